What follows belongs to an exercise in optimizing a design on an open flow for small area and a short achievable clock period; a production flow would make more cautious choices.
RTL that was checked went through simulation tests only; none was proved equivalent to the original.
The runs stand in the order in which they began. Some may have run side by side, so a run need not build on the results above it, and the first need not be the original design.
Some runs may be left out. An edit can pass the tests and still lose a function that they never use.
For runs 1 to 4, 7, 8 and 11 to 14, only the layout was checked, not whether the RTL still works.
The flow treats the clock pin as an ideal source, which a real chip does not have.
No activity file was given, so power comes from the tool's default toggle rates.

File: config.mk
export PLATFORM = sky130hd
export DESIGN_NAME = fir_filter
export DESIGN_NICKNAME = fir_filter
export VERILOG_FILES = /design/flow/design.v
export SDC_FILE = /design/flow/constraint.sdc
export NUM_CORES = 4
export LEC_CHECK = 0
export CAP_MARGIN = 20
export CORE_MARGIN = 2
export CORE_UTILIZATION = 40
export SETUP_SLACK_MARGIN = 3.5
export SLEW_MARGIN = 20
File: constraint.sdc
create_clock -name core_clock -period 6.0 [get_ports {clk}]
set_input_delay 1.2000 -clock core_clock [delete_from_list [all_inputs] [get_ports {clk}]]
set_output_delay 1.2000 -clock core_clock [all_outputs]
set_load 0.01 [all_outputs]
File: design.v
module fir_filter (
   input  logic               clk,
   input  logic               rst,
   input  logic signed [15:0] inp,
   output logic signed [39:0] outp
);
   logic signed [15:0] line [16];
   logic signed [20:0] kc;
   logic signed [20:0] g;
   logic signed [23:0] y;
   logic        [3:0]  cnt;     
   logic               v13;     
   always_ff @(posedge clk) begin
      for (int k = 1; k < 14; k++) line[k] <= line[k-1];
      if (rst) begin
         line[0]  <= 16'sd0;
         line[14] <= 16'sd0;
         line[15] <= 16'sd0;
         kc       <= 21'sd0;
         g        <= 21'sd0;
         y        <= 24'sd0;
         cnt      <= 4'd0;
         v13      <= 1'b0;
      end else begin
         line[0]  <= inp;
         line[14] <= v13 ? line[13] : 16'sd0;
         line[15] <= line[14];
         kc       <= (21'(line[15]) <<< 4) - (21'(line[14]) <<< 4) - 21'(line[14]);
         g        <= g + 21'(line[0]) + kc;
         y        <= y + 24'(g) + 24'(line[0]);
         if (cnt != 4'd15) cnt <= cnt + 4'd1;
         v13      <= (cnt >= 4'd12);
      end
   end
   assign outp = 40'(y);
endmodule
File: run.sh
#!/bin/bash
# synth_recipe.tcl (not shown) runs the flow's synth.tcl, then flattens the netlist and writes it again
# the make line also repeats each setting of config.mk as NAME=value (left out here)
make -C /OpenROAD-flow-scripts/flow DESIGN_CONFIG=/design/flow/config.mk WORK_HOME=/design/flow/orfs CLKGATE_MAP_FILE= SYNTH_SCRIPT=/design/flow/synth_recipe.tcl finish
==> results of run 1 <==
-- cells by family after synthesis --
logic type      synth area share [%]
simple gates                    9.83
xor+xnor                        3.00
buf+inv                         3.10
flops                           56.0
fa+ha+maj                       17.1
mux                            0.676
compound gates                  10.4
-- cell usage in the layout, fill, tap and decap left out, types with 5 or more instances in the layout --
cell and count:
sky130_fd_sc_hd__inv_2 16, sky130_fd_sc_hd__dlygate4sd2_1 40, sky130_fd_sc_hd__a211oi_2 9, sky130_fd_sc_hd__a21oi_2 12, sky130_fd_sc_hd__xnor2_1 18, sky130_fd_sc_hd__a211oi_1 9, sky130_fd_sc_hd__buf_4 42, sky130_fd_sc_hd__buf_6 9
sky130_fd_sc_hd__a31oi_4 6, sky130_fd_sc_hd__ha_4 20, sky130_fd_sc_hd__nor2_1 94, sky130_fd_sc_hd__inv_1 18, sky130_fd_sc_hd__xor2_1 20, sky130_fd_sc_hd__nor2b_1 28, sky130_fd_sc_hd__clkbuf_16 35, sky130_fd_sc_hd__o21ai_1 6
sky130_fd_sc_hd__ha_1 39, sky130_fd_sc_hd__nand2_1 28, sky130_fd_sc_hd__clkdlybuf4s50_1 16, sky130_fd_sc_hd__fa_1 54, sky130_fd_sc_hd__o21ai_2 6, sky130_fd_sc_hd__clkbuf_1 8, sky130_fd_sc_hd__fa_2 6, sky130_fd_sc_hd__nand3_1 10
sky130_fd_sc_hd__a21oi_4 5, sky130_fd_sc_hd__a21oi_1 29, sky130_fd_sc_hd__and2_1 20, sky130_fd_sc_hd__dfxtp_2 22, sky130_fd_sc_hd__dfxtp_1 301, sky130_fd_sc_hd__nor3_1 7, sky130_fd_sc_hd__o21ai_0 23, sky130_fd_sc_hd__a21o_1 25
sky130_fd_sc_hd__o21a_1 9
-- worst max-delay path, stage by stage (launching register included) --
cell and delay (ns):
sky130_fd_sc_hd__dfxtp_2 0.33, sky130_fd_sc_hd__fa_1 0.58, sky130_fd_sc_hd__ha_4 0.17, sky130_fd_sc_hd__inv_2 0.04
sky130_fd_sc_hd__fa_2 0.37, sky130_fd_sc_hd__nor2b_4 0.13, sky130_fd_sc_hd__o31ai_2 0.08, sky130_fd_sc_hd__a211o_1 0.28
sky130_fd_sc_hd__a21o_1 0.21, sky130_fd_sc_hd__a21boi_2 0.15, sky130_fd_sc_hd__o31a_1 0.17, sky130_fd_sc_hd__mux2_4 0.29
-- metal layers --
layer | vias to the layer above | share of wire (%) | global-route usage [%]
met3 | 40 | 3.7 | 2.59
met4 | 0 | 2.1 | 4.58
li1 | 3511 | - | -
met2 | 129 | 46 | 23.2
met1 | 3377 | 48 | 19.0
met5 | - | 0 | 0
-- through the flow --
step                      utilization [%]  hold slack (ns)  power, mW  worst slack, ns  cell area [µm²]
after global routing                 51.0            0.326       6.29             2.97            14600
after floorplan                         -            0.310       3.50             3.17            11800
after CTS                            49.7            0.322       5.95             3.07            14300
final                                51.0            0.319       5.94             3.07            14600
after global placement               43.9            0.310       3.89             3.00            12600
after detailed placement             43.9            0.312       3.89             2.97            12600
-- flip-flops by register name (all words and copies together), names as in the netlist --
signal / flops
line: 256
kc: 20
v13: 1
y: 24
g: 21
cnt: 4
-- repair_timing --
action	in CTS	in global routing
hold endpoints to repair	0	0
gates resized for setup	127	54
setup buffers	31	18
setup endpoints to repair	72	37
pin swaps	66	45
-- how the worst max path moves through the flow --
stage	start	to	slack, ns	depth (start not counted)
CTS	y[1]	y[21]	3.07	11
floorplan	line[0][1]	y[21]	3.17	11
finish	y[1]	y[21]	3.07	11
global placement	line[0][1]	y[21]	3.00	11
global route	y[1]	y[21]	2.97	11
detailed placement	line[0][1]	y[21]	2.97	11
-- layout make-up --
type / instances / area, µm² / share of cell area (%)
flip-flops and latches: 326 / 6570 / 44.8
well taps: 384 / 480 / 3.28
clock inverters: 14 / 126 / 0.863
repair buffers: 107 / 927 / 6.33
inverters: 36 / 140 / 0.957
clock buffers: 47 / 961 / 6.56
multi-input cells: 581 / 5440 / 37.2
-- report_power, final --
group          internal [mW]  total [mW]  switching, mW
clock network           1.18        2.01          0.832
logic                  0.684        1.44          0.755
registers               2.35        2.49          0.135
==> run_results.csv, run 1 <==
group,metric,value,unit
synth,synth_seq_cells,326,
synth,most_frequently_used_cell_type_in_the_post_synthesis_netlist,"sky130_fd_sc_hd__dfxtp_1",
setup_path,critPathCaptureType,"flop",
die,die_w,175,µm
clocking,worstSkewPairLatency,0.50,ns
hold_path,min_delay_path_depth,0,
final_layout,design.final.nets,1227,
route,num_vias,7057,
setup_path,path_max_fanout,3,
sta,fmaxAchievable,341,MHz
die,initial_core_util,40.6,%
route,route.detailed.vias_per_inst,4.72,
route,drc_errors_left,0,
route,drt-initial-drc-count,336,
place,gp_congestion,0.806,
synth,syn-mean-instance-area,11.9,µm²
synth,synth-seq-area-share,56.0,%
route,ant_nets,0,
synth,netlist.top_cell.by_area,"sky130_fd_sc_hd__dfxtp_1",
clocking,ctsHtreeMaxLevel,2,
route,postRouteWirelength,21.5,mm
pwr,max-vdd-ir-drop,0.000286,V
pwr,leakage,6.25,nW
clocking,clock_pin_slew_worst_setup_and_hold_paths,0.06,ns
synth,post_synth_inst_count,979,
sta,post-route-period-util,48.9,%
synth,mappedNetlistNets,1120,
setup_path,timing.reg2reg.worst_path_depth,11,
sta,finalCriticalPeriod,2.93,ns
place,placed_cells,1385,
setup_path,worstReg2RegEnd,"y[21]",
final_layout,diodes,0,
flow_run,maxCapViolations,0,
hold_path,min_path_type,"flop to flop",
clocking,cts.sinks,326,
global_routing,grt.overflow.total,0,
hold_path,startpoint_of_the_most_critical_hold_path,"line[4][5]",
final_layout,fill_cells,2530,
synth,postSynth.asyncResetShare,0,%
sta,max_transition_viols_final,0,
setup_path,worst_setup_path_start_kind,"flop",
synth,synth_edf_count,0,
global_routing,grt_start_max_net_pins,69,
die,dieHeight,175,µm
clocking,tritoncts,"done",
sta,final.setup.tns,0,ns
setup_path,cp_data_arrival_time,3.31,ns
sta,grt_setup_unrepaired,"yes",
pwr,pwr_density_cell,405,nW/µm²
sta,finalSetupViolCount,0,
die,boundaryPins,58,
synth,ys_warn_count,2,
route,routed_wire_length_per_instance,14.4,µm
die,placement_rows,62,
synth,synth_top_flop_cell,"sky130_fd_sc_hd__dfxtp_1",
global_routing,grtUsageTotal,14.2,%
clocking,tritoncts.num_buffers,34,
place,placement.io_buffers,57,
synth,yosys-top-cells-count,"sky130_fd_sc_hd__dfxtp_1, sky130_fd_sc_hd__nor2_1, sky130_fd_sc_hd__ha_1",
global_routing,grt_pass1_vias,7232,
final_layout,area.growth.synth_to_final,25.5,%
global_routing,antenna_found_initial,0,
global_routing,grt_pass1_wl,35.2,mm
clocking,clock_path_buffers,3,
sta,worst_clock_skew,0.0102,ns
clocking,holdBufCountCts,0,
final_layout,finish.cell_count_without_fillers,1495,
synth,synth.cell_area,11700,µm²
sta,final-hold-violation-count,0,
sta,timing.max_slew.rel_slack,47.9,%
die,die_footprint,30500,µm²
outcome,outcome,"finished clean",
hold_path,min_to,"line[5][5]",
synth,synth_largest_type_area_fraction,56.0,%
sta,timing_worst_slew_pin_value,0.781,ns
setup_path,setup.worst_path.class,"flop to flop",
die,core_region_area,28700,µm²
route,drtPass1Iterations,4,
clocking,root_buffer,"sky130_fd_sc_hd__clkbuf_16",
setup_path,worst_ep_required_time,6.38,ns
final_layout,post_route_cells_drive_above_1_share,22.8,%
synth,synth.lib_cells_used.distinct,67,
setup_path,critical_path.reg2reg.startpoint,"y[1]",
synth,synth.area.top_cells,"sky130_fd_sc_hd__dfxtp_1, sky130_fd_sc_hd__fa_1, sky130_fd_sc_hd__ha_1",
setup_path,r2r_slack,3.07,ns
place,post_dp_hpwl,13.9,mm
==> inputs of run 2 (changes only) <==
--- a/config.mk
+++ b/config.mk
@@ -8,5 +8,4 @@
 export CAP_MARGIN = 20
 export CORE_MARGIN = 2
 export CORE_UTILIZATION = 40
-export SETUP_SLACK_MARGIN = 3.5
 export SLEW_MARGIN = 20
==> run_results.csv, run 2 <==
group,metric,value,unit
sta,max_transition_viols_final,0,
synth,synth_seq_cells,326,
route,ant_nets,0,
place,place_worst_setup_slack,2.71,ns
pwr,max-vdd-ir-drop,0.000318,V
hold_path,min_path_type,"flop to flop",
pwr,pwr_density_cell,431,nW/µm²
hold_path,startpoint_of_the_most_critical_hold_path,"line[2][10]",
final_layout,diodes,0,
clocking,cts_resized,0,
die,die_w,175,µm
setup_path,path_max_fanout,15,
clocking,worstSkewPairLatency,0.56,ns
route,drc_errors_left,0,
sta,grt_setup_unrepaired,"no",
final_layout,post_route_cells_drive_above_1_share,7.09,%
final_layout,largest_reg_flops,256,
route,drt-initial-drc-count,290,
setup_path,critPathCaptureType,"flop",
outcome,outcome,"finished clean",
flow_run,maxCapViolations,0,
setup_path,worst_setup_path_start_kind,"flop",
route,drtPass1Iterations,7,
synth,synth_edf_count,0,
final_layout,largestRegisters,"line (256), y (24), g (21)",
final_layout,final_common_cell,"sky130_fd_sc_hd__dfxtp_1",
die,initial_core_util,40.6,%
die,core_region_area,28700,µm²
place,post_dp_hpwl,13.6,mm
clocking,tritoncts,"done",
global_routing,grt_pass1_wl,32.9,mm
global_routing,grt_start_max_net_pins,66,
synth,synth.cell_area,11700,µm²
synth,synth-seq-area-share,56.0,%
sta,final.setup.tns,0,ns
final_layout,largest-register,"line",
synth,synth.lib_cells_used.distinct,67,
die,dieHeight,175,µm
die,placement_rows,62,
place,placement.io_buffers,57,
synth,mappedNetlistNets,1120,
clocking,clock_path_buffers,3,
final_layout,mostFrequentLayoutCells,"sky130_fd_sc_hd__dfxtp_1, sky130_fd_sc_hd__nor2_1, sky130_fd_sc_hd__ha_1",
route,route.detailed.vias_per_inst,4.63,
synth,synth.area.top_cells,"sky130_fd_sc_hd__dfxtp_1, sky130_fd_sc_hd__fa_1, sky130_fd_sc_hd__ha_1",
setup_path,setup.worst_path.class,"flop to flop",
global_routing,grt_pass1_vias,6695,
sta,final-hold-violation-count,0,
synth,synth_top_flop_cell,"sky130_fd_sc_hd__dfxtp_1",
clocking,ctsHtreeMaxLevel,1,
sta,timing_worst_slew_pin_value,0.817,ns
synth,syn-mean-instance-area,11.9,µm²
global_routing,grtUsageTotal,13.0,%
sta,finalSetupViolCount,0,
route,num_vias,6677,
synth,netlist.top_cell.by_area,"sky130_fd_sc_hd__dfxtp_1",
synth,postSynth.asyncResetShare,0,%
setup_path,worstSetupStartpoint,"line[0][15]",
die,boundaryPins,58,
sta,fmaxAchievable,305,MHz
place,gp_congestion,0.812,
clocking,holdBufCountCts,0,
sta,layout_setup_ws,2.72,ns
clocking,root_buffer,"sky130_fd_sc_hd__clkbuf_16",
sta,worst_clock_skew,0.0121,ns
global_routing,grt.overflow.total,0,
global_routing,antenna_found_initial,0,
final_layout,area.growth.synth_to_final,16.5,%
synth,yosys-top-cells-count,"sky130_fd_sc_hd__dfxtp_1, sky130_fd_sc_hd__nor2_1, sky130_fd_sc_hd__ha_1",
synth,post_synth_inst_count,979,
sta,post-route-period-util,54.6,%
setup_path,critical_path.reg2reg.startpoint,"line[0][15]",
sta,finalCriticalPeriod,3.28,ns
clocking,post_cts_buffers,0,
clocking,cts.sinks,326,
setup_path,cp_data_arrival_time,3.72,ns
setup_path,worst_ep_required_time,6.45,ns
sta,timing.max_slew.rel_slack,45.4,%
sta,fin_hold_ws,0.320,ns
synth,ys_warn_count,2,
synth,synth_largest_type_area_fraction,56.0,%
die,die_footprint,30500,µm²
synth,most_frequently_used_cell_type_in_the_post_synthesis_netlist,"sky130_fd_sc_hd__dfxtp_1",
clocking,tritoncts.num_buffers,31,
pwr,leakage,5.77,nW
final_layout,design.final.nets,1175,
route,postRouteWirelength,19.4,mm
route,routed_wire_length_per_instance,13.5,µm
clocking,clock_pin_slew_worst_setup_and_hold_paths,0.06,ns
[run 2: cell counts after synthesis]
No cell type changed its count.
[run 2: layout make-up]
type / instances / area (µm²)
Tap cell: 384 / 480
Inverter: 36 / 135
Fill cell: 2679 / 15100
Multi-Input combinational cell: 581 / 4780
Sequential cell: 326 / 6530
Timing Repair Buffer: 58 / 576
Clock buffer: 40 / 870
Clock inverter: 17 / 219
[run 2: logic make-up after synthesis]
family | after synthesis | share of synthesized area, %
flip-flops | 326 | 56.0
AO/OA/AOI/OAI | 180 | 10.4
adder cells (fa/ha/maj) | 123 | 17.1
multiplexers | 7 | 0.676
AND/OR/NAND/NOR | 231 | 9.83
buffers and inverters | 72 | 3.10
XOR/XNOR | 40 | 3.00
[run 2: final timing paths]
path	slack (ns)	cells past startpoint	endpoint
max	2.72	8	y[21]
min	0.32	0	line[3][10]
max reg2reg	2.72	8	y[21]
min reg2reg	0.32	0	line[3][10]
[run 2: through the flow]
stage | power [mW] | cells | utilization, % | cell area, µm²
2_1_floorplan | 3.50 | 979 | - | 11700
3_3_place_gp | 3.88 | 1385 | 43.5 | 12500
6_report | 5.86 | 1442 | 47.3 | 13600
4_1_cts | 5.93 | 1442 | 47.3 | 13600
3_5_place_dp | 3.89 | 1385 | 43.5 | 12500
5_1_grt | 6.21 | 1442 | 47.3 | 13600
[run 2: routing by layer]
| metal | up-vias | track usage (%) | routed length (µm) |
|---|---|---|---|
| met2 | 108 | 20.3 | 8350 |
| met5 | - | 0 | 0 |
| li1 | 3400 | - | - |
| met3 | 27 | 2.09 | 695 |
| met1 | 3142 | 18.7 | 9980 |
| met4 | 0 | 3.99 | 378 |
[run 2: critical path, cell delays in order, from the launching register on]
cell                      delay, ns
sky130_fd_sc_hd__dfxtp_1       0.85
sky130_fd_sc_hd__fa_1          0.55
sky130_fd_sc_hd__ha_1          0.37
sky130_fd_sc_hd__a21o_1        0.19
sky130_fd_sc_hd__a21o_1        0.20
sky130_fd_sc_hd__o21a_1        0.21
sky130_fd_sc_hd__o21a_1        0.20
sky130_fd_sc_hd__o31a_1        0.30
sky130_fd_sc_hd__mux2_4        0.29
[run 2: report_power, final]
group	internal [mW]	switching, mW	total, mW	leakage [nW]
logic	0.665	0.696	1.36	2.55
clock network	1.20	0.815	2.02	0.520
registers	2.35	0.138	2.49	2.70
total	4.21	1.65	5.86	5.77
==> inputs of run 3 (changes only) <==
--- a/config.mk
+++ b/config.mk
@@ -8,4 +8,8 @@
 export CAP_MARGIN = 20
 export CORE_MARGIN = 2
 export CORE_UTILIZATION = 40
+export CTS_BUF_LIST = sky130_fd_sc_hd__clkbuf_16
+export CTS_CLUSTER_DIAMETER = 80
+export CTS_CLUSTER_SIZE = 24
+export SETUP_SLACK_MARGIN = 3.5
 export SLEW_MARGIN = 20
==> run_results.csv, run 3 <==
group,metric,value,unit
synth,synth_seq_cells,326,
route,postRouteWirelength,20.7,mm
route,drt-initial-drc-count,308,
synth,yosys-top-cells-count,"sky130_fd_sc_hd__dfxtp_1, sky130_fd_sc_hd__nor2_1, sky130_fd_sc_hd__ha_1",
pwr,power.share.combinational,28.2,%
final_layout,post_route_cells_drive_above_1_share,22.2,%
route,routed_wire_length_per_instance,14.2,µm
synth,synth.area.top_cells,"sky130_fd_sc_hd__dfxtp_1, sky130_fd_sc_hd__fa_1, sky130_fd_sc_hd__ha_1",
clocking,tritoncts.num_buffers,18,
pwr,clock_power,1.28,mW
sta,timing.max_slew.rel_slack,48.7,%
setup_path,worstSetupStartpoint,"y[1]",
synth,synth-seq-area-share,56.0,%
final_layout,largest_reg_flops,256,
place,post_dp_hpwl,13.9,mm
final_layout,fin_util,49.4,%
synth,synth_edf_count,0,
sta,fmaxAchievable,337,MHz
setup_path,cp_data_arrival_time,3.35,ns
synth,most_frequently_used_cell_type_in_the_post_synthesis_netlist,"sky130_fd_sc_hd__dfxtp_1",
place,place_worst_setup_slack,2.97,ns
setup_path,path_max_fanout,3,
synth,synth_top_flop_cell,"sky130_fd_sc_hd__dfxtp_1",
clocking,clock_path_buffers,3,
final_layout,largestRegisters,"line (256), y (24), g (21)",
pwr,maxPowerGroup,"sequential cells",
global_routing,antenna_found_initial,0,
synth,synth.lib_cells_used.distinct,67,
route,route.detailed.vias_per_inst,4.73,
sta,post-route-period-util,49.4,%
die,boundaryPins,58,
pwr,leakage,6.17,nW
clocking,post_cts_buffers,31,
die,dieHeight,175,µm
clocking,tritoncts,"done",
final_layout,finish.cell_count_without_fillers,1456,
sta,timing_worst_slew_pin_value,0.770,ns
synth,synth.cell_area,11700,µm²
clocking,cts_resized,123,
flow_run,maxCapViolations,0,
hold_path,min_path_type,"flop to flop",
global_routing,grt_pass1_wl,34.3,mm
global_routing,grt_pass1_vias,6942,
clocking,clock_pin_slew_worst_setup_and_hold_paths,0.09,ns
hold_path,startpoint_of_the_most_critical_hold_path,"line[3][15]",
clocking,worstSkewPairLatency,0.52,ns
place,placed_cells,1385,
synth,yosys.area_share.adder,17.1,%
sta,worst_clock_skew,0.0338,ns
final_layout,largest-register,"line",
final_layout,final_common_cell,"sky130_fd_sc_hd__dfxtp_1",
final_layout,mostFrequentLayoutCells,"sky130_fd_sc_hd__dfxtp_1, sky130_fd_sc_hd__nor2_1, sky130_fd_sc_hd__fa_1",
clocking,ctsHtreeMaxLevel,1,
pwr,pwr_density_cell,370,nW/µm²
pwr,pwr-share-seq,47.3,%
setup_path,critical_path.reg2reg.startpoint,"y[1]",
pwr,internal_power,3.67,mW
route,ant_nets,0,
die,die_w,175,µm
synth,postSynth.asyncResetShare,0,%
clocking,cts.sinks,326,
sta,max_transition_viols_final,0,
setup_path,critPathCaptureType,"flop",
synth,synth_largest_type_area_fraction,56.0,%
outcome,outcome,"finished clean",
pwr,combinational_cell_power_consumption,1.48,mW
route,num_vias,6883,
global_routing,grt.overflow.total,0,
route,drtPass1Iterations,5,
sta,layout_setup_ws,3.04,ns
final_layout,area.growth.synth_to_final,21.6,%
synth,ys_warn_count,2,
setup_path,worst_ep_required_time,6.39,ns
final_layout,design.final.nets,1209,
pwr,p_switching,1.58,mW
synth,post_synth_inst_count,979,
die,placement_rows,62,
synth,muxShareOfSynthArea,0.676,%
sta,grt_setup_unrepaired,"yes",
synth,netlist.top_cell.by_area,"sky130_fd_sc_hd__dfxtp_1",
clocking,root_buffer,"sky130_fd_sc_hd__clkbuf_16",
synth,largest_family_of_logic_cells_by_synthesized_area,"adder cells",
synth,synth_compound_gate_area_share,10.4,%
synth,synth_simple_gate_area_share,9.83,%
setup_path,worst_setup_path_start_kind,"flop",
route,drc_errors_left,0,
sta,final.setup.tns,0,ns
die,die_footprint,30500,µm²
pwr,max-vdd-ir-drop,0.000308,V
synth,syn-mean-instance-area,11.9,µm²
place,placement.io_buffers,57,
sta,finalCriticalPeriod,2.96,ns
pwr,p_clk_share,24.5,%
final_layout,diodes,0,
setup_path,setup.worst_path.class,"flop to flop",
pwr,switching_share,30.2,%
place,gp_congestion,0.806,
die,core_region_area,28700,µm²
global_routing,grt_start_max_net_pins,69,
pwr,seq_pwr,2.48,mW
sta,finalSetupViolCount,0,
synth,mappedNetlistNets,1120,
synth,post_synth_xor_area_fraction,3.00,%
sta,final-hold-violation-count,0,
die,initial_core_util,40.6,%
global_routing,grtUsageTotal,13.6,%
clocking,holdBufCountCts,0,
-- run 3: cell types whose count changed in the layout (fill, tap and decap cells not counted), sizes merged, moves of 5 or more --
cell and change:
clkinvlp -5, clkdlybuf4s50 -40, dlygate4sd2 +23, clkbuf -20
buf +47, dlymetal6s2s +15
-- run 3: worst paths after layout --
kind	cells past startpoint	end	slack [ns]
setup reg to reg	11	y[21]	3.04
hold / removal	0	line[4][15]	0.32
setup / recovery	11	y[21]	3.04
hold reg to reg	0	line[4][15]	0.32
-- run 3: critical path, stage by stage, from the launching register on --
cell and delay, ns:
sky130_fd_sc_hd__dfxtp_2 0.34, sky130_fd_sc_hd__fa_1 0.58, sky130_fd_sc_hd__ha_4 0.17, sky130_fd_sc_hd__inv_2 0.04, sky130_fd_sc_hd__fa_2 0.37, sky130_fd_sc_hd__nor2b_4 0.15
sky130_fd_sc_hd__o31ai_4 0.07, sky130_fd_sc_hd__a211o_1 0.28, sky130_fd_sc_hd__a21o_1 0.21, sky130_fd_sc_hd__a21boi_2 0.15, sky130_fd_sc_hd__o31a_1 0.17, sky130_fd_sc_hd__mux2_4 0.29
-- run 3: logic make-up (layout without fill, tap and decap cells) --
family,after synthesis,in the layout
AOI/OAI and AO/OA,180,180
xor gates and xnor gates,40,40
adders and majority gates,123,123
buffers and inverters,72,165
DFF,326,326
muxes,7,7
and+or+nand+nor,231,231
-- run 3: final cells by class --
type | count | area (µm²)
sequential | 326 | 6590
clock buffer | 18 | 450
multi-input combinational | 581 | 5470
timing repair buffer | 105 | 946
clock inverter | 6 | 90.1
inverter | 36 | 145
fill | 2567 | 14500
tap | 384 | 480
-- run 3: routing by layer --
layer  GRT usage [%]  wire, µm  part of all wire [%]  vias up
li1                -         -                     -     3451
met1            19.1     10200                    49     3298
met2            22.5      9460                    46      103
met3            1.72       628                   3.0       31
met4            3.30       405                   2.0        0
met5               0         0                     0        -
-- run 3: metrics by stage --
step | hold WS, ns | power, mW | instance area [µm²]
5_1_grt | 0.322 | 5.58 | 14200
3_5_place_dp | 0.312 | 3.89 | 12600
6_report | 0.317 | 5.25 | 14200
4_1_cts | 0.320 | 5.23 | 13800
2_1_floorplan | 0.310 | 3.50 | 11800
3_3_place_gp | 0.310 | 3.89 | 12600
==> inputs of run 4 (changes only) <==
--- a/config.mk
+++ b/config.mk
@@ -8,8 +8,8 @@
 export CAP_MARGIN = 20
 export CORE_MARGIN = 2
 export CORE_UTILIZATION = 40
-export CTS_BUF_LIST = sky130_fd_sc_hd__clkbuf_16
-export CTS_CLUSTER_DIAMETER = 80
-export CTS_CLUSTER_SIZE = 24
+export CTS_BUF_LIST = sky130_fd_sc_hd__clkbuf_8
+export CTS_CLUSTER_DIAMETER = 50
+export CTS_CLUSTER_SIZE = 12
 export SETUP_SLACK_MARGIN = 3.5
 export SLEW_MARGIN = 20
==> run_results.csv, run 4 <==
group,metric,value,unit
outcome,outcome,"finished clean",
sta,fmaxAchievable,339,MHz
synth,postSynth.asyncResetShare,0,%
route,drc_errors_left,0,
final_layout,final_common_cell,"sky130_fd_sc_hd__dfxtp_1",
route,drt-initial-drc-count,284,
synth,post_synth_inst_count,979,
pwr,maxPowerGroup,"sequential cells",
pwr,switching_share,30.3,%
die,die_w,175,µm
flow_run,maxCapViolations,0,
sta,timing_worst_slew_pin_value,0.787,ns
route,num_vias,7001,
synth,syn-mean-instance-area,11.9,µm²
pwr,internal_power,3.81,mW
die,boundaryPins,58,
synth,muxShareOfSynthArea,0.676,%
pwr,combinational_cell_power_consumption,1.49,mW
final_layout,post_route_cells_drive_above_1_share,23.0,%
die,initial_core_util,40.6,%
synth,ys_warn_count,2,
setup_path,worstPathCellList,"fa_1, ha_4, inv_2, fa_2, nor2b_4, o31ai_2, a211o_1, a21o_1, a21boi_2, o31a_1, mux2_4",
die,core_region_area,28700,µm²
clocking,worstSkewPairLatency,0.55,ns
synth,largest_family_of_logic_cells_by_synthesized_area,"adder cells",
place,placement.io_buffers,57,
synth,synth_simple_gate_area_share,9.83,%
pwr,seq_pwr,2.48,mW
clocking,root_buffer,"sky130_fd_sc_hd__clkbuf_8",
sta,finalSetupViolCount,0,
sta,finalCriticalPeriod,2.95,ns
pwr,power.share.combinational,27.3,%
sta,final-hold-violation-count,0,
synth,synth_largest_type_area_fraction,56.0,%
route,postRouteWirelength,21.3,mm
synth,synth.area.top_cells,"sky130_fd_sc_hd__dfxtp_1, sky130_fd_sc_hd__fa_1, sky130_fd_sc_hd__ha_1",
synth,synth_compound_gate_area_share,10.4,%
setup_path,worst_ep_required_time,6.41,ns
final_layout,largest-register,"line",
die,die_footprint,30500,µm²
sta,final.setup.tns,0,ns
global_routing,grt_start_max_net_pins,69,
final_layout,diodes,0,
final_layout,fill_cells,2573,
clocking,ctsHtreeMaxLevel,2,
global_routing,grt.overflow.total,0,
synth,synth_edf_count,0,
place,post_dp_hpwl,13.9,mm
place,placed_cells,1385,
hold_path,min_path_type,"flop to flop",
final_layout,fin_util,49.8,%
place,gp_congestion,0.806,
clocking,clock_path_buffers,3,
place,placement.cell_area,12600,µm²
sta,max_transition_viols_final,0,
synth,netlist.top_cell.by_area,"sky130_fd_sc_hd__dfxtp_1",
clocking,cts.sinks,326,
setup_path,cp_data_arrival_time,3.36,ns
sta,post-route-period-util,49.1,%
clocking,clock_pin_slew_worst_setup_and_hold_paths,0.08,ns
final_layout,mostFrequentLayoutCells,"sky130_fd_sc_hd__dfxtp_1, sky130_fd_sc_hd__nor2_1, sky130_fd_sc_hd__fa_1",
clocking,tritoncts.num_buffers,37,
synth,yosys-top-cells-count,"sky130_fd_sc_hd__dfxtp_1, sky130_fd_sc_hd__nor2_1, sky130_fd_sc_hd__ha_1",
sta,grt_setup_unrepaired,"yes",
final_layout,design.final.nets,1222,
route,routed_wire_length_per_instance,14.4,µm
route,route.detailed.vias_per_inst,4.73,
final_layout,area.growth.synth_to_final,22.6,%
pwr,leakage,6.26,nW
setup_path,path_max_fanout,3,
pwr,p_clk_share,27.3,%
route,drtPass1Iterations,4,
synth,synth.cell_area,11700,µm²
setup_path,setup.worst_path.class,"flop to flop",
global_routing,grtUsageTotal,14.1,%
route,ant_nets,0,
pwr,pwr-share-seq,45.4,%
setup_path,critical_path_s_largest_stage_delay,0.57,ns
synth,mappedNetlistNets,1120,
final_layout,finish.cell_count_without_fillers,1479,
global_routing,antenna_found_initial,0,
final_layout,largestRegisters,"line (256), y (24), g (21)",
setup_path,worst_path_max_delay_cell,"sky130_fd_sc_hd__fa_1",
synth,synth-seq-area-share,56.0,%
sta,timing.max_slew.rel_slack,47.6,%
synth,synth_seq_cells,326,
die,dieHeight,175,µm
synth,yosys.area_share.adder,17.1,%
synth,synth_top_flop_cell,"sky130_fd_sc_hd__dfxtp_1",
synth,post_synth_xor_area_fraction,3.00,%
die,placement_rows,62,
final_layout,largest_reg_flops,256,
clocking,tritoncts,"done",
synth,synth.lib_cells_used.distinct,67,
pwr,p_switching,1.65,mW
setup_path,critPathCaptureType,"flop",
pwr,max-vdd-ir-drop,0.000278,V
global_routing,grt_pass1_wl,35.0,mm
global_routing,grt_pass1_vias,7085,
pwr,clock_power,1.49,mW
sta,worst_clock_skew,0.0309,ns
synth,most_frequently_used_cell_type_in_the_post_synthesis_netlist,"sky130_fd_sc_hd__dfxtp_1",
setup_path,worst_setup_path_start_kind,"flop",
pwr,pwr_density_cell,382,nW/µm²
final_layout,fin_area,14300,µm²
==> run 4: cell counts after synthesis <==
Identical to the previous run, type by type.
==> run 4: timing repair <==
action / in CTS / in global routing
hold buffers: 0 / 0
hold endpoints to repair: 0 / 0
pin swaps: 65 / 23
setup buffers: 32 / 9
setup endpoints to repair: 73 / 55
gates resized for setup: 116 / 76
==> run 4: path summary, 6_finish.rpt <==
check	end	cells after the start	start	slack, ns
setup / recovery	y[21]	11	y[1]	3.05
hold / removal	line[11][9]	0	line[10][9]	0.32
setup reg to reg	y[21]	11	y[1]	3.05
hold reg to reg	line[11][9]	0	line[10][9]	0.32
==> run 4: layout make-up <==
type | count | area (µm²) | share of cell area, %
clock inverters | 13 | 161 | 1.13
well taps | 384 | 480 | 3.36
multi-input cells | 581 | 5470 | 38.3
flip-flops and latches | 326 | 6580 | 46.0
clock buffers | 40 | 551 | 3.85
inverters | 36 | 138 | 0.962
repair buffers | 99 | 917 | 6.41
==> run 4: metrics by stage <==
step | power, mW | hold WS [ns] | setup WS, ns
2_1_floorplan | 3.50 | 0.310 | 3.17
3_3_place_gp | 3.89 | 0.310 | 3.00
3_5_place_dp | 3.89 | 0.312 | 2.97
4_1_cts | 5.46 | 0.315 | 3.04
5_1_grt | 5.82 | 0.316 | 2.94
6_report | 5.47 | 0.319 | 3.05
==> run 4: kinds of logic after synthesis <==
logic type | after synthesis
compound gates | 180
xor+xnor | 40
fa+ha+maj | 123
buf+inv | 72
flops | 326
mux | 7
simple gates | 231
==> run 4: critical path: cells and delay by family (launching register included) <==
family / cells / cell delay [ns]
adder cells (fa/ha/maj): 3 / 1.11
AO/OA/AOI/OAI: 5 / 0.88
AND/OR/NAND/NOR: 1 / 0.13
multiplexers: 1 / 0.29
flip-flops: 1 / 0.34
buffers and inverters: 1 / 0.04
==> run 4: routing by layer <==
metal | share of wire [%] | track usage (%) | vias to the layer above
met5 | 0 | 0 | -
met4 | 1.9 | 4.41 | 0
met3 | 3.8 | 2.52 | 33
met2 | 45 | 22.7 | 127
met1 | 49 | 19.3 | 3360
li1 | - | - | 3481
==> inputs of run 5 (changes only) <==
==> design.v (replaced) <==
module fir_filter (
   input  logic               clk,
   input  logic               rst,
   input  logic signed [15:0] inp,
   output logic signed [39:0] outp
);
   logic signed [15:0] line [16];
   logic signed [16:0] d;
   logic        [23:0] gs, gc;
   logic        [23:0] ys, yc;
   logic signed [23:0] y;
   logic        [3:0]  cnt;     
   logic               v13;     
   logic        [23:0] x_e, d16_e, nt14_e;
   logic        [23:0] gs1, gc1, gs2, gc2, gs3, gc3;
   logic        [23:0] ys1, yc1, ys2, yc2, ys3, yc3;
   always_comb begin
      x_e    = {{8{inp[15]}}, inp};
      d16_e  = {{3{d[16]}}, d, 4'd0};
      nt14_e = ~{{8{line[14][15]}}, line[14]};    
      gs1 = gs ^ gc ^ d16_e;
      gc1 = ((gs & gc) | (gs & d16_e) | (gc & d16_e)) << 1;
      gs2 = gs1 ^ gc1 ^ nt14_e;
      gc2 = (((gs1 & gc1) | (gs1 & nt14_e) | (gc1 & nt14_e)) << 1) | 24'd1;
      gs3 = gs2 ^ gc2 ^ x_e;
      gc3 = ((gs2 & gc2) | (gs2 & x_e) | (gc2 & x_e)) << 1;
      ys1 = ys ^ yc ^ gs;
      yc1 = ((ys & yc) | (ys & gs) | (yc & gs)) << 1;
      ys2 = ys1 ^ yc1 ^ gc;
      yc2 = ((ys1 & yc1) | (ys1 & gc) | (yc1 & gc)) << 1;
      ys3 = ys2 ^ yc2 ^ x_e;
      yc3 = ((ys2 & yc2) | (ys2 & x_e) | (yc2 & x_e)) << 1;
   end
   always_ff @(posedge clk) begin
      for (int k = 1; k < 14; k++) line[k] <= line[k-1];
      if (rst) begin
         line[0]  <= 16'sd0;
         line[14] <= 16'sd0;
         line[15] <= 16'sd0;
         d        <= 17'sd0;
         gs       <= 24'd0;
         gc       <= 24'd0;
         ys       <= 24'd0;
         yc       <= 24'd0;
         y        <= 24'sd0;
         cnt      <= 4'd0;
         v13      <= 1'b0;
      end else begin
         line[0]  <= inp;
         line[14] <= v13 ? line[13] : 16'sd0;
         line[15] <= line[14];
         d        <= 17'(line[14]) - 17'(v13 ? line[13] : 16'sd0);
         gs       <= gs3;
         gc       <= gc3;
         ys       <= ys3;
         yc       <= yc3;
         y        <= ys + yc;
         if (cnt != 4'd15) cnt <= cnt + 4'd1;
         v13      <= (cnt >= 4'd12);
      end
   end
   assign outp = 40'(y);
endmodule
--- a/config.mk
+++ b/config.mk
@@ -8,8 +8,4 @@
 export CAP_MARGIN = 20
 export CORE_MARGIN = 2
 export CORE_UTILIZATION = 40
-export CTS_BUF_LIST = sky130_fd_sc_hd__clkbuf_8
-export CTS_CLUSTER_DIAMETER = 50
-export CTS_CLUSTER_SIZE = 12
-export SETUP_SLACK_MARGIN = 3.5
 export SLEW_MARGIN = 20
==> run_results.csv, run 5 <==
group,metric,value,unit
synth,yosys-top-cells-count,"sky130_fd_sc_hd__dfxtp_1, sky130_fd_sc_hd__nor2_1, sky130_fd_sc_hd__inv_1",
sta,layout_setup_ws,3.08,ns
synth,synth.cell_area,13800,µm²
sta,final-hold-violation-count,0,
outcome,outcome,"finished clean",
place,place_worst_setup_slack,3.16,ns
sta,worst_clock_skew,0.0107,ns
synth,syn-mean-instance-area,11.9,µm²
route,drt-initial-drc-count,356,
hold_path,min_path_type,"flop to flop",
die,die_footprint,36000,µm²
synth,synth_largest_type_area_fraction,55.1,%
clocking,holdBufCountCts,0,
synth,most_frequently_used_cell_type_in_the_post_synthesis_netlist,"sky130_fd_sc_hd__dfxtp_1",
final_layout,final_common_cell,"sky130_fd_sc_hd__dfxtp_1",
global_routing,antenna_found_initial,0,
synth,synth.area.top_cells,"sky130_fd_sc_hd__dfxtp_1, sky130_fd_sc_hd__fa_1, sky130_fd_sc_hd__nor2_1",
synth,netlist.top_cell.by_area,"sky130_fd_sc_hd__dfxtp_1",
pwr,pwr_density_cell,533,nW/µm²
synth,synth_edf_count,0,
die,dieHeight,190,µm
place,placement.io_buffers,57,
global_routing,grt.met2_usage,22.1,%
setup_path,critPathCaptureType,"output port",
synth,synth_top_flop_cell,"sky130_fd_sc_hd__dfxtp_1",
setup_path,worstPathCellList,"clkdlybuf4s50_1",
final_layout,diodes,0,
sta,max_transition_viols_final,0,
clocking,tritoncts.num_buffers,39,
synth,ys_warn_count,2,
clocking,worstSkewPairLatency,0.52,ns
final_layout,largest_reg_flops,240,
setup_path,worst_ep_required_time,4.80,ns
setup_path,timing.critical_path.buf_inv,1,
synth,synth-seq-area-share,55.1,%
setup_path,critical_path.reg2reg.startpoint,"v13",
synth,post_synth_inst_count,1165,
final_layout,mostFrequentLayoutCells,"sky130_fd_sc_hd__dfxtp_1, sky130_fd_sc_hd__nor2_1, sky130_fd_sc_hd__inv_1",
flow_run,maxCapViolations,0,
sta,finalSetupViolCount,0,
final_layout,area.growth.synth_to_final,16.7,%
sta,fmaxAchievable,343,MHz
global_routing,grt.overflow.total,0,
sta,timing.max_slew.rel_slack,43.3,%
setup_path,timing.reg2reg.worst_path_depth,8,
clocking,cts_resized,0,
clocking,cts.sinks,380,
clocking,post_cts_buffers,0,
clocking,clock_path_buffers,3,
synth,postSynth.asyncResetShare,0,%
die,placement_rows,68,
sta,finalCriticalPeriod,2.92,ns
die,initial_core_util,40.3,%
setup_path,r2r_slack,3.25,ns
global_routing,grt_start_max_net_pins,86,
route,num_vias,7548,
place,post_dp_hpwl,16.4,mm
pwr,max-vdd-ir-drop,0.000287,V
route,route.detailed.vias_per_inst,4.42,
final_layout,post_route_cells_drive_above_1_share,5.90,%
global_routing,met3_usage,2.45,%
clocking,ctsHtreeMaxLevel,2,
setup_path,path_max_fanout,17,
setup_path,worstSetupStartpoint,"y[23]",
synth,synth_seq_cells,380,
setup_path,cp_num_cells,1,
clocking,root_buffer,"sky130_fd_sc_hd__clkbuf_16",
sta,timing_worst_slew_pin_value,0.844,ns
route,drc_errors_left,0,
global_routing,grtUsageTotal,13.3,%
clocking,tritoncts,"done",
sta,post-route-period-util,48.7,%
place,gp_congestion,0.775,
global_routing,grt_pass1_wl,38.7,mm
route,ant_nets,0,
setup_path,setup.worst_path.class,"flop to output port",
sta,final.setup.tns,0,ns
synth,synth.lib_cells_used.distinct,51,
route,postRouteWirelength,22.5,mm
setup_path,cp_data_arrival_time,1.72,ns
final_layout,design.final.nets,1421,
global_routing,globalRouteMet1Util,17.9,%
final_layout,largest-register,"line",
pwr,leakage,6.86,nW
setup_path,worst_setup_path_start_kind,"flop",
setup_path,worst_setup_path_endpoint,"outp[29]",
die,die_w,190,µm
die,core_region_area,34300,µm²
setup_path,worstReg2RegEnd,"d[15]",
synth,mappedNetlistNets,1360,
setup_path,worst_path_max_delay_cell,"sky130_fd_sc_hd__clkdlybuf4s50_1",
route,routed_wire_length_per_instance,13.2,µm
global_routing,grt_pass1_vias,7873,
global_routing,globalRoute.busiestLayer,"met2",
setup_path,cp_top_family,"buffers and inverters",
sta,grt_setup_unrepaired,"no",
die,boundaryPins,58,
route,drtPass1Iterations,4,
setup_path,critical_path_s_largest_stage_delay,0.62,ns
clocking,clock_pin_slew_worst_setup_and_hold_paths,0.06,ns
==> run 5: cell count changes in the layout (fill, tap and decap cells not counted), moves of 36 or more <==
| cell | delta |
|---|---|
| sky130_fd_sc_hd__dfxtp_1 | +93 |
| sky130_fd_sc_hd__inv_1 | +123 |
| sky130_fd_sc_hd__clkbuf_16 | +39 |
| sky130_fd_sc_hd__clkdlybuf4s50_1 | +40 |
| sky130_fd_sc_hd__nor2_1 | +81 |
| sky130_fd_sc_hd__dfxtp_2 | -36 |
| sky130_fd_sc_hd__fa_1 | +73 |
==> run 5: cell families after synthesis <==
| kind of cell | share of synthesized area [%] |
|---|---|
| compound gates | 4.87 |
| buf+inv | 5.54 |
| fa+ha+maj | 23.1 |
| mux | 0.707 |
| simple gates | 8.59 |
| flops | 55.1 |
| xor+xnor | 2.16 |
==> run 5: how the worst min path moves through the flow <==
stage,startpoint,endpoint,slack (ns),cells after the start
after detailed placement,line[9][5],line[10][5],0.31,0
after global routing,line[3][12],line[4][12],0.32,0
after floorplan,line[9][0],line[10][0],0.31,0
final,line[11][0],line[12][0],0.32,0
after global placement,line[11][8],line[12][8],0.31,0
after CTS,line[7][6],line[8][6],0.32,0
==> run 5: stage by stage <==
step	utilization [%]	instances	hold slack (ns)	cell area, µm²	power, mW
global route	47.0	1709	0.325	16100	9.37
floorplan	-	1165	0.310	13800	5.40
finish	47.0	1709	0.322	16100	8.59
detailed placement	43.0	1640	0.312	14800	6.19
CTS	47.0	1709	0.324	16100	8.74
global placement	43.0	1640	0.310	14800	6.08
==> run 5: power breakdown <==
part | switching [mW] | internal [mW] | total, mW
sequential | 0.269 | 2.95 | 3.21
clock | 0.963 | 1.54 | 2.50
combinational | 1.50 | 1.38 | 2.88
total | 2.73 | 5.86 | 8.59
==> run 5: final cells by class <==
class | instances | area (µm²)
Clock buffer | 51 | 1080
Clock inverter | 18 | 279
Fill cell | 3077 | 18200
Inverter | 145 | 544
Multi-Input combinational cell | 600 | 5440
Sequential cell | 380 | 7610
Tap cell | 455 | 569
Timing Repair Buffer | 60 | 594
==> run 5: per-layer routing <==
layer / share of wire [%] / routed length, µm / up-vias
met3: 4.4 / 998 / 30
li1: - / - / 3728
met2: 46 / 10500 / 147
met1: 47 / 10600 / 3643
met4: 2.1 / 465 / 0
met5: 0 / 0 / -
==> inputs of run 6 (changes only) <==
--- a/config.mk
+++ b/config.mk
@@ -8,4 +8,8 @@
 export CAP_MARGIN = 20
 export CORE_MARGIN = 2
 export CORE_UTILIZATION = 40
+export CTS_BUF_LIST = sky130_fd_sc_hd__clkbuf_16
+export CTS_CLUSTER_DIAMETER = 80
+export CTS_CLUSTER_SIZE = 24
+export SETUP_SLACK_MARGIN = 3.6
 export SLEW_MARGIN = 20
==> run_results.csv, run 6 <==
group,metric,value,unit
outcome,outcome,"finished clean",
die,die_w,190,µm
synth,netlist.top_cell.by_area,"sky130_fd_sc_hd__dfxtp_1",
die,placement_rows,68,
final_layout,largest_reg_flops,240,
sta,grt_setup_unrepaired,"yes",
hold_path,min_path_type,"flop to flop",
pwr,power,7.53,mW
place,placed_cells,1638,
route,postRouteWirelength,22.4,mm
clocking,cts.sinks,380,
route,drtPass1Iterations,4,
route,num_vias,7437,
final_layout,post_route_cells_drive_above_1_share,7.64,%
global_routing,antenna_found_initial,0,
die,core_region_area,34300,µm²
die,boundaryPins,58,
setup_path,setup.worst_path.class,"flop to output port",
place,placement.io_buffers,57,
setup_path,critPathCaptureType,"output port",
clocking,tritoncts,"done",
setup_path,cp_data_arrival_time,1.25,ns
route,drc_errors_left,0,
global_routing,grtUsageTotal,12.9,%
sta,post-route-period-util,40.8,%
route,wl_met2,10.1,mm
clocking,worstSkewPairLatency,0.53,ns
route,m1WireLength,10.8,mm
synth,synth_edf_count,0,
global_routing,grt_pass1_wl,37.6,mm
pwr,max-vdd-ir-drop,0.000262,V
final_layout,mostFrequentLayoutCells,"sky130_fd_sc_hd__dfxtp_1, sky130_fd_sc_hd__nor2_1, sky130_fd_sc_hd__inv_1",
final_layout,diodes,0,
place,post_dp_hpwl,16.1,mm
sta,timing_worst_slew_pin_value,0.846,ns
clocking,tritoncts.num_buffers,20,
final_layout,largest-register,"line",
synth,post_synth_inst_count,1165,
final_layout,design.final.nets,1409,
setup_path,worst_ep_required_time,4.80,ns
global_routing,grt_start_max_net_pins,129,
synth,most_frequently_used_cell_type_in_the_post_synthesis_netlist,"sky130_fd_sc_hd__dfxtp_1",
die,die_footprint,36000,µm²
pwr,pwr_density_cell,484,nW/µm²
setup_path,path_max_fanout,8,
synth,synth.cell_area,13800,µm²
setup_path,worst_path_max_delay_cell,"sky130_fd_sc_hd__dfxtp_4",
clocking,clock_pin_slew_worst_setup_and_hold_paths,0.10,ns
sta,max_transition_viols_final,0,
setup_path,worstPathCellList,"buf_4, clkdlybuf4s15_1",
synth,synth_seq_cells,380,
sta,timing.max_slew.rel_slack,43.6,%
sta,worst_clock_skew,0.0175,ns
route,top_signal_layer_used,"met4",
synth,synth_simple_gate_area_share,8.59,%
route,routed_wire_length_per_instance,13.4,µm
setup_path,critical_path_s_largest_stage_delay,0.35,ns
clocking,ctsHtreeMaxLevel,1,
route,ant_nets,0,
final_layout,fin_util,45.4,%
synth,muxShareOfSynthArea,0.707,%
route,routed-wl-met3,852,µm
route,route.detailed.vias_per_inst,4.45,
pwr,leakage,6.67,nW
synth,yosys-top-cells-count,"sky130_fd_sc_hd__dfxtp_1, sky130_fd_sc_hd__nor2_1, sky130_fd_sc_hd__inv_1",
die,dieHeight,190,µm
synth,post_synth_xor_area_fraction,2.16,%
setup_path,worst_setup_path_start_kind,"flop",
synth,yosys.area_share.adder,23.1,%
final_layout,final_common_cell,"sky130_fd_sc_hd__dfxtp_1",
synth,synth.area.top_cells,"sky130_fd_sc_hd__dfxtp_1, sky130_fd_sc_hd__fa_1, sky130_fd_sc_hd__nor2_1",
synth,synth.lib_cells_used.distinct,51,
sta,final.setup.tns,0,ns
route,drt-initial-drc-count,364,
synth,postSynth.asyncResetShare,0,%
clocking,clock_path_buffers,3,
sta,finalCriticalPeriod,2.45,ns
synth,synth_largest_type_area_fraction,55.1,%
synth,synth_top_flop_cell,"sky130_fd_sc_hd__dfxtp_1",
sta,final-hold-violation-count,0,
clocking,root_buffer,"sky130_fd_sc_hd__clkbuf_16",
synth,synth-seq-area-share,55.1,%
sta,finalSetupViolCount,0,
die,initial_core_util,40.3,%
synth,mappedNetlistNets,1360,
synth,syn-mean-instance-area,11.9,µm²
synth,ys_warn_count,2,
synth,synth_compound_gate_area_share,4.87,%
synth,largest_family_of_logic_cells_by_synthesized_area,"adder cells",
final_layout,area.growth.synth_to_final,12.7,%
sta,fmaxAchievable,409,MHz
global_routing,grt_pass1_vias,7715,
final_layout,finish.cell_count_without_fillers,1672,
place,gp_congestion,0.825,
global_routing,grt.overflow.total,0,
flow_run,maxCapViolations,0,
[run 6: cell counts after synthesis]
Identical to the previous run, type by type.
[run 6: critical path, delay by kind of cell, from the launching register on]
family                 cells  cell delay, ns
DFF                        1            0.35
buffers and inverters      2            0.38
[run 6: layer usage]
metal | GRT usage (%) | vias up
met5 | 0 | -
met4 | 3.64 | 0
met3 | 1.81 | 33
met2 | 21.4 | 107
met1 | 17.8 | 3627
li1 | - | 3670
[run 6: final cells by class]
class                      count  area [µm²]
clock buffer                  20         500
tap                          455         569
fill                        3160       18700
sequential                   380        7620
clock inverter                 5        77.6
multi-input combinational    600        5670
timing repair buffer          67         576
inverter                     145         548
[run 6: path summary, 6_finish.rpt]
path	endpoint	depth (start not counted)	slack, ns	start
setup / recovery	outp[25]	2	3.55	y[23]
hold reg to reg	line[13][15]	0	0.33	line[12][15]
hold / removal	line[13][15]	0	0.33	line[12][15]
setup reg to reg	y[15]	8	3.68	yc[1]
[run 6: repair_timing]
item | CTS | global route
hold buffers | 0 | 0
pin swaps | 2 | 10
gates resized for setup | 90 | 48
setup endpoints to repair | 96 | 32
setup buffers | 6 | 3
[run 6: stage by stage]
| step | cell area (µm²) | hold slack, ns | setup WS [ns] |
|---|---|---|---|
| after floorplan | 13800 | 0.310 | 3.60 |
| final | 15600 | 0.328 | 3.55 |
| after global placement | 14700 | 0.310 | 2.78 |
| after CTS | 15400 | 0.329 | 3.47 |
| after detailed placement | 14700 | 0.312 | 2.77 |
| after global routing | 15600 | 0.334 | 3.50 |
[run 6: cell families (layout without fill, tap and decap cells)]
logic type / after synthesis / count (layout)
adders and majority gates: 177 / 177
buffers and inverters: 185 / 237
AOI/OAI and AO/OA: 104 / 104
muxes: 9 / 9
xor gates and xnor gates: 34 / 34
and+or+nand+nor: 276 / 276
DFF: 380 / 380
[run 6: report_power, final]
part           total (mW)  switching (mW)  internal, mW  leakage [nW]
Sequential           3.20           0.257          2.94          3.16
Combinational        2.90            1.55          1.34          3.23
Clock                1.44           0.778         0.658         0.282
Total                7.53            2.59          4.95          6.67
==> inputs of run 7 (changes only) <==
==> design.v (replaced) <==
module fir_filter (
   input  logic               clk,
   input  logic               rst,
   input  logic signed [15:0] inp,
   output logic signed [39:0] outp
);
   localparam logic [23:0] G_RESET = 24'hFF8000;    
   localparam logic [23:0] G_CONST = 24'hEF0001;
   logic signed [15:0] line [15];
   logic signed [16:0] d;
   logic        [23:0] gs, gc;
   logic        [23:0] ys, yc;
   logic signed [23:0] y;
   logic        [3:0]  cnt;     
   logic               v13;     
   logic        [23:0] xo, do16, nlo, gk;
   logic        [23:0] gs1, gc1, gs2, gc2, gs3, gc3;
   logic        [23:0] ys1, yc1, ys2, yc2, ys3, yc3;
   logic signed [15:0] m13;
   always_comb begin
      xo   = {8'd0, ~inp[15], inp[14:0]};                      
      do16 = {3'd0, ~d[16], d[15:0], 4'd0};                    
      nlo  = {8'd0, line[14][15], ~line[14][14:0]};           
      gk   = G_CONST;
      gs1 = gs ^ gc ^ do16;
      gc1 = ((gs & gc) | (gs & do16) | (gc & do16)) << 1;
      gs2 = gs1 ^ gc1 ^ nlo;
      gc2 = (((gs1 & gc1) | (gs1 & nlo) | (gc1 & nlo)) << 1) | (gk & 24'd1);
      gs3 = gs2 ^ gc2 ^ (xo | (gk & ~24'd1)) ;
      gc3 = ((gs2 & gc2) | (gs2 & (xo | (gk & ~24'd1))) | (gc2 & (xo | (gk & ~24'd1)))) << 1;
      ys1 = ys ^ yc ^ gs;
      yc1 = ((ys & yc) | (ys & gs) | (yc & gs)) << 1;
      ys2 = ys1 ^ yc1 ^ gc;
      yc2 = ((ys1 & yc1) | (ys1 & gc) | (yc1 & gc)) << 1;
      ys3 = ys2 ^ yc2 ^ xo;
      yc3 = ((ys2 & yc2) | (ys2 & xo) | (yc2 & xo)) << 1;
      m13 = v13 ? line[13] : 16'sd0;
   end
   always_ff @(posedge clk) begin
      line[0] <= inp;
      for (int k = 1; k < 14; k++) line[k] <= line[k-1];
      if (rst) begin
         line[14] <= 16'sd0;
         d        <= 17'sd0;
         gs       <= G_RESET;
         gc       <= 24'd0;
         ys       <= 24'd0;
         yc       <= 24'd0;
         y        <= 24'sd0;
         cnt      <= 4'd0;
         v13      <= 1'b0;
      end else begin
         line[14] <= m13;
         d        <= 17'(line[14]) - 17'(m13);
         gs       <= gs3;
         gc       <= gc3;
         ys       <= ys3;
         yc       <= yc3;
         y        <= ys + yc;
         if (cnt != 4'd15) cnt <= cnt + 4'd1;
         v13      <= (cnt >= 4'd13);
      end
   end
   assign outp = 40'(y);
endmodule
--- a/config.mk
+++ b/config.mk
@@ -11,5 +11,5 @@
 export CTS_BUF_LIST = sky130_fd_sc_hd__clkbuf_16
 export CTS_CLUSTER_DIAMETER = 80
 export CTS_CLUSTER_SIZE = 24
-export SETUP_SLACK_MARGIN = 3.6
+export SETUP_SLACK_MARGIN = 3.9
 export SLEW_MARGIN = 20
==> run_results.csv, run 7 <==
group,metric,value,unit
outcome,outcome,"finished clean",
final_layout,design.final.nets,1391,
synth,yosys-top-cells-count,"sky130_fd_sc_hd__dfxtp_1, sky130_fd_sc_hd__inv_1, sky130_fd_sc_hd__nor2_1",
sta,final.setup.tns,0,ns
flow_run,maxCapViolations,0,
setup_path,setup.worst_path.class,"flop to flop",
synth,synth.cell_area,13500,µm²
clocking,tritoncts.num_buffers,23,
clocking,tritoncts,"done",
hold_path,min_to,"line[5][13]",
synth,ys_warn_count,2,
die,core_region_area,33400,µm²
die,die_w,188,µm
synth,postSynth.asyncResetShare,0,%
sta,grt_setup_unrepaired,"yes",
global_routing,grt.overflow.total,0,
setup_path,worst_ep_required_time,6.43,ns
synth,synth_top_flop_cell,"sky130_fd_sc_hd__dfxtp_1",
synth,synth-seq-area-share,56.4,%
synth,synth.lib_cells_used.distinct,54,
pwr,leakage,7.11,nW
synth,mappedNetlistNets,1299,
place,placement.io_buffers,57,
pwr,max-vdd-ir-drop,0.000247,V
sta,timing_worst_slew_pin_value,0.941,ns
clocking,ctsHtreeMaxLevel,1,
die,die_footprint,35200,µm²
synth,syn-mean-instance-area,12.2,µm²
setup_path,timing.reg2reg.worst_path_depth,11,
final_layout,fin_area,16200,µm²
sta,finalSetupViolCount,0,
die,dieHeight,188,µm
synth,most_frequently_used_cell_type_in_the_post_synthesis_netlist,"sky130_fd_sc_hd__dfxtp_1",
global_routing,antenna_found_initial,0,
global_routing,grt_pass1_wl,37.6,mm
sta,finalCriticalPeriod,2.47,ns
final_layout,diodes,0,
sta,fmaxAchievable,405,MHz
synth,synth.area.top_cells,"sky130_fd_sc_hd__dfxtp_1, sky130_fd_sc_hd__fa_1, sky130_fd_sc_hd__ha_1",
sta,timing.max_slew.rel_slack,37.3,%
route,drc_errors_left,0,
clocking,clock_pin_slew_worst_setup_and_hold_paths,0.09,ns
route,drtPass1Iterations,4,
clocking,holdBufCountCts,0,
sta,post-route-period-util,41.1,%
setup_path,worst_path_max_delay_cell,"sky130_fd_sc_hd__dfxtp_4",
setup_path,cp_data_arrival_time,2.90,ns
final_layout,post_route_cells_drive_above_1_share,21.5,%
clocking,root_buffer,"sky130_fd_sc_hd__clkbuf_16",
final_layout,largest-register,"line",
die,initial_core_util,40.4,%
place,post_dp_hpwl,15.1,mm
synth,synth_largest_type_area_fraction,56.4,%
die,boundaryPins,58,
setup_path,path_max_fanout,3,
route,postRouteWirelength,22.0,mm
global_routing,grt_pass1_vias,7742,
die,placement_rows,67,
setup_path,critical_path_s_largest_stage_delay,0.36,ns
hold_path,min_delay_path_depth,0,
route,drt-initial-drc-count,336,
setup_path,critical_path.reg2reg.startpoint,"ys[1]",
sta,worst_clock_skew,0.0218,ns
clocking,clock_path_buffers,3,
setup_path,worstPathCellList,"ha_4, fa_2, a21o_1, a221o_1, a21oi_4, buf_12, buf_4, o311a_4, nand2b_1, xnor2_1, nor2_1",
synth,netlist.top_cell.by_area,"sky130_fd_sc_hd__dfxtp_1",
final_layout,final_common_cell,"sky130_fd_sc_hd__dfxtp_1",
global_routing,grtUsageTotal,12.9,%
synth,post_synth_inst_count,1102,
route,ant_nets,0,
route,routed_wire_length_per_instance,13.3,µm
setup_path,cp_top_family,"compound AO/OA/AOI/OAI gates",
final_layout,area.growth.synth_to_final,20.1,%
setup_path,critPathCaptureType,"flop",
final_layout,largest_reg_flops,240,
route,num_vias,7213,
pwr,pwr_density_cell,479,nW/µm²
hold_path,startpoint_of_the_most_critical_hold_path,"line[4][13]",
setup_path,r2r_slack,3.53,ns
sta,final-hold-violation-count,0,
sta,max_transition_viols_final,0,
clocking,worstSkewPairLatency,0.54,ns
final_layout,mostFrequentLayoutCells,"sky130_fd_sc_hd__dfxtp_1, sky130_fd_sc_hd__inv_1, sky130_fd_sc_hd__nor2_1",
setup_path,timing.critical_path.buf_inv,2,
global_routing,grt_start_max_net_pins,87,
route,route.detailed.vias_per_inst,4.37,
clocking,cts.sinks,380,
synth,synth_seq_cells,380,
place,gp_congestion,0.767,
setup_path,worst_setup_path_start_kind,"flop",
synth,synth_edf_count,0,
hold_path,min_path_type,"flop to flop",
setup_path,worstReg2RegEnd,"y[19]",
place,placement.cell_area,14600,µm²
==> run 7: timing repair <==
| action | in CTS | in global routing |
|---|---|---|
| endpoints found under the setup margin | 76 | 135 |
| gates resized for setup | 266 | 79 |
| pin swaps | 74 | 34 |
| cloned | 0 | 1 |
| setup buffers | 31 | 12 |
==> run 7: logic make-up after synthesis <==
logic type / share of synthesized area [%]
fa+ha+maj: 22.5
compound gates: 5.18
flops: 56.4
mux: 0.436
xor+xnor: 2.21
buf+inv: 5.22
simple gates: 8.03
==> run 7: final cells by class <==
class	count	area (µm²)
Sequential cell	380	7680
Inverter	135	507
Clock buffer	23	576
Fill cell	3032	17200
Timing Repair Buffer	103	1010
Tap cell	448	561
Multi-Input combinational cell	551	5710
Clock inverter	12	134
==> run 7: how the worst max path moves through the flow <==
| stage | from | to | slack [ns] | depth (start not counted) |
|---|---|---|---|---|
| final | ys[1] | y[19] | 3.53 | 11 |
| after global routing | ys[1] | y[17] | 3.43 | 10 |
| after CTS | y[23] | outp[34] | 3.51 | 2 |
| after detailed placement | inp[14] | gs[14] | 3.32 | 4 |
| after global placement | inp[14] | ys[14] | 3.32 | 4 |
| after floorplan | v13 | d[13] | 3.79 | 9 |
==> run 7: routing by layer <==
| layer | share of wire (%) | track usage, % |
|---|---|---|
| met1 | 47 | 17.2 |
| met2 | 48 | 21.9 |
| met3 | 3.2 | 2.19 |
| met4 | 1.8 | 3.18 |
| met5 | 0 | 0 |
==> run 7: where the power goes <==
group | leakage, nW | switching, mW | internal [mW]
registers | 3.19 | 0.268 | 2.97
logic | 3.57 | 1.43 | 1.49
clock network | 0.349 | 0.861 | 0.734
==> run 7: stage by stage <==
step	worst slack, ns	util [%]	std cells	total power [mW]	hold slack [ns]
finish	3.53	48.5	1652	7.75	0.316
floorplan	3.79	-	1102	5.28	0.310
CTS	3.51	47.2	1639	7.77	0.326
global placement	3.32	43.6	1573	5.96	0.310
global route	3.43	48.5	1652	8.52	0.330
detailed placement	3.32	43.6	1573	6.04	0.312
==> inputs of run 8 (changes only) <==
--- a/config.mk
+++ b/config.mk
@@ -11,5 +11,5 @@
 export CTS_BUF_LIST = sky130_fd_sc_hd__clkbuf_16
 export CTS_CLUSTER_DIAMETER = 80
 export CTS_CLUSTER_SIZE = 24
-export SETUP_SLACK_MARGIN = 3.9
+export SETUP_SLACK_MARGIN = 3.7
 export SLEW_MARGIN = 20
==> run_results.csv, run 8 <==
group,metric,value,unit
sta,post-route-period-util,41.6,%
synth,most_frequently_used_cell_type_in_the_post_synthesis_netlist,"sky130_fd_sc_hd__dfxtp_1",
clocking,post_cts_buffers,14,
clocking,root_buffer,"sky130_fd_sc_hd__clkbuf_16",
sta,timing_worst_slew_pin_value,0.629,ns
clocking,cts_resized,170,
hold_path,min_path_type,"flop to flop",
synth,synth_simple_gate_area_share,8.03,%
place,post_dp_hpwl,15.0,mm
synth,synth_edf_count,0,
setup_path,r2r_slack,3.50,ns
die,dieHeight,188,µm
setup_path,critPathCaptureType,"flop",
clocking,worstSkewPairLatency,0.52,ns
route,routed_wire_length_per_instance,13.1,µm
route,drc_errors_left,0,
pwr,leakage,6.89,nW
final_layout,design.final.nets,1367,
synth,syn-mean-instance-area,12.2,µm²
sta,finalCriticalPeriod,2.50,ns
clocking,ctsHtreeMaxLevel,1,
synth,post_synth_xor_area_fraction,2.21,%
route,drtPass1Iterations,6,
hold_path,min_delay_path_depth,0,
pwr,power,7.47,mW
setup_path,cp_data_arrival_time,2.89,ns
die,die_w,188,µm
synth,synth.area.top_cells,"sky130_fd_sc_hd__dfxtp_1, sky130_fd_sc_hd__fa_1, sky130_fd_sc_hd__ha_1",
synth,synth-seq-area-share,56.4,%
synth,synth.cell_area,13500,µm²
outcome,outcome,"finished clean",
route,drt-initial-drc-count,286,
global_routing,grt_pass1_wl,37.5,mm
synth,post_synth_inst_count,1102,
sta,timing.max_slew.rel_slack,58.1,%
clocking,tritoncts.num_buffers,21,
final_layout,area.growth.synth_to_final,15.6,%
synth,ys_warn_count,2,
synth,synth_top_flop_cell,"sky130_fd_sc_hd__dfxtp_1",
clocking,clock_path_buffers,3,
synth,synth.lib_cells_used.distinct,54,
synth,synth_compound_gate_area_share,5.18,%
global_routing,antenna_found_initial,0,
setup_path,worstReg2RegEnd,"y[17]",
sta,worst_clock_skew,0.0182,ns
synth,mappedNetlistNets,1299,
route,postRouteWirelength,21.4,mm
sta,final-hold-violation-count,0,
final_layout,fin_area,15600,µm²
synth,synth_largest_type_area_fraction,56.4,%
pwr,pwr_density_cell,479,nW/µm²
global_routing,grt_pass1_vias,7593,
synth,largest_family_of_logic_cells_by_synthesized_area,"adder cells",
synth,postSynth.asyncResetShare,0,%
sta,grt_setup_unrepaired,"yes",
die,boundaryPins,58,
setup_path,path_max_fanout,3,
final_layout,final_common_cell,"sky130_fd_sc_hd__dfxtp_1",
global_routing,grt.overflow.total,0,
clocking,holdBufCountCts,0,
die,initial_core_util,40.4,%
place,placed_cells,1572,
final_layout,diodes,0,
synth,netlist.top_cell.by_area,"sky130_fd_sc_hd__dfxtp_1",
setup_path,worst_ep_required_time,6.40,ns
setup_path,worst_setup_path_start_kind,"flop",
global_routing,grtUsageTotal,12.8,%
clocking,clock_pin_slew_worst_setup_and_hold_paths,0.09,ns
sta,max_transition_viols_final,0,
clocking,cts.sinks,380,
sta,fin_hold_ws,0.321,ns
synth,yosys.area_share.adder,22.5,%
clocking,tritoncts,"done",
hold_path,startpoint_of_the_most_critical_hold_path,"line[10][7]",
route,ant_nets,0,
place,placement.io_buffers,57,
hold_path,min_to,"line[11][7]",
route,num_vias,7099,
synth,synth_seq_cells,380,
setup_path,timing.reg2reg.worst_path_depth,9,
final_layout,largest-register,"line",
sta,finalSetupViolCount,0,
synth,yosys-top-cells-count,"sky130_fd_sc_hd__dfxtp_1, sky130_fd_sc_hd__inv_1, sky130_fd_sc_hd__nor2_1",
sta,final.setup.tns,0,ns
final_layout,post_route_cells_drive_above_1_share,14.3,%
die,die_footprint,35200,µm²
sta,fmaxAchievable,400,MHz
flow_run,maxCapViolations,0,
die,core_region_area,33400,µm²
pwr,max-vdd-ir-drop,0.000250,V
final_layout,mostFrequentLayoutCells,"sky130_fd_sc_hd__dfxtp_1, sky130_fd_sc_hd__inv_1, sky130_fd_sc_hd__nor2_1",
route,route.detailed.vias_per_inst,4.37,
synth,muxShareOfSynthArea,0.436,%
place,gp_congestion,0.780,
final_layout,fill_cells,3100,
place,placement.cell_area,14400,µm²
setup_path,setup.worst_path.class,"flop to flop",
die,placement_rows,67,
final_layout,finish.cell_count_without_fillers,1626,
final_layout,largest_reg_flops,240,
global_routing,grt_start_max_net_pins,85,
setup_path,critical_path.reg2reg.startpoint,"yc[1]",
-- run 8: cells by family after synthesis --
logic type | Yosys count
flip-flops | 380
XOR/XNOR | 34
AND/OR/NAND/NOR | 235
buffers and inverters | 171
adder cells (fa/ha/maj) | 179
AO/OA/AOI/OAI | 98
multiplexers | 5
-- run 8: how the worst max path moves through the flow --
stage                         to  start  cells past startpoint
after floorplan            d[13]    v13                      9
after global placement      d[5]    rst                      3
after detailed placement  cnt[2]    rst                      3
after CTS                  y[17]  yc[1]                      9
after global routing       y[17]  yc[1]                      9
final                      y[17]  yc[1]                      9
-- run 8: worst max-delay path, cell delays in order (launching register included) --
cell	delay, ns
sky130_fd_sc_hd__dfxtp_2	0.34
sky130_fd_sc_hd__ha_4	0.17
sky130_fd_sc_hd__fa_2	0.37
sky130_fd_sc_hd__a21o_1	0.21
sky130_fd_sc_hd__a221o_2	0.41
sky130_fd_sc_hd__a21oi_4	0.28
sky130_fd_sc_hd__o21bai_4	0.09
sky130_fd_sc_hd__a221oi_2	0.28
sky130_fd_sc_hd__xor2_1	0.18
sky130_fd_sc_hd__nor2_1	0.05
-- run 8: cell type report --
cell class              instances  area [µm²]  share of cell area (%)
flip-flops and latches        380        7640                    49.0
multi-input cells             551        5510                    35.4
repair buffers                 81         738                    4.74
well taps                     448         561                    3.60
clock buffers                  21         526                    3.37
inverters                     135         507                    3.25
clock inverters                10         103                   0.658
-- run 8: routing by layer --
layer / part of all wire, % / wire [µm] / up-vias / global-route usage (%)
met3: 3.4 / 725 / 37 / 1.70
met2: 47 / 10100 / 86 / 21.9
met4: 2.8 / 597 / 0 / 4.03
met5: 0 / 0 / - / 0
met1: 46 / 9930 / 3433 / 17.0
li1: - / - / 3543 / -
-- run 8: power breakdown --
group	switching, mW	internal [mW]	leakage (nW)	total (mW)
clock	0.795	0.698	0.312	1.49
combinational	1.39	1.37	3.40	2.77
sequential	0.260	2.95	3.18	3.21
total	2.45	5.02	6.89	7.47
-- run 8: stage by stage --
step | worst slack, ns | util, %
final | 3.50 | 46.7
after global routing | 3.40 | 46.7
after CTS | 3.49 | 45.8
after detailed placement | 2.98 | 43.2
after global placement | 3.01 | 43.2
after floorplan | 3.70 | -
==> inputs of run 9 (changes only) <==
==> design.v (replaced) <==
module fir_filter (
   input  logic               clk,
   input  logic               rst,
   input  logic signed [15:0] inp,
   output logic signed [39:0] outp
);
   logic signed [15:0] line [16];
   logic signed [16:0] d;
   logic        [23:0] gs, gc;
   logic        [23:0] ys, yc;
   logic signed [23:0] y;
   logic        [3:0]  cnt;     
   logic               v13;     
   logic        [23:0] x_e, d16_e, nt14_e;
   logic        [23:0] gs1, gc1, gs2, gc2, gs3, gc3;
   logic        [23:0] ys1, yc1, ys2, yc2, ys3, yc3;
   always_comb begin
      x_e    = {{8{inp[15]}}, inp};
      d16_e  = {{3{d[16]}}, d, 4'd0};
      nt14_e = ~{{8{line[14][15]}}, line[14]};    
      gs1 = gs ^ gc ^ d16_e;
      gc1 = ((gs & gc) | (gs & d16_e) | (gc & d16_e)) << 1;
      gs2 = gs1 ^ gc1 ^ nt14_e;
      gc2 = (((gs1 & gc1) | (gs1 & nt14_e) | (gc1 & nt14_e)) << 1) | 24'd1;
      gs3 = gs2 ^ gc2 ^ x_e;
      gc3 = ((gs2 & gc2) | (gs2 & x_e) | (gc2 & x_e)) << 1;
      ys1 = ys ^ yc ^ gs;
      yc1 = ((ys & yc) | (ys & gs) | (yc & gs)) << 1;
      ys2 = ys1 ^ yc1 ^ gc;
      yc2 = ((ys1 & yc1) | (ys1 & gc) | (yc1 & gc)) << 1;
      ys3 = ys2 ^ yc2 ^ x_e;
      yc3 = ((ys2 & yc2) | (ys2 & x_e) | (yc2 & x_e)) << 1;
   end
   always_ff @(posedge clk) begin
      for (int k = 1; k < 14; k++) line[k] <= line[k-1];
      if (rst) begin
         line[0]  <= 16'sd0;
         line[14] <= 16'sd0;
         line[15] <= 16'sd0;
         d        <= 17'sd0;
         gs       <= 24'd0;
         gc       <= 24'd0;
         ys       <= 24'd0;
         yc       <= 24'd0;
         y        <= 24'sd0;
         cnt      <= 4'd0;
         v13      <= 1'b0;
      end else begin
         line[0]  <= inp;
         line[14] <= v13 ? line[13] : 16'sd0;
         line[15] <= line[14];
         d        <= 17'(line[14]) - 17'(v13 ? line[13] : 16'sd0);
         gs       <= gs3;
         gc       <= gc3;
         ys       <= ys3;
         yc       <= yc3;
         y        <= ys + yc;
         if (cnt != 4'd15) cnt <= cnt + 4'd1;
         v13      <= (cnt >= 4'd12);
      end
   end
   assign outp = 40'(y);
endmodule
--- a/config.mk
+++ b/config.mk
@@ -11,5 +11,5 @@
 export CTS_BUF_LIST = sky130_fd_sc_hd__clkbuf_16
 export CTS_CLUSTER_DIAMETER = 80
 export CTS_CLUSTER_SIZE = 24
-export SETUP_SLACK_MARGIN = 3.7
+export SETUP_SLACK_MARGIN = 3.9
 export SLEW_MARGIN = 20
==> run_results.csv, run 9 <==
group,metric,value,unit
final_layout,largest-register,"line",
synth,most_frequently_used_cell_type_in_the_post_synthesis_netlist,"sky130_fd_sc_hd__dfxtp_1",
sta,max_transition_viols_final,0,
route,postRouteWirelength,22.4,mm
place,placement.cell_area,14800,µm²
global_routing,antenna_found_initial,0,
die,core_region_area,34300,µm²
final_layout,finish.cell_count_without_fillers,1692,
sta,timing.max_slew.rel_slack,62.7,%
sta,grt_setup_unrepaired,"yes",
synth,mappedNetlistNets,1360,
sta,final-hold-violation-count,0,
clocking,holdBufCountCts,0,
final_layout,area.growth.synth_to_final,16.5,%
final_layout,post_route_cells_drive_above_1_share,19.6,%
die,initial_core_util,40.3,%
synth,syn-mean-instance-area,11.9,µm²
setup_path,path_max_fanout,9,
synth,synth_edf_count,0,
final_layout,fill_cells,3127,
pwr,power,7.59,mW
place,placed_cells,1638,
place,place_worst_setup_slack,2.89,ns
route,num_vias,7489,
final_layout,final_common_cell,"sky130_fd_sc_hd__dfxtp_1",
pwr,max-vdd-ir-drop,0.000266,V
synth,synth.cell_area,13800,µm²
clocking,clock_pin_slew_worst_setup_and_hold_paths,0.10,ns
final_layout,design.final.nets,1430,
final_layout,largest_reg_flops,240,
sta,layout_setup_ws,3.66,ns
sta,finalSetupViolCount,0,
die,dieHeight,190,µm
clocking,cts.sinks,380,
route,drt-initial-drc-count,255,
clocking,tritoncts.num_buffers,19,
setup_path,critPathCaptureType,"output port",
global_routing,grt.overflow.total,0,
synth,postSynth.asyncResetShare,0,%
sta,post-route-period-util,39.0,%
setup_path,setup.worst_path.class,"flop to output port",
global_routing,grt_start_max_net_pins,123,
final_layout,register_area,7710,µm²
synth,synth.area.top_cells,"sky130_fd_sc_hd__dfxtp_1, sky130_fd_sc_hd__fa_1, sky130_fd_sc_hd__nor2_1",
route,ant_nets,0,
die,boundaryPins,58,
route,drtPass1Iterations,4,
sta,fmaxAchievable,427,MHz
clocking,worstSkewPairLatency,0.52,ns
setup_path,timing.reg2reg.worst_path_depth,9,
clocking,ctsHtreeMaxLevel,1,
clocking,clock_path_buffers,3,
final_layout,fin_util,46.9,%
sta,finalCriticalPeriod,2.34,ns
hold_path,min_path_type,"flop to flop",
final_layout,diodes,0,
setup_path,worst_setup_path_start_kind,"flop",
global_routing,grt_pass1_wl,38.2,mm
final_layout,fin_area,16100,µm²
route,drc_errors_left,0,
final_layout,multi_input_area,5970,µm²
synth,synth_seq_cells,380,
synth,yosys-top-cells-count,"sky130_fd_sc_hd__dfxtp_1, sky130_fd_sc_hd__nor2_1, sky130_fd_sc_hd__inv_1",
global_routing,grtUsageTotal,12.9,%
synth,synth.lib_cells_used.distinct,51,
global_routing,grt_pass1_vias,7906,
clocking,root_buffer,"sky130_fd_sc_hd__clkbuf_16",
place,post_dp_hpwl,15.9,mm
pwr,leakage,6.82,nW
sta,timing_worst_slew_pin_value,0.560,ns
sta,final.setup.tns,0,ns
sta,fin_hold_ws,0.322,ns
synth,synth-seq-area-share,55.1,%
final_layout,mostFrequentLayoutCells,"sky130_fd_sc_hd__dfxtp_1, sky130_fd_sc_hd__nor2_1, sky130_fd_sc_hd__inv_1",
sta,worst_clock_skew,0.0125,ns
setup_path,cp_data_arrival_time,1.14,ns
setup_path,worst_ep_required_time,4.80,ns
outcome,outcome,"finished clean",
hold_path,min_delay_path_depth,0,
place,gp_congestion,0.766,
route,route.detailed.vias_per_inst,4.43,
die,die_footprint,36000,µm²
synth,synth_largest_type_area_fraction,55.1,%
die,die_w,190,µm
pwr,pwr_density_cell,472,nW/µm²
synth,post_synth_inst_count,1165,
place,placement.io_buffers,57,
synth,ys_warn_count,2,
die,placement_rows,68,
synth,netlist.top_cell.by_area,"sky130_fd_sc_hd__dfxtp_1",
flow_run,maxCapViolations,0,
clocking,tritoncts,"done",
synth,synth_top_flop_cell,"sky130_fd_sc_hd__dfxtp_1",
route,routed_wire_length_per_instance,13.2,µm
-- run 9: cell type report --
cell class	count	share of cell area, %
Multi-Input combinational cell	600	37.1
Clock buffer	19	2.96
Inverter	145	3.43
Timing Repair Buffer	89	4.84
Clock inverter	4	0.124
Tap cell	455	3.54
Sequential cell	380	48.0
-- run 9: worst max-delay path, cell delays in order (launching register included) --
cell and delay (ns):
sky130_fd_sc_hd__dfxtp_4 0.37, sky130_fd_sc_hd__buf_12 0.13, sky130_fd_sc_hd__buf_4 0.13
-- run 9: what timing repair did --
| action | 4_1_cts | 5_1_grt |
|---|---|---|
| endpoints found under the setup margin | 160 | 101 |
| gates cloned | 0 | 0 |
| pin swaps | 48 | 73 |
| setup buffers | 19 | 12 |
| gates resized for setup | 264 | 93 |
-- run 9: worst paths after layout --
| check | from | to | slack [ns] |
|---|---|---|---|
| max | y[23] | outp[28] | 3.66 |
| min | line[3][12] | line[4][12] | 0.32 |
| min reg2reg | line[3][12] | line[4][12] | 0.32 |
| max reg2reg | v13 | d[15] | 3.70 |
-- run 9: kinds of logic after synthesis --
logic type / count (synthesis) / share of synthesized area [%]
flip-flops: 380 / 55.1
AND/OR/NAND/NOR: 276 / 8.59
buffers and inverters: 185 / 5.54
adder cells (fa/ha/maj): 177 / 23.1
AO/OA/AOI/OAI: 104 / 4.87
XOR/XNOR: 34 / 2.16
multiplexers: 9 / 0.707
-- run 9: power breakdown --
part	switching, mW	internal (mW)
clock	0.732	0.574
combinational	1.58	1.44
sequential	0.281	2.98
-- run 9: per-layer routing --
metal  vias up  share of wire (%)  track usage, %
li1       3713                  -               -
met1      3668                 46            16.9
met2        86                 49            23.1
met3        22                3.0            1.77
met4         0                1.6            2.42
met5         -                  0               0
==> inputs of run 10 (changes only) <==
==> flow/run.sh (new file) <==
#!/bin/bash
# The standard layout, with plain buffers on the ports and timing repair
# free to resize across cell footprints.
set -e
bash standard.sh MATCH_CELL_FOOTPRINT=0 "BUFFER_PORTS_ARGS=-buffer_cell sky130_fd_sc_hd__buf_4" finish > standard.log 2>&1
==> standard.sh (new file) <==
#!/bin/bash
# synth_recipe.tcl (not shown) runs the flow's synth.tcl, then flattens the netlist and writes it again
# the make line also repeats each setting of config.mk as NAME=value (left out here)
make -C /OpenROAD-flow-scripts/flow DESIGN_CONFIG=/design/flow/config.mk WORK_HOME=/design/flow/orfs CLKGATE_MAP_FILE= SYNTH_SCRIPT=/design/flow/synth_recipe.tcl "${@:-finish}"
removed: run.sh
==> run_results.csv, run 10 <==
group,metric,value,unit
setup_path,critical_path.reg2reg.startpoint,"v13",
setup_path,cp_common_cell,"sky130_fd_sc_hd__o31a_1",
pwr,pwr-share-seq,42.5,%
final_layout,mostFrequentLayoutCells,"sky130_fd_sc_hd__dfxtp_1, sky130_fd_sc_hd__nor2_1, sky130_fd_sc_hd__inv_1",
route,route.detailed.vias_per_inst,4.46,
final_layout,multi_input_area,5920,µm²
hold_path,startpoint_of_the_most_critical_hold_path,"line[11][6]",
clocking,cts.sinks,380,
clocking,tritoncts.num_buffers,20,
setup_path,worst_ep_required_time,6.42,ns
synth,synth_largest_type_area_fraction,55.1,%
die,die_w,190,µm
sta,max_transition_viols_final,0,
sta,final-hold-violation-count,0,
place,post_dp_hpwl,15.7,mm
die,num_tap_cells,455,
route,drtPass1Iterations,4,
place,place_worst_setup_slack,3.12,ns
setup_path,worstPathCellList,"nand2_4, ha_4, nor2b_4, o31a_1, o31a_1, o211ai_1, o21a_1, mux2_4",
clocking,clock_pin_slew_worst_setup_and_hold_paths,0.10,ns
die,boundaryPins,58,
clocking,ctsHtreeMaxLevel,1,
final_layout,clk_buffers,20,
final_layout,design.final.nets,1427,
hold_path,min_path_type,"flop to flop",
global_routing,grtUsageTotal,12.8,%
final_layout,n_all_inverters,145,
final_layout,post_route_cells_drive_above_1_share,20.8,%
pwr,p_clk_share,18.1,%
route,wl_met2,10.6,mm
die,core_region_area,34300,µm²
sta,final.setup.tns,0,ns
setup_path,critical_path_s_largest_stage_delay,0.44,ns
global_routing,grt_pass1_wl,37.8,mm
final_layout,fin_area,16100,µm²
clocking,root_buffer,"sky130_fd_sc_hd__clkbuf_16",
clocking,tritoncts,"done",
global_routing,antenna_found_initial,0,
sta,timing.max_slew.rel_slack,49.8,%
synth,postSynth.asyncResetShare,0,%
sta,layout_setup_ws,3.68,ns
hold_path,min_delay_path_depth,0,
pwr,switching_share,34.2,%
final_layout,register_area,7730,µm²
place,placement.io_buffers,57,
global_routing,globalRoute.busiestLayer,"met2",
die,die_footprint,36000,µm²
place,placement.cell_area,14700,µm²
final_layout,fin_util,47.0,%
final_layout,flip_flop_and_latch_count,380,
route,drt-initial-drc-count,292,
clocking,clock_path_buffers,3,
flow_run,maxCapViolations,0,
synth,synth.area.top_cells,"sky130_fd_sc_hd__dfxtp_1, sky130_fd_sc_hd__fa_1, sky130_fd_sc_hd__nor2_1",
synth,netlist.top_cell.by_area,"sky130_fd_sc_hd__dfxtp_1",
sta,finalCriticalPeriod,2.32,ns
final_layout,largest-register,"line",
die,dieHeight,190,µm
global_routing,globalRouteMet1Util,17.1,%
sta,timing_worst_slew_pin_value,0.754,ns
setup_path,critPathCaptureType,"flop",
sta,grt_setup_unrepaired,"yes",
sta,fmaxAchievable,431,MHz
synth,post_synth_inst_count,1165,
final_layout,seq_share,47.9,%
synth,synth_edf_count,0,
global_routing,met3_usage,1.90,%
synth,synth_top_flop_cell,"sky130_fd_sc_hd__dfxtp_1",
final_layout,num-multi-input-gates,600,
synth,yosys-top-cells-count,"sky130_fd_sc_hd__dfxtp_1, sky130_fd_sc_hd__nor2_1, sky130_fd_sc_hd__inv_1",
setup_path,worstReg2RegEnd,"d[15]",
final_layout,fill_cells,3071,
route,routed_wire_length_per_instance,13.2,µm
final_layout,largest_reg_flops,240,
final_layout,clock_tree_area_fraction,3.44,%
setup_path,worst_setup_path_start_kind,"flop",
synth,synth.cell_area,13800,µm²
die,initial_core_util,40.3,%
pwr,max-vdd-ir-drop,0.000236,V
route,ant_nets,0,
route,routed-wl-met3,721,µm
pwr,p_switching,2.64,mW
setup_path,r2r_slack,3.68,ns
synth,synth.lib_cells_used.distinct,51,
setup_path,timing.reg2reg.worst_path_depth,8,
global_routing,grt.overflow.total,0,
pwr,internal_power,5.09,mW
setup_path,cp_data_arrival_time,2.75,ns
final_layout,final_common_cell,"sky130_fd_sc_hd__dfxtp_1",
synth,synth-seq-area-share,55.1,%
global_routing,grt_start_max_net_pins,119,
final_layout,area.growth.synth_to_final,16.8,%
final_layout,diodes,0,
clocking,worstSkewPairLatency,0.53,ns
outcome,outcome,"finished clean",
final_layout,layout.cells.largest_class,"registers",
setup_path,path_max_fanout,5,
hold_path,min_to,"line[12][6]",
setup_path,setup.worst_path.class,"flop to flop",
sta,finalSetupViolCount,0,
die,placement_rows,68,
global_routing,grt.met2_usage,22.2,%
[run 10: cell types whose count changed in the layout (fill, tap and decap cells not counted), moves of 5 or more]
cell,previous run,this run
sky130_fd_sc_hd__buf_2,26,0
sky130_fd_sc_hd__nand2_4,6,1
sky130_fd_sc_hd__buf_4,21,54
sky130_fd_sc_hd__dfxtp_2,41,51
sky130_fd_sc_hd__inv_2,8,2
sky130_fd_sc_hd__dfxtp_1,324,313
sky130_fd_sc_hd__nand2_1,28,33
sky130_fd_sc_hd__buf_6,21,26
sky130_fd_sc_hd__clkdlybuf4s50_1,15,0
[run 10: repair_timing]
item	CTS	global route
resized for setup	116	73
pin swaps	45	38
hold buffers	0	0
setup buffers	15	11
gates cloned	0	1
endpoints found under the setup margin	144	141
[run 10: cells by family after synthesis]
logic type,after synthesis,synth area share (%)
multiplexers,9,0.707
XOR/XNOR,34,2.16
AND/OR/NAND/NOR,276,8.59
buffers and inverters,185,5.54
AO/OA/AOI/OAI,104,4.87
flip-flops,380,55.1
adder cells (fa/ha/maj),177,23.1
[run 10: critical path: cells and delay by family (launching register included)]
kind	cells	cell delay [ns]
flip-flops	1	0.44
adder cells (fa/ha/maj)	1	0.21
multiplexers	1	0.30
AO/OA/AOI/OAI	4	1.06
AND/OR/NAND/NOR	2	0.20
[run 10: worst max path at each step]
| stage | start | endpoint | slack (ns) | depth (start not counted) |
|---|---|---|---|---|
| floorplan | inp[15] | ys[15] | 3.74 | 3 |
| global placement | rst | y[4] | 3.16 | 3 |
| detailed placement | rst | cnt[2] | 3.12 | 3 |
| CTS | y[23] | outp[26] | 3.66 | 1 |
| global route | y[23] | outp[27] | 3.62 | 1 |
| finish | v13 | d[15] | 3.68 | 8 |
[run 10: power groups by stage]
| stage | registers [mW] | logic [mW] | clock network [mW] |
|---|---|---|---|
| 3_5_place_dp | 3.29 | 2.91 | 0 |
| 4_1_cts | 3.28 | 3.05 | 1.45 |
| 5_1_grt | 3.34 | 3.59 | 1.55 |
| 6_report | 3.28 | 3.05 | 1.40 |
| 3_3_place_gp | 3.28 | 2.83 | 0 |
| 2_1_floorplan | 3.24 | 2.21 | 0 |
==> inputs of run 11 (changes only) <==
==> design.v (replaced) <==
module fir_filter (
   input  logic               clk,
   input  logic               rst,
   input  logic signed [15:0] inp,
   output logic signed [39:0] outp
);
   localparam logic [23:0] G_RESET = 24'hFF8000;    
   localparam logic [23:0] G_CONST = 24'hEF0001;
   logic signed [15:0] line [15];
   logic signed [16:0] d;
   logic        [23:0] gs, gc;
   logic        [23:0] ys, yc;
   logic signed [23:0] y;
   logic        [3:0]  cnt;     
   logic               v12;     
   logic        [23:0] xo, do16, nlo, gk;
   logic        [23:0] gs1, gc1, gs2, gc2, gs3, gc3;
   logic        [23:0] ys1, yc1, ys2, yc2, ys3, yc3;
   always_comb begin
      xo   = {8'd0, ~inp[15], inp[14:0]};                      
      do16 = {3'd0, ~d[16], d[15:0], 4'd0};                    
      nlo  = {8'd0, line[14][15], ~line[14][14:0]};           
      gk   = G_CONST;
      gs1 = gs ^ gc ^ do16;
      gc1 = ((gs & gc) | (gs & do16) | (gc & do16)) << 1;
      gs2 = gs1 ^ gc1 ^ nlo;
      gc2 = (((gs1 & gc1) | (gs1 & nlo) | (gc1 & nlo)) << 1) | (gk & 24'd1);
      gs3 = gs2 ^ gc2 ^ (xo | (gk & ~24'd1)) ;
      gc3 = ((gs2 & gc2) | (gs2 & (xo | (gk & ~24'd1))) | (gc2 & (xo | (gk & ~24'd1)))) << 1;
      ys1 = ys ^ yc ^ gs;
      yc1 = ((ys & yc) | (ys & gs) | (yc & gs)) << 1;
      ys2 = ys1 ^ yc1 ^ gc;
      yc2 = ((ys1 & yc1) | (ys1 & gc) | (yc1 & gc)) << 1;
      ys3 = ys2 ^ yc2 ^ xo;
      yc3 = ((ys2 & yc2) | (ys2 & xo) | (yc2 & xo)) << 1;
   end
   always_ff @(posedge clk) begin
      line[0] <= inp;
      for (int k = 1; k < 13; k++) line[k] <= line[k-1];
      if (rst) begin
         line[13] <= 16'sd0;
         line[14] <= 16'sd0;
         d        <= 17'sd0;
         gs       <= G_RESET;
         gc       <= 24'd0;
         ys       <= 24'd0;
         yc       <= 24'd0;
         y        <= 24'sd0;
         cnt      <= 4'd0;
         v12      <= 1'b0;
      end else begin
         line[13] <= v12 ? line[12] : 16'sd0;
         line[14] <= line[13];
         d        <= 17'(line[14]) - 17'(line[13]);
         gs       <= gs3;
         gc       <= gc3;
         ys       <= ys3;
         yc       <= yc3;
         y        <= ys + yc;
         if (cnt != 4'd15) cnt <= cnt + 4'd1;
         v12      <= (cnt >= 4'd12);
      end
   end
   assign outp = 40'(y);
endmodule
==> flow/run.sh (replaced) <==
#!/bin/bash
# The standard layout, with plain buffers on the ports and timing repair
# free to resize cells across footprints.
set -e
bash standard.sh MATCH_CELL_FOOTPRINT=0 "BUFFER_PORTS_ARGS=-buffer_cell sky130_fd_sc_hd__buf_2" finish > standard.log 2>&1
--- a/config.mk
+++ b/config.mk
@@ -11,5 +11,5 @@
 export CTS_BUF_LIST = sky130_fd_sc_hd__clkbuf_16
 export CTS_CLUSTER_DIAMETER = 80
 export CTS_CLUSTER_SIZE = 24
-export SETUP_SLACK_MARGIN = 3.9
+export SETUP_SLACK_MARGIN = 3.8
 export SLEW_MARGIN = 20
==> run_results.csv, run 11 <==
group,metric,value,unit
outcome,outcome,"finished clean",
synth,netlist.top_cell.by_area,"sky130_fd_sc_hd__dfxtp_1",
setup_path,worst_path_max_delay_cell,"sky130_fd_sc_hd__fa_2",
global_routing,grt_pass1_vias,7586,
sta,grt_setup_unrepaired,"yes",
synth,postSynth.asyncResetShare,0,%
pwr,pwr_density_cell,491,nW/µm²
final_layout,diodes,0,
setup_path,timing.reg2reg.worst_path_depth,9,
setup_path,path_max_fanout,3,
synth,synth_largest_type_area_fraction,55.6,%
die,die_w,189,µm
synth,synth.cell_area,13700,µm²
final_layout,fin_util,46.7,%
sta,fmaxAchievable,409,MHz
sta,final.setup.tns,0,ns
die,die_footprint,35700,µm²
synth,synth_top_flop_cell,"sky130_fd_sc_hd__dfxtp_1",
clocking,clock_pin_slew_worst_setup_and_hold_paths,0.09,ns
synth,ys_warn_count,2,
route,drt-initial-drc-count,362,
setup_path,worst_setup_path_start_kind,"flop",
setup_path,r2r_slack,3.55,ns
final_layout,final_common_cell,"sky130_fd_sc_hd__dfxtp_1",
synth,synth.area.top_cells,"sky130_fd_sc_hd__dfxtp_1, sky130_fd_sc_hd__fa_1, sky130_fd_sc_hd__ha_1",
setup_path,critPathCaptureType,"flop",
die,core_region_area,33600,µm²
route,routed_wire_length_per_instance,13.4,µm
setup_path,setup.worst_path.class,"flop to flop",
route,route.detailed.vias_per_inst,4.42,
sta,max_transition_viols_final,0,
setup_path,critical_path.reg2reg.startpoint,"ys[1]",
clocking,cts.sinks,380,
sta,finalSetupViolCount,0,
pwr,leakage,6.86,nW
hold_path,min_path_type,"flop to flop",
sta,timing.max_slew.rel_slack,56.1,%
clocking,holdBufCountCts,0,
setup_path,worstSetupStartpoint,"ys[1]",
sta,layout_setup_ws,3.55,ns
setup_path,cp_data_arrival_time,2.86,ns
final_layout,mostFrequentLayoutCells,"sky130_fd_sc_hd__dfxtp_1, sky130_fd_sc_hd__inv_1, sky130_fd_sc_hd__nor2_1",
die,dieHeight,189,µm
global_routing,grt_pass1_wl,37.3,mm
sta,final-hold-violation-count,0,
final_layout,design.final.nets,1403,
die,initial_core_util,40.7,%
sta,worst_clock_skew,0.0196,ns
setup_path,cp_common_cell,"sky130_fd_sc_hd__a211oi_4",
die,placement_rows,67,
synth,yosys-top-cells-count,"sky130_fd_sc_hd__dfxtp_1, sky130_fd_sc_hd__inv_1, sky130_fd_sc_hd__nor2_1",
final_layout,post_route_cells_drive_above_1_share,15.8,%
clocking,root_buffer,"sky130_fd_sc_hd__clkbuf_16",
setup_path,worst_ep_required_time,6.41,ns
synth,synth-seq-area-share,55.6,%
place,post_dp_hpwl,16.1,mm
clocking,clock_path_buffers,3,
setup_path,cp_num_cells,9,
global_routing,grt.overflow.total,0,
sta,fin_hold_ws,0.320,ns
place,place_worst_setup_slack,3.04,ns
clocking,cts_resized,62,
route,drtPass1Iterations,4,
sta,timing_worst_slew_pin_value,0.658,ns
clocking,post_cts_buffers,14,
synth,most_frequently_used_cell_type_in_the_post_synthesis_netlist,"sky130_fd_sc_hd__dfxtp_1",
route,ant_nets,0,
global_routing,grtUsageTotal,12.8,%
route,num_vias,7365,
global_routing,antenna_found_initial,0,
sta,finalCriticalPeriod,2.45,ns
setup_path,timing.critical_path.buf_inv,1,
global_routing,grt_start_max_net_pins,89,
synth,mappedNetlistNets,1339,
synth,synth_edf_count,0,
place,placement.io_buffers,57,
setup_path,critical_path_s_largest_stage_delay,0.37,ns
clocking,worstSkewPairLatency,0.53,ns
pwr,max-vdd-ir-drop,0.000267,V
route,postRouteWirelength,22.3,mm
synth,synth.lib_cells_used.distinct,59,
route,drc_errors_left,0,
synth,post_synth_inst_count,1144,
clocking,tritoncts,"done",
final_layout,fill_cells,3078,
flow_run,maxCapViolations,0,
clocking,tritoncts.num_buffers,23,
setup_path,cp_top_family,"compound AO/OA/AOI/OAI gates",
setup_path,worst_setup_path_endpoint,"y[21]",
place,gp_congestion,0.772,
final_layout,largest_reg_flops,240,
synth,synth_seq_cells,380,
setup_path,worstReg2RegEnd,"y[21]",
sta,post-route-period-util,40.8,%
synth,syn-mean-instance-area,12.0,µm²
clocking,ctsHtreeMaxLevel,1,
final_layout,largest-register,"line",
final_layout,area.growth.synth_to_final,14.6,%
setup_path,worstPathCellList,"ha_4, fa_2, a211oi_4, o21bai_4, a211oi_4, buf_6, nand2_4, a311oi_2, mux2_4",
die,boundaryPins,58,
-- run 11: cell types whose count changed after synthesis, moves of 7 or more --
cell                      before  now
sky130_fd_sc_hd__ha_1         48   71
sky130_fd_sc_hd__nor2_1      175  134
sky130_fd_sc_hd__and2_1        1   20
sky130_fd_sc_hd__nor2b_1      16   39
sky130_fd_sc_hd__o21ai_1      14    1
sky130_fd_sc_hd__fa_1        129  106
sky130_fd_sc_hd__buf_1         1    8
sky130_fd_sc_hd__nand2_1      39   24
sky130_fd_sc_hd__a21oi_1      30   21
-- run 11: logic make-up (layout without fill, tap and decap cells) --
family	count (synthesis)	in the layout	synth area share, %
AO/OA/AOI/OAI	96	96	5.07
AND/OR/NAND/NOR	271	271	9.43
adder cells (fa/ha/maj)	177	177	22.0
buffers and inverters	184	258	5.49
XOR/XNOR	25	25	1.60
multiplexers	11	11	0.877
flip-flops	380	380	55.6
-- run 11: how the worst min path moves through the flow --
stage	start	endpoint	slack (ns)	cells after the start
2_1_floorplan	line[9][0]	line[10][0]	0.31	0
6_report	line[2][7]	line[3][7]	0.32	0
3_5_place_dp	line[11][13]	line[12][13]	0.31	0
4_1_cts	line[2][7]	line[3][7]	0.32	0
3_3_place_gp	line[7][6]	line[8][6]	0.31	0
5_1_grt	line[2][7]	line[3][7]	0.32	0
-- run 11: cell type report --
| cell class | instances | area [µm²] | area share (%) |
|---|---|---|---|
| multi-input combinational | 580 | 5540 | 35.3 |
| clock inverter | 12 | 125 | 0.797 |
| tap | 448 | 561 | 3.57 |
| inverter | 146 | 548 | 3.49 |
| clock buffer | 23 | 576 | 3.67 |
| sequential | 380 | 7640 | 48.7 |
| timing repair buffer | 77 | 703 | 4.48 |
-- run 11: where the power goes --
part	switching (mW)	internal (mW)
Sequential	0.268	2.94
Combinational	1.46	1.43
Clock	0.870	0.735
Total	2.60	5.11
-- run 11: metrics by stage --
stage / std cells / power (mW) / cell area (µm²)
after CTS: 1661 / 7.77 / 15500
after global placement: 1612 / 5.82 / 14400
after floorplan: 1144 / 5.26 / 13700
final: 1666 / 7.70 / 15700
after detailed placement: 1612 / 5.96 / 14400
after global routing: 1666 / 8.44 / 15700
-- run 11: routing by layer --
metal  track usage, %  vias up  wire, µm
met5                0        -         0
met4             3.37        0       471
met3             2.26       33       802
met2             20.6       76     10100
met1             17.9     3568     10900
li1                 -     3688         -
==> inputs of run 12 (changes only) <==
--- a/config.mk
+++ b/config.mk
@@ -11,5 +11,5 @@
 export CTS_BUF_LIST = sky130_fd_sc_hd__clkbuf_16
 export CTS_CLUSTER_DIAMETER = 80
 export CTS_CLUSTER_SIZE = 24
-export SETUP_SLACK_MARGIN = 3.8
+export SETUP_SLACK_MARGIN = 4.0
 export SLEW_MARGIN = 20
==> run_results.csv, run 12 <==
group,metric,value,unit
clocking,root_buffer,"sky130_fd_sc_hd__clkbuf_16",
clocking,worstSkewPairLatency,0.52,ns
final_layout,diodes,0,
synth,synth_compound_gate_area_share,5.07,%
final_layout,largest-register,"line",
setup_path,r2r_slack,3.46,ns
sta,timing.max_slew.rel_slack,67.1,%
clocking,holdBufCountCts,0,
setup_path,path_max_fanout,3,
setup_path,cp_top_family,"compound AO/OA/AOI/OAI gates",
outcome,outcome,"finished clean",
sta,final.setup.tns,0,ns
setup_path,worstReg2RegEnd,"y[17]",
setup_path,cp_num_cells,8,
global_routing,antenna_found_initial,0,
route,drt-initial-drc-count,339,
synth,muxShareOfSynthArea,0.877,%
global_routing,grt.overflow.total,0,
final_layout,fin_util,47.7,%
sta,finalSetupViolCount,0,
setup_path,setup.worst_path.class,"flop to flop",
synth,yosys.area_share.adder,22.0,%
final_layout,fin_area,16000,µm²
synth,synth_edf_count,0,
place,place_worst_setup_slack,3.01,ns
route,route.detailed.vias_per_inst,4.43,
setup_path,worst_setup_path_start_kind,"flop",
pwr,p_clk_share,18.6,%
pwr,max-vdd-ir-drop,0.000272,V
sta,final-hold-violation-count,0,
sta,fin_hold_ws,0.321,ns
setup_path,critical_path.reg2reg.startpoint,"ys[1]",
setup_path,critical_path_s_largest_stage_delay,0.37,ns
die,initial_core_util,40.7,%
final_layout,area.growth.synth_to_final,17.0,%
synth,netlist.top_cell.by_area,"sky130_fd_sc_hd__dfxtp_1",
final_layout,design.final.nets,1420,
place,post_dp_hpwl,15.8,mm
pwr,pwr_density_cell,477,nW/µm²
pwr,leakage,6.91,nW
setup_path,cp_data_arrival_time,2.94,ns
pwr,power.share.combinational,39.0,%
place,placed_cells,1614,
synth,largest_family_of_logic_cells_by_synthesized_area,"adder cells",
setup_path,worst_path_max_delay_cell,"sky130_fd_sc_hd__fa_2",
clocking,tritoncts,"done",
final_layout,finish.cell_count_without_fillers,1676,
synth,synth_largest_type_area_fraction,55.6,%
synth,postSynth.asyncResetShare,0,%
pwr,power,7.64,mW
die,die_footprint,35700,µm²
synth,syn-mean-instance-area,12.0,µm²
die,placement_rows,67,
route,postRouteWirelength,22.3,mm
die,core_region_area,33600,µm²
route,num_vias,7424,
route,drtPass1Iterations,6,
final_layout,largest_reg_flops,240,
sta,finalCriticalPeriod,2.54,ns
hold_path,min_path_type,"flop to flop",
die,boundaryPins,58,
pwr,pwr-share-seq,42.4,%
clocking,clock_path_buffers,3,
synth,most_frequently_used_cell_type_in_the_post_synthesis_netlist,"sky130_fd_sc_hd__dfxtp_1",
setup_path,critPathCaptureType,"flop",
synth,synth.area.top_cells,"sky130_fd_sc_hd__dfxtp_1, sky130_fd_sc_hd__fa_1, sky130_fd_sc_hd__ha_1",
route,ant_nets,0,
synth,synth_seq_cells,380,
setup_path,worstPathCellList,"ha_4, fa_2, a211oi_4, o21bai_4, a211oi_4, nand2_2, a311oi_2, mux2_1",
synth,synth-seq-area-share,55.6,%
sta,post-route-period-util,42.3,%
synth,yosys-top-cells-count,"sky130_fd_sc_hd__dfxtp_1, sky130_fd_sc_hd__inv_1, sky130_fd_sc_hd__nor2_1",
setup_path,worst_setup_path_endpoint,"y[17]",
synth,post_synth_inst_count,1144,
route,routed_wire_length_per_instance,13.3,µm
setup_path,cp_common_cell,"sky130_fd_sc_hd__a211oi_4",
global_routing,grt_pass1_wl,37.7,mm
sta,layout_setup_ws,3.46,ns
setup_path,worst_ep_required_time,6.41,ns
route,drc_errors_left,0,
final_layout,final_common_cell,"sky130_fd_sc_hd__dfxtp_1",
synth,synth_simple_gate_area_share,9.43,%
place,placement.cell_area,14400,µm²
die,die_w,189,µm
global_routing,grt_pass1_vias,7629,
synth,synth.lib_cells_used.distinct,59,
clocking,tritoncts.num_buffers,20,
synth,mappedNetlistNets,1339,
global_routing,grt_start_max_net_pins,76,
final_layout,post_route_cells_drive_above_1_share,24.3,%
synth,synth_top_flop_cell,"sky130_fd_sc_hd__dfxtp_1",
synth,synth.cell_area,13700,µm²
pwr,switching_share,33.1,%
setup_path,worstSetupStartpoint,"ys[1]",
sta,worst_clock_skew,0.0173,ns
sta,timing_worst_slew_pin_value,0.494,ns
synth,ys_warn_count,2,
global_routing,grtUsageTotal,13.0,%
final_layout,mostFrequentLayoutCells,"sky130_fd_sc_hd__dfxtp_1, sky130_fd_sc_hd__inv_1, sky130_fd_sc_hd__nor2_1",
sta,fmaxAchievable,394,MHz
pwr,internal_power,5.11,mW
pwr,p_switching,2.53,mW
==> run 12: metal layers <==
layer  routed length [µm]  GRT usage (%)
met1                11200           18.3
met2                 9860           20.7
met3                  789           2.06
met4                  542           3.64
met5                    0              0
==> run 12: worst reg2reg max path, cell delays in order (launching register included) <==
cell and delay, ns:
sky130_fd_sc_hd__dfxtp_4 0.36, sky130_fd_sc_hd__ha_4 0.16, sky130_fd_sc_hd__fa_2 0.37, sky130_fd_sc_hd__a211oi_4 0.27
sky130_fd_sc_hd__o21bai_4 0.13, sky130_fd_sc_hd__a211oi_4 0.37, sky130_fd_sc_hd__nand2_2 0.13, sky130_fd_sc_hd__a311oi_2 0.29
sky130_fd_sc_hd__mux2_1 0.34
==> run 12: worst min-delay path by stage <==
stage / startpoint / endpoint / cells past startpoint
2_1_floorplan: line[9][0] / line[10][0] / 0
3_3_place_gp: line[6][15] / line[7][15] / 0
3_5_place_dp: line[2][2] / line[3][2] / 0
4_1_cts: line[10][0] / line[11][0] / 0
5_1_grt: line[10][0] / line[11][0] / 0
6_report: line[10][0] / line[11][0] / 0
==> run 12: repair_timing <==
| action | CTS | global route |
|---|---|---|
| setup buffers | 27 | 10 |
| pin swaps | 58 | 48 |
| endpoints found under the setup margin | 177 | 124 |
| resized for setup | 131 | 85 |
==> run 12: power by group through the flow <==
stage | sequential (mW) | clock [mW] | combinational [mW]
after floorplan | 3.22 | 0 | 2.04
after global placement | 3.25 | 0 | 2.54
after detailed placement | 3.25 | 0 | 2.65
after CTS | 3.24 | 1.48 | 2.89
after global routing | 3.30 | 1.57 | 3.52
final | 3.24 | 1.42 | 2.98
==> run 12: final cells by class <==
class / count / area (µm²)
clock buffer: 21 / 526
clock inverter: 4 / 40.0
fill: 2987 / 17600
inverter: 146 / 548
multi-input combinational: 580 / 5820
sequential: 380 / 7720
tap: 448 / 561
timing repair buffer: 97 / 813
==> run 12: logic make-up (layout without fill, tap and decap cells) <==
family | after synthesis | in the layout
adders and majority gates | 177 | 177
and+or+nand+nor | 271 | 271
muxes | 11 | 11
xor gates and xnor gates | 25 | 25
AOI/OAI and AO/OA | 96 | 96
DFF | 380 | 380
buffers and inverters | 184 | 268
==> inputs of run 13 (changes only) <==
--- a/design.v
+++ b/design.v
@@ -7,6 +7,8 @@
    localparam logic [23:0] G_RESET = 24'hFF8000;    
    localparam logic [23:0] G_CONST = 24'hEF0001;
    logic signed [15:0] line [15];
+   logic        [23:0] ysum;        
+   logic        [16:0] dsum;        
    logic signed [16:0] d;
    logic        [23:0] gs, gc;
    logic        [23:0] ys, yc;
@@ -51,15 +53,49 @@
       end else begin
          line[13] <= v12 ? line[12] : 16'sd0;
          line[14] <= line[13];
-         d        <= 17'(line[14]) - 17'(line[13]);
+         d        <= dsum;
          gs       <= gs3;
          gc       <= gc3;
          ys       <= ys3;
          yc       <= yc3;
-         y        <= ys + yc;
+         y        <= ysum;
          if (cnt != 4'd15) cnt <= cnt + 4'd1;
          v12      <= (cnt >= 4'd12);
       end
    end
+   add_pp #(.W(24)) u_ysum (.a(ys), .b(yc), .ci(1'b0), .s(ysum));
+   add_pp #(.W(17)) u_dsum (.a({line[14][15], line[14]}), .b(~{line[13][15], line[13]}), .ci(1'b1), .s(dsum));
    assign outp = 40'(y);
 endmodule
+module add_pp #(
+   parameter int W = 24
+) (
+   input  logic [W-1:0] a,
+   input  logic [W-1:0] b,
+   input  logic         ci,
+   output logic [W-1:0] s
+);
+   localparam int L = $clog2(W);
+   logic [W-1:0] p, g;
+   logic [W-1:0] gp [L+1];
+   logic [W-1:0] pp [L+1];
+   always_comb begin
+      p = a ^ b;
+      g = a & b;
+      gp[0] = g;
+      pp[0] = p;
+      gp[0][0] = g[0] | (p[0] & ci);
+      for (int l = 0; l < L; l++) begin
+         gp[l+1] = gp[l];
+         pp[l+1] = pp[l];
+         for (int i = 0; i < W; i++) begin
+            if (((i >> l) & 1) == 1) begin
+               gp[l+1][i] = gp[l][i] | (pp[l][i] & gp[l][((i >> l) << l) - 1]);
+               pp[l+1][i] = pp[l][i] & pp[l][((i >> l) << l) - 1];
+            end
+         end
+      end
+      s[0] = p[0] ^ ci;
+      for (int i = 1; i < W; i++) s[i] = p[i] ^ gp[L][i-1];
+   end
+endmodule
==> run.sh (new file) <==
#!/bin/bash
# synth_recipe.tcl (not shown) runs the flow's synth.tcl, then flattens the netlist and writes it again
# the make line also repeats each setting of config.mk as NAME=value (left out here)
make -C /OpenROAD-flow-scripts/flow DESIGN_CONFIG=/design/flow/config.mk WORK_HOME=/design/flow/orfs CLKGATE_MAP_FILE= SYNTH_SCRIPT=/design/flow/synth_recipe.tcl finish
--- a/config.mk
+++ b/config.mk
@@ -11,5 +11,5 @@
 export CTS_BUF_LIST = sky130_fd_sc_hd__clkbuf_16
 export CTS_CLUSTER_DIAMETER = 80
 export CTS_CLUSTER_SIZE = 24
-export SETUP_SLACK_MARGIN = 4.0
+export SETUP_SLACK_MARGIN = 3.8
 export SLEW_MARGIN = 20
removed: flow/run.sh
removed: standard.sh
==> run_results.csv, run 13 <==
group,metric,value,unit
setup_path,cp_data_arrival_time,2.83,ns
final_layout,finish.cell_count_without_fillers,1607,
sta,layout_setup_ws,3.63,ns
synth,synth_seq_cells,380,
synth,synth_largest_type_area_fraction,57.1,%
setup_path,critical_path.reg2reg.startpoint,"line[13][0]",
synth,synth.area.top_cells,"sky130_fd_sc_hd__dfxtp_1, sky130_fd_sc_hd__fa_1, sky130_fd_sc_hd__ha_1",
setup_path,timing.reg2reg.worst_path_depth,11,
pwr,power,7.61,mW
synth,syn-mean-instance-area,12.4,µm²
pwr,leakage,6.74,nW
synth,mappedNetlistNets,1274,
pwr,pwr_density_cell,485,nW/µm²
setup_path,path_max_fanout,3,
clocking,tritoncts,"done",
setup_path,worst_ep_required_time,6.47,ns
place,place_worst_setup_slack,2.98,ns
outcome,outcome,"finished clean",
global_routing,grt.met2_usage,20.1,%
pwr,power.share.combinational,37.5,%
final_layout,design.final.nets,1359,
pwr,switching_share,32.6,%
setup_path,worstReg2RegEnd,"d[8]",
final_layout,fin_area,15700,µm²
clocking,worstSkewPairLatency,0.53,ns
final_layout,mostFrequentLayoutCells,"sky130_fd_sc_hd__dfxtp_1, sky130_fd_sc_hd__inv_1, sky130_fd_sc_hd__nor2_1",
setup_path,worstPathCellList,"ha_4, inv_2, fa_2, a21o_1, nand4_1, nand2_1, a21o_1, nand2_1, nand2_2, fa_2, nor2b_1",
pwr,combinational_cell_power_consumption,2.85,mW
die,die_footprint,34800,µm²
sta,final.setup.tns,0,ns
place,placed_cells,1541,
sta,timing.max_slew.rel_slack,61.7,%
synth,synth_top_flop_cell,"sky130_fd_sc_hd__dfxtp_1",
synth,postSynth.asyncResetShare,0,%
route,drt-initial-drc-count,295,
synth,ys_warn_count,8,
final_layout,final_common_cell,"sky130_fd_sc_hd__dfxtp_1",
synth,yosys-top-cells-count,"sky130_fd_sc_hd__dfxtp_1, sky130_fd_sc_hd__inv_1, sky130_fd_sc_hd__fa_1",
synth,netlist.top_cell.by_area,"sky130_fd_sc_hd__dfxtp_1",
synth,synth.cell_area,13300,µm²
place,placement.cell_area,14300,µm²
die,placement_rows,66,
pwr,internal_power,5.13,mW
place,placement.io_buffers,57,
route,routed_wire_length_per_instance,13.1,µm
pwr,clock_power,1.50,mW
die,core_region_area,32700,µm²
final_layout,largest-register,"line",
synth,synth_edf_count,0,
clocking,clock_path_buffers,3,
global_routing,grt_pass1_wl,35.8,mm
sta,grt_setup_unrepaired,"yes",
route,drtPass1Iterations,4,
pwr,p_switching,2.48,mW
global_routing,grt_pass1_vias,7173,
setup_path,cp_top_family,"adder cells",
sta,fmaxAchievable,422,MHz
hold_path,startpoint_of_the_most_critical_hold_path,"line[11][1]",
global_routing,globalRoute.busiestLayer,"met2",
pwr,seq_pwr,3.26,mW
global_routing,grt.overflow.total,0,
route,postRouteWirelength,21.0,mm
sta,finalCriticalPeriod,2.37,ns
global_routing,grtUsageTotal,12.5,%
setup_path,critPathCaptureType,"flop",
sta,worst_clock_skew,0.0288,ns
clocking,ctsHtreeMaxLevel,1,
sta,final-hold-violation-count,0,
route,route.detailed.vias_per_inst,4.30,
global_routing,grt_start_max_net_pins,75,
place,post_dp_hpwl,14.8,mm
hold_path,min_to,"line[12][1]",
synth,synth-seq-area-share,57.1,%
die,initial_core_util,40.7,%
die,dieHeight,186,µm
final_layout,post_route_cells_drive_above_1_share,18.4,%
die,boundaryPins,58,
sta,post-route-period-util,39.4,%
sta,max_transition_viols_final,0,
die,die_w,186,µm
setup_path,worst_path_max_delay_cell,"sky130_fd_sc_hd__fa_2",
global_routing,met3_usage,1.99,%
synth,most_frequently_used_cell_type_in_the_post_synthesis_netlist,"sky130_fd_sc_hd__dfxtp_1",
setup_path,critical_path_s_largest_stage_delay,0.52,ns
synth,post_synth_inst_count,1074,
clocking,root_buffer,"sky130_fd_sc_hd__clkbuf_16",
flow_run,maxCapViolations,0,
global_routing,globalRouteMet1Util,17.6,%
pwr,pwr-share-seq,42.8,%
hold_path,min_path_type,"flop to flop",
setup_path,worst_setup_path_start_kind,"flop",
global_routing,antenna_found_initial,0,
route,ant_nets,0,
synth,synth.lib_cells_used.distinct,46,
clocking,cts.sinks,380,
final_layout,area.growth.synth_to_final,17.7,%
sta,timing_worst_slew_pin_value,0.574,ns
pwr,p_clk_share,19.7,%
setup_path,r2r_slack,3.63,ns
sta,finalSetupViolCount,0,
route,drc_errors_left,0,
place,gp_congestion,0.742,
## run 13: cell types whose count changed in the layout (fill, tap and decap cells not counted), moves of 16 or more
| cell | before | now |
|---|---|---|
| sky130_fd_sc_hd__nor2_1 | 131 | 109 |
| sky130_fd_sc_hd__buf_2 | 33 | 8 |
| sky130_fd_sc_hd__fa_1 | 82 | 106 |
| sky130_fd_sc_hd__dfxtp_1 | 312 | 332 |
| sky130_fd_sc_hd__clkdlybuf4s50_1 | 0 | 16 |
| sky130_fd_sc_hd__inv_1 | 135 | 152 |
| sky130_fd_sc_hd__fa_2 | 24 | 6 |
| sky130_fd_sc_hd__dfxtp_2 | 58 | 39 |
## run 13: per-layer routing
metal | vias to the layer above | wire length [µm] | share of wire, %
li1 | 3432 | - | -
met1 | 3397 | 10300 | 49
met2 | 61 | 9660 | 46
met3 | 23 | 687 | 3.3
met4 | 0 | 334 | 1.6
met5 | - | 0 | 0
## run 13: cell type report
class | count | area (µm²)
clock buffers | 21 | 526
clock inverters | 8 | 108
fillers | 2938 | 17000
inverters | 155 | 582
multi-input cells | 504 | 5320
flip-flops and latches | 380 | 7690
well taps | 442 | 553
repair buffers | 97 | 902
## run 13: timing repair
action / CTS / global route
setup buffers: 23 / 14
hold buffers: 0 / 0
setup endpoints to repair: 127 / 65
pin swaps: 28 / 33
gates resized for setup: 275 / 46
hold endpoints to repair: 0 / 0
## run 13: cell families after synthesis
group | count (synthesis) | share of synthesized area (%)
buffers and inverters | 190 | 5.80
xor gates and xnor gates | 24 | 1.58
muxes | 4 | 0.319
DFF | 380 | 57.1
adders and majority gates | 182 | 23.4
AOI/OAI and AO/OA | 63 | 3.44
and+or+nand+nor | 231 | 8.35
## run 13: metrics by stage
step / util (%) / hold slack, ns
CTS: 47.1 / 0.305
floorplan: - / 0.310
global placement: 43.7 / 0.310
global route: 47.9 / 0.308
detailed placement: 43.7 / 0.312
finish: 47.9 / 0.313
## run 13: how the worst max path moves through the flow
| stage | cells past startpoint | startpoint | to |
|---|---|---|---|
| 3_5_place_dp | 5 | rst | d[12] |
| 2_1_floorplan | 4 | rst | v12 |
| 5_1_grt | 12 | line[14][0] | d[8] |
| 3_3_place_gp | 5 | rst | d[12] |
| 6_report | 11 | line[13][0] | d[8] |
| 4_1_cts | 2 | y[23] | outp[25] |
==> inputs of run 14 (changes only) <==
==> flow/run.sh (new file) <==
#!/bin/bash
# The standard layout, with plain buffers on the ports and timing repair
# free to resize cells across footprints.
set -e
bash standard.sh MATCH_CELL_FOOTPRINT=0 "BUFFER_PORTS_ARGS=-buffer_cell sky130_fd_sc_hd__buf_2" finish > standard.log 2>&1
==> standard.sh (new file) <==
#!/bin/bash
# synth_recipe.tcl (not shown) runs the flow's synth.tcl, then flattens the netlist and writes it again
# the make line also repeats each setting of config.mk as NAME=value (left out here)
make -C /OpenROAD-flow-scripts/flow DESIGN_CONFIG=/design/flow/config.mk WORK_HOME=/design/flow/orfs CLKGATE_MAP_FILE= SYNTH_SCRIPT=/design/flow/synth_recipe.tcl "${@:-finish}"
removed: run.sh
==> run_results.csv, run 14 <==
group,metric,value,unit
place,gp_congestion,0.755,
final_layout,final_common_cell,"sky130_fd_sc_hd__dfxtp_1",
sta,timing_worst_slew_pin_value,0.710,ns
clocking,clock_path_buffers,3,
synth,muxShareOfSynthArea,0.319,%
final_layout,mostFrequentLayoutCells,"sky130_fd_sc_hd__dfxtp_1, sky130_fd_sc_hd__inv_1, sky130_fd_sc_hd__nor2_1",
place,placed_cells,1540,
synth,synth.cell_area,13300,µm²
route,drt-initial-drc-count,320,
synth,yosys.area_share.adder,23.4,%
clocking,root_buffer,"sky130_fd_sc_hd__clkbuf_16",
clocking,ctsHtreeMaxLevel,1,
sta,final-hold-violation-count,0,
die,core_region_area,32700,µm²
synth,largest_family_of_logic_cells_by_synthesized_area,"adder cells",
setup_path,worstPathCellList,"buf_8, buf_6",
global_routing,grt_start_max_net_pins,58,
route,route.detailed.vias_per_inst,4.27,
sta,fmaxAchievable,428,MHz
hold_path,min_path_type,"flop to flop",
clocking,cts.sinks,380,
setup_path,timing.reg2reg.worst_path_depth,8,
die,dieHeight,186,µm
route,drc_errors_left,0,
final_layout,design.final.nets,1349,
die,placement_rows,66,
pwr,power,7.51,mW
synth,netlist.top_cell.by_area,"sky130_fd_sc_hd__dfxtp_1",
route,drtPass1Iterations,5,
final_layout,largest_reg_flops,240,
synth,synth_compound_gate_area_share,3.44,%
clocking,tritoncts,"done",
clocking,worstSkewPairLatency,0.53,ns
route,num_vias,6814,
place,placement.io_buffers,57,
synth,post_synth_inst_count,1074,
sta,final.setup.tns,0,ns
clocking,holdBufCountCts,0,
synth,ys_warn_count,8,
final_layout,largest-register,"line",
sta,grt_setup_unrepaired,"yes",
route,routed_wire_length_per_instance,13.3,µm
clocking,tritoncts.num_buffers,21,
synth,synth-seq-area-share,57.1,%
global_routing,grt.overflow.total,0,
setup_path,worst_setup_path_start_kind,"flop",
final_layout,post_route_cells_drive_above_1_share,18.0,%
synth,yosys-top-cells-count,"sky130_fd_sc_hd__dfxtp_1, sky130_fd_sc_hd__inv_1, sky130_fd_sc_hd__fa_1",
sta,finalCriticalPeriod,2.34,ns
hold_path,min_delay_path_depth,0,
final_layout,fin_area,15400,µm²
clocking,clock_pin_slew_worst_setup_and_hold_paths,0.09,ns
die,boundaryPins,58,
global_routing,antenna_found_initial,0,
route,postRouteWirelength,21.2,mm
outcome,outcome,"finished clean",
setup_path,setup.worst_path.class,"flop to output port",
synth,postSynth.asyncResetShare,0,%
sta,worst_clock_skew,0.0156,ns
synth,synth.lib_cells_used.distinct,46,
final_layout,finish.cell_count_without_fillers,1596,
setup_path,critPathCaptureType,"output port",
die,initial_core_util,40.7,%
place,post_dp_hpwl,14.7,mm
synth,synth_top_flop_cell,"sky130_fd_sc_hd__dfxtp_1",
sta,post-route-period-util,38.9,%
sta,layout_setup_ws,3.66,ns
synth,post_synth_xor_area_fraction,1.58,%
final_layout,area.growth.synth_to_final,15.8,%
synth,syn-mean-instance-area,12.4,µm²
synth,most_frequently_used_cell_type_in_the_post_synthesis_netlist,"sky130_fd_sc_hd__dfxtp_1",
flow_run,maxCapViolations,0,
global_routing,grt_pass1_wl,36.2,mm
pwr,pwr_density_cell,487,nW/µm²
setup_path,worst_path_max_delay_cell,"sky130_fd_sc_hd__dfxtp_4",
synth,synth.area.top_cells,"sky130_fd_sc_hd__dfxtp_1, sky130_fd_sc_hd__fa_1, sky130_fd_sc_hd__ha_1",
pwr,max-vdd-ir-drop,0.000199,V
pwr,leakage,6.68,nW
global_routing,grtUsageTotal,12.7,%
sta,timing.max_slew.rel_slack,52.5,%
synth,mappedNetlistNets,1274,
synth,synth_seq_cells,380,
global_routing,grt_pass1_vias,7157,
setup_path,path_max_fanout,9,
synth,synth_largest_type_area_fraction,57.1,%
setup_path,cp_data_arrival_time,1.14,ns
die,die_w,186,µm
synth,synth_simple_gate_area_share,8.35,%
setup_path,critical_path_s_largest_stage_delay,0.36,ns
die,die_footprint,34800,µm²
synth,synth_edf_count,0,
place,place_worst_setup_slack,2.79,ns
final_layout,diodes,0,
sta,finalSetupViolCount,0,
route,ant_nets,0,
place,placement.cell_area,14000,µm²
setup_path,worst_ep_required_time,4.80,ns
sta,max_transition_viols_final,0,
-- run 14: changes by cell type in the layout (fill, tap and decap cells not counted), moves of 3 or more --
cell	change
sky130_fd_sc_hd__buf_2	+19
sky130_fd_sc_hd__buf_4	-9
sky130_fd_sc_hd__buf_6	-7
sky130_fd_sc_hd__clkdlybuf4s50_1	-16
sky130_fd_sc_hd__dfxtp_1	+11
sky130_fd_sc_hd__dfxtp_2	-6
sky130_fd_sc_hd__dfxtp_4	-5
sky130_fd_sc_hd__fa_1	+3
sky130_fd_sc_hd__fa_2	-3
-- run 14: critical path: cells and delay by family (launching register included) --
kind,cells,cell delay [ns]
flip-flops,1,0.36
buffers and inverters,2,0.26
-- run 14: through the flow --
stage               hold slack (ns)  util (%)
floorplan                     0.310         -
global placement              0.309      42.8
detailed placement            0.312      42.8
CTS                           0.326      46.1
global route                  0.328      47.2
finish                        0.321      47.2
-- run 14: path summary, 6_finish.rpt --
kind / slack (ns) / start / endpoint
max: 3.66 / y[23] / outp[36]
min: 0.32 / line[8][13] / line[9][13]
max reg2reg: 3.69 / yc[2] / y[22]
min reg2reg: 0.32 / line[8][13] / line[9][13]
-- run 14: cell type report --
type | instances | area [µm²]
clock inverter | 7 | 63.8
timing repair buffer | 87 | 734
tap | 442 | 553
inverter | 155 | 582
multi-input combinational | 504 | 5300
sequential | 380 | 7660
clock buffer | 21 | 526
fill | 2967 | 17300
-- run 14: cell families after synthesis --
family	after synthesis
compound gates	63
simple gates	231
xor+xnor	24
fa+ha+maj	182
mux	4
flops	380
buf+inv	190
-- run 14: routing by layer --
metal	wire length, µm	vias to the layer above	share of wire [%]	GRT usage (%)
met3	848	25	4.0	2.05
met2	9470	78	45	20.2
met5	0	-	0	0
met1	10600	3302	50	18.3
li1	-	3409	-	-
met4	348	0	1.6	3.08
-- run 14: power breakdown --
part	internal, mW	switching, mW	leakage, nW
Combinational	1.43	1.39	3.20
Sequential	2.95	0.286	3.18
Clock	0.652	0.802	0.293
Total	5.03	2.48	6.68
-- run 14: repair_timing --
| item | 4_1_cts | 5_1_grt |
|---|---|---|
| setup buffers | 18 | 10 |
| resized for setup | 77 | 64 |
| setup endpoints to repair | 123 | 69 |
| pin swaps | 22 | 23 |
==> inputs of run 15 (changes only) <==
--- a/design.v
+++ b/design.v
@@ -75,7 +75,7 @@
    input  logic         ci,
    output logic [W-1:0] s
 );
-   localparam int L = $clog2(W);
+   localparam int L = (W > 16) ? 5 : (W > 8) ? 4 : (W > 4) ? 3 : 2;    
    logic [W-1:0] p, g;
    logic [W-1:0] gp [L+1];
    logic [W-1:0] pp [L+1];
==> run_results.csv, run 15 <==
group,metric,value,unit
place,gp_congestion,0.755,
synth,ys_warn_count,8,
final_layout,multi_input_area,5300,µm²
synth,synth-seq-area-share,57.1,%
sta,timing.max_slew.rel_slack,52.5,%
sta,fmaxAchievable,428,MHz
synth,netlist.top_cell.by_area,"sky130_fd_sc_hd__dfxtp_1",
setup_path,worst_ep_required_time,4.80,ns
sta,post-route-period-util,38.9,%
final_layout,post_route_cells_drive_above_1_share,18.0,%
clocking,root_buffer,"sky130_fd_sc_hd__clkbuf_16",
setup_path,cp_data_arrival_time,1.14,ns
sta,max_transition_viols_final,0,
route,postRouteWirelength,21.2,mm
pwr,pwr_density_cell,487,nW/µm²
sta,grt_setup_unrepaired,"yes",
pwr,leakage,6.68,nW
place,placement.io_buffers,57,
global_routing,antenna_found_initial,0,
global_routing,grt_pass1_wl,36.2,mm
final_layout,mostFrequentLayoutCells,"sky130_fd_sc_hd__dfxtp_1, sky130_fd_sc_hd__inv_1, sky130_fd_sc_hd__nor2_1",
pwr,p_clk_share,19.4,%
place,post_dp_hpwl,14.7,mm
sta,layout_setup_ws,3.66,ns
clocking,tritoncts,"done",
final_layout,fin_area,15400,µm²
die,die_w,186,µm
pwr,p_switching,2.48,mW
clocking,worstSkewPairLatency,0.53,ns
global_routing,grt.overflow.total,0,
route,drc_errors_left,0,
synth,mappedNetlistNets,1274,
synth,most_frequently_used_cell_type_in_the_post_synthesis_netlist,"sky130_fd_sc_hd__dfxtp_1",
final_layout,largest-register,"line",
sta,final.setup.tns,0,ns
place,place_worst_setup_slack,2.79,ns
die,boundaryPins,58,
global_routing,grt_start_max_net_pins,58,
sta,worst_clock_skew,0.0156,ns
die,dieHeight,186,µm
sta,timing_worst_slew_pin_value,0.710,ns
route,route.detailed.vias_per_inst,4.27,
final_layout,diodes,0,
route,drt-initial-drc-count,320,
synth,synth_top_flop_cell,"sky130_fd_sc_hd__dfxtp_1",
synth,post_synth_inst_count,1074,
pwr,pwr-share-seq,43.1,%
synth,synth_largest_type_area_fraction,57.1,%
clocking,clock_pin_slew_worst_setup_and_hold_paths,0.09,ns
setup_path,critPathCaptureType,"output port",
hold_path,min_path_type,"flop to flop",
clocking,ctsHtreeMaxLevel,1,
die,initial_core_util,40.7,%
synth,synth_seq_cells,380,
route,drtPass1Iterations,5,
global_routing,grtUsageTotal,12.7,%
flow_run,maxCapViolations,0,
pwr,switching_share,33.0,%
die,core_region_area,32700,µm²
die,die_footprint,34800,µm²
pwr,internal_power,5.03,mW
synth,yosys-top-cells-count,"sky130_fd_sc_hd__dfxtp_1, sky130_fd_sc_hd__inv_1, sky130_fd_sc_hd__fa_1",
sta,final-hold-violation-count,0,
clocking,cts.sinks,380,
sta,finalSetupViolCount,0,
final_layout,largest_reg_flops,240,
sta,finalCriticalPeriod,2.34,ns
synth,synth.cell_area,13300,µm²
final_layout,design.final.nets,1349,
final_layout,final_common_cell,"sky130_fd_sc_hd__dfxtp_1",
place,placement.cell_area,14000,µm²
pwr,max-vdd-ir-drop,0.000199,V
synth,synth.area.top_cells,"sky130_fd_sc_hd__dfxtp_1, sky130_fd_sc_hd__fa_1, sky130_fd_sc_hd__ha_1",
sta,fin_hold_ws,0.321,ns
route,num_vias,6814,
die,placement_rows,66,
setup_path,path_max_fanout,9,
route,ant_nets,0,
final_layout,fill_cells,2967,
outcome,outcome,"finished clean",
synth,synth.lib_cells_used.distinct,46,
clocking,tritoncts.num_buffers,21,
setup_path,worst_setup_path_start_kind,"flop",
clocking,clock_path_buffers,3,
synth,postSynth.asyncResetShare,0,%
route,routed_wire_length_per_instance,13.3,µm
setup_path,setup.worst_path.class,"flop to output port",
pwr,power.share.combinational,37.5,%
synth,syn-mean-instance-area,12.4,µm²
final_layout,fin_util,47.2,%
global_routing,grt_pass1_vias,7157,
final_layout,register_area,7660,µm²
synth,synth_edf_count,0,
final_layout,area.growth.synth_to_final,15.8,%
[run 15: cell type report]
class | count | share of cell area, %
flip-flops and latches | 380 | 49.7
multi-input cells | 504 | 34.4
repair buffers | 87 | 4.76
inverters | 155 | 3.77
well taps | 442 | 3.59
clock buffers | 21 | 3.41
clock inverters | 7 | 0.414
[run 15: layer usage]
layer | vias up | track usage (%) | share of wire [%]
met5 | - | 0 | 0
met4 | 0 | 3.08 | 1.6
met3 | 25 | 2.05 | 4.0
met2 | 78 | 20.2 | 45
met1 | 3302 | 18.3 | 50
li1 | 3409 | - | -
[run 15: metrics by stage]
| stage | power, mW | instances |
|---|---|---|
| 3_3_place_gp | 5.74 | 1540 |
| 3_5_place_dp | 5.81 | 1540 |
| 2_1_floorplan | 5.17 | 1074 |
| 5_1_grt | 8.25 | 1596 |
| 4_1_cts | 7.50 | 1586 |
| 6_report | 7.51 | 1596 |
[run 15: cell families (layout without fill, tap and decap cells)]
group | Yosys count | in the layout | synth area share [%]
AOI/OAI and AO/OA | 63 | 63 | 3.44
xor gates and xnor gates | 24 | 24 | 1.58
adders and majority gates | 182 | 182 | 23.4
buffers and inverters | 190 | 270 | 5.80
DFF | 380 | 380 | 57.1
muxes | 4 | 4 | 0.319
and+or+nand+nor | 231 | 231 | 8.35
[run 15: power groups by stage]
| stage | sequential (mW) | combinational, mW | clock, mW |
|---|---|---|---|
| floorplan | 3.21 | 1.95 | 0 |
| global placement | 3.25 | 2.50 | 0 |
| detailed placement | 3.25 | 2.56 | 0 |
| CTS | 3.24 | 2.74 | 1.52 |
| global route | 3.30 | 3.34 | 1.62 |
| finish | 3.24 | 2.82 | 1.45 |
[run 15: path summary, 6_finish.rpt]
kind         cells after the start  slack [ns]         from           to
max reg2reg                      8        3.69        yc[2]        y[22]
min                              0        0.32  line[8][13]  line[9][13]
max                              2        3.66        y[23]     outp[36]
min reg2reg                      0        0.32  line[8][13]  line[9][13]
[run 15: repair_timing]
action	4_1_cts	5_1_grt
gates resized for setup	77	64
setup buffers	18	10
cloned	0	0
setup endpoints to repair	123	69
pin swaps	22	23
hold buffers	0	0
[run 15: worst max-delay path: stages, from the launching register on]
cell and delay (ns):
sky130_fd_sc_hd__dfxtp_4 0.36, sky130_fd_sc_hd__buf_8 0.14, sky130_fd_sc_hd__buf_6 0.12
==> inputs of run 16 (changes only) <==
--- a/config.mk
+++ b/config.mk
@@ -7,7 +7,7 @@
 export LEC_CHECK = 0
 export CAP_MARGIN = 20
 export CORE_MARGIN = 2
-export CORE_UTILIZATION = 40
+export CORE_UTILIZATION = 55
 export CTS_BUF_LIST = sky130_fd_sc_hd__clkbuf_16
 export CTS_CLUSTER_DIAMETER = 80
 export CTS_CLUSTER_SIZE = 24
==> run_results.csv, run 16 <==
group,metric,value,unit
pwr,max-vdd-ir-drop,0.000287,V
setup_path,timing.reg2reg.worst_path_depth,12,
setup_path,worstSetupStartpoint,"line[14][0]",
synth,synth.cell_area,13300,µm²
synth,yosys-top-cells-count,"sky130_fd_sc_hd__dfxtp_1, sky130_fd_sc_hd__inv_1, sky130_fd_sc_hd__fa_1",
synth,netlist.top_cell.by_area,"sky130_fd_sc_hd__dfxtp_1",
clocking,tritoncts,"done",
setup_path,timing.critical_path.buf_inv,2,
route,drt-initial-drc-count,337,
global_routing,grt.overflow.total,0,
die,dieHeight,160,µm
clocking,worstSkewPairLatency,0.52,ns
clocking,clock_pin_slew_worst_setup_and_hold_paths,0.10,ns
synth,synth.lib_cells_used.distinct,46,
sta,max_transition_viols_final,0,
setup_path,setup.worst_path.class,"flop to flop",
setup_path,worstReg2RegEnd,"d[8]",
global_routing,grt_pass1_wl,35.0,mm
synth,synth_largest_type_area_fraction,57.1,%
final_layout,area.growth.synth_to_final,13.3,%
place,placement.io_buffers,57,
synth,synth-seq-area-share,57.1,%
sta,post-route-period-util,38.1,%
place,post_dp_hpwl,14.4,mm
clocking,holdBufCountCts,0,
route,ant_nets,0,
die,core_region_area,23600,µm²
sta,grt_setup_unrepaired,"yes",
sta,worst_clock_skew,0.0168,ns
hold_path,min_delay_path_depth,0,
outcome,outcome,"finished clean",
final_layout,final_common_cell,"sky130_fd_sc_hd__dfxtp_1",
pwr,leakage,6.60,nW
clocking,tritoncts.num_buffers,19,
setup_path,worst_ep_required_time,6.46,ns
route,route.detailed.vias_per_inst,4.58,
synth,mappedNetlistNets,1274,
synth,syn-mean-instance-area,12.4,µm²
sta,timing_worst_slew_pin_value,0.658,ns
setup_path,cp_common_cell,"sky130_fd_sc_hd__nand2_1",
hold_path,min_to,"line[5][15]",
place,gp_congestion,0.751,
die,initial_core_util,56.4,%
global_routing,grtUsageTotal,17.1,%
route,routed_wire_length_per_instance,14.1,µm
route,drc_errors_left,0,
synth,synth_seq_cells,380,
route,num_vias,6717,
setup_path,r2r_slack,3.71,ns
clocking,cts.sinks,380,
die,die_footprint,25500,µm²
setup_path,worst_path_max_delay_cell,"sky130_fd_sc_hd__fa_2",
final_layout,diodes,0,
global_routing,grt_start_max_net_pins,87,
sta,fmaxAchievable,437,MHz
global_routing,grt_pass1_vias,6973,
setup_path,worstPathCellList,"inv_2, ha_4, inv_2, fa_2, a21o_1, nand4_1, nand2_1, a21o_1, nand2_1, nand2_1, fa_2, nor2b_2",
setup_path,critical_path_s_largest_stage_delay,0.51,ns
sta,final.setup.tns,0,ns
setup_path,critPathCaptureType,"flop",
flow_run,maxCapViolations,0,
final_layout,finish.cell_count_without_fillers,1465,
clocking,ctsHtreeMaxLevel,1,
setup_path,worst_setup_path_endpoint,"d[8]",
place,placement.cell_area,13800,µm²
global_routing,antenna_found_initial,0,
die,die_w,160,µm
hold_path,startpoint_of_the_most_critical_hold_path,"line[4][15]",
setup_path,cp_num_cells,12,
route,postRouteWirelength,20.7,mm
setup_path,path_max_fanout,3,
synth,postSynth.asyncResetShare,0,%
synth,synth_top_flop_cell,"sky130_fd_sc_hd__dfxtp_1",
setup_path,cp_data_arrival_time,2.75,ns
clocking,clock_path_buffers,3,
synth,post_synth_inst_count,1074,
pwr,power,7.36,mW
hold_path,min_path_type,"flop to flop",
final_layout,largest-register,"line",
final_layout,largest_reg_flops,240,
place,placed_cells,1417,
sta,finalCriticalPeriod,2.29,ns
setup_path,cp_top_family,"adder cells",
synth,synth.area.top_cells,"sky130_fd_sc_hd__dfxtp_1, sky130_fd_sc_hd__fa_1, sky130_fd_sc_hd__ha_1",
final_layout,design.final.nets,1346,
setup_path,critical_path.reg2reg.startpoint,"line[14][0]",
route,drtPass1Iterations,4,
final_layout,fin_area,15100,µm²
sta,finalSetupViolCount,0,
die,boundaryPins,58,
synth,ys_warn_count,8,
pwr,pwr_density_cell,488,nW/µm²
final_layout,fin_util,63.9,%
final_layout,mostFrequentLayoutCells,"sky130_fd_sc_hd__dfxtp_1, sky130_fd_sc_hd__inv_1, sky130_fd_sc_hd__nor2_1",
synth,synth_edf_count,0,
final_layout,post_route_cells_drive_above_1_share,18.7,%
setup_path,worst_setup_path_start_kind,"flop",
sta,final-hold-violation-count,0,
synth,most_frequently_used_cell_type_in_the_post_synthesis_netlist,"sky130_fd_sc_hd__dfxtp_1",
clocking,root_buffer,"sky130_fd_sc_hd__clkbuf_16",
sta,timing.max_slew.rel_slack,56.1,%
die,placement_rows,56,
==> run 16: cell counts after synthesis <==
Identical to the previous run, type by type.
==> run 16: per-stage QoR <==
stage / setup WS (ns) / hold slack, ns
floorplan: 3.80 / 0.310
global placement: 3.11 / 0.310
detailed placement: 3.07 / 0.312
CTS: 3.67 / 0.324
global route: 3.60 / 0.332
finish: 3.71 / 0.324
==> run 16: final cells by class <==
cell class                      count  area, µm²
Fill cell                        1940       8520
Multi-Input combinational cell    504       5350
Clock inverter                      2       38.8
Clock buffer                       19        475
Inverter                          155        582
Timing Repair Buffer               86        569
Tap cell                          319        399
Sequential cell                   380       7680
==> run 16: metal layers <==
| layer | global-route usage [%] | wire [µm] | vias to the layer above |
|---|---|---|---|
| met5 | 0 | 0 | - |
| met4 | 4.46 | 380 | 0 |
| met3 | 2.16 | 536 | 22 |
| met2 | 27.5 | 9480 | 57 |
| met1 | 24.6 | 10300 | 3257 |
| li1 | - | - | 3381 |
==> run 16: worst reg2reg max path, stage by stage, from the launching register on <==
cell                      delay [ns]
sky130_fd_sc_hd__dfxtp_2        0.33
sky130_fd_sc_hd__inv_2          0.06
sky130_fd_sc_hd__ha_4           0.12
sky130_fd_sc_hd__inv_2          0.03
sky130_fd_sc_hd__fa_2           0.34
sky130_fd_sc_hd__a21o_1         0.18
sky130_fd_sc_hd__nand4_1        0.12
sky130_fd_sc_hd__nand2_1        0.10
sky130_fd_sc_hd__a21o_1         0.20
sky130_fd_sc_hd__nand2_1        0.06
sky130_fd_sc_hd__nand2_1        0.07
sky130_fd_sc_hd__fa_2           0.51
sky130_fd_sc_hd__nor2b_2        0.12
==> run 16: logic make-up after synthesis <==
logic type / share of synthesized area [%]
XOR/XNOR: 1.58
AO/OA/AOI/OAI: 3.44
AND/OR/NAND/NOR: 8.35
flip-flops: 57.1
multiplexers: 0.319
adder cells (fa/ha/maj): 23.4
buffers and inverters: 5.80
==> run 16: repair_timing <==
item,in CTS,in global routing
cloned,0,0
resized for setup,67,67
pin swaps,26,25
endpoints found under the hold margin,0,0
setup buffers,16,11
setup endpoints to repair,64,48
==> run 16: power by group <==
part           switching, mW  internal (mW)  total, mW
clock                  0.741          0.616       1.36
sequential             0.286           2.96       3.25
combinational           1.39           1.37       2.76
total                   2.41           4.95       7.36
==> inputs of run 17 (changes only) <==
--- a/config.mk
+++ b/config.mk
@@ -7,7 +7,7 @@
 export LEC_CHECK = 0
 export CAP_MARGIN = 20
 export CORE_MARGIN = 2
-export CORE_UTILIZATION = 55
+export CORE_UTILIZATION = 70
 export CTS_BUF_LIST = sky130_fd_sc_hd__clkbuf_16
 export CTS_CLUSTER_DIAMETER = 80
 export CTS_CLUSTER_SIZE = 24
==> run_results.csv, run 17 <==
group,metric,value,unit
clocking,clock_pin_slew_worst_setup_and_hold_paths,0.09,ns
die,die_w,142,µm
final_layout,diodes,0,
pwr,leakage,6.70,nW
sta,grt_setup_unrepaired,"yes",
place,post_dp_hpwl,14.4,mm
synth,postSynth.asyncResetShare,0,%
clocking,ctsHtreeMaxLevel,1,
setup_path,critPathCaptureType,"output port",
route,num_vias,6992,
setup_path,critical_path_s_largest_stage_delay,0.36,ns
clocking,tritoncts,"done",
place,placed_cells,1333,
global_routing,grt_pass1_wl,36.5,mm
sta,max_transition_viols_final,0,
clocking,root_buffer,"sky130_fd_sc_hd__clkbuf_16",
place,gp_congestion,0.816,
synth,synth_seq_cells,380,
die,dieHeight,142,µm
synth,yosys.area_share.adder,23.4,%
route,drtPass1Iterations,4,
synth,synth_edf_count,0,
die,boundaryPins,58,
global_routing,grt_pass1_vias,7534,
synth,yosys-top-cells-count,"sky130_fd_sc_hd__dfxtp_1, sky130_fd_sc_hd__inv_1, sky130_fd_sc_hd__fa_1",
setup_path,worstPathCellList,"buf_4, buf_2",
clocking,clock_path_buffers,3,
final_layout,area.growth.synth_to_final,13.7,%
die,core_region_area,18700,µm²
final_layout,finish.cell_count_without_fillers,1399,
synth,ys_warn_count,8,
final_layout,largest_reg_flops,240,
route,postRouteWirelength,22.5,mm
global_routing,grt.overflow.total,0,
synth,post_synth_inst_count,1074,
sta,timing.max_slew.rel_slack,63.3,%
place,placement.cell_area,13700,µm²
synth,post_synth_xor_area_fraction,1.58,%
setup_path,cp_data_arrival_time,1.16,ns
die,die_footprint,20100,µm²
synth,most_frequently_used_cell_type_in_the_post_synthesis_netlist,"sky130_fd_sc_hd__dfxtp_1",
route,drc_errors_left,0,
synth,syn-mean-instance-area,12.4,µm²
final_layout,post_route_cells_drive_above_1_share,19.7,%
outcome,outcome,"finished clean",
route,routed_wire_length_per_instance,16.1,µm
synth,largest_family_of_logic_cells_by_synthesized_area,"adder cells",
final_layout,fin_area,15100,µm²
synth,synth_top_flop_cell,"sky130_fd_sc_hd__dfxtp_1",
place,placement.io_buffers,57,
hold_path,min_path_type,"flop to flop",
synth,muxShareOfSynthArea,0.319,%
die,initial_core_util,71.2,%
synth,synth_largest_type_area_fraction,57.1,%
pwr,pwr_density_cell,493,nW/µm²
final_layout,design.final.nets,1364,
sta,timing_worst_slew_pin_value,0.550,ns
synth,synth.area.top_cells,"sky130_fd_sc_hd__dfxtp_1, sky130_fd_sc_hd__fa_1, sky130_fd_sc_hd__ha_1",
final_layout,fill_cells,1059,
synth,mappedNetlistNets,1274,
sta,fmaxAchievable,424,MHz
synth,netlist.top_cell.by_area,"sky130_fd_sc_hd__dfxtp_1",
clocking,cts.sinks,380,
die,placement_rows,50,
setup_path,worst_ep_required_time,4.80,ns
pwr,max-vdd-ir-drop,0.000308,V
synth,synth_simple_gate_area_share,8.35,%
route,route.detailed.vias_per_inst,5.00,
final_layout,final_common_cell,"sky130_fd_sc_hd__dfxtp_1",
final_layout,mostFrequentLayoutCells,"sky130_fd_sc_hd__dfxtp_1, sky130_fd_sc_hd__inv_1, sky130_fd_sc_hd__nor2_1",
sta,finalSetupViolCount,0,
flow_run,maxCapViolations,0,
setup_path,worst_setup_path_start_kind,"flop",
synth,synth-seq-area-share,57.1,%
global_routing,grtUsageTotal,23.2,%
synth,synth.cell_area,13300,µm²
global_routing,antenna_found_initial,0,
synth,synth.lib_cells_used.distinct,46,
sta,post-route-period-util,39.3,%
setup_path,timing.critical_path.buf_inv,2,
final_layout,largest-register,"line",
global_routing,grt_start_max_net_pins,61,
sta,worst_clock_skew,0.0175,ns
sta,final.setup.tns,0,ns
setup_path,setup.worst_path.class,"flop to output port",
route,ant_nets,0,
sta,layout_setup_ws,3.64,ns
final_layout,multi_input_area,5330,µm²
final_layout,register_area,7680,µm²
setup_path,worst_path_max_delay_cell,"sky130_fd_sc_hd__dfxtp_4",
setup_path,path_max_fanout,9,
setup_path,cp_top_family,"flip-flops",
synth,synth_compound_gate_area_share,3.44,%
clocking,worstSkewPairLatency,0.52,ns
final_layout,fin_util,81.0,%
route,drt-initial-drc-count,249,
sta,final-hold-violation-count,0,
place,place_worst_setup_slack,3.10,ns
clocking,tritoncts.num_buffers,19,
sta,finalCriticalPeriod,2.36,ns
-- run 17: final timing paths --
| check | startpoint | end | slack [ns] | depth (start not counted) |
|---|---|---|---|---|
| max | y[23] | outp[26] | 3.64 | 2 |
| max reg2reg | line[14][0] | d[8] | 3.67 | 12 |
| min reg2reg | line[7][15] | line[8][15] | 0.32 | 0 |
| min | line[7][15] | line[8][15] | 0.32 | 0 |
-- run 17: timing repair --
item | in CTS | in global routing
endpoints found under the setup margin | 61 | 57
endpoints found under the hold margin | 0 | 0
hold buffers | 0 | 0
resized for setup | 79 | 63
pin swaps | 28 | 26
setup buffers | 29 | 15
cloned | 0 | 0
-- run 17: cells by family after synthesis --
logic type / count (synthesis)
flip-flops: 380
AND/OR/NAND/NOR: 231
buffers and inverters: 190
adder cells (fa/ha/maj): 182
AO/OA/AOI/OAI: 63
XOR/XNOR: 24
multiplexers: 4
-- run 17: layout make-up --
type	count	share of cell area [%]
flip-flops and latches	380	50.7
multi-input cells	504	35.2
repair buffers	104	5.15
inverters	155	3.84
clock buffers	19	3.14
well taps	234	1.93
clock inverters	3	0.116
-- run 17: report_power, final --
part	total [mW]	internal, mW	leakage (nW)	switching, mW
Clock	1.31	0.575	0.248	0.740
Sequential	3.24	2.96	3.19	0.278
Combinational	2.92	1.44	3.27	1.48
Total	7.47	4.97	6.70	2.50
-- run 17: per-stage QoR --
stage               hold slack [ns]  power (mW)
finish                        0.323        7.47
global route                  0.334        8.13
CTS                           0.325        7.35
detailed placement            0.312        5.82
global placement              0.310        5.71
floorplan                     0.310        5.17
-- run 17: layer usage --
layer / vias up / track usage (%) / part of all wire [%]
met3: 32 / 3.23 / 3.8
met1: 3422 / 30.2 / 43
met5: - / 0 / 0
li1: 3432 / - / -
met2: 106 / 41.1 / 51
met4: 0 / 6.32 / 2.0
-- run 17: worst register-to-register path, delay by kind of cell (launching register included) --
kind,cells,cell delay [ns]
AO/OA/AOI/OAI,2,0.39
adder cells (fa/ha/maj),3,0.99
buffers and inverters,2,0.10
flip-flops,1,0.32
AND/OR/NAND/NOR,5,0.47
==> inputs of run 18 (changes only) <==
==> flow/run.sh (replaced) <==
#!/bin/bash
# The standard layout with three changes:
#  - the netlist from the standard synthesis gets an inverter-removal pass
#    (flow/polarity.py) before floorplanning; registers and ports are untouched
#  - the ports get plain buffers (buf_2) instead of delay cells
#  - timing repair may resize cells across footprints
set -e
R=orfs/results/sky130hd/fir_filter/base
VARS=(MATCH_CELL_FOOTPRINT=0 "BUFFER_PORTS_ARGS=-buffer_cell sky130_fd_sc_hd__buf_2")
bash standard.sh "${VARS[@]}" synth > synth.log 2>&1
cp $R/1_2_yosys.v synth_netlist.v.log
python3 flow/polarity.py $R/1_2_yosys.v $R/1_2_yosys_pol.v 20000 > polarity.log 2>&1
mv $R/1_2_yosys_pol.v $R/1_2_yosys.v
rm -f $R/1_synth.odb $R/1_synth.sdc
bash standard.sh "${VARS[@]}" finish > standard.log 2>&1
==> flow/polarity.py (new file) <==
#!/usr/bin/env python3
"""Inverter removal for a flat sky130hd gate netlist written by Yosys.

Full adders are self-dual: fa(~a, ~b, ~c) = (~sum, ~cout).  Synthesis leaves
many inverters between full adders (and between flip-flops and full adders)
because it chose the adders' polarity locally.  This pass chooses, for every
full adder, whether it computes the true or the complemented signals, so as to
need as few inverters as possible.  Two-input AND-of-literal gates (nor2,
nor2b, and2) are re-typed to take whichever polarity of an input is at hand.
Every other cell input, every flip-flop and every port keeps its exact logic
value, so the netlist stays equivalent to the input, register for register.

usage: polarity.py IN.v OUT.v
"""
import re
import sys
from collections import defaultdict

P = 'sky130_fd_sc_hd__'
OUTPINS = {'X', 'Y', 'Q', 'SUM', 'COUT', 'HI', 'LO'}
AREA = {'inv_1': 3.7536, 'nor2_1': 3.7536, 'nor2b_1': 6.256, 'and2_1': 6.256}


def parse(text):
    m = re.search(r'^module .*?;\n', text, re.M | re.S)
    head_end = m.end()
    body = text[head_end:]
    decl_lines = []
    cells = []
    pos = 0
    inst_re = re.compile(r'\s*(\S+)\s+(\S+|\\\S+ )\s*\((.*?)\);\n', re.S)
    lines = body.split('\n')
    # declarations: lines starting with input/output/wire; instances after
    i = 0
    while i < len(lines) and re.match(r'\s*(input|output|wire|inout)\b', lines[i]) or (i < len(lines) and lines[i].strip() == ''):
        decl_lines.append(lines[i])
        i += 1
    rest = '\n'.join(lines[i:])
    endm = rest.rindex('endmodule')
    inst_text = rest[:endm]
    for m in re.finditer(r'(\S+)\s+(\\\S+ |\S+)\s*\((.*?)\);', inst_text, re.S):
        typ, name, conns = m.group(1), m.group(2), m.group(3)
        pins = []
        for pm in re.finditer(r'\.(\w+)\(((?:\\\S+ |[^()])*)\)', conns):
            pins.append((pm.group(1), pm.group(2).strip()))
        cells.append({'type': typ, 'name': name, 'pins': pins})
    leftover = re.sub(r'(\S+)\s+(\\\S+ |\S+)\s*\((.*?)\);', '', inst_text, flags=re.S).strip()
    if leftover:
        raise SystemExit('unparsed netlist text: ' + leftover[:200])
    return text[:head_end], decl_lines, cells


def key(net):
    return net.strip()


def main():
    src, dst = sys.argv[1], sys.argv[2]
    text = open(src).read()
    head, decls, cells = parse(text)

    driver = {}
    loads = defaultdict(list)
    for ci, c in enumerate(cells):
        for p, n in c['pins']:
            if p in OUTPINS:
                driver[key(n)] = (ci, p)
            else:
                loads[key(n)].append((ci, p))

    def is_inv(ci):
        return cells[ci]['type'] == P + 'inv_1'

    def pin(ci, name):
        for p, n in cells[ci]['pins']:
            if p == name:
                return key(n)
        return None

    # base signal and inversion of every net
    base = {}

    def resolve(n):
        if n in base:
            return base[n]
        d = driver.get(n)
        if d is not None and is_inv(d[0]):
            b, v = resolve(pin(d[0], 'A'))
            base[n] = (b, v ^ 1)
        else:
            base[n] = (n, 0)
        return base[n]

    fas = [ci for ci, c in enumerate(cells) if c['type'].startswith(P + 'fa_')]
    fa_index = {ci: k for k, ci in enumerate(fas)}
    andlits = {P + 'nor2_1': {'A': 1, 'B': 1}, P + 'nor2b_1': {'A': 1, 'B_N': 0},
               P + 'and2_1': {'A': 0, 'B': 0}}

    # every non-inverter load pin: (cell, pin, base signal, needed inversion)
    uses = []
    for ci, c in enumerate(cells):
        if is_inv(ci):
            continue
        for p, n in c['pins']:
            if p in OUTPINS:
                continue
            k = key(n)
            if k in ('', "1'b0", "1'b1") or k.startswith("1'"):
                uses.append((ci, p, None, 0))
                continue
            b, v = resolve(k)
            if c['type'] in andlits:
                # literal polarity inside the AND: needed value = signal ^ (pin is inverting)
                v = v ^ andlits[c['type']][p]
            uses.append((ci, p, b, v))
    # output ports read nets directly: inverters that drive ports must stay
    port_nets = set()
    for dl in decls:
        m = re.match(r'\s*output\s+(\[(\d+):(\d+)\]\s+)?(\S+);', dl)
        if m:
            if m.group(1):
                for i in range(int(m.group(3)), int(m.group(2)) + 1):
                    port_nets.add('%s[%d]' % (m.group(4), i))
            else:
                port_nets.add(m.group(4))
    for pn in port_nets:
        if pn in driver:
            b, v = resolve(pn)
            uses.append((None, pn, b, v))

    flip = [0] * len(fas)

    def phys(b):
        d = driver.get(b)
        if d is not None and d[0] in fa_index:
            return flip[fa_index[d[0]]]
        return 0

    def cost():
        need = set()
        area = 0.0
        groups = defaultdict(list)
        for ci, p, b, v in uses:
            if b is None:
                continue
            if ci is not None and ci in fa_index:
                v ^= flip[fa_index[ci]]
            if ci is not None and cells[ci]['type'] in andlits:
                groups[ci].append((p, b, v))
                continue
            if v != phys(b):
                need.add(b)
        for ci, lits in groups.items():
            # choose per literal the polarity at hand; count the cell area
            npos = 0
            for p, b, v in lits:
                # literal wants value sig^v ... v is the required inversion of
                # the base signal inside the AND; 1 means the AND uses ~base
                have = phys(b)
                # if the physical net is the complement of base, the literal
                # ~base is available uninverted
                lit_neg = v ^ have  # 1: gate pin must invert its input
                npos += (lit_neg == 0)
            area += {0: AREA['nor2_1'], 1: AREA['nor2b_1'], 2: AREA['and2_1']}[npos]
        return len(need) * AREA['inv_1'] + area

    import random
    rng = random.Random(1)
    start = cost()

    def greedy():
        best = cost()
        improved = True
        while improved:
            improved = False
            for k in range(len(fas)):
                flip[k] ^= 1
                c = cost()
                if c < best - 1e-9:
                    best = c
                    improved = True
                else:
                    flip[k] ^= 1
        return best

    best = greedy()
    best_flip = list(flip)
    # annealing from the greedy result
    cur = best
    T = 4.0
    for it in range(int(sys.argv[3]) if len(sys.argv) > 3 else 20000):
        k = rng.randrange(len(fas))
        flip[k] ^= 1
        c = cost()
        if c <= cur or rng.random() < pow(2.718, (cur - c) / T):
            cur = c
            if c < best - 1e-9:
                best = c
                best_flip = list(flip)
        else:
            flip[k] ^= 1
        T = max(0.05, T * 0.9997)
    flip[:] = best_flip
    best = greedy()
    sys.stderr.write('polarity: cost %.1f -> %.1f um2 (%d of %d full adders flipped)\n'
                     % (start, best, sum(flip), len(fas)))

    # rebuild the netlist
    inv_net = {}
    new_wires = []
    new_cells = []

    def inverted(b):
        if b not in inv_net:
            n = '_pol%04d_' % len(inv_net)
            inv_net[b] = n
            new_wires.append(n)
            new_cells.append({'type': P + 'inv_1', 'name': '_polinv%04d_' % (len(inv_net) - 1),
                              'pins': [('A', b), ('Y', n)]})
        return inv_net[b]

    def netfor(b, v):
        return b if v == phys(b) else inverted(b)

    use_of = {}
    for ci, p, b, v in uses:
        use_of[(ci, p)] = (b, v)
    out_cells = []
    keep_inv = set()
    # inverters driving output ports directly are kept only if still needed
    for ci, c in enumerate(cells):
        if is_inv(ci):
            continue
        nc = {'type': c['type'], 'name': c['name'], 'pins': []}
        if c['type'] in andlits:
            lits = []
            for p, n in c['pins']:
                if p in OUTPINS:
                    continue
                b, v = use_of[(ci, p)]
                lits.append((b, v))
            outp = [(p, n) for p, n in c['pins'] if p in OUTPINS]
            pos = []
            neg = []
            for b, v in lits:
                if b is None:
                    raise SystemExit('constant on AND gate')
                if v ^ phys(b):
                    neg.append(b)
                else:
                    pos.append(b)
            if len(pos) == 0:
                nc['type'] = P + 'nor2_1'
                nc['pins'] = [('A', neg[0]), ('B', neg[1])] + outp
            elif len(pos) == 1:
                nc['type'] = P + 'nor2b_1'
                nc['pins'] = [('A', neg[0]), ('B_N', pos[0])] + outp
            else:
                nc['type'] = P + 'and2_1'
                nc['pins'] = [('A', pos[0]), ('B', pos[1])] + outp
            out_cells.append(nc)
            continue
        for p, n in c['pins']:
            if p in OUTPINS or (ci, p) not in use_of or use_of[(ci, p)][0] is None:
                nc['pins'].append((p, n))
                continue
            b, v = use_of[(ci, p)]
            if ci in fa_index:
                v ^= flip[fa_index[ci]]
            nc['pins'].append((p, netfor(b, v)))
        out_cells.append(nc)
    # output ports: drive each port net with the right polarity
    for pn in sorted(port_nets):
        d = driver.get(pn)
        if d is None:
            continue
        if is_inv(d[0]):
            b, v = base[pn]
            src_net = netfor(b, v ^ 1)
            # port net must carry base^v: invert a net carrying base^(v^1)
            out_cells.append({'type': P + 'inv_1', 'name': cells[d[0]]['name'],
                              'pins': [('A', src_net), ('Y', pn)]})
        else:
            b, v = base[pn]
            if v != 0 or phys(b) != 0:
                raise SystemExit('port %s driven by a flipped cell' % pn)
    out_cells += new_cells

    lines = [head.rstrip('\n')]
    lines += [d for d in decls if d.strip()]
    for w in new_wires:
        lines.append('  wire %s;' % w)
    for c in out_cells:
        lines.append('  %s %s (' % (c['type'], c['name']))
        lines.append(',\n'.join('    .%s(%s)' % (p, n + ' ' if n.startswith('\\') else n) for p, n in c['pins']))
        lines.append('  );')
    lines.append('endmodule')
    open(dst, 'w').write('\n'.join(lines) + '\n')
    n_inv_before = sum(1 for c in cells if c['type'] == P + 'inv_1')
    n_inv_after = sum(1 for c in out_cells if c['type'] == P + 'inv_1')
    sys.stderr.write('polarity: inverters %d -> %d\n' % (n_inv_before, n_inv_after))


if __name__ == '__main__':
    main()
--- a/config.mk
+++ b/config.mk
@@ -7,7 +7,7 @@
 export LEC_CHECK = 0
 export CAP_MARGIN = 20
 export CORE_MARGIN = 2
-export CORE_UTILIZATION = 70
+export CORE_UTILIZATION = 55
 export CTS_BUF_LIST = sky130_fd_sc_hd__clkbuf_16
 export CTS_CLUSTER_DIAMETER = 80
 export CTS_CLUSTER_SIZE = 24
==> run_results.csv, run 18 <==
group,metric,value,unit
setup_path,worst_setup_path_start_kind,"flop",
sta,fmaxAchievable,418,MHz
pwr,leakage,6.34,nW
setup_path,setup.worst_path.class,"flop to flop",
pwr,pwr_density_cell,491,nW/µm²
global_routing,antenna_found_initial,0,
place,gp_congestion,0.760,
place,placed_cells,1315,
synth,mappedNetlistNets,1173,
die,die_w,158,µm
clocking,clock_pin_slew_worst_setup_and_hold_paths,0.09,ns
place,post_dp_hpwl,13.5,mm
final_layout,fin_area,14900,µm²
final_layout,largest_reg_flops,240,
synth,syn-mean-instance-area,13.5,µm²
synth,post_synth_inst_count,973,
final_layout,finish.cell_count_without_fillers,1363,
sta,finalSetupViolCount,0,
final_layout,mostFrequentLayoutCells,"sky130_fd_sc_hd__dfxtp_1, sky130_fd_sc_hd__fa_1, sky130_fd_sc_hd__nor2b_1",
place,placement.io_buffers,57,
clocking,worstSkewPairLatency,0.51,ns
pwr,power,7.33,mW
route,routed_wire_length_per_instance,14.7,µm
route,postRouteWirelength,20.0,mm
final_layout,diodes,0,
route,drtPass1Iterations,4,
final_layout,fill_cells,1789,
pwr,internal_power,5.08,mW
setup_path,critical_path_s_largest_stage_delay,0.45,ns
clocking,tritoncts,"done",
final_layout,final_common_cell,"sky130_fd_sc_hd__dfxtp_1",
route,drt-initial-drc-count,358,
outcome,outcome,"finished clean",
setup_path,critPathCaptureType,"flop",
clocking,cts.sinks,380,
clocking,root_buffer,"sky130_fd_sc_hd__clkbuf_16",
sta,grt_setup_unrepaired,"yes",
die,boundaryPins,58,
die,dieHeight,158,µm
final_layout,fin_util,63.7,%
sta,post-route-period-util,39.8,%
die,placement_rows,56,
final_layout,largest-register,"line",
sta,final-hold-violation-count,0,
sta,final.setup.tns,0,ns
die,initial_core_util,55.9,%
route,ant_nets,0,
global_routing,grt_pass1_wl,32.6,mm
setup_path,path_max_fanout,2,
sta,finalCriticalPeriod,2.39,ns
pwr,switching_share,30.8,%
pwr,power.share.combinational,37.3,%
sta,max_transition_viols_final,0,
synth,synth.cell_area,13100,µm²
global_routing,grt_pass1_vias,6394,
final_layout,post_route_cells_drive_above_1_share,18.6,%
place,placement.cell_area,13700,µm²
clocking,ctsHtreeMaxLevel,1,
setup_path,worst_path_max_delay_cell,"sky130_fd_sc_hd__fa_2",
flow_run,maxCapViolations,0,
die,die_footprint,25100,µm²
route,num_vias,6237,
pwr,max-vdd-ir-drop,0.000359,V
hold_path,min_path_type,"flop to flop",
sta,worst_clock_skew,0.0180,ns
final_layout,area.growth.synth_to_final,14.0,%
sta,timing_worst_slew_pin_value,0.632,ns
global_routing,grt_start_max_net_pins,93,
clocking,tritoncts.num_buffers,19,
synth,ys_warn_count,8,
clocking,clock_path_buffers,3,
global_routing,grtUsageTotal,16.7,%
pwr,pwr-share-seq,44.5,%
route,route.detailed.vias_per_inst,4.58,
pwr,p_switching,2.26,mW
setup_path,worst_ep_required_time,6.38,ns
global_routing,grt.overflow.total,0,
route,drc_errors_left,0,
final_layout,design.final.nets,1245,
sta,timing.max_slew.rel_slack,57.9,%
setup_path,worstPathCellList,"inv_2, ha_4, fa_2, inv_2, a21o_1, nand4_1, nand2_1, a21o_1, nand2_1, nand2_2, fa_2, nor2b_1",
setup_path,cp_data_arrival_time,2.77,ns
die,core_region_area,23500,µm²
pwr,p_clk_share,18.3,%
run 18: final timing paths:
path,start,endpoint,slack [ns],cells past startpoint
worst max-delay path,line[14][0],d[8],3.61,12
worst min-delay path,line[11][3],line[12][3],0.33,0
worst min register to register,line[11][3],line[12][3],0.33,0
worst max register to register,line[14][0],d[8],3.61,12
run 18: per-layer routing:
metal | GRT usage (%) | vias to the layer above | part of all wire [%]
li1 | - | 3191 | -
met1 | 25.1 | 2969 | 52
met2 | 25.7 | 57 | 43
met3 | 2.59 | 20 | 3.1
met4 | 3.82 | 0 | 2.0
met5 | 0 | - | 0
run 18: what timing repair did:
| action | CTS | global route |
|---|---|---|
| setup buffers | 17 | 11 |
| endpoints found under the setup margin | 115 | 55 |
| gates resized for setup | 60 | 76 |
| hold buffers | 0 | 0 |
| pin swaps | 23 | 22 |
run 18: area by class of cell:
class                      instances  area [µm²]  share of cell area, %
clock buffer                      19         475                   3.18
clock inverter                     1        30.0                  0.201
inverter                          54         203                   1.36
multi-input combinational        504        5410                   36.2
sequential                       380        7670                   51.3
tap                              319         399                   2.67
timing repair buffer              86         759                   5.08
run 18: power by group through the flow:
stage	clock [mW]	combinational (mW)	sequential [mW]
floorplan	0	1.91	3.24
global placement	0	2.49	3.29
detailed placement	0	2.48	3.28
CTS	1.40	2.63	3.26
global route	1.48	3.21	3.32
finish	1.34	2.73	3.26
run 18: stage by stage:
step                hold WS (ns)  worst slack (ns)
finish                     0.327              3.61
global route               0.335              3.49
global placement           0.310              2.78
detailed placement         0.312              2.78
floorplan                  0.310              3.80
CTS                        0.328              3.68
run 18: critical path: cells and delay by family (launching register included):
family | cells | cell delay, ns
flip-flops | 1 | 0.33
adder cells (fa/ha/maj) | 3 | 0.94
AND/OR/NAND/NOR | 5 | 0.58
buffers and inverters | 2 | 0.11
AO/OA/AOI/OAI | 2 | 0.31
==> inputs of run 19 (changes only) <==
==> flow/run.sh (replaced) <==
#!/bin/bash
# The standard layout with three changes:
#  - the netlist from the standard synthesis gets an inverter-removal pass
#    (flow/polarity.py) before floorplanning; registers and ports are untouched,
#    and the pass is kept only if Yosys proves the result equivalent
#  - the ports get plain buffers (buf_2) instead of delay cells
#  - timing repair may resize cells across footprints
set -e
R=orfs/results/sky130hd/fir_filter/base
VARS=(MATCH_CELL_FOOTPRINT=0 "BUFFER_PORTS_ARGS=-buffer_cell sky130_fd_sc_hd__buf_2")
bash standard.sh "${VARS[@]}" synth > synth.log 2>&1
cp $R/1_2_yosys.v before.v
python3 flow/polarity.py before.v after.v 20000 > polarity.log 2>&1
# internal nets of the two netlists must not pair by name: the pass flips some
sed -E 's/\b(_[0-9]{4}_)/\1g/g; s/\b(_pol[0-9]{4}_)/\1g/g; s/\\(dsum|ysum)\[/\\\1g[/g' after.v > after_renamed.v
sed "s#LIBFILE#$FLOW_HOME/platforms/sky130hd/lib/sky130_fd_sc_hd__tt_025C_1v80.lib#" flow/eq.ys > eq.ys
YOSYS=$(command -v yosys || echo /OpenROAD-flow-scripts/tools/install/yosys/bin/yosys)
if "$YOSYS" -q -l eq.log eq.ys > eq_stdout.log 2>&1; then
  echo "equivalence proven, using the pass" >> polarity.log
  cp after.v $R/1_2_yosys.v
  rm -f $R/1_synth.odb $R/1_synth.sdc
else
  echo "equivalence NOT proven, keeping the standard netlist" >> polarity.log
fi
bash standard.sh "${VARS[@]}" finish > standard.log 2>&1
==> flow/eq.ys (new file) <==
# Equivalence of the netlist before and after flow/polarity.py, registers paired by name.
read_liberty -ignore_miss_func -overwrite -setattr liberty_cell LIBFILE
read_verilog before.v
rename fir_filter gold
read_verilog after_renamed.v
rename fir_filter gate
hierarchy -check
flatten
opt_clean
equiv_make gold gate eq
hierarchy -top eq
equiv_simple -seq 1
equiv_induct
equiv_status -assert
--- a/flow/polarity.py
+++ b/flow/polarity.py
@@ -239,7 +239,7 @@
                     continue
                 b, v = use_of[(ci, p)]
                 lits.append((b, v))
-            outp = [(p, n) for p, n in c['pins'] if p in OUTPINS]
+            outnet = [n for p, n in c['pins'] if p in OUTPINS][0]
             pos = []
             neg = []
             for b, v in lits:
@@ -251,13 +251,13 @@
                     pos.append(b)
             if len(pos) == 0:
                 nc['type'] = P + 'nor2_1'
-                nc['pins'] = [('A', neg[0]), ('B', neg[1])] + outp
+                nc['pins'] = [('A', neg[0]), ('B', neg[1]), ('Y', outnet)]
             elif len(pos) == 1:
                 nc['type'] = P + 'nor2b_1'
-                nc['pins'] = [('A', neg[0]), ('B_N', pos[0])] + outp
+                nc['pins'] = [('A', neg[0]), ('B_N', pos[0]), ('Y', outnet)]
             else:
                 nc['type'] = P + 'and2_1'
-                nc['pins'] = [('A', pos[0]), ('B', pos[1])] + outp
+                nc['pins'] = [('A', pos[0]), ('B', pos[1]), ('X', outnet)]
             out_cells.append(nc)
             continue
         for p, n in c['pins']:
--- a/config.mk
+++ b/config.mk
@@ -11,5 +11,5 @@
 export CTS_BUF_LIST = sky130_fd_sc_hd__clkbuf_16
 export CTS_CLUSTER_DIAMETER = 80
 export CTS_CLUSTER_SIZE = 24
-export SETUP_SLACK_MARGIN = 3.8
+export SETUP_SLACK_MARGIN = 3.55
 export SLEW_MARGIN = 20
==> run_results.csv, run 19 <==
group,metric,value,unit
die,boundaryPins,58,
final_layout,fill_cells,1912,
sta,fmaxAchievable,423,MHz
sta,timing_worst_slew_pin_value,0.735,ns
clocking,clock_path_buffers,3,
setup_path,cp_top_family,"adder cells",
clocking,worstSkewPairLatency,0.52,ns
sta,timing.max_slew.rel_slack,51.0,%
clocking,cts.sinks,380,
pwr,leakage,6.16,nW
final_layout,design.final.nets,1227,
global_routing,grt_pass1_wl,32.8,mm
pwr,max-vdd-ir-drop,0.000292,V
setup_path,worst_path_max_delay_cell,"sky130_fd_sc_hd__fa_1",
route,num_vias,6226,
final_layout,multi_input_area,5250,µm²
route,postRouteWirelength,19.4,mm
global_routing,grt_pass1_vias,6435,
final_layout,area.growth.synth_to_final,9.18,%
synth,syn-mean-instance-area,13.5,µm²
die,die_footprint,25100,µm²
synth,synth.cell_area,13100,µm²
die,dieHeight,158,µm
die,core_region_area,23500,µm²
place,post_dp_hpwl,13.6,mm
synth,ys_warn_count,8,
route,drc_errors_left,0,
sta,final-hold-violation-count,0,
route,drt-initial-drc-count,284,
sta,finalCriticalPeriod,2.37,ns
global_routing,grt_start_max_net_pins,73,
pwr,pwr_density_cell,490,nW/µm²
sta,grt_setup_unrepaired,"yes",
place,gp_congestion,0.759,
die,die_w,158,µm
die,placement_rows,56,
sta,worst_clock_skew,0.0302,ns
clocking,clock_pin_slew_worst_setup_and_hold_paths,0.10,ns
global_routing,grtUsageTotal,16.7,%
die,initial_core_util,55.9,%
clocking,ctsHtreeMaxLevel,1,
global_routing,antenna_found_initial,0,
outcome,outcome,"finished clean",
setup_path,setup.worst_path.class,"flop to flop",
final_layout,post_route_cells_drive_above_1_share,11.7,%
sta,final.setup.tns,0,ns
sta,fin_hold_ws,0.321,ns
sta,max_transition_viols_final,0,
setup_path,worst_setup_path_start_kind,"flop",
route,drtPass1Iterations,4,
synth,mappedNetlistNets,1173,
flow_run,maxCapViolations,0,
setup_path,cp_common_cell,"sky130_fd_sc_hd__nand2_1",
final_layout,final_common_cell,"sky130_fd_sc_hd__dfxtp_1",
clocking,tritoncts,"done",
route,ant_nets,0,
clocking,tritoncts.num_buffers,19,
setup_path,critPathCaptureType,"flop",
hold_path,min_path_type,"flop to flop",
sta,post-route-period-util,39.4,%
final_layout,register_area,7610,µm²
final_layout,diodes,0,
route,routed_wire_length_per_instance,14.4,µm
final_layout,mostFrequentLayoutCells,"sky130_fd_sc_hd__dfxtp_1, sky130_fd_sc_hd__fa_1, sky130_fd_sc_hd__nor2b_1",
setup_path,cp_data_arrival_time,2.75,ns
setup_path,worstPathCellList,"inv_2, ha_2, fa_2, inv_2, a21o_1, nand4_1, nand2_1, a21o_1, nand2_1, nand2_1, fa_1, xnor2_2, nor2_1",
final_layout,largest_reg_flops,240,
setup_path,worst_ep_required_time,6.39,ns
clocking,root_buffer,"sky130_fd_sc_hd__clkbuf_16",
route,route.detailed.vias_per_inst,4.63,
setup_path,critical_path_s_largest_stage_delay,0.46,ns
global_routing,grt.overflow.total,0,
place,placement.io_buffers,57,
final_layout,largest-register,"line",
setup_path,timing.critical_path.buf_inv,2,
synth,post_synth_inst_count,973,
setup_path,path_max_fanout,3,
sta,finalSetupViolCount,0,
[run 19: path summary, 6_finish.rpt]
| path | slack (ns) | from | depth (start not counted) | endpoint |
|---|---|---|---|---|
| setup / recovery | 3.63 | line[14][0] | 13 | d[9] |
| setup reg to reg | 3.63 | line[14][0] | 13 | d[9] |
| hold reg to reg | 0.32 | line[11][10] | 0 | line[12][10] |
| hold / removal | 0.32 | line[11][10] | 0 | line[12][10] |
[run 19: report_power, final]
group | internal, mW | switching, mW | total [mW]
combinational | 1.33 | 1.16 | 2.48
clock | 0.571 | 0.732 | 1.30
sequential | 2.93 | 0.293 | 3.22
[run 19: metrics by stage]
step	setup WS (ns)	area [µm²]	power (mW)	instances	utilization, %
2_1_floorplan	3.73	13100	5.13	973	-
3_3_place_gp	3.11	13600	5.74	1316	58.0
3_5_place_dp	3.09	13600	5.73	1316	58.0
4_1_cts	3.55	14200	7.11	1342	60.4
5_1_grt	3.50	14300	7.73	1346	61.0
6_report	3.63	14300	7.01	1346	61.0
[run 19: worst reg2reg max path, cell delays in order (launching register included)]
cell                      delay (ns)
sky130_fd_sc_hd__dfxtp_2        0.32
sky130_fd_sc_hd__inv_2          0.07
sky130_fd_sc_hd__ha_2           0.19
sky130_fd_sc_hd__fa_2           0.20
sky130_fd_sc_hd__inv_2          0.04
sky130_fd_sc_hd__a21o_1         0.20
sky130_fd_sc_hd__nand4_1        0.13
sky130_fd_sc_hd__nand2_1        0.10
sky130_fd_sc_hd__a21o_1         0.18
sky130_fd_sc_hd__nand2_1        0.07
sky130_fd_sc_hd__nand2_1        0.07
sky130_fd_sc_hd__fa_1           0.46
sky130_fd_sc_hd__xnor2_2        0.17
sky130_fd_sc_hd__nor2_1         0.06
[run 19: per-layer routing]
layer	GRT usage (%)	wire (µm)	up-vias
li1	-	-	3155
met1	25.5	10200	2978
met2	25.3	8160	66
met3	2.59	676	27
met4	3.82	360	0
met5	0	0	-
[run 19: repair_timing]
action / in CTS / in global routing
gates cloned: 0 / 0
setup buffers: 5 / 4
gates resized for setup: 7 / 20
endpoints found under the hold margin: 0 / 0
endpoints found under the setup margin: 26 / 22
pin swaps: 7 / 11
hold buffers: 0 / 0
[run 19: cell type report]
type	count	area share, %
clock buffer	19	3.32
clock inverter	2	0.0612
inverter	54	1.42
multi-input combinational	504	36.7
sequential	380	53.2
tap	319	2.79
timing repair buffer	68	2.59
==> inputs of run 20 (changes only) <==
--- a/config.mk
+++ b/config.mk
@@ -11,5 +11,5 @@
 export CTS_BUF_LIST = sky130_fd_sc_hd__clkbuf_16
 export CTS_CLUSTER_DIAMETER = 80
 export CTS_CLUSTER_SIZE = 24
-export SETUP_SLACK_MARGIN = 3.55
+export SETUP_SLACK_MARGIN = 3.5
 export SLEW_MARGIN = 20
==> run_results.csv, run 20 <==
group,metric,value,unit
global_routing,grtUsageTotal,16.7,%
hold_path,min_delay_path_depth,0,
sta,worst_clock_skew,0.0299,ns
setup_path,worst_setup_path_start_kind,"flop",
clocking,clock_pin_slew_worst_setup_and_hold_paths,0.10,ns
hold_path,startpoint_of_the_most_critical_hold_path,"line[11][10]",
clocking,clock_path_buffers,3,
die,die_w,158,µm
final_layout,largest-register,"line",
route,routed_wire_length_per_instance,14.4,µm
place,gp_congestion,0.759,
route,drc_errors_left,0,
final_layout,design.final.nets,1226,
outcome,outcome,"finished clean",
die,boundaryPins,58,
setup_path,setup.worst_path.class,"flop to flop",
hold_path,min_path_type,"flop to flop",
global_routing,grt_pass1_vias,6422,
route,routed-wl-met3,707,µm
pwr,pwr_density_cell,490,nW/µm²
sta,timing_worst_slew_pin_value,0.793,ns
global_routing,grt_start_max_net_pins,73,
pwr,power,6.98,mW
clocking,ctsHtreeMaxLevel,1,
sta,max_transition_viols_final,0,
setup_path,path_max_fanout,3,
final_layout,mostFrequentLayoutCells,"sky130_fd_sc_hd__dfxtp_1, sky130_fd_sc_hd__fa_1, sky130_fd_sc_hd__nor2b_1",
place,placement.cell_area,13600,µm²
die,initial_core_util,55.9,%
route,num_vias,6215,
route,drtPass1Iterations,4,
final_layout,fill_cells,1923,
global_routing,grt.overflow.total,0,
setup_path,critical_path.reg2reg.startpoint,"line[14][0]",
sta,finalSetupViolCount,0,
synth,ys_warn_count,8,
global_routing,grt.met2_usage,25.2,%
global_routing,globalRouteMet1Util,25.4,%
flow_run,maxCapViolations,0,
setup_path,worst_ep_required_time,6.40,ns
synth,post_synth_inst_count,973,
route,route.detailed.vias_per_inst,4.62,
global_routing,globalRoute.busiestLayer,"met1",
clocking,worstSkewPairLatency,0.52,ns
route,ant_nets,0,
place,post_dp_hpwl,13.6,mm
route,postRouteWirelength,19.4,mm
route,top_signal_layer_used,"met4",
synth,syn-mean-instance-area,13.5,µm²
global_routing,antenna_found_initial,0,
die,placement_rows,56,
synth,mappedNetlistNets,1173,
final_layout,area.growth.synth_to_final,8.57,%
sta,finalCriticalPeriod,2.39,ns
setup_path,critPathCaptureType,"flop",
pwr,leakage,6.15,nW
final_layout,fin_area,14200,µm²
final_layout,post_route_cells_drive_above_1_share,10.6,%
final_layout,diodes,0,
setup_path,worstSetupStartpoint,"line[14][0]",
clocking,tritoncts.num_buffers,19,
setup_path,cp_data_arrival_time,2.79,ns
place,placement.io_buffers,57,
final_layout,finish.cell_count_without_fillers,1345,
sta,final-hold-violation-count,0,
clocking,holdBufCountCts,0,
clocking,cts.sinks,380,
sta,grt_setup_unrepaired,"yes",
global_routing,grt_pass1_wl,32.8,mm
final_layout,final_common_cell,"sky130_fd_sc_hd__dfxtp_1",
global_routing,met3_usage,2.59,%
sta,fmaxAchievable,418,MHz
route,drt-initial-drc-count,242,
die,dieHeight,158,µm
sta,final.setup.tns,0,ns
clocking,root_buffer,"sky130_fd_sc_hd__clkbuf_16",
route,wl_met2,8.12,mm
die,die_footprint,25100,µm²
sta,timing.max_slew.rel_slack,46.9,%
setup_path,timing.reg2reg.worst_path_depth,12,
synth,synth.cell_area,13100,µm²
die,core_region_area,23500,µm²
sta,post-route-period-util,39.8,%
place,placed_cells,1316,
final_layout,largest_reg_flops,240,
pwr,max-vdd-ir-drop,0.000291,V
route,m1WireLength,10.2,mm
clocking,tritoncts,"done",
-- run 20: changes by cell type in the layout (fill, tap and decap cells not counted), moves of 2 or more --
cell                      before  now
sky130_fd_sc_hd__dfxtp_2       4    2
sky130_fd_sc_hd__dfxtp_1     376  378
sky130_fd_sc_hd__ha_4          6    3
sky130_fd_sc_hd__ha_1         63   66
-- run 20: worst paths after layout --
| check | slack, ns | end |
|---|---|---|
| setup reg to reg | 3.61 | d[8] |
| hold reg to reg | 0.32 | line[12][10] |
| setup / recovery | 3.61 | d[8] |
| hold / removal | 0.32 | line[12][10] |
-- run 20: per-stage QoR --
step / setup WS [ns] / util (%) / hold slack (ns)
after floorplan: 3.73 / - / 0.310
after global placement: 3.11 / 58.0 / 0.310
after detailed placement: 3.09 / 58.0 / 0.312
after CTS: 3.50 / 60.3 / 0.316
after global routing: 3.47 / 60.7 / 0.326
final: 3.61 / 60.7 / 0.320
-- run 20: area by class of cell --
class                   count  area (µm²)  share of cell area [%]
repair buffers             67         363                    2.55
flip-flops and latches    380        7610                    53.5
well taps                 319         399                    2.80
clock inverters             2        8.76                  0.0615
clock buffers              19         475                    3.34
inverters                  54         203                    1.42
multi-input cells         504        5180                    36.4
-- run 20: repair_timing --
action / CTS / global route
gates resized for setup: 3 / 12
endpoints found under the setup margin: 22 / 15
setup buffers: 3 / 5
pin swaps: 3 / 8
-- run 20: report_power, final --
part           internal (mW)  total, mW  switching, mW
Clock                  0.571       1.30          0.734
Combinational           1.31       2.46           1.15
Sequential              2.93       3.22          0.286
-- run 20: worst max-delay path, cell delays in order (launching register included) --
cell and delay [ns]:
sky130_fd_sc_hd__dfxtp_1 0.32, sky130_fd_sc_hd__inv_1 0.07, sky130_fd_sc_hd__ha_2 0.18, sky130_fd_sc_hd__fa_1 0.43
sky130_fd_sc_hd__inv_2 0.07, sky130_fd_sc_hd__a21o_1 0.15, sky130_fd_sc_hd__nand4_1 0.15, sky130_fd_sc_hd__nand2_1 0.13
sky130_fd_sc_hd__a21o_1 0.14, sky130_fd_sc_hd__nand2_1 0.07, sky130_fd_sc_hd__nand2_2 0.08, sky130_fd_sc_hd__fa_1 0.37
sky130_fd_sc_hd__nor2b_1 0.13
==> inputs of run 21 (changes only) <==
--- a/config.mk
+++ b/config.mk
@@ -11,5 +11,5 @@
 export CTS_BUF_LIST = sky130_fd_sc_hd__clkbuf_16
 export CTS_CLUSTER_DIAMETER = 80
 export CTS_CLUSTER_SIZE = 24
-export SETUP_SLACK_MARGIN = 3.5
+export SETUP_SLACK_MARGIN = 3.6
 export SLEW_MARGIN = 20
==> run_results.csv, run 21 <==
group,metric,value,unit
route,drt-initial-drc-count,253,
synth,post_synth_inst_count,973,
die,initial_core_util,55.9,%
final_layout,diodes,0,
final_layout,final_common_cell,"sky130_fd_sc_hd__dfxtp_1",
sta,max_transition_viols_final,0,
clocking,worstSkewPairLatency,0.52,ns
pwr,p_clk_share,18.6,%
route,route.detailed.vias_per_inst,4.60,
pwr,power.share.combinational,35.4,%
clocking,clock_path_buffers,3,
clocking,clock_pin_slew_worst_setup_and_hold_paths,0.09,ns
clocking,tritoncts.num_buffers,19,
setup_path,critPathCaptureType,"flop",
clocking,ctsHtreeMaxLevel,1,
setup_path,worstSetupStartpoint,"yc[3]",
hold_path,startpoint_of_the_most_critical_hold_path,"line[11][10]",
final_layout,fill_cells,1912,
final_layout,design.final.nets,1230,
setup_path,worst_setup_path_start_kind,"flop",
sta,timing_worst_slew_pin_value,0.803,ns
sta,worst_clock_skew,0.0295,ns
global_routing,antenna_found_initial,0,
synth,mappedNetlistNets,1173,
place,post_dp_hpwl,13.6,mm
die,core_region_area,23500,µm²
sta,grt_setup_unrepaired,"yes",
setup_path,critical_path_s_largest_stage_delay,0.42,ns
hold_path,min_path_type,"flop to flop",
sta,fin_hold_ws,0.323,ns
setup_path,cp_data_arrival_time,2.74,ns
place,placement.io_buffers,57,
global_routing,grt.overflow.total,0,
setup_path,path_max_fanout,3,
die,dieHeight,158,µm
place,placement.cell_area,13600,µm²
final_layout,area.growth.synth_to_final,9.29,%
sta,final-hold-violation-count,0,
place,gp_congestion,0.759,
sta,timing.max_slew.rel_slack,46.2,%
final_layout,multi_input_area,5240,µm²
final_layout,fin_util,61.1,%
setup_path,setup.worst_path.class,"flop to flop",
die,placement_rows,56,
pwr,leakage,6.17,nW
pwr,max-vdd-ir-drop,0.000292,V
final_layout,largest_reg_flops,240,
setup_path,worstPathCellList,"ha_1, o211ai_1, nor3_1, o2111ai_2, nand2_1, fa_1, inv_1, xor2_1, nor2_1",
setup_path,critical_path.reg2reg.startpoint,"yc[3]",
sta,fmaxAchievable,424,MHz
synth,synth.cell_area,13100,µm²
die,die_footprint,25100,µm²
global_routing,grt_pass1_vias,6465,
route,routed_wire_length_per_instance,14.4,µm
clocking,root_buffer,"sky130_fd_sc_hd__clkbuf_16",
pwr,switching_share,31.1,%
sta,finalSetupViolCount,0,
pwr,pwr_density_cell,489,nW/µm²
setup_path,worst_path_max_delay_cell,"sky130_fd_sc_hd__fa_1",
global_routing,grtUsageTotal,16.8,%
global_routing,grt_start_max_net_pins,73,
final_layout,register_area,7620,µm²
sta,finalCriticalPeriod,2.36,ns
pwr,p_switching,2.18,mW
outcome,outcome,"finished clean",
synth,syn-mean-instance-area,13.5,µm²
final_layout,fin_area,14300,µm²
synth,ys_warn_count,8,
route,postRouteWirelength,19.5,mm
pwr,internal_power,4.82,mW
clocking,tritoncts,"done",
final_layout,mostFrequentLayoutCells,"sky130_fd_sc_hd__dfxtp_1, sky130_fd_sc_hd__fa_1, sky130_fd_sc_hd__nor2b_1",
flow_run,maxCapViolations,0,
pwr,pwr-share-seq,46.0,%
route,ant_nets,0,
final_layout,largest-register,"line",
pwr,power,7.00,mW
route,num_vias,6208,
final_layout,post_route_cells_drive_above_1_share,11.9,%
die,die_w,158,µm
route,drtPass1Iterations,4,
route,drc_errors_left,0,
setup_path,worst_ep_required_time,6.39,ns
clocking,cts.sinks,380,
global_routing,grt_pass1_wl,33.0,mm
sta,post-route-period-util,39.3,%
die,boundaryPins,58,
sta,final.setup.tns,0,ns
==> run 21: area by class of cell <==
| class | instances | area share (%) |
|---|---|---|
| Tap cell | 319 | 2.79 |
| Sequential cell | 380 | 53.1 |
| Clock buffer | 19 | 3.32 |
| Clock inverter | 2 | 0.0611 |
| Multi-Input combinational cell | 504 | 36.5 |
| Timing Repair Buffer | 71 | 2.74 |
| Inverter | 54 | 1.41 |
==> run 21: path summary, 6_finish.rpt <==
check / end / slack, ns / cells after the start
worst min register to register: line[12][10] / 0.32 / 0
worst max-delay path: y[17] / 3.64 / 9
worst max register to register: y[17] / 3.64 / 9
worst min-delay path: line[12][10] / 0.32 / 0
==> run 21: repair_timing <==
action	4_1_cts	5_1_grt
gates cloned	0	0
pin swaps	8	8
gates resized for setup	12	17
setup endpoints to repair	28	50
hold endpoints to repair	0	0
hold buffers	0	0
setup buffers	7	5
==> run 21: worst max-delay path: cells and delay by family, from the launching register on <==
| family | cells | cell delay (ns) |
|---|---|---|
| AND/OR/NAND/NOR | 3 | 0.35 |
| adder cells (fa/ha/maj) | 2 | 0.76 |
| flip-flops | 1 | 0.34 |
| buffers and inverters | 1 | 0.07 |
| XOR/XNOR | 1 | 0.14 |
| AO/OA/AOI/OAI | 2 | 0.58 |
==> run 21: per-layer routing <==
layer,global-route usage (%),up-vias,part of all wire (%)
li1,-,3162,-
met1,25.5,2957,52
met2,25.5,63,42
met3,2.50,26,3.5
met4,3.82,0,1.8
met5,0,-,0
==> run 21: per-stage QoR <==
step | cells | setup WS [ns]
final | 1349 | 3.64
after global placement | 1316 | 3.11
after global routing | 1349 | 3.48
after floorplan | 973 | 3.73
after detailed placement | 1316 | 3.09
after CTS | 1344 | 3.60
==> run 21: power groups by stage <==
stage / clock network [mW] / logic (mW) / registers, mW
5_1_grt: 1.44 / 2.99 / 3.29
6_report: 1.30 / 2.48 / 3.22
3_5_place_dp: 0 / 2.45 / 3.27
4_1_cts: 1.36 / 2.54 / 3.23
3_3_place_gp: 0 / 2.46 / 3.28
2_1_floorplan: 0 / 1.90 / 3.23
==> inputs of run 22 (changes only) <==
--- a/config.mk
+++ b/config.mk
@@ -11,5 +11,5 @@
 export CTS_BUF_LIST = sky130_fd_sc_hd__clkbuf_16
 export CTS_CLUSTER_DIAMETER = 80
 export CTS_CLUSTER_SIZE = 24
-export SETUP_SLACK_MARGIN = 3.6
+export SETUP_SLACK_MARGIN = 3.65
 export SLEW_MARGIN = 20
==> run_results.csv, run 22 <==
group,metric,value,unit
sta,max_transition_viols_final,0,
die,boundaryPins,58,
setup_path,worst_setup_path_start_kind,"flop",
clocking,worstSkewPairLatency,0.52,ns
final_layout,fin_area,14600,µm²
place,gp_congestion,0.759,
sta,fin_hold_ws,0.320,ns
sta,final-hold-violation-count,0,
sta,timing_worst_slew_pin_value,0.543,ns
setup_path,path_max_fanout,9,
clocking,cts.sinks,380,
die,die_w,158,µm
route,postRouteWirelength,19.8,mm
clocking,tritoncts,"done",
final_layout,finish.cell_count_without_fillers,1356,
setup_path,worst_ep_required_time,4.80,ns
final_layout,final_common_cell,"sky130_fd_sc_hd__dfxtp_1",
route,ant_nets,0,
sta,finalCriticalPeriod,2.37,ns
pwr,leakage,6.24,nW
setup_path,critPathCaptureType,"output port",
synth,mappedNetlistNets,1173,
clocking,clock_path_buffers,3,
place,placement.io_buffers,57,
synth,synth.cell_area,13100,µm²
route,drt-initial-drc-count,258,
clocking,tritoncts.num_buffers,19,
die,placement_rows,56,
sta,post-route-period-util,39.4,%
place,post_dp_hpwl,13.6,mm
route,num_vias,6275,
route,routed_wire_length_per_instance,14.6,µm
sta,worst_clock_skew,0.0295,ns
final_layout,design.final.nets,1237,
clocking,ctsHtreeMaxLevel,1,
sta,fmaxAchievable,423,MHz
pwr,pwr_density_cell,489,nW/µm²
hold_path,min_path_type,"flop to flop",
setup_path,setup.worst_path.class,"flop to output port",
setup_path,cp_data_arrival_time,1.17,ns
final_layout,fin_util,62.0,%
clocking,holdBufCountCts,0,
synth,post_synth_inst_count,973,
final_layout,register_area,7630,µm²
place,placement.cell_area,13600,µm²
sta,timing.max_slew.rel_slack,63.5,%
synth,syn-mean-instance-area,13.5,µm²
setup_path,r2r_slack,3.68,ns
route,drtPass1Iterations,4,
final_layout,multi_input_area,5330,µm²
final_layout,area.growth.synth_to_final,11.0,%
final_layout,post_route_cells_drive_above_1_share,14.8,%
die,die_footprint,25100,µm²
outcome,outcome,"finished clean",
route,drc_errors_left,0,
global_routing,grt_pass1_vias,6520,
synth,ys_warn_count,8,
flow_run,maxCapViolations,0,
sta,grt_setup_unrepaired,"yes",
hold_path,min_delay_path_depth,0,
final_layout,largest-register,"line",
final_layout,mostFrequentLayoutCells,"sky130_fd_sc_hd__dfxtp_1, sky130_fd_sc_hd__fa_1, sky130_fd_sc_hd__nor2b_1",
final_layout,largest_reg_flops,240,
global_routing,grt_start_max_net_pins,73,
global_routing,grt_pass1_wl,33.1,mm
sta,finalSetupViolCount,0,
route,route.detailed.vias_per_inst,4.63,
setup_path,timing.reg2reg.worst_path_depth,9,
die,core_region_area,23500,µm²
die,initial_core_util,55.9,%
global_routing,grt.overflow.total,0,
clocking,clock_pin_slew_worst_setup_and_hold_paths,0.09,ns
clocking,root_buffer,"sky130_fd_sc_hd__clkbuf_16",
global_routing,antenna_found_initial,0,
final_layout,diodes,0,
die,dieHeight,158,µm
place,placed_cells,1316,
global_routing,grtUsageTotal,16.8,%
pwr,max-vdd-ir-drop,0.000277,V
sta,final.setup.tns,0,ns
final_layout,fill_cells,1887,
==> run 22: repair_timing <==
item,4_1_cts,5_1_grt
gates resized for setup,24,45
hold endpoints to repair,0,0
setup buffers,8,11
endpoints found under the setup margin,43,37
pin swaps,11,13
==> run 22: worst max-delay path, stage by stage, from the launching register on <==
cell and delay (ns):
sky130_fd_sc_hd__dfxtp_4 0.36, sky130_fd_sc_hd__buf_4 0.16, sky130_fd_sc_hd__buf_2 0.14
==> run 22: area by class of cell <==
type                    instances  share of cell area, %
multi-input cells             504                   36.6
clock buffers                  19                   3.27
well taps                     319                   2.74
inverters                      54                   1.41
repair buffers                 78                   3.51
flip-flops and latches        380                   52.4
clock inverters                 2                 0.0602
==> run 22: where the power goes <==
part           leakage, nW  internal (mW)  switching [mW]  total, mW
registers             3.18           2.94           0.293       3.23
clock network        0.243          0.571           0.732       1.30
logic                 2.82           1.40            1.19       2.59
total                 6.24           4.91            2.22       7.13
==> run 22: per-layer routing <==
metal / vias up / track usage (%) / share of wire, %
li1: 3173 / - / -
met1: 3013 / 25.5 / 52
met2: 62 / 25.7 / 43
met3: 27 / 2.50 / 3.3
met4: 0 / 3.82 / 1.8
met5: - / 0 / 0
==> run 22: worst paths after layout <==
path	startpoint	endpoint
setup / recovery	y[23]	outp[26]
hold / removal	line[11][10]	line[12][10]
setup reg to reg	yc[9]	y[17]
hold reg to reg	line[11][10]	line[12][10]
==> run 22: through the flow <==
step / total power [mW] / setup WS [ns]
after global routing: 7.84 / 3.56
after floorplan: 5.13 / 3.73
after CTS: 7.14 / 3.63
after global placement: 5.74 / 3.11
final: 7.13 / 3.63
after detailed placement: 5.73 / 3.09
==> inputs of run 23 (changes only) <==
--- a/flow/run.sh
+++ b/flow/run.sh
@@ -1,8 +1,10 @@
 #!/bin/bash
 # The standard layout with three changes:
 #  - the netlist from the standard synthesis gets an inverter-removal pass
-#    (flow/polarity.py) before floorplanning; registers and ports are untouched,
-#    and the pass is kept only if Yosys proves the result equivalent
+#    (flow/polarity.py) and has the full adders on carry-propagate paths split
+#    into faster gates (flow/faconv.py) before floorplanning; registers and
+#    ports are untouched, and the result is kept only if Yosys proves it
+#    equivalent to the standard netlist
 #  - the ports get plain buffers (buf_2) instead of delay cells
 #  - timing repair may resize cells across footprints
 set -e
@@ -10,7 +12,8 @@
 VARS=(MATCH_CELL_FOOTPRINT=0 "BUFFER_PORTS_ARGS=-buffer_cell sky130_fd_sc_hd__buf_2")
 bash standard.sh "${VARS[@]}" synth > synth.log 2>&1
 cp $R/1_2_yosys.v before.v
-python3 flow/polarity.py before.v after.v 20000 > polarity.log 2>&1
+python3 flow/polarity.py before.v pol.v 20000 > polarity.log 2>&1
+python3 flow/faconv.py pol.v after.v >> polarity.log 2>&1
 # internal nets of the two netlists must not pair by name: the pass flips some
 sed -E 's/\b(_[0-9]{4}_)/\1g/g; s/\b(_pol[0-9]{4}_)/\1g/g; s/\\(dsum|ysum)\[/\\\1g[/g' after.v > after_renamed.v
 sed "s#LIBFILE#$FLOW_HOME/platforms/sky130hd/lib/sky130_fd_sc_hd__tt_025C_1v80.lib#" flow/eq.ys > eq.ys
==> flow/faconv.py (new file) <==
#!/usr/bin/env python3
"""Split the full adders of carry-propagate adders into discrete gates.

A full adder with two inputs straight from flip-flops or ports and the third
from logic (a carry) sits on the carry path of a
carry-propagate adder.  The sky130 full-adder cell is slow from that input,
so each such cell becomes ha(a, b) -> (p, g), sum = xor2(p, c) and
carry = a21o(p, c, g), which compute the same two outputs.

usage: faconv.py IN.v OUT.v
"""
import sys
sys.path.insert(0, __import__('os').path.dirname(__file__))
from polarity import parse, P, OUTPINS

src, dst = sys.argv[1], sys.argv[2]
head, decls, cells = parse(open(src).read())
driver = {}
for ci, c in enumerate(cells):
    for p, n in c['pins']:
        if p in OUTPINS:
            driver[n.strip()] = ci


def base_type(n):
    seen = 0
    while n in driver and cells[driver[n]]['type'] == P + 'inv_1' and seen < 10:
        n = dict(cells[driver[n]]['pins'])['A'].strip()
        seen += 1
    if n not in driver:
        return 'port'
    return cells[driver[n]]['type'][len(P):]


out = []
new_wires = []
k = 0
for c in cells:
    if c['type'].startswith(P + 'fa_'):
        pins = dict((p, n.strip()) for p, n in c['pins'])
        kinds = [base_type(pins[x]) for x in ('A', 'B', 'CIN')]
        seq = [t.startswith('dfxtp') or t == 'port' for t in kinds]
        if sum(seq) == 2:
            ci = [x for x, s in zip(('A', 'B', 'CIN'), seq) if not s][0]
            ab = [pins[x] for x, s in zip(('A', 'B', 'CIN'), seq) if s]
            cn = pins[ci]
            pn, gn = '_fap%03d_' % k, '_fag%03d_' % k
            new_wires += [pn, gn]
            nm = c['name'].strip()
            out.append({'type': P + 'ha_1', 'name': '%s_h' % nm.lstrip('\\'),
                        'pins': [('A', ab[0]), ('B', ab[1]), ('COUT', gn), ('SUM', pn)]})
            if 'SUM' in pins:
                out.append({'type': P + 'xor2_1', 'name': '%s_s' % nm.lstrip('\\'),
                            'pins': [('A', pn), ('B', cn), ('X', pins['SUM'])]})
            if 'COUT' in pins:
                out.append({'type': P + 'a21o_1', 'name': '%s_c' % nm.lstrip('\\'),
                            'pins': [('A1', pn), ('A2', cn), ('B1', gn), ('X', pins['COUT'])]})
            k += 1
            continue
    out.append(c)
sys.stderr.write('faconv: %d full adders split\n' % k)
lines = [head.rstrip('\n')] + [d for d in decls if d.strip()] + ['  wire %s;' % w for w in new_wires]
for c in out:
    lines.append('  %s %s (' % (c['type'], c['name']))
    lines.append(',\n'.join('    .%s(%s)' % (p, n + ' ' if n.startswith('\\') else n) for p, n in c['pins']))
    lines.append('  );')
lines.append('endmodule')
open(dst, 'w').write('\n'.join(lines) + '\n')
==> run_results.csv, run 23 <==
group,metric,value,unit
outcome,outcome,"finished clean",
final_layout,diodes,0,
synth,mappedNetlistNets,1189,
setup_path,critPathCaptureType,"flop",
die,dieHeight,159,µm
final_layout,mostFrequentLayoutCells,"sky130_fd_sc_hd__dfxtp_1, sky130_fd_sc_hd__nor2b_1, sky130_fd_sc_hd__fa_1",
clocking,clock_pin_slew_worst_setup_and_hold_paths,0.09,ns
setup_path,cp_top_family,"compound AO/OA/AOI/OAI gates",
hold_path,min_path_type,"flop to flop",
final_layout,fin_area,14500,µm²
setup_path,r2r_slack,3.71,ns
route,drtPass1Iterations,4,
sta,grt_setup_unrepaired,"yes",
sta,post-route-period-util,38.2,%
clocking,tritoncts.num_buffers,20,
final_layout,area.growth.synth_to_final,9.82,%
global_routing,grtUsageTotal,16.8,%
setup_path,critical_path_s_largest_stage_delay,0.36,ns
die,placement_rows,56,
setup_path,path_max_fanout,4,
setup_path,timing.critical_path.buf_inv,0,
pwr,max-vdd-ir-drop,0.000344,V
setup_path,setup.worst_path.class,"flop to flop",
sta,timing.max_slew.rel_slack,61.7,%
sta,finalSetupViolCount,0,
pwr,power.share.combinational,35.7,%
die,boundaryPins,58,
sta,finalCriticalPeriod,2.29,ns
place,post_dp_hpwl,13.9,mm
clocking,root_buffer,"sky130_fd_sc_hd__clkbuf_16",
global_routing,grt.overflow.total,0,
route,drt-initial-drc-count,310,
die,initial_core_util,56.2,%
sta,max_transition_viols_final,0,
die,die_w,159,µm
final_layout,post_route_cells_drive_above_1_share,11.8,%
clocking,holdBufCountCts,0,
setup_path,worst_path_max_delay_cell,"sky130_fd_sc_hd__dfxtp_2",
final_layout,final_common_cell,"sky130_fd_sc_hd__dfxtp_1",
flow_run,maxCapViolations,0,
final_layout,register_area,7620,µm²
pwr,power,7.18,mW
sta,worst_clock_skew,0.0195,ns
setup_path,worstPathCellList,"ha_2, and3_4, and2_1, a221oi_4, a21boi_2, a221oi_2, mux2_1",
setup_path,worst_ep_required_time,6.40,ns
route,route.detailed.vias_per_inst,4.65,
synth,synth.cell_area,13200,µm²
place,placement.cell_area,13700,µm²
place,placement.io_buffers,57,
die,core_region_area,23500,µm²
clocking,cts.sinks,380,
route,drc_errors_left,0,
global_routing,grt_pass1_vias,6688,
pwr,p_switching,2.26,mW
place,gp_congestion,0.741,
pwr,pwr-share-seq,44.7,%
route,num_vias,6333,
clocking,tritoncts,"done",
setup_path,cp_data_arrival_time,2.69,ns
pwr,pwr_density_cell,496,nW/µm²
sta,final.setup.tns,0,ns
global_routing,grt_pass1_wl,34.3,mm
sta,fmaxAchievable,437,MHz
die,die_footprint,25200,µm²
global_routing,antenna_found_initial,0,
clocking,ctsHtreeMaxLevel,1,
synth,syn-mean-instance-area,13.3,µm²
pwr,internal_power,4.92,mW
final_layout,design.final.nets,1239,
setup_path,worst_setup_path_start_kind,"flop",
final_layout,fill_cells,1855,
final_layout,largest_reg_flops,240,
clocking,clock_path_buffers,3,
pwr,leakage,6.28,nW
synth,post_synth_inst_count,989,
pwr,switching_share,31.4,%
final_layout,largest-register,"line",
route,postRouteWirelength,19.9,mm
clocking,worstSkewPairLatency,0.52,ns
pwr,p_clk_share,19.6,%
synth,ys_warn_count,8,
sta,timing_worst_slew_pin_value,0.573,ns
route,routed_wire_length_per_instance,14.6,µm
sta,final-hold-violation-count,0,
global_routing,grt_start_max_net_pins,94,
route,ant_nets,0,
final_layout,multi_input_area,5350,µm²
-- run 23: power by group through the flow --
stage	Combinational (mW)	Sequential, mW	Clock (mW)
4_1_cts	2.60	3.22	1.46
6_report	2.56	3.21	1.40
5_1_grt	3.06	3.27	1.56
2_1_floorplan	1.93	3.23	0
3_3_place_gp	2.51	3.27	0
3_5_place_dp	2.53	3.26	0
-- run 23: area by class of cell --
type,count,share of cell area (%)
inverters,54,1.40
multi-input cells,520,37.0
flip-flops and latches,380,52.6
well taps,319,2.76
repair buffers,63,2.38
clock inverters,4,0.259
clock buffers,21,3.63
-- run 23: path summary, 6_finish.rpt --
check	from	to	cells past startpoint
worst min-delay path	line[4][4]	line[5][4]	0
worst max register to register	yc[12]	y[22]	7
worst min register to register	line[4][4]	line[5][4]	0
worst max-delay path	yc[12]	y[22]	7
-- run 23: layer usage --
layer  GRT usage, %  wire length [µm]  vias up
met5              0                 0        -
met3           2.64               596       25
met4           3.75               443        0
li1               -                 -     3215
met2           25.8              8680       70
met1           25.2             10200     3023
-- run 23: worst register-to-register path: cells and delay by family, from the launching register on --
kind,cells,cell delay [ns]
and+or+nand+nor,2,0.39
muxes,1,0.34
DFF,1,0.36
adders and majority gates,1,0.32
AOI/OAI and AO/OA,3,0.76
-- run 23: timing repair --
item	in CTS	in global routing
endpoints found under the setup margin	118	15
pin swaps	7	8
setup buffers	3	1
gates resized for setup	18	22
-- run 23: through the flow --
| stage | util [%] | worst slack (ns) | hold WS [ns] | std cells |
|---|---|---|---|---|
| floorplan | - | 3.78 | 0.310 | 989 |
| global placement | 58.3 | 2.73 | 0.310 | 1332 |
| detailed placement | 58.3 | 2.75 | 0.312 | 1332 |
| CTS | 61.1 | 3.63 | 0.314 | 1360 |
| global route | 61.7 | 3.59 | 0.314 | 1361 |
| finish | 61.7 | 3.71 | 0.318 | 1361 |
==> inputs of run 24 (changes only) <==
--- a/config.mk
+++ b/config.mk
@@ -11,5 +11,5 @@
 export CTS_BUF_LIST = sky130_fd_sc_hd__clkbuf_16
 export CTS_CLUSTER_DIAMETER = 80
 export CTS_CLUSTER_SIZE = 24
-export SETUP_SLACK_MARGIN = 3.65
+export SETUP_SLACK_MARGIN = 3.85
 export SLEW_MARGIN = 20
==> run_results.csv, run 24 <==
group,metric,value,unit
outcome,outcome,"finished clean",
die,core_region_area,23500,µm²
clocking,ctsHtreeMaxLevel,1,
pwr,max-vdd-ir-drop,0.000282,V
route,route.detailed.vias_per_inst,4.58,
final_layout,multi_input_area,5580,µm²
route,drt-initial-drc-count,255,
die,placement_rows,56,
route,postRouteWirelength,20.4,mm
setup_path,cp_top_family,"flip-flops",
final_layout,post_route_cells_drive_above_1_share,18.7,%
global_routing,grt_pass1_vias,6538,
sta,post-route-period-util,37.9,%
place,post_dp_hpwl,13.8,mm
pwr,power,7.26,mW
synth,ys_warn_count,8,
final_layout,fin_area,15000,µm²
final_layout,largest_reg_flops,240,
global_routing,grt_start_max_net_pins,90,
setup_path,timing.critical_path.buf_inv,1,
pwr,pwr_density_cell,485,nW/µm²
sta,worst_clock_skew,0.0148,ns
sta,grt_setup_unrepaired,"yes",
sta,finalSetupViolCount,0,
route,drc_errors_left,0,
sta,final-hold-violation-count,0,
setup_path,cp_data_arrival_time,1.07,ns
clocking,clock_path_buffers,3,
global_routing,grtUsageTotal,16.8,%
setup_path,worst_ep_required_time,4.80,ns
synth,syn-mean-instance-area,13.3,µm²
sta,timing.max_slew.rel_slack,61.4,%
final_layout,register_area,7670,µm²
die,die_w,159,µm
sta,final.setup.tns,0,ns
global_routing,grt_pass1_wl,34.0,mm
final_layout,area.growth.synth_to_final,13.4,%
setup_path,critical_path_s_largest_stage_delay,0.41,ns
pwr,leakage,6.39,nW
route,num_vias,6305,
synth,mappedNetlistNets,1189,
clocking,worstSkewPairLatency,0.51,ns
die,dieHeight,159,µm
setup_path,path_max_fanout,17,
die,die_footprint,25200,µm²
place,placement.io_buffers,57,
place,placement.cell_area,13700,µm²
synth,post_synth_inst_count,989,
final_layout,diodes,0,
setup_path,critPathCaptureType,"output port",
global_routing,antenna_found_initial,0,
hold_path,min_path_type,"flop to flop",
clocking,root_buffer,"sky130_fd_sc_hd__clkbuf_16",
route,ant_nets,0,
sta,timing_worst_slew_pin_value,0.579,ns
route,routed_wire_length_per_instance,14.8,µm
flow_run,maxCapViolations,0,
die,initial_core_util,56.2,%
clocking,holdBufCountCts,0,
final_layout,fill_cells,1822,
setup_path,worstPathCellList,"buf_2",
die,boundaryPins,58,
clocking,tritoncts,"done",
setup_path,worst_path_max_delay_cell,"sky130_fd_sc_hd__dfxtp_4",
global_routing,grt.overflow.total,0,
place,placed_cells,1332,
clocking,tritoncts.num_buffers,19,
clocking,cts.sinks,380,
route,drtPass1Iterations,4,
place,gp_congestion,0.725,
final_layout,final_common_cell,"sky130_fd_sc_hd__dfxtp_1",
setup_path,setup.worst_path.class,"flop to output port",
final_layout,largest-register,"line",
sta,max_transition_viols_final,0,
sta,finalCriticalPeriod,2.27,ns
final_layout,finish.cell_count_without_fillers,1378,
synth,synth.cell_area,13200,µm²
final_layout,design.final.nets,1258,
clocking,clock_pin_slew_worst_setup_and_hold_paths,0.09,ns
sta,fmaxAchievable,440,MHz
setup_path,worst_setup_path_start_kind,"flop",
final_layout,mostFrequentLayoutCells,"sky130_fd_sc_hd__dfxtp_1, sky130_fd_sc_hd__fa_1, sky130_fd_sc_hd__nor2b_1",
[run 24: where the power goes]
part | internal [mW] | total [mW] | leakage [nW] | switching (mW)
Combinational | 1.46 | 2.68 | 2.96 | 1.22
Sequential | 2.95 | 3.26 | 3.18 | 0.311
Clock | 0.572 | 1.31 | 0.246 | 0.739
Total | 4.98 | 7.26 | 6.39 | 2.27
[run 24: layer usage]
metal  global-route usage (%)  vias up  wire [µm]
li1                         -     3247          -
met1                     25.0     2978      10600
met2                     26.2       58       8860
met3                     2.32       22        518
met4                     3.71        0        433
met5                        0        -          0
[run 24: final cells by class]
| type | count | share of cell area (%) |
|---|---|---|
| Clock inverter | 3 | 0.0753 |
| Sequential cell | 380 | 51.3 |
| Tap cell | 319 | 2.67 |
| Multi-Input combinational cell | 520 | 37.3 |
| Timing Repair Buffer | 83 | 4.15 |
| Inverter | 54 | 1.36 |
| Clock buffer | 19 | 3.18 |
[run 24: what timing repair did]
| action | CTS | global route |
|---|---|---|
| setup buffers | 15 | 9 |
| pin swaps | 22 | 33 |
| setup endpoints to repair | 145 | 77 |
| gates resized for setup | 68 | 65 |
[run 24: per-stage QoR]
stage	utilization (%)	hold slack (ns)	setup slack, ns
finish	63.7	0.328	3.73
global route	63.7	0.337	3.66
CTS	62.2	0.330	3.70
detailed placement	58.5	0.312	3.02
global placement	58.5	0.309	3.03
floorplan	-	0.310	3.80
[run 24: worst reg2reg max path: cells and delay by family, from the launching register on]
family | cells | cell delay (ns)
adders and majority gates | 1 | 0.26
AOI/OAI and AO/OA | 5 | 1.17
muxes | 1 | 0.35
DFF | 1 | 0.37
[run 24: final timing paths]
kind,cells past startpoint,endpoint,from,slack (ns)
worst max-delay path,1,outp[30],y[23],3.73
worst min-delay path,0,line[7][7],line[6][7],0.33
worst max register to register,7,y[22],ys[9],3.75
worst min register to register,0,line[7][7],line[6][7],0.33
==> inputs of run 25 (changes only) <==
--- a/config.mk
+++ b/config.mk
@@ -11,5 +11,5 @@
 export CTS_BUF_LIST = sky130_fd_sc_hd__clkbuf_16
 export CTS_CLUSTER_DIAMETER = 80
 export CTS_CLUSTER_SIZE = 24
-export SETUP_SLACK_MARGIN = 3.85
+export SETUP_SLACK_MARGIN = 3.75
 export SLEW_MARGIN = 20
==> run_results.csv, run 25 <==
group,metric,value,unit
global_routing,antenna_found_initial,0,
synth,ys_warn_count,8,
final_layout,fin_area,14600,µm²
setup_path,cp_top_family,"flip-flops",
setup_path,timing.critical_path.buf_inv,1,
die,die_w,159,µm
sta,max_transition_viols_final,0,
place,placement.cell_area,13700,µm²
global_routing,grtUsageTotal,16.8,%
setup_path,path_max_fanout,17,
final_layout,final_common_cell,"sky130_fd_sc_hd__dfxtp_1",
sta,timing_worst_slew_pin_value,0.569,ns
clocking,holdBufCountCts,0,
sta,post-route-period-util,38.0,%
final_layout,design.final.nets,1242,
sta,fmaxAchievable,439,MHz
setup_path,cp_data_arrival_time,1.08,ns
pwr,pwr_density_cell,494,nW/µm²
route,route.detailed.vias_per_inst,4.66,
die,placement_rows,56,
route,routed_wire_length_per_instance,14.7,µm
clocking,clock_pin_slew_worst_setup_and_hold_paths,0.08,ns
final_layout,largest-register,"line",
sta,layout_setup_ws,3.72,ns
place,gp_congestion,0.741,
sta,final.setup.tns,0,ns
sta,finalCriticalPeriod,2.28,ns
place,placement.io_buffers,57,
pwr,max-vdd-ir-drop,0.000341,V
setup_path,critical_path_s_largest_stage_delay,0.42,ns
synth,synth.cell_area,13200,µm²
clocking,root_buffer,"sky130_fd_sc_hd__clkbuf_16",
clocking,worstSkewPairLatency,0.52,ns
route,num_vias,6352,
final_layout,mostFrequentLayoutCells,"sky130_fd_sc_hd__dfxtp_1, sky130_fd_sc_hd__nor2b_1, sky130_fd_sc_hd__fa_1",
pwr,leakage,6.31,nW
global_routing,grt_pass1_vias,6703,
final_layout,post_route_cells_drive_above_1_share,14.4,%
sta,final-hold-violation-count,0,
final_layout,area.growth.synth_to_final,11.0,%
route,ant_nets,0,
route,drt-initial-drc-count,326,
clocking,tritoncts,"done",
global_routing,grt_start_max_net_pins,94,
clocking,ctsHtreeMaxLevel,1,
die,boundaryPins,58,
outcome,outcome,"finished clean",
synth,mappedNetlistNets,1189,
global_routing,grt.overflow.total,0,
sta,finalSetupViolCount,0,
die,die_footprint,25200,µm²
place,post_dp_hpwl,13.9,mm
sta,grt_setup_unrepaired,"yes",
setup_path,critPathCaptureType,"output port",
setup_path,worst_path_max_delay_cell,"sky130_fd_sc_hd__dfxtp_4",
route,postRouteWirelength,20.0,mm
synth,syn-mean-instance-area,13.3,µm²
die,dieHeight,159,µm
die,initial_core_util,56.2,%
sta,worst_clock_skew,0.0202,ns
clocking,tritoncts.num_buffers,20,
flow_run,maxCapViolations,0,
setup_path,setup.worst_path.class,"flop to output port",
place,place_worst_setup_slack,2.75,ns
synth,post_synth_inst_count,989,
global_routing,grt_pass1_wl,34.3,mm
setup_path,worst_setup_path_start_kind,"flop",
sta,timing.max_slew.rel_slack,62.0,%
setup_path,worstPathCellList,"buf_2",
hold_path,min_path_type,"flop to flop",
clocking,clock_path_buffers,3,
setup_path,worst_ep_required_time,4.80,ns
final_layout,diodes,0,
die,core_region_area,23500,µm²
clocking,cts.sinks,380,
route,drc_errors_left,0,
final_layout,largest_reg_flops,240,
route,drtPass1Iterations,4,
run 25: area by class of cell:
type | count | area (µm²)
Inverter | 54 | 205
Clock buffer | 21 | 526
Sequential cell | 380 | 7630
Clock inverter | 4 | 37.5
Timing Repair Buffer | 66 | 373
Fill cell | 1857 | 8840
Tap cell | 319 | 399
Multi-Input combinational cell | 520 | 5460
run 25: path summary, 6_finish.rpt:
check,endpoint,slack (ns),cells after the start,start
setup / recovery,outp[26],3.72,1,y[23]
hold / removal,line[5][4],0.32,0,line[4][4]
setup reg to reg,y[22],3.75,7,yc[9]
hold reg to reg,line[5][4],0.32,0,line[4][4]
run 25: worst register-to-register path: cells and delay by family (launching register included):
kind | cells | cell delay, ns
AOI/OAI and AO/OA | 5 | 1.16
DFF | 1 | 0.36
muxes | 1 | 0.34
adders and majority gates | 1 | 0.26
run 25: metrics by stage:
| step | util [%] | total power [mW] | cells | hold WS [ns] |
|---|---|---|---|---|
| CTS | 61.3 | 7.29 | 1361 | 0.314 |
| detailed placement | 58.3 | 5.79 | 1332 | 0.312 |
| floorplan | - | 5.16 | 989 | 0.310 |
| global route | 62.3 | 7.94 | 1364 | 0.314 |
| finish | 62.3 | 7.23 | 1364 | 0.318 |
| global placement | 58.3 | 5.78 | 1332 | 0.310 |
run 25: power breakdown:
part	switching (mW)	leakage [nW]	internal, mW
combinational	1.21	2.85	1.38
clock	0.765	0.280	0.637
sequential	0.291	3.18	2.94
total	2.27	6.31	4.96
run 25: timing repair:
item / in CTS / in global routing
endpoints found under the hold margin: 0 / 0
resized for setup: 26 / 44
setup buffers: 4 / 3
pin swaps: 12 / 17
endpoints found under the setup margin: 122 / 38
run 25: per-layer routing:
| metal | vias to the layer above | part of all wire (%) | GRT usage [%] |
|---|---|---|---|
| met5 | - | 0 | 0 |
| met3 | 25 | 2.9 | 2.64 |
| li1 | 3219 | - | - |
| met4 | 0 | 2.2 | 3.75 |
| met1 | 3040 | 51 | 25.2 |
| met2 | 68 | 44 | 25.9 |
==> inputs of run 26 (changes only) <==
--- a/design.v
+++ b/design.v
@@ -13,6 +13,8 @@
    logic        [23:0] gs, gc;
    logic        [23:0] ys, yc;
    logic signed [23:0] y;
+   logic               ysg;     
+   logic        [23:0] c23;     
    logic        [3:0]  cnt;     
    logic               v12;     
    logic        [23:0] xo, do16, nlo, gk;
@@ -48,6 +50,7 @@
          ys       <= 24'd0;
          yc       <= 24'd0;
          y        <= 24'sd0;
+         ysg      <= 1'b0;
          cnt      <= 4'd0;
          v12      <= 1'b0;
       end else begin
@@ -59,13 +62,15 @@
          ys       <= ys3;
          yc       <= yc3;
          y        <= ysum;
+         ysg      <= ys[23] ^ yc[23] ^ c23[23];
          if (cnt != 4'd15) cnt <= cnt + 4'd1;
          v12      <= (cnt >= 4'd12);
       end
    end
    add_pp #(.W(24)) u_ysum (.a(ys), .b(yc), .ci(1'b0), .s(ysum));
    add_pp #(.W(17)) u_dsum (.a({line[14][15], line[14]}), .b(~{line[13][15], line[13]}), .ci(1'b1), .s(dsum));
-   assign outp = 40'(y);
+   assign c23  = {1'b0, ys[22:0]} + {1'b0, yc[22:0]};
+   assign outp = {{8{ysg}}, {9{y[23]}}, y[22:0]};
 endmodule
 module add_pp #(
    parameter int W = 24
--- a/flow/run.sh
+++ b/flow/run.sh
@@ -15,7 +15,7 @@
 python3 flow/polarity.py before.v pol.v 20000 > polarity.log 2>&1
 python3 flow/faconv.py pol.v after.v >> polarity.log 2>&1
 # internal nets of the two netlists must not pair by name: the pass flips some
-sed -E 's/\b(_[0-9]{4}_)/\1g/g; s/\b(_pol[0-9]{4}_)/\1g/g; s/\\(dsum|ysum)\[/\\\1g[/g' after.v > after_renamed.v
+sed -E 's/\b(_[0-9]{4}_)/\1g/g; s/\b(_pol[0-9]{4}_)/\1g/g; s/\\(dsum|ysum|c23)\[/\\\1g[/g' after.v > after_renamed.v
 sed "s#LIBFILE#$FLOW_HOME/platforms/sky130hd/lib/sky130_fd_sc_hd__tt_025C_1v80.lib#" flow/eq.ys > eq.ys
 YOSYS=$(command -v yosys || echo /OpenROAD-flow-scripts/tools/install/yosys/bin/yosys)
 if "$YOSYS" -q -l eq.log eq.ys > eq_stdout.log 2>&1; then
==> run_results.csv, run 26 <==
group,metric,value,unit
outcome,outcome,"finished clean",
global_routing,grt_start_max_net_pins,67,
hold_path,startpoint_of_the_most_critical_hold_path,"line[6][4]",
clocking,worstSkewPairLatency,0.52,ns
die,placement_rows,57,
sta,max_transition_viols_final,0,
setup_path,cp_data_arrival_time,2.72,ns
final_layout,fill_cells,2011,
setup_path,worstReg2RegEnd,"d[14]",
pwr,leakage,6.42,nW
final_layout,fin_area,14900,µm²
synth,syn-mean-instance-area,13.2,µm²
synth,ys_warn_count,8,
place,placement.io_buffers,57,
route,routed_wire_length_per_instance,14.9,µm
pwr,p_clk_share,19.3,%
final_layout,largest-register,"line",
route,drc_errors_left,0,
place,placement.cell_area,13900,µm²
route,drtPass1Iterations,4,
route,drt-initial-drc-count,299,
sta,grt_setup_unrepaired,"yes",
die,dieHeight,160,µm
setup_path,worst_ep_required_time,6.40,ns
die,die_footprint,25600,µm²
hold_path,min_path_type,"flop to flop",
pwr,power.share.combinational,35.8,%
clocking,tritoncts,"done",
clocking,root_buffer,"sky130_fd_sc_hd__clkbuf_16",
setup_path,worst_setup_path_start_kind,"flop",
final_layout,largest_reg_flops,240,
sta,final.setup.tns,0,ns
setup_path,critical_path_s_largest_stage_delay,0.44,ns
setup_path,critPathCaptureType,"flop",
global_routing,grt.overflow.total,0,
pwr,p_switching,2.27,mW
final_layout,fin_util,62.0,%
final_layout,final_common_cell,"sky130_fd_sc_hd__dfxtp_1",
pwr,internal_power,5.00,mW
clocking,tritoncts.num_buffers,20,
sta,finalSetupViolCount,0,
place,place_worst_setup_slack,2.94,ns
pwr,switching_share,31.2,%
setup_path,critical_path.reg2reg.startpoint,"line[14][1]",
final_layout,design.final.nets,1277,
route,ant_nets,0,
sta,timing_worst_slew_pin_value,0.602,ns
place,post_dp_hpwl,14.5,mm
sta,finalCriticalPeriod,2.32,ns
final_layout,area.growth.synth_to_final,11.6,%
die,boundaryPins,58,
setup_path,cp_top_family,"compound AO/OA/AOI/OAI gates",
sta,post-route-period-util,38.7,%
setup_path,timing.critical_path.buf_inv,2,
clocking,clock_path_buffers,3,
pwr,pwr_density_cell,487,nW/µm²
sta,fmaxAchievable,431,MHz
sta,timing.max_slew.rel_slack,58.8,%
route,postRouteWirelength,20.9,mm
pwr,pwr-share-seq,44.9,%
synth,post_synth_inst_count,1018,
place,gp_congestion,0.742,
die,initial_core_util,55.6,%
global_routing,grt_pass1_vias,6890,
setup_path,path_max_fanout,4,
setup_path,setup.worst_path.class,"flop to flop",
global_routing,grtUsageTotal,17.3,%
setup_path,worstPathCellList,"inv_2, ha_4, a21o_1, inv_2, a21o_1, a21o_4, a211oi_4, nor3_2, o21ai_1, or4b_1",
synth,mappedNetlistNets,1218,
die,core_region_area,24100,µm²
die,die_w,160,µm
flow_run,maxCapViolations,0,
final_layout,diodes,0,
hold_path,min_to,"line[7][4]",
synth,synth.cell_area,13400,µm²
hold_path,min_delay_path_depth,0,
route,num_vias,6676,
sta,worst_clock_skew,0.0160,ns
clocking,cts.sinks,381,
global_routing,antenna_found_initial,0,
sta,layout_setup_ws,3.68,ns
setup_path,r2r_slack,3.68,ns
setup_path,worst_path_max_delay_cell,"sky130_fd_sc_hd__or4b_1",
clocking,ctsHtreeMaxLevel,1,
sta,final-hold-violation-count,0,
final_layout,mostFrequentLayoutCells,"sky130_fd_sc_hd__dfxtp_1, sky130_fd_sc_hd__nor2b_1, sky130_fd_sc_hd__fa_1",
final_layout,post_route_cells_drive_above_1_share,15.5,%
pwr,max-vdd-ir-drop,0.000280,V
clocking,clock_pin_slew_worst_setup_and_hold_paths,0.09,ns
global_routing,grt_pass1_wl,35.4,mm
setup_path,timing.reg2reg.worst_path_depth,10,
route,route.detailed.vias_per_inst,4.75,
-- run 26: power by group through the flow --
| stage | sequential, mW | combinational [mW] | clock (mW) |
|---|---|---|---|
| floorplan | 3.25 | 1.93 | 0 |
| global placement | 3.29 | 2.49 | 0 |
| detailed placement | 3.29 | 2.47 | 0 |
| CTS | 3.27 | 2.63 | 1.47 |
| global route | 3.33 | 3.10 | 1.55 |
| finish | 3.26 | 2.60 | 1.40 |
-- run 26: worst max path at each step --
stage,cells after the start,endpoint,from,slack [ns]
floorplan,13,d[9],line[14][1],3.76
finish,10,d[14],line[14][1],3.68
global placement,4,d[14],rst,2.96
global route,13,d[9],line[14][1],3.59
CTS,10,d[12],line[14][1],3.68
detailed placement,4,d[14],rst,2.94
-- run 26: worst reg2reg max path, delay by kind of cell (launching register included) --
kind	cells	cell delay [ns]
AND/OR/NAND/NOR	2	0.53
flip-flops	1	0.33
AO/OA/AOI/OAI	5	1.00
buffers and inverters	2	0.10
adder cells (fa/ha/maj)	1	0.25
-- run 26: stage by stage --
step / hold WS, ns / instances / power [mW]
2_1_floorplan: 0.310 / 1018 / 5.18
4_1_cts: 0.322 / 1397 / 7.36
6_report: 0.321 / 1404 / 7.27
3_5_place_dp: 0.312 / 1364 / 5.76
3_3_place_gp: 0.310 / 1364 / 5.78
5_1_grt: 0.325 / 1404 / 7.97
-- run 26: what timing repair did --
action                                  CTS  global route
hold buffers                              0             0
pin swaps                                22            18
gates resized for setup                  53            30
setup buffers                             8             7
hold endpoints to repair                  0             0
endpoints found under the setup margin   37            34
-- run 26: final cells by class --
class                           instances  area (µm²)  share of cell area [%]
Tap cell                              324         405                    2.71
Clock buffer                           21         526                    3.52
Clock inverter                          4        35.0                   0.234
Multi-Input combinational cell        546        5620                    37.6
Inverter                               53         199                    1.33
Sequential cell                       381        7670                    51.3
Timing Repair Buffer                   75         488                    3.27
-- run 26: layer usage --
layer  routed length, µm  track usage, %  up-vias  part of all wire, %
met2                9030            26.7       97                   43
met1               10600            25.7     3178                   51
met4                 619            5.04        0                  3.0
met5                   0               0        -                    0
li1                    -               -     3370                    -
met3                 686            2.10       31                  3.3
==> inputs of run 27 (changes only) <==
--- a/design.v
+++ b/design.v
@@ -13,8 +13,6 @@
    logic        [23:0] gs, gc;
    logic        [23:0] ys, yc;
    logic signed [23:0] y;
-   logic               ysg;     
-   logic        [23:0] c23;     
    logic        [3:0]  cnt;     
    logic               v12;     
    logic        [23:0] xo, do16, nlo, gk;
@@ -50,7 +48,6 @@
          ys       <= 24'd0;
          yc       <= 24'd0;
          y        <= 24'sd0;
-         ysg      <= 1'b0;
          cnt      <= 4'd0;
          v12      <= 1'b0;
       end else begin
@@ -62,15 +59,13 @@
          ys       <= ys3;
          yc       <= yc3;
          y        <= ysum;
-         ysg      <= ys[23] ^ yc[23] ^ c23[23];
          if (cnt != 4'd15) cnt <= cnt + 4'd1;
          v12      <= (cnt >= 4'd12);
       end
    end
    add_pp #(.W(24)) u_ysum (.a(ys), .b(yc), .ci(1'b0), .s(ysum));
    add_pp #(.W(17)) u_dsum (.a({line[14][15], line[14]}), .b(~{line[13][15], line[13]}), .ci(1'b1), .s(dsum));
-   assign c23  = {1'b0, ys[22:0]} + {1'b0, yc[22:0]};
-   assign outp = {{8{ysg}}, {9{y[23]}}, y[22:0]};
+   assign outp = 40'(y);
 endmodule
 module add_pp #(
    parameter int W = 24
--- a/flow/run.sh
+++ b/flow/run.sh
@@ -15,7 +15,7 @@
 python3 flow/polarity.py before.v pol.v 20000 > polarity.log 2>&1
 python3 flow/faconv.py pol.v after.v >> polarity.log 2>&1
 # internal nets of the two netlists must not pair by name: the pass flips some
-sed -E 's/\b(_[0-9]{4}_)/\1g/g; s/\b(_pol[0-9]{4}_)/\1g/g; s/\\(dsum|ysum|c23)\[/\\\1g[/g' after.v > after_renamed.v
+sed -E 's/\b(_[0-9]{4}_)/\1g/g; s/\b(_pol[0-9]{4}_)/\1g/g; s/\\(dsum|ysum)\[/\\\1g[/g' after.v > after_renamed.v
 sed "s#LIBFILE#$FLOW_HOME/platforms/sky130hd/lib/sky130_fd_sc_hd__tt_025C_1v80.lib#" flow/eq.ys > eq.ys
 YOSYS=$(command -v yosys || echo /OpenROAD-flow-scripts/tools/install/yosys/bin/yosys)
 if "$YOSYS" -q -l eq.log eq.ys > eq_stdout.log 2>&1; then
--- a/config.mk
+++ b/config.mk
@@ -7,7 +7,7 @@
 export LEC_CHECK = 0
 export CAP_MARGIN = 20
 export CORE_MARGIN = 2
-export CORE_UTILIZATION = 55
+export CORE_UTILIZATION = 65
 export CTS_BUF_LIST = sky130_fd_sc_hd__clkbuf_16
 export CTS_CLUSTER_DIAMETER = 80
 export CTS_CLUSTER_SIZE = 24
==> run_results.csv, run 27 <==
group,metric,value,unit
outcome,outcome,"finished clean",
sta,timing.max_slew.rel_slack,57.6,%
sta,fin_hold_ws,0.322,ns
clocking,tritoncts.num_buffers,19,
setup_path,critical_path_s_largest_stage_delay,0.42,ns
setup_path,worstPathCellList,"buf_2",
clocking,holdBufCountCts,0,
setup_path,r2r_slack,3.75,ns
global_routing,grt.met2_usage,30.0,%
final_layout,fin_area,14500,µm²
setup_path,worst_ep_required_time,4.80,ns
global_routing,grt_pass1_vias,6669,
global_routing,met3_usage,2.63,%
clocking,worstSkewPairLatency,0.52,ns
route,postRouteWirelength,19.7,mm
place,gp_congestion,0.774,
setup_path,critPathCaptureType,"output port",
sta,finalSetupViolCount,0,
route,num_vias,6376,
place,place_worst_setup_slack,2.88,ns
die,die_w,146,µm
die,boundaryPins,58,
sta,grt_setup_unrepaired,"yes",
global_routing,globalRouteMet1Util,29.6,%
synth,mappedNetlistNets,1189,
global_routing,grt.overflow.total,0,
setup_path,cp_top_family,"flip-flops",
clocking,root_buffer,"sky130_fd_sc_hd__clkbuf_16",
setup_path,path_max_fanout,17,
final_layout,fin_util,72.5,%
final_layout,area.growth.synth_to_final,10.3,%
global_routing,antenna_found_initial,0,
synth,synth.cell_area,13200,µm²
clocking,cts.sinks,380,
hold_path,min_delay_path_depth,0,
die,initial_core_util,65.8,%
setup_path,timing.critical_path.buf_inv,1,
sta,layout_setup_ws,3.73,ns
place,post_dp_hpwl,13.5,mm
sta,fmaxAchievable,440,MHz
clocking,ctsHtreeMaxLevel,1,
sta,timing_worst_slew_pin_value,0.634,ns
sta,post-route-period-util,37.9,%
setup_path,worstReg2RegEnd,"d[15]",
setup_path,cp_data_arrival_time,1.07,ns
clocking,clock_pin_slew_worst_setup_and_hold_paths,0.09,ns
sta,final-hold-violation-count,0,
global_routing,grt_pass1_wl,33.4,mm
synth,syn-mean-instance-area,13.3,µm²
place,placement.cell_area,13600,µm²
route,ant_nets,0,
final_layout,largest_reg_flops,240,
pwr,max-vdd-ir-drop,0.000327,V
hold_path,min_to,"line[1][6]",
final_layout,post_route_cells_drive_above_1_share,14.6,%
synth,ys_warn_count,8,
sta,final.setup.tns,0,ns
sta,worst_clock_skew,0.0225,ns
setup_path,critical_path.reg2reg.startpoint,"line[14][1]",
setup_path,worst_setup_path_start_kind,"flop",
route,route.detailed.vias_per_inst,4.85,
route,drt-initial-drc-count,227,
setup_path,setup.worst_path.class,"flop to output port",
pwr,leakage,6.29,nW
die,die_footprint,21400,µm²
pwr,pwr_density_cell,498,nW/µm²
route,drc_errors_left,0,
sta,finalCriticalPeriod,2.27,ns
die,dieHeight,146,µm
global_routing,globalRoute.busiestLayer,"met2",
clocking,clock_path_buffers,3,
global_routing,grtUsageTotal,19.3,%
die,core_region_area,20000,µm²
place,placement.io_buffers,57,
hold_path,startpoint_of_the_most_critical_hold_path,"line[0][6]",
clocking,tritoncts,"done",
final_layout,design.final.nets,1245,
final_layout,final_common_cell,"sky130_fd_sc_hd__dfxtp_1",
final_layout,largest-register,"line",
hold_path,min_path_type,"flop to flop",
route,routed_wire_length_per_instance,15.0,µm
synth,post_synth_inst_count,989,
final_layout,mostFrequentLayoutCells,"sky130_fd_sc_hd__dfxtp_1, sky130_fd_sc_hd__nor2b_1, sky130_fd_sc_hd__fa_1",
die,placement_rows,52,
setup_path,timing.reg2reg.worst_path_depth,10,
final_layout,diodes,0,
global_routing,grt_start_max_net_pins,69,
setup_path,worst_path_max_delay_cell,"sky130_fd_sc_hd__dfxtp_4",
flow_run,maxCapViolations,0,
sta,max_transition_viols_final,0,
route,drtPass1Iterations,4,
## run 27: stage by stage
step	std cells	power (mW)
detailed placement	1284	5.79
global placement	1284	5.73
floorplan	989	5.16
finish	1315	7.24
global route	1315	7.88
CTS	1309	7.26
## run 27: layout make-up
cell class              count  area (µm²)
multi-input cells         520        5440
inverters                  54         203
well taps                 270         338
fillers                  1412        5510
clock inverters             2        38.8
clock buffers              19         475
repair buffers             70         400
flip-flops and latches    380        7640
## run 27: worst max-delay path by stage
stage,from,to,cells past startpoint
6_report,y[23],outp[25],1
5_1_grt,line[14][0],d[15],10
4_1_cts,y[23],outp[25],1
3_5_place_dp,rst,gc[10],4
3_3_place_gp,rst,d[5],4
2_1_floorplan,rst,cnt[2],4
## run 27: report_power, final
part | switching (mW) | internal (mW)
clock network | 0.735 | 0.616
logic | 1.25 | 1.41
registers | 0.290 | 2.94
## run 27: repair_timing
item	in CTS	in global routing
gates resized for setup	24	47
setup buffers	4	6
pin swaps	13	19
endpoints found under the setup margin	97	103
## run 27: routing by layer
layer | vias up | share of wire (%) | routed length, µm
met3 | 19 | 2.6 | 518
met2 | 69 | 45 | 8760
met5 | - | 0 | 0
li1 | 3226 | - | -
met1 | 3062 | 51 | 10100
met4 | 0 | 1.5 | 293
==> inputs of run 28 (changes only) <==
--- a/config.mk
+++ b/config.mk
@@ -7,7 +7,7 @@
 export LEC_CHECK = 0
 export CAP_MARGIN = 20
 export CORE_MARGIN = 2
-export CORE_UTILIZATION = 65
+export CORE_UTILIZATION = 45
 export CTS_BUF_LIST = sky130_fd_sc_hd__clkbuf_16
 export CTS_CLUSTER_DIAMETER = 80
 export CTS_CLUSTER_SIZE = 24
==> run_results.csv, run 28 <==
group,metric,value,unit
outcome,outcome,"finished clean",
global_routing,globalRouteMet1Util,20.7,%
global_routing,grt.overflow.total,0,
sta,max_transition_viols_final,0,
route,postRouteWirelength,20.2,mm
setup_path,timing.reg2reg.worst_path_depth,7,
clocking,clock_pin_slew_worst_setup_and_hold_paths,0.09,ns
global_routing,globalRoute.busiestLayer,"met2",
clocking,holdBufCountCts,0,
setup_path,cp_data_arrival_time,2.72,ns
clocking,ctsHtreeMaxLevel,1,
sta,timing.max_slew.rel_slack,58.6,%
clocking,tritoncts.num_buffers,21,
sta,post-route-period-util,38.4,%
setup_path,worst_setup_path_endpoint,"y[22]",
route,route.detailed.vias_per_inst,4.43,
flow_run,maxCapViolations,0,
route,ant_nets,0,
die,placement_rows,62,
route,drt-initial-drc-count,225,
global_routing,antenna_found_initial,0,
final_layout,final_common_cell,"sky130_fd_sc_hd__dfxtp_1",
setup_path,cp_top_family,"compound AO/OA/AOI/OAI gates",
setup_path,worstPathCellList,"ha_4, a21o_1, a21o_1, a221oi_4, a21boi_2, a221oi_2, mux2_1",
setup_path,worst_setup_path_start_kind,"flop",
setup_path,setup.worst_path.class,"flop to flop",
final_layout,post_route_cells_drive_above_1_share,13.7,%
sta,timing_worst_slew_pin_value,0.622,ns
synth,synth.cell_area,13200,µm²
final_layout,fill_cells,2476,
die,boundaryPins,58,
final_layout,register_area,7620,µm²
sta,final-hold-violation-count,0,
setup_path,cp_common_cell,"sky130_fd_sc_hd__a21o_1",
global_routing,grt_pass1_vias,6811,
route,routed_wire_length_per_instance,14.1,µm
hold_path,min_path_type,"flop to flop",
final_layout,largest_reg_flops,240,
pwr,leakage,6.32,nW
pwr,pwr_density_cell,492,nW/µm²
die,dieHeight,175,µm
setup_path,critical_path.reg2reg.startpoint,"yc[9]",
pwr,power,7.24,mW
setup_path,critPathCaptureType,"flop",
synth,syn-mean-instance-area,13.3,µm²
final_layout,largest-register,"line",
clocking,cts.sinks,380,
final_layout,design.final.nets,1246,
sta,layout_setup_ws,3.69,ns
place,place_worst_setup_slack,2.77,ns
final_layout,fin_area,14700,µm²
clocking,worstSkewPairLatency,0.52,ns
synth,post_synth_inst_count,989,
clocking,clock_path_buffers,3,
final_layout,fin_util,51.1,%
setup_path,timing.critical_path.buf_inv,0,
sta,worst_clock_skew,0.0231,ns
setup_path,worstSetupStartpoint,"yc[9]",
setup_path,worst_path_max_delay_cell,"sky130_fd_sc_hd__dfxtp_1",
synth,mappedNetlistNets,1189,
setup_path,cp_num_cells,7,
place,placement.io_buffers,57,
global_routing,grt_start_max_net_pins,108,
route,num_vias,6360,
global_routing,grt_pass1_wl,34.5,mm
route,drc_errors_left,0,
clocking,root_buffer,"sky130_fd_sc_hd__clkbuf_16",
pwr,max-vdd-ir-drop,0.000264,V
setup_path,critical_path_s_largest_stage_delay,0.41,ns
sta,finalCriticalPeriod,2.31,ns
place,post_dp_hpwl,14.3,mm
setup_path,path_max_fanout,4,
place,placement.cell_area,13800,µm²
place,gp_congestion,0.723,
sta,grt_setup_unrepaired,"yes",
global_routing,grtUsageTotal,14.1,%
clocking,tritoncts,"done",
final_layout,diodes,0,
final_layout,multi_input_area,5420,µm²
die,die_footprint,30700,µm²
global_routing,met3_usage,2.55,%
sta,final.setup.tns,0,ns
die,core_region_area,28800,µm²
setup_path,r2r_slack,3.69,ns
setup_path,worstReg2RegEnd,"y[22]",
final_layout,area.growth.synth_to_final,11.7,%
final_layout,mostFrequentLayoutCells,"sky130_fd_sc_hd__dfxtp_1, sky130_fd_sc_hd__nor2b_1, sky130_fd_sc_hd__fa_1",
route,drtPass1Iterations,4,
die,die_w,175,µm
sta,fmaxAchievable,434,MHz
synth,ys_warn_count,8,
sta,finalSetupViolCount,0,
global_routing,grt.met2_usage,21.6,%
setup_path,worst_ep_required_time,6.42,ns
die,initial_core_util,45.8,%
run 28: worst reg2reg max path: cells and delay by family (launching register included):
family,cells,cell delay (ns)
adder cells (fa/ha/maj),1,0.24
multiplexers,1,0.34
AO/OA/AOI/OAI,5,1.23
flip-flops,1,0.41
run 28: worst min path at each step:
stage	start	to	depth (start not counted)	slack, ns
4_1_cts	line[2][7]	line[3][7]	0	0.32
3_5_place_dp	line[9][5]	line[10][5]	0	0.31
3_3_place_gp	line[8][1]	line[9][1]	0	0.31
2_1_floorplan	line[9][0]	line[10][0]	0	0.31
6_report	line[6][8]	line[7][8]	0	0.32
5_1_grt	line[2][7]	line[3][7]	0	0.33
run 28: layout make-up:
| type | count | area share [%] |
|---|---|---|
| sequential | 380 | 51.8 |
| multi-input combinational | 520 | 36.8 |
| clock buffer | 21 | 3.57 |
| tap | 384 | 3.26 |
| timing repair buffer | 69 | 2.74 |
| inverter | 54 | 1.39 |
| clock inverter | 7 | 0.442 |
run 28: metal layers:
metal,vias up,part of all wire (%)
li1,3233,-
met2,58,43
met3,20,3.5
met1,3049,52
met4,0,1.4
met5,-,0
run 28: repair_timing:
action,in CTS,in global routing
setup buffers,6,4
cloned,0,0
gates resized for setup,30,27
endpoints found under the setup margin,125,48
pin swaps,11,18
run 28: where the power goes:
part,internal (mW),switching (mW),total [mW]
sequential,2.93,0.296,3.23
combinational,1.37,1.19,2.56
clock,0.653,0.801,1.45
run 28: per-stage QoR:
step / hold WS (ns) / std cells
after floorplan: 0.310 / 989
after global placement: 0.310 / 1397
after detailed placement: 0.312 / 1397
after CTS: 0.324 / 1431
after global routing: 0.330 / 1435
final: 0.324 / 1435
==> inputs of run 29 (changes only) <==
--- a/flow/run.sh
+++ b/flow/run.sh
@@ -9,7 +9,7 @@
 #  - timing repair may resize cells across footprints
 set -e
 R=orfs/results/sky130hd/fir_filter/base
-VARS=(MATCH_CELL_FOOTPRINT=0 "BUFFER_PORTS_ARGS=-buffer_cell sky130_fd_sc_hd__buf_2")
+VARS=(MATCH_CELL_FOOTPRINT=0 "BUFFER_PORTS_ARGS=-buffer_cell sky130_fd_sc_hd__buf_2" "CTS_ARGS=-sink_clustering_enable -repair_clock_nets -sink_clustering_size 24 -sink_clustering_max_diameter 80 -buf_list sky130_fd_sc_hd__clkbuf_16 -sink_clustering_levels 1")
 bash standard.sh "${VARS[@]}" synth > synth.log 2>&1
 cp $R/1_2_yosys.v before.v
 python3 flow/polarity.py before.v pol.v 20000 > polarity.log 2>&1
--- a/config.mk
+++ b/config.mk
@@ -7,7 +7,7 @@
 export LEC_CHECK = 0
 export CAP_MARGIN = 20
 export CORE_MARGIN = 2
-export CORE_UTILIZATION = 45
+export CORE_UTILIZATION = 55
 export CTS_BUF_LIST = sky130_fd_sc_hd__clkbuf_16
 export CTS_CLUSTER_DIAMETER = 80
 export CTS_CLUSTER_SIZE = 24
==> run_results.csv, run 29 <==
group,metric,value,unit
setup_path,critical_path.reg2reg.startpoint,"yc[9]",
hold_path,startpoint_of_the_most_critical_hold_path,"line[4][4]",
global_routing,grt_pass1_wl,34.3,mm
final_layout,area.growth.synth_to_final,11.0,%
final_layout,diodes,0,
setup_path,timing.reg2reg.worst_path_depth,7,
die,boundaryPins,58,
route,drc_errors_left,0,
final_layout,mostFrequentLayoutCells,"sky130_fd_sc_hd__dfxtp_1, sky130_fd_sc_hd__nor2b_1, sky130_fd_sc_hd__fa_1",
sta,finalCriticalPeriod,2.28,ns
place,placed_cells,1332,
final_layout,largest_reg_flops,240,
die,die_w,159,µm
route,top_signal_layer_used,"met4",
clocking,clock_path_buffers,3,
sta,fmaxAchievable,439,MHz
sta,grt_setup_unrepaired,"yes",
synth,ys_warn_count,8,
route,ant_nets,0,
clocking,worstSkewPairLatency,0.52,ns
clocking,holdBufCountCts,0,
sta,finalSetupViolCount,0,
die,placement_rows,56,
hold_path,min_delay_path_depth,0,
global_routing,grt_pass1_vias,6703,
die,initial_core_util,56.2,%
hold_path,min_path_type,"flop to flop",
setup_path,critical_path_s_largest_stage_delay,0.42,ns
setup_path,cp_data_arrival_time,1.08,ns
place,placement.io_buffers,57,
setup_path,worst_setup_path_start_kind,"flop",
global_routing,antenna_found_initial,0,
pwr,max-vdd-ir-drop,0.000341,V
route,routed_wire_length_per_instance,14.7,µm
final_layout,design.final.nets,1242,
route,drt-initial-drc-count,326,
route,postRouteWirelength,20.0,mm
global_routing,grt_start_max_net_pins,94,
place,gp_congestion,0.741,
setup_path,setup.worst_path.class,"flop to output port",
synth,synth.cell_area,13200,µm²
clocking,ctsHtreeMaxLevel,1,
final_layout,final_common_cell,"sky130_fd_sc_hd__dfxtp_1",
route,wl_met2,8.78,mm
final_layout,multi_input_area,5460,µm²
die,core_region_area,23500,µm²
setup_path,timing.critical_path.buf_inv,1,
pwr,leakage,6.31,nW
pwr,pwr_density_cell,494,nW/µm²
final_layout,fill_cells,1857,
hold_path,min_to,"line[5][4]",
final_layout,finish.cell_count_without_fillers,1364,
sta,worst_clock_skew,0.0202,ns
setup_path,worst_ep_required_time,4.80,ns
sta,timing.max_slew.rel_slack,62.0,%
final_layout,register_area,7630,µm²
sta,final.setup.tns,0,ns
route,routed-wl-met3,588,µm
setup_path,critPathCaptureType,"output port",
route,num_vias,6352,
sta,final-hold-violation-count,0,
clocking,clock_pin_slew_worst_setup_and_hold_paths,0.08,ns
die,dieHeight,159,µm
flow_run,maxCapViolations,0,
sta,post-route-period-util,38.0,%
die,die_footprint,25200,µm²
setup_path,cp_num_cells,1,
route,m1WireLength,10.2,mm
setup_path,worst_path_max_delay_cell,"sky130_fd_sc_hd__dfxtp_4",
clocking,tritoncts.num_buffers,20,
final_layout,post_route_cells_drive_above_1_share,14.4,%
route,route.detailed.vias_per_inst,4.66,
outcome,outcome,"finished clean",
clocking,tritoncts,"done",
setup_path,worstPathCellList,"buf_2",
sta,max_transition_viols_final,0,
setup_path,r2r_slack,3.75,ns
global_routing,grtUsageTotal,16.8,%
final_layout,largest-register,"line",
setup_path,path_max_fanout,17,
sta,timing_worst_slew_pin_value,0.569,ns
setup_path,cp_top_family,"flip-flops",
synth,mappedNetlistNets,1189,
synth,post_synth_inst_count,989,
setup_path,worstReg2RegEnd,"y[22]",
synth,syn-mean-instance-area,13.3,µm²
global_routing,grt.overflow.total,0,
place,post_dp_hpwl,13.9,mm
clocking,root_buffer,"sky130_fd_sc_hd__clkbuf_16",
route,drtPass1Iterations,4,
clocking,cts.sinks,380,
run 29: cell count changes in the layout (fill, tap and decap cells not counted), moves of 2 or more:
cell	delta
sky130_fd_sc_hd__o21ai_1	-2
sky130_fd_sc_hd__dfxtp_2	+6
sky130_fd_sc_hd__inv_6	-2
sky130_fd_sc_hd__buf_4	-4
sky130_fd_sc_hd__dfxtp_1	-6
run 29: worst max path at each step:
stage	startpoint	to	slack, ns
after floorplan	rst	cnt[2]	3.78
after global routing	y[23]	outp[38]	3.65
after CTS	y[23]	outp[26]	3.68
final	y[23]	outp[26]	3.72
after detailed placement	rst	y[22]	2.75
after global placement	rst	y[22]	2.73
run 29: report_power, final:
part / total (mW) / switching, mW / internal [mW]
Clock: 1.40 / 0.765 / 0.637
Sequential: 3.23 / 0.291 / 2.94
Combinational: 2.60 / 1.21 / 1.38
Total: 7.23 / 2.27 / 4.96
run 29: final cells by class:
type / instances / share of cell area [%]
clock inverters: 4 / 0.257
well taps: 319 / 2.73
multi-input cells: 520 / 37.3
inverters: 54 / 1.40
repair buffers: 66 / 2.55
flip-flops and latches: 380 / 52.2
clock buffers: 21 / 3.59
run 29: metal layers:
metal,up-vias,track usage (%)
met1,3040,25.2
met3,25,2.64
li1,3219,-
met2,68,25.9
met5,-,0
met4,0,3.75
run 29: timing repair:
action	4_1_cts	5_1_grt
pin swaps	12	17
setup buffers	4	3
setup endpoints to repair	122	38
endpoints found under the hold margin	0	0
resized for setup	26	44
run 29: through the flow:
step                cell area [µm²]  util (%)  hold slack, ns  setup slack (ns)  total power [mW]
floorplan                     13200         -           0.310              3.78              5.16
global placement              13700      58.3           0.310              2.73              5.78
detailed placement            13700      58.3           0.312              2.75              5.79
CTS                           14400      61.3           0.314              3.68              7.29
global route                  14600      62.3           0.314              3.65              7.94
finish                        14600      62.3           0.318              3.72              7.23
==> inputs of run 30 (changes only) <==
--- a/flow/run.sh
+++ b/flow/run.sh
@@ -9,7 +9,7 @@
 #  - timing repair may resize cells across footprints
 set -e
 R=orfs/results/sky130hd/fir_filter/base
-VARS=(MATCH_CELL_FOOTPRINT=0 "BUFFER_PORTS_ARGS=-buffer_cell sky130_fd_sc_hd__buf_2" "CTS_ARGS=-sink_clustering_enable -repair_clock_nets -sink_clustering_size 24 -sink_clustering_max_diameter 80 -buf_list sky130_fd_sc_hd__clkbuf_16 -sink_clustering_levels 1")
+VARS=(MATCH_CELL_FOOTPRINT=0 "BUFFER_PORTS_ARGS=-buffer_cell sky130_fd_sc_hd__buf_2" "CTS_ARGS=-sink_clustering_enable -repair_clock_nets -sink_clustering_size 24 -sink_clustering_max_diameter 80 -buf_list sky130_fd_sc_hd__clkbuf_16 -distance_between_buffers 400 -branching_point_buffers_distance 400")
 bash standard.sh "${VARS[@]}" synth > synth.log 2>&1
 cp $R/1_2_yosys.v before.v
 python3 flow/polarity.py before.v pol.v 20000 > polarity.log 2>&1
==> run_results.csv, run 30 <==
group,metric,value,unit
global_routing,globalRouteMet1Util,25.2,%
flow_run,maxCapViolations,0,
route,drc_errors_left,0,
global_routing,antenna_found_initial,0,
synth,synth.cell_area,13200,µm²
route,drt-initial-drc-count,326,
sta,final.setup.tns,0,ns
clocking,tritoncts.num_buffers,20,
die,core_region_area,23500,µm²
final_layout,diodes,0,
setup_path,cp_top_family,"flip-flops",
global_routing,grt_pass1_wl,34.3,mm
final_layout,largest-register,"line",
place,post_dp_hpwl,13.9,mm
final_layout,final_common_cell,"sky130_fd_sc_hd__dfxtp_1",
global_routing,globalRoute.busiestLayer,"met2",
setup_path,worst_ep_required_time,4.80,ns
pwr,max-vdd-ir-drop,0.000341,V
global_routing,grt.met2_usage,25.9,%
sta,timing_worst_slew_pin_value,0.569,ns
global_routing,grt_pass1_vias,6703,
clocking,cts.sinks,380,
setup_path,critical_path_s_largest_stage_delay,0.42,ns
route,routed_wire_length_per_instance,14.7,µm
global_routing,grtUsageTotal,16.8,%
place,placement.io_buffers,57,
setup_path,setup.worst_path.class,"flop to output port",
synth,ys_warn_count,8,
setup_path,path_max_fanout,17,
place,gp_congestion,0.741,
setup_path,worst_setup_path_start_kind,"flop",
die,placement_rows,56,
global_routing,grt_start_max_net_pins,94,
final_layout,largest_reg_flops,240,
place,place_worst_setup_slack,2.75,ns
sta,final-hold-violation-count,0,
die,die_footprint,25200,µm²
sta,finalCriticalPeriod,2.28,ns
synth,post_synth_inst_count,989,
die,boundaryPins,58,
route,postRouteWirelength,20.0,mm
synth,mappedNetlistNets,1189,
sta,grt_setup_unrepaired,"yes",
sta,worst_clock_skew,0.0202,ns
pwr,leakage,6.31,nW
clocking,clock_path_buffers,3,
sta,max_transition_viols_final,0,
final_layout,post_route_cells_drive_above_1_share,14.4,%
route,ant_nets,0,
final_layout,mostFrequentLayoutCells,"sky130_fd_sc_hd__dfxtp_1, sky130_fd_sc_hd__nor2b_1, sky130_fd_sc_hd__fa_1",
clocking,ctsHtreeMaxLevel,1,
die,die_w,159,µm
sta,layout_setup_ws,3.72,ns
final_layout,design.final.nets,1242,
outcome,outcome,"finished clean",
sta,fmaxAchievable,439,MHz
hold_path,min_path_type,"flop to flop",
sta,post-route-period-util,38.0,%
die,dieHeight,159,µm
setup_path,cp_data_arrival_time,1.08,ns
route,num_vias,6352,
synth,syn-mean-instance-area,13.3,µm²
clocking,tritoncts,"done",
clocking,clock_pin_slew_worst_setup_and_hold_paths,0.08,ns
clocking,root_buffer,"sky130_fd_sc_hd__clkbuf_16",
clocking,worstSkewPairLatency,0.52,ns
setup_path,timing.critical_path.buf_inv,1,
route,drtPass1Iterations,4,
route,route.detailed.vias_per_inst,4.66,
setup_path,worstPathCellList,"buf_2",
final_layout,area.growth.synth_to_final,11.0,%
die,initial_core_util,56.2,%
global_routing,met3_usage,2.64,%
setup_path,worst_path_max_delay_cell,"sky130_fd_sc_hd__dfxtp_4",
sta,finalSetupViolCount,0,
clocking,holdBufCountCts,0,
global_routing,grt.overflow.total,0,
pwr,pwr_density_cell,494,nW/µm²
sta,timing.max_slew.rel_slack,62.0,%
setup_path,critPathCaptureType,"output port",
[run 30: cell counts in the layout (fill, tap and decap cells not counted)]
Identical to the previous run, type by type.
[run 30: routing by layer]
| metal | up-vias | routed length, µm |
|---|---|---|
| met4 | 0 | 443 |
| li1 | 3219 | - |
| met1 | 3040 | 10200 |
| met3 | 25 | 588 |
| met2 | 68 | 8780 |
| met5 | - | 0 |
[run 30: layout make-up]
class / instances / area (µm²)
inverters: 54 / 205
repair buffers: 66 / 373
clock inverters: 4 / 37.5
well taps: 319 / 399
fillers: 1857 / 8840
multi-input cells: 520 / 5460
clock buffers: 21 / 526
flip-flops and latches: 380 / 7630
[run 30: worst paths after layout]
check / from / end / slack [ns] / cells after the start
max: y[23] / outp[26] / 3.72 / 1
min: line[4][4] / line[5][4] / 0.32 / 0
max reg2reg: yc[9] / y[22] / 3.75 / 7
min reg2reg: line[4][4] / line[5][4] / 0.32 / 0
[run 30: stage by stage]
stage          util, %  cell area [µm²]  instances  hold WS, ns  total power [mW]
6_report          62.3            14600       1364        0.318              7.23
5_1_grt           62.3            14600       1364        0.314              7.94
4_1_cts           61.3            14400       1361        0.314              7.29
3_5_place_dp      58.3            13700       1332        0.312              5.79
3_3_place_gp      58.3            13700       1332        0.310              5.78
2_1_floorplan        -            13200        989        0.310              5.16
[run 30: repair_timing]
action / 4_1_cts / 5_1_grt
setup buffers: 4 / 3
gates resized for setup: 26 / 44
pin swaps: 12 / 17
cloned: 0 / 0
endpoints found under the setup margin: 122 / 38
[run 30: where the power goes]
group	leakage [nW]	switching, mW	internal, mW
registers	3.18	0.291	2.94
logic	2.85	1.21	1.38
clock network	0.280	0.765	0.637
==> inputs of run 31 (changes only) <==
==> flow/run.sh (replaced) <==
#!/bin/bash
# The standard layout with three changes:
#  - the netlist from the standard synthesis gets an inverter-removal pass
#    (flow/polarity.py) and has the full adders on carry-propagate paths split
#    into faster gates (flow/faconv.py), and its two carry-propagate adders
#    rebuilt as parallel-prefix adders (flow/cparebuild.py) before
#    floorplanning; registers and
#    ports are untouched, and the result is kept only if Yosys proves it
#    equivalent to the standard netlist
#  - the ports get plain buffers (buf_2) instead of delay cells
#  - timing repair may resize cells across footprints
set -e
R=orfs/results/sky130hd/fir_filter/base
VARS=(MATCH_CELL_FOOTPRINT=0 "BUFFER_PORTS_ARGS=-buffer_cell sky130_fd_sc_hd__buf_2")
bash standard.sh "${VARS[@]}" synth > synth.log 2>&1
cp $R/1_2_yosys.v before.v
python3 flow/polarity.py before.v pol.v 20000 > polarity.log 2>&1
python3 flow/faconv.py pol.v fa.v >> polarity.log 2>&1
python3 flow/cparebuild.py fa.v after.v >> polarity.log 2>&1
# internal nets of the two netlists must not pair by name: the pass flips some
sed -E 's/\b(_[0-9]{4}_)/\1g/g; s/\b(_pol[0-9]{4}_)/\1g/g; s/\\(dsum|ysum)\[/\\\1g[/g' after.v > after_renamed.v
sed "s#LIBFILE#$FLOW_HOME/platforms/sky130hd/lib/sky130_fd_sc_hd__tt_025C_1v80.lib#" flow/eq.ys > eq.ys
YOSYS=$(command -v yosys || echo /OpenROAD-flow-scripts/tools/install/yosys/bin/yosys)
if "$YOSYS" -q -l eq.log eq.ys > eq_stdout.log 2>&1; then
  echo "equivalence proven, using the pass" >> polarity.log
  cp after.v $R/1_2_yosys.v
  rm -f $R/1_synth.odb $R/1_synth.sdc
else
  echo "equivalence NOT proven, keeping the standard netlist" >> polarity.log
fi
bash standard.sh "${VARS[@]}" finish > standard.log 2>&1
==> flow/cparebuild.py (new file) <==
#!/usr/bin/env python3
"""Rebuild the two carry-propagate adders of fir_filter as Sklansky adders.

The output register y takes ys + yc and the register d takes
line[14] - line[13] (17 bits, sign-extended), both cleared by rst.  Synthesis
maps these adders with slow complex gates; this pass removes the logic cone
between those registers (cells used only by the cone) and puts in its place a
parallel-prefix adder built from xor2 / and2 / a21o cells, followed by the
reset gate.  Registers, ports and all other logic are untouched; the result is
checked for equivalence by the flow before it is used.

usage: cparebuild.py IN.v OUT.v
"""
import re
import sys
from collections import defaultdict
sys.path.insert(0, __import__('os').path.dirname(__file__))
from polarity import parse, P, OUTPINS

src, dst = sys.argv[1], sys.argv[2]
head, decls, cells = parse(open(src).read())

driver = {}
loads = defaultdict(list)
for ci, c in enumerate(cells):
    for p, n in c['pins']:
        n = n.strip()
        if p in OUTPINS:
            driver[n] = ci
        else:
            loads[n].append(ci)

flop = {}   # (name, index) -> cell index
for ci, c in enumerate(cells):
    if c['type'].startswith(P + 'dfxtp'):
        m = re.match(r'\\(\w+)((?:\[\d+\])+)\$', c['name'].strip())
        if m:
            idx = tuple(int(x) for x in re.findall(r'\d+', m.group(2)))
            flop[(m.group(1),) + idx] = ci


def fpin(key, pin):
    return dict((p, n.strip()) for p, n in cells[flop[key]]['pins'])[pin]


new_cells = []
new_wires = []
cnt = [0]


def gate(typ, ins, outpin):
    n = '_cpa%04d_' % cnt[0]
    new_wires.append(n)
    new_cells.append({'type': P + typ, 'name': '_cpag%04d_' % cnt[0],
                      'pins': ins + [(outpin, n)]})
    cnt[0] += 1
    return n


def adder2(a, b, binv, ci):
    W = len(a)
    p, g = [], []
    for i in range(W):
        if b[i] is None:
            p.append(a[i]); g.append(None)
        elif binv:
            p.append(gate('xnor2_1', [('A', a[i]), ('B', b[i])], 'Y'))
            g.append(gate('nor2b_1', [('A', b[i]), ('B_N', a[i])], 'Y'))
        else:
            # half adder: p = a ^ b, g = a & b
            pn, gn = '_cpa%04d_' % cnt[0], '_cpa%04d_' % (cnt[0] + 1)
            new_wires.extend([pn, gn])
            new_cells.append({'type': P + 'ha_1', 'name': '_cpag%04d_' % cnt[0],
                              'pins': [('A', a[i]), ('B', b[i]), ('COUT', gn), ('SUM', pn)]})
            cnt[0] += 2
            p.append(pn)
            g.append(gn)
    G, Pp = list(g), list(p)
    if ci:
        if b[0] is None:
            raise SystemExit('carry-in with constant b0 not handled')
        G[0] = gate('nand2b_1', [('A_N', a[0]), ('B', b[0])], 'Y') if binv else \
            gate('or2_1', [('A', a[0]), ('B', b[0])], 'X')
    L = 0
    while (1 << L) < W:
        L += 1
    # which (level, bit) propagate terms are needed: P[l][j] for low blocks is
    # never needed (only G of the low block); P of the high block is needed
    for l in range(L):
        NG, NP = list(G), list(Pp)
        for i in range(W):
            if (i >> l) & 1:
                j = ((i >> l) << l) - 1
                gh, ph, glo = G[i], Pp[i], G[j]
                if glo is None:
                    NG[i] = gh
                elif gh is None:
                    NG[i] = gate('and2_1', [('A', ph), ('B', glo)], 'X')
                else:
                    NG[i] = gate('a21o_1', [('A1', ph), ('A2', glo), ('B1', gh)], 'X')
                # group propagate needed only if bit i merges again later as a
                # high block, i.e. some higher level l2 has bit l2 of i set
                if any((i >> l2) & 1 for l2 in range(l + 1, L)):
                    NP[i] = gate('and2_1', [('A', ph), ('B', Pp[j])], 'X')
                else:
                    NP[i] = None
        G, Pp = NG, NP
    sums = []
    for i in range(W):
        if i == 0:
            sums.append(gate('inv_1', [('A', p[0])], 'Y') if ci else p[0])
        elif G[i - 1] is None:
            sums.append(p[i])
        else:
            sums.append(gate('xor2_1', [('A', p[i]), ('B', G[i - 1])], 'X'))
    return sums


rst = 'rst'
targets = []
# y = ys + yc
ya = [fpin(('ys', i), 'Q') for i in range(24)]
yb = [fpin(('yc', i), 'Q') if ('yc', i) in flop else None for i in range(24)]
yd = [fpin(('y', i), 'D') for i in range(24)]
# d = line[14] - line[13], 17 bits
da = [fpin(('line', 14, min(i, 15)), 'Q') for i in range(17)]
db = [fpin(('line', 13, min(i, 15)), 'Q') for i in range(17)]
dd = [fpin(('d', i), 'D') for i in range(17)]

# cone between the target D nets and the source Q nets / ports
stop = set(ya) | set(x for x in yb if x) | set(da) | set(db) | {rst}
cone = set()
stack = [driver[n] for n in yd + dd]
while stack:
    ci = stack.pop()
    if ci in cone or cells[ci]['type'].startswith(P + 'dfxtp'):
        continue
    cone.add(ci)
    for p, n in cells[ci]['pins']:
        n = n.strip()
        if p not in OUTPINS and n not in stop and n in driver:
            stack.append(driver[n])
# keep cone cells that also feed logic outside the cone
targets_d = set(yd + dd)
changed = True
while changed:
    changed = False
    for ci in list(cone):
        for p, n in cells[ci]['pins']:
            n = n.strip()
            if p in OUTPINS:
                if any(l not in cone for l in loads[n]) and n not in targets_d:
                    cone.discard(ci)
                    changed = True
                    break
sys.stderr.write('cparebuild: removing %d cells\n' % len(cone))

ysum = adder2(ya, yb, False, 0)
dsum = adder2(da, db, True, 1)
# reset gates drive the original D nets
for s, dn in list(zip(ysum, yd)) + list(zip(dsum, dd)):
    new_cells.append({'type': P + 'nor2b_1', 'name': '_cpag%04d_' % cnt[0],
                      'pins': [('A', rst), ('B_N', s), ('Y', dn)]})
    cnt[0] += 1

out = [c for ci, c in enumerate(cells) if ci not in cone] + new_cells
sys.stderr.write('cparebuild: adding %d cells\n' % len(new_cells))
lines = [head.rstrip('\n')] + [d for d in decls if d.strip()] + ['  wire %s;' % w for w in new_wires]
for c in out:
    lines.append('  %s %s (' % (c['type'], c['name']))
    lines.append(',\n'.join('    .%s(%s)' % (p, n + ' ' if n.startswith('\\') else n) for p, n in c['pins']))
    lines.append('  );')
lines.append('endmodule')
open(dst, 'w').write('\n'.join(lines) + '\n')
==> run_results.csv, run 31 <==
group,metric,value,unit
clocking,root_buffer,"sky130_fd_sc_hd__clkbuf_16",
clocking,clock_path_buffers,3,
pwr,max-vdd-ir-drop,0.000280,V
sta,timing.max_slew.rel_slack,58.4,%
setup_path,critical_path.reg2reg.startpoint,"d[11]",
synth,syn-mean-instance-area,13.4,µm²
sta,worst_clock_skew,0.0277,ns
final_layout,mostFrequentLayoutCells,"sky130_fd_sc_hd__dfxtp_1, sky130_fd_sc_hd__nor2b_1, sky130_fd_sc_hd__fa_1",
clocking,ctsHtreeMaxLevel,1,
final_layout,post_route_cells_drive_above_1_share,9.54,%
sta,final-hold-violation-count,0,
clocking,holdBufCountCts,0,
final_layout,area.growth.synth_to_final,8.75,%
synth,ys_warn_count,8,
sta,post-route-period-util,38.4,%
setup_path,worstPathCellList,"buf_2",
final_layout,largest_reg_flops,240,
final_layout,design.final.nets,1214,
final_layout,diodes,0,
clocking,tritoncts,"done",
route,ant_nets,0,
setup_path,cp_top_family,"flip-flops",
final_layout,final_common_cell,"sky130_fd_sc_hd__dfxtp_1",
route,routed_wire_length_per_instance,14.2,µm
die,core_region_area,23600,µm²
setup_path,cp_data_arrival_time,1.10,ns
final_layout,largest-register,"line",
sta,fmaxAchievable,434,MHz
setup_path,path_max_fanout,17,
die,die_footprint,25500,µm²
global_routing,antenna_found_initial,1,
sta,timing_worst_slew_pin_value,0.623,ns
sta,finalSetupViolCount,0,
clocking,cts.sinks,380,
final_layout,finish.cell_count_without_fillers,1357,
place,placement.io_buffers,57,
route,drc_errors_left,0,
setup_path,worst_ep_required_time,4.80,ns
outcome,outcome,"finished clean",
route,postRouteWirelength,19.3,mm
place,gp_congestion,0.722,
synth,synth.cell_area,13300,µm²
die,placement_rows,56,
route,drtPass1Iterations,4,
setup_path,setup.worst_path.class,"flop to output port",
die,initial_core_util,56.4,%
global_routing,grt_pass1_wl,32.7,mm
global_routing,grtUsageTotal,15.9,%
place,placed_cells,1332,
final_layout,multi_input_area,5460,µm²
setup_path,timing.critical_path.buf_inv,1,
clocking,worstSkewPairLatency,0.53,ns
sta,final.setup.tns,0,ns
die,die_w,160,µm
global_routing,grt_start_max_net_pins,84,
die,boundaryPins,58,
synth,post_synth_inst_count,990,
flow_run,maxCapViolations,0,
setup_path,worst_setup_path_start_kind,"flop",
route,drt-initial-drc-count,248,
hold_path,min_delay_path_depth,0,
setup_path,critPathCaptureType,"output port",
place,placement.cell_area,13800,µm²
global_routing,grt.overflow.total,0,
final_layout,register_area,7620,µm²
clocking,tritoncts.num_buffers,20,
pwr,pwr_density_cell,491,nW/µm²
place,post_dp_hpwl,13.5,mm
setup_path,timing.reg2reg.worst_path_depth,4,
hold_path,startpoint_of_the_most_critical_hold_path,"line[9][3]",
die,dieHeight,160,µm
pwr,leakage,6.69,nW
setup_path,critical_path_s_largest_stage_delay,0.42,ns
clocking,clock_pin_slew_worst_setup_and_hold_paths,0.09,ns
sta,grt_setup_unrepaired,"yes",
hold_path,min_path_type,"flop to flop",
final_layout,fill_cells,1909,
final_layout,fin_area,14500,µm²
setup_path,worstSetupStartpoint,"y[23]",
synth,mappedNetlistNets,1168,
route,num_vias,6221,
setup_path,worst_path_max_delay_cell,"sky130_fd_sc_hd__dfxtp_4",
sta,max_transition_viols_final,0,
global_routing,grt_pass1_vias,6440,
setup_path,cp_num_cells,1,
sta,finalCriticalPeriod,2.30,ns
route,route.detailed.vias_per_inst,4.58,
-- run 31: final cells by class --
class / instances / share of cell area [%]
flip-flops and latches: 380 / 52.6
multi-input cells: 543 / 37.7
clock buffers: 21 / 3.63
well taps: 319 / 2.76
repair buffers: 59 / 2.14
inverters: 32 / 0.830
clock inverters: 3 / 0.285
-- run 31: power breakdown --
| group | leakage (nW) | internal [mW] | switching (mW) | total (mW) |
|---|---|---|---|---|
| Clock | 0.276 | 0.638 | 0.769 | 1.41 |
| Combinational | 3.25 | 1.35 | 1.14 | 2.49 |
| Sequential | 3.17 | 2.94 | 0.275 | 3.21 |
-- run 31: timing repair --
action	in CTS	in global routing
setup buffers	1	0
pin swaps	1	2
gates resized for setup	8	12
setup endpoints to repair	118	101
-- run 31: path summary, 6_finish.rpt --
path,endpoint,slack (ns)
max,outp[30],3.70
min,line[10][3],0.33
max reg2reg,gs[15],3.85
min reg2reg,line[10][3],0.33
-- run 31: layer usage --
layer | global-route usage (%) | wire length [µm] | vias to the layer above | share of wire (%)
met2 | 24.8 | 8380 | 58 | 43
met3 | 2.55 | 586 | 25 | 3.0
met4 | 3.64 | 433 | 0 | 2.2
li1 | - | - | 3157 | -
met1 | 23.5 | 9910 | 2981 | 51
met5 | 0 | 0 | - | 0
-- run 31: metrics by stage --
stage / power, mW / hold WS, ns / util [%] / setup WS [ns]
final: 7.10 / 0.325 / 61.3 / 3.70
after global routing: 7.81 / 0.330 / 61.3 / 3.63
after CTS: 7.22 / 0.327 / 61.0 / 3.61
after detailed placement: 5.77 / 0.312 / 58.5 / 2.99
after global placement: 5.72 / 0.310 / 58.5 / 3.01
after floorplan: 5.17 / 0.310 / - / 3.87
-- run 31: worst register-to-register path, stage by stage (launching register included) --
cell,delay [ns]
sky130_fd_sc_hd__dfxtp_1,0.33
sky130_fd_sc_hd__fa_1,0.56
sky130_fd_sc_hd__fa_1,0.45
sky130_fd_sc_hd__fa_1,0.43
sky130_fd_sc_hd__or2_2,0.27
==> inputs of run 32 (changes only) <==
--- a/flow/cparebuild.py
+++ b/flow/cparebuild.py
@@ -67,14 +67,8 @@
             p.append(gate('xnor2_1', [('A', a[i]), ('B', b[i])], 'Y'))
             g.append(gate('nor2b_1', [('A', b[i]), ('B_N', a[i])], 'Y'))
         else:
-            # half adder: p = a ^ b, g = a & b
-            pn, gn = '_cpa%04d_' % cnt[0], '_cpa%04d_' % (cnt[0] + 1)
-            new_wires.extend([pn, gn])
-            new_cells.append({'type': P + 'ha_1', 'name': '_cpag%04d_' % cnt[0],
-                              'pins': [('A', a[i]), ('B', b[i]), ('COUT', gn), ('SUM', pn)]})
-            cnt[0] += 2
-            p.append(pn)
-            g.append(gn)
+            p.append(gate('xor2_1', [('A', a[i]), ('B', b[i])], 'X'))
+            g.append(gate('and2_1', [('A', a[i]), ('B', b[i])], 'X'))
     G, Pp = list(g), list(p)
     if ci:
         if b[0] is None:
==> run_results.csv, run 32 <==
group,metric,value,unit
sta,fmaxAchievable,438,MHz
global_routing,antenna_found_initial,0,
clocking,cts.sinks,380,
route,ant_nets,0,
place,gp_congestion,0.732,
synth,syn-mean-instance-area,13.2,µm²
route,drt-initial-drc-count,274,
setup_path,critPathCaptureType,"output port",
sta,max_transition_viols_final,0,
synth,synth.cell_area,13400,µm²
die,boundaryPins,58,
setup_path,worst_setup_path_start_kind,"flop",
global_routing,grt_pass1_wl,33.2,mm
sta,finalCriticalPeriod,2.29,ns
place,post_dp_hpwl,13.5,mm
sta,worst_clock_skew,0.0221,ns
route,route.detailed.vias_per_inst,4.52,
synth,post_synth_inst_count,1012,
clocking,ctsHtreeMaxLevel,1,
final_layout,largest-register,"line",
sta,timing.max_slew.rel_slack,53.1,%
setup_path,setup.worst_path.class,"flop to output port",
place,place_worst_setup_slack,2.99,ns
global_routing,grt.overflow.total,0,
final_layout,fin_util,60.3,%
flow_run,maxCapViolations,0,
route,routed_wire_length_per_instance,13.8,µm
final_layout,post_route_cells_drive_above_1_share,8.76,%
global_routing,grt_pass1_vias,6619,
route,drc_errors_left,0,
clocking,clock_path_buffers,3,
clocking,tritoncts.num_buffers,20,
final_layout,fill_cells,2028,
final_layout,mostFrequentLayoutCells,"sky130_fd_sc_hd__dfxtp_1, sky130_fd_sc_hd__nor2b_1, sky130_fd_sc_hd__fa_1",
clocking,tritoncts,"done",
clocking,clock_pin_slew_worst_setup_and_hold_paths,0.10,ns
final_layout,design.final.nets,1212,
setup_path,critical_path_s_largest_stage_delay,0.41,ns
sta,timing_worst_slew_pin_value,0.701,ns
pwr,power,7.17,mW
die,die_footprint,25600,µm²
sta,finalSetupViolCount,0,
clocking,root_buffer,"sky130_fd_sc_hd__clkbuf_16",
setup_path,cp_data_arrival_time,1.09,ns
sta,fin_hold_ws,0.309,ns
die,placement_rows,57,
sta,grt_setup_unrepaired,"yes",
place,placed_cells,1359,
sta,post-route-period-util,38.1,%
sta,layout_setup_ws,3.71,ns
setup_path,timing.critical_path.buf_inv,1,
final_layout,area.growth.synth_to_final,8.74,%
pwr,max-vdd-ir-drop,0.000314,V
global_routing,grt_start_max_net_pins,101,
sta,final.setup.tns,0,ns
outcome,outcome,"finished clean",
synth,mappedNetlistNets,1167,
final_layout,fin_area,14500,µm²
synth,ys_warn_count,8,
final_layout,largest_reg_flops,240,
setup_path,cp_top_family,"flip-flops",
die,dieHeight,160,µm
clocking,post_cts_buffers,0,
setup_path,worst_ep_required_time,4.80,ns
clocking,worstSkewPairLatency,0.52,ns
setup_path,worst_path_max_delay_cell,"sky130_fd_sc_hd__dfxtp_4",
die,initial_core_util,55.4,%
sta,final-hold-violation-count,0,
final_layout,final_common_cell,"sky130_fd_sc_hd__dfxtp_1",
place,placement.io_buffers,57,
pwr,leakage,6.72,nW
clocking,holdBufCountCts,0,
die,core_region_area,24100,µm²
route,num_vias,6266,
hold_path,min_path_type,"flop to flop",
place,placement.cell_area,13900,µm²
setup_path,path_max_fanout,17,
pwr,pwr_density_cell,493,nW/µm²
global_routing,grtUsageTotal,16.1,%
route,postRouteWirelength,19.1,mm
route,drtPass1Iterations,4,
final_layout,register_area,7610,µm²
setup_path,worstPathCellList,"buf_2",
die,die_w,160,µm
final_layout,multi_input_area,5470,µm²
final_layout,finish.cell_count_without_fillers,1387,
## run 32: cell type report
cell class	instances	area share, %
Clock buffer	21	3.62
Multi-Input combinational cell	565	37.6
Antenna cell	1	0.0172
Tap cell	324	2.79
Clock inverter	6	0.628
Sequential cell	380	52.4
Inverter	32	0.826
Timing Repair Buffer	58	2.13
## run 32: what timing repair did
| item | 4_1_cts | 5_1_grt |
|---|---|---|
| hold endpoints to repair | 0 | 0 |
| pin swaps | 0 | 1 |
| resized for setup | 7 | 7 |
| endpoints found under the setup margin | 118 | 52 |
## run 32: power breakdown
part / internal [mW] / total (mW) / switching (mW)
combinational: 1.33 / 2.46 / 1.13
clock: 0.722 / 1.50 / 0.774
sequential: 2.93 / 3.21 / 0.282
total: 4.98 / 7.17 / 2.19
## run 32: worst paths after layout
check	cells after the start	start	endpoint	slack [ns]
min	0	line[6][3]	line[7][3]	0.31
max reg2reg	4	d[11]	gs[15]	3.86
min reg2reg	0	line[6][3]	line[7][3]	0.31
max	1	y[23]	outp[29]	3.71
## run 32: metal layers
| metal | track usage, % | up-vias | routed length, µm |
|---|---|---|---|
| met2 | 25.4 | 56 | 8330 |
| met5 | 0 | - | 0 |
| li1 | - | 3216 | - |
| met1 | 23.5 | 2961 | 9870 |
| met4 | 4.26 | 0 | 461 |
| met3 | 2.16 | 33 | 494 |
==> inputs of run 33 (changes only) <==
--- a/design.v
+++ b/design.v
@@ -13,6 +13,8 @@
    logic        [23:0] gs, gc;
    logic        [23:0] ys, yc;
    logic signed [23:0] y;
+   logic               ysg;     
+   logic        [23:0] c23;     
    logic        [3:0]  cnt;     
    logic               v12;     
    logic        [23:0] xo, do16, nlo, gk;
@@ -48,6 +50,7 @@
          ys       <= 24'd0;
          yc       <= 24'd0;
          y        <= 24'sd0;
+         ysg      <= 1'b0;
          cnt      <= 4'd0;
          v12      <= 1'b0;
       end else begin
@@ -59,13 +62,15 @@
          ys       <= ys3;
          yc       <= yc3;
          y        <= ysum;
+         ysg      <= ys[23] ^ yc[23] ^ c23[23];
          if (cnt != 4'd15) cnt <= cnt + 4'd1;
          v12      <= (cnt >= 4'd12);
       end
    end
    add_pp #(.W(24)) u_ysum (.a(ys), .b(yc), .ci(1'b0), .s(ysum));
    add_pp #(.W(17)) u_dsum (.a({line[14][15], line[14]}), .b(~{line[13][15], line[13]}), .ci(1'b1), .s(dsum));
-   assign outp = 40'(y);
+   assign c23  = {1'b0, ys[22:0]} + {1'b0, yc[22:0]};
+   assign outp = {{8{ysg}}, {9{y[23]}}, y[22:0]};
 endmodule
 module add_pp #(
    parameter int W = 24
--- a/flow/run.sh
+++ b/flow/run.sh
@@ -18,7 +18,7 @@
 python3 flow/faconv.py pol.v fa.v >> polarity.log 2>&1
 python3 flow/cparebuild.py fa.v after.v >> polarity.log 2>&1
 # internal nets of the two netlists must not pair by name: the pass flips some
-sed -E 's/\b(_[0-9]{4}_)/\1g/g; s/\b(_pol[0-9]{4}_)/\1g/g; s/\\(dsum|ysum)\[/\\\1g[/g' after.v > after_renamed.v
+sed -E 's/\b(_[0-9]{4}_)/\1g/g; s/\b(_pol[0-9]{4}_)/\1g/g; s/\\(dsum|ysum|c23)\[/\\\1g[/g' after.v > after_renamed.v
 sed "s#LIBFILE#$FLOW_HOME/platforms/sky130hd/lib/sky130_fd_sc_hd__tt_025C_1v80.lib#" flow/eq.ys > eq.ys
 YOSYS=$(command -v yosys || echo /OpenROAD-flow-scripts/tools/install/yosys/bin/yosys)
 if "$YOSYS" -q -l eq.log eq.ys > eq_stdout.log 2>&1; then
--- a/flow/cparebuild.py
+++ b/flow/cparebuild.py
@@ -2,7 +2,8 @@
 """Rebuild the two carry-propagate adders of fir_filter as Sklansky adders.
 
 The output register y takes ys + yc and the register d takes
-line[14] - line[13] (17 bits, sign-extended), both cleared by rst.  Synthesis
+line[14] - line[13] (17 bits, sign-extended), both cleared by rst.  The
+register ysg, a second copy of y[23], gets the same sum bit as y[23].  Synthesis
 maps these adders with slow complex gates; this pass removes the logic cone
 between those registers (cells used only by the cone) and puts in its place a
 parallel-prefix adder built from xor2 / and2 / a21o cells, followed by the
@@ -33,7 +34,7 @@
 flop = {}   # (name, index) -> cell index
 for ci, c in enumerate(cells):
     if c['type'].startswith(P + 'dfxtp'):
-        m = re.match(r'\\(\w+)((?:\[\d+\])+)\$', c['name'].strip())
+        m = re.match(r'\\(\w+)((?:\[\d+\])*)\$', c['name'].strip())
         if m:
             idx = tuple(int(x) for x in re.findall(r'\d+', m.group(2)))
             flop[(m.group(1),) + idx] = ci
@@ -120,11 +121,13 @@
 da = [fpin(('line', 14, min(i, 15)), 'Q') for i in range(17)]
 db = [fpin(('line', 13, min(i, 15)), 'Q') for i in range(17)]
 dd = [fpin(('d', i), 'D') for i in range(17)]
+# ysg, if the design has it, is a second copy of y[23]
+sg = [fpin(('ysg',), 'D')] if ('ysg',) in flop else []
 
 # cone between the target D nets and the source Q nets / ports
 stop = set(ya) | set(x for x in yb if x) | set(da) | set(db) | {rst}
 cone = set()
-stack = [driver[n] for n in yd + dd]
+stack = [driver[n] for n in yd + dd + sg]
 while stack:
     ci = stack.pop()
     if ci in cone or cells[ci]['type'].startswith(P + 'dfxtp'):
@@ -135,7 +138,7 @@
         if p not in OUTPINS and n not in stop and n in driver:
             stack.append(driver[n])
 # keep cone cells that also feed logic outside the cone
-targets_d = set(yd + dd)
+targets_d = set(yd + dd + sg)
 changed = True
 while changed:
     changed = False
@@ -152,7 +155,7 @@
 ysum = adder2(ya, yb, False, 0)
 dsum = adder2(da, db, True, 1)
 # reset gates drive the original D nets
-for s, dn in list(zip(ysum, yd)) + list(zip(dsum, dd)):
+for s, dn in list(zip(ysum, yd)) + list(zip(dsum, dd)) + [(ysum[23], n) for n in sg]:
     new_cells.append({'type': P + 'nor2b_1', 'name': '_cpag%04d_' % cnt[0],
                       'pins': [('A', rst), ('B_N', s), ('Y', dn)]})
     cnt[0] += 1
==> run_results.csv, run 33 <==
group,metric,value,unit
outcome,outcome,"finished clean",
die,initial_core_util,55.6,%
clocking,tritoncts.num_buffers,20,
final_layout,fin_area,14600,µm²
die,boundaryPins,58,
setup_path,timing.reg2reg.worst_path_depth,8,
setup_path,cp_data_arrival_time,1.08,ns
clocking,holdBufCountCts,0,
final_layout,design.final.nets,1216,
place,placement.cell_area,13900,µm²
setup_path,worst_setup_path_endpoint,"outp[35]",
setup_path,worstPathCellList,"buf_6",
setup_path,worstReg2RegEnd,"ysg",
global_routing,grt_start_max_net_pins,87,
clocking,cts.sinks,381,
route,route.detailed.vias_per_inst,4.53,
sta,finalSetupViolCount,0,
sta,timing.max_slew.rel_slack,47.1,%
global_routing,grt_pass1_wl,33.2,mm
setup_path,cp_num_cells,1,
die,dieHeight,160,µm
die,die_w,160,µm
sta,grt_setup_unrepaired,"yes",
pwr,leakage,6.72,nW
clocking,post_cts_buffers,0,
sta,final-hold-violation-count,0,
final_layout,final_common_cell,"sky130_fd_sc_hd__dfxtp_1",
die,placement_rows,57,
global_routing,grt_pass1_vias,6619,
global_routing,grt.overflow.total,0,
global_routing,antenna_found_initial,0,
sta,fmaxAchievable,438,MHz
route,routed_wire_length_per_instance,13.8,µm
setup_path,path_max_fanout,8,
clocking,worstSkewPairLatency,0.52,ns
final_layout,largest_reg_flops,240,
setup_path,timing.critical_path.buf_inv,1,
synth,post_synth_inst_count,1015,
die,core_region_area,24100,µm²
route,drc_errors_left,0,
place,placement.io_buffers,57,
pwr,max-vdd-ir-drop,0.000285,V
final_layout,largest-register,"line",
setup_path,worst_ep_required_time,4.80,ns
global_routing,grtUsageTotal,16.1,%
setup_path,r2r_slack,3.84,ns
die,die_footprint,25600,µm²
setup_path,setup.worst_path.class,"flop to output port",
clocking,cts_resized,17,
setup_path,critical_path.reg2reg.startpoint,"ys[3]",
sta,final.setup.tns,0,ns
sta,max_transition_viols_final,0,
setup_path,worst_path_max_delay_cell,"sky130_fd_sc_hd__dfxtp_4",
sta,worst_clock_skew,0.0139,ns
hold_path,min_path_type,"flop to flop",
final_layout,diodes,0,
flow_run,maxCapViolations,0,
clocking,root_buffer,"sky130_fd_sc_hd__clkbuf_16",
route,postRouteWirelength,19.2,mm
setup_path,critPathCaptureType,"output port",
sta,timing_worst_slew_pin_value,0.794,ns
clocking,clock_pin_slew_worst_setup_and_hold_paths,0.10,ns
setup_path,worstSetupStartpoint,"ysg",
final_layout,mostFrequentLayoutCells,"sky130_fd_sc_hd__dfxtp_1, sky130_fd_sc_hd__nor2b_1, sky130_fd_sc_hd__fa_1",
setup_path,critical_path_s_largest_stage_delay,0.43,ns
route,drt-initial-drc-count,249,
synth,syn-mean-instance-area,13.2,µm²
setup_path,cp_top_family,"flip-flops",
place,gp_congestion,0.766,
sta,post-route-period-util,38.0,%
clocking,ctsHtreeMaxLevel,1,
synth,mappedNetlistNets,1170,
synth,ys_warn_count,8,
sta,finalCriticalPeriod,2.28,ns
route,drtPass1Iterations,4,
route,ant_nets,0,
route,num_vias,6279,
clocking,clock_path_buffers,3,
final_layout,area.growth.synth_to_final,8.90,%
synth,synth.cell_area,13400,µm²
pwr,pwr_density_cell,490,nW/µm²
hold_path,min_delay_path_depth,0,
final_layout,post_route_cells_drive_above_1_share,9.22,%
clocking,tritoncts,"done",
setup_path,worst_setup_path_start_kind,"flop",
place,post_dp_hpwl,13.5,mm
run 33: worst min path at each step:
stage / from / end / slack [ns]
3_3_place_gp: line[1][13] / line[2][13] / 0.31
4_1_cts: line[0][6] / line[1][6] / 0.32
2_1_floorplan: line[9][0] / line[10][0] / 0.31
5_1_grt: line[5][3] / line[6][3] / 0.31
6_report: line[0][6] / line[1][6] / 0.32
3_5_place_dp: line[11][8] / line[12][8] / 0.31
run 33: routing by layer:
metal  up-vias  global-route usage (%)  share of wire (%)
met5         -                       0                  0
met4         0                    3.93                2.3
met3        28                    2.55                2.8
met2        59                    25.3                 44
met1      2986                    23.7                 51
li1       3206                       -                  -
run 33: final cells by class:
type / count / area [µm²]
Clock inverter: 3 / 36.3
Clock buffer: 21 / 526
Multi-Input combinational cell: 566 / 5490
Sequential cell: 381 / 7640
Timing Repair Buffer: 60 / 368
Fill cell: 2003 / 9520
Tap cell: 324 / 405
Inverter: 32 / 120
run 33: power breakdown:
part / total, mW / internal [mW] / switching (mW) / leakage (nW)
Clock: 1.42 / 0.638 / 0.778 / 0.276
Sequential: 3.24 / 2.95 / 0.294 / 3.18
Combinational: 2.50 / 1.36 / 1.14 / 3.27
Total: 7.15 / 4.94 / 2.21 / 6.72
run 33: worst reg2reg max path, stage by stage, from the launching register on:
cell and delay, ns:
sky130_fd_sc_hd__dfxtp_1 0.36, sky130_fd_sc_hd__xor2_2 0.20, sky130_fd_sc_hd__a21o_1 0.17, sky130_fd_sc_hd__a21o_2 0.25, sky130_fd_sc_hd__a21o_4 0.27, sky130_fd_sc_hd__a21o_4 0.28
sky130_fd_sc_hd__a21o_1 0.22, sky130_fd_sc_hd__xor2_2 0.15, sky130_fd_sc_hd__nor2b_1 0.14
run 33: metrics by stage:
| stage | hold slack, ns | setup WS [ns] | util [%] | power (mW) | cells |
|---|---|---|---|---|---|
| 2_1_floorplan | 0.310 | 3.80 | - | 5.19 | 1015 |
| 3_3_place_gp | 0.309 | 2.97 | 57.7 | 5.73 | 1361 |
| 3_5_place_dp | 0.312 | 2.99 | 57.7 | 5.78 | 1361 |
| 4_1_cts | 0.317 | 3.70 | 60.3 | 7.28 | 1385 |
| 5_1_grt | 0.314 | 3.67 | 60.5 | 7.84 | 1387 |
| 6_report | 0.320 | 3.72 | 60.5 | 7.15 | 1387 |
==> inputs of run 34 (changes only) <==
--- a/config.mk
+++ b/config.mk
@@ -11,5 +11,5 @@
 export CTS_BUF_LIST = sky130_fd_sc_hd__clkbuf_16
 export CTS_CLUSTER_DIAMETER = 80
 export CTS_CLUSTER_SIZE = 24
-export SETUP_SLACK_MARGIN = 3.75
+export SETUP_SLACK_MARGIN = 3.95
 export SLEW_MARGIN = 20
==> run_results.csv, run 34 <==
group,metric,value,unit
final_layout,design.final.nets,1226,
route,num_vias,6302,
route,routed_wire_length_per_instance,13.9,µm
setup_path,cp_top_family,"flip-flops",
clocking,tritoncts,"done",
sta,final.setup.tns,0,ns
setup_path,path_max_fanout,9,
setup_path,cp_num_cells,1,
setup_path,worstPathCellList,"buf_2",
place,gp_congestion,0.703,
sta,final-hold-violation-count,0,
setup_path,worst_path_max_delay_cell,"sky130_fd_sc_hd__dfxtp_4",
final_layout,post_route_cells_drive_above_1_share,18.3,%
sta,worst_clock_skew,0.0355,ns
clocking,tritoncts.num_buffers,20,
sta,timing_worst_slew_pin_value,0.719,ns
hold_path,min_path_type,"flop to flop",
clocking,holdBufCountCts,0,
flow_run,maxCapViolations,0,
sta,finalCriticalPeriod,2.23,ns
outcome,outcome,"finished clean",
final_layout,diodes,0,
pwr,pwr_density_cell,489,nW/µm²
route,postRouteWirelength,19.5,mm
setup_path,worst_ep_required_time,4.80,ns
route,drc_errors_left,0,
route,ant_nets,0,
final_layout,largest_reg_flops,240,
setup_path,setup.worst_path.class,"flop to output port",
clocking,clock_pin_slew_worst_setup_and_hold_paths,0.09,ns
synth,mappedNetlistNets,1170,
global_routing,grt_pass1_vias,6480,
sta,max_transition_viols_final,0,
setup_path,timing.critical_path.buf_inv,1,
place,placement.io_buffers,57,
route,drt-initial-drc-count,266,
die,placement_rows,57,
clocking,cts.sinks,381,
die,initial_core_util,55.6,%
global_routing,grt_start_max_net_pins,64,
global_routing,grtUsageTotal,16.0,%
global_routing,grt_pass1_wl,33.0,mm
final_layout,largest-register,"line",
synth,synth.cell_area,13400,µm²
route,drtPass1Iterations,4,
final_layout,mostFrequentLayoutCells,"sky130_fd_sc_hd__dfxtp_1, sky130_fd_sc_hd__nor2b_1, sky130_fd_sc_hd__fa_1",
global_routing,antenna_found_initial,0,
sta,grt_setup_unrepaired,"yes",
synth,syn-mean-instance-area,13.2,µm²
sta,layout_setup_ws,3.77,ns
setup_path,cp_data_arrival_time,1.03,ns
die,die_footprint,25600,µm²
die,core_region_area,24100,µm²
hold_path,min_delay_path_depth,0,
place,place_worst_setup_slack,3.38,ns
global_routing,grt.overflow.total,0,
synth,ys_warn_count,8,
sta,fmaxAchievable,448,MHz
final_layout,finish.cell_count_without_fillers,1398,
sta,post-route-period-util,37.2,%
sta,timing.max_slew.rel_slack,51.8,%
place,placed_cells,1362,
final_layout,fill_cells,1999,
setup_path,worst_setup_path_start_kind,"flop",
clocking,worstSkewPairLatency,0.53,ns
pwr,leakage,6.80,nW
die,boundaryPins,58,
synth,post_synth_inst_count,1015,
route,route.detailed.vias_per_inst,4.51,
clocking,ctsHtreeMaxLevel,1,
setup_path,timing.reg2reg.worst_path_depth,5,
clocking,root_buffer,"sky130_fd_sc_hd__clkbuf_16",
setup_path,critPathCaptureType,"output port",
die,dieHeight,160,µm
place,post_dp_hpwl,13.6,mm
pwr,max-vdd-ir-drop,0.000344,V
sta,finalSetupViolCount,0,
die,die_w,160,µm
final_layout,final_common_cell,"sky130_fd_sc_hd__dfxtp_1",
final_layout,area.growth.synth_to_final,11.5,%
clocking,clock_path_buffers,3,
setup_path,critical_path_s_largest_stage_delay,0.39,ns
==> run 34: report_power, final <==
group          internal [mW]  switching, mW
registers               2.98          0.322
clock network          0.679          0.769
logic                   1.42           1.12
==> run 34: layout make-up <==
| cell class | count | area (µm²) | share of cell area [%] |
|---|---|---|---|
| clock buffers | 21 | 526 | 3.52 |
| multi-input cells | 566 | 5640 | 37.8 |
| flip-flops and latches | 381 | 7720 | 51.7 |
| inverters | 32 | 120 | 0.805 |
| well taps | 324 | 405 | 2.72 |
| repair buffers | 70 | 457 | 3.06 |
| clock inverters | 4 | 60.1 | 0.402 |
==> run 34: metrics by stage <==
step	utilization [%]	area, µm²	power [mW]	hold WS (ns)
finish	61.9	14900	7.29	0.317
global placement	57.7	13900	5.72	0.310
floorplan	-	13400	5.20	0.310
CTS	60.8	14600	7.31	0.316
detailed placement	57.7	13900	5.76	0.312
global route	61.9	14900	7.98	0.319
==> run 34: final timing paths <==
kind                   start    endpoint  slack (ns)
setup / recovery       y[23]    outp[30]        3.77
hold / removal    line[3][5]  line[4][5]        0.32
setup reg to reg       ys[3]       ys[3]        3.86
hold reg to reg   line[3][5]  line[4][5]        0.32
==> run 34: timing repair <==
item                                    4_1_cts  5_1_grt
pin swaps                                     9       19
setup buffers                                 5        6
gates cloned                                  0        0
endpoints found under the setup margin       74       88
resized for setup                            43       78
==> run 34: layer usage <==
metal  global-route usage (%)  wire [µm]  up-vias  share of wire [%]
met2                     25.3       8630       53                 44
met1                     23.6       9840     2999                 51
met4                     3.81        420        0                2.2
li1                         -          -     3228                  -
met5                        0          0        -                  0
met3                     2.26        582       22                3.0
==> inputs of run 35 (changes only) <==
--- a/config.mk
+++ b/config.mk
@@ -11,5 +11,5 @@
 export CTS_BUF_LIST = sky130_fd_sc_hd__clkbuf_16
 export CTS_CLUSTER_DIAMETER = 80
 export CTS_CLUSTER_SIZE = 24
-export SETUP_SLACK_MARGIN = 3.95
+export SETUP_SLACK_MARGIN = 4.05
 export SLEW_MARGIN = 20
==> run_results.csv, run 35 <==
group,metric,value,unit
global_routing,grt_start_max_net_pins,63,
setup_path,critical_path.reg2reg.startpoint,"ys[8]",
setup_path,worstSetupStartpoint,"y[23]",
clocking,tritoncts.num_buffers,20,
route,drtPass1Iterations,4,
setup_path,setup.worst_path.class,"flop to output port",
synth,ys_warn_count,8,
route,routed_wire_length_per_instance,14.2,µm
final_layout,design.final.nets,1225,
setup_path,timing.reg2reg.worst_path_depth,4,
route,drt-initial-drc-count,257,
final_layout,largest_reg_flops,240,
clocking,ctsHtreeMaxLevel,1,
die,dieHeight,160,µm
die,boundaryPins,58,
clocking,cts.sinks,381,
final_layout,area.growth.synth_to_final,12.4,%
synth,syn-mean-instance-area,13.2,µm²
sta,finalCriticalPeriod,2.25,ns
global_routing,grtUsageTotal,16.5,%
setup_path,cp_data_arrival_time,1.05,ns
clocking,root_buffer,"sky130_fd_sc_hd__clkbuf_16",
setup_path,worst_setup_path_start_kind,"flop",
setup_path,critical_path_s_largest_stage_delay,0.39,ns
setup_path,worst_ep_required_time,4.80,ns
setup_path,cp_num_cells,1,
sta,max_transition_viols_final,0,
setup_path,r2r_slack,3.91,ns
sta,timing.max_slew.rel_slack,61.6,%
global_routing,grt.overflow.total,0,
setup_path,cp_top_family,"flip-flops",
setup_path,worst_setup_path_endpoint,"outp[30]",
setup_path,path_max_fanout,9,
setup_path,critPathCaptureType,"output port",
global_routing,grt_pass1_vias,6701,
sta,fmaxAchievable,445,MHz
outcome,outcome,"finished clean",
final_layout,fin_util,62.4,%
final_layout,post_route_cells_drive_above_1_share,21.8,%
die,placement_rows,57,
setup_path,worstReg2RegEnd,"ys[8]",
pwr,max-vdd-ir-drop,0.000353,V
setup_path,worstPathCellList,"buf_2",
final_layout,mostFrequentLayoutCells,"sky130_fd_sc_hd__dfxtp_1, sky130_fd_sc_hd__nor2b_1, sky130_fd_sc_hd__and2_1",
flow_run,maxCapViolations,0,
synth,mappedNetlistNets,1170,
die,die_footprint,25600,µm²
place,gp_congestion,0.744,
final_layout,diodes,0,
clocking,clock_pin_slew_worst_setup_and_hold_paths,0.09,ns
clocking,worstSkewPairLatency,0.53,ns
sta,final.setup.tns,0,ns
die,core_region_area,24100,µm²
sta,worst_clock_skew,0.0174,ns
final_layout,largest-register,"line",
clocking,holdBufCountCts,0,
route,postRouteWirelength,19.9,mm
clocking,tritoncts,"done",
global_routing,grt_pass1_wl,33.8,mm
sta,final-hold-violation-count,0,
sta,post-route-period-util,37.5,%
die,initial_core_util,55.6,%
pwr,leakage,6.81,nW
die,die_w,160,µm
setup_path,timing.critical_path.buf_inv,1,
setup_path,worst_path_max_delay_cell,"sky130_fd_sc_hd__dfxtp_4",
route,num_vias,6401,
sta,grt_setup_unrepaired,"yes",
clocking,clock_path_buffers,3,
final_layout,final_common_cell,"sky130_fd_sc_hd__dfxtp_1",
synth,post_synth_inst_count,1015,
place,placement.io_buffers,57,
route,ant_nets,0,
route,route.detailed.vias_per_inst,4.58,
hold_path,min_path_type,"flop to flop",
sta,timing_worst_slew_pin_value,0.573,ns
synth,synth.cell_area,13400,µm²
sta,finalSetupViolCount,0,
global_routing,antenna_found_initial,2,
pwr,pwr_density_cell,496,nW/µm²
route,drc_errors_left,0,
place,post_dp_hpwl,13.7,mm
==> run 35: repair_timing <==
item | in CTS | in global routing
pin swaps | 24 | 12
setup buffers | 6 | 4
resized for setup | 101 | 69
setup endpoints to repair | 141 | 156
==> run 35: worst min-delay path by stage <==
stage / depth (start not counted) / end / start
3_3_place_gp: 0 / line[9][5] / line[8][5]
2_1_floorplan: 0 / line[10][0] / line[9][0]
4_1_cts: 0 / line[4][4] / line[3][4]
3_5_place_dp: 0 / line[8][12] / line[7][12]
5_1_grt: 0 / line[4][4] / line[3][4]
6_report: 0 / line[6][4] / line[5][4]
==> run 35: area by class of cell <==
type / count / area [µm²]
Clock buffer: 21 / 526
Timing Repair Buffer: 69 / 469
Sequential cell: 381 / 7740
Multi-Input combinational cell: 566 / 5750
Fill cell: 1959 / 9050
Inverter: 32 / 123
Tap cell: 324 / 405
Clock inverter: 4 / 36.3
==> run 35: layer usage <==
metal  vias up  GRT usage [%]  part of all wire, %
met5         -              0                    0
met4         0           3.89                  1.6
met3        20           2.65                  3.1
met2        55           26.0                   45
met1      3103           24.1                   50
li1       3223              -                    -
==> run 35: power by group <==
group	internal, mW	switching, mW
combinational	1.53	1.21
sequential	2.99	0.318
clock	0.638	0.774
total	5.16	2.30
==> run 35: metrics by stage <==
step	total power, mW	hold WS, ns	setup WS [ns]	cells	cell area [µm²]
after floorplan	5.20	0.310	3.97	1015	13400
after global placement	5.78	0.309	3.34	1362	13900
after detailed placement	5.81	0.312	3.37	1362	13900
after CTS	7.43	0.320	3.72	1393	14800
after global routing	8.15	0.319	3.70	1397	15100
final	7.46	0.321	3.75	1397	15100
==> inputs of run 36 (changes only) <==
--- a/config.mk
+++ b/config.mk
@@ -11,5 +11,5 @@
 export CTS_BUF_LIST = sky130_fd_sc_hd__clkbuf_16
 export CTS_CLUSTER_DIAMETER = 80
 export CTS_CLUSTER_SIZE = 24
-export SETUP_SLACK_MARGIN = 4.05
+export SETUP_SLACK_MARGIN = 3.85
 export SLEW_MARGIN = 20
==> run_results.csv, run 36 <==
group,metric,value,unit
outcome,outcome,"finished clean",
setup_path,worst_path_max_delay_cell,"sky130_fd_sc_hd__dfxtp_4",
global_routing,globalRoute.busiestLayer,"met2",
place,gp_congestion,0.730,
die,dieHeight,160,µm
setup_path,worst_ep_required_time,4.80,ns
setup_path,path_max_fanout,9,
final_layout,largest_reg_flops,240,
synth,syn-mean-instance-area,13.2,µm²
setup_path,critPathCaptureType,"output port",
sta,final-hold-violation-count,0,
final_layout,final_common_cell,"sky130_fd_sc_hd__dfxtp_1",
sta,finalSetupViolCount,0,
die,initial_core_util,55.6,%
clocking,clock_path_buffers,3,
sta,timing.max_slew.rel_slack,55.9,%
route,drtPass1Iterations,4,
global_routing,grt_pass1_vias,6518,
final_layout,largest-register,"line",
setup_path,critical_path_s_largest_stage_delay,0.38,ns
route,ant_nets,0,
clocking,worstSkewPairLatency,0.52,ns
global_routing,grt.met2_usage,24.7,%
setup_path,worstPathCellList,"buf_2",
final_layout,fill_cells,1983,
route,num_vias,6247,
place,placement.io_buffers,57,
final_layout,design.final.nets,1215,
setup_path,worst_setup_path_start_kind,"flop",
setup_path,cp_top_family,"flip-flops",
pwr,pwr_density_cell,490,nW/µm²
sta,fmaxAchievable,449,MHz
clocking,cts.sinks,381,
global_routing,grt.overflow.total,0,
clocking,tritoncts,"done",
setup_path,cp_data_arrival_time,1.03,ns
sta,worst_clock_skew,0.0177,ns
clocking,root_buffer,"sky130_fd_sc_hd__clkbuf_16",
hold_path,min_path_type,"flop to flop",
die,die_footprint,25600,µm²
die,boundaryPins,58,
flow_run,maxCapViolations,0,
final_layout,post_route_cells_drive_above_1_share,11.9,%
route,drt-initial-drc-count,252,
die,die_w,160,µm
final_layout,diodes,0,
place,post_dp_hpwl,13.4,mm
route,postRouteWirelength,19.1,mm
sta,post-route-period-util,37.1,%
sta,timing_worst_slew_pin_value,0.659,ns
clocking,tritoncts.num_buffers,20,
final_layout,area.growth.synth_to_final,9.58,%
global_routing,grt_start_max_net_pins,95,
route,routed_wire_length_per_instance,13.7,µm
synth,synth.cell_area,13400,µm²
synth,post_synth_inst_count,1015,
sta,finalCriticalPeriod,2.23,ns
global_routing,met3_usage,2.26,%
global_routing,grtUsageTotal,15.9,%
sta,grt_setup_unrepaired,"yes",
sta,max_transition_viols_final,0,
global_routing,antenna_found_initial,0,
route,drc_errors_left,0,
final_layout,mostFrequentLayoutCells,"sky130_fd_sc_hd__dfxtp_1, sky130_fd_sc_hd__nor2b_1, sky130_fd_sc_hd__fa_1",
global_routing,grt_pass1_wl,32.9,mm
final_layout,fin_util,60.9,%
pwr,max-vdd-ir-drop,0.000330,V
sta,final.setup.tns,0,ns
clocking,clock_pin_slew_worst_setup_and_hold_paths,0.09,ns
setup_path,timing.critical_path.buf_inv,1,
route,route.detailed.vias_per_inst,4.50,
synth,ys_warn_count,8,
pwr,leakage,6.73,nW
global_routing,globalRouteMet1Util,23.9,%
setup_path,setup.worst_path.class,"flop to output port",
die,core_region_area,24100,µm²
die,placement_rows,57,
synth,mappedNetlistNets,1170,
clocking,ctsHtreeMaxLevel,1,
-- run 36: final cells by class --
| class | instances | area, µm² | share of cell area, % |
|---|---|---|---|
| Clock inverter | 5 | 37.5 | 0.256 |
| Timing Repair Buffer | 59 | 352 | 2.40 |
| Tap cell | 324 | 405 | 2.76 |
| Inverter | 32 | 120 | 0.818 |
| Sequential cell | 381 | 7660 | 52.2 |
| Clock buffer | 21 | 526 | 3.58 |
| Multi-Input combinational cell | 566 | 5580 | 38.0 |
-- run 36: report_power, final --
| part | switching, mW | internal [mW] | total (mW) |
|---|---|---|---|
| clock network | 0.758 | 0.638 | 1.40 |
| registers | 0.298 | 2.96 | 3.25 |
| logic | 1.16 | 1.39 | 2.55 |
| total | 2.21 | 4.98 | 7.19 |
-- run 36: timing repair --
item,in CTS,in global routing
pin swaps,1,8
setup buffers,1,0
hold buffers,0,0
setup endpoints to repair,134,135
gates cloned,0,0
gates resized for setup,21,35
-- run 36: final timing paths --
kind	startpoint	slack, ns	depth (start not counted)	endpoint
setup / recovery	y[23]	3.77	1	outp[31]
hold / removal	line[4][3]	0.31	0	line[5][3]
setup reg to reg	gs[15]	3.83	4	gs[15]
hold reg to reg	line[4][3]	0.31	0	line[5][3]
-- run 36: worst register-to-register path, stage by stage (launching register included) --
cell and delay (ns):
sky130_fd_sc_hd__dfxtp_4 0.36, sky130_fd_sc_hd__fa_1 0.57, sky130_fd_sc_hd__fa_1 0.45, sky130_fd_sc_hd__fa_1 0.46, sky130_fd_sc_hd__or2_4 0.23
-- run 36: layer usage --
layer / share of wire [%] / wire length [µm] / up-vias
li1: - / - / 3208
met1: 52 / 9910 / 2965
met2: 44 / 8400 / 50
met3: 2.0 / 389 / 24
met4: 1.9 / 363 / 0
met5: 0 / 0 / -
-- run 36: per-stage QoR --
step | hold slack (ns) | worst slack (ns) | std cells | power [mW] | instance area, µm²
after CTS | 0.312 | 3.75 | 1388 | 7.27 | 14500
after global routing | 0.325 | 3.72 | 1388 | 7.91 | 14700
final | 0.310 | 3.77 | 1388 | 7.19 | 14700
after floorplan | 0.310 | 3.80 | 1015 | 5.19 | 13400
after detailed placement | 0.312 | 2.96 | 1361 | 5.78 | 13900
after global placement | 0.309 | 2.97 | 1361 | 5.74 | 13900
==> inputs of run 37 (changes only) <==
--- a/config.mk
+++ b/config.mk
@@ -11,5 +11,5 @@
 export CTS_BUF_LIST = sky130_fd_sc_hd__clkbuf_16
 export CTS_CLUSTER_DIAMETER = 80
 export CTS_CLUSTER_SIZE = 24
-export SETUP_SLACK_MARGIN = 3.85
+export SETUP_SLACK_MARGIN = 3.9
 export SLEW_MARGIN = 20
==> run_results.csv, run 37 <==
group,metric,value,unit
outcome,outcome,"finished clean",
final_layout,design.final.nets,1218,
die,dieHeight,160,µm
clocking,clock_path_buffers,3,
final_layout,fin_area,14800,µm²
die,core_region_area,24100,µm²
pwr,switching_share,30.8,%
pwr,pwr-share-seq,45.3,%
route,drtPass1Iterations,4,
route,ant_nets,0,
clocking,tritoncts.num_buffers,20,
route,routed_wire_length_per_instance,13.9,µm
route,drt-initial-drc-count,232,
place,post_dp_hpwl,13.3,mm
global_routing,grt_pass1_wl,32.9,mm
global_routing,antenna_found_initial,2,
sta,max_transition_viols_final,0,
sta,final.setup.tns,0,ns
route,num_vias,6334,
clocking,clock_pin_slew_worst_setup_and_hold_paths,0.10,ns
setup_path,cp_top_family,"flip-flops",
setup_path,cp_data_arrival_time,1.04,ns
synth,syn-mean-instance-area,13.2,µm²
setup_path,worstPathCellList,"buf_2",
pwr,p_clk_share,19.5,%
route,drc_errors_left,0,
setup_path,worst_setup_path_start_kind,"flop",
sta,final-hold-violation-count,0,
final_layout,mostFrequentLayoutCells,"sky130_fd_sc_hd__dfxtp_1, sky130_fd_sc_hd__nor2b_1, sky130_fd_sc_hd__fa_1",
sta,finalSetupViolCount,0,
pwr,power.share.combinational,35.2,%
pwr,max-vdd-ir-drop,0.000307,V
final_layout,area.growth.synth_to_final,10.2,%
setup_path,timing.critical_path.buf_inv,1,
final_layout,largest_reg_flops,240,
clocking,cts.sinks,381,
setup_path,worst_ep_required_time,4.80,ns
clocking,ctsHtreeMaxLevel,1,
route,postRouteWirelength,19.3,mm
setup_path,critPathCaptureType,"output port",
global_routing,grt_pass1_vias,6585,
sta,fmaxAchievable,447,MHz
hold_path,min_path_type,"flop to flop",
global_routing,grt_start_max_net_pins,94,
die,die_w,160,µm
pwr,pwr_density_cell,491,nW/µm²
clocking,worstSkewPairLatency,0.53,ns
setup_path,critical_path_s_largest_stage_delay,0.38,ns
place,placement.io_buffers,57,
sta,worst_clock_skew,0.0250,ns
sta,grt_setup_unrepaired,"yes",
final_layout,diodes,0,
synth,post_synth_inst_count,1015,
place,gp_congestion,0.719,
sta,finalCriticalPeriod,2.24,ns
sta,timing.max_slew.rel_slack,59.4,%
die,die_footprint,25600,µm²
flow_run,maxCapViolations,0,
final_layout,final_common_cell,"sky130_fd_sc_hd__dfxtp_1",
global_routing,grtUsageTotal,15.9,%
sta,post-route-period-util,37.3,%
synth,mappedNetlistNets,1170,
synth,ys_warn_count,8,
die,placement_rows,57,
final_layout,post_route_cells_drive_above_1_share,14.6,%
global_routing,grt.overflow.total,0,
setup_path,path_max_fanout,8,
pwr,leakage,6.76,nW
final_layout,largest-register,"line",
sta,timing_worst_slew_pin_value,0.607,ns
synth,synth.cell_area,13400,µm²
pwr,p_switching,2.23,mW
clocking,tritoncts,"done",
die,boundaryPins,58,
clocking,root_buffer,"sky130_fd_sc_hd__clkbuf_16",
pwr,internal_power,5.01,mW
setup_path,worst_path_max_delay_cell,"sky130_fd_sc_hd__dfxtp_4",
route,route.detailed.vias_per_inst,4.56,
setup_path,setup.worst_path.class,"flop to output port",
place,placement.cell_area,13900,µm²
die,initial_core_util,55.6,%
run 37: final timing paths:
kind | startpoint | end | slack, ns | cells past startpoint
hold / removal | line[6][3] | line[7][3] | 0.31 | 0
setup reg to reg | d[11] | gs[15] | 3.86 | 4
hold reg to reg | line[6][3] | line[7][3] | 0.31 | 0
setup / recovery | ysg | outp[37] | 3.76 | 1
run 37: power by group through the flow:
stage	registers, mW	clock network (mW)	logic [mW]
after floorplan	3.27	0	1.92
after global placement	3.29	0	2.46
after detailed placement	3.30	0	2.48
after CTS	3.25	1.47	2.56
after global routing	3.35	1.57	3.03
final	3.28	1.41	2.55
run 37: timing repair:
item / in CTS / in global routing
setup endpoints to repair: 159 / 148
pin swaps: 6 / 7
resized for setup: 29 / 60
gates cloned: 0 / 0
setup buffers: 2 / 2
hold buffers: 0 / 0
run 37: final cells by class:
type,instances,area [µm²]
clock buffer,21,526
clock inverter,3,32.5
fill,1973,9340
inverter,32,120
multi-input combinational,566,5600
sequential,381,7690
tap,324,405
timing repair buffer,62,393
run 37: stage by stage:
| stage | utilization (%) | std cells | hold slack [ns] | setup slack, ns | total power, mW |
|---|---|---|---|---|---|
| global route | 61.2 | 1389 | 0.312 | 3.71 | 7.94 |
| CTS | 60.4 | 1387 | 0.311 | 3.74 | 7.29 |
| detailed placement | 57.7 | 1361 | 0.312 | 2.99 | 5.78 |
| global placement | 57.7 | 1361 | 0.310 | 3.04 | 5.75 |
| floorplan | - | 1015 | 0.310 | 3.89 | 5.19 |
| finish | 61.2 | 1389 | 0.312 | 3.76 | 7.24 |
run 37: layer usage:
metal	vias to the layer above	wire, µm	track usage [%]
li1	3202	-	-
met5	-	0	0
met4	0	488	4.22
met3	32	528	2.60
met1	3048	9860	23.3
met2	52	8420	24.9
==> inputs of run 38 (changes only) <==
--- a/design.v
+++ b/design.v
@@ -14,6 +14,7 @@
    logic        [23:0] ys, yc;
    logic signed [23:0] y;
    logic               ysg;     
+   logic               ysg2;    
    logic        [23:0] c23;     
    logic        [3:0]  cnt;     
    logic               v12;     
@@ -51,6 +52,7 @@
          yc       <= 24'd0;
          y        <= 24'sd0;
          ysg      <= 1'b0;
+         ysg2     <= 1'b0;
          cnt      <= 4'd0;
          v12      <= 1'b0;
       end else begin
@@ -63,6 +65,7 @@
          yc       <= yc3;
          y        <= ysum;
          ysg      <= ys[23] ^ yc[23] ^ c23[23];
+         ysg2     <= ys[23] ^ yc[23] ^ (ys[22:0] > ~yc[22:0]);    
          if (cnt != 4'd15) cnt <= cnt + 4'd1;
          v12      <= (cnt >= 4'd12);
       end
@@ -70,7 +73,7 @@
    add_pp #(.W(24)) u_ysum (.a(ys), .b(yc), .ci(1'b0), .s(ysum));
    add_pp #(.W(17)) u_dsum (.a({line[14][15], line[14]}), .b(~{line[13][15], line[13]}), .ci(1'b1), .s(dsum));
    assign c23  = {1'b0, ys[22:0]} + {1'b0, yc[22:0]};
-   assign outp = {{8{ysg}}, {9{y[23]}}, y[22:0]};
+   assign outp = {{6{ysg2}}, {5{ysg}}, {6{y[23]}}, y[22:0]};
 endmodule
 module add_pp #(
    parameter int W = 24
--- a/flow/cparebuild.py
+++ b/flow/cparebuild.py
@@ -3,7 +3,7 @@
 
 The output register y takes ys + yc and the register d takes
 line[14] - line[13] (17 bits, sign-extended), both cleared by rst.  The
-register ysg, a second copy of y[23], gets the same sum bit as y[23].  Synthesis
+registers ysg, ysg2 (copies of y[23]) get the same sum bit as y[23].  Synthesis
 maps these adders with slow complex gates; this pass removes the logic cone
 between those registers (cells used only by the cone) and puts in its place a
 parallel-prefix adder built from xor2 / and2 / a21o cells, followed by the
@@ -121,8 +121,8 @@
 da = [fpin(('line', 14, min(i, 15)), 'Q') for i in range(17)]
 db = [fpin(('line', 13, min(i, 15)), 'Q') for i in range(17)]
 dd = [fpin(('d', i), 'D') for i in range(17)]
-# ysg, if the design has it, is a second copy of y[23]
-sg = [fpin(('ysg',), 'D')] if ('ysg',) in flop else []
+# ysg, ysg2, ... if the design has them, are more copies of y[23]
+sg = [fpin(k, 'D') for k in sorted(flop) if len(k) == 1 and k[0].startswith('ysg')]
 
 # cone between the target D nets and the source Q nets / ports
 stop = set(ya) | set(x for x in yb if x) | set(da) | set(db) | {rst}
--- a/config.mk
+++ b/config.mk
@@ -11,5 +11,5 @@
 export CTS_BUF_LIST = sky130_fd_sc_hd__clkbuf_16
 export CTS_CLUSTER_DIAMETER = 80
 export CTS_CLUSTER_SIZE = 24
-export SETUP_SLACK_MARGIN = 3.9
+export SETUP_SLACK_MARGIN = 3.85
 export SLEW_MARGIN = 20
==> run_results.csv, run 38 <==
group,metric,value,unit
clocking,worstSkewPairLatency,0.53,ns
synth,post_synth_inst_count,1016,
final_layout,multi_input_area,5540,µm²
final_layout,fill_cells,1981,
sta,grt_setup_unrepaired,"yes",
final_layout,fin_util,61.3,%
outcome,outcome,"finished clean",
clocking,clock_pin_slew_worst_setup_and_hold_paths,0.10,ns
final_layout,diodes,0,
flow_run,maxCapViolations,0,
place,gp_congestion,0.772,
pwr,internal_power,5.06,mW
sta,post-route-period-util,36.9,%
pwr,power.share.combinational,35.3,%
global_routing,grtUsageTotal,15.7,%
pwr,leakage,6.78,nW
setup_path,worstReg2RegEnd,"gs[15]",
global_routing,antenna_found_initial,1,
synth,synth.cell_area,13400,µm²
pwr,power,7.26,mW
sta,finalSetupViolCount,0,
final_layout,fin_area,14800,µm²
final_layout,post_route_cells_drive_above_1_share,13.7,%
place,post_dp_hpwl,13.5,mm
setup_path,setup.worst_path.class,"flop to output port",
place,placement.cell_area,14000,µm²
final_layout,area.growth.synth_to_final,10.2,%
hold_path,startpoint_of_the_most_critical_hold_path,"line[11][8]",
route,drc_errors_left,0,
route,drtPass1Iterations,4,
die,die_footprint,25700,µm²
route,ant_nets,0,
die,placement_rows,57,
setup_path,timing.critical_path.buf_inv,1,
synth,syn-mean-instance-area,13.2,µm²
clocking,tritoncts,"done",
sta,worst_clock_skew,0.0204,ns
final_layout,register_area,7720,µm²
pwr,p_switching,2.21,mW
die,die_w,160,µm
setup_path,worstPathCellList,"buf_2",
pwr,max-vdd-ir-drop,0.000330,V
die,core_region_area,24100,µm²
sta,timing.max_slew.rel_slack,51.5,%
global_routing,grt.overflow.total,0,
setup_path,r2r_slack,3.87,ns
setup_path,cp_data_arrival_time,1.01,ns
sta,fmaxAchievable,452,MHz
die,initial_core_util,55.7,%
clocking,clock_path_buffers,3,
hold_path,min_to,"line[12][8]",
setup_path,path_max_fanout,6,
pwr,switching_share,30.4,%
final_layout,mostFrequentLayoutCells,"sky130_fd_sc_hd__dfxtp_1, sky130_fd_sc_hd__nor2b_1, sky130_fd_sc_hd__fa_1",
global_routing,grt_start_max_net_pins,159,
clocking,ctsHtreeMaxLevel,1,
setup_path,cp_top_family,"flip-flops",
hold_path,min_path_type,"flop to flop",
setup_path,worst_setup_path_start_kind,"flop",
sta,final-hold-violation-count,0,
die,dieHeight,160,µm
sta,max_transition_viols_final,0,
place,placement.io_buffers,57,
pwr,pwr-share-seq,45.1,%
route,route.detailed.vias_per_inst,4.58,
sta,finalCriticalPeriod,2.21,ns
clocking,tritoncts.num_buffers,20,
route,drt-initial-drc-count,255,
pwr,pwr_density_cell,491,nW/µm²
global_routing,grt_pass1_vias,6428,
synth,mappedNetlistNets,1171,
global_routing,grt_pass1_wl,32.2,mm
synth,ys_warn_count,8,
route,postRouteWirelength,19.1,mm
setup_path,timing.reg2reg.worst_path_depth,4,
hold_path,min_delay_path_depth,0,
sta,timing_worst_slew_pin_value,0.727,ns
setup_path,worst_path_max_delay_cell,"sky130_fd_sc_hd__dfxtp_4",
setup_path,critical_path_s_largest_stage_delay,0.36,ns
route,routed_wire_length_per_instance,13.7,µm
final_layout,design.final.nets,1221,
setup_path,critical_path.reg2reg.startpoint,"gc[15]",
pwr,p_clk_share,19.7,%
clocking,cts.sinks,382,
route,num_vias,6384,
clocking,root_buffer,"sky130_fd_sc_hd__clkbuf_16",
sta,final.setup.tns,0,ns
final_layout,largest-register,"line",
setup_path,critPathCaptureType,"output port",
final_layout,largest_reg_flops,240,
final_layout,final_common_cell,"sky130_fd_sc_hd__dfxtp_1",
die,boundaryPins,58,
setup_path,worst_ep_required_time,4.80,ns
run 38: cell types whose count changed in the layout (fill, tap and decap cells not counted), moves of 2 or more:
cell                      change
sky130_fd_sc_hd__xor2_1       +7
sky130_fd_sc_hd__xor2_2       -7
sky130_fd_sc_hd__dfxtp_2      -6
sky130_fd_sc_hd__dfxtp_4      +5
sky130_fd_sc_hd__dfxtp_1      +2
sky130_fd_sc_hd__nor2b_1      +2
sky130_fd_sc_hd__nor2b_2      -2
run 38: repair_timing:
| item | in CTS | in global routing |
|---|---|---|
| hold buffers | 0 | 0 |
| resized for setup | 22 | 57 |
| pin swaps | 10 | 40 |
| gates cloned | 0 | 0 |
| endpoints found under the hold margin | 0 | 0 |
| setup buffers | 1 | 3 |
| setup endpoints to repair | 61 | 79 |
run 38: layout make-up:
| class | instances | area share (%) |
|---|---|---|
| inverter | 32 | 0.813 |
| multi-input combinational | 567 | 37.5 |
| clock buffer | 20 | 3.39 |
| tap | 324 | 2.74 |
| sequential | 382 | 52.2 |
| clock inverter | 6 | 0.499 |
| timing repair buffer | 63 | 2.81 |
run 38: layer usage:
metal / GRT usage (%) / up-vias / routed length, µm
met5: 0 / - / 0
met4: 4.38 / 0 / 476
met3: 2.16 / 28 / 537
met2: 25.3 / 65 / 8790
met1: 22.4 / 3059 / 9270
li1: - / 3232 / -
run 38: power by group through the flow:
stage	registers (mW)	logic, mW	clock network [mW]
6_report	3.27	2.56	1.43
5_1_grt	3.33	3.07	1.57
4_1_cts	3.25	2.62	1.49
3_5_place_dp	3.30	2.57	0
3_3_place_gp	3.29	2.52	0
2_1_floorplan	3.27	2.03	0
run 38: worst max path at each step:
stage | start | end | slack (ns) | cells past startpoint
after floorplan | gs[15] | gs[15] | 3.86 | 4
after global placement | rst | line[13][8] | 3.16 | 3
after detailed placement | yc[2] | ysg | 3.51 | 8
after CTS | y[23] | outp[27] | 3.77 | 1
after global routing | ysg | outp[29] | 3.74 | 1
final | y[23] | outp[27] | 3.79 | 1
run 38: per-stage QoR:
| stage | setup slack [ns] | instances | hold WS [ns] |
|---|---|---|---|
| detailed placement | 3.51 | 1364 | 0.312 |
| CTS | 3.77 | 1391 | 0.319 |
| finish | 3.79 | 1394 | 0.319 |
| floorplan | 3.86 | 1016 | 0.310 |
| global placement | 3.16 | 1363 | 0.310 |
| global route | 3.74 | 1394 | 0.324 |
==> inputs of run 39 (changes only) <==
--- a/config.mk
+++ b/config.mk
@@ -11,5 +11,5 @@
 export CTS_BUF_LIST = sky130_fd_sc_hd__clkbuf_16
 export CTS_CLUSTER_DIAMETER = 80
 export CTS_CLUSTER_SIZE = 24
-export SETUP_SLACK_MARGIN = 3.85
+export SETUP_SLACK_MARGIN = 3.95
 export SLEW_MARGIN = 20
==> run_results.csv, run 39 <==
group,metric,value,unit
outcome,outcome,"finished clean",
final_layout,fill_cells,2006,
route,drc_errors_left,0,
synth,synth.cell_area,13400,µm²
clocking,tritoncts,"done",
die,die_footprint,25700,µm²
setup_path,critical_path_s_largest_stage_delay,0.37,ns
clocking,clock_path_buffers,3,
setup_path,r2r_slack,3.84,ns
global_routing,grt_pass1_wl,31.5,mm
final_layout,diodes,0,
route,drtPass1Iterations,4,
sta,finalCriticalPeriod,2.21,ns
route,num_vias,6404,
setup_path,critPathCaptureType,"output port",
setup_path,timing.reg2reg.worst_path_depth,4,
final_layout,register_area,7740,µm²
sta,post-route-period-util,36.8,%
setup_path,cp_num_cells,1,
route,postRouteWirelength,18.4,mm
setup_path,setup.worst_path.class,"flop to output port",
clocking,holdBufCountCts,0,
pwr,power,7.35,mW
final_layout,largest_reg_flops,240,
final_layout,final_common_cell,"sky130_fd_sc_hd__dfxtp_1",
global_routing,antenna_found_initial,1,
global_routing,grt.overflow.total,0,
hold_path,min_to,"line[6][5]",
route,route.detailed.vias_per_inst,4.57,
place,place_worst_setup_slack,3.25,ns
synth,post_synth_inst_count,1016,
sta,finalSetupViolCount,0,
sta,final-hold-violation-count,0,
setup_path,timing.critical_path.buf_inv,1,
setup_path,worstReg2RegEnd,"gs[15]",
clocking,root_buffer,"sky130_fd_sc_hd__clkbuf_16",
final_layout,multi_input_area,5590,µm²
flow_run,maxCapViolations,0,
place,post_dp_hpwl,13.2,mm
die,core_region_area,24100,µm²
route,ant_nets,0,
hold_path,startpoint_of_the_most_critical_hold_path,"line[5][5]",
final_layout,area.growth.synth_to_final,11.0,%
sta,grt_setup_unrepaired,"yes",
final_layout,mostFrequentLayoutCells,"sky130_fd_sc_hd__dfxtp_1, sky130_fd_sc_hd__nor2b_1, sky130_fd_sc_hd__fa_1",
die,initial_core_util,55.7,%
setup_path,worst_ep_required_time,4.80,ns
setup_path,worstPathCellList,"buf_2",
die,boundaryPins,58,
pwr,max-vdd-ir-drop,0.000341,V
sta,timing_worst_slew_pin_value,0.614,ns
hold_path,min_path_type,"flop to flop",
setup_path,worstSetupStartpoint,"ysg",
clocking,tritoncts.num_buffers,20,
hold_path,min_delay_path_depth,0,
sta,final.setup.tns,0,ns
clocking,ctsHtreeMaxLevel,1,
place,gp_congestion,0.789,
pwr,leakage,6.79,nW
place,placement.io_buffers,57,
sta,fmaxAchievable,452,MHz
final_layout,post_route_cells_drive_above_1_share,17.3,%
synth,mappedNetlistNets,1171,
clocking,worstSkewPairLatency,0.53,ns
clocking,cts.sinks,382,
global_routing,grt_pass1_vias,6491,
synth,syn-mean-instance-area,13.2,µm²
setup_path,cp_top_family,"flip-flops",
route,routed_wire_length_per_instance,13.1,µm
setup_path,worst_setup_path_start_kind,"flop",
sta,max_transition_viols_final,0,
global_routing,grtUsageTotal,15.3,%
sta,layout_setup_ws,3.79,ns
die,placement_rows,57,
die,dieHeight,160,µm
clocking,clock_pin_slew_worst_setup_and_hold_paths,0.09,ns
die,die_w,160,µm
setup_path,cp_data_arrival_time,1.01,ns
final_layout,design.final.nets,1226,
setup_path,critical_path.reg2reg.startpoint,"d[11]",
setup_path,path_max_fanout,5,
sta,worst_clock_skew,0.0189,ns
final_layout,largest-register,"line",
route,drt-initial-drc-count,198,
setup_path,worst_path_max_delay_cell,"sky130_fd_sc_hd__dfxtp_4",
pwr,pwr_density_cell,494,nW/µm²
sta,timing.max_slew.rel_slack,58.9,%
sta,fin_hold_ws,0.320,ns
synth,ys_warn_count,8,
global_routing,grt_start_max_net_pins,62,
[run 39: cell types whose count changed in the layout (fill, tap and decap cells not counted), sizes merged]
cell	change
inv	-2
bufinv	+1
clkinvlp	+2
buf	+5
[run 39: how the worst max path moves through the flow]
stage                   endpoint
finish                  outp[29]
global route            outp[26]
CTS                     outp[26]
detailed placement  line[13][11]
global placement    line[13][12]
floorplan                 gs[15]
[run 39: final cells by class]
| type | instances | share of cell area [%] |
|---|---|---|
| clock buffer | 20 | 3.36 |
| sequential | 382 | 52.0 |
| timing repair buffer | 68 | 2.91 |
| inverter | 32 | 0.806 |
| clock inverter | 7 | 0.697 |
| multi-input combinational | 567 | 37.5 |
| tap | 324 | 2.72 |
[run 39: per-stage QoR]
stage               util, %  cell area [µm²]  cells
floorplan                 -            13400   1016
global placement       57.8            13900   1364
detailed placement     57.8            13900   1364
CTS                    61.1            14700   1398
global route           61.8            14900   1400
finish                 61.8            14900   1400
[run 39: timing repair]
action,4_1_cts,5_1_grt
setup endpoints to repair,105,98
hold endpoints to repair,0,0
setup buffers,7,2
gates resized for setup,63,50
pin swaps,43,28
[run 39: power breakdown]
group | internal, mW | total [mW] | switching (mW)
Sequential | 2.99 | 3.28 | 0.286
Combinational | 1.45 | 2.62 | 1.17
Clock | 0.699 | 1.46 | 0.761
Total | 5.14 | 7.35 | 2.21
[run 39: worst register-to-register path: stages (launching register included)]
cell and delay, ns:
sky130_fd_sc_hd__dfxtp_2 0.34, sky130_fd_sc_hd__fa_1 0.51, sky130_fd_sc_hd__fa_1 0.55, sky130_fd_sc_hd__fa_2 0.44, sky130_fd_sc_hd__or2_4 0.22
[run 39: metal layers]
metal  global-route usage [%]  part of all wire [%]  vias up
met3                     2.36                   2.6       30
met2                     24.5                    45       63
met5                        0                     0        -
met1                     22.1                    50     3069
met4                     3.64                   2.3        0
li1                         -                     -     3242
==> inputs of run 40 (changes only) <==
--- a/config.mk
+++ b/config.mk
@@ -11,5 +11,5 @@
 export CTS_BUF_LIST = sky130_fd_sc_hd__clkbuf_16
 export CTS_CLUSTER_DIAMETER = 80
 export CTS_CLUSTER_SIZE = 24
-export SETUP_SLACK_MARGIN = 3.95
+export SETUP_SLACK_MARGIN = 3.9
 export SLEW_MARGIN = 20
==> run_results.csv, run 40 <==
group,metric,value,unit
pwr,max-vdd-ir-drop,0.000296,V
pwr,power,7.39,mW
setup_path,critical_path.reg2reg.startpoint,"yc[10]",
hold_path,min_to,"line[12][3]",
final_layout,diodes,0,
setup_path,r2r_slack,3.86,ns
final_layout,fin_util,62.1,%
sta,fin_hold_ws,0.316,ns
setup_path,critPathCaptureType,"output port",
setup_path,worst_path_max_delay_cell,"sky130_fd_sc_hd__dfxtp_4",
setup_path,setup.worst_path.class,"flop to output port",
die,initial_core_util,55.7,%
sta,grt_setup_unrepaired,"yes",
setup_path,path_max_fanout,6,
sta,finalSetupViolCount,0,
final_layout,largest_reg_flops,240,
setup_path,worst_setup_path_start_kind,"flop",
setup_path,critical_path_s_largest_stage_delay,0.40,ns
pwr,leakage,6.80,nW
sta,layout_setup_ws,3.77,ns
final_layout,final_common_cell,"sky130_fd_sc_hd__dfxtp_1",
clocking,clock_path_buffers,3,
setup_path,worstPathCellList,"buf_6",
flow_run,maxCapViolations,0,
die,die_w,160,µm
pwr,pwr_density_cell,494,nW/µm²
synth,mappedNetlistNets,1171,
clocking,cts.sinks,382,
pwr,pwr-share-seq,44.6,%
sta,final-hold-violation-count,0,
route,drc_errors_left,0,
place,gp_congestion,0.762,
sta,max_transition_viols_final,0,
sta,timing_worst_slew_pin_value,0.698,ns
place,post_dp_hpwl,13.0,mm
route,drt-initial-drc-count,283,
setup_path,timing.critical_path.buf_inv,1,
setup_path,timing.reg2reg.worst_path_depth,4,
final_layout,fill_cells,1980,
final_layout,largest-register,"line",
pwr,power.share.combinational,36.7,%
synth,post_synth_inst_count,1016,
setup_path,cp_top_family,"flip-flops",
die,boundaryPins,58,
hold_path,min_path_type,"flop to flop",
die,dieHeight,160,µm
setup_path,worst_ep_required_time,4.80,ns
pwr,p_switching,2.26,mW
die,placement_rows,57,
clocking,clock_pin_slew_worst_setup_and_hold_paths,0.10,ns
final_layout,post_route_cells_drive_above_1_share,16.7,%
clocking,root_buffer,"sky130_fd_sc_hd__clkbuf_16",
route,ant_nets,0,
outcome,outcome,"finished clean",
route,routed_wire_length_per_instance,13.5,µm
hold_path,min_delay_path_depth,0,
global_routing,grt_pass1_vias,6659,
route,drtPass1Iterations,3,
global_routing,grt_start_max_net_pins,160,
sta,post-route-period-util,37.1,%
synth,ys_warn_count,8,
route,postRouteWirelength,18.8,mm
global_routing,grt_pass1_wl,32.6,mm
final_layout,design.final.nets,1225,
clocking,worstSkewPairLatency,0.53,ns
clocking,ctsHtreeMaxLevel,1,
final_layout,mostFrequentLayoutCells,"sky130_fd_sc_hd__dfxtp_1, sky130_fd_sc_hd__nor2b_1, sky130_fd_sc_hd__fa_1",
global_routing,antenna_found_initial,0,
pwr,internal_power,5.13,mW
die,die_footprint,25700,µm²
clocking,tritoncts.num_buffers,20,
hold_path,startpoint_of_the_most_critical_hold_path,"line[11][3]",
setup_path,worstReg2RegEnd,"ys[10]",
synth,syn-mean-instance-area,13.2,µm²
global_routing,grt.overflow.total,0,
global_routing,grtUsageTotal,15.7,%
route,num_vias,6379,
place,place_worst_setup_slack,3.06,ns
route,route.detailed.vias_per_inst,4.56,
final_layout,area.growth.synth_to_final,11.6,%
sta,timing.max_slew.rel_slack,53.5,%
sta,finalCriticalPeriod,2.23,ns
sta,final.setup.tns,0,ns
pwr,switching_share,30.6,%
die,core_region_area,24100,µm²
place,placement.io_buffers,57,
setup_path,cp_data_arrival_time,1.03,ns
sta,fmaxAchievable,449,MHz
synth,synth.cell_area,13400,µm²
sta,worst_clock_skew,0.0243,ns
clocking,tritoncts,"done",
pwr,p_clk_share,18.8,%
-- run 40: worst max path at each step --
stage	from	endpoint	slack (ns)	depth (start not counted)
2_1_floorplan	gs[15]	gs[15]	3.90	4
3_3_place_gp	rst	line[13][12]	3.13	4
3_5_place_dp	rst	line[13][10]	3.06	4
4_1_cts	y[23]	outp[26]	3.74	1
5_1_grt	ysg2	outp[35]	3.72	1
6_report	ysg2	outp[35]	3.77	1
-- run 40: power groups by stage --
stage               combinational (mW)  sequential (mW)  clock [mW]
floorplan                         2.04             3.27           0
global placement                  2.53             3.29           0
detailed placement                2.59             3.30           0
CTS                               2.71             3.27        1.45
global route                      3.23             3.36        1.53
finish                            2.71             3.30        1.39
-- run 40: cell type report --
type	instances	area (µm²)	share of cell area, %
sequential	382	7740	51.7
inverter	32	120	0.802
tap	324	405	2.71
clock buffer	20	500	3.34
clock inverter	6	51.3	0.343
timing repair buffer	67	534	3.57
multi-input combinational	567	5630	37.6
-- run 40: metal layers --
layer | vias up | share of wire, % | global-route usage [%]
met5 | - | 0 | 0
met4 | 0 | 2.3 | 4.46
met3 | 27 | 2.4 | 2.21
met2 | 56 | 46 | 25.5
met1 | 3055 | 50 | 22.2
li1 | 3241 | - | -
-- run 40: timing repair --
item | CTS | global route
setup buffers | 6 | 3
cloned | 0 | 0
pin swaps | 39 | 30
endpoints found under the setup margin | 90 | 88
hold buffers | 0 | 0
resized for setup | 71 | 56
-- run 40: metrics by stage --
stage / cell area, µm² / instances
floorplan: 13400 / 1016
global placement: 13900 / 1363
detailed placement: 13900 / 1363
CTS: 14700 / 1395
global route: 15000 / 1398
finish: 15000 / 1398
==> inputs of run 41 (changes only) <==
--- a/design.v
+++ b/design.v
@@ -14,7 +14,6 @@
    logic        [23:0] ys, yc;
    logic signed [23:0] y;
    logic               ysg;     
-   logic               ysg2;    
    logic        [23:0] c23;     
    logic        [3:0]  cnt;     
    logic               v12;     
@@ -52,7 +51,6 @@
          yc       <= 24'd0;
          y        <= 24'sd0;
          ysg      <= 1'b0;
-         ysg2     <= 1'b0;
          cnt      <= 4'd0;
          v12      <= 1'b0;
       end else begin
@@ -65,7 +63,6 @@
          yc       <= yc3;
          y        <= ysum;
          ysg      <= ys[23] ^ yc[23] ^ c23[23];
-         ysg2     <= ys[23] ^ yc[23] ^ (ys[22:0] > ~yc[22:0]);    
          if (cnt != 4'd15) cnt <= cnt + 4'd1;
          v12      <= (cnt >= 4'd12);
       end
@@ -73,7 +70,7 @@
    add_pp #(.W(24)) u_ysum (.a(ys), .b(yc), .ci(1'b0), .s(ysum));
    add_pp #(.W(17)) u_dsum (.a({line[14][15], line[14]}), .b(~{line[13][15], line[13]}), .ci(1'b1), .s(dsum));
    assign c23  = {1'b0, ys[22:0]} + {1'b0, yc[22:0]};
-   assign outp = {{6{ysg2}}, {5{ysg}}, {6{y[23]}}, y[22:0]};
+   assign outp = {{8{ysg}}, {9{y[23]}}, y[22:0]};
 endmodule
 module add_pp #(
    parameter int W = 24
--- a/flow/cparebuild.py
+++ b/flow/cparebuild.py
@@ -3,7 +3,7 @@
 
 The output register y takes ys + yc and the register d takes
 line[14] - line[13] (17 bits, sign-extended), both cleared by rst.  The
-registers ysg, ysg2 (copies of y[23]) get the same sum bit as y[23].  Synthesis
+register ysg, a second copy of y[23], gets the same sum bit as y[23].  Synthesis
 maps these adders with slow complex gates; this pass removes the logic cone
 between those registers (cells used only by the cone) and puts in its place a
 parallel-prefix adder built from xor2 / and2 / a21o cells, followed by the
@@ -121,8 +121,8 @@
 da = [fpin(('line', 14, min(i, 15)), 'Q') for i in range(17)]
 db = [fpin(('line', 13, min(i, 15)), 'Q') for i in range(17)]
 dd = [fpin(('d', i), 'D') for i in range(17)]
-# ysg, ysg2, ... if the design has them, are more copies of y[23]
-sg = [fpin(k, 'D') for k in sorted(flop) if len(k) == 1 and k[0].startswith('ysg')]
+# ysg, if the design has it, is a second copy of y[23]
+sg = [fpin(('ysg',), 'D')] if ('ysg',) in flop else []
 
 # cone between the target D nets and the source Q nets / ports
 stop = set(ya) | set(x for x in yb if x) | set(da) | set(db) | {rst}
--- a/config.mk
+++ b/config.mk
@@ -9,7 +9,7 @@
 export CORE_MARGIN = 2
 export CORE_UTILIZATION = 55
 export CTS_BUF_LIST = sky130_fd_sc_hd__clkbuf_16
-export CTS_CLUSTER_DIAMETER = 80
-export CTS_CLUSTER_SIZE = 24
-export SETUP_SLACK_MARGIN = 3.9
+export CTS_CLUSTER_DIAMETER = 100
+export CTS_CLUSTER_SIZE = 30
+export SETUP_SLACK_MARGIN = 3.85
 export SLEW_MARGIN = 20
==> run_results.csv, run 41 <==
group,metric,value,unit
hold_path,startpoint_of_the_most_critical_hold_path,"line[7][2]",
place,placement.io_buffers,57,
pwr,p_clk_share,17.7,%
final_layout,design.final.nets,1212,
setup_path,worst_path_max_delay_cell,"sky130_fd_sc_hd__dfxtp_4",
final_layout,diodes,0,
pwr,p_switching,2.17,mW
global_routing,antenna_found_initial,0,
sta,timing_worst_slew_pin_value,0.654,ns
sta,final-hold-violation-count,0,
setup_path,worst_setup_path_start_kind,"flop",
die,placement_rows,57,
setup_path,cp_top_family,"flip-flops",
sta,worst_clock_skew,0.0184,ns
sta,finalSetupViolCount,0,
route,ant_nets,0,
sta,grt_setup_unrepaired,"yes",
final_layout,area.growth.synth_to_final,8.54,%
place,gp_congestion,0.730,
clocking,cts.sinks,381,
hold_path,min_path_type,"flop to flop",
setup_path,worstPathCellList,"buf_2",
final_layout,post_route_cells_drive_above_1_share,11.0,%
setup_path,worst_ep_required_time,4.80,ns
sta,max_transition_viols_final,0,
setup_path,worstReg2RegEnd,"gs[15]",
outcome,outcome,"finished clean",
clocking,worstSkewPairLatency,0.51,ns
pwr,internal_power,4.84,mW
clocking,tritoncts,"done",
global_routing,grt_pass1_wl,32.6,mm
global_routing,grt_pass1_vias,6468,
route,routed_wire_length_per_instance,13.7,µm
clocking,root_buffer,"sky130_fd_sc_hd__clkbuf_16",
synth,synth.cell_area,13400,µm²
route,postRouteWirelength,19.0,mm
pwr,leakage,6.68,nW
sta,finalCriticalPeriod,2.23,ns
die,boundaryPins,58,
final_layout,final_common_cell,"sky130_fd_sc_hd__dfxtp_1",
final_layout,largest-register,"line",
clocking,clock_path_buffers,3,
setup_path,worstSetupStartpoint,"y[23]",
pwr,max-vdd-ir-drop,0.000335,V
sta,post-route-period-util,37.2,%
final_layout,fill_cells,1996,
setup_path,setup.worst_path.class,"flop to output port",
die,initial_core_util,55.6,%
setup_path,cp_num_cells,1,
pwr,switching_share,31.0,%
die,die_w,160,µm
sta,fin_hold_ws,0.326,ns
final_layout,register_area,7660,µm²
synth,post_synth_inst_count,1015,
clocking,clock_pin_slew_worst_setup_and_hold_paths,0.11,ns
die,dieHeight,160,µm
global_routing,grt.overflow.total,0,
setup_path,timing.critical_path.buf_inv,1,
final_layout,fin_area,14500,µm²
sta,timing.max_slew.rel_slack,56.2,%
synth,ys_warn_count,8,
place,post_dp_hpwl,13.4,mm
global_routing,grt_start_max_net_pins,95,
route,drt-initial-drc-count,299,
die,die_footprint,25600,µm²
route,drc_errors_left,0,
setup_path,critPathCaptureType,"output port",
clocking,ctsHtreeMaxLevel,1,
sta,final.setup.tns,0,ns
setup_path,critical_path_s_largest_stage_delay,0.39,ns
pwr,pwr_density_cell,483,nW/µm²
synth,mappedNetlistNets,1170,
setup_path,critical_path.reg2reg.startpoint,"gs[15]",
clocking,tritoncts.num_buffers,16,
setup_path,path_max_fanout,9,
route,route.detailed.vias_per_inst,4.48,
setup_path,worst_setup_path_endpoint,"outp[31]",
final_layout,mostFrequentLayoutCells,"sky130_fd_sc_hd__dfxtp_1, sky130_fd_sc_hd__nor2b_1, sky130_fd_sc_hd__fa_1",
global_routing,grtUsageTotal,15.7,%
setup_path,cp_data_arrival_time,1.03,ns
route,drtPass1Iterations,4,
place,placement.cell_area,13900,µm²
route,num_vias,6199,
synth,syn-mean-instance-area,13.2,µm²
flow_run,maxCapViolations,0,
setup_path,timing.reg2reg.worst_path_depth,4,
pwr,power.share.combinational,36.0,%
final_layout,largest_reg_flops,240,
setup_path,r2r_slack,3.88,ns
die,core_region_area,24100,µm²
pwr,pwr-share-seq,46.3,%
final_layout,multi_input_area,5550,µm²
sta,fmaxAchievable,448,MHz
-- run 41: through the flow --
stage | instances | setup slack (ns) | utilization (%) | power, mW
3_3_place_gp | 1361 | 2.97 | 57.7 | 5.74
5_1_grt | 1383 | 3.71 | 60.3 | 7.71
3_5_place_dp | 1361 | 2.96 | 57.7 | 5.78
4_1_cts | 1382 | 3.74 | 59.8 | 7.09
2_1_floorplan | 1015 | 3.80 | - | 5.19
6_report | 1383 | 3.77 | 60.3 | 7.02
-- run 41: cell type report --
type / instances / area share [%]
inverters: 32 / 0.826
flip-flops and latches: 381 / 52.7
clock buffers: 17 / 2.93
well taps: 324 / 2.79
clock inverters: 3 / 0.112
multi-input cells: 566 / 38.2
repair buffers: 60 / 2.47
-- run 41: worst min path at each step --
stage / cells after the start / to / slack, ns
finish: 0 / line[8][2] / 0.33
global route: 0 / line[12][0] / 0.33
CTS: 0 / line[12][1] / 0.33
detailed placement: 0 / line[6][11] / 0.31
global placement: 0 / line[5][10] / 0.31
floorplan: 0 / line[10][0] / 0.31
-- run 41: power groups by stage --
stage / Combinational (mW) / Sequential, mW / Clock [mW]
3_5_place_dp: 2.49 / 3.29 / 0
2_1_floorplan: 1.92 / 3.27 / 0
3_3_place_gp: 2.45 / 3.29 / 0
6_report: 2.53 / 3.25 / 1.24
4_1_cts: 2.56 / 3.24 / 1.29
5_1_grt: 3.02 / 3.32 / 1.38
-- run 41: metal layers --
layer,up-vias,global-route usage (%),wire [µm]
li1,3190,-,-
met1,2946,23.6,9950
met2,43,24.5,8340
met3,20,2.18,422
met4,0,3.24,305
met5,-,0,0
-- run 41: worst reg2reg max path: stages, from the launching register on --
cell and delay (ns):
sky130_fd_sc_hd__dfxtp_4 0.37, sky130_fd_sc_hd__fa_1 0.47, sky130_fd_sc_hd__fa_1 0.51, sky130_fd_sc_hd__fa_1 0.40, sky130_fd_sc_hd__or2_2 0.27
-- run 41: timing repair --
item,in CTS,in global routing
gates cloned,0,0
pin swaps,1,5
gates resized for setup,19,33
hold buffers,0,0
setup endpoints to repair,133,134
setup buffers,1,1
==> inputs of run 42 (changes only) <==
--- a/config.mk
+++ b/config.mk
@@ -7,9 +7,9 @@
 export LEC_CHECK = 0
 export CAP_MARGIN = 20
 export CORE_MARGIN = 2
-export CORE_UTILIZATION = 55
+export CORE_UTILIZATION = 65
 export CTS_BUF_LIST = sky130_fd_sc_hd__clkbuf_16
-export CTS_CLUSTER_DIAMETER = 100
-export CTS_CLUSTER_SIZE = 30
+export CTS_CLUSTER_DIAMETER = 80
+export CTS_CLUSTER_SIZE = 24
 export SETUP_SLACK_MARGIN = 3.85
 export SLEW_MARGIN = 20
==> run_results.csv, run 42 <==
group,metric,value,unit
route,postRouteWirelength,19.0,mm
sta,timing.max_slew.rel_slack,50.4,%
sta,finalCriticalPeriod,2.23,ns
route,ant_nets,0,
sta,max_transition_viols_final,0,
route,drt-initial-drc-count,226,
final_layout,fin_area,14500,µm²
die,die_footprint,21800,µm²
global_routing,grt_pass1_wl,31.8,mm
sta,worst_clock_skew,0.0230,ns
final_layout,final_common_cell,"sky130_fd_sc_hd__dfxtp_1",
setup_path,critical_path.reg2reg.startpoint,"gc[15]",
final_layout,fill_cells,1441,
setup_path,worstReg2RegEnd,"gs[15]",
die,placement_rows,52,
global_routing,grtUsageTotal,18.3,%
final_layout,largest-register,"line",
setup_path,cp_num_cells,1,
synth,post_synth_inst_count,1015,
clocking,tritoncts.num_buffers,19,
setup_path,r2r_slack,3.82,ns
setup_path,worst_setup_path_start_kind,"flop",
die,die_w,148,µm
synth,synth.cell_area,13400,µm²
sta,final.setup.tns,0,ns
final_layout,area.growth.synth_to_final,8.45,%
clocking,clock_path_buffers,3,
route,drtPass1Iterations,4,
sta,post-route-period-util,37.1,%
setup_path,worstPathCellList,"buf_2",
synth,ys_warn_count,8,
final_layout,largest_reg_flops,240,
global_routing,grt.overflow.total,0,
clocking,ctsHtreeMaxLevel,1,
final_layout,design.final.nets,1217,
clocking,clock_pin_slew_worst_setup_and_hold_paths,0.10,ns
setup_path,worstSetupStartpoint,"y[23]",
clocking,worstSkewPairLatency,0.52,ns
setup_path,critical_path_s_largest_stage_delay,0.38,ns
die,boundaryPins,58,
route,route.detailed.vias_per_inst,4.77,
place,placement.cell_area,13800,µm²
die,dieHeight,148,µm
global_routing,grt_pass1_vias,6494,
sta,finalSetupViolCount,0,
pwr,leakage,6.72,nW
setup_path,cp_data_arrival_time,1.03,ns
setup_path,timing.reg2reg.worst_path_depth,4,
flow_run,maxCapViolations,0,
sta,grt_setup_unrepaired,"yes",
outcome,outcome,"finished clean",
hold_path,min_path_type,"flop to flop",
setup_path,timing.critical_path.buf_inv,1,
setup_path,setup.worst_path.class,"flop to output port",
place,placement.io_buffers,57,
setup_path,path_max_fanout,9,
final_layout,finish.cell_count_without_fillers,1333,
synth,mappedNetlistNets,1170,
setup_path,worst_ep_required_time,4.80,ns
sta,fmaxAchievable,449,MHz
global_routing,grt_start_max_net_pins,90,
clocking,holdBufCountCts,0,
global_routing,antenna_found_initial,0,
place,placed_cells,1307,
clocking,tritoncts,"done",
setup_path,worst_path_max_delay_cell,"sky130_fd_sc_hd__dfxtp_4",
place,post_dp_hpwl,13.3,mm
clocking,root_buffer,"sky130_fd_sc_hd__clkbuf_16",
clocking,cts.sinks,381,
final_layout,post_route_cells_drive_above_1_share,10.7,%
pwr,max-vdd-ir-drop,0.000403,V
place,gp_congestion,0.775,
die,initial_core_util,66.2,%
sta,timing_worst_slew_pin_value,0.740,ns
setup_path,cp_top_family,"flip-flops",
die,core_region_area,20200,µm²
pwr,pwr_density_cell,488,nW/µm²
setup_path,critPathCaptureType,"output port",
sta,final-hold-violation-count,0,
final_layout,mostFrequentLayoutCells,"sky130_fd_sc_hd__dfxtp_1, sky130_fd_sc_hd__nor2b_1, sky130_fd_sc_hd__fa_1",
route,num_vias,6356,
setup_path,worst_setup_path_endpoint,"outp[25]",
synth,syn-mean-instance-area,13.2,µm²
final_layout,diodes,0,
route,drc_errors_left,0,
route,routed_wire_length_per_instance,14.2,µm
-- run 42: cell types whose count changed in the layout (fill, tap and decap cells not counted), moves of 5 or more --
| cell | delta |
|---|---|
| sky130_fd_sc_hd__buf_6 | +7 |
| sky130_fd_sc_hd__buf_2 | -6 |
| sky130_fd_sc_hd__xor2_1 | +5 |
| sky130_fd_sc_hd__xor2_2 | -5 |
-- run 42: where the power goes --
| group | internal [mW] | leakage (nW) | switching [mW] |
|---|---|---|---|
| clock | 0.573 | 0.246 | 0.729 |
| sequential | 2.96 | 3.19 | 0.302 |
| combinational | 1.38 | 3.29 | 1.14 |
| total | 4.92 | 6.72 | 2.18 |
-- run 42: per-layer routing --
layer	GRT usage, %	wire length [µm]	vias to the layer above
met5	0	0	-
met4	4.71	379	0
met3	2.65	497	29
met2	29.5	8650	50
met1	26.4	9450	3062
li1	-	-	3215
-- run 42: cell type report --
type                            instances  area (µm²)  share of cell area (%)
Multi-Input combinational cell        566        5510                    37.9
Clock inverter                          3        16.3                   0.112
Sequential cell                       381        7660                    52.7
Tap cell                              270         338                    2.33
Inverter                               32         120                   0.827
Clock buffer                           19         475                    3.27
Timing Repair Buffer                   62         408                    2.81
-- run 42: metrics by stage --
stage	hold slack (ns)	power, mW	util [%]	setup slack (ns)
floorplan	0.310	5.19	-	3.80
global placement	0.310	5.68	68.4	3.05
detailed placement	0.312	5.77	68.4	3.04
finish	0.324	7.09	71.8	3.77
CTS	0.322	7.15	71.2	3.75
global route	0.331	7.75	71.8	3.71
-- run 42: how the worst min path moves through the flow --
stage,startpoint,endpoint,cells past startpoint
floorplan,line[9][0],line[10][0],0
global placement,line[2][14],line[3][14],0
detailed placement,line[0][10],line[1][10],0
CTS,line[4][11],line[5][11],0
global route,line[2][2],line[3][2],0
finish,line[10][2],line[11][2],0
-- run 42: repair_timing --
action,CTS,global route
setup buffers,0,4
setup endpoints to repair,111,56
gates resized for setup,22,28
pin swaps,1,9
==> inputs of run 43 (changes only) <==
--- a/config.mk
+++ b/config.mk
@@ -9,7 +9,7 @@
 export CORE_MARGIN = 2
 export CORE_UTILIZATION = 65
 export CTS_BUF_LIST = sky130_fd_sc_hd__clkbuf_16
-export CTS_CLUSTER_DIAMETER = 80
-export CTS_CLUSTER_SIZE = 24
+export CTS_CLUSTER_DIAMETER = 100
+export CTS_CLUSTER_SIZE = 30
 export SETUP_SLACK_MARGIN = 3.85
 export SLEW_MARGIN = 20
==> run_results.csv, run 43 <==
group,metric,value,unit
final_layout,multi_input_area,5520,µm²
route,num_vias,6330,
sta,grt_setup_unrepaired,"yes",
place,placed_cells,1307,
global_routing,grt.overflow.total,0,
pwr,leakage,6.68,nW
pwr,pwr_density_cell,488,nW/µm²
final_layout,design.final.nets,1214,
global_routing,antenna_found_initial,0,
global_routing,grt_pass1_vias,6493,
die,initial_core_util,66.2,%
synth,synth.cell_area,13400,µm²
pwr,max-vdd-ir-drop,0.000409,V
place,gp_congestion,0.775,
clocking,worstSkewPairLatency,0.51,ns
sta,post-route-period-util,37.1,%
setup_path,worst_path_max_delay_cell,"sky130_fd_sc_hd__dfxtp_4",
final_layout,largest_reg_flops,240,
place,post_dp_hpwl,13.3,mm
final_layout,mostFrequentLayoutCells,"sky130_fd_sc_hd__dfxtp_1, sky130_fd_sc_hd__nor2b_1, sky130_fd_sc_hd__fa_1",
setup_path,critical_path_s_largest_stage_delay,0.38,ns
final_layout,fill_cells,1429,
clocking,cts.sinks,381,
sta,finalSetupViolCount,0,
sta,timing.max_slew.rel_slack,49.3,%
synth,syn-mean-instance-area,13.2,µm²
setup_path,worst_ep_required_time,4.80,ns
final_layout,finish.cell_count_without_fillers,1330,
setup_path,cp_data_arrival_time,1.03,ns
sta,final.setup.tns,0,ns
setup_path,setup.worst_path.class,"flop to output port",
sta,worst_clock_skew,0.0226,ns
die,die_w,148,µm
route,postRouteWirelength,19.2,mm
die,dieHeight,148,µm
setup_path,path_max_fanout,8,
clocking,clock_path_buffers,3,
global_routing,grt_start_max_net_pins,90,
die,boundaryPins,58,
final_layout,post_route_cells_drive_above_1_share,10.8,%
outcome,outcome,"finished clean",
clocking,clock_pin_slew_worst_setup_and_hold_paths,0.11,ns
clocking,root_buffer,"sky130_fd_sc_hd__clkbuf_16",
setup_path,cp_num_cells,1,
final_layout,area.growth.synth_to_final,8.04,%
sta,finalCriticalPeriod,2.23,ns
route,drtPass1Iterations,4,
hold_path,min_delay_path_depth,0,
clocking,tritoncts,"done",
setup_path,worstPathCellList,"buf_2",
hold_path,min_path_type,"flop to flop",
synth,mappedNetlistNets,1170,
die,placement_rows,52,
setup_path,worst_setup_path_start_kind,"flop",
sta,timing_worst_slew_pin_value,0.758,ns
route,route.detailed.vias_per_inst,4.76,
synth,ys_warn_count,8,
final_layout,final_common_cell,"sky130_fd_sc_hd__dfxtp_1",
die,core_region_area,20200,µm²
sta,final-hold-violation-count,0,
setup_path,timing.reg2reg.worst_path_depth,4,
die,die_footprint,21800,µm²
sta,fmaxAchievable,449,MHz
global_routing,grt_pass1_wl,32.0,mm
synth,post_synth_inst_count,1015,
clocking,ctsHtreeMaxLevel,1,
clocking,holdBufCountCts,0,
flow_run,maxCapViolations,0,
setup_path,cp_top_family,"flip-flops",
final_layout,diodes,0,
clocking,tritoncts.num_buffers,16,
route,ant_nets,0,
final_layout,register_area,7660,µm²
global_routing,grtUsageTotal,18.4,%
sta,max_transition_viols_final,0,
final_layout,largest-register,"line",
route,drc_errors_left,0,
setup_path,timing.critical_path.buf_inv,1,
route,drt-initial-drc-count,226,
setup_path,critPathCaptureType,"output port",
route,routed_wire_length_per_instance,14.4,µm
place,placement.io_buffers,57,
run 43: layout make-up:
class | instances | share of cell area, %
multi-input cells | 566 | 38.1
flip-flops and latches | 381 | 53.0
repair buffers | 62 | 2.73
inverters | 32 | 0.830
clock buffers | 17 | 2.94
well taps | 270 | 2.33
clock inverters | 2 | 0.0865
run 43: worst paths after layout:
kind,slack [ns],start,end
setup / recovery,3.77,ysg,outp[39]
hold / removal,0.33,line[3][10],line[4][10]
setup reg to reg,3.82,gc[15],gs[15]
hold reg to reg,0.33,line[3][10],line[4][10]
run 43: metal layers:
metal | track usage, % | part of all wire, % | up-vias
met2 | 30.3 | 46 | 48
met4 | 3.94 | 2.1 | 0
li1 | - | - | 3204
met1 | 26.3 | 49 | 3046
met3 | 2.56 | 2.4 | 32
met5 | 0 | 0 | -
run 43: power by group:
part | total (mW) | internal, mW | leakage, nW | switching (mW)
registers | 3.26 | 2.96 | 3.19 | 0.304
logic | 2.56 | 1.39 | 3.28 | 1.17
clock network | 1.23 | 0.516 | 0.216 | 0.716
run 43: stage by stage:
| stage | area [µm²] | total power, mW | hold WS [ns] | setup slack, ns | utilization, % |
|---|---|---|---|---|---|
| finish | 14500 | 7.06 | 0.326 | 3.77 | 71.5 |
| global route | 14500 | 7.69 | 0.336 | 3.72 | 71.5 |
| CTS | 14300 | 7.12 | 0.330 | 3.74 | 70.9 |
| detailed placement | 13800 | 5.77 | 0.312 | 3.04 | 68.4 |
| global placement | 13800 | 5.68 | 0.310 | 3.05 | 68.4 |
| floorplan | 13400 | 5.19 | 0.310 | 3.80 | - |
run 43: timing repair:
action | 4_1_cts | 5_1_grt
setup buffers | 0 | 4
pin swaps | 0 | 6
setup endpoints to repair | 109 | 58
gates resized for setup | 23 | 27
==> inputs of run 44 (changes only) <==
--- a/design.v
+++ b/design.v
@@ -14,6 +14,7 @@
    logic        [23:0] ys, yc;
    logic signed [23:0] y;
    logic               ysg;     
+   logic               ysg2;    
    logic        [23:0] c23;     
    logic        [3:0]  cnt;     
    logic               v12;     
@@ -51,6 +52,7 @@
          yc       <= 24'd0;
          y        <= 24'sd0;
          ysg      <= 1'b0;
+         ysg2     <= 1'b0;
          cnt      <= 4'd0;
          v12      <= 1'b0;
       end else begin
@@ -63,6 +65,7 @@
          yc       <= yc3;
          y        <= ysum;
          ysg      <= ys[23] ^ yc[23] ^ c23[23];
+         ysg2     <= ys[23] ^ yc[23] ^ (ys[22:0] > ~yc[22:0]);    
          if (cnt != 4'd15) cnt <= cnt + 4'd1;
          v12      <= (cnt >= 4'd12);
       end
@@ -70,7 +73,7 @@
    add_pp #(.W(24)) u_ysum (.a(ys), .b(yc), .ci(1'b0), .s(ysum));
    add_pp #(.W(17)) u_dsum (.a({line[14][15], line[14]}), .b(~{line[13][15], line[13]}), .ci(1'b1), .s(dsum));
    assign c23  = {1'b0, ys[22:0]} + {1'b0, yc[22:0]};
-   assign outp = {{8{ysg}}, {9{y[23]}}, y[22:0]};
+   assign outp = {{6{ysg2}}, {5{ysg}}, {6{y[23]}}, y[22:0]};
 endmodule
 module add_pp #(
    parameter int W = 24
--- a/flow/cparebuild.py
+++ b/flow/cparebuild.py
@@ -3,7 +3,7 @@
 
 The output register y takes ys + yc and the register d takes
 line[14] - line[13] (17 bits, sign-extended), both cleared by rst.  The
-register ysg, a second copy of y[23], gets the same sum bit as y[23].  Synthesis
+registers ysg, ysg2 (copies of y[23]) get the same sum bit as y[23].  Synthesis
 maps these adders with slow complex gates; this pass removes the logic cone
 between those registers (cells used only by the cone) and puts in its place a
 parallel-prefix adder built from xor2 / and2 / a21o cells, followed by the
@@ -121,8 +121,8 @@
 da = [fpin(('line', 14, min(i, 15)), 'Q') for i in range(17)]
 db = [fpin(('line', 13, min(i, 15)), 'Q') for i in range(17)]
 dd = [fpin(('d', i), 'D') for i in range(17)]
-# ysg, if the design has it, is a second copy of y[23]
-sg = [fpin(('ysg',), 'D')] if ('ysg',) in flop else []
+# ysg, ysg2, ... if the design has them, are more copies of y[23]
+sg = [fpin(k, 'D') for k in sorted(flop) if len(k) == 1 and k[0].startswith('ysg')]
 
 # cone between the target D nets and the source Q nets / ports
 stop = set(ya) | set(x for x in yb if x) | set(da) | set(db) | {rst}
--- a/config.mk
+++ b/config.mk
@@ -7,7 +7,7 @@
 export LEC_CHECK = 0
 export CAP_MARGIN = 20
 export CORE_MARGIN = 2
-export CORE_UTILIZATION = 65
+export CORE_UTILIZATION = 55
 export CTS_BUF_LIST = sky130_fd_sc_hd__clkbuf_16
 export CTS_CLUSTER_DIAMETER = 100
 export CTS_CLUSTER_SIZE = 30
==> run_results.csv, run 44 <==
group,metric,value,unit
final_layout,post_route_cells_drive_above_1_share,13.9,%
clocking,clock_path_buffers,3,
sta,grt_setup_unrepaired,"yes",
place,post_dp_hpwl,13.5,mm
sta,post-route-period-util,36.8,%
synth,ys_warn_count,8,
clocking,tritoncts.num_buffers,16,
synth,post_synth_inst_count,1016,
sta,layout_setup_ws,3.79,ns
sta,final.setup.tns,0,ns
setup_path,timing.critical_path.buf_inv,1,
route,route.detailed.vias_per_inst,4.60,
global_routing,grtUsageTotal,15.5,%
route,ant_nets,0,
clocking,root_buffer,"sky130_fd_sc_hd__clkbuf_16",
final_layout,fin_area,14600,µm²
setup_path,timing.reg2reg.worst_path_depth,4,
synth,syn-mean-instance-area,13.2,µm²
setup_path,cp_top_family,"flip-flops",
place,gp_congestion,0.772,
die,die_w,160,µm
final_layout,largest_reg_flops,240,
die,boundaryPins,58,
setup_path,critical_path_s_largest_stage_delay,0.37,ns
final_layout,final_common_cell,"sky130_fd_sc_hd__dfxtp_1",
clocking,worstSkewPairLatency,0.53,ns
global_routing,antenna_found_initial,1,
synth,synth.cell_area,13400,µm²
synth,mappedNetlistNets,1171,
sta,timing.max_slew.rel_slack,49.9,%
hold_path,min_delay_path_depth,0,
setup_path,worst_ep_required_time,4.80,ns
route,drt-initial-drc-count,230,
outcome,outcome,"finished clean",
place,placement.cell_area,14000,µm²
pwr,pwr_density_cell,482,nW/µm²
sta,finalSetupViolCount,0,
final_layout,mostFrequentLayoutCells,"sky130_fd_sc_hd__dfxtp_1, sky130_fd_sc_hd__nor2b_1, sky130_fd_sc_hd__fa_1",
pwr,max-vdd-ir-drop,0.000364,V
die,dieHeight,160,µm
die,core_region_area,24100,µm²
setup_path,worst_setup_path_start_kind,"flop",
final_layout,largest-register,"line",
pwr,leakage,6.72,nW
sta,max_transition_viols_final,0,
sta,finalCriticalPeriod,2.21,ns
final_layout,design.final.nets,1217,
sta,timing_worst_slew_pin_value,0.752,ns
setup_path,cp_num_cells,1,
setup_path,setup.worst_path.class,"flop to output port",
flow_run,maxCapViolations,0,
hold_path,min_path_type,"flop to flop",
pwr,power,7.07,mW
sta,final-hold-violation-count,0,
sta,worst_clock_skew,0.0301,ns
global_routing,grt.overflow.total,0,
die,die_footprint,25700,µm²
final_layout,fill_cells,2007,
global_routing,grt_pass1_vias,6336,
global_routing,grt_pass1_wl,31.9,mm
setup_path,path_max_fanout,6,
route,drtPass1Iterations,4,
setup_path,worst_path_max_delay_cell,"sky130_fd_sc_hd__dfxtp_4",
global_routing,grt_start_max_net_pins,159,
route,postRouteWirelength,19.0,mm
die,placement_rows,57,
final_layout,multi_input_area,5540,µm²
place,placement.io_buffers,57,
route,drc_errors_left,0,
setup_path,worstPathCellList,"buf_2",
route,routed_wire_length_per_instance,13.7,µm
sta,fmaxAchievable,453,MHz
setup_path,cp_data_arrival_time,1.01,ns
route,num_vias,6391,
clocking,clock_pin_slew_worst_setup_and_hold_paths,0.11,ns
die,initial_core_util,55.7,%
final_layout,register_area,7730,µm²
clocking,ctsHtreeMaxLevel,1,
setup_path,critPathCaptureType,"output port",
clocking,tritoncts,"done",
place,place_worst_setup_slack,3.51,ns
final_layout,area.growth.synth_to_final,9.17,%
clocking,cts.sinks,382,
## run 44: area by class of cell
cell class | instances | area share, %
clock inverter | 4 | 0.214
clock buffer | 16 | 2.73
tap | 324 | 2.77
inverter | 32 | 0.820
multi-input combinational | 567 | 37.8
antenna | 1 | 0.0171
timing repair buffer | 63 | 2.84
sequential | 382 | 52.8
## run 44: timing repair
item / in CTS / in global routing
setup buffers: 1 / 3
setup endpoints to repair: 61 / 80
hold buffers: 0 / 0
resized for setup: 25 / 61
pin swaps: 8 / 38
## run 44: final timing paths
path	start	to	slack [ns]
worst max register to register	d[11]	gs[15]	3.86
worst max-delay path	y[23]	outp[27]	3.79
worst min-delay path	line[11][5]	line[12][5]	0.32
worst min register to register	line[11][5]	line[12][5]	0.32
## run 44: metal layers
metal  up-vias  routed length [µm]  GRT usage (%)
li1       3222                   -              -
met3        24                 547           2.26
met2        63                8610           25.1
met5         -                   0              0
met1      3082                9450           22.4
met4         0                 369           3.52
## run 44: metrics by stage
step,hold WS [ns],util [%],std cells
floorplan,0.310,-,1016
global placement,0.310,57.8,1363
detailed placement,0.312,57.9,1364
CTS,0.321,60.0,1385
global route,0.325,60.8,1388
finish,0.323,60.8,1389
## run 44: report_power, final
part	total, mW	switching, mW	leakage, nW	internal [mW]
Clock	1.22	0.732	0.211	0.493
Combinational	2.56	1.15	3.30	1.42
Sequential	3.28	0.293	3.20	2.99
Total	7.07	2.17	6.72	4.90
==> inputs of run 45 (changes only) <==
--- a/flow/run.sh
+++ b/flow/run.sh
@@ -1,5 +1,5 @@
 #!/bin/bash
-# The standard layout with three changes:
+# The standard layout with four changes:
 #  - the netlist from the standard synthesis gets an inverter-removal pass
 #    (flow/polarity.py) and has the full adders on carry-propagate paths split
 #    into faster gates (flow/faconv.py), and its two carry-propagate adders
@@ -9,6 +9,8 @@
 #    equivalent to the standard netlist
 #  - the ports get plain buffers (buf_2) instead of delay cells
 #  - timing repair may resize cells across footprints
+#  - the clock tree loses its middle level (flow/cts_flatten.tcl): the root
+#    clock buffer drives the leaf clock buffers directly
 set -e
 R=orfs/results/sky130hd/fir_filter/base
 VARS=(MATCH_CELL_FOOTPRINT=0 "BUFFER_PORTS_ARGS=-buffer_cell sky130_fd_sc_hd__buf_2")
@@ -28,4 +30,6 @@
 else
   echo "equivalence NOT proven, keeping the standard netlist" >> polarity.log
 fi
+bash standard.sh "${VARS[@]}" cts > cts.log 2>&1
+ODB=$R/4_cts.odb openroad -no_init -exit flow/cts_flatten.tcl > cts_flatten.log 2>&1
 bash standard.sh "${VARS[@]}" finish > standard.log 2>&1
==> flow/cts_flatten.tcl (new file) <==
# Drop the middle level of the clock tree: the root clock buffer drives the
# leaf clock buffers directly. Every register still gets the clock through
# two buffers (root and leaf), all of the same kind.
read_db $::env(ODB)
set block [ord::get_db_block]
set root [$block findInst clkbuf_0_clk]
if {$root eq "NULL" || $root eq ""} { puts "no root clock buffer"; exit 0 }
set rootnet [[$root findITerm X] getNet]
set removed 0
foreach it [$rootnet getITerms] {
  set inst [$it getInst]
  if {[$inst getName] eq [$root getName]} continue
  if {![$it isInputSignal]} continue
  if {![string match "clkbuf_1_*" [$inst getName]]} continue
  set out [[$inst findITerm X] getNet]
  foreach sink [$out getITerms] {
    if {[[$sink getInst] getName] eq [$inst getName]} continue
    $sink disconnect
    $sink connect $rootnet
  }
  odb::dbInst_destroy $inst
  odb::dbNet_destroy $out
  incr removed
}
puts "cts_flatten: removed $removed middle-level clock buffers"
write_db $::env(ODB)
==> run_results.csv, run 45 <==
group,metric,value,unit
global_routing,grt_pass1_vias,6305,
die,die_footprint,25700,µm²
global_routing,antenna_found_initial,1,
setup_path,setup.worst_path.class,"flop to output port",
global_routing,grt_start_max_net_pins,159,
setup_path,timing.critical_path.buf_inv,1,
setup_path,cp_data_arrival_time,0.98,ns
die,core_region_area,24100,µm²
clocking,clock_path_buffers,3,
sta,final.setup.tns,0,ns
place,placed_cells,1364,
setup_path,worstPathCellList,"buf_2",
route,drc_errors_left,0,
route,num_vias,6370,
route,drtPass1Iterations,4,
route,routed_wire_length_per_instance,13.6,µm
clocking,holdBufCountCts,0,
sta,max_transition_viols_final,0,
setup_path,worst_path_max_delay_cell,"sky130_fd_sc_hd__dfxtp_4",
sta,timing.max_slew.rel_slack,49.1,%
die,die_w,160,µm
final_layout,design.final.nets,1215,
die,dieHeight,160,µm
sta,layout_setup_ws,3.82,ns
die,boundaryPins,58,
final_layout,post_route_cells_drive_above_1_share,13.7,%
die,placement_rows,57,
sta,finalCriticalPeriod,2.18,ns
place,place_worst_setup_slack,3.51,ns
clocking,worstSkewPairLatency,0.49,ns
final_layout,finish.cell_count_without_fillers,1387,
route,drt-initial-drc-count,227,
synth,ys_warn_count,8,
final_layout,area.growth.synth_to_final,8.79,%
flow_run,maxCapViolations,0,
clocking,tritoncts,"done",
sta,worst_clock_skew,0.0146,ns
synth,synth.cell_area,13400,µm²
place,post_dp_hpwl,13.5,mm
global_routing,grtUsageTotal,16.2,%
clocking,clock_pin_slew_worst_setup_and_hold_paths,0.11,ns
sta,timing_worst_slew_pin_value,0.763,ns
final_layout,final_common_cell,"sky130_fd_sc_hd__dfxtp_1",
sta,grt_setup_unrepaired,"yes",
setup_path,critPathCaptureType,"output port",
clocking,cts.sinks,382,
pwr,power,6.98,mW
die,initial_core_util,55.7,%
final_layout,mostFrequentLayoutCells,"sky130_fd_sc_hd__dfxtp_1, sky130_fd_sc_hd__nor2b_1, sky130_fd_sc_hd__fa_1",
setup_path,cp_top_family,"flip-flops",
pwr,pwr_density_cell,478,nW/µm²
setup_path,critical_path_s_largest_stage_delay,0.37,ns
place,gp_congestion,0.772,
global_routing,grt_pass1_wl,31.8,mm
global_routing,grt.overflow.total,0,
synth,mappedNetlistNets,1171,
setup_path,path_max_fanout,6,
clocking,ctsHtreeMaxLevel,1,
synth,syn-mean-instance-area,13.2,µm²
pwr,leakage,6.69,nW
clocking,root_buffer,"sky130_fd_sc_hd__clkbuf_16",
sta,final-hold-violation-count,0,
pwr,max-vdd-ir-drop,0.000363,V
place,placement.io_buffers,57,
setup_path,worst_setup_path_start_kind,"flop",
route,postRouteWirelength,18.9,mm
synth,post_synth_inst_count,1016,
sta,finalSetupViolCount,0,
clocking,tritoncts.num_buffers,16,
route,ant_nets,0,
hold_path,min_path_type,"flop to flop",
setup_path,worst_ep_required_time,4.80,ns
sta,fmaxAchievable,459,MHz
route,route.detailed.vias_per_inst,4.59,
final_layout,largest_reg_flops,240,
outcome,outcome,"finished clean",
final_layout,largest-register,"line",
sta,post-route-period-util,36.3,%
-- run 45: cell count changes in the layout (fill, tap and decap cells not counted) --
cell	change
sky130_fd_sc_hd__clkbuf_16	-2
-- run 45: power by group --
| part | switching, mW | leakage [nW] | internal (mW) |
|---|---|---|---|
| Clock | 0.715 | 0.186 | 0.429 |
| Combinational | 1.15 | 3.30 | 1.42 |
| Sequential | 0.292 | 3.20 | 2.99 |
| Total | 2.15 | 6.69 | 4.83 |
-- run 45: timing repair --
item | in CTS | in global routing
endpoints found under the setup margin | 61 | 79
setup buffers | 1 | 3
resized for setup | 25 | 61
pin swaps | 8 | 38
-- run 45: per-stage QoR --
step	utilization (%)	instance area [µm²]	hold slack (ns)
2_1_floorplan	-	13400	0.310
3_3_place_gp	57.8	13900	0.310
3_5_place_dp	57.9	14000	0.312
4_1_cts	60.0	14500	0.321
5_1_grt	60.5	14600	0.326
6_report	60.6	14600	0.323
-- run 45: layer usage --
metal / global-route usage [%] / wire length, µm
met5: 0 / 0
met4: 6.06 / 320
met3: 3.56 / 497
met2: 25.1 / 8550
met1: 22.4 / 9530
-- run 45: final cells by class --
| cell class | instances | area, µm² |
|---|---|---|
| inverters | 32 | 120 |
| multi-input cells | 567 | 5540 |
| diodes | 1 | 2.50 |
| clock inverters | 4 | 31.3 |
| repair buffers | 63 | 415 |
| well taps | 324 | 405 |
| clock buffers | 14 | 350 |
| fillers | 2012 | 9510 |
| flip-flops and latches | 382 | 7730 |
-- run 45: path summary, 6_finish.rpt --
kind,depth (start not counted),end,slack (ns),start
min,0,line[12][5],0.32,line[11][5]
min reg2reg,0,line[12][5],0.32,line[11][5]
max,1,outp[27],3.82,y[23]
max reg2reg,4,gs[15],3.86,d[11]
==> inputs of run 46 (changes only) <==
--- a/flow/run.sh
+++ b/flow/run.sh
@@ -9,8 +9,8 @@
 #    equivalent to the standard netlist
 #  - the ports get plain buffers (buf_2) instead of delay cells
 #  - timing repair may resize cells across footprints
-#  - the clock tree loses its middle level (flow/cts_flatten.tcl): the root
-#    clock buffer drives the leaf clock buffers directly
+#  - the clock tree loses its root buffer (flow/cts_flatten.tcl): the clock
+#    port drives the middle-level clock buffers directly
 set -e
 R=orfs/results/sky130hd/fir_filter/base
 VARS=(MATCH_CELL_FOOTPRINT=0 "BUFFER_PORTS_ARGS=-buffer_cell sky130_fd_sc_hd__buf_2")
==> flow/cts_flatten.tcl (replaced) <==
# Drop the root level of the clock tree: the clock port drives the (two)
# middle-level clock buffers directly, and they drive the leaf buffers. Every
# register still gets the clock through two buffers of the same kind.
read_db $::env(ODB)
set block [ord::get_db_block]
set root [$block findInst clkbuf_0_clk]
if {$root eq "NULL" || $root eq ""} { puts "no root clock buffer"; exit 0 }
set clknet [[$root findITerm A] getNet]
set rootnet [[$root findITerm X] getNet]
set mids {}
foreach it [$rootnet getITerms] {
  set inst [$it getInst]
  if {[$inst getName] eq [$root getName]} continue
  lappend mids $it
}
if {[llength $mids] > 4} { puts "cts_flatten: root drives [llength $mids] cells, left as is"; exit 0 }
foreach it $mids {
  $it disconnect
  $it connect $clknet
}
odb::dbInst_destroy $root
odb::dbNet_destroy $rootnet
puts "cts_flatten: clock port now drives [llength $mids] clock buffers directly"
write_db $::env(ODB)
==> run_results.csv, run 46 <==
group,metric,value,unit
synth,ys_warn_count,8,
outcome,outcome,"finished clean",
sta,grt_setup_unrepaired,"yes",
synth,synth.cell_area,13400,µm²
die,dieHeight,160,µm
clocking,root_buffer,"sky130_fd_sc_hd__clkbuf_16",
setup_path,worst_path_max_delay_cell,"sky130_fd_sc_hd__fa_1",
clocking,clock_pin_slew_worst_setup_and_hold_paths,0.11,ns
final_layout,largest_reg_flops,240,
sta,finalSetupViolCount,0,
global_routing,grt_pass1_vias,6329,
pwr,p_switching,2.15,mW
sta,post-route-period-util,35.7,%
global_routing,grt_pass1_wl,31.9,mm
route,num_vias,6366,
pwr,p_clk_share,16.9,%
place,gp_congestion,0.772,
setup_path,worstSetupStartpoint,"d[11]",
synth,post_synth_inst_count,1016,
route,postRouteWirelength,18.9,mm
setup_path,timing.critical_path.buf_inv,0,
clocking,holdBufCountCts,0,
pwr,power,6.98,mW
setup_path,cp_common_cell,"sky130_fd_sc_hd__fa_1",
sta,fmaxAchievable,467,MHz
setup_path,setup.worst_path.class,"flop to flop",
hold_path,startpoint_of_the_most_critical_hold_path,"line[11][5]",
sta,finalCriticalPeriod,2.14,ns
global_routing,grtUsageTotal,15.5,%
setup_path,critical_path.reg2reg.startpoint,"d[11]",
setup_path,worst_setup_path_start_kind,"flop",
final_layout,register_area,7720,µm²
clocking,tritoncts,"done",
pwr,pwr_density_cell,479,nW/µm²
die,core_region_area,24100,µm²
pwr,pwr-share-seq,46.9,%
final_layout,design.final.nets,1216,
clocking,clock_path_buffers,3,
global_routing,grt.overflow.total,0,
final_layout,final_common_cell,"sky130_fd_sc_hd__dfxtp_1",
sta,final.setup.tns,0,ns
route,routed_wire_length_per_instance,13.6,µm
sta,timing_worst_slew_pin_value,0.768,ns
route,ant_nets,0,
final_layout,largest-register,"line",
die,placement_rows,57,
sta,max_transition_viols_final,0,
final_layout,fill_cells,2016,
setup_path,path_max_fanout,1,
route,drt-initial-drc-count,232,
synth,syn-mean-instance-area,13.2,µm²
clocking,worstSkewPairLatency,0.39,ns
clocking,cts.sinks,382,
sta,worst_clock_skew,0.0274,ns
die,die_w,160,µm
setup_path,cp_top_family,"adder cells",
final_layout,mostFrequentLayoutCells,"sky130_fd_sc_hd__dfxtp_1, sky130_fd_sc_hd__nor2b_1, sky130_fd_sc_hd__fa_1",
sta,layout_setup_ws,3.86,ns
route,drtPass1Iterations,5,
final_layout,post_route_cells_drive_above_1_share,13.3,%
pwr,max-vdd-ir-drop,0.000364,V
die,boundaryPins,58,
route,route.detailed.vias_per_inst,4.59,
global_routing,antenna_found_initial,1,
die,die_footprint,25700,µm²
sta,timing.max_slew.rel_slack,48.8,%
synth,mappedNetlistNets,1171,
route,drc_errors_left,0,
setup_path,worst_ep_required_time,6.28,ns
setup_path,critPathCaptureType,"flop",
flow_run,maxCapViolations,0,
setup_path,cp_data_arrival_time,2.42,ns
final_layout,area.growth.synth_to_final,8.56,%
place,placement.io_buffers,57,
pwr,switching_share,30.8,%
setup_path,worstPathCellList,"fa_1, fa_1, fa_1, or2_4",
place,place_worst_setup_slack,3.51,ns
place,post_dp_hpwl,13.5,mm
pwr,power.share.combinational,36.2,%
pwr,leakage,6.69,nW
hold_path,min_path_type,"flop to flop",
pwr,internal_power,4.83,mW
clocking,ctsHtreeMaxLevel,1,
sta,final-hold-violation-count,0,
clocking,tritoncts.num_buffers,16,
setup_path,critical_path_s_largest_stage_delay,0.56,ns
die,initial_core_util,55.7,%
global_routing,grt_start_max_net_pins,159,
final_layout,multi_input_area,5530,µm²
## run 46: layer usage
metal,global-route usage [%],part of all wire (%),up-vias
li1,-,-,3215
met1,22.4,50,3065
met2,25.1,45,63
met3,1.95,2.8,23
met4,3.52,2.0,0
met5,0,0,-
## run 46: repair_timing
action / in CTS / in global routing
gates resized for setup: 25 / 46
setup endpoints to repair: 61 / 40
setup buffers: 1 / 3
pin swaps: 8 / 38
## run 46: cell type report
cell class	instances	share of cell area, %
Multi-Input combinational cell	567	38.0
Timing Repair Buffer	63	2.59
Tap cell	324	2.78
Antenna cell	1	0.0172
Inverter	32	0.825
Clock inverter	4	0.215
Sequential cell	382	53.0
Clock buffer	15	2.58
## run 46: through the flow
step	cell area [µm²]	instances	hold WS (ns)	util (%)
finish	14600	1388	0.323	60.4
global route	14600	1387	0.325	60.4
CTS	14500	1385	0.321	60.0
detailed placement	14000	1364	0.312	57.9
global placement	13900	1363	0.310	57.8
floorplan	13400	1016	0.310	-
## run 46: path summary, 6_finish.rpt
path	cells past startpoint	slack [ns]	endpoint
min reg2reg	0	0.32	line[12][5]
min	0	0.32	line[12][5]
max reg2reg	4	3.86	gs[15]
max	4	3.86	gs[15]
## run 46: power by group through the flow
| stage | logic (mW) | registers (mW) | clock network [mW] |
|---|---|---|---|
| floorplan | 2.03 | 3.27 | 0 |
| global placement | 2.52 | 3.29 | 0 |
| detailed placement | 2.57 | 3.30 | 0 |
| CTS | 2.62 | 3.26 | 1.28 |
| global route | 3.04 | 3.33 | 1.32 |
| finish | 2.53 | 3.27 | 1.18 |
==> inputs of run 47 (changes only) <==
--- a/flow/run.sh
+++ b/flow/run.sh
@@ -3,8 +3,9 @@
 #  - the netlist from the standard synthesis gets an inverter-removal pass
 #    (flow/polarity.py) and has the full adders on carry-propagate paths split
 #    into faster gates (flow/faconv.py), and its two carry-propagate adders
-#    rebuilt as parallel-prefix adders (flow/cparebuild.py) before
-#    floorplanning; registers and
+#    rebuilt as parallel-prefix adders (flow/cparebuild.py), and the last
+#    level of its carry-save adders split into faster gates (flow/loopfa.py)
+#    before floorplanning; registers and
 #    ports are untouched, and the result is kept only if Yosys proves it
 #    equivalent to the standard netlist
 #  - the ports get plain buffers (buf_2) instead of delay cells
@@ -18,7 +19,8 @@
 cp $R/1_2_yosys.v before.v
 python3 flow/polarity.py before.v pol.v 20000 > polarity.log 2>&1
 python3 flow/faconv.py pol.v fa.v >> polarity.log 2>&1
-python3 flow/cparebuild.py fa.v after.v >> polarity.log 2>&1
+python3 flow/cparebuild.py fa.v cpa.v >> polarity.log 2>&1
+python3 flow/loopfa.py cpa.v after.v >> polarity.log 2>&1
 # internal nets of the two netlists must not pair by name: the pass flips some
 sed -E 's/\b(_[0-9]{4}_)/\1g/g; s/\b(_pol[0-9]{4}_)/\1g/g; s/\\(dsum|ysum|c23)\[/\\\1g[/g' after.v > after_renamed.v
 sed "s#LIBFILE#$FLOW_HOME/platforms/sky130hd/lib/sky130_fd_sc_hd__tt_025C_1v80.lib#" flow/eq.ys > eq.ys
==> flow/loopfa.py (new file) <==
#!/usr/bin/env python3
"""Speed up the last level of the carry-save adders.

A full adder whose input comes from the sum output of another full adder, and
whose own sum output does not feed a full adder, is the last level of a
carry-save adder tree.  Its slow path runs from that late input to the sum.
Each such cell becomes sum = xor2(xor2(a, b), late) and carry = maj3(a, b,
late), which compute the same two outputs with the late input one xor2 away
from the sum.

usage: loopfa.py IN.v OUT.v
"""
import sys
from collections import defaultdict
sys.path.insert(0, __import__('os').path.dirname(__file__))
from polarity import parse, P, OUTPINS

src, dst = sys.argv[1], sys.argv[2]
head, decls, cells = parse(open(src).read())
driver = {}
loads = defaultdict(list)
for ci, c in enumerate(cells):
    for p, n in c['pins']:
        n = n.strip()
        if p in OUTPINS:
            driver[n] = (ci, p)
        else:
            loads[n].append(ci)


def src_of(n):
    """cell and pin behind a net, looking through inverters"""
    seen = 0
    while n in driver and cells[driver[n][0]]['type'] == P + 'inv_1' and seen < 10:
        n = dict((p, x.strip()) for p, x in cells[driver[n][0]]['pins'])['A']
        seen += 1
    return driver.get(n)


def is_fa(ci):
    return cells[ci]['type'].startswith(P + 'fa_')


def feeds_fa(n):
    todo, seen = [n], set()
    while todo:
        m = todo.pop()
        if m in seen:
            continue
        seen.add(m)
        for l in loads[m]:
            if is_fa(l):
                return True
            if cells[l]['type'] == P + 'inv_1':
                todo.append(dict((p, x.strip()) for p, x in cells[l]['pins'])['Y'])
    return False


out, new_wires, k = [], [], 0
for ci, c in enumerate(cells):
    if is_fa(ci):
        pins = dict((p, n.strip()) for p, n in c['pins'])
        late = [x for x in ('A', 'B', 'CIN')
                if (lambda d: d is not None and is_fa(d[0]) and d[1] == 'SUM')(src_of(pins[x]))]
        if late and 'SUM' in pins and not feeds_fa(pins['SUM']):
            lp = late[0]
            a, b = [pins[x] for x in ('A', 'B', 'CIN') if x != lp]
            t = '_lfa%03d_' % k
            new_wires.append(t)
            nm = c['name'].strip().lstrip('\\')
            out.append({'type': P + 'xor2_1', 'name': nm + '_t', 'pins': [('A', a), ('B', b), ('X', t)]})
            out.append({'type': P + 'xor2_1', 'name': nm + '_s', 'pins': [('A', t), ('B', pins[lp]), ('X', pins['SUM'])]})
            if 'COUT' in pins:
                out.append({'type': P + 'maj3_1', 'name': nm + '_c',
                            'pins': [('A', a), ('B', b), ('C', pins[lp]), ('X', pins['COUT'])]})
            k += 1
            continue
    out.append(c)
sys.stderr.write('loopfa: %d full adders split\n' % k)
lines = [head.rstrip('\n')] + [d for d in decls if d.strip()] + ['  wire %s;' % w for w in new_wires]
for c in out:
    lines.append('  %s %s (' % (c['type'], c['name']))
    lines.append(',\n'.join('    .%s(%s)' % (p, n + ' ' if n.startswith('\\') else n) for p, n in c['pins']))
    lines.append('  );')
lines.append('endmodule')
open(dst, 'w').write('\n'.join(lines) + '\n')
--- a/config.mk
+++ b/config.mk
@@ -11,5 +11,5 @@
 export CTS_BUF_LIST = sky130_fd_sc_hd__clkbuf_16
 export CTS_CLUSTER_DIAMETER = 100
 export CTS_CLUSTER_SIZE = 30
-export SETUP_SLACK_MARGIN = 3.85
+export SETUP_SLACK_MARGIN = 4.0
 export SLEW_MARGIN = 20
==> run_results.csv, run 47 <==
group,metric,value,unit
pwr,leakage,6.97,nW
global_routing,antenna_found_initial,0,
die,placement_rows,57,
sta,fmaxAchievable,481,MHz
sta,final-hold-violation-count,0,
setup_path,critical_path_s_largest_stage_delay,0.38,ns
clocking,worstSkewPairLatency,0.39,ns
setup_path,worstPathCellList,"buf_2",
sta,worst_clock_skew,0.0303,ns
global_routing,grt_pass1_vias,6828,
final_layout,finish.cell_count_without_fillers,1472,
route,drtPass1Iterations,4,
route,drt-initial-drc-count,210,
clocking,ctsHtreeMaxLevel,1,
final_layout,mostFrequentLayoutCells,"sky130_fd_sc_hd__dfxtp_1, sky130_fd_sc_hd__nor2b_1, sky130_fd_sc_hd__xor2_1",
pwr,pwr_density_cell,513,nW/µm²
global_routing,grt.overflow.total,0,
synth,mappedNetlistNets,1207,
sta,finalCriticalPeriod,2.08,ns
place,place_worst_setup_slack,2.97,ns
outcome,outcome,"finished clean",
sta,finalSetupViolCount,0,
route,routed_wire_length_per_instance,13.2,µm
sta,post-route-period-util,34.6,%
setup_path,timing.critical_path.buf_inv,1,
setup_path,cp_top_family,"flip-flops",
synth,post_synth_inst_count,1088,
global_routing,grt_start_max_net_pins,105,
die,die_footprint,26200,µm²
route,num_vias,6785,
die,initial_core_util,56.1,%
setup_path,worst_setup_path_start_kind,"flop",
sta,timing_worst_slew_pin_value,0.558,ns
clocking,tritoncts.num_buffers,16,
hold_path,min_path_type,"flop to flop",
route,drc_errors_left,0,
global_routing,grtUsageTotal,15.6,%
clocking,holdBufCountCts,0,
final_layout,design.final.nets,1266,
final_layout,largest_reg_flops,240,
setup_path,worst_path_max_delay_cell,"sky130_fd_sc_hd__dfxtp_4",
clocking,tritoncts,"done",
synth,ys_warn_count,8,
clocking,clock_path_buffers,3,
final_layout,diodes,0,
setup_path,worst_ep_required_time,4.80,ns
global_routing,grt_pass1_wl,33.0,mm
flow_run,maxCapViolations,0,
sta,timing.max_slew.rel_slack,62.7,%
route,postRouteWirelength,19.5,mm
final_layout,largest-register,"line",
clocking,cts.sinks,382,
sta,final.setup.tns,0,ns
setup_path,cp_data_arrival_time,0.88,ns
sta,layout_setup_ws,3.92,ns
place,gp_congestion,0.746,
final_layout,area.growth.synth_to_final,11.1,%
sta,fin_hold_ws,0.320,ns
final_layout,final_common_cell,"sky130_fd_sc_hd__dfxtp_1",
setup_path,critPathCaptureType,"output port",
clocking,root_buffer,"sky130_fd_sc_hd__clkbuf_16",
clocking,clock_pin_slew_worst_setup_and_hold_paths,0.11,ns
final_layout,post_route_cells_drive_above_1_share,17.9,%
die,core_region_area,24400,µm²
die,dieHeight,162,µm
die,die_w,162,µm
synth,synth.cell_area,13700,µm²
pwr,max-vdd-ir-drop,0.000334,V
sta,max_transition_viols_final,0,
route,ant_nets,0,
sta,grt_setup_unrepaired,"yes",
route,route.detailed.vias_per_inst,4.61,
setup_path,path_max_fanout,6,
place,placement.io_buffers,57,
place,post_dp_hpwl,13.7,mm
die,boundaryPins,58,
place,placed_cells,1435,
setup_path,setup.worst_path.class,"flop to output port",
synth,syn-mean-instance-area,12.6,µm²
run 47: metal layers:
layer / GRT usage [%] / up-vias / wire length [µm]
met5: 0 / - / 0
met3: 1.81 / 23 / 403
li1: - / 3492 / -
met1: 22.3 / 3223 / 9810
met4: 3.34 / 0 / 352
met2: 25.9 / 47 / 8890
run 47: final cells by class:
type	instances	area [µm²]
flip-flops and latches	382	7770
well taps	324	405
inverters	32	120
repair buffers	77	542
clock inverters	3	28.8
clock buffers	15	375
fillers	2005	9190
multi-input cells	639	5970
run 47: what timing repair did:
item,in CTS,in global routing
resized for setup,68,91
endpoints found under the setup margin,186,186
pin swaps,31,54
setup buffers,14,5
run 47: worst paths after layout:
kind                            cells past startpoint         from  slack, ns           to
worst min register to register                      0  line[10][4]       0.32  line[11][4]
worst max register to register                      8        ys[3]       3.99        y[23]
worst min-delay path                                0  line[10][4]       0.32  line[11][4]
worst max-delay path                                1         ysg2       3.92     outp[39]
run 47: stage by stage:
step	util, %	instance area, µm²	power, mW
after global routing	62.3	15200	8.45
after detailed placement	58.2	14200	6.25
final	62.3	15200	7.79
after CTS	61.2	14900	7.72
after global placement	58.2	14200	6.20
after floorplan	-	13700	5.72
run 47: report_power, final:
| group | leakage (nW) | total [mW] | switching (mW) | internal [mW] |
|---|---|---|---|---|
| registers | 3.21 | 3.32 | 0.316 | 3.00 |
| clock network | 0.196 | 1.18 | 0.716 | 0.465 |
| logic | 3.56 | 3.30 | 1.37 | 1.93 |
==> inputs of run 48 (changes only) <==
--- a/config.mk
+++ b/config.mk
@@ -11,5 +11,5 @@
 export CTS_BUF_LIST = sky130_fd_sc_hd__clkbuf_16
 export CTS_CLUSTER_DIAMETER = 100
 export CTS_CLUSTER_SIZE = 30
-export SETUP_SLACK_MARGIN = 4.0
+export SETUP_SLACK_MARGIN = 4.1
 export SLEW_MARGIN = 20
==> run_results.csv, run 48 <==
group,metric,value,unit
setup_path,critPathCaptureType,"output port",
setup_path,r2r_slack,3.97,ns
global_routing,antenna_found_initial,0,
pwr,leakage,7.13,nW
final_layout,largest_reg_flops,240,
pwr,pwr_density_cell,522,nW/µm²
global_routing,grt_pass1_wl,33.5,mm
outcome,outcome,"finished clean",
final_layout,design.final.nets,1293,
final_layout,mostFrequentLayoutCells,"sky130_fd_sc_hd__dfxtp_1, sky130_fd_sc_hd__nor2b_1, sky130_fd_sc_hd__xor2_1",
route,postRouteWirelength,19.9,mm
sta,final.setup.tns,0,ns
synth,synth.cell_area,13700,µm²
route,drtPass1Iterations,4,
route,route.detailed.vias_per_inst,4.61,
pwr,max-vdd-ir-drop,0.000312,V
setup_path,cp_top_family,"flip-flops",
hold_path,min_path_type,"flop to flop",
sta,timing.max_slew.rel_slack,76.2,%
synth,syn-mean-instance-area,12.6,µm²
route,num_vias,6921,
setup_path,critical_path_s_largest_stage_delay,0.39,ns
setup_path,critical_path.reg2reg.startpoint,"ys[3]",
clocking,cts.sinks,382,
final_layout,largest-register,"line",
sta,max_transition_viols_final,0,
final_layout,final_common_cell,"sky130_fd_sc_hd__dfxtp_1",
setup_path,timing.critical_path.buf_inv,1,
global_routing,grt.overflow.total,0,
die,placement_rows,57,
route,routed_wire_length_per_instance,13.3,µm
sta,post-route-period-util,34.8,%
clocking,tritoncts,"done",
clocking,clock_pin_slew_worst_setup_and_hold_paths,0.10,ns
clocking,clock_path_buffers,3,
die,die_footprint,26200,µm²
setup_path,setup.worst_path.class,"flop to output port",
sta,layout_setup_ws,3.91,ns
route,ant_nets,0,
setup_path,worstReg2RegEnd,"y[23]",
setup_path,worst_setup_path_start_kind,"flop",
clocking,tritoncts.num_buffers,16,
route,drt-initial-drc-count,205,
hold_path,min_delay_path_depth,0,
place,place_worst_setup_slack,3.05,ns
global_routing,grt_pass1_vias,6870,
flow_run,maxCapViolations,0,
sta,fmaxAchievable,479,MHz
synth,mappedNetlistNets,1207,
final_layout,area.growth.synth_to_final,14.0,%
place,gp_congestion,0.720,
clocking,ctsHtreeMaxLevel,1,
die,core_region_area,24400,µm²
setup_path,timing.reg2reg.worst_path_depth,8,
setup_path,worstPathCellList,"buf_2",
sta,timing_worst_slew_pin_value,0.355,ns
clocking,root_buffer,"sky130_fd_sc_hd__clkbuf_16",
hold_path,min_to,"line[3][6]",
setup_path,worst_path_max_delay_cell,"sky130_fd_sc_hd__dfxtp_4",
synth,ys_warn_count,8,
global_routing,grtUsageTotal,15.9,%
die,initial_core_util,56.1,%
sta,final-hold-violation-count,0,
die,boundaryPins,58,
setup_path,worst_ep_required_time,4.80,ns
pwr,power,8.15,mW
synth,post_synth_inst_count,1088,
die,dieHeight,162,µm
sta,finalCriticalPeriod,2.09,ns
setup_path,path_max_fanout,5,
clocking,holdBufCountCts,0,
clocking,worstSkewPairLatency,0.38,ns
place,post_dp_hpwl,13.7,mm
sta,grt_setup_unrepaired,"yes",
place,placement.io_buffers,57,
setup_path,cp_data_arrival_time,0.89,ns
sta,finalSetupViolCount,0,
sta,fin_hold_ws,0.331,ns
hold_path,startpoint_of_the_most_critical_hold_path,"line[2][6]",
die,die_w,162,µm
global_routing,grt_start_max_net_pins,62,
final_layout,post_route_cells_drive_above_1_share,23.6,%
sta,worst_clock_skew,0.0143,ns
route,drc_errors_left,0,
run 48: cell type report:
type                            count  area (µm²)
Sequential cell                   382        7800
Tap cell                          324         405
Timing Repair Buffer              103         810
Multi-Input combinational cell    640        6060
Clock inverter                      2        12.5
Clock buffer                       16         400
Inverter                           32         120
Fill cell                        1931        8790
Antenna cell                        1        2.50
run 48: worst max-delay path by stage:
stage,to,startpoint,slack [ns],cells past startpoint
after floorplan,y[23],yc[3],4.08,8
after global placement,line[13][9],rst,3.08,4
after detailed placement,line[13][1],rst,3.05,4
after CTS,outp[37],ysg2,3.76,1
after global routing,outp[33],ysg,3.86,1
final,outp[32],ysg,3.91,1
run 48: layer usage:
layer / up-vias / share of wire, % / global-route usage (%)
li1: 3544 / - / -
met5: - / 0 / 0
met1: 3303 / 50 / 22.6
met3: 19 / 2.0 / 1.89
met2: 55 / 46 / 26.1
met4: 0 / 2.0 / 3.74
run 48: metrics by stage:
step	cells	instance area (µm²)	util, %
after floorplan	1088	13700	-
after global placement	1436	14200	58.3
after detailed placement	1436	14200	58.3
after CTS	1492	15300	62.7
after global routing	1499	15600	64.0
final	1500	15600	64.0
run 48: timing repair:
action                                  CTS  global route
resized for setup                       128            77
endpoints found under the setup margin  175           150
pin swaps                                90            52
gates cloned                              0             1
setup buffers                            37             7
run 48: power breakdown:
part | total [mW] | internal [mW] | switching (mW) | leakage (nW)
combinational | 3.63 | 2.18 | 1.45 | 3.71
clock | 1.19 | 0.487 | 0.708 | 0.203
sequential | 3.32 | 3.01 | 0.313 | 3.22
==> inputs of run 49 (changes only) <==
--- a/config.mk
+++ b/config.mk
@@ -11,5 +11,5 @@
 export CTS_BUF_LIST = sky130_fd_sc_hd__clkbuf_16
 export CTS_CLUSTER_DIAMETER = 100
 export CTS_CLUSTER_SIZE = 30
-export SETUP_SLACK_MARGIN = 4.1
+export SETUP_SLACK_MARGIN = 3.85
 export SLEW_MARGIN = 20
==> run_results.csv, run 49 <==
group,metric,value,unit
sta,finalSetupViolCount,0,
final_layout,register_area,7660,µm²
final_layout,fill_cells,2032,
setup_path,worst_path_max_delay_cell,"sky130_fd_sc_hd__dfxtp_2",
hold_path,min_path_type,"flop to flop",
sta,max_transition_viols_final,0,
sta,timing.max_slew.rel_slack,69.6,%
setup_path,worstSetupStartpoint,"ysg2",
clocking,holdBufCountCts,0,
pwr,pwr_density_cell,504,nW/µm²
clocking,clock_pin_slew_worst_setup_and_hold_paths,0.12,ns
sta,finalCriticalPeriod,2.08,ns
final_layout,diodes,0,
setup_path,cp_data_arrival_time,0.88,ns
clocking,tritoncts.num_buffers,16,
die,dieHeight,162,µm
route,drc_errors_left,0,
place,placement.cell_area,14200,µm²
setup_path,worst_setup_path_endpoint,"outp[39]",
setup_path,timing.critical_path.buf_inv,1,
sta,final.setup.tns,0,ns
setup_path,r2r_slack,3.94,ns
pwr,max-vdd-ir-drop,0.000333,V
route,drtPass1Iterations,4,
pwr,leakage,6.85,nW
setup_path,cp_top_family,"flip-flops",
route,num_vias,6656,
final_layout,final_common_cell,"sky130_fd_sc_hd__dfxtp_1",
sta,timing_worst_slew_pin_value,0.456,ns
sta,worst_clock_skew,0.0221,ns
global_routing,grt_pass1_wl,32.1,mm
clocking,tritoncts,"done",
sta,fmaxAchievable,481,MHz
synth,mappedNetlistNets,1207,
die,placement_rows,57,
final_layout,largest_reg_flops,240,
setup_path,setup.worst_path.class,"flop to output port",
die,boundaryPins,58,
route,routed_wire_length_per_instance,12.9,µm
setup_path,cp_num_cells,1,
sta,post-route-period-util,34.6,%
global_routing,grt_start_max_net_pins,102,
route,postRouteWirelength,18.8,mm
sta,final-hold-violation-count,0,
route,ant_nets,0,
sta,fin_hold_ws,0.319,ns
place,post_dp_hpwl,13.5,mm
die,die_footprint,26200,µm²
pwr,power,7.47,mW
setup_path,worstPathCellList,"buf_2",
setup_path,worst_ep_required_time,4.80,ns
setup_path,worstReg2RegEnd,"ysg",
final_layout,area.growth.synth_to_final,8.17,%
sta,grt_setup_unrepaired,"no",
route,route.detailed.vias_per_inst,4.57,
global_routing,grt.overflow.total,0,
place,gp_congestion,0.751,
global_routing,grt_pass1_vias,6613,
final_layout,mostFrequentLayoutCells,"sky130_fd_sc_hd__dfxtp_1, sky130_fd_sc_hd__nor2b_1, sky130_fd_sc_hd__xor2_1",
synth,syn-mean-instance-area,12.6,µm²
route,drt-initial-drc-count,183,
final_layout,multi_input_area,5790,µm²
setup_path,critical_path.reg2reg.startpoint,"ys[2]",
final_layout,post_route_cells_drive_above_1_share,9.01,%
outcome,outcome,"finished clean",
setup_path,timing.reg2reg.worst_path_depth,8,
clocking,cts.sinks,382,
place,placement.io_buffers,57,
setup_path,path_max_fanout,6,
synth,post_synth_inst_count,1088,
die,initial_core_util,56.1,%
clocking,clock_path_buffers,3,
die,die_w,162,µm
die,core_region_area,24400,µm²
setup_path,worst_setup_path_start_kind,"flop",
clocking,ctsHtreeMaxLevel,1,
global_routing,grtUsageTotal,15.1,%
synth,synth.cell_area,13700,µm²
final_layout,design.final.nets,1250,
clocking,worstSkewPairLatency,0.38,ns
setup_path,critPathCaptureType,"output port",
setup_path,critical_path_s_largest_stage_delay,0.37,ns
final_layout,fin_area,14800,µm²
flow_run,maxCapViolations,0,
final_layout,largest-register,"line",
synth,ys_warn_count,8,
clocking,root_buffer,"sky130_fd_sc_hd__clkbuf_16",
global_routing,antenna_found_initial,0,
[run 49: report_power, final]
| group | switching, mW | internal [mW] | leakage, nW |
|---|---|---|---|
| combinational | 1.29 | 1.64 | 3.43 |
| sequential | 0.293 | 2.96 | 3.19 |
| clock | 0.708 | 0.571 | 0.225 |
| total | 2.29 | 5.17 | 6.85 |
[run 49: stage by stage]
step	instances	setup WS [ns]	utilization [%]
floorplan	1088	3.94	-
global route	1456	3.86	60.7
CTS	1455	3.75	60.5
global placement	1436	3.05	58.2
finish	1456	3.92	60.7
detailed placement	1436	3.04	58.2
[run 49: layer usage]
| metal | global-route usage [%] | vias to the layer above | wire length, µm |
|---|---|---|---|
| met1 | 21.6 | 3132 | 9630 |
| met5 | 0 | - | 0 |
| met3 | 2.02 | 18 | 390 |
| met2 | 24.9 | 51 | 8460 |
| li1 | - | 3455 | - |
| met4 | 2.98 | 0 | 328 |
[run 49: worst min path at each step]
stage,start,to,slack [ns],depth (start not counted)
4_1_cts,line[11][11],line[12][11],0.31,0
3_3_place_gp,line[10][11],line[11][11],0.31,0
5_1_grt,line[10][4],line[11][4],0.33,0
3_5_place_dp,line[8][15],line[9][15],0.31,0
2_1_floorplan,line[9][0],line[10][0],0.31,0
6_report,line[8][5],line[9][5],0.32,0
[run 49: timing repair]
action / in CTS / in global routing
setup buffers: 0 / 2
resized for setup: 19 / 16
pin swaps: 1 / 3
setup endpoints to repair: 151 / 110
[run 49: final cells by class]
type,instances,share of cell area [%]
Clock inverter,2,0.406
Sequential cell,382,51.8
Multi-Input combinational cell,639,39.1
Tap cell,324,2.74
Timing Repair Buffer,61,2.47
Inverter,32,0.811
Clock buffer,16,2.70
==> inputs of run 50 (changes only) <==
--- a/config.mk
+++ b/config.mk
@@ -11,5 +11,5 @@
 export CTS_BUF_LIST = sky130_fd_sc_hd__clkbuf_16
 export CTS_CLUSTER_DIAMETER = 100
 export CTS_CLUSTER_SIZE = 30
-export SETUP_SLACK_MARGIN = 3.85
+export SETUP_SLACK_MARGIN = 3.75
 export SLEW_MARGIN = 20
==> run_results.csv, run 50 <==
group,metric,value,unit
outcome,outcome,"finished clean",
final_layout,fin_util,60.1,%
sta,fin_hold_ws,0.322,ns
route,postRouteWirelength,19.3,mm
global_routing,grt.overflow.total,0,
synth,mappedNetlistNets,1207,
die,initial_core_util,56.1,%
clocking,tritoncts.num_buffers,16,
flow_run,maxCapViolations,0,
pwr,max-vdd-ir-drop,0.000307,V
final_layout,fill_cells,2058,
final_layout,final_common_cell,"sky130_fd_sc_hd__dfxtp_1",
route,routed-wl-met3,426,µm
sta,timing_worst_slew_pin_value,0.648,ns
die,dieHeight,162,µm
place,place_worst_setup_slack,3.01,ns
clocking,worstSkewPairLatency,0.40,ns
route,num_vias,6652,
synth,synth.cell_area,13700,µm²
sta,grt_setup_unrepaired,"no",
global_routing,grt_start_max_net_pins,101,
final_layout,fin_area,14700,µm²
route,top_signal_layer_used,"met4",
sta,worst_clock_skew,0.0277,ns
place,placed_cells,1436,
setup_path,worst_path_max_delay_cell,"sky130_fd_sc_hd__dfxtp_1",
clocking,clock_pin_slew_worst_setup_and_hold_paths,0.11,ns
route,routed_wire_length_per_instance,13.2,µm
final_layout,finish.cell_count_without_fillers,1455,
sta,final-hold-violation-count,0,
place,placement.io_buffers,57,
die,placement_rows,57,
route,wl_met2,8.80,mm
setup_path,path_max_fanout,8,
setup_path,setup.worst_path.class,"flop to flop",
pwr,power,7.35,mW
sta,fmaxAchievable,470,MHz
setup_path,critical_path_s_largest_stage_delay,0.36,ns
final_layout,area.growth.synth_to_final,7.16,%
pwr,pwr_density_cell,501,nW/µm²
route,drt-initial-drc-count,198,
synth,ys_warn_count,8,
clocking,cts.sinks,382,
pwr,pwr-share-seq,44.0,%
final_layout,multi_input_area,5760,µm²
pwr,p_switching,2.31,mW
final_layout,mostFrequentLayoutCells,"sky130_fd_sc_hd__dfxtp_1, sky130_fd_sc_hd__nor2b_1, sky130_fd_sc_hd__xor2_1",
pwr,power.share.combinational,39.8,%
pwr,switching_share,31.5,%
global_routing,grt_pass1_vias,6774,
sta,post-route-period-util,35.5,%
die,core_region_area,24400,µm²
clocking,tritoncts,"done",
place,placement.cell_area,14200,µm²
final_layout,largest-register,"line",
sta,final.setup.tns,0,ns
synth,syn-mean-instance-area,12.6,µm²
pwr,internal_power,5.04,mW
route,drtPass1Iterations,4,
final_layout,design.final.nets,1249,
final_layout,register_area,7650,µm²
sta,layout_setup_ws,3.87,ns
final_layout,diodes,0,
synth,post_synth_inst_count,1088,
sta,finalSetupViolCount,0,
pwr,p_clk_share,16.1,%
die,die_w,162,µm
global_routing,grtUsageTotal,15.4,%
sta,timing.max_slew.rel_slack,56.8,%
clocking,clock_path_buffers,3,
clocking,root_buffer,"sky130_fd_sc_hd__clkbuf_16",
final_layout,post_route_cells_drive_above_1_share,7.78,%
place,post_dp_hpwl,13.8,mm
setup_path,timing.critical_path.buf_inv,0,
clocking,ctsHtreeMaxLevel,1,
route,route.detailed.vias_per_inst,4.57,
place,gp_congestion,0.736,
pwr,leakage,6.81,nW
sta,max_transition_viols_final,0,
die,boundaryPins,58,
setup_path,worstPathCellList,"xor2_2, and2_1, a21o_1, a21o_4, a21o_4, a21o_1, xor2_2, nor2b_1",
die,die_footprint,26200,µm²
setup_path,worst_ep_required_time,6.25,ns
setup_path,cp_data_arrival_time,2.38,ns
route,drc_errors_left,0,
setup_path,cp_top_family,"compound AO/OA/AOI/OAI gates",
sta,finalCriticalPeriod,2.13,ns
clocking,holdBufCountCts,0,
setup_path,critPathCaptureType,"flop",
hold_path,min_path_type,"flop to flop",
route,ant_nets,0,
route,m1WireLength,9.63,mm
setup_path,worst_setup_path_start_kind,"flop",
global_routing,grt_pass1_wl,32.6,mm
final_layout,largest_reg_flops,240,
global_routing,antenna_found_initial,0,
-- run 50: final cells by class --
class | instances | area share (%)
Clock buffer | 15 | 2.56
Clock inverter | 3 | 0.196
Inverter | 32 | 0.819
Multi-Input combinational cell | 639 | 39.3
Sequential cell | 382 | 52.2
Tap cell | 324 | 2.76
Timing Repair Buffer | 60 | 2.22
-- run 50: timing repair --
action / CTS / global route
setup buffers: 0 / 1
pin swaps: 0 / 1
resized for setup: 9 / 7
endpoints found under the setup margin: 125 / 109
-- run 50: worst paths after layout --
path	start	endpoint	slack, ns	cells after the start
worst max-delay path	ys[2]	ysg2	3.87	8
worst min-delay path	line[11][11]	line[12][11]	0.32	0
worst max register to register	ys[2]	ysg2	3.87	8
worst min register to register	line[11][11]	line[12][11]	0.32	0
-- run 50: layer usage --
layer,up-vias,global-route usage (%)
met5,-,0
met4,0,3.54
met3,24,1.94
met2,50,26.0
met1,3122,21.4
li1,3456,-
-- run 50: power by group through the flow --
stage	clock network (mW)	logic (mW)	registers, mW
after floorplan	0	2.44	3.27
after global placement	0	2.91	3.30
after detailed placement	0	2.96	3.30
after CTS	1.29	2.99	3.25
after global routing	1.32	3.39	3.30
final	1.19	2.93	3.24
==> inputs of run 51 (changes only) <==
--- a/config.mk
+++ b/config.mk
@@ -11,5 +11,5 @@
 export CTS_BUF_LIST = sky130_fd_sc_hd__clkbuf_16
 export CTS_CLUSTER_DIAMETER = 100
 export CTS_CLUSTER_SIZE = 30
-export SETUP_SLACK_MARGIN = 3.75
+export SETUP_SLACK_MARGIN = 3.8
 export SLEW_MARGIN = 20
==> run_results.csv, run 51 <==
group,metric,value,unit
synth,synth.cell_area,13700,µm²
final_layout,final_common_cell,"sky130_fd_sc_hd__dfxtp_1",
outcome,outcome,"finished clean",
die,die_w,162,µm
flow_run,maxCapViolations,0,
setup_path,critical_path_s_largest_stage_delay,0.36,ns
clocking,clock_pin_slew_worst_setup_and_hold_paths,0.11,ns
global_routing,antenna_found_initial,0,
pwr,max-vdd-ir-drop,0.000322,V
synth,post_synth_inst_count,1088,
final_layout,post_route_cells_drive_above_1_share,8.22,%
setup_path,worst_setup_path_start_kind,"flop",
final_layout,fin_util,60.6,%
sta,max_transition_viols_final,0,
clocking,worstSkewPairLatency,0.40,ns
pwr,pwr-share-seq,43.8,%
global_routing,grt_pass1_vias,6803,
clocking,clock_path_buffers,3,
sta,timing_worst_slew_pin_value,0.647,ns
die,boundaryPins,58,
setup_path,setup.worst_path.class,"flop to flop",
sta,finalSetupViolCount,0,
pwr,power.share.combinational,40.3,%
global_routing,grt.overflow.total,0,
clocking,tritoncts,"done",
global_routing,grt_pass1_wl,32.7,mm
setup_path,path_max_fanout,8,
pwr,switching_share,31.4,%
clocking,tritoncts.num_buffers,16,
pwr,leakage,6.82,nW
clocking,holdBufCountCts,0,
setup_path,cp_common_cell,"sky130_fd_sc_hd__a21o_4",
clocking,cts.sinks,382,
route,drt-initial-drc-count,199,
route,drc_errors_left,0,
setup_path,worst_ep_required_time,6.25,ns
pwr,power,7.44,mW
sta,fmaxAchievable,470,MHz
setup_path,worst_path_max_delay_cell,"sky130_fd_sc_hd__dfxtp_1",
route,num_vias,6665,
final_layout,area.growth.synth_to_final,8.06,%
sta,final-hold-violation-count,0,
place,post_dp_hpwl,13.8,mm
sta,final.setup.tns,0,ns
die,die_footprint,26200,µm²
route,ant_nets,0,
die,initial_core_util,56.1,%
pwr,p_switching,2.33,mW
route,route.detailed.vias_per_inst,4.58,
place,placement.io_buffers,57,
sta,post-route-period-util,35.5,%
die,dieHeight,162,µm
route,routed_wire_length_per_instance,13.3,µm
route,postRouteWirelength,19.4,mm
sta,fin_hold_ws,0.322,ns
setup_path,cp_data_arrival_time,2.37,ns
synth,mappedNetlistNets,1207,
sta,finalCriticalPeriod,2.13,ns
setup_path,worstPathCellList,"xor2_2, and2_1, a21o_4, a21o_4, a21o_4, a21o_1, xor2_2, nor2b_1",
route,drtPass1Iterations,4,
final_layout,design.final.nets,1249,
setup_path,critPathCaptureType,"flop",
synth,syn-mean-instance-area,12.6,µm²
final_layout,largest_reg_flops,240,
global_routing,grtUsageTotal,15.5,%
synth,ys_warn_count,8,
pwr,pwr_density_cell,503,nW/µm²
place,gp_congestion,0.736,
pwr,internal_power,5.10,mW
sta,grt_setup_unrepaired,"no",
final_layout,largest-register,"line",
clocking,root_buffer,"sky130_fd_sc_hd__clkbuf_16",
sta,worst_clock_skew,0.0268,ns
hold_path,min_path_type,"flop to flop",
clocking,ctsHtreeMaxLevel,1,
final_layout,mostFrequentLayoutCells,"sky130_fd_sc_hd__dfxtp_1, sky130_fd_sc_hd__nor2b_1, sky130_fd_sc_hd__xor2_1",
pwr,p_clk_share,16.0,%
sta,timing.max_slew.rel_slack,56.9,%
die,core_region_area,24400,µm²
global_routing,grt_start_max_net_pins,101,
final_layout,diodes,0,
die,placement_rows,57,
-- run 51: path summary, 6_finish.rpt --
kind	end	from	cells past startpoint	slack, ns
setup / recovery	y[23]	ys[2]	8	3.87
hold / removal	line[12][11]	line[11][11]	0	0.32
setup reg to reg	y[23]	ys[2]	8	3.87
hold reg to reg	line[12][11]	line[11][11]	0	0.32
-- run 51: repair_timing --
item,4_1_cts,5_1_grt
gates resized for setup,31,9
setup endpoints to repair,132,109
setup buffers,0,1
pin swaps,0,1
-- run 51: layout make-up --
class / instances / area [µm²]
flip-flops and latches: 382 / 7660
well taps: 324 / 405
inverters: 32 / 120
fillers: 2050 / 9600
multi-input cells: 639 / 5780
clock inverters: 3 / 28.8
repair buffers: 60 / 423
clock buffers: 15 / 375
-- run 51: metal layers --
| layer | global-route usage, % | vias up | routed length (µm) |
|---|---|---|---|
| met4 | 3.54 | 0 | 411 |
| met5 | 0 | - | 0 |
| met1 | 21.3 | 3135 | 9620 |
| met2 | 26.3 | 50 | 8910 |
| met3 | 1.97 | 24 | 435 |
| li1 | - | 3456 | - |
-- run 51: through the flow --
stage	instances	setup WS, ns	area (µm²)
final	1455	3.87	14800
after floorplan	1088	3.83	13700
after global placement	1436	3.03	14200
after detailed placement	1436	3.01	14200
after CTS	1455	3.73	14800
after global routing	1455	3.80	14800
-- run 51: power groups by stage --
| stage | Combinational, mW | Clock, mW | Sequential, mW |
|---|---|---|---|
| final | 2.99 | 1.19 | 3.26 |
| after global routing | 3.45 | 1.32 | 3.32 |
| after CTS | 3.05 | 1.29 | 3.27 |
| after detailed placement | 2.96 | 0 | 3.30 |
| after global placement | 2.91 | 0 | 3.30 |
| after floorplan | 2.44 | 0 | 3.27 |
-- run 51: critical path, delay by kind of cell, from the launching register on --
kind | cells | cell delay (ns)
AO/OA/AOI/OAI | 4 | 0.94
flip-flops | 1 | 0.36
XOR/XNOR | 2 | 0.35
AND/OR/NAND/NOR | 2 | 0.31
==> inputs of run 52 (changes only) <==
--- a/config.mk
+++ b/config.mk
@@ -9,7 +9,7 @@
 export CORE_MARGIN = 2
 export CORE_UTILIZATION = 55
 export CTS_BUF_LIST = sky130_fd_sc_hd__clkbuf_16
-export CTS_CLUSTER_DIAMETER = 100
-export CTS_CLUSTER_SIZE = 30
-export SETUP_SLACK_MARGIN = 3.8
+export CTS_CLUSTER_DIAMETER = 80
+export CTS_CLUSTER_SIZE = 24
+export SETUP_SLACK_MARGIN = 3.85
 export SLEW_MARGIN = 20
==> run_results.csv, run 52 <==
group,metric,value,unit
clocking,worstSkewPairLatency,0.39,ns
place,gp_congestion,0.751,
final_layout,diodes,0,
die,placement_rows,57,
final_layout,largest-register,"line",
sta,max_transition_viols_final,0,
clocking,tritoncts,"done",
setup_path,worst_path_max_delay_cell,"sky130_fd_sc_hd__dfxtp_2",
global_routing,grt_pass1_wl,32.4,mm
global_routing,grtUsageTotal,15.2,%
sta,layout_setup_ws,3.91,ns
sta,final-hold-violation-count,0,
setup_path,r2r_slack,3.94,ns
sta,finalSetupViolCount,0,
clocking,clock_path_buffers,3,
route,drc_errors_left,0,
setup_path,worst_ep_required_time,4.80,ns
sta,worst_clock_skew,0.0142,ns
place,placement.io_buffers,57,
die,die_footprint,26200,µm²
setup_path,worstPathCellList,"buf_2",
pwr,leakage,6.88,nW
setup_path,cp_num_cells,1,
final_layout,fin_area,14900,µm²
route,route.detailed.vias_per_inst,4.59,
sta,fmaxAchievable,479,MHz
setup_path,worst_setup_path_start_kind,"flop",
hold_path,min_path_type,"flop to flop",
final_layout,fin_util,60.9,%
die,boundaryPins,58,
synth,ys_warn_count,8,
final_layout,post_route_cells_drive_above_1_share,9.23,%
sta,finalCriticalPeriod,2.09,ns
sta,timing.max_slew.rel_slack,58.6,%
setup_path,critPathCaptureType,"output port",
flow_run,maxCapViolations,0,
setup_path,path_max_fanout,6,
pwr,power,7.53,mW
die,die_w,162,µm
global_routing,grt_start_max_net_pins,102,
final_layout,largest_reg_flops,240,
pwr,max-vdd-ir-drop,0.000294,V
route,ant_nets,0,
sta,post-route-period-util,34.8,%
place,place_worst_setup_slack,3.04,ns
die,dieHeight,162,µm
sta,final.setup.tns,0,ns
sta,timing_worst_slew_pin_value,0.621,ns
die,initial_core_util,56.1,%
synth,post_synth_inst_count,1088,
place,placement.cell_area,14200,µm²
synth,mappedNetlistNets,1207,
final_layout,design.final.nets,1253,
global_routing,antenna_found_initial,0,
route,routed_wire_length_per_instance,12.9,µm
global_routing,grt_pass1_vias,6690,
setup_path,worstReg2RegEnd,"ysg",
final_layout,final_common_cell,"sky130_fd_sc_hd__dfxtp_1",
route,postRouteWirelength,18.9,mm
route,drtPass1Iterations,4,
final_layout,mostFrequentLayoutCells,"sky130_fd_sc_hd__dfxtp_1, sky130_fd_sc_hd__nor2b_1, sky130_fd_sc_hd__xor2_1",
setup_path,setup.worst_path.class,"flop to output port",
final_layout,finish.cell_count_without_fillers,1462,
outcome,outcome,"finished clean",
global_routing,grt.overflow.total,0,
setup_path,cp_data_arrival_time,0.89,ns
synth,syn-mean-instance-area,12.6,µm²
synth,synth.cell_area,13700,µm²
clocking,root_buffer,"sky130_fd_sc_hd__clkbuf_16",
final_layout,area.growth.synth_to_final,8.50,%
setup_path,cp_top_family,"flip-flops",
setup_path,timing.reg2reg.worst_path_depth,8,
sta,grt_setup_unrepaired,"no",
clocking,cts.sinks,382,
route,num_vias,6704,
clocking,ctsHtreeMaxLevel,1,
pwr,pwr_density_cell,507,nW/µm²
setup_path,worst_setup_path_endpoint,"outp[39]",
clocking,holdBufCountCts,0,
die,core_region_area,24400,µm²
setup_path,timing.critical_path.buf_inv,1,
place,post_dp_hpwl,13.5,mm
place,placed_cells,1436,
setup_path,critical_path.reg2reg.startpoint,"ys[2]",
setup_path,worstSetupStartpoint,"ysg2",
route,drt-initial-drc-count,195,
setup_path,critical_path_s_largest_stage_delay,0.36,ns
clocking,tritoncts.num_buffers,20,
clocking,clock_pin_slew_worst_setup_and_hold_paths,0.09,ns
sta,fin_hold_ws,0.319,ns
-- run 52: changes by cell type in the layout (fill, tap and decap cells not counted), moves of 3 or more --
cell,before,now
sky130_fd_sc_hd__buf_2,40,51
sky130_fd_sc_hd__buf_6,16,5
sky130_fd_sc_hd__dfxtp_2,3,12
sky130_fd_sc_hd__dfxtp_1,376,370
sky130_fd_sc_hd__clkbuf_16,15,19
sky130_fd_sc_hd__dfxtp_4,3,0
-- run 52: power breakdown --
| group | total (mW) | internal (mW) | switching [mW] |
|---|---|---|---|
| sequential | 3.25 | 2.96 | 0.291 |
| combinational | 2.93 | 1.64 | 1.29 |
| clock | 1.35 | 0.587 | 0.759 |
| total | 7.53 | 5.18 | 2.34 |
-- run 52: worst reg2reg max path: stages, from the launching register on --
cell and delay [ns]:
sky130_fd_sc_hd__dfxtp_2 0.35, sky130_fd_sc_hd__xor2_2 0.18, sky130_fd_sc_hd__and2_1 0.17, sky130_fd_sc_hd__a21o_4 0.22
sky130_fd_sc_hd__a21o_4 0.26, sky130_fd_sc_hd__a21o_4 0.26, sky130_fd_sc_hd__a21o_1 0.20, sky130_fd_sc_hd__xor2_1 0.15
sky130_fd_sc_hd__nor2b_1 0.13
-- run 52: what timing repair did --
| action | 4_1_cts | 5_1_grt |
|---|---|---|
| gates resized for setup | 19 | 13 |
| pin swaps | 1 | 2 |
| endpoints found under the setup margin | 151 | 110 |
| setup buffers | 0 | 1 |
-- run 52: how the worst min path moves through the flow --
stage | from | to | slack [ns] | cells after the start
after floorplan | line[9][0] | line[10][0] | 0.31 | 0
after global placement | line[10][11] | line[11][11] | 0.31 | 0
after detailed placement | line[8][15] | line[9][15] | 0.31 | 0
after CTS | line[10][4] | line[11][4] | 0.32 | 0
after global routing | line[10][4] | line[11][4] | 0.32 | 0
final | line[2][11] | line[3][11] | 0.32 | 0
-- run 52: metal layers --
layer,wire (µm),up-vias,track usage (%)
li1,-,3473,-
met1,9600,3151,21.7
met2,8470,56,25.0
met3,464,24,2.07
met4,389,0,3.50
met5,0,-,0
-- run 52: final cells by class --
type                       count  area (µm²)
clock buffer                  19         475
clock inverter                 6        57.6
fill                        2026        9540
inverter                      32         120
multi-input combinational    639        5780
sequential                   382        7660
tap                          324         405
timing repair buffer          60         354
==> inputs of run 53 (changes only) <==
--- a/config.mk
+++ b/config.mk
@@ -9,7 +9,7 @@
 export CORE_MARGIN = 2
 export CORE_UTILIZATION = 55
 export CTS_BUF_LIST = sky130_fd_sc_hd__clkbuf_16
-export CTS_CLUSTER_DIAMETER = 80
-export CTS_CLUSTER_SIZE = 24
+export CTS_CLUSTER_DIAMETER = 70
+export CTS_CLUSTER_SIZE = 20
 export SETUP_SLACK_MARGIN = 3.85
 export SLEW_MARGIN = 20
==> run_results.csv, run 53 <==
group,metric,value,unit
sta,finalSetupViolCount,0,
sta,timing.max_slew.rel_slack,58.7,%
final_layout,fin_util,61.3,%
final_layout,largest-register,"line",
place,post_dp_hpwl,13.5,mm
setup_path,worst_setup_path_start_kind,"flop",
final_layout,post_route_cells_drive_above_1_share,9.77,%
setup_path,worstPathCellList,"buf_2",
route,drc_errors_left,0,
sta,finalCriticalPeriod,2.09,ns
pwr,max-vdd-ir-drop,0.000300,V
global_routing,grtUsageTotal,15.4,%
setup_path,critical_path_s_largest_stage_delay,0.36,ns
final_layout,mostFrequentLayoutCells,"sky130_fd_sc_hd__dfxtp_1, sky130_fd_sc_hd__nor2b_1, sky130_fd_sc_hd__xor2_1",
global_routing,antenna_found_initial,0,
route,ant_nets,0,
pwr,pwr_density_cell,514,nW/µm²
place,gp_congestion,0.751,
die,dieHeight,162,µm
sta,final-hold-violation-count,0,
die,die_footprint,26200,µm²
route,drt-initial-drc-count,194,
clocking,tritoncts.num_buffers,24,
sta,timing_worst_slew_pin_value,0.619,ns
final_layout,largest_reg_flops,240,
clocking,tritoncts,"done",
synth,syn-mean-instance-area,12.6,µm²
clocking,clock_pin_slew_worst_setup_and_hold_paths,0.08,ns
setup_path,path_max_fanout,6,
final_layout,diodes,0,
synth,post_synth_inst_count,1088,
final_layout,area.growth.synth_to_final,9.30,%
hold_path,min_path_type,"flop to flop",
route,route.detailed.vias_per_inst,4.59,
die,placement_rows,57,
setup_path,cp_top_family,"flip-flops",
synth,synth.cell_area,13700,µm²
setup_path,r2r_slack,3.95,ns
synth,ys_warn_count,8,
pwr,power,7.68,mW
synth,mappedNetlistNets,1207,
clocking,clock_path_buffers,3,
sta,fmaxAchievable,479,MHz
route,num_vias,6746,
route,drtPass1Iterations,4,
final_layout,finish.cell_count_without_fillers,1470,
die,die_w,162,µm
sta,final.setup.tns,0,ns
final_layout,final_common_cell,"sky130_fd_sc_hd__dfxtp_1",
clocking,root_buffer,"sky130_fd_sc_hd__clkbuf_16",
global_routing,grt_pass1_wl,32.7,mm
die,boundaryPins,58,
setup_path,critPathCaptureType,"output port",
sta,max_transition_viols_final,0,
setup_path,timing.critical_path.buf_inv,1,
place,placement.cell_area,14200,µm²
setup_path,cp_data_arrival_time,0.89,ns
pwr,leakage,6.94,nW
sta,grt_setup_unrepaired,"no",
route,routed_wire_length_per_instance,13.0,µm
setup_path,worst_ep_required_time,4.80,ns
outcome,outcome,"finished clean",
setup_path,setup.worst_path.class,"flop to output port",
sta,worst_clock_skew,0.0303,ns
clocking,cts.sinks,382,
setup_path,worst_path_max_delay_cell,"sky130_fd_sc_hd__dfxtp_2",
die,initial_core_util,56.1,%
die,core_region_area,24400,µm²
global_routing,grt.overflow.total,0,
flow_run,maxCapViolations,0,
final_layout,design.final.nets,1258,
final_layout,fin_area,15000,µm²
clocking,ctsHtreeMaxLevel,1,
place,placement.io_buffers,57,
clocking,worstSkewPairLatency,0.42,ns
route,postRouteWirelength,19.2,mm
place,placed_cells,1436,
global_routing,grt_pass1_vias,6796,
sta,post-route-period-util,34.8,%
global_routing,grt_start_max_net_pins,102,
clocking,holdBufCountCts,0,
## run 53: changes by cell type in the layout (fill, tap and decap cells not counted), moves of 2 or more
cell,change
sky130_fd_sc_hd__clkbuf_16,+4
sky130_fd_sc_hd__clkinv_2,+5
sky130_fd_sc_hd__dfxtp_1,+2
sky130_fd_sc_hd__dfxtp_2,-2
## run 53: through the flow
stage / worst slack (ns) / hold slack [ns]
6_report: 3.91 / 0.322
5_1_grt: 3.85 / 0.330
4_1_cts: 3.75 / 0.325
3_5_place_dp: 3.04 / 0.312
3_3_place_gp: 3.05 / 0.310
2_1_floorplan: 3.94 / 0.310
## run 53: routing by layer
metal  GRT usage, %  part of all wire (%)
met3           2.30                   2.8
met5              0                     0
met2           25.4                    45
met1           21.7                    50
met4           3.50                   2.1
## run 53: path summary, 6_finish.rpt
path                                 start    endpoint  cells past startpoint
worst min-delay path            line[5][2]  line[6][2]                      0
worst min register to register  line[5][2]  line[6][2]                      0
worst max-delay path                  ysg2    outp[39]                      1
worst max register to register       ys[9]         ysg                      8
## run 53: final cells by class
class,instances,area (µm²)
sequential,382,7660
tap,324,405
inverter,32,120
clock buffer,23,576
multi-input combinational,639,5770
fill,2016,9430
clock inverter,9,70.1
timing repair buffer,61,362
## run 53: where the power goes
group,switching [mW],internal (mW)
Clock,0.800,0.704
Sequential,0.292,2.96
Combinational,1.29,1.64
## run 53: repair_timing
item	in CTS	in global routing
endpoints found under the setup margin	151	110
pin swaps	1	0
resized for setup	19	10
setup buffers	2	0
==> inputs of run 54 (changes only) <==
--- a/config.mk
+++ b/config.mk
@@ -7,9 +7,9 @@
 export LEC_CHECK = 0
 export CAP_MARGIN = 20
 export CORE_MARGIN = 2
-export CORE_UTILIZATION = 55
+export CORE_UTILIZATION = 65
 export CTS_BUF_LIST = sky130_fd_sc_hd__clkbuf_16
-export CTS_CLUSTER_DIAMETER = 70
-export CTS_CLUSTER_SIZE = 20
+export CTS_CLUSTER_DIAMETER = 100
+export CTS_CLUSTER_SIZE = 30
 export SETUP_SLACK_MARGIN = 3.85
 export SLEW_MARGIN = 20
==> run_results.csv, run 54 <==
group,metric,value,unit
outcome,outcome,"finished clean",
clocking,root_buffer,"sky130_fd_sc_hd__clkbuf_16",
global_routing,grt_pass1_vias,6808,
hold_path,startpoint_of_the_most_critical_hold_path,"line[10][9]",
final_layout,fin_area,14700,µm²
route,drc_errors_left,0,
clocking,cts.sinks,382,
die,initial_core_util,65.7,%
pwr,pwr-share-seq,44.0,%
setup_path,worst_ep_required_time,6.25,ns
setup_path,worst_setup_path_start_kind,"flop",
clocking,clock_pin_slew_worst_setup_and_hold_paths,0.11,ns
sta,timing_worst_slew_pin_value,0.545,ns
clocking,tritoncts,"done",
setup_path,worstReg2RegEnd,"y[23]",
setup_path,cp_data_arrival_time,2.35,ns
sta,grt_setup_unrepaired,"yes",
pwr,pwr_density_cell,504,nW/µm²
die,die_footprint,22200,µm²
clocking,holdBufCountCts,0,
setup_path,cp_num_cells,8,
setup_path,worst_setup_path_endpoint,"y[23]",
synth,ys_warn_count,8,
global_routing,grt_start_max_net_pins,93,
synth,synth.cell_area,13700,µm²
pwr,internal_power,5.07,mW
pwr,p_switching,2.32,mW
route,drt-initial-drc-count,196,
route,postRouteWirelength,19.4,mm
sta,finalCriticalPeriod,2.11,ns
die,placement_rows,53,
setup_path,worstPathCellList,"xor2_2, a21o_1, a21o_4, a21o_1, a21o_4, a21o_1, xor2_1, nor2b_1",
final_layout,area.growth.synth_to_final,7.27,%
setup_path,path_max_fanout,8,
global_routing,grt_pass1_wl,32.6,mm
synth,syn-mean-instance-area,12.6,µm²
route,route.detailed.vias_per_inst,4.81,
sta,final-hold-violation-count,0,
setup_path,cp_top_family,"compound AO/OA/AOI/OAI gates",
setup_path,critical_path.reg2reg.startpoint,"ys[9]",
setup_path,timing.critical_path.buf_inv,0,
die,boundaryPins,58,
place,placement.cell_area,14100,µm²
clocking,worstSkewPairLatency,0.38,ns
synth,mappedNetlistNets,1207,
sta,final.setup.tns,0,ns
final_layout,design.final.nets,1248,
place,gp_congestion,0.803,
place,placed_cells,1386,
global_routing,antenna_found_initial,0,
setup_path,critical_path_s_largest_stage_delay,0.37,ns
global_routing,grtUsageTotal,18.3,%
final_layout,fill_cells,1492,
route,num_vias,6753,
setup_path,worstSetupStartpoint,"ys[9]",
clocking,tritoncts.num_buffers,16,
place,placement.io_buffers,57,
pwr,p_clk_share,16.0,%
pwr,leakage,6.81,nW
setup_path,worst_path_max_delay_cell,"sky130_fd_sc_hd__dfxtp_1",
place,post_dp_hpwl,13.8,mm
sta,timing.max_slew.rel_slack,63.7,%
sta,finalSetupViolCount,0,
final_layout,post_route_cells_drive_above_1_share,9.12,%
clocking,ctsHtreeMaxLevel,1,
final_layout,finish.cell_count_without_fillers,1405,
route,drtPass1Iterations,4,
global_routing,grt.overflow.total,0,
setup_path,timing.reg2reg.worst_path_depth,8,
setup_path,cp_common_cell,"sky130_fd_sc_hd__a21o_1",
final_layout,largest_reg_flops,240,
final_layout,final_common_cell,"sky130_fd_sc_hd__dfxtp_1",
flow_run,maxCapViolations,0,
hold_path,min_path_type,"flop to flop",
sta,fmaxAchievable,474,MHz
pwr,max-vdd-ir-drop,0.000292,V
sta,max_transition_viols_final,0,
final_layout,largest-register,"line",
setup_path,setup.worst_path.class,"flop to flop",
pwr,switching_share,31.4,%
synth,post_synth_inst_count,1088,
setup_path,r2r_slack,3.89,ns
setup_path,critPathCaptureType,"flop",
pwr,power,7.39,mW
sta,worst_clock_skew,0.0164,ns
pwr,power.share.combinational,40.0,%
clocking,clock_path_buffers,3,
final_layout,diodes,0,
die,die_w,149,µm
route,ant_nets,0,
route,routed_wire_length_per_instance,13.8,µm
sta,post-route-period-util,35.1,%
die,core_region_area,20800,µm²
final_layout,mostFrequentLayoutCells,"sky130_fd_sc_hd__dfxtp_1, sky130_fd_sc_hd__nor2b_1, sky130_fd_sc_hd__xor2_1",
die,dieHeight,149,µm
==> run 54: area by class of cell <==
type / count / area, µm² / share of cell area (%)
clock buffers: 15 / 375 / 2.56
clock inverters: 3 / 28.8 / 0.196
inverters: 32 / 120 / 0.818
multi-input cells: 639 / 5800 / 39.5
flip-flops and latches: 382 / 7660 / 52.2
well taps: 275 / 344 / 2.34
repair buffers: 59 / 352 / 2.39
==> run 54: what timing repair did <==
action | in CTS | in global routing
pin swaps | 1 | 3
gates resized for setup | 22 | 14
setup buffers | 1 | 0
setup endpoints to repair | 142 | 120
==> run 54: layer usage <==
layer | wire length, µm | GRT usage, % | up-vias | share of wire, %
li1 | - | - | 3451 | -
met1 | 9370 | 25.6 | 3205 | 48
met2 | 9230 | 30.7 | 65 | 47
met3 | 404 | 2.14 | 32 | 2.1
met4 | 434 | 4.67 | 0 | 2.2
met5 | 0 | 0 | - | 0
==> run 54: worst min-delay path by stage <==
stage                     slack (ns)  cells past startpoint      endpoint
after detailed placement        0.31                      0    line[4][8]
after global routing            0.34                      0   line[2][10]
final                           0.33                      0   line[11][9]
after CTS                       0.33                      0    line[9][4]
after floorplan                 0.31                      0   line[10][0]
after global placement          0.31                      0  line[11][11]
==> run 54: stage by stage <==
| step | setup slack, ns | util, % | hold slack [ns] |
|---|---|---|---|
| 2_1_floorplan | 3.94 | - | 0.310 |
| 3_3_place_gp | 3.04 | 67.9 | 0.310 |
| 3_5_place_dp | 3.04 | 67.9 | 0.312 |
| 4_1_cts | 3.76 | 70.3 | 0.326 |
| 5_1_grt | 3.79 | 70.5 | 0.336 |
| 6_report | 3.89 | 70.5 | 0.330 |
==> run 54: power groups by stage <==
stage               registers, mW  clock network (mW)  logic, mW
finish                       3.26                1.18       2.96
global route                 3.32                1.30       3.39
CTS                          3.26                1.26       3.02
detailed placement           3.31                   0       2.96
global placement             3.29                   0       2.88
floorplan                    3.27                   0       2.44
==> inputs of run 55 (changes only) <==
--- a/config.mk
+++ b/config.mk
@@ -7,7 +7,7 @@
 export LEC_CHECK = 0
 export CAP_MARGIN = 20
 export CORE_MARGIN = 2
-export CORE_UTILIZATION = 65
+export CORE_UTILIZATION = 50
 export CTS_BUF_LIST = sky130_fd_sc_hd__clkbuf_16
 export CTS_CLUSTER_DIAMETER = 100
 export CTS_CLUSTER_SIZE = 30
==> run_results.csv, run 55 <==
group,metric,value,unit
outcome,outcome,"finished clean",
setup_path,cp_num_cells,1,
clocking,tritoncts.num_buffers,16,
sta,final.setup.tns,0,ns
global_routing,grt_pass1_vias,6828,
global_routing,grt_pass1_wl,33.1,mm
route,num_vias,6656,
pwr,p_switching,2.32,mW
route,route.detailed.vias_per_inst,4.52,
final_layout,post_route_cells_drive_above_1_share,9.62,%
setup_path,worst_setup_path_start_kind,"flop",
place,gp_congestion,0.743,
final_layout,area.growth.synth_to_final,8.25,%
die,boundaryPins,58,
final_layout,largest_reg_flops,240,
route,ant_nets,0,
setup_path,timing.reg2reg.worst_path_depth,8,
final_layout,design.final.nets,1250,
pwr,pwr_density_cell,502,nW/µm²
pwr,switching_share,31.2,%
route,drtPass1Iterations,4,
route,drc_errors_left,0,
route,drt-initial-drc-count,209,
sta,timing_worst_slew_pin_value,0.522,ns
setup_path,path_max_fanout,5,
clocking,clock_pin_slew_worst_setup_and_hold_paths,0.11,ns
setup_path,cp_top_family,"flip-flops",
place,post_dp_hpwl,13.7,mm
setup_path,cp_data_arrival_time,0.89,ns
setup_path,worstReg2RegEnd,"ysg2",
die,die_footprint,28700,µm²
setup_path,r2r_slack,3.93,ns
die,core_region_area,27000,µm²
setup_path,worst_ep_required_time,4.80,ns
die,initial_core_util,50.8,%
die,die_w,169,µm
pwr,power.share.combinational,39.6,%
global_routing,antenna_found_initial,0,
setup_path,critical_path.reg2reg.startpoint,"ys[2]",
clocking,worstSkewPairLatency,0.39,ns
setup_path,setup.worst_path.class,"flop to output port",
setup_path,critPathCaptureType,"output port",
pwr,power,7.43,mW
synth,syn-mean-instance-area,12.6,µm²
pwr,internal_power,5.12,mW
sta,worst_clock_skew,0.0255,ns
synth,post_synth_inst_count,1088,
final_layout,diodes,0,
place,placement.io_buffers,57,
sta,timing.max_slew.rel_slack,65.2,%
pwr,p_clk_share,16.6,%
sta,grt_setup_unrepaired,"yes",
hold_path,min_path_type,"flop to flop",
die,dieHeight,169,µm
pwr,leakage,6.84,nW
sta,finalCriticalPeriod,2.09,ns
global_routing,grtUsageTotal,14.2,%
final_layout,final_common_cell,"sky130_fd_sc_hd__dfxtp_1",
setup_path,critical_path_s_largest_stage_delay,0.37,ns
pwr,max-vdd-ir-drop,0.000252,V
pwr,pwr-share-seq,43.8,%
synth,ys_warn_count,8,
clocking,root_buffer,"sky130_fd_sc_hd__clkbuf_16",
final_layout,mostFrequentLayoutCells,"sky130_fd_sc_hd__dfxtp_1, sky130_fd_sc_hd__nor2b_1, sky130_fd_sc_hd__xor2_1",
clocking,clock_path_buffers,3,
flow_run,maxCapViolations,0,
sta,final-hold-violation-count,0,
sta,fmaxAchievable,479,MHz
clocking,cts.sinks,382,
setup_path,worstSetupStartpoint,"ysg",
die,placement_rows,60,
synth,mappedNetlistNets,1207,
sta,max_transition_viols_final,0,
setup_path,worstPathCellList,"buf_2",
sta,post-route-period-util,34.8,%
route,routed_wire_length_per_instance,13.1,µm
clocking,holdBufCountCts,0,
final_layout,largest-register,"line",
global_routing,grt.overflow.total,0,
global_routing,grt_start_max_net_pins,85,
synth,synth.cell_area,13700,µm²
sta,finalSetupViolCount,0,
setup_path,timing.critical_path.buf_inv,1,
setup_path,worst_setup_path_endpoint,"outp[31]",
route,postRouteWirelength,19.3,mm
clocking,tritoncts,"done",
setup_path,worst_path_max_delay_cell,"sky130_fd_sc_hd__dfxtp_2",
clocking,ctsHtreeMaxLevel,1,
## run 55: cell types whose count changed in the layout (fill, tap and decap cells not counted), sizes merged
cell	change
buf	+1
bufinv	+1
clkbuf	+1
clkinvlp	-1
inv	+1
## run 55: power by group through the flow
stage | combinational (mW) | sequential (mW) | clock [mW]
2_1_floorplan | 2.44 | 3.27 | 0
3_3_place_gp | 2.90 | 3.30 | 0
3_5_place_dp | 2.95 | 3.31 | 0
4_1_cts | 3.01 | 3.26 | 1.34
5_1_grt | 3.41 | 3.32 | 1.38
6_report | 2.95 | 3.26 | 1.23
## run 55: layout make-up
type	count	area, µm²
clock buffers	15	375
clock inverters	4	55.1
fillers	2248	12100
multi-input cells	639	5800
inverters	32	120
repair buffers	61	369
well taps	341	427
flip-flops and latches	382	7670
## run 55: per-layer routing
layer,up-vias,routed length [µm],track usage (%)
met4,0,507,4.05
li1,3463,-,-
met2,44,8700,23.4
met1,3124,9700,20.0
met3,25,354,1.66
met5,-,0,0
## run 55: per-stage QoR
| step | area, µm² | cells | utilization [%] | worst slack [ns] | hold slack (ns) |
|---|---|---|---|---|---|
| global placement | 14200 | 1453 | 52.8 | 2.99 | 0.310 |
| detailed placement | 14200 | 1453 | 52.8 | 2.98 | 0.312 |
| CTS | 14800 | 1475 | 54.8 | 3.74 | 0.324 |
| finish | 14800 | 1474 | 55.0 | 3.91 | 0.320 |
| global route | 14800 | 1474 | 55.0 | 3.84 | 0.333 |
| floorplan | 13700 | 1088 | - | 3.94 | 0.310 |
## run 55: worst min-delay path by stage
stage | from | cells past startpoint | end
after floorplan | line[9][0] | 0 | line[10][0]
after global placement | line[0][13] | 0 | line[1][13]
after detailed placement | line[11][15] | 0 | line[12][15]
after CTS | line[10][4] | 0 | line[11][4]
after global routing | line[10][4] | 0 | line[11][4]
final | line[10][4] | 0 | line[11][4]
## run 55: repair_timing
action,in CTS,in global routing
endpoints found under the setup margin,145,104
pin swaps,1,3
setup buffers,2,0
resized for setup,20,23

-- re-timing with driven ports --
No port has a modelled driver above. Below, the same layouts with a new extraction and two added sets of constraints. Step 1 assumes that a clkbuf_16 drives the clock port and a buf_2 every other input. Step 2, shift: input delay + t, output delay - t, t = (earliest + latest rising clock arrival at the registers) / 2. This alone moves slack from input paths to output paths. Three values: ideal, step 1, step 2; two values: the first two.
| run | t, ns | setup slack, ns | hold WS [ns] |
|---|---|---|---|
| run 1 | 0.538 | 3.068 / 3.068 / 2.995 | 0.319 / 0.319 / 0.319 |
| run 2 | 0.596 | 2.723 / 2.723 / 2.723 | 0.320 / 0.320 / 0.320 |
| run 3 | 0.550 | 3.036 / 3.036 / 3.027 | 0.317 / 0.317 / 0.317 |
| run 4 | 0.570 | 3.054 / 3.054 / 2.985 | 0.319 / 0.319 / 0.319 |
| run 5 | 0.560 | 3.081 / 3.033 / 3.121 | 0.322 / 0.322 / 0.322 |
| run 6 | 0.569 | 3.554 / 3.506 / 3.197 | 0.328 / 0.328 / 0.328 |
| run 7 | 0.577 | 3.532 / 3.532 / 3.360 | 0.316 / 0.316 / 0.316 |
| run 8 | 0.558 | 3.502 / 3.502 / 3.302 | 0.321 / 0.321 / 0.321 |
| run 9 | 0.554 | 3.657 / 3.611 / 3.388 | 0.322 / 0.322 / 0.322 |
| run 10 | 0.573 | 3.679 / 3.640 / 3.458 | 0.325 / 0.325 / 0.325 |
| run 11 | 0.573 | 3.554 / 3.554 / 3.264 | 0.320 / 0.320 / 0.320 |
| run 12 | 0.564 | 3.464 / 3.464 / 3.464 | 0.321 / 0.321 / 0.321 |
| run 13 | 0.561 | 3.633 / 3.614 / 3.359 | 0.313 / 0.313 / 0.313 |
| run 14 | 0.561 | 3.664 / 3.618 / 3.304 | 0.321 / 0.321 / 0.321 |
| run 15 | 0.561 | 3.664 / 3.618 / 3.304 | 0.321 / 0.321 / 0.321 |
| run 16 | 0.561 | 3.714 / 3.679 / 3.417 | 0.324 / 0.324 / 0.324 |
| run 17 | 0.558 | 3.642 / 3.596 / 3.349 | 0.323 / 0.323 / 0.323 |
| run 18 | 0.553 | 3.610 / 3.609 / 3.342 | 0.327 / 0.327 / 0.327 |
| run 19 | 0.552 | 3.634 / 3.606 / 3.223 | 0.321 / 0.321 / 0.321 |
| run 20 | 0.552 | 3.610 / 3.607 / 3.135 | 0.320 / 0.320 / 0.320 |
| run 21 | 0.551 | 3.643 / 3.643 / 3.130 | 0.323 / 0.323 / 0.323 |
| run 22 | 0.552 | 3.634 / 3.588 / 3.385 | 0.320 / 0.320 / 0.320 |
| run 23 | 0.554 | 3.711 / 3.675 / 3.248 | 0.318 / 0.318 / 0.318 |
| run 24 | 0.553 | 3.725 / 3.678 / 3.488 | 0.328 / 0.328 / 0.328 |
| run 25 | 0.553 | 3.723 / 3.677 / 3.251 | 0.318 / 0.318 / 0.318 |
| run 26 | 0.562 | 3.681 / 3.677 / 3.267 | 0.321 / 0.321 / 0.321 |
| run 27 | 0.554 | 3.725 / 3.679 / 3.355 | 0.322 / 0.322 / 0.322 |
| run 28 | 0.562 | 3.694 / 3.664 / 3.314 | 0.324 / 0.324 / 0.324 |
| run 29 | 0.553 | 3.723 / 3.677 / 3.251 | 0.318 / 0.318 / 0.318 |
| run 30 | 0.553 | 3.723 / 3.677 / 3.251 | 0.318 / 0.318 / 0.318 |
| run 31 | 0.560 | 3.698 / 3.652 / 3.411 | 0.325 / 0.325 / 0.325 |
| run 32 | 0.559 | 3.715 / 3.668 / 3.403 | 0.309 / 0.309 / 0.309 |
| run 33 | 0.563 | 3.719 / 3.672 / 3.342 | 0.320 / 0.320 / 0.320 |
| run 34 | 0.556 | 3.768 / 3.721 / 3.561 | 0.317 / 0.317 / 0.317 |
| run 35 | 0.566 | 3.751 / 3.703 / 3.536 | 0.321 / 0.321 / 0.321 |
| run 36 | 0.553 | 3.775 / 3.729 / 3.490 | 0.310 / 0.310 / 0.310 |
| run 37 | 0.563 | 3.762 / 3.716 / 3.524 | 0.312 / 0.312 / 0.312 |
| run 38 | 0.573 | 3.788 / 3.738 / 3.763 | 0.319 / 0.319 / 0.319 |
| run 39 | 0.562 | 3.789 / 3.743 / 3.530 | 0.320 / 0.320 / 0.320 |
| run 40 | 0.573 | 3.771 / 3.721 / 3.572 | 0.316 / 0.316 / 0.316 |
| run 41 | 0.545 | 3.768 / 3.723 / 3.484 | 0.326 / 0.326 / 0.326 |
| run 42 | 0.555 | 3.771 / 3.726 / 3.418 | 0.324 / 0.324 / 0.324 |
| run 43 | 0.549 | 3.773 / 3.725 / 3.445 | 0.326 / 0.326 / 0.326 |
| run 44 | 0.562 | 3.794 / 3.745 / 3.760 | 0.323 / 0.323 / 0.323 |
| run 45 | 0.526 | 3.819 / 3.771 / 3.773 | 0.323 / 0.323 / 0.323 |
| run 46 | 0.444 | 3.860 / 3.860 / 3.779 | 0.323 / 0.323 / 0.323 |
| run 47 | 0.439 | 3.923 / 3.862 / 3.572 | 0.320 / 0.320 / 0.320 |
| run 48 | 0.438 | 3.912 / 3.847 / 3.682 | 0.331 / 0.331 / 0.331 |
| run 49 | 0.428 | 3.923 / 3.865 / 3.680 | 0.319 / 0.319 / 0.319 |
| run 50 | 0.446 | 3.872 / 3.855 / 3.540 | 0.322 / 0.322 / 0.322 |
| run 51 | 0.447 | 3.873 / 3.821 / 3.544 | 0.322 / 0.322 / 0.322 |
| run 52 | 0.446 | 3.912 / 3.854 / 3.533 | 0.319 / 0.319 / 0.319 |
| run 53 | 0.458 | 3.912 / 3.853 / 3.536 | 0.322 / 0.322 / 0.322 |
| run 54 | 0.435 | 3.892 / 3.865 / 3.516 | 0.330 / 0.330 / 0.330 |
| run 55 | 0.444 | 3.912 / 3.850 / 3.549 | 0.320 / 0.320 / 0.320 |
After both steps every run listed still meets setup and hold. The setup slack of run 21, which loses most, moves by 0.000 ns with the drivers and by -0.513 ns with both steps.
